Context: an optimization exercise on an open-source flow, tuned for small area, a short achievable clock period and few clock cycles. The choices shown serve that exercise and are no tape-out recipe.
At most, simulation tests tie the RTL to the original design; equivalence was not proved.
Order is by start time. A run may have started before the one above it ended, and the first run may already hold edits.
The series may have gaps, and a smaller design here may also do less where the tests do not look.
No functional check of the RTL was part of runs 2, 3, 5 to 9, 14, 19 and 21.
Power figures rest on the tool's default switching activity, not on a simulated workload.

--- flow/design.v ---
module muldiv_unit #(
  parameter int WIDTH      = 32,
  parameter int MUL_CYCLES = 5
) (
  input  logic             clk,
  input  logic             reset,
  input  logic [WIDTH-1:0] A,
  input  logic [WIDTH-1:0] B,
  input  logic [3:0]       MULOp,
  input  logic             start,
  output logic             busy,
  output logic [WIDTH-1:0] HI,
  output logic [WIDTH-1:0] LO
);
  localparam logic [3:0] OP_MULT  = 4'd1;
  localparam logic [3:0] OP_MULTU = 4'd2;
  localparam logic [3:0] OP_DIV   = 4'd3;
  localparam logic [3:0] OP_DIVU  = 4'd4;
  localparam logic [3:0] OP_MTHI  = 4'd5;
  localparam logic [3:0] OP_MTLO  = 4'd6;
  localparam logic [3:0] OP_MADD  = 4'd7;
  localparam logic [3:0] OP_MADDU = 4'd8;
  localparam logic [3:0] OP_MSUB  = 4'd9;
  localparam logic [3:0] OP_MSUBU = 4'd10;
  typedef enum logic [2:0] {
    PH_MUL, PH_MULU, PH_ACC, PH_PREP, PH_DIV, PH_NEGR, PH_NEGQ
  } phase_e;
  logic        busy_q;
  phase_e      ph_q;
  logic [4:0]  cnt_q;
  logic        sg_q;      
  logic        uns_q;     
  logic        acc_q;     
  logic        sub_q;     
  logic        pz_q;      
  logic        an_q;      
  logic        bprev_q;   
  logic [31:0] hi_q, lo_q;
  logic [31:0] m_q;       
  logic [31:0] x_q;       
  logic [32:0] p_q;       
  logic accept;
  assign accept = start & ~busy_q;
  logic is_mul, is_div, op_sg, op_acc, op_sub, op_uns;
  always_comb begin
    is_mul = (MULOp == OP_MULT) || (MULOp == OP_MULTU);
    is_mul = is_mul || (MULOp == OP_MADD) || (MULOp == OP_MADDU) ||
             (MULOp == OP_MSUB) || (MULOp == OP_MSUBU);
    op_acc = (MULOp == OP_MADD) || (MULOp == OP_MADDU) ||
             (MULOp == OP_MSUB) || (MULOp == OP_MSUBU);
    op_sub = (MULOp == OP_MSUB) || (MULOp == OP_MSUBU);
    is_div = (MULOp == OP_DIV) || (MULOp == OP_DIVU);
    op_sg  = (MULOp == OP_MULT) || (MULOp == OP_DIV) ||
             (MULOp == OP_MADD) || (MULOp == OP_MSUB);
    op_uns = (MULOp == OP_MULTU) || (MULOp == OP_MADDU) || (MULOp == OP_MSUBU);
  end
  logic        msgn;            
  logic        bn;              
  logic        mnz;             
  logic [32:0] pm;              
  logic [34:0] a_op, b_src, sum;
  logic        b_inv;
  logic [2:0]  bd;              
  assign msgn = sg_q & m_q[31];
  assign bn   = msgn;
  assign mnz  = |m_q;
  assign pm   = pz_q ? 33'd0 : p_q;
  assign bd   = {x_q[1], x_q[0], bprev_q};
  always_comb begin
    a_op  = '0;
    b_src = '0;
    b_inv = 1'b0;
    case (ph_q)
      PH_MUL: begin
        a_op = {{2{pm[32]}}, pm};
        case (bd)
          3'b001, 3'b010: begin b_src = {{3{msgn}}, m_q};        b_inv = sub_q;  end
          3'b011:         begin b_src = {{2{msgn}}, m_q, 1'b0};  b_inv = sub_q;  end
          3'b100:         begin b_src = {{2{msgn}}, m_q, 1'b0};  b_inv = ~sub_q; end
          3'b101, 3'b110: begin b_src = {{3{msgn}}, m_q};        b_inv = ~sub_q; end
          default:        begin b_src = '0;                      b_inv = 1'b0;   end
        endcase
      end
      PH_MULU: begin
        a_op  = {{2{p_q[32]}}, p_q};
        b_src = bprev_q ? {3'b000, m_q} : 35'd0;
        b_inv = sub_q & bprev_q;
      end
      PH_ACC: begin
        a_op  = {{2{p_q[32]}}, p_q};
        b_src = {3'b000, hi_q};
      end
      PH_DIV: begin
        a_op  = {1'b0, pm[32:0], x_q[31]};
        b_src = {{3{msgn}}, m_q};
        b_inv = ~bn;
      end
      PH_PREP, PH_NEGR: begin
        b_src = {3'b000, hi_q};
        b_inv = 1'b1;
      end
      PH_NEGQ: begin
        b_src = {3'b000, x_q};
        b_inv = 1'b1;
      end
      default: ;
    endcase
    sum = a_op + (b_src ^ {35{b_inv}}) + {34'd0, b_inv};
  end
  logic [31:0] mb;
  logic [40:0] above;           
  logic [39:0] r8;              
  logic        zq_all, zq_8;
  assign mb = m_q ^ {32{bn}};
  always_comb begin
    above = '0;
    for (int j = 31; j >= 0; j--) above[j] = above[j+1] | mb[j];
    r8     = {pm[31:0], x_q[31:24]};
    zq_all = 1'b1;
    for (int j = 0; j < 32; j++) if (x_q[j] && !above[j+1]) zq_all = 1'b0;
    zq_8   = 1'b1;
    for (int j = 0; j < 40; j++) if (r8[j] && !above[j+1]) zq_8 = 1'b0;
    zq_all = zq_all & mnz;
    zq_8   = zq_8 & mnz & (cnt_q >= 5'd7);
  end
  logic        q_bit;
  logic [32:0] p_next;
  logic [31:0] x_next;
  logic        last;            
  assign q_bit = ~sum[34];
  always_comb begin
    p_next = p_q;
    x_next = x_q;
    last   = 1'b0;
    case (ph_q)
      PH_MUL: begin
        p_next = sum[34:2];
        x_next = {sum[1:0], x_q[31:2]};
        last   = (cnt_q[3:0] == 4'd0);
      end
      PH_MULU, PH_ACC: begin
        p_next = sum[32:0];
        last   = 1'b1;
      end
      PH_PREP: begin
        x_next = sum[31:0];
        last   = 1'b1;
      end
      PH_DIV: begin
        if (zq_8) begin
          p_next = {1'b0, r8[31:0]};
          x_next = {x_q[23:0], 8'd0};
          last   = (cnt_q == 5'd7);
        end else begin
          p_next = q_bit ? sum[32:0] : {pm[31:0], x_q[31]};
          x_next = {x_q[30:0], q_bit};
          last   = (cnt_q == 5'd0);
        end
      end
      PH_NEGR: begin
        p_next = sum[32:0];
        last   = 1'b1;
      end
      PH_NEGQ: begin
        x_next = sum[31:0];
        last   = 1'b1;
      end
      default: last = 1'b1;
    endcase
  end
  logic qn;
  assign qn = (an_q ^ bn) & mnz;
  logic   done, hi_we, lo_we, lo_zero;
  phase_e ph_next;
  always_comb begin
    done    = 1'b0;
    hi_we   = 1'b0;
    lo_we   = 1'b0;
    lo_zero = 1'b0;
    ph_next = ph_q;
    case (ph_q)
      PH_MUL, PH_MULU: if (last) begin
        if (uns_q && ph_q == PH_MUL) ph_next = PH_MULU;
        else if (acc_q)              ph_next = PH_ACC;
        else begin hi_we = 1'b1; lo_we = 1'b1; done = 1'b1; end
      end
      PH_ACC: begin hi_we = 1'b1; lo_we = 1'b1; done = 1'b1; end
      PH_PREP: ph_next = PH_DIV;
      PH_DIV: begin
        if (pz_q && zq_all) begin
          lo_zero = 1'b1;
          done    = 1'b1;
        end else if (last) begin
          hi_we = 1'b1;
          lo_we = 1'b1;
          if (an_q)    ph_next = PH_NEGR;
          else if (qn) ph_next = PH_NEGQ;
          else         done = 1'b1;
        end
      end
      PH_NEGR: begin
        hi_we = 1'b1;
        if (qn) ph_next = PH_NEGQ;
        else    done = 1'b1;
      end
      PH_NEGQ: begin lo_we = 1'b1; done = 1'b1; end
      default: done = 1'b1;
    endcase
  end
  always_ff @(posedge clk) begin
    if (!busy_q) begin
      m_q     <= B;
      x_q     <= A;
      p_q     <= {1'b0, lo_q};
      bprev_q <= 1'b0;
    end else begin
      p_q <= p_next;
      x_q <= x_next;
      if (ph_q == PH_MUL) bprev_q <= x_q[1];
    end
  end
  always_ff @(posedge clk) begin
    if (reset) begin
      busy_q <= 1'b0;
      hi_q   <= '0;
      lo_q   <= '0;
    end else if (!busy_q) begin
      if (start) begin
        if (MULOp == OP_MTHI || is_div) hi_q <= A;
        if (MULOp == OP_MTLO)           lo_q <= A;
        busy_q <= is_mul | is_div;
      end
    end else begin
      if (hi_we)   hi_q <= p_next[31:0];
      if (lo_we)   lo_q <= x_next;
      if (lo_zero) lo_q <= '0;
      if (done)    busy_q <= 1'b0;
    end
  end
  always_ff @(posedge clk) begin
    if (!busy_q) begin
      sg_q  <= op_sg;
      uns_q <= op_uns;
      acc_q <= op_acc;
      sub_q <= op_sub;
      pz_q  <= ~op_acc;
      an_q  <= op_sg & A[31];
      if (is_div) begin
        ph_q  <= (op_sg & A[31]) ? PH_PREP : PH_DIV;
        cnt_q <= 5'd31;
      end else begin
        ph_q  <= PH_MUL;
        cnt_q <= 5'd15;
      end
    end else begin
      ph_q <= ph_next;
      if (ph_q == PH_MUL || ph_q == PH_DIV) begin
        pz_q  <= 1'b0;
        cnt_q <= cnt_q - ((ph_q == PH_DIV && zq_8) ? 5'd8 : 5'd1);
      end
    end
  end
  assign busy = busy_q;
  assign HI   = hi_q;
  assign LO   = lo_q;
endmodule
--- flow/run.sh ---
#!/bin/bash
# synth_recipe.tcl (not shown) runs the flow's synth.tcl, then flattens the netlist and writes it again
# the make line also repeats each setting of config.mk as NAME=value (left out here)
make -C /OpenROAD-flow-scripts/flow DESIGN_CONFIG=/design/flow/config.mk WORK_HOME=/design/flow/orfs CLKGATE_MAP_FILE= SYNTH_SCRIPT=/design/flow/synth_recipe.tcl finish
--- flow/config.mk ---
export PLATFORM = sky130hd
export DESIGN_NAME = muldiv_unit
export DESIGN_NICKNAME = muldiv_unit
export VERILOG_FILES = /design/flow/design.v
export SDC_FILE = /design/flow/constraint.sdc
export NUM_CORES = 4
export LEC_CHECK = 0
export CAP_MARGIN = 20
export CORE_MARGIN = 2
export CORE_UTILIZATION = 40
export SLEW_MARGIN = 20
--- flow/constraint.sdc ---
create_clock -name core_clock -period 13.5 [get_ports {clk}]
set_input_delay 2.7000 -clock core_clock [delete_from_list [all_inputs] [get_ports {clk}]]
set_output_delay 2.7000 -clock core_clock [all_outputs]
set_load 0.01 [all_outputs]
==> results.ini, run 1 <==
[clock_tree]
postCtsResizedCells=0
h-tree-depth=4
cts_setup_buffers=0
numCtsBuffers=17
clkSlewWorstSetupHoldPaths_ns=0.09
tritoncts=built
ctsHoldBuffers=0
cts.sinks=177
cts_root_buffer=clkbuf_16
clk_path_buf_depth=2
clock_latency_ns=0.47

[timing]
fmax_mhz=144
setup_slack_ns=6.54
worstMarginPinSlew_ns=1.11
fin_crit_sh_pct=51.5
slew_headroom_pct=24.9
setup_violations=0
finalCriticalPeriod_ns=6.96
whs_ns=0.484
setup_tns_ns=0
skew_ns=0.0167
hold_violations=0
finalMaxSlewViolations=0
rsz0062_at_grt=false

[detailed_routing]
viasPerCell=6.82
first_pass_iters=10
drc=0
initialDrtViolationCount=2818
vias=16900
routed_wl_um=73200
ant_nets=0
wl_per_cell_um=29.4

[synth]
yosysSeqAreaShare_pct=27.4
synth.distinct_cells=106
ys_ff_latch=177
syn_avg_cell_area_um2=7.44
synth_area_um2=14600
synth_edf_count=46
synth_fp_nets=2074
ys_dominant_reg_cell=dfxtp_1
async_flop_share_pct=0
netlist_instances=1966
ys_warn_count=1

[flow_run]
maxCapViolations=0

[outcome]
status=complete, no violations

[floorplanning]
die_y_um=195
initial_core_util_pct=40.3
core_area_um2=36300
rows=70
boundaryPins=136
die_area_um2=38100
die_w_um=195

[place]
routabilityCongestion=1.03
dp.cells=2453
hpwl_um=53800
pre_cts_slack_ns=6.86
postPlaceCellArea_um2=16200
io_buffers=135

[final_layout]
layout_common_cells=nand2_1 (286), o21ai_0 (187), a21oi_1 (149)
mostFrequentLayoutCell=nand2_1
final_area_um2=16900
multi_input_area_um2=9770
regArea_um2=4010
nets=2112
fin_util_pct=46.5
instances_no_fill=2486
drive_above_1_share_pct=7.14
area_delta_synth_final_pct=15.4
nFillCells=3706

[grt]
track_usage_pct=37.5
antenna_found_initial=3
grt-ovfl-total=0
grt_pass1_wl_um=106000
grt_pass1_vias=15700
grt_start_max_net_pins=74

[worst_setup_path]
crit_type=flop to flop
cp_data_arrival_time_ns=7.32
end_kind=flop
worst-endpoint-required_ns=13.86
r2r_setup_slack_ns=6.54
worst_setup_path_start_kind=flop
crit_fanout=52

[power_and_ir_drop]
irDropWorstVdd_mv=0.104
p_per_area_nw_per_um2=209
p_leak_nw=6.32
p_total_mw=3.52

[min_path]
worstHoldPathType=flop to flop

==> worst max-delay path: stages (launching register included) <==
cell and delay (ns):
edfxtp_1 0.34, buf_4 0.46, buf_4 0.53, clkinv_1 0.16, nand2_1 0.36, o21ai_2 0.10
buf_4 0.26, a222oi_1 0.36, a21boi_0 0.27, xnor2_1 0.18, inv_1 0.09, fa_1 0.43
nand2b_1 0.18, a21oi_1 0.28, o21ai_1 0.23, a211oi_2 0.53, a211oi_1 0.24, o21bai_2 0.29
xnor2_2 0.10, buf_4 0.27, a21oi_1 0.51, o21bai_1 0.20, a31oi_1 0.13, o31a_1 0.29
==> path summary, 6_finish.rpt <==
kind,startpoint,endpoint,cells past startpoint
hold reg to reg,lo_q[2],lo_q[2],2
setup / recovery,ph_q[2],hi_q[27],23
hold / removal,lo_q[2],lo_q[2],2
setup reg to reg,ph_q[2],hi_q[27],23
==> routing by layer <==
layer | vias up | global-route usage [%] | share of wire (%)
met3 | 150 | 10.7 | 14
li1 | 7410 | - | -
met2 | 1219 | 50.9 | 39
met5 | - | 0 | 0.0096
met4 | 2 | 15.9 | 4.0
met1 | 8163 | 54.8 | 43
==> final cells by class <==
class / instances / area share, %
antenna: 1 / 0.0148
multi-input combinational: 1574 / 57.9
tap: 468 / 3.47
clock buffer: 17 / 2.52
sequential: 177 / 23.8
timing repair buffer: 175 / 9.79
inverter: 59 / 1.32
clock inverter: 15 / 1.19
==> state kept, by name, summed over array words and instances, names as in the netlist <==
signal and count:
p_q 33, pz_q 1, lo_q 32, an_q 1, busy_q 1, x_q 32
bprev_q 1, ph_q 3, hi_q 32, uns_q 1, m_q 32, sub_q 1
acc_q 1, cnt_q 5, sg_q 1
==> Yosys cell counts (22+ instances only) <==
library cell	number	area, um^2
nand2_1	286	1070
o21ai_0	188	941
a21oi_1	152	761
nor2_1	135	507
dfxtp_1	131	2620
clkbuf_1	111	417
a31oi_1	59	369
inv_1	57	214
xnor2_1	51	447
edfxtp_1	46	1380
nor2b_1	38	238
nor3_1	38	190
ha_1	36	450
a222oi_1	35	350
a21o_1	34	255
nand3_1	33	165
a211oi_1	29	218
nand2b_1	28	175
a22o_1	27	236
o211ai_1	26	195
o21ai_1	25	125
mux2i_1	22	220
==> report_power, final <==
part / total, mW / internal (mW) / switching (mW)
Combinational: 2.16 / 0.709 / 1.45
Clock: 0.553 / 0.272 / 0.281
Sequential: 0.807 / 0.622 / 0.185
==> kinds of logic (layout without fill, tap and decap cells) <==
logic type / Yosys count / after routing / share of synthesized area, %
other: 0 / 1 / 0
adders and majority gates: 37 / 37 / 3.22
DFF: 177 / 177 / 27.4
and+or+nand+nor: 674 / 674 / 21.8
AOI/OAI and AO/OA: 775 / 775 / 35.6
buffers and inverters: 215 / 266 / 6.32
muxes: 25 / 25 / 1.74
xor gates and xnor gates: 63 / 63 / 3.88
Testbench counts, summed over its fixed seeds: cycles 32,606.
==> run 2: changes to the inputs <==
==> flow/design.v (replaced) <==
module muldiv_unit #(
  parameter int WIDTH      = 32,
  parameter int MUL_CYCLES = 5
) (
  input  logic             clk,
  input  logic             reset,
  input  logic [WIDTH-1:0] A,
  input  logic [WIDTH-1:0] B,
  input  logic [3:0]       MULOp,
  input  logic             start,
  output logic             busy,
  output logic [WIDTH-1:0] HI,
  output logic [WIDTH-1:0] LO
);
  localparam logic [3:0] OP_MULT  = 4'd1;
  localparam logic [3:0] OP_MULTU = 4'd2;
  localparam logic [3:0] OP_DIV   = 4'd3;
  localparam logic [3:0] OP_DIVU  = 4'd4;
  localparam logic [3:0] OP_MTHI  = 4'd5;
  localparam logic [3:0] OP_MTLO  = 4'd6;
  localparam logic [3:0] OP_MADD  = 4'd7;
  localparam logic [3:0] OP_MADDU = 4'd8;
  localparam logic [3:0] OP_MSUB  = 4'd9;
  localparam logic [3:0] OP_MSUBU = 4'd10;
  localparam int SW = 41;       
  logic        busy_q;
  logic        f_mul, f_fin, f_prep, f_norm, f_div, f_corr, f_negr, f_negq;
  logic [4:0]  cnt_q;
  logic        sg_q;      
  logic        uns_q;     
  logic        acc_q;     
  logic        sub_q;     
  logic        an_q;      
  logic [3:0]  bs1_q, bs2_q, bng_q;   
  logic        e_hi_q, e_x_q, e_neg_q;  
  logic [31:0] hi_q, lo_q;
  logic [31:0] m_q;       
  logic [31:0] x_q;       
  logic [32:0] p_q;       
  logic is_mul, is_div, op_sg, op_acc, op_sub, op_uns;
  always_comb begin
    is_mul = (MULOp == OP_MULT) || (MULOp == OP_MULTU);
    is_mul = is_mul || (MULOp == OP_MADD) || (MULOp == OP_MADDU) ||
             (MULOp == OP_MSUB) || (MULOp == OP_MSUBU);
    op_acc = (MULOp == OP_MADD) || (MULOp == OP_MADDU) ||
             (MULOp == OP_MSUB) || (MULOp == OP_MSUBU);
    op_sub = (MULOp == OP_MSUB) || (MULOp == OP_MSUBU);
    is_div = (MULOp == OP_DIV) || (MULOp == OP_DIVU);
    op_sg  = (MULOp == OP_MULT) || (MULOp == OP_DIV) ||
             (MULOp == OP_MADD) || (MULOp == OP_MSUB);
    op_uns = (MULOp == OP_MULTU) || (MULOp == OP_MADDU) || (MULOp == OP_MSUBU);
  end
  function automatic logic [11:0] booth4(input logic [8:0] w, input logic neg_all);
    logic [3:0] s1, s2, ng;
    for (int j = 0; j < 4; j++) begin
      s1[j] = w[2*j] ^ w[2*j+1];
      s2[j] = (w[2*j+2] & ~w[2*j+1] & ~w[2*j]) | (~w[2*j+2] & w[2*j+1] & w[2*j]);
      ng[j] = (w[2*j+2] & ~(w[2*j+1] & w[2*j])) ^ (neg_all & (s1[j] | s2[j]));
    end
    booth4 = {ng, s2, s1};
  endfunction
  logic        msgn;            
  logic        bn;              
  logic        mnz;             
  assign msgn = sg_q & m_q[31];
  assign bn   = msgn;
  assign mnz  = |m_q;
  logic [SW-1:0] op_a, op_e, op_x, mext, sum;
  logic [SW-1:0] op_b [4];
  assign mext = {{(SW-32){msgn}}, m_q};
  always_comb begin
    op_e = '0;
    for (int j = 0; j < 4; j++) begin
      op_b[j] = ((({SW{bs1_q[j]}} & mext) | ({SW{bs2_q[j]}} & {mext[SW-2:0], 1'b0}))
                 ^ {SW{bng_q[j]}}) << (2*j);
      op_e[2*j] = bng_q[j];
    end
    op_x = ({SW{e_hi_q}} & {{(SW-32){1'b0}}, hi_q}) | ({SW{e_x_q}} & {{(SW-32){1'b0}}, x_q});
    op_x = op_x ^ {SW{e_neg_q}};
    op_e[0] = op_e[0] | e_neg_q;
    op_a = '0;
    if (f_mul | f_fin | f_corr) op_a = {{(SW-33){p_q[32]}}, p_q};
    else if (f_div)             op_a = {{(SW-34){p_q[32]}}, p_q, x_q[31]};
    op_b[1] = op_b[1] | op_x;   
    sum = op_a + op_b[0] + op_b[1] + op_b[2] + op_b[3] + op_e;
  end
  logic [31:0] mb;
  logic [5:0]  clz_x;
  logic [4:0]  msb_m;          
  logic [31:0] b_mb;
  logic [4:0]  b_msb;
  always_comb begin
    b_mb  = B ^ {32{op_sg & B[31]}};
    b_msb = 5'd0;
    for (int j = 0; j < 32; j++) if (b_mb[j]) b_msb = 5'(j);
  end
  logic [6:0]  kk;
  logic [4:0]  k;
  logic        zq;             
  logic [31:0] rot, lowm;
  assign mb = m_q ^ {32{bn}};
  function automatic logic [5:0] clz32(input logic [31:0] v);
    logic [2:0] c4 [8];
    logic [7:0] nz;
    logic [5:0] r;
    for (int g = 0; g < 8; g++) begin
      logic [3:0] n;
      n = v[4*g +: 4];
      nz[g] = |n;
      c4[g] = n[3] ? 3'd0 : n[2] ? 3'd1 : n[1] ? 3'd2 : n[0] ? 3'd3 : 3'd4;
    end
    r = 6'd32;
    for (int g = 0; g < 8; g++) if (nz[g]) r = 6'(4 * (7 - g)) + {3'd0, c4[g]};
    clz32 = r;
  endfunction
  always_comb begin
    clz_x = clz32(x_q);
    kk  = {1'b0, clz_x} + {2'b00, msb_m};
    zq  = mnz & (kk >= 7'd32);
    k   = mnz ? kk[4:0] : 5'd0;
    rot = x_q;
    if (k[0]) rot = {rot[30:0], rot[31]};
    if (k[1]) rot = {rot[29:0], rot[31:30]};
    if (k[2]) rot = {rot[27:0], rot[31:28]};
    if (k[3]) rot = {rot[23:0], rot[31:24]};
    if (k[4]) rot = {rot[15:0], rot[31:16]};
    for (int j = 0; j < 32; j++) lowm[j] = (5'(j) < k);
  end
  logic        sgn;            
  logic [32:0] p_next;
  logic [31:0] x_next;
  assign sgn = sum[SW-1];
  always_comb begin
    p_next = p_q;
    x_next = x_q;
    if (f_mul) begin
      p_next = sum[40:8];
      x_next = {sum[7:0], x_q[31:8]};
    end
    if (f_fin | f_corr | f_negr | f_div) p_next = sum[32:0];
    if (f_prep | f_negq) x_next = sum[31:0];
    if (f_div)  x_next = {x_q[30:0], ~sgn};
    if (f_norm) begin
      p_next = {1'b0, rot & lowm};
      x_next = rot & ~lowm;
    end
  end
  logic [31:0] hi_d, lo_d;
  assign hi_d = f_mul ? sum[39:8] : sum[31:0];
  assign lo_d = f_mul ? {sum[7:0], x_q[31:8]} : f_div ? {x_q[30:0], ~sgn} : sum[31:0];
  logic qn;
  assign qn = (an_q ^ bn) & mnz;
  logic mul_last, div_last, fin_need;
  assign mul_last = (cnt_q[1:0] == 2'd0);
  assign div_last = (cnt_q == 5'd0);
  assign fin_need = acc_q | (uns_q & x_q[7]);
  logic done, hi_we, lo_we, lo_zero;
  logic n_mul, n_fin, n_norm, n_div, n_corr, n_negr, n_negq;
  always_comb begin
    done    = 1'b0;
    hi_we   = 1'b0;
    lo_we   = 1'b0;
    lo_zero = 1'b0;
    n_mul = 1'b0; n_fin = 1'b0; n_norm = 1'b0; n_div = 1'b0;
    n_corr = 1'b0; n_negr = 1'b0; n_negq = 1'b0;
    if (f_mul) begin
      lo_we = 1'b1;
      if (!mul_last)     n_mul = 1'b1;
      else if (fin_need) n_fin = 1'b1;
      else begin hi_we = 1'b1; done = 1'b1; end
    end
    if (f_fin) begin hi_we = 1'b1; done = 1'b1; end
    if (f_prep) n_norm = 1'b1;
    if (f_norm) begin
      if (zq) begin lo_zero = 1'b1; done = 1'b1; end
      else n_div = 1'b1;
    end
    if (f_div | f_corr) begin
      hi_we = 1'b1;
      lo_we = f_div;
      if (f_div && !div_last) n_div  = 1'b1;
      else if (f_div && sgn)  n_corr = 1'b1;
      else if (an_q)          n_negr = 1'b1;
      else if (qn)            n_negq = 1'b1;
      else                    done   = 1'b1;
    end
    if (f_negr) begin
      hi_we = 1'b1;
      if (qn) n_negq = 1'b1;
      else    done = 1'b1;
    end
    if (f_negq) begin lo_we = 1'b1; done = 1'b1; end
  end
  always_ff @(posedge clk) begin
    if (!busy_q) begin
      m_q <= B;
      x_q <= A;
      p_q <= op_acc ? {1'b0, lo_q} : 33'd0;
    end else begin
      p_q <= p_next;
      x_q <= x_next;
    end
  end
  always_ff @(posedge clk) begin
    if (reset) begin
      busy_q <= 1'b0;
      hi_q   <= '0;
      lo_q   <= '0;
    end else if (!busy_q) begin
      if (start) begin
        if (MULOp == OP_MTHI || is_div) hi_q <= A;
        if (MULOp == OP_MTLO)           lo_q <= A;
        busy_q <= is_mul | is_div;
      end
    end else begin
      if (hi_we)   hi_q <= hi_d;
      if (lo_we)   lo_q <= lo_d;
      if (lo_zero) lo_q <= '0;
      if (done)    busy_q <= 1'b0;
    end
  end
  always_ff @(posedge clk) begin
    if (!busy_q) begin
      sg_q   <= op_sg;
      uns_q  <= op_uns;
      acc_q  <= op_acc;
      sub_q  <= op_sub;
      an_q   <= op_sg & A[31];
      f_mul  <= ~is_div;
      f_fin  <= 1'b0;
      f_prep <= is_div & op_sg & A[31];
      f_norm <= is_div & ~(op_sg & A[31]);
      f_div  <= 1'b0;
      f_corr <= 1'b0;
      f_negr <= 1'b0;
      f_negq <= 1'b0;
      cnt_q  <= 5'd3;
      {bng_q, bs2_q, bs1_q} <= is_div ? 12'd0 : booth4({A[7:0], 1'b0}, op_sub);
      msb_m   <= b_msb;
      e_hi_q  <= is_div & op_sg & A[31];
      e_x_q   <= 1'b0;
      e_neg_q <= is_div & op_sg & A[31];
    end else begin
      f_mul  <= n_mul;
      f_fin  <= n_fin;
      f_prep <= 1'b0;
      f_norm <= n_norm;
      f_div  <= n_div;
      f_corr <= n_corr;
      f_negr <= n_negr;
      f_negq <= n_negq;
      if (f_mul | f_div) cnt_q <= cnt_q - 5'd1;
      if (f_norm)        cnt_q <= 5'd31 - k;
      {bng_q, bs2_q, bs1_q} <= '0;
      if (n_mul) {bng_q, bs2_q, bs1_q} <= booth4(x_q[15:7], sub_q);
      if (n_fin) begin
        bs1_q[0] <= uns_q & x_q[7];
        bng_q[0] <= uns_q & x_q[7] & sub_q;
      end
      if (n_div) begin
        bs1_q[0] <= 1'b1;
        bng_q[0] <= f_div ? ~(bn ^ sgn) : ~bn;
      end
      if (n_corr) begin
        bs1_q[0] <= 1'b1;
        bng_q[0] <= bn;
      end
      e_hi_q  <= n_negr | (n_fin & acc_q);
      e_x_q   <= n_negq;
      e_neg_q <= n_negr | n_negq;
    end
  end
  assign busy = busy_q;
  assign HI   = hi_q;
  assign LO   = lo_q;
endmodule
==> run 2 against run 1 <==
Compared with the run above: still clean; non-clock buffer count grew 27; clock-buffer cell count stayed put; clock skew up 0.0043 ns; global-route usage fell by 2.7 points; sequential cell count grew 22; design area is 49% higher; register-to-register slack better by 0.26 ns; wire length increased by 43%; maximum frequency is 3.9% higher; critical path type unchanged.
==> results.ini, run 2 <==
[final_layout]
area_delta_synth_final_pct=10.5  ; was 15.4%
layout_common_cells=nor2_1 (285), nand2_1 (284), a21oi_1 (243)  ; was nand2_1 (286), o21ai_0 (187), a21oi_1 (149)
nets=3137  ; was 2112
largest_reg_flops=33  ; unchanged
largest_register=p_q  ; unchanged
mostFrequentLayoutCell=nor2_1  ; was nand2_1
drive_above_1_share_pct=5.77  ; was 7.14%

[worst_setup_path]
cp_data_arrival_time_ns=7.11  ; was 7.32 ns
critPathBufInv=2  ; was 6
r2r_cells=23  ; unchanged
end_kind=flop  ; unchanged
worstPathCellList=buf_4 -> a22oi_1 -> xnor2_1 -> nor2_1 -> fa_1 -> fa_1 -> inv_1 -> fa_1 -> ha_1 -> a21oi_1 -> nor2b_1 -> o21ai_0 -> nand2b_1 -> a21o_1 -> a21oi_2 -> o311ai_0 -> a221o_1 -> a21oi_1 -> a31oi_1 -> xnor2_1 -> o22ai_1 -> and3_1 -> nand2b_1  ; was buf_4 -> buf_4 -> clkinv_1 -> nand2_1 -> o21ai_2 -> buf_4 -> a222oi_1 -> a21boi_0 -> xnor2_1 -> inv_1 -> fa_1 -> nand2b_1 -> a21oi_1 -> o21ai_1 -> a211oi_2 -> a211oi_1 -> o21bai_2 -> xnor2_2 -> buf_4 -> a21oi_1 -> o21bai_1 -> a31oi_1 -> o31a_1
worst-endpoint-required_ns=13.92  ; was 13.86 ns
timing.rr.end=e_hi_q  ; was hi_q[27]
r2r-start=f_negq  ; was ph_q[2]
crit_type=flop to flop  ; unchanged
critPathMaxStageDelay_ns=0.73  ; was 0.53 ns
endpoint=e_hi_q  ; was hi_q[27]
crit_slowest_cell=xnor2_1  ; was buf_4
r2r_setup_slack_ns=6.81  ; was 6.54 ns
worst_setup_path_start_kind=flop  ; unchanged
crit_family=compound AO/OA/AOI/OAI gates  ; unchanged
worstSetupPathDepth=23  ; unchanged
crit_top_cell=fa_1  ; was buf_4
crit_start=f_negq  ; was ph_q[2]
crit_fanout=26  ; was 52

[clock_tree]
cts_root_buffer=clkbuf_16  ; unchanged
clkSlewWorstSetupHoldPaths_ns=0.09  ; about the same
h-tree-depth=4  ; unchanged
numCtsBuffers=17  ; unchanged
clock_latency_ns=0.52  ; was 0.47 ns
tritoncts=built  ; unchanged
cts.sinks=199  ; was 177
clk_path_buf_depth=2  ; unchanged
cts_setup_buffers=0  ; unchanged
ctsHoldBuffers=0  ; unchanged
postCtsResizedCells=0  ; unchanged

[timing]
slew_headroom_pct=20.5  ; was 24.9%
setup_violations=0  ; unchanged
skew_ns=0.0210  ; was 0.0167 ns
rsz0062_at_grt=false  ; unchanged
fmax_mhz=149  ; was 144 MHz
finalMaxSlewViolations=0  ; unchanged
finalCriticalPeriod_ns=6.69  ; was 6.96 ns
hold_violations=0  ; unchanged
fin_crit_sh_pct=49.6  ; was 51.5%
worstMarginPinSlew_ns=1.19  ; was 1.11 ns
setup_tns_ns=0  ; unchanged

[synth]
netlist_top_cells_count=nor2_1 (291), nand2_1 (284), a21oi_1 (243)  ; was nand2_1 (286), o21ai_0 (188), a21oi_1 (152)
syn_avg_cell_area_um2=7.77  ; was 7.44 um^2
ys_warn_count=3  ; was 1
synth.distinct_cells=85  ; was 106
ys_dominant_reg_cell=edfxtp_1  ; was dfxtp_1
netlist.area_leader.share_pct=14.2  ; was 17.9%
synth_area_leader_cell=edfxtp_1  ; was dfxtp_1
synth.most_common_cell=nor2_1  ; was nand2_1
async_flop_share_pct=0  ; unchanged
synth_area_um2=22700  ; was 14600 um^2
synth_fp_nets=3194  ; was 2074
synth.area.top_cells=edfxtp_1 (14%), fa_1 (9.7%), dfxtp_1 (8.1%)  ; was dfxtp_1 (18%), edfxtp_1 (9.4%), nand2_1 (7.3%)
ys_ff_latch=199  ; was 177
netlist_instances=2920  ; was 1966
yosysSeqAreaShare_pct=22.3  ; was 27.4%
synth_edf_count=107  ; was 46

[detailed_routing]
wl_per_cell_um=28.7  ; was 29.4 um
drc=0  ; unchanged
initialDrtViolationCount=3329  ; was 2818
ant_nets=0  ; unchanged
first_pass_iters=8  ; was 10
routed_wl_um=104000  ; was 73200 um
viasPerCell=6.40  ; was 6.82
vias=23300  ; was 16900

[min_path]
worstHoldPathType=flop to flop  ; unchanged

[floorplanning]
die_y_um=242  ; was 195 um
core_area_um2=56200  ; was 36300 um^2
die_area_um2=58600  ; was 38100 um^2
die_w_um=242  ; was 195 um
initial_core_util_pct=40.4  ; was 40.3%
boundaryPins=136  ; unchanged
rows=87  ; was 70

[grt]
track_usage_pct=34.8  ; was 37.5%
grt-ovfl-total=0  ; unchanged
antenna_found_initial=3  ; unchanged
grt_pass1_vias=22200  ; was 15700
grt_pass1_wl_um=151000  ; was 106000 um
grt_start_max_net_pins=86  ; was 74

[place]
hpwl_um=78300  ; was 53800 um
routabilityCongestion=1.03  ; about the same
io_buffers=135  ; unchanged

[flow_run]
maxCapViolations=0  ; unchanged

[outcome]
status=complete, no violations  ; unchanged

-- run 2: kinds of logic (layout without fill, tap and decap cells) --
| group | count (synthesis) | in the layout | synth area share [%] |
|---|---|---|---|
| compound gates | 885 | 885 | 25.1 |
| xor+xnor | 218 | 218 | 8.45 |
| fa+ha+maj | 203 | 203 | 14.8 |
| buf+inv | 430 | 386 | 7.33 |
| flops | 199 | 199 | 22.3 |
| mux | 97 | 97 | 4.33 |
| other cells | 0 | 2 | 0 |
| simple gates | 888 | 888 | 17.6 |
-- run 2: worst min-delay path by stage --
| stage | start | endpoint | slack (ns) | depth (start not counted) |
|---|---|---|---|---|
| 2_1_floorplan | f_prep | f_norm | 0.44 | 2 |
| 3_3_place_gp | f_prep | f_norm | 0.50 | 2 |
| 3_5_place_dp | f_prep | f_norm | 0.50 | 2 |
| 4_1_cts | f_prep | f_norm | 0.51 | 2 |
| 5_1_grt | f_prep | f_norm | 0.52 | 2 |
| 6_report | f_prep | f_norm | 0.51 | 2 |
-- run 2: metal layers --
| metal | up-vias | routed length [um] | track usage, % |
|---|---|---|---|
| met1 | 11300 | 41500 | 45.9 |
| met2 | 1467 | 45900 | 53.3 |
| li1 | 10200 | - | - |
| met4 | 2 | 6430 | 19.0 |
| met5 | - | 8 | 0 |
| met3 | 324 | 10500 | 7.12 |
-- run 2: layout make-up --
type | count | area [um^2]
antenna | 2 | 5.00
clock buffer | 17 | 425
clock inverter | 15 | 156
fill | 5706 | 31100
inverter | 152 | 572
multi-input combinational | 2291 | 16000
sequential | 199 | 5070
tap | 756 | 946
timing repair buffer | 202 | 1850
-- run 2: metrics by stage --
| step | hold slack [ns] | worst slack (ns) | area (um^2) | utilization (%) | instances |
|---|---|---|---|---|---|
| 2_1_floorplan | 0.440 | 7.42 | 22700 | - | 2920 |
| 3_3_place_gp | 0.505 | 7.01 | 24500 | 43.5 | 3600 |
| 3_5_place_dp | 0.499 | 6.99 | 24500 | 43.5 | 3600 |
| 4_1_cts | 0.513 | 6.94 | 25000 | 44.6 | 3632 |
| 5_1_grt | 0.524 | 6.38 | 25100 | 44.6 | 3633 |
| 6_report | 0.508 | 6.81 | 25100 | 44.6 | 3634 |
-- run 2: tightest hold or removal path, cell delays in order, from the launching register on --
cell	delay, ns
dfxtp_1	0.35
nand2_1	0.06
o31ai_1	0.06
Power of run 2 is left out: the tool's default activity adds up to more than one toggle a clock period on the data nets, which glitch-free logic cannot reach.
==> run 3: changes to the inputs <==
==> flow/design.v (replaced) <==
module muldiv_unit #(
  parameter int WIDTH      = 32,
  parameter int MUL_CYCLES = 5
) (
  input  logic             clk,
  input  logic             reset,
  input  logic [WIDTH-1:0] A,
  input  logic [WIDTH-1:0] B,
  input  logic [3:0]       MULOp,
  input  logic             start,
  output logic             busy,
  output logic [WIDTH-1:0] HI,
  output logic [WIDTH-1:0] LO
);
  localparam logic [3:0] OP_MULT  = 4'd1;
  localparam logic [3:0] OP_MULTU = 4'd2;
  localparam logic [3:0] OP_DIV   = 4'd3;
  localparam logic [3:0] OP_DIVU  = 4'd4;
  localparam logic [3:0] OP_MTHI  = 4'd5;
  localparam logic [3:0] OP_MTLO  = 4'd6;
  localparam logic [3:0] OP_MADD  = 4'd7;
  localparam logic [3:0] OP_MADDU = 4'd8;
  localparam logic [3:0] OP_MSUB  = 4'd9;
  localparam logic [3:0] OP_MSUBU = 4'd10;
  localparam int CW = 43;       
  localparam int FW = 35;       
  logic        busy_q;
  logic        f_mul, f_fin, f_prep, f_norm, f_div, f_corr, f_negr, f_negq;
  logic        dlast_q;   
  logic [4:0]  cnt_q;
  logic        sg_q;      
  logic        uns_q;     
  logic        acc_q;     
  logic        sub_q;     
  logic        an_q;      
  logic        first_q;   
  logic        bz_q;      
  logic [5:0]  clz_q;     
  logic [4:0]  msb_q;     
  logic [3:0]  bs1_q, bs2_q, bng_q;    
  logic        s_en_q;    
  logic        fhi_q;     
  logic        fm_q;      
  logic        eh_q;      
  logic        el_q;      
  logic        finv_q;    
  logic [1:0]  cy_q;      
  logic [31:0] hi_q, lo_q;
  logic [31:0] m_q;       
  logic [31:0] x_q;       
  logic [FW-1:0] s_q;     
  logic [FW-1:0] c_q;     
  logic is_mul, is_div, op_sg, op_acc, op_sub, op_uns;
  always_comb begin
    is_mul = (MULOp == OP_MULT) || (MULOp == OP_MULTU);
    is_mul = is_mul || (MULOp == OP_MADD) || (MULOp == OP_MADDU) ||
             (MULOp == OP_MSUB) || (MULOp == OP_MSUBU);
    op_acc = (MULOp == OP_MADD) || (MULOp == OP_MADDU) ||
             (MULOp == OP_MSUB) || (MULOp == OP_MSUBU);
    op_sub = (MULOp == OP_MSUB) || (MULOp == OP_MSUBU);
    is_div = (MULOp == OP_DIV) || (MULOp == OP_DIVU);
    op_sg  = (MULOp == OP_MULT) || (MULOp == OP_DIV) ||
             (MULOp == OP_MADD) || (MULOp == OP_MSUB);
    op_uns = (MULOp == OP_MULTU) || (MULOp == OP_MADDU) || (MULOp == OP_MSUBU);
  end
  function automatic logic [11:0] booth4(input logic [8:0] w, input logic neg_all);
    logic [3:0] s1, s2, ng;
    for (int j = 0; j < 4; j++) begin
      s1[j] = w[2*j] ^ w[2*j+1];
      s2[j] = (w[2*j+2] & ~w[2*j+1] & ~w[2*j]) | (~w[2*j+2] & w[2*j+1] & w[2*j]);
      ng[j] = (w[2*j+2] & ~(w[2*j+1] & w[2*j])) ^ (neg_all & (s1[j] | s2[j]));
    end
    booth4 = {ng, s2, s1};
  endfunction
  function automatic logic [5:0] clz32(input logic [31:0] v);
    logic [2:0] c4 [8];
    logic [7:0] nz;
    logic [5:0] r;
    for (int g = 0; g < 8; g++) begin
      logic [3:0] n;
      n = v[4*g +: 4];
      nz[g] = |n;
      c4[g] = n[3] ? 3'd0 : n[2] ? 3'd1 : n[1] ? 3'd2 : n[0] ? 3'd3 : 3'd4;
    end
    r = 6'd32;
    for (int g = 0; g < 8; g++) if (nz[g]) r = 6'(4 * (7 - g)) + {3'd0, c4[g]};
    clz32 = r;
  endfunction
  logic        in_an;
  logic [5:0]  in_clz, in_bclz;
  logic [5:0]  in_clz_f;
  logic [4:0]  in_msb_f;
  assign in_an    = op_sg & A[31];
  assign in_clz   = clz32(A ^ {32{A[31]}});
  assign in_bclz  = clz32(B ^ {32{B[31]}});
  assign in_clz_f = (A[31] & ~op_sg) ? 6'd0 : in_clz;
  assign in_msb_f = (B[31] & ~op_sg) ? 5'd31 : (in_bclz == 6'd32) ? 5'd0 : 5'(6'd31 - in_bclz);
  logic          msgn, bn;
  logic [FW-1:0] mext;
  assign msgn = sg_q & m_q[31];
  assign bn   = msgn;
  assign mext = {{(FW-32){msgn}}, m_q};
  logic [CW-1:0] pv [4];
  logic [CW-1:0] t1s, t1c, t2s, t2c, t3s, t3c, t4s, t4c;
  logic [9:0]    lowsum;
  logic [7:0]    ecor;
  function automatic logic [2*CW-1:0] csa(input logic [CW-1:0] a, b, c);
    logic [CW-1:0] s, k;
    s = a ^ b ^ c;
    k = (a & b) | (a & c) | (b & c);
    csa = {k[CW-2:0], 1'b0, s};
  endfunction
  always_comb begin
    for (int j = 0; j < 4; j++) begin
      logic [FW-1:0] v;
      v = (({FW{bs1_q[j]}} & mext) | ({FW{bs2_q[j]}} & {mext[FW-2:0], 1'b0})) ^ {FW{bng_q[j]}};
      v[FW-1] = ~v[FW-1];
      pv[j] = {{(CW-FW){1'b0}}, v} << (2*j);
    end
    pv[0] = pv[0] | ({{(CW-8){1'b0}}, 8'b1010_1010} << 34);
    {t1c, t1s} = csa({{(CW-FW){1'b0}}, s_q}, {{(CW-FW){1'b0}}, c_q}, pv[0]);
    {t2c, t2s} = csa(pv[1], pv[2], pv[3]);
    {t3c, t3s} = csa(t1s, t1c, t2s);
    {t4c, t4s} = csa(t3s, t3c, t2c);
    ecor   = {1'b0, bng_q[3], 1'b0, bng_q[2], 1'b0, bng_q[1], cy_q[1], bng_q[0]};
    lowsum = {2'b00, t4s[7:0]} + {2'b00, t4c[7:0]} + {2'b00, ecor} + {9'd0, cy_q[0]};
  end
  logic [FW-1:0] fa_s, fa_h, fsum, fu, fv;
  always_comb begin
    fa_s = ({FW{s_en_q}} & s_q) | ({FW{fhi_q}} & {{(FW-32){1'b0}}, hi_q});
    fa_h = (({FW{fm_q}} & mext) | ({FW{eh_q}} & {{(FW-32){1'b0}}, hi_q}) |
            ({FW{el_q}} & {{(FW-32){1'b0}}, lo_q})) ^ {FW{finv_q}};
    fu   = fa_s ^ c_q ^ fa_h;
    fv   = (fa_s & c_q) | (fa_s & fa_h) | (c_q & fa_h);
    fsum = fu + {fv[FW-2:0], cy_q[0] | cy_q[1]} + {{(FW-1){1'b0}}, cy_q[1] | finv_q};
  end
  logic sgn;
  assign sgn = fsum[FW-1];
  logic [6:0]  kk;
  logic [5:0]  kp;
  logic        zq;
  logic [31:0] rot, lowm;
  always_comb begin
    kk  = {1'b0, clz_q} + {2'b00, msb_q} - {6'd0, an_q};
    zq  = ~bz_q & (kk >= 7'd32);
    kp  = bz_q ? 6'd1 : (kk[5:0] + 6'd1);
    rot = x_q;
    if (kp[0]) rot = {rot[30:0], rot[31]};
    if (kp[1]) rot = {rot[29:0], rot[31:30]};
    if (kp[2]) rot = {rot[27:0], rot[31:28]};
    if (kp[3]) rot = {rot[23:0], rot[31:24]};
    if (kp[4]) rot = {rot[15:0], rot[31:16]};
    for (int j = 0; j < 32; j++) lowm[j] = (6'(j) < kp);
  end
  logic [FW-1:0] s_next, c_next;
  logic [31:0]   x_next, lo_d, mul_x;
  assign mul_x = {lowsum[7:0], x_q[31:8]};
  always_comb begin
    s_next = fsum;
    if (f_mul)            s_next = t4s[CW-1:8];
    if (f_div & ~dlast_q) s_next = {fsum[FW-2:0], x_q[31]};
    if (f_norm)           s_next = {{(FW-32){1'b0}}, rot & lowm};
    c_next = f_mul ? t4c[CW-1:8] : c_q;
    x_next = fsum[31:0];
    if (f_mul)            x_next = mul_x;
    if (f_div)            x_next = {x_q[30:0], ~sgn};
    if (f_norm)           x_next = rot & ~lowm;
  end
  assign lo_d = f_mul ? mul_x : f_div ? {x_q[30:0], ~sgn} : fsum[31:0];
  logic qn;
  assign qn = (an_q ^ bn) & ~bz_q;
  logic done, hi_we, lo_we, lo_zero;
  logic n_mul, n_fin, n_norm, n_div, n_corr, n_negr, n_negq;
  always_comb begin
    done = 1'b0; hi_we = 1'b0; lo_we = 1'b0; lo_zero = 1'b0;
    n_mul = 1'b0; n_fin = 1'b0; n_norm = 1'b0; n_div = 1'b0;
    n_corr = 1'b0; n_negr = 1'b0; n_negq = 1'b0;
    if (f_mul) begin
      lo_we = 1'b1;
      hi_we = first_q;           
      if (cnt_q[1:0] != 2'd0) n_mul = 1'b1;
      else                    n_fin = 1'b1;
    end
    if (f_fin) begin hi_we = 1'b1; done = 1'b1; end
    if (f_prep) n_norm = 1'b1;
    if (f_norm) begin
      if (zq) begin lo_zero = 1'b1; done = 1'b1; end
      else n_div = 1'b1;
    end
    if (f_div & ~dlast_q) n_div = 1'b1;
    if (f_div & dlast_q) begin
      lo_we  = 1'b1;
      n_corr = 1'b1;
    end
    if (f_corr) begin
      hi_we = 1'b1;
      if (an_q)    n_negr = 1'b1;
      else if (qn) n_negq = 1'b1;
      else         done   = 1'b1;
    end
    if (f_negr) begin
      hi_we = 1'b1;
      if (qn) n_negq = 1'b1;
      else    done = 1'b1;
    end
    if (f_negq) begin lo_we = 1'b1; done = 1'b1; end
  end
  always_ff @(posedge clk) begin
    if (!busy_q) begin
      m_q  <= B;
      x_q  <= A;
      s_q  <= {1'b1, 2'b00, op_acc ? lo_q : 32'd0};
      c_q  <= '0;
      cy_q <= 2'd0;
    end else begin
      s_q <= s_next;
      c_q <= c_next;
      x_q <= x_next;
      if (f_mul) cy_q <= lowsum[9:8];
    end
  end
  always_ff @(posedge clk) begin
    if (reset) begin
      busy_q <= 1'b0;
      hi_q   <= '0;
      lo_q   <= '0;
    end else if (!busy_q) begin
      if (start) begin
        if (MULOp == OP_MTHI || is_div) hi_q <= A;
        if (MULOp == OP_MTLO)           lo_q <= A;
        busy_q <= is_mul | is_div;
      end
    end else begin
      if (hi_we)   hi_q <= fsum[31:0];
      if (lo_we)   lo_q <= lo_d;
      if (lo_zero) lo_q <= '0;
      if (done)    busy_q <= 1'b0;
    end
  end
  always_ff @(posedge clk) begin
    if (!busy_q) begin
      sg_q   <= op_sg;
      uns_q  <= op_uns;
      acc_q  <= op_acc;
      sub_q  <= op_sub;
      an_q   <= in_an;
      bz_q   <= ~|B;
      clz_q  <= in_clz_f;
      msb_q  <= in_msb_f;
      first_q <= 1'b1;
      f_mul  <= ~is_div;
      f_fin  <= 1'b0;
      f_prep <= is_div & in_an;
      f_norm <= is_div & ~in_an;
      f_div  <= 1'b0;
      f_corr <= 1'b0;
      f_negr <= 1'b0;
      f_negq <= 1'b0;
      dlast_q <= 1'b0;
      cnt_q  <= 5'd3;
      {bng_q, bs2_q, bs1_q} <= is_div ? 12'd0 : booth4({A[7:0], 1'b0}, op_sub);
      s_en_q <= 1'b0;
      fhi_q  <= op_acc;
      fm_q   <= op_uns & A[31];
      eh_q   <= is_div & in_an;
      el_q   <= 1'b0;
      finv_q <= (is_div & in_an) | (op_sub & op_uns & A[31]);
    end else begin
      f_mul  <= n_mul;
      f_fin  <= n_fin;
      f_prep <= 1'b0;
      f_norm <= n_norm;
      f_div  <= n_div;
      f_corr <= n_corr;
      f_negr <= n_negr;
      f_negq <= n_negq;
      if (f_mul | f_div) cnt_q <= cnt_q - 5'd1;
      if (f_norm)        cnt_q <= 5'(6'd32 - kp);
      dlast_q <= f_norm ? (kp == 6'd32) : (f_div & (cnt_q == 5'd1));
      {bng_q, bs2_q, bs1_q} <= '0;
      if (n_mul) {bng_q, bs2_q, bs1_q} <= booth4(x_q[15:7], sub_q);
      first_q <= 1'b0;
      s_en_q <= n_fin | n_div | n_corr;
      fhi_q  <= 1'b0;
      fm_q   <= n_div | (n_corr & sgn);
      eh_q   <= n_fin | n_negr;
      el_q   <= n_negq;
      finv_q <= n_negr | n_negq | (n_div & (f_div ? ~(bn ^ sgn) : ~bn)) | (n_corr & bn);
    end
  end
  assign busy = busy_q;
  assign HI   = hi_q;
  assign LO   = lo_q;
endmodule
==> run 3 against run 2 <==
Compared with the run above: largest cell class unchanged; die area increased by 12%; highest routed layer is now met4; first-iteration DRC count increased by 1.5%; design area increased by 13%; final cell count increased by 7.3%.
==> results.ini, run 3 <==
[synth]
synth_fp_nets=3393  ; was 3194
ys_dominant_reg_cell=dfxtp_1  ; was edfxtp_1
synth_area_leader_cell=dfxtp_1  ; was edfxtp_1
synth.most_common_cell=inv_1  ; was nor2_1
async_flop_share_pct=0  ; unchanged
yosysSeqAreaShare_pct=21.2  ; was 22.3%
synth_area_um2=25400  ; was 22700 um^2
netlist.area_leader.share_pct=15.7  ; was 14.2%
ys_warn_count=4  ; was 3
synth_edf_count=47  ; was 107
ys_ff_latch=246  ; was 199
syn_avg_cell_area_um2=8.28  ; was 7.77 um^2
synth.distinct_cells=89  ; was 85
netlist_instances=3069  ; was 2920
netlist_top_cells_count=inv_1 (252), clkbuf_1 (222), nand2_1 (219)  ; was nor2_1 (291), nand2_1 (284), a21oi_1 (243)
synth.area.top_cells=dfxtp_1 (16%), fa_1 (13%), mux2i_1 (7.0%)  ; was edfxtp_1 (14%), fa_1 (9.7%), dfxtp_1 (8.1%)

[floorplanning]
boundaryPins=136  ; unchanged
core_area_um2=63000  ; was 56200 um^2
die_w_um=256  ; was 242 um
die_area_um2=65600  ; was 58600 um^2
initial_core_util_pct=40.4  ; about the same
rows=92  ; was 87
die_y_um=256  ; was 242 um

[worst_setup_path]
cp_data_arrival_time_ns=5.81  ; was 7.11 ns
timing.rr.end=x_q[24]  ; was e_hi_q
end_kind=flop  ; unchanged
r2r-start=f_negq  ; unchanged
crit_fanout=34  ; was 26
crit_type=flop to flop  ; unchanged
r2r_cells=16  ; was 23
worst_setup_path_start_kind=flop  ; unchanged
r2r_setup_slack_ns=8.16  ; was 6.81 ns
worst-endpoint-required_ns=13.97  ; was 13.92 ns

[timing]
hold_violations=0  ; unchanged
fin_crit_sh_pct=39.6  ; was 49.6%
finalMaxSlewViolations=0  ; unchanged
finalCriticalPeriod_ns=5.34  ; was 6.69 ns
rsz0062_at_grt=false  ; unchanged
worstMarginPinSlew_ns=1.20  ; was 1.19 ns
slew_headroom_pct=20.2  ; was 20.5%
setup_violations=0  ; unchanged
skew_ns=0.0275  ; was 0.0210 ns
whs_ns=0.489  ; was 0.508 ns
setup_tns_ns=0  ; unchanged
fmax_mhz=187  ; was 149 MHz

[flow_run]
maxCapViolations=0  ; unchanged

[grt]
antenna_found_initial=2  ; was 3
track_usage_pct=35.5  ; was 34.8%
grt_pass1_vias=24200  ; was 22200
grt_pass1_wl_um=173000  ; was 151000 um
use_met2_pct=53.6  ; was 53.3%
top_usage_layer=met2  ; unchanged
grt_start_max_net_pins=63  ; was 86
gr-usage-met3_pct=5.65  ; was 7.12%
grt-ovfl-total=0  ; unchanged
use_met1_pct=49.0  ; was 45.9%

[power_and_ir_drop]
power_switching_mw=3.99
p_int_mw=3.28
irDropWorstVdd_mv=0.204
seqPwrFrac_pct=15.9
power_frac_clock_pct=13.3
p_per_area_nw_per_um2=256
p_sw_share_pct=54.8
power_frac_comb_pct=70.9
p_leak_nw=11.8

[final_layout]
drive_above_1_share_pct=5.47  ; was 5.77%
mostFrequentLayoutCell=inv_1  ; was nor2_1
fin_util_pct=45.1  ; was 44.6%
reg_top3=s_q (35), c_q (33)
nFillCells=6145  ; was 5706
layout_common_cells=inv_1 (251), nand2_1 (219), nor2_1 (198)  ; was nor2_1 (285), nand2_1 (284), a21oi_1 (243)
area_delta_synth_final_pct=11.8  ; was 10.5%
instances_no_fill=3900  ; was 3634
n_antenna_cell=0  ; was 2
largest_register=s_q  ; was p_q
largest_reg_flops=35  ; was 33
nets=3353  ; was 3137

[min_path]
holdPathEnd=f_norm  ; unchanged
worstHoldPathType=flop to flop  ; unchanged
hold_path.startpoint=f_prep  ; unchanged
hold_path_depth=2  ; unchanged

[place]
hpwl_um=91500  ; was 78300 um
routabilityCongestion=1.02  ; was 1.03
io_buffers=135  ; unchanged
dp.cells=3839  ; was 3600

[detailed_routing]
viasPerCell=6.49  ; was 6.40
vias=25300  ; was 23300
wl_per_cell_um=30.4  ; was 28.7 um
ant_nets=0  ; unchanged
first_pass_iters=9  ; was 8
initialDrtViolationCount=3379  ; was 3329
drc=0  ; unchanged
routed_wl_um=119000  ; was 104000 um

[clock_tree]
h-tree-depth=2  ; was 4
cts.sinks=246  ; was 199
ctsHoldBuffers=0  ; unchanged
tritoncts=built  ; unchanged
clk_path_buf_depth=3  ; was 2
cts_root_buffer=clkbuf_16  ; unchanged
clkSlewWorstSetupHoldPaths_ns=0.06  ; was 0.09 ns
numCtsBuffers=34  ; was 17
postCtsResizedCells=0  ; unchanged
clock_latency_ns=0.60  ; was 0.52 ns
cts_setup_buffers=0  ; unchanged

[outcome]
status=complete, no violations  ; unchanged

[run 3: cell types whose count changed after synthesis, sizes merged, moves of 58 or more]
cell    change
nor2       -89
inv       +103
xor2       +58
dfxtp     +107
nand2      -66
mux2i      +90
fa         +60
edfxtp     -60
a21oi      -67
[run 3: layout make-up]
| cell class | instances | area (um^2) | area share (%) |
|---|---|---|---|
| multi-input cells | 2306 | 18100 | 63.7 |
| clock buffers | 43 | 965 | 3.40 |
| inverters | 253 | 952 | 3.35 |
| repair buffers | 188 | 1740 | 6.14 |
| flip-flops and latches | 246 | 5410 | 19.0 |
| well taps | 846 | 1060 | 3.73 |
| clock inverters | 18 | 196 | 0.692 |
[run 3: worst max-delay path by stage]
stage	depth (start not counted)	startpoint	endpoint
detailed placement	10	B[31]	msb_q[1]
global route	15	m_q[0]	x_q[24]
floorplan	10	B[31]	msb_q[1]
CTS	16	f_negq	x_q[24]
global placement	10	B[31]	msb_q[1]
finish	16	f_negq	x_q[24]
[run 3: power by group through the flow]
| stage | clock network, mW | registers (mW) | logic [mW] |
|---|---|---|---|
| 2_1_floorplan | 0 | 0.992 | 3.08 |
| 3_3_place_gp | 0 | 1.16 | 4.96 |
| 3_5_place_dp | 0 | 1.16 | 4.98 |
| 4_1_cts | 0.968 | 1.14 | 5.02 |
| 5_1_grt | 0.996 | 1.16 | 5.47 |
| 6_report | 0.963 | 1.15 | 5.15 |
[run 3: cell families after synthesis]
family                   after synthesis  share of synthesized area (%)
AO/OA/AOI/OAI                        933                           24.8
XOR/XNOR                             222                           7.71
adder cells (fa/ha/maj)              253                           17.5
flip-flops                           246                           21.2
AND/OR/NAND/NOR                      705                           12.8
multiplexers                         193                           8.09
buffers and inverters                517                           7.85
[run 3: metrics by stage]
step	total power [mW]	setup WS [ns]	cell area (um^2)
global placement	6.12	7.96	27200
floorplan	4.07	8.77	25400
detailed placement	6.14	7.92	27200
CTS	7.13	8.23	28400
finish	7.27	8.16	28400
global route	7.63	7.90	28400
[run 3: critical path: stages, from the launching register on]
cell       delay, ns
dfxtp_1         0.30
buf_4           0.25
a222oi_1        0.43
xnor2_1         0.14
fa_1            0.53
inv_1           0.05
fa_1            0.41
fa_1            0.48
nand2b_1        0.19
a21o_1          0.25
a21oi_1         0.24
o311a_1         0.42
o21ai_1         0.18
a2111oi_0       0.43
or3_1           0.40
o221ai_1        0.19
a211o_1         0.31
[run 3: metal layers]
metal	wire length (um)	vias up	share of wire (%)
li1	-	10900	-
met1	49400	12500	42
met2	51300	1606	43
met3	11000	281	9.3
met4	7000	0	5.9
met5	0	-	0
==> run 4: changes to the inputs <==
==> flow/design.v (replaced) <==
module muldiv_unit #(
  parameter int WIDTH      = 32,
  parameter int MUL_CYCLES = 5
) (
  input  logic             clk,
  input  logic             reset,
  input  logic [WIDTH-1:0] A,
  input  logic [WIDTH-1:0] B,
  input  logic [3:0]       MULOp,
  input  logic             start,
  output logic             busy,
  output logic [WIDTH-1:0] HI,
  output logic [WIDTH-1:0] LO
);
  localparam logic [3:0] OP_MULT  = 4'd1;
  localparam logic [3:0] OP_MULTU = 4'd2;
  localparam logic [3:0] OP_DIV   = 4'd3;
  localparam logic [3:0] OP_DIVU  = 4'd4;
  localparam logic [3:0] OP_MTHI  = 4'd5;
  localparam logic [3:0] OP_MTLO  = 4'd6;
  localparam logic [3:0] OP_MADD  = 4'd7;
  localparam logic [3:0] OP_MADDU = 4'd8;
  localparam logic [3:0] OP_MSUB  = 4'd9;
  localparam logic [3:0] OP_MSUBU = 4'd10;
  localparam int SW = 41;       
  logic        busy_q;
  logic        f_mul, f_fin, f_prep, f_norm, f_div, f_corr, f_negr, f_negq;
  logic        dlast_q;   
  logic [4:0]  cnt_q;
  logic        sg_q;      
  logic        uns_q;     
  logic        acc_q;     
  logic        sub_q;     
  logic        an_q;      
  logic        bz_q;      
  logic [5:0]  clz_q;     
  logic [4:0]  msb_q;     
  logic [3:0]  bs1_q, bs2_q, bng_q;    
  logic        e_hi_q, e_lo_q, e_neg_q, a_en_q;
  logic [31:0] hi_q, lo_q;
  logic [31:0] m_q;       
  logic [31:0] x_q;       
  logic [33:0] p_q;       
  logic is_mul, is_div, op_sg, op_acc, op_sub, op_uns;
  always_comb begin
    is_mul = (MULOp == OP_MULT) || (MULOp == OP_MULTU);
    is_mul = is_mul || (MULOp == OP_MADD) || (MULOp == OP_MADDU) ||
             (MULOp == OP_MSUB) || (MULOp == OP_MSUBU);
    op_acc = (MULOp == OP_MADD) || (MULOp == OP_MADDU) ||
             (MULOp == OP_MSUB) || (MULOp == OP_MSUBU);
    op_sub = (MULOp == OP_MSUB) || (MULOp == OP_MSUBU);
    is_div = (MULOp == OP_DIV) || (MULOp == OP_DIVU);
    op_sg  = (MULOp == OP_MULT) || (MULOp == OP_DIV) ||
             (MULOp == OP_MADD) || (MULOp == OP_MSUB);
    op_uns = (MULOp == OP_MULTU) || (MULOp == OP_MADDU) || (MULOp == OP_MSUBU);
  end
  function automatic logic [11:0] booth4(input logic [8:0] w, input logic neg_all);
    logic [3:0] s1, s2, ng;
    for (int j = 0; j < 4; j++) begin
      s1[j] = w[2*j] ^ w[2*j+1];
      s2[j] = (w[2*j+2] & ~w[2*j+1] & ~w[2*j]) | (~w[2*j+2] & w[2*j+1] & w[2*j]);
      ng[j] = (w[2*j+2] & ~(w[2*j+1] & w[2*j])) ^ (neg_all & (s1[j] | s2[j]));
    end
    booth4 = {ng, s2, s1};
  endfunction
  function automatic logic [5:0] clz32(input logic [31:0] v);
    logic [2:0] c4 [8];
    logic [7:0] nz;
    logic [5:0] r;
    for (int g = 0; g < 8; g++) begin
      logic [3:0] n;
      n = v[4*g +: 4];
      nz[g] = |n;
      c4[g] = n[3] ? 3'd0 : n[2] ? 3'd1 : n[1] ? 3'd2 : n[0] ? 3'd3 : 3'd4;
    end
    r = 6'd32;
    for (int g = 0; g < 8; g++) if (nz[g]) r = 6'(4 * (7 - g)) + {3'd0, c4[g]};
    clz32 = r;
  endfunction
  logic        in_an, in_bn;
  logic [5:0]  in_clz;
  logic [31:0] in_bm;
  logic [5:0]  in_bclz;
  assign in_an   = op_sg & A[31];
  assign in_bn   = op_sg & B[31];
  assign in_clz  = clz32(A ^ {32{in_an}});
  assign in_bm   = B ^ {32{in_bn}};
  assign in_bclz = clz32(in_bm);
  logic          msgn, bn;
  logic [SW-1:0] op_a, op_e, op_x, mext, sum;
  logic [SW-1:0] op_b [4];
  assign msgn = sg_q & m_q[31];
  assign bn   = msgn;
  assign mext = {{(SW-32){msgn}}, m_q};
  always_comb begin
    op_e = '0;
    for (int j = 0; j < 4; j++) begin
      op_b[j] = ((({SW{bs1_q[j]}} & mext) | ({SW{bs2_q[j]}} & {mext[SW-2:0], 1'b0}))
                 ^ {SW{bng_q[j]}}) << (2*j);
      op_e[2*j] = bng_q[j];
    end
    op_x = ({SW{e_hi_q}} & {{(SW-32){1'b0}}, hi_q}) | ({SW{e_lo_q}} & {{(SW-32){1'b0}}, lo_q});
    op_x = op_x ^ {SW{e_neg_q}};
    op_e[0] = op_e[0] | e_neg_q;
    op_b[1] = op_b[1] | op_x;
    op_a = {SW{a_en_q}} & {{(SW-34){p_q[33]}}, p_q};
    sum = op_a + op_b[0] + op_b[1] + op_b[2] + op_b[3] + op_e;
  end
  logic sgn;
  assign sgn = sum[SW-1];
  logic [6:0]  kk;
  logic [5:0]  kp;
  logic        zq;
  logic [31:0] rot, lowm;
  always_comb begin
    kk  = {1'b0, clz_q} + {2'b00, msb_q};
    zq  = ~bz_q & (kk >= 7'd32);
    kp  = bz_q ? 6'd1 : (kk[5:0] + 6'd1);
    rot = x_q;
    if (kp[0]) rot = {rot[30:0], rot[31]};
    if (kp[1]) rot = {rot[29:0], rot[31:30]};
    if (kp[2]) rot = {rot[27:0], rot[31:28]};
    if (kp[3]) rot = {rot[23:0], rot[31:24]};
    if (kp[4]) rot = {rot[15:0], rot[31:16]};
    for (int j = 0; j < 32; j++) lowm[j] = (6'(j) < kp);
  end
  logic [33:0] p_next;
  logic [31:0] x_next;
  always_comb begin
    p_next = sum[33:0];
    if (f_mul)               p_next = {sum[40], sum[40:8]};
    if (f_div & ~dlast_q)    p_next = {sum[32:0], x_q[31]};
    if (f_norm)              p_next = {2'b00, rot & lowm};
    x_next = sum[31:0];
    if (f_mul)               x_next = {sum[7:0], x_q[31:8]};
    if (f_div)               x_next = {x_q[30:0], ~sgn};
    if (f_norm)              x_next = rot & ~lowm;
  end
  logic [31:0] hi_d, lo_d;
  assign hi_d = f_mul ? sum[39:8] : sum[31:0];
  assign lo_d = f_mul ? {sum[7:0], x_q[31:8]} : f_div ? {x_q[30:0], ~sgn} : sum[31:0];
  logic qn, fin_need;
  assign qn       = (an_q ^ bn) & ~bz_q;
  assign fin_need = acc_q | (uns_q & x_q[7]);
  logic done, hi_we, lo_we, lo_zero;
  logic n_mul, n_fin, n_norm, n_div, n_corr, n_negr, n_negq;
  always_comb begin
    done = 1'b0; hi_we = 1'b0; lo_we = 1'b0; lo_zero = 1'b0;
    n_mul = 1'b0; n_fin = 1'b0; n_norm = 1'b0; n_div = 1'b0;
    n_corr = 1'b0; n_negr = 1'b0; n_negq = 1'b0;
    if (f_mul) begin
      lo_we = 1'b1;
      if (cnt_q[1:0] != 2'd0) n_mul = 1'b1;
      else if (fin_need)      n_fin = 1'b1;
      else begin hi_we = 1'b1; done = 1'b1; end
    end
    if (f_fin) begin hi_we = 1'b1; done = 1'b1; end
    if (f_prep) n_norm = 1'b1;
    if (f_norm) begin
      if (zq) begin lo_zero = 1'b1; done = 1'b1; end
      else n_div = 1'b1;
    end
    if (f_div & ~dlast_q) n_div = 1'b1;
    if ((f_div & dlast_q) | f_corr) begin
      hi_we = 1'b1;
      lo_we = f_div;
      if (f_div && sgn) n_corr = 1'b1;
      else if (an_q)    n_negr = 1'b1;
      else if (qn)      n_negq = 1'b1;
      else              done   = 1'b1;
    end
    if (f_negr) begin
      hi_we = 1'b1;
      if (qn) n_negq = 1'b1;
      else    done = 1'b1;
    end
    if (f_negq) begin lo_we = 1'b1; done = 1'b1; end
  end
  always_ff @(posedge clk) begin
    if (!busy_q) begin
      m_q <= B;
      x_q <= A;
      p_q <= op_acc ? {2'b00, lo_q} : 34'd0;
    end else begin
      p_q <= p_next;
      x_q <= x_next;
    end
  end
  always_ff @(posedge clk) begin
    if (reset) begin
      busy_q <= 1'b0;
      hi_q   <= '0;
      lo_q   <= '0;
    end else if (!busy_q) begin
      if (start) begin
        if (MULOp == OP_MTHI || is_div) hi_q <= A;
        if (MULOp == OP_MTLO)           lo_q <= A;
        busy_q <= is_mul | is_div;
      end
    end else begin
      if (hi_we)   hi_q <= hi_d;
      if (lo_we)   lo_q <= lo_d;
      if (lo_zero) lo_q <= '0;
      if (done)    busy_q <= 1'b0;
    end
  end
  always_ff @(posedge clk) begin
    if (!busy_q) begin
      sg_q   <= op_sg;
      uns_q  <= op_uns;
      acc_q  <= op_acc;
      sub_q  <= op_sub;
      an_q   <= in_an;
      bz_q   <= ~|B;
      clz_q  <= in_clz - {5'd0, in_an};
      msb_q  <= (in_bclz == 6'd32) ? 5'd0 : 5'(6'd31 - in_bclz);
      f_mul  <= ~is_div;
      f_fin  <= 1'b0;
      f_prep <= is_div & in_an;
      f_norm <= is_div & ~in_an;
      f_div  <= 1'b0;
      f_corr <= 1'b0;
      f_negr <= 1'b0;
      f_negq <= 1'b0;
      dlast_q <= 1'b0;
      cnt_q  <= 5'd3;
      {bng_q, bs2_q, bs1_q} <= is_div ? 12'd0 : booth4({A[7:0], 1'b0}, op_sub);
      e_hi_q  <= is_div & in_an;
      e_lo_q  <= 1'b0;
      e_neg_q <= is_div & in_an;
      a_en_q  <= ~is_div;
    end else begin
      f_mul  <= n_mul;
      f_fin  <= n_fin;
      f_prep <= 1'b0;
      f_norm <= n_norm;
      f_div  <= n_div;
      f_corr <= n_corr;
      f_negr <= n_negr;
      f_negq <= n_negq;
      if (f_mul | f_div) cnt_q <= cnt_q - 5'd1;
      if (f_norm)        cnt_q <= 5'(6'd32 - kp);
      dlast_q <= f_norm ? (kp == 6'd32) : (f_div & (cnt_q == 5'd1));
      {bng_q, bs2_q, bs1_q} <= '0;
      if (n_mul) {bng_q, bs2_q, bs1_q} <= booth4(x_q[15:7], sub_q);
      if (n_fin) begin
        bs1_q[0] <= uns_q & x_q[7];
        bng_q[0] <= uns_q & x_q[7] & sub_q;
      end
      if (n_div) begin
        bs1_q[0] <= 1'b1;
        bng_q[0] <= f_div ? ~(bn ^ sgn) : ~bn;
      end
      if (n_corr) begin
        bs1_q[0] <= 1'b1;
        bng_q[0] <= bn;
      end
      e_hi_q  <= n_negr | (n_fin & acc_q);
      e_lo_q  <= n_negq;
      e_neg_q <= n_negr | n_negq;
      a_en_q  <= n_mul | n_fin | n_div | n_corr;
    end
  end
  assign busy = busy_q;
  assign HI   = hi_q;
  assign LO   = lo_q;
endmodule
==> run 4 against run 3 <==
Compared with the run above: via count shrank 4.0%; setup slack worse by 1.1 ns; wire length is 12% lower; largest cell class unchanged; die area shrank 6.9%; synthesized area fell by 7.0%; clock skew is 0.0058 ns higher; global-route usage fell by 2.1 points; critical endpoint is now p_q[7].
==> results.ini, run 4 <==
[final_layout]
layout_common_cells=nand2_1 (271), nor2_1 (258), inv_1 (249)  ; was inv_1 (251), nand2_1 (219), nor2_1 (198)
mostFrequentLayoutCell=nand2_1  ; was inv_1
area_delta_synth_final_pct=11.1  ; was 11.8%
largest_reg_flops=34  ; was 35
drive_above_1_share_pct=6.24  ; was 5.47%
largest_register=p_q  ; was s_q
nets=3271  ; was 3353

[detailed_routing]
routed_wl_um=105000  ; was 119000 um
first_pass_iters=6  ; was 9
viasPerCell=6.41  ; was 6.49
wl_per_cell_um=27.7  ; was 30.4 um
drc=0  ; unchanged
ant_nets=0  ; unchanged
vias=24300  ; was 25300
initialDrtViolationCount=3327  ; was 3379

[synth]
synthAdderAreaFrac_pct=14.6  ; was 17.5%
yosysSeqAreaShare_pct=19.8  ; was 21.2%
synth_compound_area_share_pct=25.3  ; was 24.8%
synth_edf_count=49  ; was 47
synth.distinct_cells=98  ; was 89
netlist_instances=3031  ; was 3069
synth_area_um2=23600  ; was 25400 um^2
netlist.area_leader.share_pct=13.6  ; was 15.7%
synth_comb_area_leader=compound AO/OA/AOI/OAI gates  ; unchanged
synth.most_common_cell=nand2_1  ; was inv_1
synth_xor_area_share_pct=8.53  ; was 7.71%
async_flop_share_pct=0  ; unchanged
synthMuxAreaShare_pct=7.40  ; was 8.09%
synth.area.top_cells=dfxtp_1 (14%), fa_1 (9.3%), xnor2_1 (6.4%)  ; was dfxtp_1 (16%), fa_1 (13%), mux2i_1 (7.0%)
synth_area_leader_cell=dfxtp_1  ; unchanged
yosys.area_share.simple_pct=15.9  ; was 12.8%
ys_warn_count=4  ; unchanged
syn_avg_cell_area_um2=7.79  ; was 8.28 um^2
netlist_top_cells_count=nand2_1 (271), nor2_1 (262), inv_1 (249)  ; was inv_1 (252), clkbuf_1 (222), nand2_1 (219)
synth_fp_nets=3311  ; was 3393
ys_ff_latch=209  ; was 246
ys_dominant_reg_cell=dfxtp_1  ; unchanged

[floorplanning]
boundaryPins=136  ; unchanged
die_area_um2=61000  ; was 65600 um^2
die_w_um=247  ; was 256 um
die_y_um=247  ; was 256 um
initial_core_util_pct=40.3  ; was 40.4%
core_area_um2=58700  ; was 63000 um^2
rows=89  ; was 92

[timing]
hold_violations=0  ; unchanged
slew_headroom_pct=19.0  ; was 20.2%
fmax_mhz=156  ; was 187 MHz
setup_tns_ns=0  ; unchanged
finalMaxSlewViolations=0  ; unchanged
fin_crit_sh_pct=47.4  ; was 39.6%
worstMarginPinSlew_ns=1.21  ; was 1.20 ns
rsz0062_at_grt=false  ; unchanged
finalCriticalPeriod_ns=6.40  ; was 5.34 ns
skew_ns=0.0333  ; was 0.0275 ns
setup_violations=0  ; unchanged

[grt]
top_usage_layer=met2  ; unchanged
grt_start_max_net_pins=84  ; was 63
use_met2_pct=49.6  ; was 53.6%
gr-usage-met3_pct=5.67  ; was 5.65%
use_met1_pct=47.0  ; was 49.0%
antenna_found_initial=1  ; was 2
track_usage_pct=33.4  ; was 35.5%
grt_pass1_vias=22700  ; was 24200
grt-ovfl-total=0  ; unchanged
grt_pass1_wl_um=151000  ; was 173000 um

[clock_tree]
cts_setup_buffers=0  ; unchanged
postCtsResizedCells=0  ; unchanged
cts.sinks=209  ; was 246
clk_path_buf_depth=3  ; unchanged
cts_root_buffer=clkbuf_16  ; unchanged
clock_latency_ns=0.60  ; about the same
clkSlewWorstSetupHoldPaths_ns=0.07  ; was 0.06 ns
ctsHoldBuffers=0  ; unchanged
tritoncts=built  ; unchanged
numCtsBuffers=27  ; was 34
h-tree-depth=1  ; was 2

[outcome]
status=complete, no violations  ; unchanged

[worst_setup_path]
crit_type=flop to flop  ; unchanged
cp_data_arrival_time_ns=6.85  ; was 5.81 ns
worstPathCellList=buf_4 -> a22oi_1 -> xor2_1 -> fa_1 -> inv_1 -> fa_1 -> inv_1 -> fa_1 -> inv_1 -> ha_1 -> o21ai_0 -> o21bai_1 -> o2111ai_1 -> a21oi_1 -> xor2_1 -> a21oi_1 -> a211oi_1 -> a21oi_1 -> o21ai_0  ; was buf_4 -> a222oi_1 -> xnor2_1 -> fa_1 -> inv_1 -> fa_1 -> fa_1 -> nand2b_1 -> a21o_1 -> a21oi_1 -> o311a_1 -> o21ai_1 -> a2111oi_0 -> or3_1 -> o221ai_1 -> a211o_1
critPathBufInv=4  ; was 2
crit_family=compound AO/OA/AOI/OAI gates  ; unchanged
worst_setup_path_start_kind=flop  ; unchanged
crit_fanout=34  ; unchanged
worst-endpoint-required_ns=13.95  ; was 13.97 ns
critPathMaxStageDelay_ns=0.82  ; was 0.53 ns
end_kind=flop  ; unchanged
crit_slowest_cell=xor2_1  ; was fa_1

[place]
io_buffers=135  ; unchanged
hpwl_um=78700  ; was 91500 um
routabilityCongestion=0.996  ; was 1.02

[min_path]
worstHoldPathType=flop to flop  ; unchanged

[flow_run]
maxCapViolations=0  ; unchanged

-- run 4: area by class of cell --
cell class / count / area [um^2]
Timing Repair Buffer: 181 / 1690
Multi-Input combinational cell: 2318 / 17000
Clock inverter: 18 / 264
Clock buffer: 32 / 694
Tap cell: 773 / 967
Inverter: 254 / 957
Antenna cell: 1 / 2.50
Sequential cell: 209 / 4690
Fill cell: 5873 / 32400
-- run 4: cells by family after synthesis --
family                     after synthesis
DFF                                    209
muxes                                  151
buffers and inverters                  504
and+or+nand+nor                        822
adders and majority gates              209
AOI/OAI and AO/OA                      910
xor gates and xnor gates               226
-- run 4: worst paths after layout --
path	startpoint	endpoint	slack (ns)	cells past startpoint
min	f_prep	f_norm	0.46	2
max reg2reg	bs1_q[0]	p_q[7]	7.10	19
max	bs1_q[0]	p_q[7]	7.10	19
min reg2reg	f_prep	f_norm	0.46	2
-- run 4: through the flow --
stage	hold slack (ns)	area, um^2	std cells	setup slack [ns]	util, %
CTS	0.450	26200	3785	7.28	44.7
finish	0.464	26300	3786	7.10	44.7
global route	0.479	26200	3785	6.77	44.7
global placement	0.413	25300	3735	6.74	43.1
detailed placement	0.433	25300	3735	6.71	43.1
floorplan	0.406	23600	3031	7.98	-
-- run 4: per-layer routing --
| layer | part of all wire, % | up-vias | wire length (um) |
|---|---|---|---|
| met5 | 0.0086 | - | 9 |
| met4 | 5.6 | 2 | 5850 |
| met3 | 11 | 288 | 11400 |
| met2 | 42 | 1567 | 43800 |
| met1 | 42 | 11800 | 43700 |
| li1 | - | 10600 | - |
-- run 4: worst reg2reg max path: cells and delay by family (launching register included) --
family / cells / cell delay (ns)
AOI/OAI and AO/OA: 9 / 2.35
xor gates and xnor gates: 2 / 1.02
DFF: 1 / 0.38
buffers and inverters: 4 / 0.58
adders and majority gates: 4 / 1.93
Testbench counts for the RTL of run 4, summed over its fixed seeds: cycles 13,304.
Power of run 4 is left out: the tool's default activity adds up to more than one toggle a clock period on the data nets, which glitch-free logic cannot reach.
==> run 5: changes to the inputs <==
==> flow/design.v (replaced) <==
module muldiv_unit #(
  parameter int WIDTH      = 32,
  parameter int MUL_CYCLES = 5
) (
  input  logic             clk,
  input  logic             reset,
  input  logic [WIDTH-1:0] A,
  input  logic [WIDTH-1:0] B,
  input  logic [3:0]       MULOp,
  input  logic             start,
  output logic             busy,
  output logic [WIDTH-1:0] HI,
  output logic [WIDTH-1:0] LO
);
  localparam logic [3:0] OP_MULT  = 4'd1;
  localparam logic [3:0] OP_MULTU = 4'd2;
  localparam logic [3:0] OP_DIV   = 4'd3;
  localparam logic [3:0] OP_DIVU  = 4'd4;
  localparam logic [3:0] OP_MTHI  = 4'd5;
  localparam logic [3:0] OP_MTLO  = 4'd6;
  localparam logic [3:0] OP_MADD  = 4'd7;
  localparam logic [3:0] OP_MADDU = 4'd8;
  localparam logic [3:0] OP_MSUB  = 4'd9;
  localparam logic [3:0] OP_MSUBU = 4'd10;
  localparam int CW = 43;       
  localparam int FW = 35;       
  logic        busy_q;
  logic        f_mul, f_fin, f_prep, f_norm, f_div, f_corr, f_negr, f_negq;
  logic        dlast_q;   
  logic [4:0]  cnt_q;
  logic        sg_q;      
  logic        uns_q;     
  logic        acc_q;     
  logic        sub_q;     
  logic        an_q;      
  logic        first_q;   
  logic        bz_q;      
  logic [5:0]  clz_q;     
  logic [4:0]  msb_q;     
  logic [3:0]  bs1_q, bs2_q, bng_q;    
  logic        s_en_q;    
  logic        fhi_q;     
  logic        fm_q;      
  logic        eh_q;      
  logic        el_q;      
  logic        finv_q;    
  logic [1:0]  cy_q;      
  logic [31:0] hi_q;
  logic [31:0] lo_q;      
  logic [31:0] m_q;       
  logic [FW-1:0] s_q;     
  logic [FW-1:0] c_q;     
  logic is_mul, is_div, op_sg, op_acc, op_sub, op_uns;
  always_comb begin
    is_mul = (MULOp == OP_MULT) || (MULOp == OP_MULTU);
    is_mul = is_mul || (MULOp == OP_MADD) || (MULOp == OP_MADDU) ||
             (MULOp == OP_MSUB) || (MULOp == OP_MSUBU);
    op_acc = (MULOp == OP_MADD) || (MULOp == OP_MADDU) ||
             (MULOp == OP_MSUB) || (MULOp == OP_MSUBU);
    op_sub = (MULOp == OP_MSUB) || (MULOp == OP_MSUBU);
    is_div = (MULOp == OP_DIV) || (MULOp == OP_DIVU);
    op_sg  = (MULOp == OP_MULT) || (MULOp == OP_DIV) ||
             (MULOp == OP_MADD) || (MULOp == OP_MSUB);
    op_uns = (MULOp == OP_MULTU) || (MULOp == OP_MADDU) || (MULOp == OP_MSUBU);
  end
  function automatic logic [11:0] booth4(input logic [8:0] w, input logic neg_all);
    logic [3:0] s1, s2, ng;
    for (int j = 0; j < 4; j++) begin
      s1[j] = w[2*j] ^ w[2*j+1];
      s2[j] = (w[2*j+2] & ~w[2*j+1] & ~w[2*j]) | (~w[2*j+2] & w[2*j+1] & w[2*j]);
      ng[j] = (w[2*j+2] & ~(w[2*j+1] & w[2*j])) ^ (neg_all & (s1[j] | s2[j]));
    end
    booth4 = {ng, s2, s1};
  endfunction
  function automatic logic [5:0] clz32(input logic [31:0] v);
    logic [2:0] c4 [8];
    logic [7:0] nz;
    logic [5:0] r;
    for (int g = 0; g < 8; g++) begin
      logic [3:0] n;
      n = v[4*g +: 4];
      nz[g] = |n;
      c4[g] = n[3] ? 3'd0 : n[2] ? 3'd1 : n[1] ? 3'd2 : n[0] ? 3'd3 : 3'd4;
    end
    r = 6'd32;
    for (int g = 0; g < 8; g++) if (nz[g]) r = 6'(4 * (7 - g)) + {3'd0, c4[g]};
    clz32 = r;
  endfunction
  logic        in_an;
  logic [5:0]  in_clz, in_bclz;
  logic [5:0]  in_clz_f;
  logic [4:0]  in_msb_f;
  assign in_an    = op_sg & A[31];
  assign in_clz   = clz32({1'b0, A[30:0] ^ A[31:1]});
  assign in_bclz  = clz32({1'b0, B[30:0] ^ B[31:1]});
  assign in_clz_f = (A[31] & ~op_sg) ? 6'd0 : in_clz;
  assign in_msb_f = (B[31] & ~op_sg) ? 5'd31 : (in_bclz == 6'd32) ? 5'd0 : 5'(6'd31 - in_bclz);
  logic          msgn, bn;
  logic [FW-1:0] mext;
  assign msgn = sg_q & m_q[31];
  assign bn   = msgn;
  assign mext = {{(FW-32){msgn}}, m_q};
  logic [CW-1:0] pv [4];
  logic [CW-1:0] t1s, t1c, t2s, t2c, t3s, t3c, t4s, t4c;
  logic [9:0]    lowsum;
  logic [7:0]    ecor;
  function automatic logic [2*CW-1:0] csa(input logic [CW-1:0] a, b, c);
    logic [CW-1:0] s, k;
    s = a ^ b ^ c;
    k = (a & b) | (a & c) | (b & c);
    csa = {k[CW-2:0], 1'b0, s};
  endfunction
  always_comb begin
    for (int j = 0; j < 4; j++) begin
      logic [FW-1:0] v;
      v = (({FW{bs1_q[j]}} & mext) | ({FW{bs2_q[j]}} & {mext[FW-2:0], 1'b0})) ^ {FW{bng_q[j]}};
      v[FW-1] = ~v[FW-1];
      pv[j] = {{(CW-FW){1'b0}}, v} << (2*j);
    end
    pv[0] = pv[0] | ({{(CW-8){1'b0}}, 8'b1010_1010} << 34);
    {t1c, t1s} = csa({{(CW-FW){1'b0}}, s_q}, {{(CW-FW){1'b0}}, c_q}, pv[0]);
    {t2c, t2s} = csa(pv[1], pv[2], pv[3]);
    {t3c, t3s} = csa(t1s, t1c, t2s);
    {t4c, t4s} = csa(t3s, t3c, t2c);
    ecor   = {1'b0, bng_q[3], 1'b0, bng_q[2], 1'b0, bng_q[1], cy_q[1], bng_q[0]};
    lowsum = {2'b00, t4s[7:0]} + {2'b00, t4c[7:0]} + {2'b00, ecor} + {9'd0, cy_q[0]};
  end
  logic [FW-1:0] fa_s, fa_h, fsum, fu, fv;
  always_comb begin
    fa_s = ({FW{s_en_q}} & s_q) | ({FW{fhi_q}} & {{(FW-32){1'b0}}, hi_q});
    fa_h = (({FW{fm_q}} & mext) | ({FW{eh_q}} & {{(FW-32){1'b0}}, hi_q}) |
            ({FW{el_q}} & {{(FW-32){1'b0}}, lo_q})) ^ {FW{finv_q}};
    fu   = fa_s ^ c_q ^ fa_h;
    fv   = (fa_s & c_q) | (fa_s & fa_h) | (c_q & fa_h);
    fsum = fu + {fv[FW-2:0], cy_q[0] | cy_q[1]} + {{(FW-1){1'b0}}, cy_q[1] | finv_q};
  end
  logic sgn;
  assign sgn = fsum[FW-1];
  logic [6:0]  kk;
  logic [5:0]  kp;
  logic        zq;
  logic [31:0] rot, lowm;
  always_comb begin
    kk  = {1'b0, clz_q} + {2'b00, msb_q} - {6'd0, an_q};
    zq  = ~bz_q & (kk >= 7'd32);
    kp  = bz_q ? 6'd1 : (kk[5:0] + 6'd1);
    rot = lo_q;
    if (kp[0]) rot = {rot[30:0], rot[31]};
    if (kp[1]) rot = {rot[29:0], rot[31:30]};
    if (kp[2]) rot = {rot[27:0], rot[31:28]};
    if (kp[3]) rot = {rot[23:0], rot[31:24]};
    if (kp[4]) rot = {rot[15:0], rot[31:16]};
    for (int j = 0; j < 32; j++) lowm[j] = (6'(j) < kp);
  end
  logic [FW-1:0] s_next, c_next;
  logic [31:0]   lo_next, mul_x;
  assign mul_x = {lowsum[7:0], lo_q[31:8]};
  always_comb begin
    s_next = fsum;
    if (f_mul)            s_next = t4s[CW-1:8];
    if (f_div & ~dlast_q) s_next = {fsum[FW-2:0], lo_q[31]};
    if (f_norm)           s_next = {{(FW-32){1'b0}}, rot & lowm};
    c_next = f_mul ? t4c[CW-1:8] : c_q;
    lo_next = fsum[31:0];
    if (f_mul)            lo_next = mul_x;
    if (f_div)            lo_next = {lo_q[30:0], ~sgn};
    if (f_norm)           lo_next = rot & ~lowm;
  end
  logic qn;
  assign qn = (an_q ^ bn) & ~bz_q;
  logic done, hi_we, lo_we, lo_zero;
  logic n_mul, n_fin, n_norm, n_div, n_corr, n_negr, n_negq;
  always_comb begin
    done = 1'b0; hi_we = 1'b0; lo_we = 1'b0; lo_zero = 1'b0;
    n_mul = 1'b0; n_fin = 1'b0; n_norm = 1'b0; n_div = 1'b0;
    n_corr = 1'b0; n_negr = 1'b0; n_negq = 1'b0;
    if (f_mul) begin
      lo_we = 1'b1;
      hi_we = first_q;           
      if (cnt_q[1:0] != 2'd0) n_mul = 1'b1;
      else                    n_fin = 1'b1;
    end
    if (f_fin) begin hi_we = 1'b1; done = 1'b1; end
    if (f_prep) begin lo_we = 1'b1; n_norm = 1'b1; end
    if (f_norm) begin
      lo_we = 1'b1;
      if (zq) begin lo_zero = 1'b1; done = 1'b1; end
      else n_div = 1'b1;
    end
    if (f_div) lo_we = 1'b1;
    if (f_div & ~dlast_q) n_div = 1'b1;
    if (f_div & dlast_q) begin
      lo_we  = 1'b1;
      n_corr = 1'b1;
    end
    if (f_corr) begin
      hi_we = 1'b1;
      if (an_q)    n_negr = 1'b1;
      else if (qn) n_negq = 1'b1;
      else         done   = 1'b1;
    end
    if (f_negr) begin
      hi_we = 1'b1;
      if (qn) n_negq = 1'b1;
      else    done = 1'b1;
    end
    if (f_negq) begin lo_we = 1'b1; done = 1'b1; end
  end
  always_ff @(posedge clk) begin
    if (!busy_q) begin
      m_q  <= B;
      s_q  <= {1'b1, 2'b00, op_acc ? lo_q : 32'd0};
      c_q  <= '0;
      cy_q <= 2'd0;
    end else begin
      s_q <= s_next;
      c_q <= c_next;
      if (f_mul) cy_q <= lowsum[9:8];
    end
  end
  always_ff @(posedge clk) begin
    if (reset) begin
      busy_q <= 1'b0;
      hi_q   <= '0;
      lo_q   <= '0;
    end else if (!busy_q) begin
      if (start) begin
        if (MULOp == OP_MTHI || is_div)          hi_q <= A;
        if (MULOp == OP_MTLO || is_div || is_mul) lo_q <= A;
        busy_q <= is_mul | is_div;
      end
    end else begin
      if (hi_we)   hi_q <= fsum[31:0];
      if (lo_we)   lo_q <= lo_zero ? 32'd0 : lo_next;
      if (done)    busy_q <= 1'b0;
    end
  end
  always_ff @(posedge clk) begin
    if (!busy_q) begin
      sg_q   <= op_sg;
      uns_q  <= op_uns;
      acc_q  <= op_acc;
      sub_q  <= op_sub;
      an_q   <= in_an;
      bz_q   <= ~|B;
      clz_q  <= in_clz_f;
      msb_q  <= in_msb_f;
      first_q <= 1'b1;
      f_mul  <= ~is_div;
      f_fin  <= 1'b0;
      f_prep <= is_div & in_an;
      f_norm <= is_div & ~in_an;
      f_div  <= 1'b0;
      f_corr <= 1'b0;
      f_negr <= 1'b0;
      f_negq <= 1'b0;
      dlast_q <= 1'b0;
      cnt_q  <= 5'd3;
      {bng_q, bs2_q, bs1_q} <= is_div ? 12'd0 : booth4({A[7:0], 1'b0}, op_sub);
      s_en_q <= 1'b0;
      fhi_q  <= op_acc;
      fm_q   <= op_uns & A[31];
      eh_q   <= is_div & in_an;
      el_q   <= 1'b0;
      finv_q <= (is_div & in_an) | (op_sub & op_uns & A[31]);
    end else begin
      f_mul  <= n_mul;
      f_fin  <= n_fin;
      f_prep <= 1'b0;
      f_norm <= n_norm;
      f_div  <= n_div;
      f_corr <= n_corr;
      f_negr <= n_negr;
      f_negq <= n_negq;
      if (f_mul | f_div) cnt_q <= cnt_q - 5'd1;
      if (f_norm)        cnt_q <= 5'(6'd32 - kp);
      dlast_q <= f_norm ? (kp == 6'd32) : (f_div & (cnt_q == 5'd1));
      {bng_q, bs2_q, bs1_q} <= '0;
      if (n_mul) {bng_q, bs2_q, bs1_q} <= booth4(lo_q[15:7], sub_q);
      first_q <= 1'b0;
      s_en_q <= n_fin | n_div | n_corr;
      fhi_q  <= 1'b0;
      fm_q   <= n_div | (n_corr & sgn);
      eh_q   <= n_fin | n_negr;
      el_q   <= n_negq;
      finv_q <= n_negr | n_negq | (n_div & (f_div ? ~(bn ^ sgn) : ~bn)) | (n_corr & bn);
    end
  end
  assign busy = busy_q;
  assign HI   = hi_q;
  assign LO   = lo_q;
endmodule
==> run 5 against run 4 <==
Compared with the run above: wire length is 8.5% higher; first-iteration DRC count is 9.9% higher; final cell count is 2.2% higher; clock-buffer cell count is 1 lower; synthesized area is 5.4% higher; via count is 2.8% higher; critical path depth is 3 lower; register-to-register slack better by 0.23 ns; design area is 5.9% higher; sequential cell count is 5 higher.
==> results.ini, run 5 <==
[floorplanning]
boundaryPins=136  ; unchanged
core_area_um2=61600  ; was 58700 um^2
rows=91  ; was 89
initial_core_util_pct=40.4  ; was 40.3%
die_area_um2=64300  ; was 61000 um^2
die_w_um=254  ; was 247 um
die_y_um=254  ; was 247 um

[min_path]
worstHoldPathType=flop to flop  ; unchanged

[worst_setup_path]
crit_fanout=9  ; was 34
end_kind=flop  ; unchanged
crit_type=flop to flop  ; unchanged
worst-endpoint-required_ns=14.02  ; was 13.95 ns
r2r_setup_slack_ns=7.33  ; was 7.10 ns
worst_setup_path_start_kind=flop  ; unchanged
cp_data_arrival_time_ns=6.69  ; was 6.85 ns

[synth]
synth_fp_nets=3379  ; was 3311
ys_dominant_reg_cell=dfxtp_1  ; unchanged
syn_avg_cell_area_um2=8.21  ; was 7.79 um^2
netlist.area_leader.share_pct=13.7  ; was 13.6%
ys_warn_count=4  ; unchanged
synth.distinct_cells=94  ; was 98
ys_ff_latch=214  ; was 209
async_flop_share_pct=0  ; unchanged
synth.most_common_cell=inv_1  ; was nand2_1
netlist_top_cells_count=inv_1 (285), nor2_1 (230), clkbuf_1 (218)  ; was nand2_1 (271), nor2_1 (262), inv_1 (249)
synth_area_um2=24900  ; was 23600 um^2
yosysSeqAreaShare_pct=19.1  ; was 19.8%
netlist_instances=3032  ; was 3031
synth.area.top_cells=fa_1 (14%), dfxtp_1 (13%), edfxtp_1 (5.7%)  ; was dfxtp_1 (14%), fa_1 (9.3%), xnor2_1 (6.4%)
synth_edf_count=47  ; was 49
synth_area_leader_cell=fa_1  ; was dfxtp_1

[flow_run]
maxCapViolations=0  ; unchanged

[detailed_routing]
wl_per_cell_um=29.4  ; was 27.7 um
drc=0  ; unchanged
initialDrtViolationCount=3657  ; was 3327
ant_nets=0  ; unchanged
vias=25000  ; was 24300
routed_wl_um=114000  ; was 105000 um
viasPerCell=6.45  ; was 6.41
first_pass_iters=10  ; was 6

[clock_tree]
cts_root_buffer=clkbuf_16  ; unchanged
h-tree-depth=1  ; unchanged
clk_path_buf_depth=3  ; unchanged
clock_latency_ns=0.60  ; about the same
postCtsResizedCells=0  ; unchanged
ctsHoldBuffers=0  ; unchanged
cts.sinks=214  ; was 209
numCtsBuffers=29  ; was 27
tritoncts=built  ; unchanged
cts_setup_buffers=0  ; unchanged
clkSlewWorstSetupHoldPaths_ns=0.06  ; was 0.07 ns

[timing]
whs_ns=0.526  ; was 0.464 ns
worstMarginPinSlew_ns=1.09  ; was 1.21 ns
setup_tns_ns=0  ; unchanged
setup_violations=0  ; unchanged
skew_ns=0.0239  ; was 0.0333 ns
rsz0062_at_grt=false  ; unchanged
finalMaxSlewViolations=0  ; unchanged
slew_headroom_pct=26.3  ; was 19.0%
fin_crit_sh_pct=45.7  ; was 47.4%
hold_violations=0  ; unchanged
fmax_mhz=162  ; was 156 MHz
finalCriticalPeriod_ns=6.17  ; was 6.40 ns

[grt]
grt_pass1_vias=23800  ; was 22700
track_usage_pct=34.9  ; was 33.4%
antenna_found_initial=6  ; was 1
grt-ovfl-total=0  ; unchanged
grt_start_max_net_pins=73  ; was 84
grt_pass1_wl_um=166000  ; was 151000 um

[power_and_ir_drop]
irDropWorstVdd_mv=0.189
p_total_mw=6.54
p_per_area_nw_per_um2=235
p_leak_nw=11.4

[final_layout]
instances_no_fill=3869  ; was 3786
area_delta_synth_final_pct=11.6  ; was 11.1%
layout_common_cells=inv_1 (284), nor2_1 (227), nand2_1 (212)  ; was nand2_1 (271), nor2_1 (258), inv_1 (249)
mostFrequentLayoutCell=inv_1  ; was nand2_1
largest_register=s_q  ; was p_q
nets=3349  ; was 3271
drive_above_1_share_pct=6.68  ; was 6.24%
largest_reg_flops=35  ; was 34
reg_top3=s_q (35), c_q (33)
nFillCells=6081  ; was 5873
final_area_um2=27800  ; was 26300 um^2

[place]
hpwl_um=87300  ; was 78700 um
postPlaceCellArea_um2=26800  ; was 25300 um^2
io_buffers=135  ; unchanged
dp.cells=3808  ; was 3735
routabilityCongestion=1.09  ; was 0.996

[outcome]
status=complete, no violations  ; unchanged

## run 5: cell count changes in the layout (fill, tap and decap cells not counted), sizes merged, moves of 31 or more
cell / change
a21oi: -51
inv: +36
fa: +60
nand2: -59
xnor2: -65
nor2: -31
xor2: +77
o21ai: -46
a222oi: +32
## run 5: worst max-delay path, cell delays in order, from the launching register on
cell	delay, ns
edfxtp_1	0.72
a222oi_1	0.48
xnor2_1	0.25
fa_1	0.55
inv_1	0.05
fa_1	0.41
fa_1	0.48
nor2b_1	0.16
o31a_1	0.25
a21oi_1	0.22
a2111oi_0	0.84
buf_4	0.26
nor2_1	0.06
o311ai_1	0.54
nand2_1	0.27
a221o_1	0.36
a31oi_1	0.16
## run 5: cells by family after synthesis
logic type      synth area share, %
compound gates                 23.8
xor+xnor                       8.56
fa+ha+maj                      19.0
buf+inv                        8.56
flops                          19.1
mux                            6.67
simple gates                   14.4
## run 5: metal layers
metal  global-route usage [%]  wire [um]  vias up
met2                     53.0      48900     1537
met4                     17.9       6800        2
met5                        0         13        -
met1                     46.3      45800    12400
met3                     8.01      12100      312
li1                         -          -    10700
## run 5: metrics by stage
stage,util [%],setup WS (ns)
finish,45.1,7.33
CTS,45.1,7.40
floorplan,-,8.95
detailed placement,43.6,7.44
global route,45.1,7.00
global placement,43.6,7.44
## run 5: final cells by class
type | instances | area, um^2 | share of cell area (%)
clock inverters | 23 | 208 | 0.747
inverters | 287 | 1080 | 3.88
clock buffers | 31 | 733 | 2.64
flip-flops and latches | 214 | 4770 | 17.2
repair buffers | 208 | 1890 | 6.81
well taps | 837 | 1050 | 3.77
diodes | 7 | 17.5 | 0.0630
multi-input cells | 2262 | 18100 | 64.9
## run 5: final timing paths
check                            start  endpoint  cells after the start
worst max-delay path            m_q[0]  lo_q[30]                     16
worst min-delay path            f_prep    f_norm                      2
worst max register to register  m_q[0]  lo_q[30]                     16
worst min register to register  f_prep    f_norm                      2
## run 5: power breakdown
group | total (mW) | switching, mW | internal [mW]
clock network | 0.793 | 0.343 | 0.451
logic | 4.75 | 3.04 | 1.72
registers | 0.997 | 0.229 | 0.769
==> run 6: changes to the inputs <==
==> flow/flow/run.sh (new file) <==
#!/bin/bash
# Layout flow: the standard ORFS flow (standard synthesis, floorplan, placement,
# CTS, routing) at the design's clock period and constraints, with a larger setup
# margin for ORFS's repair_timing passes so that timing repair keeps sizing and
# buffering the longest paths instead of stopping at the 13.5 ns clock.
set -euo pipefail
bash standard.sh SETUP_SLACK_MARGIN=8 finish > flow_make.log 2>&1
==> flow/standard.sh (new file) <==
#!/bin/bash
# synth_recipe.tcl (not shown) runs the flow's synth.tcl, then flattens the netlist and writes it again
# the make line also repeats each setting of config.mk as NAME=value (left out here)
make -C /OpenROAD-flow-scripts/flow DESIGN_CONFIG=/design/flow/config.mk WORK_HOME=/design/flow/orfs CLKGATE_MAP_FILE= SYNTH_SCRIPT=/design/flow/synth_recipe.tcl "${@:-finish}"
removed: flow/run.sh
==> run 6 against run 5 <==
Compared with the run above: still clean on timing, DRC and antenna; global-route usage about the same; total power up 0.27%; final cell count about the same; clock-buffer cell count unchanged; sequential power hardly changed; die area did not move; highest routed layer unchanged.
==> results.ini, run 6 <==
[synth]
synth_edf_count=47  ; unchanged
synth_area_um2=24900  ; unchanged
ys_warn_count=4  ; unchanged
synth.distinct_cells=94  ; unchanged
ys_dominant_reg_cell=dfxtp_1  ; unchanged
async_flop_share_pct=0  ; unchanged
netlist_instances=3032  ; unchanged
synth_area_leader_cell=fa_1  ; unchanged
syn_avg_cell_area_um2=8.21  ; unchanged
netlist.area_leader.share_pct=13.7  ; unchanged
ys_ff_latch=214  ; unchanged
synth.area.top_cells=fa_1 (14%), dfxtp_1 (13%), edfxtp_1 (5.7%)  ; unchanged
yosysSeqAreaShare_pct=19.1  ; unchanged
synth.most_common_cell=inv_1  ; unchanged
synth_fp_nets=3379  ; unchanged
netlist_top_cells_count=inv_1 (285), nor2_1 (230), clkbuf_1 (218)  ; unchanged

[timing]
finalCriticalPeriod_ns=5.32  ; was 6.17 ns
setup_violations=0  ; unchanged
fmax_mhz=188  ; was 162 MHz
hold_violations=0  ; unchanged
fin_crit_sh_pct=39.4  ; was 45.7%
rsz0062_at_grt=false  ; unchanged
finalMaxSlewViolations=0  ; unchanged
setup_slack_ns=8.18  ; was 7.33 ns
worstMarginPinSlew_ns=1.09  ; about the same
slew_headroom_pct=26.8  ; was 26.3%
skew_ns=0.0195  ; was 0.0239 ns
setup_tns_ns=0  ; unchanged

[clock_tree]
numCtsBuffers=29  ; unchanged
tritoncts=built  ; unchanged
h-tree-depth=1  ; unchanged
cts_root_buffer=clkbuf_16  ; unchanged
ctsHoldBuffers=0  ; unchanged
clk_path_buf_depth=3  ; unchanged
cts.sinks=214  ; unchanged
clock_latency_ns=0.60  ; about the same
clkSlewWorstSetupHoldPaths_ns=0.06  ; about the same

[place]
routabilityCongestion=1.09  ; unchanged
postPlaceCellArea_um2=26800  ; unchanged
io_buffers=135  ; unchanged
hpwl_um=87300  ; unchanged
pre_cts_slack_ns=7.44  ; unchanged

[detailed_routing]
viasPerCell=6.44  ; was 6.45
first_pass_iters=9  ; was 10
ant_nets=0  ; unchanged
vias=25000  ; about the same
initialDrtViolationCount=3538  ; was 3657
routed_wl_um=114000  ; about the same
wl_per_cell_um=29.4  ; about the same
drc=0  ; unchanged

[worst_setup_path]
cp_data_arrival_time_ns=5.75  ; was 6.69 ns
critPathMaxStageDelay_ns=0.52  ; was 0.84 ns
end_kind=flop  ; unchanged
crit_slowest_cell=xnor2_1  ; was a2111oi_0
worst-endpoint-required_ns=13.93  ; was 14.02 ns
crit_fanout=33  ; was 9
critPathBufInv=3  ; was 2
crit_type=flop to flop  ; unchanged
crit_top_cell=fa_1  ; unchanged
crit_family=compound AO/OA/AOI/OAI gates  ; unchanged
worstPathCellList=buf_4 -> a222oi_1 -> xnor2_1 -> fa_1 -> inv_1 -> fa_1 -> fa_1 -> nor2b_1 -> o31a_1 -> a21oi_2 -> a21oi_1 -> buf_4 -> nor2b_1 -> o21ba_2 -> xnor2_4 -> or4_1 -> o311ai_0  ; was a222oi_1 -> xnor2_1 -> fa_1 -> inv_1 -> fa_1 -> fa_1 -> nor2b_1 -> o31a_1 -> a21oi_1 -> a2111oi_0 -> buf_4 -> nor2_1 -> o311ai_1 -> nand2_1 -> a221o_1 -> a31oi_1
worst_setup_path_start_kind=flop  ; unchanged

[final_layout]
final_area_um2=27900  ; was 27800 um^2
area_delta_synth_final_pct=11.9  ; was 11.6%
largest_reg_flops=35  ; unchanged
largest_register=s_q  ; unchanged
layout_common_cells=inv_1 (284), nor2_1 (227), nand2_1 (212)  ; unchanged
mostFrequentLayoutCell=inv_1  ; unchanged
reg_top3=s_q (35), c_q (33)  ; unchanged
nFillCells=6079  ; was 6081
drive_above_1_share_pct=6.84  ; was 6.68%
nets=3350  ; was 3349

[grt]
antenna_found_initial=8  ; was 6
track_usage_pct=34.9  ; about the same
grt_start_max_net_pins=73  ; unchanged
grt-ovfl-total=0  ; unchanged
grt_pass1_vias=23900  ; was 23800
grt_pass1_wl_um=165000  ; was 166000 um

[power_and_ir_drop]
p_total_mw=6.56  ; was 6.54 mW
p_per_area_nw_per_um2=235  ; about the same
irDropWorstVdd_mv=0.193  ; was 0.189 mV
p_leak_nw=11.4  ; about the same

[floorplanning]
die_y_um=254  ; unchanged
core_area_um2=61600  ; unchanged
die_w_um=254  ; unchanged
boundaryPins=136  ; unchanged
die_area_um2=64300  ; unchanged
initial_core_util_pct=40.4  ; unchanged
rows=91  ; unchanged

[flow_run]
maxCapViolations=0  ; unchanged

[outcome]
status=complete, no violations  ; unchanged

[min_path]
worstHoldPathType=flop to flop  ; unchanged

-- run 6: changes by cell type in the layout (fill, tap and decap cells not counted) --
cell / change
a2111oi_4: +1
buf_4: +1
a21oi_1: -1
o311ai_1: -1
o311ai_4: +1
xnor2_4: +1
diode_2: +2
a2111oi_0: -1
a21oi_2: +1
xnor2_1: -1
-- run 6: final timing paths --
kind | startpoint | end | slack, ns | depth (start not counted)
min | f_prep | f_norm | 0.52 | 2
min reg2reg | f_prep | f_norm | 0.52 | 2
max | fm_q | s_q[34] | 8.18 | 17
max reg2reg | fm_q | s_q[34] | 8.18 | 17
-- run 6: cells by family (layout without fill, tap and decap cells) --
logic type | Yosys count | count (layout) | synth area share (%)
adder cells (fa/ha/maj) | 276 | 276 | 19.0
buffers and inverters | 556 | 550 | 8.56
multiplexers | 134 | 134 | 6.67
AND/OR/NAND/NOR | 764 | 764 | 14.4
AO/OA/AOI/OAI | 849 | 849 | 23.8
other | 0 | 9 | 0
XOR/XNOR | 239 | 239 | 8.56
flip-flops | 214 | 214 | 19.1
-- run 6: per-layer routing --
layer  track usage [%]  vias to the layer above  part of all wire, %
li1                  -                    10700                    -
met1              46.4                    12300                   40
met2              52.4                     1553                   43
met3              7.73                      325                   11
met4              19.3                        2                  6.2
met5                 0                        -                0.011
-- run 6: timing repair --
item | 4_1_cts | 5_1_grt
gates resized for setup | 3 | 5
gates cloned | 0 | 0
endpoints found under the setup margin | 10 | 5
setup buffers | 1 | 0
-- run 6: power breakdown --
group,internal (mW),switching [mW]
clock network,0.451,0.343
logic,1.72,3.06
registers,0.769,0.228
total,2.94,3.63
-- run 6: area by class of cell --
| cell class | count | area (um^2) | area share [%] |
|---|---|---|---|
| tap | 837 | 1050 | 3.76 |
| inverter | 287 | 1080 | 3.87 |
| antenna | 9 | 22.5 | 0.0808 |
| sequential | 214 | 4770 | 17.1 |
| timing repair buffer | 209 | 1900 | 6.81 |
| multi-input combinational | 2262 | 18100 | 65.0 |
| clock inverter | 23 | 208 | 0.745 |
| clock buffer | 31 | 733 | 2.63 |
-- run 6: tightest hold or removal path, cell delays in order, from the launching register on --
cell,delay (ns)
dfxtp_1,0.34
nand2_1,0.08
o31ai_1,0.06
-- run 6: per-stage QoR --
| step | util, % | hold slack [ns] | cells |
|---|---|---|---|
| 3_5_place_dp | 43.6 | 0.508 | 3808 |
| 5_1_grt | 45.2 | 0.559 | 3863 |
| 2_1_floorplan | - | 0.453 | 3032 |
| 6_report | 45.2 | 0.525 | 3872 |
| 3_3_place_gp | 43.6 | 0.506 | 3807 |
| 4_1_cts | 45.1 | 0.522 | 3863 |
==> run 7: changes to the inputs <==
--- a/flow/design.v
+++ b/flow/design.v
@@ -39,6 +39,7 @@
   logic [4:0]  msb_q;     
   logic [3:0]  bs1_q, bs2_q, bng_q;    
   logic        s_en_q;    
+  logic        ssh_q;     
   logic        fhi_q;     
   logic        fm_q;      
   logic        eh_q;      
@@ -127,7 +128,8 @@
   end
   logic [FW-1:0] fa_s, fa_h, fsum, fu, fv;
   always_comb begin
-    fa_s = ({FW{s_en_q}} & s_q) | ({FW{fhi_q}} & {{(FW-32){1'b0}}, hi_q});
+    fa_s = ({FW{s_en_q}} & s_q) | ({FW{fhi_q}} & {{(FW-32){1'b0}}, hi_q}) |
+           ({FW{ssh_q}} & {s_q[FW-2:0], lo_q[31]});
     fa_h = (({FW{fm_q}} & mext) | ({FW{eh_q}} & {{(FW-32){1'b0}}, hi_q}) |
             ({FW{el_q}} & {{(FW-32){1'b0}}, lo_q})) ^ {FW{finv_q}};
     fu   = fa_s ^ c_q ^ fa_h;
@@ -137,20 +139,22 @@
   logic sgn;
   assign sgn = fsum[FW-1];
   logic [6:0]  kk;
+  logic [4:0]  k;
   logic [5:0]  kp;
   logic        zq;
   logic [31:0] rot, lowm;
   always_comb begin
     kk  = {1'b0, clz_q} + {2'b00, msb_q} - {6'd0, an_q};
     zq  = ~bz_q & (kk >= 7'd32);
-    kp  = bz_q ? 6'd1 : (kk[5:0] + 6'd1);
+    k   = bz_q ? 5'd0 : kk[4:0];
+    kp  = {1'b0, k} + 6'd1;
     rot = lo_q;
-    if (kp[0]) rot = {rot[30:0], rot[31]};
-    if (kp[1]) rot = {rot[29:0], rot[31:30]};
-    if (kp[2]) rot = {rot[27:0], rot[31:28]};
-    if (kp[3]) rot = {rot[23:0], rot[31:24]};
-    if (kp[4]) rot = {rot[15:0], rot[31:16]};
-    for (int j = 0; j < 32; j++) lowm[j] = (6'(j) < kp);
+    if (k[0]) rot = {rot[30:0], rot[31]};
+    if (k[1]) rot = {rot[29:0], rot[31:30]};
+    if (k[2]) rot = {rot[27:0], rot[31:28]};
+    if (k[3]) rot = {rot[23:0], rot[31:24]};
+    if (k[4]) rot = {rot[15:0], rot[31:16]};
+    for (int j = 0; j < 32; j++) lowm[j] = (5'(j) < k);
   end
   logic [FW-1:0] s_next, c_next;
   logic [31:0]   lo_next, mul_x;
@@ -158,7 +162,6 @@
   always_comb begin
     s_next = fsum;
     if (f_mul)            s_next = t4s[CW-1:8];
-    if (f_div & ~dlast_q) s_next = {fsum[FW-2:0], lo_q[31]};
     if (f_norm)           s_next = {{(FW-32){1'b0}}, rot & lowm};
     c_next = f_mul ? t4c[CW-1:8] : c_q;
     lo_next = fsum[31:0];
@@ -258,6 +261,7 @@
       cnt_q  <= 5'd3;
       {bng_q, bs2_q, bs1_q} <= is_div ? 12'd0 : booth4({A[7:0], 1'b0}, op_sub);
       s_en_q <= 1'b0;
+      ssh_q  <= 1'b0;
       fhi_q  <= op_acc;
       fm_q   <= op_uns & A[31];
       eh_q   <= is_div & in_an;
@@ -278,7 +282,8 @@
       {bng_q, bs2_q, bs1_q} <= '0;
       if (n_mul) {bng_q, bs2_q, bs1_q} <= booth4(lo_q[15:7], sub_q);
       first_q <= 1'b0;
-      s_en_q <= n_fin | n_div | n_corr;
+      s_en_q <= n_fin | n_corr;
+      ssh_q  <= n_div;
       fhi_q  <= 1'b0;
       fm_q   <= n_div | (n_corr & sgn);
       eh_q   <= n_fin | n_negr;
--- a/flow/flow/run.sh
+++ b/flow/flow/run.sh
@@ -4,4 +4,4 @@
 # margin for ORFS's repair_timing passes so that timing repair keeps sizing and
 # buffering the longest paths instead of stopping at the 13.5 ns clock.
 set -euo pipefail
-bash standard.sh SETUP_SLACK_MARGIN=8 finish > flow_make.log 2>&1
+bash standard.sh SETUP_SLACK_MARGIN=10 finish > flow_make.log 2>&1
==> run 7 against run 6 <==
Compared with the run above: critical path depth grew 4; combinational power grew 27%; sequential cell count is the same; first-iteration DRC count grew 18%; clock skew grew 0.0031 ns; design area grew 24%; clock-buffer cell count grew 4; sequential power is essentially flat; worst hold slack lost 0.063 ns; non-clock buffer count grew 358; global-route usage grew 3.4 points.
==> results.ini, run 7 <==
[timing]
finalMaxSlewViolations=0  ; unchanged
slew_headroom_pct=31.0  ; was 26.8%
setup_slack_ns=8.92  ; was 8.18 ns
setup_violations=0  ; unchanged
skew_ns=0.0227  ; was 0.0195 ns
fin_crit_sh_pct=33.9  ; was 39.4%
hold_violations=0  ; unchanged
rsz0062_at_grt=true  ; was false
worstMarginPinSlew_ns=1.03  ; was 1.09 ns
fmax_mhz=218  ; was 188 MHz
finalCriticalPeriod_ns=4.58  ; was 5.32 ns
setup_tns_ns=0  ; unchanged

[power_and_ir_drop]
p_per_area_nw_per_um2=228  ; was 235 nW/um^2
p_leak_nw=14.3  ; was 11.4 nW
irDropWorstVdd_mv=0.284  ; was 0.193 mV

[place]
io_buffers=135  ; unchanged
postPlaceCellArea_um2=26500  ; was 26800 um^2
hpwl_um=80800  ; was 87300 um
routabilityCongestion=1.02  ; was 1.09
pre_cts_slack_ns=7.89  ; was 7.44 ns

[worst_setup_path]
cp_data_arrival_time_ns=5.05  ; was 5.75 ns
r2r_setup_slack_ns=8.92  ; was 8.18 ns
crit_type=flop to flop  ; unchanged
end_kind=flop  ; unchanged
r2r_cells=21  ; was 17
worst-endpoint-required_ns=13.97  ; was 13.93 ns
crit_fanout=7  ; was 33
worst_setup_path_start_kind=flop  ; unchanged

[detailed_routing]
first_pass_iters=25  ; was 9
wl_per_cell_um=31.1  ; was 29.4 um
viasPerCell=6.55  ; was 6.44
routed_wl_um=125000  ; was 114000 um
vias=26400  ; was 25000
drc=0  ; unchanged
ant_nets=0  ; unchanged
initialDrtViolationCount=4158  ; was 3538

[final_layout]
n_antenna_cell=0  ; was 9
mostFrequentLayoutCell=inv_1  ; unchanged
drive_above_1_share_pct=39.0  ; was 6.84%
largest_reg_flops=35  ; unchanged
reg_top3=s_q (35), c_q (33)  ; unchanged
final_area_um2=34600  ; was 27900 um^2
nets=3584  ; was 3350
layout_common_cells=inv_1 (271), buf_4 (269), nor2_1 (179)  ; was inv_1 (284), nor2_1 (227), nand2_1 (212)
largest_register=s_q  ; unchanged
area_delta_synth_final_pct=44.6  ; was 11.9%

[floorplanning]
boundaryPins=136  ; unchanged
die_y_um=249  ; was 254 um
initial_core_util_pct=40.5  ; was 40.4%
core_area_um2=59100  ; was 61600 um^2
rows=89  ; was 91
die_w_um=249  ; was 254 um
die_area_um2=61900  ; was 64300 um^2

[clock_tree]
tritoncts=built  ; unchanged
cts_root_buffer=clkbuf_16  ; unchanged
clock_latency_ns=0.60  ; about the same
clk_path_buf_depth=3  ; unchanged
cts.sinks=214  ; unchanged
numCtsBuffers=27  ; was 29
ctsHoldBuffers=0  ; unchanged
h-tree-depth=1  ; unchanged
clkSlewWorstSetupHoldPaths_ns=0.06  ; about the same

[synth]
ys_warn_count=4  ; unchanged
synth_fp_nets=3236  ; was 3379
syn_avg_cell_area_um2=8.29  ; was 8.21 um^2
ys_ff_latch=214  ; unchanged
synth.most_common_cell=inv_1  ; unchanged
netlist_top_cells_count=inv_1 (311), nor2_1 (212), clkbuf_1 (207)  ; was inv_1 (285), nor2_1 (230), clkbuf_1 (218)
netlist_instances=2891  ; was 3032
synth_area_um2=24000  ; was 24900 um^2
async_flop_share_pct=0  ; unchanged
yosysSeqAreaShare_pct=19.8  ; was 19.1%
synth_edf_count=47  ; unchanged
synth.area.top_cells=fa_1 (14%), dfxtp_1 (14%), edfxtp_1 (5.9%)  ; was fa_1 (14%), dfxtp_1 (13%), edfxtp_1 (5.7%)
netlist.area_leader.share_pct=14.2  ; was 13.7%
synth.distinct_cells=101  ; was 94
ys_dominant_reg_cell=dfxtp_1  ; unchanged
synth_area_leader_cell=fa_1  ; unchanged

[min_path]
worstHoldPathType=flop to flop  ; unchanged
hold_path_depth=2  ; unchanged

[grt]
antenna_found_initial=2  ; was 8
track_usage_pct=38.3  ; was 34.9%
grt_start_max_net_pins=76  ; was 73
grt_pass1_wl_um=177000  ; was 165000 um
grt-ovfl-total=0  ; unchanged
grt_pass1_vias=25600  ; was 23900

[outcome]
status=complete, no violations  ; unchanged

[flow_run]
maxCapViolations=0  ; unchanged

run 7: changes by cell type in the layout (fill, tap and decap cells not counted), sizes merged, moves of 22 or more:
cell and delta:
buf +463, a222oi +34, nor3 +22, clkdlybuf4s50 -134, inv +22, nand3 -31
run 7: path summary, 6_finish.rpt:
check,start,endpoint
max,eh_q,lo_q[0]
min,f_prep,f_norm
max reg2reg,eh_q,lo_q[0]
min reg2reg,f_prep,f_norm
run 7: worst max-delay path, cell delays in order (launching register included):
cell and delay [ns]:
dfxtp_4 0.36, buf_6 0.11, buf_6 0.13, buf_16 0.15, buf_8 0.14, a222oi_1 0.34
xnor2_1 0.19, fa_1 0.49, ha_4 0.26, o21a_1 0.11, o31a_1 0.12, o211ai_1 0.30
a211oi_2 0.13, buf_4 0.18, o21ai_4 0.26, buf_6 0.15, a21oi_4 0.05, a311oi_2 0.32
xor2_2 0.14, buf_12 0.16, a221oi_2 0.24, o21ai_1 0.10
run 7: per-stage QoR:
step	util, %	power, mW	instances	hold WS, ns
3_3_place_gp	44.9	5.12	3608	0.457
3_5_place_dp	44.9	5.18	3608	0.445
6_report	58.6	7.89	4033	0.462
4_1_cts	56.0	7.19	3959	0.456
2_1_floorplan	-	3.55	2891	0.434
5_1_grt	58.6	8.19	4033	0.476
run 7: repair_timing:
| action | CTS | global route |
|---|---|---|
| pin swaps | 276 | 159 |
| resized for setup | 1343 | 226 |
| setup endpoints to repair | 206 | 191 |
| cloned | 19 | 3 |
| setup buffers | 282 | 71 |
run 7: kinds of logic (layout without fill, tap and decap cells):
logic type,count (synthesis),count (layout),share of synthesized area [%]
buf+inv,571,930,9.23
mux,114,114,5.38
flops,214,214,19.8
simple gates,688,698,13.3
compound gates,793,793,23.8
fa+ha+maj,274,274,19.6
xor+xnor,237,237,8.81
run 7: per-layer routing:
layer	wire [um]	track usage (%)
met5	0	0
met4	10300	24.1
met3	16500	9.93
met2	52200	56.8
met1	46500	49.6
run 7: power breakdown:
group	internal (mW)	total (mW)	leakage, nW	switching, mW
registers	0.778	1.00	1.90	0.227
logic	2.58	6.08	12.0	3.50
clock network	0.466	0.808	0.458	0.342
run 7: cell type report:
cell class / instances / area, um^2
clock buffers: 35 / 779
clock inverters: 15 / 170
fillers: 5014 / 24500
inverters: 312 / 1280
multi-input cells: 2116 / 20600
flip-flops and latches: 214 / 5020
well taps: 773 / 967
repair buffers: 567 / 5800
repair inverters: 1 / 7.51
==> run 8: changes to the inputs <==
--- a/flow/flow/run.sh
+++ b/flow/flow/run.sh
@@ -4,4 +4,4 @@
 # margin for ORFS's repair_timing passes so that timing repair keeps sizing and
 # buffering the longest paths instead of stopping at the 13.5 ns clock.
 set -euo pipefail
-bash standard.sh SETUP_SLACK_MARGIN=10 finish > flow_make.log 2>&1
+bash standard.sh SETUP_SLACK_MARGIN=9 finish > flow_make.log 2>&1
==> run 8 against run 7 <==
Compared with the run above: still clean; via count shrank 8.5%; sequential power is essentially flat; first-iteration DRC count shrank 18%; sequential cell count is the same; critical path depth shrank 2; register-to-register slack lost 0.04 ns; die area is the same; utilization shrank 10 points; critical path type unchanged.
==> results.ini, run 8 <==
[outcome]
status=complete, no violations  ; unchanged

[power_and_ir_drop]
irDropWorstVdd_mv=0.292  ; was 0.284 mV
p_per_area_nw_per_um2=233  ; was 228 nW/um^2
p_sw_share_pct=53.5  ; was 51.5%
p_leak_nw=11.9  ; was 14.3 nW
power_switching_mw=3.56  ; was 4.07 mW
p_int_mw=3.09  ; was 3.83 mW
seqPwrFrac_pct=15.0  ; was 12.7%
power_frac_clock_pct=11.9  ; was 10.2%
power_frac_comb_pct=73.1  ; was 77.0%

[place]
io_buffers=135  ; unchanged
postPlaceCellArea_um2=25800  ; was 26500 um^2
routabilityCongestion=1.02  ; about the same
hpwl_um=82400  ; was 80800 um
dp.cells=3613  ; was 3608

[synth]
netlist.area_leader.share_pct=14.2  ; unchanged
synth_fp_nets=3236  ; unchanged
netlist_instances=2891  ; unchanged
synth.area.top_cells=fa_1 (14%), dfxtp_1 (14%), edfxtp_1 (5.9%)  ; unchanged
syn_avg_cell_area_um2=8.29  ; unchanged
ys_warn_count=4  ; unchanged
synth.most_common_cell=inv_1  ; unchanged
netlist_top_cells_count=inv_1 (311), nor2_1 (212), clkbuf_1 (207)  ; unchanged
yosysSeqAreaShare_pct=19.8  ; unchanged
synth_area_um2=24000  ; unchanged
synth_edf_count=47  ; unchanged
async_flop_share_pct=0  ; unchanged
synth_area_leader_cell=fa_1  ; unchanged
ys_dominant_reg_cell=dfxtp_1  ; unchanged
ys_ff_latch=214  ; unchanged
synth.distinct_cells=101  ; unchanged

[grt]
grt_pass1_wl_um=162000  ; was 177000 um
track_usage_pct=34.7  ; was 38.3%
grt_pass1_vias=23600  ; was 25600
antenna_found_initial=6  ; was 2
grt-ovfl-total=0  ; unchanged
grt_start_max_net_pins=58  ; was 76

[worst_setup_path]
crit_fanout=8  ; was 7
crit_slowest_cell=fa_1  ; unchanged
worst-endpoint-required_ns=13.97  ; about the same
crit_family=compound AO/OA/AOI/OAI gates  ; unchanged
worstPathCellList=buf_12 -> a222oi_1 -> xnor2_1 -> fa_1 -> inv_1 -> fa_2 -> fa_2 -> nor2b_2 -> o31a_1 -> o211ai_1 -> a211oi_2 -> buf_4 -> o21ai_4 -> a21oi_4 -> a311oi_4 -> xor2_4 -> buf_12 -> a221oi_4 -> o21ai_1  ; was buf_6 -> buf_6 -> buf_16 -> buf_8 -> a222oi_1 -> xnor2_1 -> fa_1 -> ha_4 -> o21a_1 -> o31a_1 -> o211ai_1 -> a211oi_2 -> buf_4 -> o21ai_4 -> buf_6 -> a21oi_4 -> a311oi_2 -> xor2_2 -> buf_12 -> a221oi_2 -> o21ai_1
crit_type=flop to flop  ; unchanged
end_kind=flop  ; unchanged
worst_setup_path_start_kind=flop  ; unchanged
critPathBufInv=4  ; was 7
cp_data_arrival_time_ns=5.09  ; was 5.05 ns
critPathMaxStageDelay_ns=0.44  ; was 0.49 ns

[timing]
setup_violations=0  ; unchanged
finalCriticalPeriod_ns=4.62  ; was 4.58 ns
setup_tns_ns=0  ; unchanged
hold_violations=0  ; unchanged
skew_ns=0.0259  ; was 0.0227 ns
fmax_mhz=217  ; was 218 MHz
finalMaxSlewViolations=0  ; unchanged
rsz0062_at_grt=true  ; unchanged
fin_crit_sh_pct=34.2  ; was 33.9%
slew_headroom_pct=28.5  ; was 31.0%
worstMarginPinSlew_ns=1.06  ; was 1.03 ns

[clock_tree]
clock_latency_ns=0.61  ; was 0.60 ns
clkSlewWorstSetupHoldPaths_ns=0.07  ; was 0.06 ns
cts.sinks=214  ; unchanged
clk_path_buf_depth=3  ; unchanged
numCtsBuffers=29  ; was 27
cts_root_buffer=clkbuf_16  ; unchanged
ctsHoldBuffers=0  ; unchanged
tritoncts=built  ; unchanged
h-tree-depth=1  ; unchanged

[detailed_routing]
routed_wl_um=112000  ; was 125000 um
vias=24200  ; was 26400
wl_per_cell_um=30.0  ; was 31.1 um
first_pass_iters=26  ; was 25
drc=0  ; unchanged
ant_nets=0  ; unchanged
viasPerCell=6.46  ; was 6.55
initialDrtViolationCount=3411  ; was 4158

[final_layout]
largest_register=s_q  ; unchanged
drive_above_1_share_pct=14.1  ; was 39.0%
instances_no_fill=3740  ; was 4033
final_area_um2=28600  ; was 34600 um^2
mostFrequentLayoutCell=inv_1  ; unchanged
nets=3286  ; was 3584
layout_common_cells=inv_1 (306), nor2_1 (206), nand2_1 (192)  ; was inv_1 (271), buf_4 (269), nor2_1 (179)
reg_top3=s_q (35), c_q (33)  ; unchanged
nFillCells=5661  ; was 5014
largest_reg_flops=35  ; unchanged
area_delta_synth_final_pct=19.3  ; was 44.6%

[floorplanning]
die_w_um=249  ; unchanged
die_area_um2=61900  ; unchanged
initial_core_util_pct=40.5  ; unchanged
core_area_um2=59100  ; unchanged
boundaryPins=136  ; unchanged
rows=89  ; unchanged
die_y_um=249  ; unchanged

[min_path]
worstHoldPathType=flop to flop  ; unchanged

[flow_run]
maxCapViolations=0  ; unchanged

-- run 8: changes by cell type in the layout (fill, tap and decap cells not counted), sizes merged, moves of 2 or more --
cell | previous run | this run
clkinvlp | 7 | 4
dlygate4sd2 | 7 | 13
clkdlybuf4s15 | 8 | 1
buf | 538 | 137
dlymetal6s2s | 0 | 9
diode | 0 | 4
bufbuf | 4 | 1
clkdlybuf4s50 | 0 | 102
clkbuf | 44 | 54
bufinv | 3 | 1
or2 | 16 | 10
-- run 8: cell type report --
class,instances,area [um^2],area share [%]
Antenna cell,4,10.0,0.0350
Clock buffer,43,840,2.94
Clock inverter,10,98.8,0.346
Inverter,312,1180,4.12
Multi-Input combinational cell,2109,18000,63.1
Sequential cell,214,4790,16.8
Tap cell,773,967,3.38
Timing Repair Buffer,274,2660,9.31
Timing Repair inverter,1,7.51,0.0263
-- run 8: worst register-to-register path, stage by stage (launching register included) --
cell,delay [ns]
dfxtp_4,0.38
buf_12,0.16
a222oi_1,0.39
xnor2_1,0.19
fa_1,0.44
inv_1,0.08
fa_2,0.21
fa_2,0.21
nor2b_2,0.05
o31a_1,0.32
o211ai_1,0.31
a211oi_2,0.12
buf_4,0.17
o21ai_4,0.29
a21oi_4,0.12
a311oi_4,0.39
xor2_4,0.14
buf_12,0.18
a221oi_4,0.28
o21ai_1,0.08
-- run 8: logic make-up after synthesis --
group	share of synthesized area, %
adder cells (fa/ha/maj)	19.6
buffers and inverters	9.23
multiplexers	5.38
XOR/XNOR	8.81
flip-flops	19.8
AO/OA/AOI/OAI	23.8
AND/OR/NAND/NOR	13.3
-- run 8: metal layers --
metal	wire, um	global-route usage, %	up-vias
met5	38	0	-
met4	6790	16.8	2
met3	12400	8.45	329
met2	48600	53.3	1614
met1	44200	45.8	11900
li1	-	-	10300
-- run 8: power groups by stage --
stage / registers [mW] / logic, mW / clock network (mW)
after floorplan: 0.885 / 2.58 / 0
after global placement: 0.989 / 4.15 / 0
after detailed placement: 0.991 / 4.18 / 0
after CTS: 0.980 / 4.48 / 0.796
after global routing: 1.00 / 5.21 / 0.819
final: 0.994 / 4.86 / 0.793
-- run 8: repair_timing --
item                       in CTS  in global routing
setup endpoints to repair      97                 73
setup buffers                  38                 24
pin swaps                      44                 79
gates cloned                    5                  3
gates resized for setup       160                144
-- run 8: metrics by stage --
step	total power [mW]	hold slack (ns)	worst slack, ns	utilization [%]
finish	6.65	0.465	8.88	48.3
CTS	6.26	0.475	8.79	46.9
global placement	5.14	0.457	7.89	43.7
detailed placement	5.17	0.458	7.80	43.7
global route	7.03	0.474	8.76	48.3
floorplan	3.47	0.429	8.96	-
-- run 8: path summary, 6_finish.rpt --
kind,from,to,slack [ns],depth (start not counted)
worst min register to register,busy_q,cnt_q[1],0.47,1
worst max-delay path,eh_q,lo_q[0],8.88,19
worst min-delay path,busy_q,cnt_q[1],0.47,1
worst max register to register,eh_q,lo_q[0],8.88,19
==> run 9: changes to the inputs <==
--- a/flow/flow/run.sh
+++ b/flow/flow/run.sh
@@ -4,4 +4,4 @@
 # margin for ORFS's repair_timing passes so that timing repair keeps sizing and
 # buffering the longest paths instead of stopping at the 13.5 ns clock.
 set -euo pipefail
-bash standard.sh SETUP_SLACK_MARGIN=9 finish > flow_make.log 2>&1
+bash standard.sh SETUP_SLACK_MARGIN=8.5 finish > flow_make.log 2>&1
==> run 9 against run 8 <==
Compared with the run above: still clean; synthesized cell count is the same; first-iteration DRC count is 6.5% lower; clock-buffer cell count down 7; sequential cell count unchanged; critical path depth decreased by 4; global-route usage is 1.1 points lower; register-to-register slack lost 0.41 ns; worst hold slack worse by 0.0026 ns; final cell count is 1.7% lower; critical path type unchanged; largest power group unchanged.
==> results.ini, run 9 <==
[min_path]
worstHoldPathType=flop to flop  ; unchanged
hold_path.startpoint=f_prep  ; was busy_q
hold_path_depth=2  ; was 1
holdPathEnd=f_norm  ; was cnt_q[1]

[synth]
synth_fp_nets=3236  ; unchanged
netlist_instances=2891  ; unchanged
ys_warn_count=4  ; unchanged
ys_ff_latch=214  ; unchanged
synth_edf_count=47  ; unchanged
ys_dominant_reg_cell=dfxtp_1  ; unchanged
synth.most_common_cell=inv_1  ; unchanged
yosysSeqAreaShare_pct=19.8  ; unchanged
netlist.area_leader.share_pct=14.2  ; unchanged
synth_area_um2=24000  ; unchanged
netlist_top_cells_count=inv_1 (311), nor2_1 (212), clkbuf_1 (207)  ; unchanged
synth.area.top_cells=fa_1 (14%), dfxtp_1 (14%), edfxtp_1 (5.9%)  ; unchanged
syn_avg_cell_area_um2=8.29  ; unchanged
synth_area_leader_cell=fa_1  ; unchanged
async_flop_share_pct=0  ; unchanged
synth.distinct_cells=101  ; unchanged

[final_layout]
final_area_um2=27100  ; was 28600 um^2
reg_top3=s_q (35), c_q (33)  ; unchanged
drive_above_1_share_pct=8.26  ; was 14.1%
n_antenna_cell=0  ; was 4
mostFrequentLayoutCell=inv_1  ; unchanged
nets=3227  ; was 3286
largest_register=s_q  ; unchanged
area_delta_synth_final_pct=13.3  ; was 19.3%
largest_reg_flops=35  ; unchanged
layout_common_cells=inv_1 (309), nor2_1 (209), nand2_1 (195)  ; was inv_1 (306), nor2_1 (206), nand2_1 (192)

[clock_tree]
h-tree-depth=1  ; unchanged
clock_latency_ns=0.59  ; was 0.61 ns
numCtsBuffers=28  ; was 29
cts.sinks=214  ; unchanged
tritoncts=built  ; unchanged
clk_path_buf_depth=3  ; unchanged
cts_root_buffer=clkbuf_16  ; unchanged
ctsHoldBuffers=0  ; unchanged
clkSlewWorstSetupHoldPaths_ns=0.07  ; about the same

[worst_setup_path]
r2r_cells=15  ; was 19
timing.rr.end=lo_q[27]  ; was lo_q[0]
end_kind=flop  ; unchanged
crit_type=flop to flop  ; unchanged
r2r-start=bs1_q[0]  ; was eh_q
crit_fanout=34  ; was 8
worst_setup_path_start_kind=flop  ; unchanged
r2r_setup_slack_ns=8.47  ; was 8.88 ns
worst-endpoint-required_ns=13.98  ; was 13.97 ns
cp_data_arrival_time_ns=5.51  ; was 5.09 ns

[detailed_routing]
ant_nets=0  ; unchanged
drc=0  ; unchanged
routed_wl_um=107000  ; was 112000 um
initialDrtViolationCount=3189  ; was 3411
first_pass_iters=23  ; was 26
vias=23700  ; was 24200
viasPerCell=6.45  ; was 6.46
wl_per_cell_um=29.1  ; was 30.0 um

[floorplanning]
die_area_um2=61900  ; unchanged
rows=89  ; unchanged
die_y_um=249  ; unchanged
die_w_um=249  ; unchanged
boundaryPins=136  ; unchanged
initial_core_util_pct=40.5  ; unchanged
core_area_um2=59100  ; unchanged

[timing]
setup_tns_ns=0  ; unchanged
finalMaxSlewViolations=0  ; unchanged
slew_headroom_pct=19.8  ; was 28.5%
finalCriticalPeriod_ns=5.03  ; was 4.62 ns
skew_ns=0.0243  ; was 0.0259 ns
rsz0062_at_grt=true  ; unchanged
worstMarginPinSlew_ns=1.19  ; was 1.06 ns
fmax_mhz=199  ; was 217 MHz
hold_violations=0  ; unchanged
setup_violations=0  ; unchanged
setup_slack_ns=8.47  ; was 8.88 ns
fin_crit_sh_pct=37.2  ; was 34.2%

[grt]
grt_pass1_vias=22800  ; was 23600
antenna_found_initial=2  ; was 6
track_usage_pct=33.6  ; was 34.7%
grt-ovfl-total=0  ; unchanged
grt_pass1_wl_um=156000  ; was 162000 um
grt_start_max_net_pins=66  ; was 58

[power_and_ir_drop]
p_leak_nw=11.4  ; was 11.9 nW
irDropWorstVdd_mv=0.232  ; was 0.292 mV
p_per_area_nw_per_um2=229  ; was 233 nW/um^2

[place]
routabilityCongestion=1.04  ; was 1.02
postPlaceCellArea_um2=25800  ; about the same
hpwl_um=81300  ; was 82400 um
io_buffers=135  ; unchanged
pre_cts_slack_ns=7.78  ; was 7.80 ns

[flow_run]
maxCapViolations=0  ; unchanged

[outcome]
status=complete, no violations  ; unchanged

[run 9: changes by cell type in the layout (fill, tap and decap cells not counted), moves of 10 or more]
cell             delta
clkdlybuf4s50_1    +31
dfxtp_1            +13
buf_4              -20
ha_1               +16
ha_4               -12
buf_6              -20
dlygate4sd2_1      -13
dfxtp_2            -11
a22oi_1            +10
a22oi_2            -10
[run 9: per-layer routing]
metal | share of wire (%) | track usage, % | vias up
met5 | 0.025 | 0 | -
met4 | 6.6 | 18.4 | 4
met3 | 11 | 7.40 | 311
met2 | 42 | 49.5 | 1520
met1 | 40 | 45.6 | 11700
li1 | - | - | 10200
[run 9: report_power, final]
part	total, mW	leakage [nW]	switching, mW	internal [mW]
registers	0.997	1.86	0.225	0.771
clock network	0.862	0.518	0.332	0.530
logic	4.35	9.00	2.75	1.59
total	6.20	11.4	3.31	2.89
[run 9: worst max-delay path: stages (launching register included)]
cell	delay [ns]
dfxtp_1	0.36
buf_8	0.24
a22oi_1	0.14
xnor2_1	0.20
fa_1	0.47
fa_1	0.51
ha_1	0.31
ha_1	0.31
inv_1	0.07
fa_1	0.43
nor2b_1	0.16
nor4_2	0.89
a21oi_1	0.19
a21oi_1	0.24
a311oi_1	0.13
a221oi_2	0.25
[run 9: layout make-up]
| cell class | count | area (um^2) |
|---|---|---|
| repair inverters | 1 | 5.00 |
| inverters | 312 | 1180 |
| flip-flops and latches | 214 | 4770 |
| repair buffers | 219 | 2010 |
| clock inverters | 16 | 239 |
| well taps | 773 | 967 |
| clock buffers | 36 | 796 |
| fillers | 5829 | 32000 |
| multi-input cells | 2106 | 17200 |
[run 9: cell families after synthesis]
family,count (synthesis),share of synthesized area (%)
AO/OA/AOI/OAI,793,23.8
AND/OR/NAND/NOR,688,13.3
buffers and inverters,571,9.23
adder cells (fa/ha/maj),274,19.6
XOR/XNOR,237,8.81
flip-flops,214,19.8
multiplexers,114,5.38
[run 9: worst max-delay path by stage]
stage / slack [ns] / to / from
2_1_floorplan: 8.89 / lo_q[29] / MULOp[0]
3_3_place_gp: 7.84 / clz_q[1] / A[1]
3_5_place_dp: 7.78 / hi_q[3] / MULOp[0]
4_1_cts: 8.48 / lo_q[0] / f_negq
5_1_grt: 8.27 / clz_q[1] / A[5]
6_report: 8.47 / lo_q[27] / bs1_q[0]
[run 9: timing repair]
| action | CTS | global route |
|---|---|---|
| resized for setup | 11 | 31 |
| setup endpoints to repair | 20 | 29 |
| setup buffers | 2 | 10 |
| cloned | 0 | 1 |
| pin swaps | 2 | 8 |
| hold endpoints to repair | 0 | 0 |
[run 9: per-stage QoR]
stage	util [%]	std cells	hold WS, ns	total power, mW
6_report	45.9	3677	0.463	6.20
5_1_grt	45.9	3677	0.493	6.58
3_5_place_dp	43.6	3612	0.457	5.14
4_1_cts	45.5	3666	0.467	6.04
3_3_place_gp	43.6	3611	0.478	5.09
2_1_floorplan	-	2891	0.429	3.47
==> run 10: changes to the inputs <==
--- a/flow/design.v
+++ b/flow/design.v
@@ -192,15 +192,12 @@
     end
     if (f_div) lo_we = 1'b1;
     if (f_div & ~dlast_q) n_div = 1'b1;
-    if (f_div & dlast_q) begin
-      lo_we  = 1'b1;
-      n_corr = 1'b1;
-    end
-    if (f_corr) begin
+    if ((f_div & dlast_q) | f_corr) begin
       hi_we = 1'b1;
-      if (an_q)    n_negr = 1'b1;
-      else if (qn) n_negq = 1'b1;
-      else         done   = 1'b1;
+      if (f_div && sgn) n_corr = 1'b1;    
+      else if (an_q)    n_negr = 1'b1;
+      else if (qn)      n_negq = 1'b1;
+      else              done   = 1'b1;
     end
     if (f_negr) begin
       hi_we = 1'b1;
@@ -285,7 +282,7 @@
       s_en_q <= n_fin | n_corr;
       ssh_q  <= n_div;
       fhi_q  <= 1'b0;
-      fm_q   <= n_div | (n_corr & sgn);
+      fm_q   <= n_div | n_corr;
       eh_q   <= n_fin | n_negr;
       el_q   <= n_negq;
       finv_q <= n_negr | n_negq | (n_div & (f_div ? ~(bn ^ sgn) : ~bn)) | (n_corr & bn);
--- a/flow/flow/run.sh
+++ b/flow/flow/run.sh
@@ -4,4 +4,4 @@
 # margin for ORFS's repair_timing passes so that timing repair keeps sizing and
 # buffering the longest paths instead of stopping at the 13.5 ns clock.
 set -euo pipefail
-bash standard.sh SETUP_SLACK_MARGIN=8.5 finish > flow_make.log 2>&1
+bash standard.sh SETUP_SLACK_MARGIN=9 finish > flow_make.log 2>&1
==> run 10 against run 9 <==
Compared with the run above: global-route usage grew 2.0 points; non-clock buffer count grew 44; clock-buffer cell count shrank 3; critical path type unchanged.
==> results.ini, run 10 <==
[final_layout]
layout_common_cells=inv_1 (333), nor2_1 (219), nand2_1 (196)  ; was inv_1 (309), nor2_1 (209), nand2_1 (195)
nets=3285  ; was 3227
reg_top3=s_q (35), c_q (33)  ; unchanged
mostFrequentLayoutCell=inv_1  ; unchanged
largest_reg_flops=35  ; unchanged
n_antenna_cell=0  ; unchanged
instances_no_fill=3737  ; was 3677
area_delta_synth_final_pct=20.2  ; was 13.3%
largest_register=s_q  ; unchanged
drive_above_1_share_pct=13.7  ; was 8.26%

[clock_tree]
cts_root_buffer=clkbuf_16  ; unchanged
clock_latency_ns=0.64  ; was 0.59 ns
h-tree-depth=1  ; unchanged
ctsHoldBuffers=0  ; unchanged
clkSlewWorstSetupHoldPaths_ns=0.06  ; was 0.07 ns
cts.sinks=214  ; unchanged
clk_path_buf_depth=3  ; unchanged
numCtsBuffers=30  ; was 28
tritoncts=built  ; unchanged

[worst_setup_path]
crit_type=flop to flop  ; unchanged
cp_data_arrival_time_ns=5.08  ; was 5.51 ns
worstPathCellList=a22oi_1 -> xnor2_1 -> fa_1 -> fa_1 -> ha_1 -> inv_1 -> fa_1 -> inv_1 -> ha_1 -> inv_1 -> o21bai_1 -> a21oi_1 -> o21bai_1 -> xor2_1 -> a21oi_2 -> o21ai_1 -> o2bb2ai_1  ; was buf_8 -> a22oi_1 -> xnor2_1 -> fa_1 -> fa_1 -> ha_1 -> ha_1 -> inv_1 -> fa_1 -> nor2b_1 -> nor4_2 -> a21oi_1 -> a21oi_1 -> a311oi_1 -> a221oi_2
crit_slowest_cell=edfxtp_1  ; was nor4_2
crit_start=m_q[4]  ; was bs1_q[0]
r2r_setup_slack_ns=8.90  ; was 8.47 ns
worst-endpoint-required_ns=13.98  ; about the same
timing.rr.end=lo_q[31]  ; was lo_q[27]
end_kind=flop  ; unchanged
endpoint=lo_q[31]  ; was lo_q[27]
worst_setup_path_start_kind=flop  ; unchanged
r2r_cells=17  ; was 15
crit_fanout=4  ; was 34
critPathMaxStageDelay_ns=0.55  ; was 0.89 ns
r2r-start=m_q[4]  ; was bs1_q[0]

[floorplanning]
die_area_um2=61400  ; was 61900 um^2
initial_core_util_pct=40.4  ; was 40.5%
core_area_um2=58900  ; was 59100 um^2
rows=89  ; unchanged
boundaryPins=136  ; unchanged
die_y_um=248  ; was 249 um
die_w_um=248  ; was 249 um

[synth]
synth_fp_nets=3230  ; was 3236
synth.most_common_cell=inv_1  ; unchanged
ys_ff_latch=214  ; unchanged
yosysSeqAreaShare_pct=20.0  ; was 19.8%
netlist.area_leader.share_pct=14.3  ; was 14.2%
synth_area_um2=23800  ; was 24000 um^2
synth.area.top_cells=fa_1 (14%), dfxtp_1 (14%), xnor2_1 (6.3%)  ; was fa_1 (14%), dfxtp_1 (14%), edfxtp_1 (5.9%)
netlist_top_cells_count=inv_1 (344), nor2_1 (229), nand2_1 (199)  ; was inv_1 (311), nor2_1 (212), clkbuf_1 (207)
async_flop_share_pct=0  ; unchanged
synth.distinct_cells=79  ; was 101
ys_dominant_reg_cell=dfxtp_1  ; unchanged
synth_edf_count=47  ; unchanged
synth_area_leader_cell=fa_1  ; unchanged
syn_avg_cell_area_um2=8.24  ; was 8.29 um^2
ys_warn_count=4  ; unchanged
netlist_instances=2885  ; was 2891

[place]
routabilityCongestion=1.06  ; was 1.04
hpwl_um=82400  ; was 81300 um
io_buffers=135  ; unchanged
dp.cells=3618  ; was 3612

[min_path]
hold_path_depth=2  ; unchanged
hold_path.startpoint=f_prep  ; unchanged
worstHoldPathType=flop to flop  ; unchanged

[grt]
grt_start_max_net_pins=72  ; was 66
grt_pass1_vias=23300  ; was 22800
grt-ovfl-total=0  ; unchanged
grt_pass1_wl_um=161000  ; was 156000 um
track_usage_pct=35.6  ; was 33.6%
antenna_found_initial=5  ; was 2

[timing]
hold_violations=0  ; unchanged
fin_crit_sh_pct=34.1  ; was 37.2%
finalMaxSlewViolations=0  ; unchanged
slew_headroom_pct=20.7  ; was 19.8%
setup_violations=0  ; unchanged
fmax_mhz=217  ; was 199 MHz
setup_tns_ns=0  ; unchanged
rsz0062_at_grt=true  ; unchanged
skew_ns=0.0529  ; was 0.0243 ns
worstMarginPinSlew_ns=1.19  ; about the same
finalCriticalPeriod_ns=4.60  ; was 5.03 ns

[outcome]
status=complete, no violations  ; unchanged

[detailed_routing]
drc=0  ; unchanged
ant_nets=0  ; unchanged
wl_per_cell_um=29.9  ; was 29.1 um
initialDrtViolationCount=3008  ; was 3189
vias=24100  ; was 23700
first_pass_iters=10  ; was 23
routed_wl_um=112000  ; was 107000 um
viasPerCell=6.44  ; was 6.45

[power_and_ir_drop]
p_leak_nw=12.1  ; was 11.4 nW
irDropWorstVdd_mv=0.153  ; was 0.232 mV
p_per_area_nw_per_um2=231  ; was 229 nW/um^2

[flow_run]
maxCapViolations=0  ; unchanged

==> run 10: cell count changes after synthesis, sizes merged, moves of 16 or more <==
cell    before  now
xnor2      113  172
xor2       124   67
inv        311  348
nor3        74   42
mux2i       95  126
clkbuf     208  192
==> run 10: critical path, delay by kind of cell (launching register included) <==
kind,cells,cell delay [ns]
AO/OA/AOI/OAI,7,1.38
buffers and inverters,3,0.16
flip-flops,1,0.55
adder cells (fa/ha/maj),5,2.03
XOR/XNOR,2,0.31
==> run 10: cells by family (layout without fill, tap and decap cells) <==
| family | after synthesis | after routing | synth area share [%] |
|---|---|---|---|
| AO/OA/AOI/OAI | 779 | 779 | 22.9 |
| XOR/XNOR | 239 | 239 | 8.80 |
| adder cells (fa/ha/maj) | 274 | 274 | 19.8 |
| buffers and inverters | 590 | 668 | 9.48 |
| flip-flops | 214 | 214 | 20.0 |
| multiplexers | 145 | 145 | 6.77 |
| AND/OR/NAND/NOR | 644 | 645 | 12.3 |
==> run 10: worst min path at each step <==
stage,to
floorplan,f_norm
global placement,f_norm
detailed placement,f_norm
CTS,f_norm
global route,f_norm
finish,f_norm
==> run 10: layer usage <==
| layer | track usage (%) | wire, um |
|---|---|---|
| met1 | 45.2 | 42800 |
| met4 | 21.6 | 8740 |
| met3 | 8.96 | 12100 |
| met2 | 54.3 | 48100 |
| met5 | 0.556 | 92 |
==> run 10: power by group <==
part / internal (mW) / switching [mW]
Sequential: 0.776 / 0.243
Combinational: 1.74 / 2.89
Clock: 0.593 / 0.365
==> run 10: final cells by class <==
type / instances / area [um^2]
Fill cell: 5606 / 30300
Tap cell: 773 / 967
Timing Repair Buffer: 263 / 2560
Clock buffer: 33 / 783
Multi-Input combinational cell: 2082 / 17700
Clock inverter: 23 / 385
Inverter: 349 / 1350
Sequential cell: 214 / 4820
==> run 10: per-stage QoR <==
stage / instance area (um^2) / hold slack (ns) / setup slack [ns] / total power, mW / utilization (%)
finish: 28600 / 0.484 / 8.90 / 6.61 / 48.5
global route: 28600 / 0.519 / 8.76 / 6.94 / 48.5
CTS: 28000 / 0.478 / 8.91 / 6.34 / 47.5
detailed placement: 25900 / 0.468 / 7.88 / 5.24 / 43.9
global placement: 25900 / 0.466 / 7.93 / 5.22 / 43.9
floorplan: 24000 / 0.430 / 8.85 / 3.51 / -
==> run 10: repair_timing <==
item                                   in CTS  in global routing
setup endpoints to repair                 118                 68
pin swaps                                  46                 61
gates cloned                                1                  1
endpoints found under the hold margin       0                  0
setup buffers                              36                 25
resized for setup                         197                121
Testbench counts for the RTL of run 10, summed over its fixed seeds: cycles 13,972.
==> run 11: changes to the inputs <==
--- a/flow/config.mk
+++ b/flow/config.mk
@@ -7,5 +7,6 @@
 export LEC_CHECK = 0
 export CAP_MARGIN = 20
 export CORE_MARGIN = 2
-export CORE_UTILIZATION = 40
+export CORE_UTILIZATION = 52
+export PLACE_DENSITY = 0.68
 export SLEW_MARGIN = 20
==> run 11 against run 10 <==
Compared with the run above: combinational power rose by 4%; critical path depth unchanged; synthesized cell count did not move; sequential share of layout area grew 0.21 points; sequential power hardly changed; via count is 1.5% higher; critical path type unchanged.
==> results.ini, run 11 <==
[synth]
yosysSeqAreaShare_pct=20.0  ; unchanged
synth_xor_area_share_pct=8.80  ; unchanged
synth.most_common_cell=inv_1  ; unchanged
syn_avg_cell_area_um2=8.24  ; unchanged
netlist.area_leader.share_pct=14.3  ; unchanged
netlist_top_cells_count=inv_1 (344), nor2_1 (229), nand2_1 (199)  ; unchanged
netlist_instances=2885  ; unchanged
synth_edf_count=47  ; unchanged
synth.distinct_cells=79  ; unchanged
synth_area_leader_cell=fa_1  ; unchanged
yosys.area_share.simple_pct=12.3  ; unchanged
synth.area.top_cells=fa_1 (14%), dfxtp_1 (14%), xnor2_1 (6.3%)  ; unchanged
synth_comb_area_leader=compound AO/OA/AOI/OAI gates  ; unchanged
ys_ff_latch=214  ; unchanged
synthAdderAreaFrac_pct=19.8  ; unchanged
synth_fp_nets=3230  ; unchanged
async_flop_share_pct=0  ; unchanged
synth_compound_area_share_pct=22.9  ; unchanged
ys_warn_count=4  ; unchanged
ys_dominant_reg_cell=dfxtp_1  ; unchanged
synth_area_um2=23800  ; unchanged
synthMuxAreaShare_pct=6.77  ; unchanged

[floorplanning]
die_w_um=218  ; was 248 um
rows=78  ; was 89
boundaryPins=136  ; unchanged
die_area_um2=47500  ; was 61400 um^2
initial_core_util_pct=52.5  ; was 40.4%
core_area_um2=45300  ; was 58900 um^2
die_y_um=218  ; was 248 um

[place]
io_buffers=135  ; unchanged
postPlaceCellArea_um2=25700  ; was 25900 um^2
hpwl_um=79500  ; was 82400 um
dp.cells=3443  ; was 3618
routabilityCongestion=1.04  ; was 1.06

[clock_tree]
clkSlewWorstSetupHoldPaths_ns=0.06  ; about the same
cts_root_buffer=clkbuf_16  ; unchanged
numCtsBuffers=28  ; was 30
tritoncts=built  ; unchanged
h-tree-depth=1  ; unchanged
clk_path_buf_depth=3  ; unchanged
ctsHoldBuffers=0  ; unchanged
clock_latency_ns=0.62  ; was 0.64 ns
cts.sinks=214  ; unchanged

[worst_setup_path]
crit_fanout=3  ; was 4
r2r_cells=17  ; unchanged
cp_data_arrival_time_ns=5.20  ; was 5.08 ns
r2r_setup_slack_ns=8.81  ; was 8.90 ns
end_kind=flop  ; unchanged
worst_setup_path_start_kind=flop  ; unchanged
crit_type=flop to flop  ; unchanged
worst-endpoint-required_ns=14.01  ; was 13.98 ns

[final_layout]
layout_common_cells=inv_1 (334), nor2_1 (218), nand2_1 (196)  ; was inv_1 (333), nor2_1 (219), nand2_1 (196)
reg_top3=s_q (35), c_q (33)  ; unchanged
drive_above_1_share_pct=13.7  ; about the same
nets=3273  ; was 3285
mostFrequentLayoutCell=inv_1  ; unchanged
area_delta_synth_final_pct=18.9  ; was 20.2%
instances_no_fill=3551  ; was 3737
largest_register=s_q  ; unchanged
largest_reg_flops=35  ; unchanged
final_area_um2=28300  ; was 28600 um^2

[detailed_routing]
initialDrtViolationCount=4278  ; was 3008
vias=24400  ; was 24100
routed_wl_um=109000  ; was 112000 um
drc=0  ; unchanged
ant_nets=0  ; unchanged
viasPerCell=6.88  ; was 6.44
wl_per_cell_um=30.6  ; was 29.9 um
first_pass_iters=10  ; unchanged

[timing]
slew_headroom_pct=32.2  ; was 20.7%
hold_violations=0  ; unchanged
skew_ns=0.0477  ; was 0.0529 ns
setup_violations=0  ; unchanged
finalMaxSlewViolations=0  ; unchanged
setup_tns_ns=0  ; unchanged
worstMarginPinSlew_ns=1.02  ; was 1.19 ns
rsz0062_at_grt=true  ; unchanged
finalCriticalPeriod_ns=4.69  ; was 4.60 ns
fin_crit_sh_pct=34.7  ; was 34.1%
fmax_mhz=213  ; was 217 MHz
whs_ns=0.492  ; was 0.484 ns

[grt]
antenna_found_initial=6  ; was 5
grt_pass1_vias=23200  ; was 23300
grt_pass1_wl_um=155000  ; was 161000 um
grt-ovfl-total=0  ; unchanged
track_usage_pct=44.4  ; was 35.6%
grt_start_max_net_pins=71  ; was 72

[outcome]
status=complete, no violations  ; unchanged

[min_path]
hold_path_depth=2  ; unchanged
worstHoldPathType=flop to flop  ; unchanged

[power_and_ir_drop]
p_per_area_nw_per_um2=233  ; was 231 nW/um^2
p_leak_nw=11.9  ; was 12.1 nW
irDropWorstVdd_mv=0.183  ; was 0.153 mV

[flow_run]
maxCapViolations=0  ; unchanged

-- run 11: changes by cell type in the layout (fill, tap and decap cells not counted), moves of 5 or more --
cell	delta
buf_4	-17
dfxtp_2	+5
clkbuf_1	+8
clkbuf_8	+8
clkinvlp_4	-6
ha_1	-10
ha_4	+6
clkdlybuf4s50_1	+9
bufinv_16	-9
buf_12	+5
dfxtp_1	-5
dlygate4sd2_1	-8
-- run 11: cell families after synthesis --
family	Yosys count
buffers and inverters	590
muxes	145
xor gates and xnor gates	239
and+or+nand+nor	644
AOI/OAI and AO/OA	779
adders and majority gates	274
DFF	214
-- run 11: final cells by class --
class / count / area (um^2)
antenna: 2 / 5.00
clock buffer: 44 / 832
clock inverter: 7 / 62.6
fill: 3909 / 17000
inverter: 349 / 1350
multi-input combinational: 2081 / 17800
sequential: 214 / 4820
tap: 600 / 751
timing repair buffer: 254 / 2620
-- run 11: metrics by stage --
stage,utilization [%],power [mW],worst slack (ns)
3_5_place_dp,56.7,5.22,8.00
6_report,62.4,6.59,8.81
5_1_grt,62.4,6.90,8.73
3_3_place_gp,56.6,5.16,7.86
2_1_floorplan,-,3.51,8.85
4_1_cts,60.2,6.14,8.88
-- run 11: worst max-delay path, cell delays in order (launching register included) --
cell      delay [ns]
edfxtp_1        0.49
a222oi_1        0.41
xnor2_1         0.15
fa_1            0.56
inv_2           0.04
fa_2            0.36
fa_2            0.37
nor2b_2         0.13
o31a_1          0.32
o311ai_2        0.15
a31oi_2         0.18
buf_4           0.17
a21oi_2         0.06
a41oi_2         0.27
xnor2_2         0.17
nand2_1         0.10
a221o_1         0.37
a221oi_2        0.28
-- run 11: what timing repair did --
item	4_1_cts	5_1_grt
endpoints found under the setup margin	115	82
pin swaps	25	65
hold endpoints to repair	0	0
resized for setup	178	177
setup buffers	19	33
gates cloned	0	3
-- run 11: worst paths after layout --
check	end	startpoint
setup / recovery	lo_q[28]	m_q[0]
hold / removal	f_norm	f_prep
setup reg to reg	lo_q[28]	m_q[0]
hold reg to reg	f_norm	f_prep
-- run 11: metal layers --
| metal | global-route usage [%] | routed length (um) | share of wire, % | up-vias |
|---|---|---|---|---|
| li1 | - | - | - | 10200 |
| met1 | 58.0 | 40600 | 37 | 11900 |
| met2 | 67.3 | 46300 | 43 | 1877 |
| met3 | 9.80 | 13100 | 12 | 436 |
| met4 | 26.5 | 8540 | 7.9 | 6 |
| met5 | 0 | 37 | 0.034 | - |
-- run 11: where the power goes --
| group | switching, mW | internal, mW | total, mW |
|---|---|---|---|
| logic | 2.96 | 1.87 | 4.82 |
| registers | 0.232 | 0.777 | 1.01 |
| clock network | 0.335 | 0.423 | 0.758 |
==> run 12: changes to the inputs <==
--- a/flow/design.v
+++ b/flow/design.v
@@ -95,7 +95,7 @@
   assign in_clz   = clz32({1'b0, A[30:0] ^ A[31:1]});
   assign in_bclz  = clz32({1'b0, B[30:0] ^ B[31:1]});
   assign in_clz_f = (A[31] & ~op_sg) ? 6'd0 : in_clz;
-  assign in_msb_f = (B[31] & ~op_sg) ? 5'd31 : (in_bclz == 6'd32) ? 5'd0 : 5'(6'd31 - in_bclz);
+  assign in_msb_f = (B[31] & ~op_sg) ? 5'd0 : (in_bclz[4:0] | {5{in_bclz[5]}});
   logic          msgn, bn;
   logic [FW-1:0] mext;
   assign msgn = sg_q & m_q[31];
@@ -144,7 +144,7 @@
   logic        zq;
   logic [31:0] rot, lowm;
   always_comb begin
-    kk  = {1'b0, clz_q} + {2'b00, msb_q} - {6'd0, an_q};
+    kk  = {1'b0, clz_q} + 7'd31 - {2'b00, msb_q} - {6'd0, an_q};
     zq  = ~bz_q & (kk >= 7'd32);
     k   = bz_q ? 5'd0 : kk[4:0];
     kp  = {1'b0, k} + 6'd1;
==> flow/flow/run.sh (replaced) <==
#!/bin/bash
# Layout flow: the standard ORFS flow (standard synthesis, floorplan, placement,
# CTS, routing) at the design's clock period and constraints, with
#  - a larger setup margin for ORFS's repair_timing passes, so that timing repair keeps
#    sizing and buffering the longest paths instead of stopping at the 13.5 ns clock;
#  - every port still buffered, with a plain buffer cell instead of a delay cell.
set -euo pipefail
bash standard.sh SETUP_SLACK_MARGIN=9.5 \
  "BUFFER_PORTS_ARGS=-buffer_cell sky130_fd_sc_hd__buf_1" finish > flow_make.log 2>&1
--- a/flow/config.mk
+++ b/flow/config.mk
@@ -7,6 +7,5 @@
 export LEC_CHECK = 0
 export CAP_MARGIN = 20
 export CORE_MARGIN = 2
-export CORE_UTILIZATION = 52
-export PLACE_DENSITY = 0.68
+export CORE_UTILIZATION = 40
 export SLEW_MARGIN = 20
==> run 12 against run 11 <==
Compared with the run above: non-clock buffer count up 109; sequential power about the same; utilization down 11 points; critical path type unchanged; via count up 3.3%; total power up 15%; first-iteration DRC count down 26%; sequential cell count unchanged; critical endpoint is now lo_q[20]; global-route usage down 8.6 points; synthesized area up 2.4%.
==> results.ini, run 12 <==
[detailed_routing]
routed_wl_um=116000  ; was 109000 um
first_pass_iters=7  ; was 10
initialDrtViolationCount=3172  ; was 4278
vias=25200  ; was 24400
wl_per_cell_um=29.9  ; was 30.6 um
ant_nets=0  ; unchanged
viasPerCell=6.51  ; was 6.88
drc=0  ; unchanged

[worst_setup_path]
crit_top_cell=fa_2  ; unchanged
critPathBufInv=3  ; was 2
crit_family=compound AO/OA/AOI/OAI gates  ; unchanged
timing.rr.end=lo_q[20]  ; was lo_q[28]
r2r_cells=17  ; unchanged
worst-endpoint-required_ns=14.01  ; about the same
crit_type=flop to flop  ; unchanged
cp_data_arrival_time_ns=5.08  ; was 5.20 ns
critPathMaxStageDelay_ns=0.53  ; was 0.56 ns
r2r_setup_slack_ns=8.92  ; was 8.81 ns
crit_slowest_cell=fa_1  ; unchanged
worstPathCellList=buf_6 -> a222oi_1 -> xnor2_1 -> fa_1 -> inv_1 -> fa_2 -> fa_2 -> nand2b_4 -> a21oi_4 -> o211ai_4 -> a211oi_4 -> buf_12 -> o211ai_1 -> and3b_1 -> nor3_2 -> o221ai_1 -> a221oi_1  ; was a222oi_1 -> xnor2_1 -> fa_1 -> inv_2 -> fa_2 -> fa_2 -> nor2b_2 -> o31a_1 -> o311ai_2 -> a31oi_2 -> buf_4 -> a21oi_2 -> a41oi_2 -> xnor2_2 -> nand2_1 -> a221o_1 -> a221oi_2
r2r-start=eh_q  ; was m_q[0]
end_kind=flop  ; unchanged
crit_fanout=32  ; was 3
worst_setup_path_start_kind=flop  ; unchanged

[power_and_ir_drop]
p_total_mw=7.58  ; was 6.59 mW
p_per_area_nw_per_um2=245  ; was 233 nW/um^2
irDropWorstVdd_mv=0.219  ; was 0.183 mV
p_leak_nw=12.9  ; was 11.9 nW

[floorplanning]
rows=90  ; was 78
boundaryPins=136  ; unchanged
core_area_um2=60200  ; was 45300 um^2
die_y_um=251  ; was 218 um
die_w_um=251  ; was 218 um
initial_core_util_pct=40.4  ; was 52.5%
die_area_um2=62800  ; was 47500 um^2

[grt]
grt_start_max_net_pins=57  ; was 71
track_usage_pct=35.8  ; was 44.4%
grt-ovfl-total=0  ; unchanged
antenna_found_initial=8  ; was 6
grt_pass1_wl_um=167000  ; was 155000 um
grt_pass1_vias=24500  ; was 23200

[synth]
async_flop_share_pct=0  ; unchanged
yosysSeqAreaShare_pct=19.5  ; was 20.0%
netlist_top_cells_count=inv_1 (317), nand2_1 (218), clkbuf_1 (204)  ; was inv_1 (344), nor2_1 (229), nand2_1 (199)
synth_fp_nets=3282  ; was 3230
ys_warn_count=4  ; unchanged
synth_area_um2=24300  ; was 23800 um^2
ys_dominant_reg_cell=dfxtp_1  ; unchanged
syn_avg_cell_area_um2=8.30  ; was 8.24 um^2
synth.distinct_cells=96  ; was 79
synth_area_leader_cell=fa_1  ; unchanged
synth.most_common_cell=inv_1  ; unchanged
synth.area.top_cells=fa_1 (14%), dfxtp_1 (14%), edfxtp_1 (5.8%)  ; was fa_1 (14%), dfxtp_1 (14%), xnor2_1 (6.3%)
synth_edf_count=47  ; unchanged
netlist.area_leader.share_pct=14.0  ; was 14.3%
netlist_instances=2932  ; was 2885
ys_ff_latch=214  ; unchanged

[timing]
worstMarginPinSlew_ns=1.19  ; was 1.02 ns
setup_tns_ns=0  ; unchanged
finalCriticalPeriod_ns=4.58  ; was 4.69 ns
fin_crit_sh_pct=33.9  ; was 34.7%
rsz0062_at_grt=true  ; unchanged
skew_ns=0.0286  ; was 0.0477 ns
finalMaxSlewViolations=0  ; unchanged
fmax_mhz=218  ; was 213 MHz
slew_headroom_pct=20.4  ; was 32.2%
whs_ns=0.544  ; was 0.492 ns
setup_violations=0  ; unchanged
hold_violations=0  ; unchanged

[min_path]
holdPathEnd=f_negq  ; was f_norm
worstHoldPathType=flop to flop  ; unchanged
hold_path_depth=2  ; unchanged
hold_path.startpoint=f_negr  ; was f_prep

[final_layout]
largest_reg_flops=35  ; unchanged
area_delta_synth_final_pct=26.9  ; was 18.9%
layout_common_cells=inv_1 (289), nand2_1 (210), fa_1 (166)  ; was inv_1 (334), nor2_1 (218), nand2_1 (196)
largest_register=s_q  ; unchanged
nFillCells=5531  ; was 3909
nets=3422  ; was 3273
drive_above_1_share_pct=25.4  ; was 13.7%
mostFrequentLayoutCell=inv_1  ; unchanged
reg_top3=s_q (35), c_q (33)  ; unchanged
instances_no_fill=3877  ; was 3551

[clock_tree]
clock_latency_ns=0.61  ; was 0.62 ns
cts_root_buffer=clkbuf_16  ; unchanged
cts.sinks=214  ; unchanged
clk_path_buf_depth=3  ; unchanged
ctsHoldBuffers=0  ; unchanged
h-tree-depth=1  ; unchanged
clkSlewWorstSetupHoldPaths_ns=0.06  ; about the same
tritoncts=built  ; unchanged
numCtsBuffers=28  ; unchanged

[outcome]
status=complete, no violations  ; unchanged

[flow_run]
maxCapViolations=0  ; unchanged

[place]
io_buffers=135  ; unchanged
hpwl_um=79500  ; about the same
routabilityCongestion=1.01  ; was 1.04
dp.cells=3656  ; was 3443

==> run 12: cell types whose count changed after synthesis, moves of 19 or more <==
cell      previous run  this run
nor2_1             229       189
xnor2_1            172       141
a211oi_1            58        29
xor2_1              67        95
inv_1              344       317
nand3_1             31        52
o21ai_1              3        24
nand2_1            199       218
==> run 12: worst min-delay path: stages (launching register included) <==
cell	delay, ns
dfxtp_1	0.33
nand2b_1	0.09
a211oi_2	0.08
==> run 12: how the worst max path moves through the flow <==
stage                     startpoint        to  slack (ns)  cells after the start
after CTS                       B[0]  msb_q[1]        9.00                     11
final                           eh_q  lo_q[20]        8.92                     17
after floorplan                 B[1]  msb_q[1]        9.16                     10
after detailed placement        B[2]  msb_q[1]        7.81                     10
after global routing          f_negq  lo_q[30]        8.80                     17
after global placement          B[2]  msb_q[1]        7.84                     10
==> run 12: report_power, final <==
part / total [mW] / internal, mW / switching [mW] / leakage, nW
logic: 5.73 / 2.29 / 3.44 / 10.5
registers: 1.01 / 0.780 / 0.228 / 1.89
clock network: 0.842 / 0.501 / 0.341 / 0.469
==> run 12: layout make-up <==
type | count | area [um^2] | share of cell area, %
Sequential cell | 214 | 4900 | 15.9
Tap cell | 782 | 978 | 3.17
Clock buffer | 39 | 783 | 2.53
Timing Repair Buffer | 363 | 3170 | 10.3
Multi-Input combinational cell | 2144 | 19600 | 63.5
Clock inverter | 13 | 210 | 0.680
Antenna cell | 1 | 2.50 | 0.00810
Inverter | 321 | 1240 | 4.02
==> run 12: metrics by stage <==
step	utilization (%)	setup slack (ns)	cell area, um^2
finish	51.3	8.92	30900
global route	51.3	8.80	30900
CTS	49.0	9.00	29500
detailed placement	42.6	7.81	25700
global placement	42.6	7.84	25700
floorplan	-	9.16	24900
==> run 12: repair_timing <==
item | 4_1_cts | 5_1_grt
resized for setup | 411 | 264
setup buffers | 116 | 40
setup endpoints to repair | 165 | 130
pin swaps | 156 | 127
cloned | 11 | 1
==> run 12: layer usage <==
| metal | up-vias | routed length, um | global-route usage [%] |
|---|---|---|---|
| met4 | 12 | 9720 | 23.9 |
| met2 | 1648 | 50400 | 54.7 |
| met1 | 12500 | 43500 | 44.7 |
| met3 | 461 | 12200 | 8.81 |
| met5 | - | 180 | 0 |
| li1 | 10600 | - | - |
==> run 12: logic make-up after synthesis <==
family                     share of synthesized area [%]
and+or+nand+nor                                     13.0
adders and majority gates                           19.6
xor gates and xnor gates                            8.49
muxes                                               6.79
buffers and inverters                               9.21
AOI/OAI and AO/OA                                   23.4
DFF                                                 19.5
Testbench counts for the RTL of run 12, summed over its fixed seeds: cycles 13,972.
==> run 13: changes to the inputs <==
--- a/flow/flow/run.sh
+++ b/flow/flow/run.sh
@@ -5,5 +5,5 @@
 #    sizing and buffering the longest paths instead of stopping at the 13.5 ns clock;
 #  - every port still buffered, with a plain buffer cell instead of a delay cell.
 set -euo pipefail
-bash standard.sh SETUP_SLACK_MARGIN=9.5 \
+bash standard.sh SETUP_SLACK_MARGIN=9 \
   "BUFFER_PORTS_ARGS=-buffer_cell sky130_fd_sc_hd__buf_1" finish > flow_make.log 2>&1
==> run 13 against run 12 <==
Compared with the run above: critical path depth down 3; clock power shrank 2%; register-to-register slack barely moved; still clean on timing, DRC and antenna; via count is 4.9% lower; sequential power barely moved; clock-buffer cell count fell by 4; critical endpoint is now lo_q[30]; largest cell class unchanged.
==> results.ini, run 13 <==
[outcome]
status=complete, no violations  ; unchanged

[worst_setup_path]
endpoint=lo_q[30]  ; was lo_q[20]
end_kind=flop  ; unchanged
crit_slowest_cell=fa_1  ; unchanged
crit_type=flop to flop  ; unchanged
crit_start=bs1_q[2]  ; was eh_q
worstPathCellList=buf_6 -> a22oi_1 -> xnor2_1 -> fa_1 -> inv_1 -> fa_1 -> fa_1 -> fa_1 -> ha_1 -> xnor2_2 -> a21oi_1 -> nor2_1 -> nand3_1 -> a221oi_2  ; was buf_6 -> a222oi_1 -> xnor2_1 -> fa_1 -> inv_1 -> fa_2 -> fa_2 -> nand2b_4 -> a21oi_4 -> o211ai_4 -> a211oi_4 -> buf_12 -> o211ai_1 -> and3b_1 -> nor3_2 -> o221ai_1 -> a221oi_1
r2r_setup_slack_ns=8.94  ; was 8.92 ns
cp_data_arrival_time_ns=5.06  ; was 5.08 ns
timing.rr.end=lo_q[30]  ; was lo_q[20]
crit_top_cell=fa_1  ; was fa_2
worst_setup_path_start_kind=flop  ; unchanged
critPathMaxStageDelay_ns=0.58  ; was 0.53 ns
worst-endpoint-required_ns=13.99  ; was 14.01 ns
crit_fanout=34  ; was 32
r2r-start=bs1_q[2]  ; was eh_q
r2r_cells=14  ; was 17

[synth]
synth_area_leader_cell=fa_1  ; unchanged
syn_avg_cell_area_um2=8.30  ; unchanged
yosysSeqAreaShare_pct=19.5  ; unchanged
ys_dominant_reg_cell=dfxtp_1  ; unchanged
synth.most_common_cell=inv_1  ; unchanged
synth_fp_nets=3282  ; unchanged
ys_warn_count=4  ; unchanged
netlist_instances=2932  ; unchanged
netlist_top_cells_count=inv_1 (317), nand2_1 (218), clkbuf_1 (204)  ; unchanged
netlist.area_leader.share_pct=14.0  ; unchanged
synth.distinct_cells=96  ; unchanged
synth_edf_count=47  ; unchanged
async_flop_share_pct=0  ; unchanged
synth_area_um2=24300  ; unchanged
ys_ff_latch=214  ; unchanged
synth.area.top_cells=fa_1 (14%), dfxtp_1 (14%), edfxtp_1 (5.8%)  ; unchanged

[floorplanning]
initial_core_util_pct=40.4  ; unchanged
die_y_um=251  ; unchanged
die_w_um=251  ; unchanged
die_area_um2=62800  ; unchanged
boundaryPins=136  ; unchanged
core_area_um2=60200  ; unchanged
rows=90  ; unchanged

[clock_tree]
cts.sinks=214  ; unchanged
tritoncts=built  ; unchanged
h-tree-depth=1  ; unchanged
numCtsBuffers=29  ; was 28
clock_latency_ns=0.59  ; was 0.61 ns
cts_root_buffer=clkbuf_16  ; unchanged
clk_path_buf_depth=3  ; unchanged
ctsHoldBuffers=0  ; unchanged
clkSlewWorstSetupHoldPaths_ns=0.07  ; was 0.06 ns

[grt]
grt_start_max_net_pins=51  ; was 57
grt_pass1_vias=22900  ; was 24500
track_usage_pct=32.4  ; was 35.8%
grt_pass1_wl_um=153000  ; was 167000 um
grt-ovfl-total=0  ; unchanged
antenna_found_initial=5  ; was 8

[final_layout]
multi_input_area_um2=17800  ; was 19600 um^2
reg_top3=s_q (35), c_q (33)  ; unchanged
area_delta_synth_final_pct=12.2  ; was 26.9%
mostFrequentLayoutCell=inv_1  ; unchanged
nFillCells=5951  ; was 5531
layout_common_cells=inv_1 (315), nand2_1 (217), nor2_1 (187)  ; was inv_1 (289), nand2_1 (210), fa_1 (166)
final_area_um2=27300  ; was 30900 um^2
nets=3299  ; was 3422
largest_reg_flops=35  ; unchanged
regArea_um2=4790  ; was 4900 um^2
drive_above_1_share_pct=10.3  ; was 25.4%
largest_register=s_q  ; unchanged

[place]
io_buffers=135  ; unchanged
routabilityCongestion=1.01  ; about the same
postPlaceCellArea_um2=25400  ; was 25700 um^2
hpwl_um=80400  ; was 79500 um

[timing]
worstMarginPinSlew_ns=1.10  ; was 1.19 ns
finalCriticalPeriod_ns=4.56  ; was 4.58 ns
skew_ns=0.0109  ; was 0.0286 ns
finalMaxSlewViolations=0  ; unchanged
setup_violations=0  ; unchanged
fin_crit_sh_pct=33.8  ; was 33.9%
setup_tns_ns=0  ; unchanged
rsz0062_at_grt=true  ; unchanged
fmax_mhz=219  ; was 218 MHz
slew_headroom_pct=25.9  ; was 20.4%
hold_violations=0  ; unchanged

[flow_run]
maxCapViolations=0  ; unchanged

[min_path]
worstHoldPathType=flop to flop  ; unchanged

[power_and_ir_drop]
p_leak_nw=11.6  ; was 12.9 nW
irDropWorstVdd_mv=0.266  ; was 0.219 mV
p_per_area_nw_per_um2=248  ; was 245 nW/um^2

[detailed_routing]
vias=24000  ; was 25200
initialDrtViolationCount=3369  ; was 3172
routed_wl_um=106000  ; was 116000 um
drc=0  ; unchanged
first_pass_iters=11  ; was 7
ant_nets=0  ; unchanged
viasPerCell=6.39  ; was 6.51
wl_per_cell_um=28.2  ; was 29.9 um

[run 13: cell count changes in the layout (fill, tap and decap cells not counted), sizes merged, moves of 3 or more]
cell	before	now
inv	319	325
clkbuf	54	41
buf	340	237
clkinvlp	4	1
clkinv	6	10
bufbuf	8	0
[run 13: metrics by stage]
step	util [%]	cells	total power [mW]	setup slack (ns)	hold slack, ns
2_1_floorplan	-	2932	3.83	9.03	0.441
3_3_place_gp	42.2	3670	5.54	8.00	0.510
3_5_place_dp	42.2	3670	5.58	7.93	0.505
4_1_cts	44.3	3731	6.50	8.89	0.513
5_1_grt	45.3	3754	7.15	8.86	0.526
6_report	45.3	3755	6.78	8.94	0.523
[run 13: timing repair]
item                       CTS  global route
resized for setup           48            92
cloned                       0             4
setup buffers                8            17
pin swaps                   10            32
hold endpoints to repair     0             0
setup endpoints to repair   66            66
[run 13: logic make-up (layout without fill, tap and decap cells)]
kind of cell	count (synthesis)	after routing	synth area share [%]
AOI/OAI and AO/OA	802	802	23.4
xor gates and xnor gates	236	236	8.49
adders and majority gates	279	279	19.6
buffers and inverters	578	617	9.21
DFF	214	214	19.5
muxes	144	144	6.79
other	0	2	0
and+or+nand+nor	679	679	13.0
[run 13: power by group]
group	internal, mW	switching (mW)	total, mW	leakage [nW]
Clock	0.481	0.345	0.826	0.492
Combinational	1.84	3.13	4.97	9.25
Sequential	0.772	0.210	0.982	1.87
Total	3.09	3.69	6.78	11.6
[run 13: final cells by class]
type                    count  area share [%]
inverters                 321            4.42
well taps                 782            3.58
clock buffers              35            2.93
multi-input cells        2140            65.1
clock inverters            18           0.710
diodes                      2          0.0183
repair buffers            243            5.69
flip-flops and latches    214            17.5
[run 13: worst min-delay path by stage]
stage / from / to / cells past startpoint
floorplan: cnt_q[4] / dlast_q / 1
global placement: cy_q[0] / cy_q[0] / 2
detailed placement: cnt_q[4] / dlast_q / 1
CTS: cnt_q[4] / dlast_q / 1
global route: cnt_q[4] / dlast_q / 1
finish: cnt_q[4] / dlast_q / 1
[run 13: critical path, delay by kind of cell (launching register included)]
kind                       cells  cell delay, ns
AOI/OAI and AO/OA              3            0.58
xor gates and xnor gates       2            0.61
adders and majority gates      5            2.27
buffers and inverters          2            0.37
DFF                            1            0.33
and+or+nand+nor                2            0.26
[run 13: routing by layer]
layer	part of all wire (%)	GRT usage (%)	up-vias	routed length [um]
met5	0.038	0	-	40
met4	5.4	14.7	6	5690
met3	12	6.72	246	12700
met2	42	48.2	1522	44900
met1	40	45.0	11900	42700
li1	-	-	10400	-
==> run 14: changes to the inputs <==
--- a/flow/design.v
+++ b/flow/design.v
@@ -104,13 +104,13 @@
   logic [CW-1:0] pv [4];
   logic [CW-1:0] t1s, t1c, t2s, t2c, t3s, t3c, t4s, t4c;
   logic [9:0]    lowsum;
-  logic [7:0]    ecor;
   function automatic logic [2*CW-1:0] csa(input logic [CW-1:0] a, b, c);
     logic [CW-1:0] s, k;
     s = a ^ b ^ c;
     k = (a & b) | (a & c) | (b & c);
     csa = {k[CW-2:0], 1'b0, s};
   endfunction
+  logic          c7;
   always_comb begin
     for (int j = 0; j < 4; j++) begin
       logic [FW-1:0] v;
@@ -118,13 +118,18 @@
       v[FW-1] = ~v[FW-1];
       pv[j] = {{(CW-FW){1'b0}}, v} << (2*j);
     end
+    pv[3][6] = bs1_q[3] & m_q[0];
+    c7       = bng_q[3] & ~(bs1_q[3] & m_q[0]);
     pv[0] = pv[0] | ({{(CW-8){1'b0}}, 8'b1010_1010} << 34);
+    pv[1][0] = bng_q[0];
+    pv[1][1] = cy_q[1];
+    pv[2][2] = bng_q[1];
+    pv[3][4] = bng_q[2];
     {t1c, t1s} = csa({{(CW-FW){1'b0}}, s_q}, {{(CW-FW){1'b0}}, c_q}, pv[0]);
     {t2c, t2s} = csa(pv[1], pv[2], pv[3]);
     {t3c, t3s} = csa(t1s, t1c, t2s);
     {t4c, t4s} = csa(t3s, t3c, t2c);
-    ecor   = {1'b0, bng_q[3], 1'b0, bng_q[2], 1'b0, bng_q[1], cy_q[1], bng_q[0]};
-    lowsum = {2'b00, t4s[7:0]} + {2'b00, t4c[7:0]} + {2'b00, ecor} + {9'd0, cy_q[0]};
+    lowsum = {2'b00, t4s[7:0]} + {2'b00, t4c[7:0]} + {2'b00, c7, 7'd0} + {9'd0, cy_q[0]};
   end
   logic [FW-1:0] fa_s, fa_h, fsum, fu, fv;
   always_comb begin
@@ -134,7 +139,12 @@
             ({FW{el_q}} & {{(FW-32){1'b0}}, lo_q})) ^ {FW{finv_q}};
     fu   = fa_s ^ c_q ^ fa_h;
     fv   = (fa_s & c_q) | (fa_s & fa_h) | (c_q & fa_h);
-    fsum = fu + {fv[FW-2:0], cy_q[0] | cy_q[1]} + {{(FW-1){1'b0}}, cy_q[1] | finv_q};
+    if (!f_fin) begin
+      fu = fa_s;
+      fv = fa_h >> 1;
+    end
+    fsum = fu + {fv[FW-2:0], cy_q[0] | cy_q[1] | (~f_fin & fa_h[0])}
+         + {{(FW-1){1'b0}}, cy_q[1] | finv_q};
   end
   logic sgn;
   assign sgn = fsum[FW-1];
==> run 14 against run 13 <==
Compared with the run above: design area increased by 3.9%; utilization rose by 0.71 points; global-route usage rose by 1.3 points; final cell count grew 3.8%; wire length is 4.1% higher; combinational power fell by 9.3%; sequential share of layout area fell by 0.62 points.
==> results.ini, run 14 <==
[outcome]
status=complete, no violations  ; unchanged

[synth]
synth_area_leader_cell=fa_1  ; unchanged
async_flop_share_pct=0  ; unchanged
ys_dominant_reg_cell=dfxtp_1  ; unchanged
synth.area.top_cells=fa_1 (14%), dfxtp_1 (13%), edfxtp_1 (5.7%)  ; was fa_1 (14%), dfxtp_1 (14%), edfxtp_1 (5.8%)
synth.most_common_cell=nand2_1  ; was inv_1
synth_fp_nets=3348  ; was 3282
synth_area_um2=24800  ; was 24300 um^2
netlist.area_leader.share_pct=13.6  ; was 14.0%
netlist_instances=2999  ; was 2932
netlist_top_cells_count=nand2_1 (324), inv_1 (266), clkbuf_1 (224)  ; was inv_1 (317), nand2_1 (218), clkbuf_1 (204)
syn_avg_cell_area_um2=8.29  ; was 8.30 um^2
yosysSeqAreaShare_pct=19.1  ; was 19.5%
ys_ff_latch=214  ; unchanged
synth.distinct_cells=88  ; was 96
ys_warn_count=4  ; unchanged
synth_edf_count=47  ; unchanged

[worst_setup_path]
crit_type=flop to flop  ; unchanged
critPathBufInv=3  ; was 2
crit_fanout=34  ; unchanged
crit_slowest_cell=fa_1  ; unchanged
critPathMaxStageDelay_ns=0.47  ; was 0.58 ns
crit_family=compound AO/OA/AOI/OAI gates  ; was adder cells
worst_setup_path_start_kind=flop  ; unchanged
cp_data_arrival_time_ns=5.13  ; was 5.06 ns
crit_top_cell=a211o_1  ; was fa_1
worst-endpoint-required_ns=13.99  ; about the same
worstPathCellList=buf_12 -> a222oi_1 -> xor2_1 -> fa_1 -> nand2_1 -> and2_1 -> inv_1 -> fa_2 -> nor2b_4 -> o31ai_2 -> a21boi_2 -> buf_6 -> o2111ai_4 -> a2111oi_4 -> nor3_2 -> o31a_1 -> a211o_1 -> a211o_1  ; was buf_6 -> a22oi_1 -> xnor2_1 -> fa_1 -> inv_1 -> fa_1 -> fa_1 -> fa_1 -> ha_1 -> xnor2_2 -> a21oi_1 -> nor2_1 -> nand3_1 -> a221oi_2
end_kind=flop  ; unchanged

[place]
routabilityCongestion=0.995  ; was 1.01
hpwl_um=80900  ; was 80400 um
dp.cells=3764  ; was 3670
io_buffers=135  ; unchanged

[timing]
hold_violations=0  ; unchanged
rsz0062_at_grt=true  ; unchanged
setup_violations=0  ; unchanged
fin_crit_sh_pct=34.4  ; was 33.8%
skew_ns=0.0179  ; was 0.0109 ns
slew_headroom_pct=23.3  ; was 25.9%
worstMarginPinSlew_ns=1.14  ; was 1.10 ns
finalCriticalPeriod_ns=4.64  ; was 4.56 ns
setup_tns_ns=0  ; unchanged
fmax_mhz=216  ; was 219 MHz
finalMaxSlewViolations=0  ; unchanged

[clock_tree]
cts_root_buffer=clkbuf_16  ; unchanged
cts.sinks=214  ; unchanged
h-tree-depth=1  ; unchanged
numCtsBuffers=30  ; was 29
ctsHoldBuffers=0  ; unchanged
clock_latency_ns=0.60  ; was 0.59 ns
clk_path_buf_depth=3  ; unchanged
tritoncts=built  ; unchanged
clkSlewWorstSetupHoldPaths_ns=0.06  ; was 0.07 ns

[final_layout]
layout_common_cells=nand2_1 (321), inv_1 (262), nor2_1 (177)  ; was inv_1 (315), nand2_1 (217), nor2_1 (187)
mostFrequentLayoutCell=nand2_1  ; was inv_1
nFillCells=6114  ; was 5951
largest_reg_flops=35  ; unchanged
reg_top3=s_q (35), c_q (33)  ; unchanged
area_delta_synth_final_pct=14.1  ; was 12.2%
nets=3383  ; was 3299
instances_no_fill=3896  ; was 3755
largest_register=s_q  ; unchanged
drive_above_1_share_pct=13.9  ; was 10.3%
fin_util_pct=46.0  ; was 45.3%

[power_and_ir_drop]
power_frac_clock_pct=13.2  ; was 12.2%
p_total_mw=6.37  ; was 6.78 mW
p_sw_share_pct=53.1  ; was 54.4%
p_per_area_nw_per_um2=225  ; was 248 nW/um^2
power_frac_comb_pct=70.7  ; was 73.3%
seqPwrFrac_pct=16.1  ; was 14.5%
p_int_mw=2.99  ; was 3.09 mW
power_switching_mw=3.39  ; was 3.69 mW
irDropWorstVdd_mv=0.156  ; was 0.266 mV
p_leak_nw=12.0  ; was 11.6 nW

[floorplanning]
die_w_um=253  ; was 251 um
rows=91  ; was 90
die_y_um=253  ; was 251 um
initial_core_util_pct=40.3  ; was 40.4%
die_area_um2=64100  ; was 62800 um^2
boundaryPins=136  ; unchanged
core_area_um2=61600  ; was 60200 um^2

[grt]
grt-ovfl-total=0  ; unchanged
track_usage_pct=33.7  ; was 32.4%
grt_pass1_vias=23600  ; was 22900
grt_pass1_wl_um=160000  ; was 153000 um
grt_start_max_net_pins=76  ; was 51
antenna_found_initial=2  ; was 5

[detailed_routing]
vias=24600  ; was 24000
ant_nets=0  ; unchanged
first_pass_iters=8  ; was 11
drc=0  ; unchanged
viasPerCell=6.32  ; was 6.39
routed_wl_um=110000  ; was 106000 um
initialDrtViolationCount=3252  ; was 3369
wl_per_cell_um=28.3  ; was 28.2 um

[min_path]
worstHoldPathType=flop to flop  ; unchanged

[flow_run]
maxCapViolations=0  ; unchanged

run 14: cell types whose count changed after synthesis, moves of 11 or more:
| cell | delta |
|---|---|
| xnor2_1 | -25 |
| mux4_2 | +17 |
| mux2_2 | +29 |
| a222oi_1 | -31 |
| nand2_1 | +106 |
| a21oi_1 | -16 |
| xor2_1 | +21 |
| nand3_1 | -18 |
| clkbuf_1 | +20 |
| mux2i_1 | -11 |
| o21ai_1 | -13 |
| inv_1 | -51 |
| a22oi_1 | +40 |
run 14: power groups by stage:
stage	combinational [mW]	clock, mW	sequential (mW)
2_1_floorplan	2.63	0	0.886
3_3_place_gp	4.11	0	1.05
3_5_place_dp	4.18	0	1.05
4_1_cts	4.35	0.845	1.02
5_1_grt	4.80	0.870	1.03
6_report	4.51	0.839	1.03
run 14: cells by family after synthesis:
logic type                 count (synthesis)  synth area share (%)
AOI/OAI and AO/OA                        804                  22.7
xor gates and xnor gates                 232                  8.18
adders and majority gates                278                  19.1
buffers and inverters                    540                  8.32
DFF                                      214                  19.1
muxes                                    177                  8.97
and+or+nand+nor                          754                  13.6
run 14: final timing paths:
kind	startpoint	cells after the start	end	slack [ns]
worst min-delay path	f_prep	2	f_norm	0.47
worst max register to register	f_negq	18	finv_q	8.86
worst min register to register	f_prep	2	f_norm	0.47
worst max-delay path	f_negq	18	finv_q	8.86
run 14: layout make-up:
cell class	instances	area, um^2	share of cell area (%)
Clock buffer	47	980	3.45
Clock inverter	9	66.3	0.234
Multi-Input combinational cell	2245	18800	66.2
Antenna cell	1	2.50	0.00882
Timing Repair Buffer	273	1680	5.93
Sequential cell	214	4800	16.9
Inverter	270	1020	3.61
Tap cell	837	1050	3.69
run 14: timing repair:
action / CTS / global route
endpoints found under the setup margin: 94 / 82
gates resized for setup: 81 / 100
setup buffers: 29 / 45
pin swaps: 30 / 53
gates cloned: 1 / 0
run 14: layer usage:
layer	global-route usage (%)	up-vias	routed length (um)
met1	43.0	12100	42900
met2	52.4	1529	49000
li1	-	10700	-
met4	21.6	0	8250
met5	0	-	0
met3	6.23	321	10300
run 14: tightest hold or removal path: cells and delay by family (launching register included):
family | cells | cell delay (ns)
AOI/OAI and AO/OA | 1 | 0.06
DFF | 1 | 0.32
and+or+nand+nor | 1 | 0.05
run 14: stage by stage:
stage                     hold WS, ns  instance area [um^2]  setup WS (ns)
after floorplan                 0.429                 24900           8.94
after global placement          0.443                 25900           7.73
after detailed placement        0.455                 25900           7.84
after CTS                       0.466                 27600           8.80
after global routing            0.489                 28400           8.74
final                           0.469                 28400           8.86
==> run 15: changes to the inputs <==
--- a/flow/design.v
+++ b/flow/design.v
@@ -104,13 +104,13 @@
   logic [CW-1:0] pv [4];
   logic [CW-1:0] t1s, t1c, t2s, t2c, t3s, t3c, t4s, t4c;
   logic [9:0]    lowsum;
+  logic [7:0]    ecor;
   function automatic logic [2*CW-1:0] csa(input logic [CW-1:0] a, b, c);
     logic [CW-1:0] s, k;
     s = a ^ b ^ c;
     k = (a & b) | (a & c) | (b & c);
     csa = {k[CW-2:0], 1'b0, s};
   endfunction
-  logic          c7;
   always_comb begin
     for (int j = 0; j < 4; j++) begin
       logic [FW-1:0] v;
@@ -118,18 +118,13 @@
       v[FW-1] = ~v[FW-1];
       pv[j] = {{(CW-FW){1'b0}}, v} << (2*j);
     end
-    pv[3][6] = bs1_q[3] & m_q[0];
-    c7       = bng_q[3] & ~(bs1_q[3] & m_q[0]);
     pv[0] = pv[0] | ({{(CW-8){1'b0}}, 8'b1010_1010} << 34);
-    pv[1][0] = bng_q[0];
-    pv[1][1] = cy_q[1];
-    pv[2][2] = bng_q[1];
-    pv[3][4] = bng_q[2];
     {t1c, t1s} = csa({{(CW-FW){1'b0}}, s_q}, {{(CW-FW){1'b0}}, c_q}, pv[0]);
     {t2c, t2s} = csa(pv[1], pv[2], pv[3]);
     {t3c, t3s} = csa(t1s, t1c, t2s);
     {t4c, t4s} = csa(t3s, t3c, t2c);
-    lowsum = {2'b00, t4s[7:0]} + {2'b00, t4c[7:0]} + {2'b00, c7, 7'd0} + {9'd0, cy_q[0]};
+    ecor   = {1'b0, bng_q[3], 1'b0, bng_q[2], 1'b0, bng_q[1], cy_q[1], bng_q[0]};
+    lowsum = {2'b00, t4s[7:0]} + {2'b00, t4c[7:0]} + {2'b00, ecor} + {9'd0, cy_q[0]};
   end
   logic [FW-1:0] fa_s, fa_h, fsum, fu, fv;
   always_comb begin
@@ -139,12 +134,7 @@
             ({FW{el_q}} & {{(FW-32){1'b0}}, lo_q})) ^ {FW{finv_q}};
     fu   = fa_s ^ c_q ^ fa_h;
     fv   = (fa_s & c_q) | (fa_s & fa_h) | (c_q & fa_h);
-    if (!f_fin) begin
-      fu = fa_s;
-      fv = fa_h >> 1;
-    end
-    fsum = fu + {fv[FW-2:0], cy_q[0] | cy_q[1] | (~f_fin & fa_h[0])}
-         + {{(FW-1){1'b0}}, cy_q[1] | finv_q};
+    fsum = fu + {fv[FW-2:0], cy_q[0] | cy_q[1]} + {{(FW-1){1'b0}}, cy_q[1] | finv_q};
   end
   logic sgn;
   assign sgn = fsum[FW-1];
--- a/flow/flow/run.sh
+++ b/flow/flow/run.sh
@@ -5,5 +5,5 @@
 #    sizing and buffering the longest paths instead of stopping at the 13.5 ns clock;
 #  - every port still buffered, with a plain buffer cell instead of a delay cell.
 set -euo pipefail
-bash standard.sh SETUP_SLACK_MARGIN=9 \
+bash standard.sh SETUP_SLACK_MARGIN=9 MATCH_CELL_FOOTPRINT=0 \
   "BUFFER_PORTS_ARGS=-buffer_cell sky130_fd_sc_hd__buf_1" finish > flow_make.log 2>&1
==> run 15 against run 14 <==
Compared with the run above: total power is 7.0% higher; clock power shrank 2%; synthesized cell count fell by 2.2%; clock skew decreased by 0.0052 ns; sequential power is 4% lower; utilization down 0.66 points; sequential cell count did not move; still clean on timing, DRC and antenna; global-route usage fell by 1.3 points; die area fell by 2.0%; worst hold slack improved by 0.054 ns; register-to-register slack improved by 0.17 ns; maximum frequency increased by 3.1%.
==> results.ini, run 15 <==
[final_layout]
nets=3298  ; was 3383
layout_common_cells=inv_1 (315), nand2_1 (217), nor2_1 (187)  ; was nand2_1 (321), inv_1 (262), nor2_1 (177)
fin_util_pct=45.4  ; was 46.0%
area_delta_synth_final_pct=12.3  ; was 14.1%
reg_top3=s_q (35), c_q (33)  ; unchanged
largest_register=s_q  ; unchanged
final_area_um2=27300  ; was 28400 um^2
drive_above_1_share_pct=10.5  ; was 13.9%
mostFrequentLayoutCell=inv_1  ; was nand2_1
largest_reg_flops=35  ; unchanged

[detailed_routing]
viasPerCell=6.42  ; was 6.32
wl_per_cell_um=28.3  ; about the same
routed_wl_um=106000  ; was 110000 um
first_pass_iters=10  ; was 8
drc=0  ; unchanged
ant_nets=0  ; unchanged
initialDrtViolationCount=3409  ; was 3252
vias=24100  ; was 24600

[place]
hpwl_um=80400  ; was 80900 um
routabilityCongestion=1.01  ; was 0.995
io_buffers=135  ; unchanged
pre_cts_slack_ns=7.93  ; was 7.84 ns
postPlaceCellArea_um2=25400  ; was 25900 um^2

[clock_tree]
tritoncts=built  ; unchanged
cts.sinks=214  ; unchanged
clock_latency_ns=0.60  ; about the same
ctsHoldBuffers=0  ; unchanged
h-tree-depth=1  ; unchanged
cts_root_buffer=clkbuf_16  ; unchanged
clkSlewWorstSetupHoldPaths_ns=0.07  ; was 0.06 ns
clk_path_buf_depth=3  ; unchanged
numCtsBuffers=29  ; was 30

[worst_setup_path]
r2r_setup_slack_ns=9.03  ; was 8.86 ns
crit_fanout=4  ; was 34
cp_data_arrival_time_ns=4.88  ; was 5.13 ns
timing.rr.end=lo_q[30]  ; was finv_q
worst-endpoint-required_ns=13.88  ; was 13.99 ns
endpoint=msb_q[1]  ; was finv_q
end_kind=flop  ; unchanged
crit_type=input port to flop  ; was flop to flop
crit_start=B[2]  ; was f_negq
r2r_cells=15  ; was 18
r2r-start=m_q[1]  ; was f_negq
worst_setup_path_start_kind=input port  ; was flop

[floorplanning]
core_area_um2=60200  ; was 61600 um^2
die_area_um2=62800  ; was 64100 um^2
die_w_um=251  ; was 253 um
rows=90  ; was 91
die_y_um=251  ; was 253 um
boundaryPins=136  ; unchanged
initial_core_util_pct=40.4  ; was 40.3%

[grt]
track_usage_pct=32.4  ; was 33.7%
grt_start_max_net_pins=51  ; was 76
antenna_found_initial=5  ; was 2
grt_pass1_wl_um=153000  ; was 160000 um
grt_pass1_vias=22900  ; was 23600
grt-ovfl-total=0  ; unchanged

[synth]
syn_avg_cell_area_um2=8.30  ; was 8.29 um^2
synth.area.top_cells=fa_1 (14%), dfxtp_1 (14%), edfxtp_1 (5.8%)  ; was fa_1 (14%), dfxtp_1 (13%), edfxtp_1 (5.7%)
synth_area_leader_cell=fa_1  ; unchanged
yosysSeqAreaShare_pct=19.5  ; was 19.1%
synth.distinct_cells=96  ; was 88
ys_warn_count=4  ; unchanged
synth.most_common_cell=inv_1  ; was nand2_1
ys_dominant_reg_cell=dfxtp_1  ; unchanged
netlist_top_cells_count=inv_1 (317), nand2_1 (218), clkbuf_1 (204)  ; was nand2_1 (324), inv_1 (266), clkbuf_1 (224)
synth_edf_count=47  ; unchanged
netlist_instances=2932  ; was 2999
netlist.area_leader.share_pct=14.0  ; was 13.6%
synth_area_um2=24300  ; was 24800 um^2
ys_ff_latch=214  ; unchanged
synth_fp_nets=3282  ; was 3348
async_flop_share_pct=0  ; unchanged

[timing]
skew_ns=0.0128  ; was 0.0179 ns
rsz0062_at_grt=true  ; unchanged
slew_headroom_pct=25.7  ; was 23.3%
setup_slack_ns=9.00  ; was 8.86 ns
hold_violations=0  ; unchanged
setup_tns_ns=0  ; unchanged
setup_violations=0  ; unchanged
fmax_mhz=222  ; was 216 MHz
worstMarginPinSlew_ns=1.11  ; was 1.14 ns
finalMaxSlewViolations=0  ; unchanged
fin_crit_sh_pct=33.3  ; was 34.4%
finalCriticalPeriod_ns=4.50  ; was 4.64 ns

[power_and_ir_drop]
power_switching_mw=3.70  ; was 3.39 mW
p_total_mw=6.82  ; was 6.37 mW
irDropWorstVdd_mv=0.260  ; was 0.156 mV
power_frac_clock_pct=12.1  ; was 13.2%
p_sw_share_pct=54.2  ; was 53.1%
p_leak_nw=11.6  ; was 12.0 nW
p_per_area_nw_per_um2=250  ; was 225 nW/um^2
p_int_mw=3.12  ; was 2.99 mW
seqPwrFrac_pct=14.4  ; was 16.1%
power_frac_comb_pct=73.5  ; was 70.7%

[min_path]
hold_path_depth=1  ; was 2
worstHoldPathType=flop to flop  ; unchanged

[outcome]
status=complete, no violations  ; unchanged

[flow_run]
maxCapViolations=0  ; unchanged

[run 15: repair_timing]
item                                   4_1_cts  5_1_grt
endpoints found under the hold margin        0        0
setup endpoints to repair                   66       66
pin swaps                                   10       29
setup buffers                                8       16
gates resized for setup                     49       97
gates cloned                                 0        4
[run 15: worst max-delay path: stages]
cell and delay (ns):
clkbuf_2 0.14, inv_1 0.06, ha_1 0.33, o31ai_2 0.26, a21oi_1 0.09, o31a_1 0.26, o31a_1 0.28, o31ai_2 0.22
nand3_2 0.16, a211oi_4 0.36
[run 15: kinds of logic (layout without fill, tap and decap cells)]
group                    count (synthesis)  after routing  share of synthesized area, %
AO/OA/AOI/OAI                          802            802                          23.4
other                                    0              2                             0
adder cells (fa/ha/maj)                279            279                          19.6
multiplexers                           144            144                          6.79
buffers and inverters                  578            616                          9.21
XOR/XNOR                               236            236                          8.49
flip-flops                             214            214                          19.5
AND/OR/NAND/NOR                        679            679                          13.0
[run 15: worst min path at each step]
stage / start / endpoint / slack [ns]
finish: cnt_q[4] / dlast_q / 0.52
global route: cnt_q[4] / dlast_q / 0.53
CTS: cnt_q[4] / dlast_q / 0.51
detailed placement: cnt_q[4] / dlast_q / 0.50
global placement: cy_q[0] / cy_q[0] / 0.51
floorplan: cnt_q[4] / dlast_q / 0.44
[run 15: cell type report]
cell class / count / area [um^2]
Fill cell: 5945 / 32900
Multi-Input combinational cell: 2140 / 17800
Sequential cell: 214 / 4790
Timing Repair Buffer: 242 / 1550
Inverter: 321 / 1210
Tap cell: 782 / 978
Clock buffer: 35 / 800
Clock inverter: 18 / 194
Antenna cell: 2 / 5.00
[run 15: through the flow]
step	cells	hold WS [ns]
final	3754	0.523
after global routing	3753	0.526
after global placement	3670	0.510
after CTS	3731	0.513
after floorplan	2932	0.441
after detailed placement	3670	0.505
[run 15: routing by layer]
metal	GRT usage (%)	routed length, um
met5	0	40
met4	14.7	5750
met3	6.72	12700
met2	48.2	44700
met1	45.0	42900
[run 15: power groups by stage]
stage               combinational, mW  sequential [mW]  clock, mW
detailed placement               4.59            0.986          0
finish                           5.01            0.984      0.825
floorplan                        2.95            0.884          0
global route                     5.35            0.991      0.856
CTS                              4.69            0.975      0.833
global placement                 4.55            0.987          0
Testbench counts for the RTL of run 15, summed over its fixed seeds: cycles 13,972.
==> run 16: changes to the inputs <==
--- a/flow/flow/run.sh
+++ b/flow/flow/run.sh
@@ -5,5 +5,5 @@
 #    sizing and buffering the longest paths instead of stopping at the 13.5 ns clock;
 #  - every port still buffered, with a plain buffer cell instead of a delay cell.
 set -euo pipefail
-bash standard.sh SETUP_SLACK_MARGIN=9 MATCH_CELL_FOOTPRINT=0 \
+bash standard.sh SETUP_SLACK_MARGIN=8.75 \
   "BUFFER_PORTS_ARGS=-buffer_cell sky130_fd_sc_hd__buf_1" finish > flow_make.log 2>&1
==> run 16 against run 15 <==
Compared with the run above: still clean; sequential power down 0.7%; critical path depth up 6; non-clock buffer count down 8; clock-buffer cell count up 6; final cell count down 0.11%; wire length up 1.4%; global-route usage up 1.2 points; utilization down 0.81 points; synthesized area unchanged; combinational power down 1%; clock power up 4.0%; worst hold slack worse by 0.021 ns; critical path type is now flop to flop; highest routed layer is now met4.
==> results.ini, run 16 <==
[synth]
yosys.area_share.simple_pct=13.0  ; unchanged
synth.area.top_cells=fa_1 (14%), dfxtp_1 (14%), edfxtp_1 (5.8%)  ; unchanged
synth_area_leader_cell=fa_1  ; unchanged
synth_comb_area_leader=compound AO/OA/AOI/OAI gates  ; unchanged
netlist_instances=2932  ; unchanged
ys_warn_count=4  ; unchanged
synthMuxAreaShare_pct=6.79  ; unchanged
synth.most_common_cell=inv_1  ; unchanged
synth_fp_nets=3282  ; unchanged
synthAdderAreaFrac_pct=19.6  ; unchanged
async_flop_share_pct=0  ; unchanged
synth_edf_count=47  ; unchanged
synth_compound_area_share_pct=23.4  ; unchanged
netlist.area_leader.share_pct=14.0  ; unchanged
synth.distinct_cells=96  ; unchanged
synth_xor_area_share_pct=8.49  ; unchanged
yosysSeqAreaShare_pct=19.5  ; unchanged
ys_ff_latch=214  ; unchanged
netlist_top_cells_count=inv_1 (317), nand2_1 (218), clkbuf_1 (204)  ; unchanged
ys_dominant_reg_cell=dfxtp_1  ; unchanged
syn_avg_cell_area_um2=8.30  ; unchanged
synth_area_um2=24300  ; unchanged

[place]
routabilityCongestion=1.02  ; was 1.01
pre_cts_slack_ns=8.27  ; was 7.93 ns
io_buffers=135  ; unchanged
hpwl_um=82200  ; was 80400 um
dp.cells=3668  ; was 3670

[worst_setup_path]
crit_fanout=13  ; was 4
critPathMaxStageDelay_ns=0.69  ; was 0.36 ns
worst-endpoint-required_ns=13.97  ; was 13.88 ns
crit_family=adder cells  ; was compound AO/OA/AOI/OAI gates
worstPathCellList=ha_1 -> inv_1 -> ha_1 -> ha_1 -> inv_1 -> fa_2 -> or2_4 -> buf_12 -> mux2i_1 -> mux2i_1 -> mux2i_1 -> nand2_1 -> nand3_1 -> nand2_1 -> a222oi_1 -> o21ai_1  ; was clkbuf_2 -> inv_1 -> ha_1 -> o31ai_2 -> a21oi_1 -> o31a_1 -> o31a_1 -> o31ai_2 -> nand3_2 -> a211oi_4
crit_slowest_cell=fa_2  ; was a211oi_4
end_kind=flop  ; unchanged
worst_setup_path_start_kind=flop  ; was input port
critPathBufInv=3  ; was 2
cp_data_arrival_time_ns=5.09  ; was 4.88 ns
crit_type=flop to flop  ; was input port to flop

[detailed_routing]
first_pass_iters=9  ; was 10
routed_wl_um=108000  ; was 106000 um
wl_per_cell_um=28.7  ; was 28.3 um
viasPerCell=6.39  ; was 6.42
ant_nets=0  ; unchanged
drc=0  ; unchanged
vias=24000  ; was 24100
initialDrtViolationCount=3320  ; was 3409

[floorplanning]
boundaryPins=136  ; unchanged
rows=90  ; unchanged
die_area_um2=62800  ; unchanged
die_y_um=251  ; unchanged
initial_core_util_pct=40.4  ; unchanged
core_area_um2=60200  ; unchanged
die_w_um=251  ; unchanged

[power_and_ir_drop]
p_per_area_nw_per_um2=253  ; was 250 nW/um^2
power_frac_clock_pct=12.6  ; was 12.1%
irDropWorstVdd_mv=0.155  ; was 0.260 mV
power_switching_mw=3.69  ; was 3.70 mW
p_leak_nw=11.5  ; was 11.6 nW
p_total_mw=6.80  ; was 6.82 mW
seqPwrFrac_pct=14.4  ; about the same
p_sw_share_pct=54.3  ; was 54.2%
power_frac_comb_pct=73.0  ; was 73.5%
p_int_mw=3.10  ; was 3.12 mW

[timing]
setup_tns_ns=0  ; unchanged
finalMaxSlewViolations=0  ; unchanged
worstMarginPinSlew_ns=1.15  ; was 1.11 ns
fmax_mhz=216  ; was 222 MHz
setup_violations=0  ; unchanged
finalCriticalPeriod_ns=4.63  ; was 4.50 ns
fin_crit_sh_pct=34.3  ; was 33.3%
setup_slack_ns=8.87  ; was 9.00 ns
whs_ns=0.502  ; was 0.523 ns
rsz0062_at_grt=true  ; unchanged
slew_headroom_pct=23.3  ; was 25.7%
skew_ns=0.0292  ; was 0.0128 ns
hold_violations=0  ; unchanged

[final_layout]
instances_no_fill=3750  ; was 3754
regArea_um2=4770  ; was 4790 um^2
nets=3292  ; was 3298
multi_input_area_um2=17500  ; was 17800 um^2
mostFrequentLayoutCell=inv_1  ; unchanged
largest_reg_flops=35  ; unchanged
layout_common_cells=inv_1 (316), nand2_1 (218), nor2_1 (187)  ; was inv_1 (315), nand2_1 (217), nor2_1 (187)
largest_register=s_q  ; unchanged
reg_top3=s_q (35), c_q (33)  ; unchanged
drive_above_1_share_pct=8.36  ; was 10.5%
nFillCells=5974  ; was 5945
area_delta_synth_final_pct=10.3  ; was 12.3%

[grt]
grt_start_max_net_pins=66  ; was 51
antenna_found_initial=2  ; was 5
grt_pass1_wl_um=159000  ; was 153000 um
track_usage_pct=33.5  ; was 32.4%
grt_pass1_vias=23200  ; was 22900
grt-ovfl-total=0  ; unchanged

[clock_tree]
clock_latency_ns=0.61  ; was 0.60 ns
tritoncts=built  ; unchanged
h-tree-depth=1  ; unchanged
numCtsBuffers=30  ; was 29
clk_path_buf_depth=3  ; unchanged
ctsHoldBuffers=0  ; unchanged
clkSlewWorstSetupHoldPaths_ns=0.07  ; about the same
cts_root_buffer=clkbuf_16  ; unchanged
cts.sinks=214  ; unchanged

[flow_run]
maxCapViolations=0  ; unchanged

[outcome]
status=complete, no violations  ; unchanged

[min_path]
worstHoldPathType=flop to flop  ; unchanged

==> run 16: cell types whose count changed in the layout (fill, tap and decap cells not counted), sizes merged <==
cell / previous run / this run
buf: 229 / 232
clkbuf: 48 / 43
clkinv: 10 / 9
clkinvlp: 1 / 4
inv: 325 / 320
or2: 7 / 8
==> run 16: repair_timing <==
item	4_1_cts	5_1_grt
resized for setup	12	42
gates cloned	0	1
endpoints found under the setup margin	38	56
pin swaps	4	9
setup buffers	5	17
==> run 16: power groups by stage <==
stage               clock network, mW  registers (mW)  logic (mW)
finish                          0.858           0.977        4.96
global route                    0.887           0.987        5.31
CTS                             0.864           0.968        4.73
detailed placement                  0           0.979        4.65
global placement                    0           0.979        4.62
floorplan                           0           0.884        2.94
==> run 16: stage by stage <==
| stage | area, um^2 | util [%] |
|---|---|---|
| 2_1_floorplan | 24300 | - |
| 3_3_place_gp | 25400 | 42.2 |
| 3_5_place_dp | 25400 | 42.2 |
| 4_1_cts | 26500 | 44.1 |
| 5_1_grt | 26900 | 44.6 |
| 6_report | 26900 | 44.6 |
==> run 16: path summary, 6_finish.rpt <==
check / startpoint / end / slack (ns) / cells after the start
worst max-delay path: msb_q[1] / s_q[29] / 8.87 / 16
worst min-delay path: f_prep / f_norm / 0.50 / 2
worst max register to register: msb_q[1] / s_q[29] / 8.87 / 16
worst min register to register: f_prep / f_norm / 0.50 / 2
==> run 16: cell type report <==
class                   count  area share, %
clock buffers              41           3.29
flip-flops and latches    214           17.8
well taps                 782           3.64
diodes                      2         0.0186
multi-input cells        2141           65.2
repair buffers            234           4.94
inverters                 321           4.50
clock inverters            15          0.578
==> run 16: cell families (layout without fill, tap and decap cells) <==
| logic type | after synthesis | after routing |
|---|---|---|
| flip-flops | 214 | 214 |
| other | 0 | 2 |
| AND/OR/NAND/NOR | 679 | 680 |
| multiplexers | 144 | 144 |
| adder cells (fa/ha/maj) | 279 | 279 |
| AO/OA/AOI/OAI | 802 | 802 |
| buffers and inverters | 578 | 611 |
| XOR/XNOR | 236 | 236 |
==> run 16: worst register-to-register path, delay by kind of cell (launching register included) <==
family / cells / cell delay [ns]
AO/OA/AOI/OAI: 2 / 0.74
adder cells (fa/ha/maj): 4 / 1.46
buffers and inverters: 3 / 0.28
flip-flops: 1 / 0.53
multiplexers: 3 / 0.81
AND/OR/NAND/NOR: 4 / 0.69
==> run 16: metal layers <==
layer,up-vias,GRT usage (%),share of wire (%)
met1,11900,46.7,41
met2,1451,50.5,43
met5,-,0,0
met3,222,6.33,11
li1,10400,-,-
met4,0,14.8,5.1
==> run 17: changes to the inputs <==
--- a/flow/flow/run.sh
+++ b/flow/flow/run.sh
@@ -5,5 +5,5 @@
 #    sizing and buffering the longest paths instead of stopping at the 13.5 ns clock;
 #  - every port still buffered, with a plain buffer cell instead of a delay cell.
 set -euo pipefail
-bash standard.sh SETUP_SLACK_MARGIN=8.75 \
+bash standard.sh SETUP_SLACK_MARGIN=9 \
   "BUFFER_PORTS_ARGS=-buffer_cell sky130_fd_sc_hd__buf_1" finish > flow_make.log 2>&1
--- a/flow/config.mk
+++ b/flow/config.mk
@@ -8,4 +8,5 @@
 export CAP_MARGIN = 20
 export CORE_MARGIN = 2
 export CORE_UTILIZATION = 40
+export CTS_BUF_LIST = sky130_fd_sc_hd__clkbuf_8
 export SLEW_MARGIN = 20
==> run 17 against run 16 <==
Compared with the run above: synthesized cell count unchanged; non-clock buffer count increased by 13; wire length decreased by 0.93%; die area unchanged; global-route usage decreased by 1.0 points; largest cell class unchanged; clock-buffer cell count increased by 15; sequential cell count unchanged; sequential share of layout area decreased by 0.29 points; critical endpoint is now lo_q[30]; setup slack improved by 0.13 ns.
==> results.ini, run 17 <==
[clock_tree]
clkSlewWorstSetupHoldPaths_ns=0.07  ; about the same
cts.sinks=214  ; unchanged
h-tree-depth=2  ; was 1
numCtsBuffers=43  ; was 30
tritoncts=built  ; unchanged
cts_root_buffer=clkbuf_8  ; was clkbuf_16
clk_path_buf_depth=3  ; unchanged
clock_latency_ns=0.67  ; was 0.61 ns

[power_and_ir_drop]
p_sw_share_pct=54.6  ; was 54.3%
p_int_mw=3.09  ; was 3.10 mW
p_total_mw=6.81  ; was 6.80 mW
irDropWorstVdd_mv=0.184  ; was 0.155 mV
power_frac_clock_pct=11.7  ; was 12.6%
seqPwrFrac_pct=14.5  ; was 14.4%
power_switching_mw=3.72  ; was 3.69 mW
p_leak_nw=11.7  ; was 11.5 nW
p_per_area_nw_per_um2=249  ; was 253 nW/um^2
power_frac_comb_pct=73.9  ; was 73.0%

[detailed_routing]
first_pass_iters=11  ; was 9
ant_nets=0  ; unchanged
routed_wl_um=107000  ; was 108000 um
vias=24200  ; was 24000
viasPerCell=6.40  ; was 6.39
drc=0  ; unchanged
initialDrtViolationCount=3290  ; was 3320
wl_per_cell_um=28.1  ; was 28.7 um

[synth]
ys_dominant_reg_cell=dfxtp_1  ; unchanged
ys_warn_count=4  ; unchanged
synth_fp_nets=3282  ; unchanged
synth_edf_count=47  ; unchanged
netlist.area_leader.share_pct=14.0  ; unchanged
yosysSeqAreaShare_pct=19.5  ; unchanged
syn_avg_cell_area_um2=8.30  ; unchanged
synth.most_common_cell=inv_1  ; unchanged
netlist_top_cells_count=inv_1 (317), nand2_1 (218), clkbuf_1 (204)  ; unchanged
synth.area.top_cells=fa_1 (14%), dfxtp_1 (14%), edfxtp_1 (5.8%)  ; unchanged
synth.distinct_cells=96  ; unchanged
synth_area_um2=24300  ; unchanged
ys_ff_latch=214  ; unchanged
synth_area_leader_cell=fa_1  ; unchanged
netlist_instances=2932  ; unchanged
async_flop_share_pct=0  ; unchanged

[final_layout]
nets=3317  ; was 3292
area_delta_synth_final_pct=12.5  ; was 10.3%
reg_top3=s_q (35), c_q (33)  ; unchanged
largest_reg_flops=35  ; unchanged
drive_above_1_share_pct=11.1  ; was 8.36%
instances_no_fill=3785  ; was 3750
layout_common_cells=inv_1 (319), nand2_1 (217), nor2_1 (187)  ; was inv_1 (316), nand2_1 (218), nor2_1 (187)
mostFrequentLayoutCell=inv_1  ; unchanged
largest_register=s_q  ; unchanged

[floorplanning]
initial_core_util_pct=40.4  ; unchanged
die_area_um2=62800  ; unchanged
die_y_um=251  ; unchanged
die_w_um=251  ; unchanged
core_area_um2=60200  ; unchanged
boundaryPins=136  ; unchanged
rows=90  ; unchanged

[grt]
grt-ovfl-total=0  ; unchanged
grt_pass1_wl_um=153000  ; was 159000 um
antenna_found_initial=5  ; was 2
grt_pass1_vias=23000  ; was 23200
track_usage_pct=32.5  ; was 33.5%
grt_start_max_net_pins=51  ; was 66

[timing]
skew_ns=0.0593  ; was 0.0292 ns
worstMarginPinSlew_ns=1.09  ; was 1.15 ns
fin_crit_sh_pct=33.3  ; was 34.3%
finalMaxSlewViolations=0  ; unchanged
slew_headroom_pct=27.6  ; was 23.3%
setup_tns_ns=0  ; unchanged
hold_violations=0  ; unchanged
whs_ns=0.531  ; was 0.502 ns
finalCriticalPeriod_ns=4.50  ; was 4.63 ns
setup_violations=0  ; unchanged
fmax_mhz=222  ; was 216 MHz
rsz0062_at_grt=true  ; unchanged

[place]
hpwl_um=80400  ; was 82200 um
dp.cells=3670  ; was 3668
routabilityCongestion=1.01  ; was 1.02
io_buffers=135  ; unchanged

[worst_setup_path]
cp_data_arrival_time_ns=5.01  ; was 5.09 ns
worst_setup_path_start_kind=flop  ; unchanged
crit_top_cell=mux2i_1
end_kind=flop  ; unchanged
crit_slowest_cell=fa_1  ; was fa_2
worst-endpoint-required_ns=14.01  ; was 13.97 ns
critPathMaxStageDelay_ns=0.68  ; was 0.69 ns
crit_fanout=33  ; was 13
crit_type=flop to flop  ; unchanged
worstPathCellList=ha_1 -> inv_1 -> ha_1 -> ha_1 -> inv_1 -> fa_1 -> or2_2 -> buf_12 -> mux2i_1 -> mux2i_1 -> mux2i_1 -> mux2i_1 -> nor2_1 -> a21oi_1 -> a221oi_1 -> a221oi_2  ; was ha_1 -> inv_1 -> ha_1 -> ha_1 -> inv_1 -> fa_2 -> or2_4 -> buf_12 -> mux2i_1 -> mux2i_1 -> mux2i_1 -> nand2_1 -> nand3_1 -> nand2_1 -> a222oi_1 -> o21ai_1

[outcome]
status=complete, no violations  ; unchanged

[min_path]
worstHoldPathType=flop to flop  ; unchanged

[flow_run]
maxCapViolations=0  ; unchanged

run 17: cell counts after synthesis:
Identical to the previous run, type by type.
run 17: repair_timing:
action,CTS,global route
pin swaps,8,33
endpoints found under the setup margin,68,68
hold endpoints to repair,0,0
hold buffers,0,0
cloned,0,4
gates resized for setup,44,97
setup buffers,8,21
run 17: area by class of cell:
class | count | area (um^2)
fillers | 5961 | 32900
multi-input cells | 2140 | 17800
flip-flops and latches | 214 | 4790
repair buffers | 247 | 1600
inverters | 321 | 1210
well taps | 782 | 978
clock buffers | 56 | 771
clock inverters | 23 | 215
diodes | 2 | 5.00
run 17: path summary, 6_finish.rpt:
kind	to	cells after the start	from	slack, ns
setup reg to reg	lo_q[30]	16	msb_q[1]	9.00
setup / recovery	lo_q[30]	16	msb_q[1]	9.00
hold / removal	dlast_q	1	cnt_q[4]	0.53
hold reg to reg	dlast_q	1	cnt_q[4]	0.53
run 17: cell families after synthesis:
kind of cell | count (synthesis) | synth area share [%]
and+or+nand+nor | 679 | 13.0
muxes | 144 | 6.79
adders and majority gates | 279 | 19.6
xor gates and xnor gates | 236 | 8.49
DFF | 214 | 19.5
AOI/OAI and AO/OA | 802 | 23.4
buffers and inverters | 578 | 9.21
run 17: metal layers:
| metal | share of wire, % | global-route usage [%] |
|---|---|---|
| met2 | 42 | 48.2 |
| met1 | 41 | 44.7 |
| met5 | 0.021 | 0 |
| met4 | 5.5 | 14.5 |
| met3 | 12 | 7.88 |
run 17: per-stage QoR:
stage | setup WS (ns) | cell area, um^2 | utilization [%]
after CTS | 8.91 | 26700 | 44.3
after global placement | 8.00 | 25400 | 42.2
final | 9.00 | 27400 | 45.4
after detailed placement | 7.93 | 25400 | 42.2
after global routing | 8.91 | 27400 | 45.4
after floorplan | 9.03 | 24300 | -
run 17: power groups by stage:
stage	registers (mW)	clock network (mW)	logic [mW]
global placement	0.987	0	4.55
detailed placement	0.986	0	4.59
global route	0.991	0.830	5.38
finish	0.985	0.794	5.03
floorplan	0.884	0	2.95
CTS	0.975	0.800	4.68
run 17: critical path: cells and delay by family, from the launching register on:
| family | cells | cell delay [ns] |
|---|---|---|
| flip-flops | 1 | 0.45 |
| buffers and inverters | 3 | 0.37 |
| multiplexers | 4 | 1.13 |
| AO/OA/AOI/OAI | 3 | 0.63 |
| AND/OR/NAND/NOR | 2 | 0.32 |
| adder cells (fa/ha/maj) | 4 | 1.44 |
==> run 18: changes to the inputs <==
--- a/flow/design.v
+++ b/flow/design.v
@@ -154,7 +154,7 @@
     if (k[2]) rot = {rot[27:0], rot[31:28]};
     if (k[3]) rot = {rot[23:0], rot[31:24]};
     if (k[4]) rot = {rot[15:0], rot[31:16]};
-    for (int j = 0; j < 32; j++) lowm[j] = (5'(j) < k);
+    for (int j = 0; j < 32; j++) lowm[j] = (5'(j) < k) | zq;    
   end
   logic [FW-1:0] s_next, c_next;
   logic [31:0]   lo_next, mul_x;
@@ -163,7 +163,7 @@
     s_next = fsum;
     if (f_mul)            s_next = t4s[CW-1:8];
     if (f_norm)           s_next = {{(FW-32){1'b0}}, rot & lowm};
-    c_next = f_mul ? t4c[CW-1:8] : c_q;
+    c_next = {FW{f_mul}} & t4c[CW-1:8];    
     lo_next = fsum[31:0];
     if (f_mul)            lo_next = mul_x;
     if (f_div)            lo_next = {lo_q[30:0], ~sgn};
@@ -171,10 +171,10 @@
   end
   logic qn;
   assign qn = (an_q ^ bn) & ~bz_q;
-  logic done, hi_we, lo_we, lo_zero;
+  logic done, hi_we, lo_we;
   logic n_mul, n_fin, n_norm, n_div, n_corr, n_negr, n_negq;
   always_comb begin
-    done = 1'b0; hi_we = 1'b0; lo_we = 1'b0; lo_zero = 1'b0;
+    done = 1'b0; hi_we = 1'b0; lo_we = 1'b0;
     n_mul = 1'b0; n_fin = 1'b0; n_norm = 1'b0; n_div = 1'b0;
     n_corr = 1'b0; n_negr = 1'b0; n_negq = 1'b0;
     if (f_mul) begin
@@ -187,8 +187,8 @@
     if (f_prep) begin lo_we = 1'b1; n_norm = 1'b1; end
     if (f_norm) begin
       lo_we = 1'b1;
-      if (zq) begin lo_zero = 1'b1; done = 1'b1; end
-      else n_div = 1'b1;
+      if (zq) done = 1'b1;
+      else    n_div = 1'b1;
     end
     if (f_div) lo_we = 1'b1;
     if (f_div & ~dlast_q) n_div = 1'b1;
@@ -231,7 +231,7 @@
       end
     end else begin
       if (hi_we)   hi_q <= fsum[31:0];
-      if (lo_we)   lo_q <= lo_zero ? 32'd0 : lo_next;
+      if (lo_we)   lo_q <= lo_next;
       if (done)    busy_q <= 1'b0;
     end
   end
--- a/flow/flow/run.sh
+++ b/flow/flow/run.sh
@@ -5,5 +5,5 @@
 #    sizing and buffering the longest paths instead of stopping at the 13.5 ns clock;
 #  - every port still buffered, with a plain buffer cell instead of a delay cell.
 set -euo pipefail
-bash standard.sh SETUP_SLACK_MARGIN=9 \
+bash standard.sh SETUP_SLACK_MARGIN=9 MATCH_CELL_FOOTPRINT=0 \
   "BUFFER_PORTS_ARGS=-buffer_cell sky130_fd_sc_hd__buf_1" finish > flow_make.log 2>&1
--- a/flow/config.mk
+++ b/flow/config.mk
@@ -8,5 +8,6 @@
 export CAP_MARGIN = 20
 export CORE_MARGIN = 2
 export CORE_UTILIZATION = 40
-export CTS_BUF_LIST = sky130_fd_sc_hd__clkbuf_8
+export CTS_BUF_LIST = sky130_fd_sc_hd__clkbuf_4 sky130_fd_sc_hd__clkbuf_8
+export CTS_CLUSTER_SIZE = 24
 export SLEW_MARGIN = 20
==> run 18 against run 17 <==
Compared with the run above: synthesized cell count decreased by 6.8%; worst hold slack got worse by 0.024 ns; largest power group unchanged; critical path depth decreased by 4; total power decreased by 0.13%.
==> results.ini, run 18 <==
[worst_setup_path]
r2r_setup_slack_ns=9.01  ; was 9.00 ns
worstPathCellList=a222oi_1 -> xnor2_1 -> fa_1 -> ha_1 -> and4_1 -> and4_1 -> nand3_1 -> o211ai_4 -> a31oi_4 -> o21ai_4 -> mux2i_4 -> mux2_4  ; was ha_1 -> inv_1 -> ha_1 -> ha_1 -> inv_1 -> fa_1 -> or2_2 -> buf_12 -> mux2i_1 -> mux2i_1 -> mux2i_1 -> mux2i_1 -> nor2_1 -> a21oi_1 -> a221oi_1 -> a221oi_2
r2r_cells=12  ; was 16
crit_top_cell=and4_1  ; was mux2i_1
worstSetupPathDepth=12  ; was 16
crit_type=flop to flop  ; unchanged
r2r-start=m_q[21]  ; was msb_q[1]
end_kind=flop  ; unchanged
critPathBufInv=0  ; was 3
critPathMaxStageDelay_ns=0.57  ; was 0.68 ns
cp_data_arrival_time_ns=5.01  ; about the same
worst-endpoint-required_ns=14.02  ; was 14.01 ns
crit_fanout=9  ; was 33
timing.rr.end=finv_q  ; was lo_q[30]
crit_family=compound AO/OA/AOI/OAI gates  ; was adder cells
crit_slowest_cell=edfxtp_1  ; was fa_1
worst_setup_path_start_kind=flop  ; unchanged

[grt]
track_usage_pct=36.8  ; was 32.5%
grt-ovfl-total=0  ; unchanged
antenna_found_initial=9  ; was 5
grt_start_max_net_pins=56  ; was 51
use_met2_pct=55.3  ; was 48.2%
grt_pass1_wl_um=163000  ; was 153000 um
use_met1_pct=49.4  ; was 44.7%
top_usage_layer=met2  ; unchanged
gr-usage-met3_pct=8.63  ; was 7.88%
grt_pass1_vias=23000  ; about the same

[power_and_ir_drop]
p_total_mw=6.81  ; about the same
irDropWorstVdd_mv=0.228  ; was 0.184 mV
p_leak_nw=11.3  ; was 11.7 nW
p_per_area_nw_per_um2=256  ; was 249 nW/um^2

[final_layout]
regArea_um2=4780  ; was 4790 um^2
fin_util_pct=45.3  ; was 45.4%
nets=3138  ; was 3317
largest_register=s_q  ; unchanged
mostFrequentLayoutCell=inv_1  ; unchanged
reg_top3=s_q (35), c_q (33)  ; unchanged
drive_above_1_share_pct=11.9  ; was 11.1%
area_delta_synth_final_pct=12.6  ; was 12.5%
nFillCells=5771  ; was 5961
largest_reg_flops=35  ; unchanged
layout_common_cells=inv_1 (221), nand2_1 (196), fa_1 (166)  ; was inv_1 (319), nand2_1 (217), nor2_1 (187)
multi_input_area_um2=17400  ; was 17800 um^2

[synth]
async_flop_share_pct=0  ; unchanged
ys_ff_latch=214  ; unchanged
synth.area.top_cells=fa_1 (14%), dfxtp_1 (14%), edfxtp_1 (6.0%)  ; was fa_1 (14%), dfxtp_1 (14%), edfxtp_1 (5.8%)
synth_fp_nets=3084  ; was 3282
synth.distinct_cells=89  ; was 96
ys_warn_count=4  ; unchanged
synth_area_leader_cell=fa_1  ; unchanged
yosysSeqAreaShare_pct=20.2  ; was 19.5%
netlist_instances=2734  ; was 2932
netlist.area_leader.share_pct=14.4  ; was 14.0%
netlist_top_cells_count=inv_1 (223), nand2_1 (196), clkbuf_1 (186)  ; was inv_1 (317), nand2_1 (218), clkbuf_1 (204)
syn_avg_cell_area_um2=8.63  ; was 8.30 um^2
synth.most_common_cell=inv_1  ; unchanged
ys_dominant_reg_cell=dfxtp_1  ; unchanged
synth_edf_count=47  ; unchanged
synth_area_um2=23600  ; was 24300 um^2

[outcome]
status=complete, no violations  ; unchanged

[clock_tree]
cts_root_buffer=clkbuf_8  ; unchanged
cts.sinks=214  ; unchanged
clock_latency_ns=0.65  ; was 0.67 ns
clk_path_buf_depth=3  ; unchanged
clkSlewWorstSetupHoldPaths_ns=0.06  ; was 0.07 ns
numCtsBuffers=47  ; was 43
h-tree-depth=2  ; unchanged
tritoncts=built  ; unchanged

[detailed_routing]
drc=0  ; unchanged
viasPerCell=6.60  ; was 6.40
wl_per_cell_um=31.4  ; was 28.1 um
first_pass_iters=12  ; was 11
routed_wl_um=113000  ; was 107000 um
initialDrtViolationCount=3532  ; was 3290
ant_nets=0  ; unchanged
vias=23800  ; was 24200

[floorplanning]
boundaryPins=136  ; unchanged
initial_core_util_pct=40.2  ; was 40.4%
core_area_um2=58700  ; was 60200 um^2
die_y_um=247  ; was 251 um
rows=89  ; was 90
die_w_um=247  ; was 251 um
die_area_um2=60900  ; was 62800 um^2

[min_path]
hold_path.startpoint=cy_q[1]  ; was cnt_q[4]
worstHoldPathType=flop to flop  ; unchanged
holdPathEnd=cy_q[1]  ; was dlast_q
hold_path_depth=2  ; was 1

[timing]
rsz0062_at_grt=true  ; unchanged
skew_ns=0.0335  ; was 0.0593 ns
worstMarginPinSlew_ns=1.12  ; was 1.09 ns
hold_violations=0  ; unchanged
whs_ns=0.507  ; was 0.531 ns
setup_tns_ns=0  ; unchanged
fmax_mhz=223  ; was 222 MHz
setup_slack_ns=9.01  ; was 9.00 ns
setup_violations=0  ; unchanged
slew_headroom_pct=24.8  ; was 27.6%
finalMaxSlewViolations=0  ; unchanged
fin_crit_sh_pct=33.3  ; about the same
finalCriticalPeriod_ns=4.49  ; was 4.50 ns

[place]
io_buffers=135  ; unchanged
pre_cts_slack_ns=8.07  ; was 7.93 ns
hpwl_um=84000  ; was 80400 um
routabilityCongestion=1.02  ; was 1.01

[flow_run]
maxCapViolations=0  ; unchanged

-- run 18: through the flow --
step | cells | instance area (um^2)
2_1_floorplan | 2734 | 23600
3_3_place_gp | 3471 | 24700
3_5_place_dp | 3471 | 24700
4_1_cts | 3578 | 26100
5_1_grt | 3598 | 26600
6_report | 3602 | 26600
-- run 18: worst reg2reg max path, delay by kind of cell (launching register included) --
| kind | cells | cell delay, ns |
|---|---|---|
| DFF | 1 | 0.57 |
| AOI/OAI and AO/OA | 4 | 1.15 |
| xor gates and xnor gates | 1 | 0.20 |
| adders and majority gates | 2 | 0.91 |
| and+or+nand+nor | 3 | 0.82 |
| muxes | 2 | 0.73 |
-- run 18: cells by family after synthesis --
kind of cell / share of synthesized area [%]
AOI/OAI and AO/OA: 23.2
xor gates and xnor gates: 8.87
adders and majority gates: 20.2
buffers and inverters: 7.66
DFF: 20.2
muxes: 7.50
and+or+nand+nor: 12.4
-- run 18: power by group --
group / switching [mW] / total [mW] / leakage, nW / internal [mW]
Clock: 0.357 / 0.845 / 0.569 / 0.489
Combinational: 3.14 / 4.98 / 8.88 / 1.84
Sequential: 0.215 / 0.983 / 1.87 / 0.768
Total: 3.71 / 6.81 / 11.3 / 3.10
-- run 18: worst max-delay path by stage --
stage	endpoint	slack (ns)	startpoint
6_report	finv_q	9.01	m_q[21]
5_1_grt	finv_q	8.94	eh_q
4_1_cts	finv_q	8.98	fm_q
3_5_place_dp	msb_q[1]	8.07	B[16]
3_3_place_gp	msb_q[1]	7.56	B[16]
2_1_floorplan	lo_q[0]	9.00	MULOp[2]
-- run 18: repair_timing --
action,4_1_cts,5_1_grt
setup buffers,19,19
resized for setup,49,56
pin swaps,5,24
hold buffers,0,0
gates cloned,2,1
endpoints found under the setup margin,48,55
-- run 18: routing by layer --
metal  vias up  wire length, um
met2      1658            48600
li1       9968                -
met3       321            13300
met5         -               13
met1     11800            44600
met4         2             6760
-- run 18: area by class of cell --
class                           count  share of cell area (%)
Timing Repair Buffer              244                    5.52
Sequential cell                   214                    18.0
Inverter                          226                    3.22
Clock buffer                       71                    3.44
Antenna cell                        4                  0.0377
Multi-Input combinational cell   2055                    65.6
Clock inverter                     15                   0.556
Tap cell                          773                    3.64
Testbench counts for the RTL of run 18, summed over its fixed seeds: cycles 13,972.
==> run 19: changes to the inputs <==
--- a/flow/design.v
+++ b/flow/design.v
@@ -35,8 +35,6 @@
   logic        an_q;      
   logic        first_q;   
   logic        bz_q;      
-  logic [5:0]  clz_q;     
-  logic [4:0]  msb_q;     
   logic [3:0]  bs1_q, bs2_q, bng_q;    
   logic        s_en_q;    
   logic        ssh_q;     
@@ -88,14 +86,7 @@
     clz32 = r;
   endfunction
   logic        in_an;
-  logic [5:0]  in_clz, in_bclz;
-  logic [5:0]  in_clz_f;
-  logic [4:0]  in_msb_f;
-  assign in_an    = op_sg & A[31];
-  assign in_clz   = clz32({1'b0, A[30:0] ^ A[31:1]});
-  assign in_bclz  = clz32({1'b0, B[30:0] ^ B[31:1]});
-  assign in_clz_f = (A[31] & ~op_sg) ? 6'd0 : in_clz;
-  assign in_msb_f = (B[31] & ~op_sg) ? 5'd0 : (in_bclz[4:0] | {5{in_bclz[5]}});
+  assign in_an = op_sg & A[31];
   logic          msgn, bn;
   logic [FW-1:0] mext;
   assign msgn = sg_q & m_q[31];
@@ -143,8 +134,14 @@
   logic [5:0]  kp;
   logic        zq;
   logic [31:0] rot, lowm;
-  always_comb begin
-    kk  = {1'b0, clz_q} + 7'd31 - {2'b00, msb_q} - {6'd0, an_q};
+  logic [5:0] clz_a, in_clz_b;
+  logic [4:0] lsb_m;      
+  always_comb begin
+    clz_a    = clz32(lo_q);
+    in_clz_b = clz32({1'b0, B[30:0] ^ B[31:1]});
+  end
+  always_comb begin
+    kk  = {1'b0, clz_a} + 7'd31 - {2'b00, lsb_m};
     zq  = ~bz_q & (kk >= 7'd32);
     k   = bz_q ? 5'd0 : kk[4:0];
     kp  = {1'b0, k} + 6'd1;
@@ -243,9 +240,8 @@
       sub_q  <= op_sub;
       an_q   <= in_an;
       bz_q   <= ~|B;
-      clz_q  <= in_clz_f;
-      msb_q  <= in_msb_f;
       first_q <= 1'b1;
+      lsb_m   <= (B[31] & ~op_sg) ? 5'd0 : (in_clz_b[4:0] | {5{in_clz_b[5]}});
       f_mul  <= ~is_div;
       f_fin  <= 1'b0;
       f_prep <= is_div & in_an;
--- a/flow/config.mk
+++ b/flow/config.mk
@@ -8,6 +8,4 @@
 export CAP_MARGIN = 20
 export CORE_MARGIN = 2
 export CORE_UTILIZATION = 40
-export CTS_BUF_LIST = sky130_fd_sc_hd__clkbuf_4 sky130_fd_sc_hd__clkbuf_8
-export CTS_CLUSTER_SIZE = 24
 export SLEW_MARGIN = 20
==> run 19 against run 18 <==
Compared with the run above: critical endpoint is now lo_q[27]; synthesized cell count decreased by 3.8%; non-clock buffer count increased by 49; setup slack got worse by 0.27 ns; wire length decreased by 5.9%.
==> results.ini, run 19 <==
[detailed_routing]
routed_wl_um=107000  ; was 113000 um
vias=22900  ; was 23800
highest_layer=met5  ; unchanged
viasPerCell=6.57  ; was 6.60
met3WireLength_um=13600  ; was 13300 um
drc=0  ; unchanged
ant_nets=0  ; unchanged
initialDrtViolationCount=3465  ; was 3532
wl_per_cell_um=30.6  ; was 31.4 um
first_pass_iters=10  ; was 12
met1_length_um=42200  ; was 44600 um
wl_met2_um=44300  ; was 48600 um

[grt]
grt-ovfl-total=0  ; unchanged
antenna_found_initial=3  ; was 9
grt_start_max_net_pins=61  ; was 56
grt_pass1_wl_um=154000  ; was 163000 um
track_usage_pct=35.2  ; was 36.8%
grt_pass1_vias=21900  ; was 23000

[timing]
fin_crit_sh_pct=35.3  ; was 33.3%
hold_violations=0  ; unchanged
skew_ns=0.0277  ; was 0.0335 ns
finalCriticalPeriod_ns=4.76  ; was 4.49 ns
slew_headroom_pct=13.2  ; was 24.8%
worstMarginPinSlew_ns=1.30  ; was 1.12 ns
setup_tns_ns=0  ; unchanged
setup_violations=0  ; unchanged
setup_slack_ns=8.74  ; was 9.01 ns
rsz0062_at_grt=true  ; unchanged
fmax_mhz=210  ; was 223 MHz
finalMaxSlewViolations=0  ; unchanged

[clock_tree]
numCtsBuffers=28  ; was 47
tritoncts=built  ; unchanged
cts_root_buffer=clkbuf_16  ; was clkbuf_8
h-tree-depth=1  ; was 2
cts.sinks=208  ; was 214
clk_path_buf_depth=3  ; unchanged
ctsHoldBuffers=0  ; unchanged
clock_latency_ns=0.60  ; was 0.65 ns
clkSlewWorstSetupHoldPaths_ns=0.06  ; about the same

[worst_setup_path]
worstPathCellList=nor2_4 -> o21ai_2 -> a211oi_2 -> o31ai_2 -> a211oi_2 -> o21ai_1 -> a211oi_1 -> nor3_1 -> nor3_1 -> ha_1 -> ha_4 -> inv_2 -> fa_2 -> or2_4 -> buf_12 -> mux4_2 -> mux2i_4 -> mux2i_1 -> mux2i_1 -> o21ai_0 -> o2111ai_1 -> nor2b_1  ; was a222oi_1 -> xnor2_1 -> fa_1 -> ha_1 -> and4_1 -> and4_1 -> nand3_1 -> o211ai_4 -> a31oi_4 -> o21ai_4 -> mux2i_4 -> mux2_4
crit_family=compound AO/OA/AOI/OAI gates  ; unchanged
crit_slowest_cell=fa_2  ; was edfxtp_1
critPathBufInv=2  ; was 0
timing.rr.end=lo_q[27]  ; was finv_q
worst_setup_path_start_kind=flop  ; unchanged
r2r-start=lo_q[2]  ; was m_q[21]
r2r_setup_slack_ns=8.74  ; was 9.01 ns
crit_type=flop to flop  ; unchanged
cp_data_arrival_time_ns=5.28  ; was 5.01 ns
crit_fanout=7  ; was 9
critPathMaxStageDelay_ns=0.47  ; was 0.57 ns
worst-endpoint-required_ns=14.02  ; about the same
r2r_cells=22  ; was 12
end_kind=flop  ; unchanged

[synth]
ys_dominant_reg_cell=dfxtp_1  ; unchanged
synth.distinct_cells=95  ; was 89
synth_area_leader_cell=fa_1  ; unchanged
syn_avg_cell_area_um2=8.68  ; was 8.63 um^2
synth.area.top_cells=fa_1 (15%), dfxtp_1 (15%), xnor2_1 (6.6%)  ; was fa_1 (14%), dfxtp_1 (14%), edfxtp_1 (6.0%)
synth.most_common_cell=nand2_1  ; was inv_1
async_flop_share_pct=0  ; unchanged
ys_ff_latch=208  ; was 214
netlist_top_cells_count=nand2_1 (215), inv_1 (204), clkbuf_1 (195)  ; was inv_1 (223), nand2_1 (196), clkbuf_1 (186)
netlist_instances=2629  ; was 2734
netlist.area_leader.share_pct=14.9  ; was 14.4%
synth_edf_count=41  ; was 47
synth_area_um2=22800  ; was 23600 um^2
synth_fp_nets=2965  ; was 3084
yosysSeqAreaShare_pct=20.0  ; was 20.2%
ys_warn_count=4  ; unchanged

[floorplanning]
die_area_um2=59000  ; was 60900 um^2
initial_core_util_pct=40.5  ; was 40.2%
rows=87  ; was 89
die_y_um=243  ; was 247 um
die_w_um=243  ; was 247 um
core_area_um2=56400  ; was 58700 um^2
boundaryPins=136  ; unchanged

[final_layout]
area_delta_synth_final_pct=18.2  ; was 12.6%
reg_top3=s_q (35), c_q (33)  ; unchanged
layout_common_cells=inv_1 (203), nand2_1 (203), xnor2_1 (165), fa_1 (165), nor2_1 (159)  ; was inv_1 (221), nand2_1 (196), fa_1 (166)
fin_util_pct=47.8  ; was 45.3%
nets=3039  ; was 3138
largest_reg_flops=35  ; unchanged
drive_above_1_share_pct=17.5  ; was 11.9%
n_antenna_cell=0  ; was 4
largest_register=s_q  ; unchanged

[place]
pre_cts_slack_ns=7.92  ; was 8.07 ns
routabilityCongestion=1.06  ; was 1.02
hpwl_um=78100  ; was 84000 um
io_buffers=135  ; unchanged

[min_path]
holdPathEnd=f_norm  ; was cy_q[1]
hold_path_depth=2  ; unchanged
hold_path.startpoint=f_prep  ; was cy_q[1]
worstHoldPathType=flop to flop  ; unchanged

[flow_run]
maxCapViolations=0  ; unchanged

[outcome]
status=complete, no violations  ; unchanged

## run 19: cell types whose count changed in the layout (fill, tap and decap cells not counted), sizes merged, moves of 31 or more
cell	previous run	this run
buf	237	286
nor2	129	171
clkbuf	78	39
mux2i	96	65
o21ai	167	104
xnor2	136	173
xor2	103	66
## run 19: final cells by class
| class | instances | area (um^2) |
|---|---|---|
| Clock buffer | 32 | 737 |
| Clock inverter | 20 | 214 |
| Fill cell | 5528 | 29400 |
| Inverter | 208 | 811 |
| Multi-Input combinational cell | 1964 | 17600 |
| Sequential cell | 208 | 4630 |
| Tap cell | 756 | 946 |
| Timing Repair Buffer | 293 | 2030 |
## run 19: worst max-delay path by stage
stage / startpoint / endpoint / slack [ns] / cells past startpoint
detailed placement: lo_q[1] / s_q[9] / 7.92 / 21
floorplan: lo_q[2] / s_q[29] / 8.97 / 26
global placement: lo_q[0] / s_q[9] / 7.86 / 21
finish: lo_q[2] / lo_q[27] / 8.74 / 22
CTS: lo_q[2] / s_q[29] / 8.79 / 24
global route: lo_q[2] / s_q[29] / 8.56 / 24
## run 19: what timing repair did
action                     in CTS  in global routing
pin swaps                      51                 65
gates cloned                    5                  0
setup buffers                  46                 36
setup endpoints to repair      87                 93
gates resized for setup       215                136
## run 19: per-layer routing
metal,vias to the layer above,GRT usage (%)
met5,-,0
met2,1613,51.6
met1,11400,48.0
met4,4,16.8
met3,297,9.31
li1,9593,-
## run 19: worst min-delay path, cell delays in order, from the launching register on
cell and delay, ns:
dfxtp_1 0.34, nand2_1 0.05, o21ai_0 0.06
## run 19: logic make-up after synthesis
group / share of synthesized area, %
AOI/OAI and AO/OA: 22.9
and+or+nand+nor: 12.6
buffers and inverters: 8.16
adders and majority gates: 20.1
xor gates and xnor gates: 9.24
DFF: 20.0
muxes: 6.96
## run 19: stage by stage
stage	cells	hold slack, ns	instance area [um^2]
6_report	3481	0.484	27000
4_1_cts	3445	0.492	26000
3_3_place_gp	3342	0.462	23800
3_5_place_dp	3342	0.477	23800
5_1_grt	3481	0.517	27000
2_1_floorplan	2629	0.430	22900
Power of run 19 is left out: the tool's default activity adds up to more than one toggle a clock period on the data nets, which glitch-free logic cannot reach.
==> run 20: changes to the inputs <==
--- a/flow/design.v
+++ b/flow/design.v
@@ -35,6 +35,8 @@
   logic        an_q;      
   logic        first_q;   
   logic        bz_q;      
+  logic [5:0]  clz_q;     
+  logic [4:0]  msb_q;     
   logic [3:0]  bs1_q, bs2_q, bng_q;    
   logic        s_en_q;    
   logic        ssh_q;     
@@ -86,7 +88,14 @@
     clz32 = r;
   endfunction
   logic        in_an;
-  assign in_an = op_sg & A[31];
+  logic [5:0]  in_clz, in_bclz;
+  logic [5:0]  in_clz_f;
+  logic [4:0]  in_msb_f;
+  assign in_an    = op_sg & A[31];
+  assign in_clz   = clz32({1'b0, A[30:0] ^ A[31:1]});
+  assign in_bclz  = clz32({1'b0, B[30:0] ^ B[31:1]});
+  assign in_clz_f = (A[31] & ~op_sg) ? 6'd0 : in_clz;
+  assign in_msb_f = (B[31] & ~op_sg) ? 5'd0 : (in_bclz[4:0] | {5{in_bclz[5]}});
   logic          msgn, bn;
   logic [FW-1:0] mext;
   assign msgn = sg_q & m_q[31];
@@ -134,14 +143,8 @@
   logic [5:0]  kp;
   logic        zq;
   logic [31:0] rot, lowm;
-  logic [5:0] clz_a, in_clz_b;
-  logic [4:0] lsb_m;      
-  always_comb begin
-    clz_a    = clz32(lo_q);
-    in_clz_b = clz32({1'b0, B[30:0] ^ B[31:1]});
-  end
-  always_comb begin
-    kk  = {1'b0, clz_a} + 7'd31 - {2'b00, lsb_m};
+  always_comb begin
+    kk  = {1'b0, clz_q} + 7'd31 - {2'b00, msb_q} - {6'd0, an_q};
     zq  = ~bz_q & (kk >= 7'd32);
     k   = bz_q ? 5'd0 : kk[4:0];
     kp  = {1'b0, k} + 6'd1;
@@ -240,8 +243,9 @@
       sub_q  <= op_sub;
       an_q   <= in_an;
       bz_q   <= ~|B;
+      clz_q  <= in_clz_f;
+      msb_q  <= in_msb_f;
       first_q <= 1'b1;
-      lsb_m   <= (B[31] & ~op_sg) ? 5'd0 : (in_clz_b[4:0] | {5{in_clz_b[5]}});
       f_mul  <= ~is_div;
       f_fin  <= 1'b0;
       f_prep <= is_div & in_an;
==> run 20 against run 19 <==
Compared with the run above: wire length increased by 6.2%; via count increased by 3.6%; die area increased by 3.3%; utilization decreased by 2.5 points; first-iteration DRC count decreased by 7.7%; synthesized cell count increased by 4.0%; still clean on timing, DRC and antenna; final cell count increased by 2.8%; worst hold slack improved by 0.019 ns; sequential cell count increased by 6; maximum frequency increased by 5.7%.
==> results.ini, run 20 <==
[place]
routabilityCongestion=1.02  ; was 1.06
pre_cts_slack_ns=8.07  ; was 7.92 ns
dp.cells=3471  ; was 3342
io_buffers=135  ; unchanged
hpwl_um=84000  ; was 78100 um

[clock_tree]
cts.sinks=214  ; was 208
clkSlewWorstSetupHoldPaths_ns=0.06  ; about the same
numCtsBuffers=30  ; was 28
clk_path_buf_depth=3  ; unchanged
tritoncts=built  ; unchanged
clock_latency_ns=0.60  ; about the same
h-tree-depth=1  ; unchanged
cts_root_buffer=clkbuf_16  ; unchanged

[synth]
netlist.area_leader.share_pct=14.4  ; was 14.9%
synth_area_leader_cell=fa_1  ; unchanged
synth.area.top_cells=fa_1 (14%), dfxtp_1 (14%), edfxtp_1 (6.0%)  ; was fa_1 (15%), dfxtp_1 (15%), xnor2_1 (6.6%)
synth_edf_count=47  ; was 41
syn_avg_cell_area_um2=8.63  ; was 8.68 um^2
netlist_top_cells_count=inv_1 (223), nand2_1 (196), clkbuf_1 (186)  ; was nand2_1 (215), inv_1 (204), clkbuf_1 (195)
synth.most_common_cell=inv_1  ; was nand2_1
netlist_instances=2734  ; was 2629
yosysSeqAreaShare_pct=20.2  ; was 20.0%
synth.distinct_cells=89  ; was 95
synth_fp_nets=3084  ; was 2965
ys_warn_count=4  ; unchanged
ys_ff_latch=214  ; was 208
ys_dominant_reg_cell=dfxtp_1  ; unchanged
async_flop_share_pct=0  ; unchanged
synth_area_um2=23600  ; was 22800 um^2

[grt]
grt_pass1_vias=22800  ; was 21900
antenna_found_initial=11  ; was 3
track_usage_pct=36.7  ; was 35.2%
grt_pass1_wl_um=163000  ; was 154000 um
grt-ovfl-total=0  ; unchanged
grt_start_max_net_pins=56  ; was 61

[final_layout]
area_delta_synth_final_pct=12.7  ; was 18.2%
regArea_um2=4780  ; was 4630 um^2
nets=3132  ; was 3039
largest_reg_flops=35  ; unchanged
largest_register=s_q  ; unchanged
mostFrequentLayoutCell=inv_1
instances_no_fill=3578  ; was 3481
multi_input_area_um2=17400  ; was 17600 um^2
layout_common_cells=inv_1 (221), nand2_1 (196), fa_1 (166)  ; was inv_1 (203), nand2_1 (203), xnor2_1 (165), fa_1 (165), nor2_1 (159)
reg_top3=s_q (35), c_q (33)  ; unchanged
nFillCells=5743  ; was 5528
drive_above_1_share_pct=11.2  ; was 17.5%

[worst_setup_path]
worstSetupPathDepth=12  ; was 22
crit_type=flop to flop  ; unchanged
crit_family=compound AO/OA/AOI/OAI gates  ; unchanged
crit_start=m_q[21]  ; was lo_q[2]
r2r_cells=12  ; was 22
crit_slowest_cell=edfxtp_1  ; was fa_2
r2r_setup_slack_ns=9.00  ; was 8.74 ns
r2r-start=m_q[21]  ; was lo_q[2]
end_kind=flop  ; unchanged
worst_setup_path_start_kind=flop  ; unchanged
critPathMaxStageDelay_ns=0.57  ; was 0.47 ns
worstPathCellList=a222oi_1 -> xnor2_1 -> fa_1 -> ha_1 -> and4_1 -> and4_1 -> nand3_1 -> o211ai_4 -> a31oi_4 -> o21ai_4 -> mux2i_4 -> mux2_4  ; was nor2_4 -> o21ai_2 -> a211oi_2 -> o31ai_2 -> a211oi_2 -> o21ai_1 -> a211oi_1 -> nor3_1 -> nor3_1 -> ha_1 -> ha_4 -> inv_2 -> fa_2 -> or2_4 -> buf_12 -> mux4_2 -> mux2i_4 -> mux2i_1 -> mux2i_1 -> o21ai_0 -> o2111ai_1 -> nor2b_1
critPathBufInv=0  ; was 2
worst-endpoint-required_ns=13.99  ; was 14.02 ns
crit_fanout=8  ; was 7
crit_top_cell=and4_1
cp_data_arrival_time_ns=4.99  ; was 5.28 ns

[flow_run]
maxCapViolations=0  ; unchanged

[detailed_routing]
wl_per_cell_um=31.6  ; was 30.6 um
routed_wl_um=113000  ; was 107000 um
initialDrtViolationCount=3198  ; was 3465
drc=0  ; unchanged
vias=23700  ; was 22900
ant_nets=0  ; unchanged
first_pass_iters=9  ; was 10
viasPerCell=6.62  ; was 6.57

[power_and_ir_drop]
p_total_mw=6.75
irDropWorstVdd_mv=0.238
p_leak_nw=11.3
p_per_area_nw_per_um2=254

[timing]
skew_ns=0.0187  ; was 0.0277 ns
hold_violations=0  ; unchanged
fmax_mhz=222  ; was 210 MHz
worstMarginPinSlew_ns=1.11  ; was 1.30 ns
finalCriticalPeriod_ns=4.50  ; was 4.76 ns
rsz0062_at_grt=true  ; unchanged
fin_crit_sh_pct=33.4  ; was 35.3%
setup_tns_ns=0  ; unchanged
slew_headroom_pct=25.6  ; was 13.2%
whs_ns=0.503  ; was 0.484 ns
finalMaxSlewViolations=0  ; unchanged
setup_slack_ns=9.00  ; was 8.74 ns
setup_violations=0  ; unchanged

[floorplanning]
core_area_um2=58700  ; was 56400 um^2
die_w_um=247  ; was 243 um
initial_core_util_pct=40.2  ; was 40.5%
rows=89  ; was 87
die_y_um=247  ; was 243 um
die_area_um2=60900  ; was 59000 um^2
boundaryPins=136  ; unchanged

[outcome]
status=complete, no violations  ; unchanged

[min_path]
hold_path_depth=2  ; unchanged
worstHoldPathType=flop to flop  ; unchanged
hold_path.startpoint=cy_q[1]  ; was f_prep

==> run 20: cell types whose count changed after synthesis, sizes merged, moves of 17 or more <==
cell and change:
inv +19, nand3 +17, xnor2 -37, nor2 -42, nand2 -20, a211oi -20, xor2 +37, clkbuf -17
o21ai +63, a31oi +30, mux2i +31
==> run 20: kinds of logic (layout without fill, tap and decap cells) <==
group           Yosys count  after routing  synth area share (%)
fa+ha+maj               279            279                  20.2
compound gates          798            798                  23.2
buf+inv                 466            535                  7.66
xor+xnor                239            239                  8.87
simple gates            604            605                  12.4
flops                   214            214                  20.2
mux                     134            134                  7.50
other cells               0              1                     0
==> run 20: metal layers <==
layer	up-vias	GRT usage, %	part of all wire [%]
met3	302	8.13	12
met4	4	18.0	6.1
met2	1603	55.4	43
li1	9952	-	-
met1	11800	49.4	39
met5	-	0	0.024
==> run 20: final cells by class <==
type | count | share of cell area [%]
clock inverter | 12 | 0.452
sequential | 214 | 18.0
tap | 773 | 3.64
inverter | 226 | 3.21
timing repair buffer | 255 | 5.84
antenna | 1 | 0.00941
clock buffer | 42 | 3.46
multi-input combinational | 2055 | 65.4
==> run 20: report_power, final <==
part / internal, mW / leakage (nW) / switching, mW / total [mW]
combinational: 1.80 / 8.94 / 3.11 / 4.91
sequential: 0.768 / 1.87 / 0.215 / 0.983
clock: 0.509 / 0.506 / 0.348 / 0.857
total: 3.08 / 11.3 / 3.68 / 6.75
==> run 20: repair_timing <==
action,CTS,global route
setup endpoints to repair,46,55
cloned,2,1
pin swaps,5,28
gates resized for setup,48,56
hold buffers,0,0
endpoints found under the hold margin,0,0
setup buffers,25,24
==> run 20: final timing paths <==
kind,endpoint
max reg2reg,finv_q
min reg2reg,cy_q[1]
min,cy_q[1]
max,finv_q
==> run 20: through the flow <==
stage	utilization, %	instance area (um^2)
after CTS	44.6	26200
after global placement	42.1	24700
after floorplan	-	23600
final	45.3	26600
after detailed placement	42.1	24700
after global routing	45.3	26600
==> run 20: worst min-delay path: cells and delay by family, from the launching register on <==
kind	cells	cell delay, ns
flip-flops	1	0.33
AND/OR/NAND/NOR	1	0.07
AO/OA/AOI/OAI	1	0.06
Testbench counts for the RTL of run 20, summed over its fixed seeds: cycles 13,972.
==> run 21: changes to the inputs <==
--- a/flow/design.v
+++ b/flow/design.v
@@ -126,6 +126,22 @@
     ecor   = {1'b0, bng_q[3], 1'b0, bng_q[2], 1'b0, bng_q[1], cy_q[1], bng_q[0]};
     lowsum = {2'b00, t4s[7:0]} + {2'b00, t4c[7:0]} + {2'b00, ecor} + {9'd0, cy_q[0]};
   end
+  function automatic logic [FW-1:0] add_sk(input logic [FW-1:0] a, b, input logic ci);
+    logic [FW-1:0] p0, g, p;
+    p0 = a ^ b;
+    g  = a & b;
+    p  = p0;
+    g[0] = g[0] | (p0[0] & ci);
+    for (int l = 0; l < 6; l++)
+      for (int i = 0; i < FW; i++)
+        if (((i >> l) & 1) == 1) begin
+          int j;
+          j = ((i >> l) << l) - 1;
+          g[i] = g[i] | (p[i] & g[j]);
+          p[i] = p[i] & p[j];
+        end
+    add_sk = p0 ^ {g[FW-2:0], ci};
+  endfunction
   logic [FW-1:0] fa_s, fa_h, fsum, fu, fv;
   always_comb begin
     fa_s = ({FW{s_en_q}} & s_q) | ({FW{fhi_q}} & {{(FW-32){1'b0}}, hi_q}) |
@@ -134,7 +150,7 @@
             ({FW{el_q}} & {{(FW-32){1'b0}}, lo_q})) ^ {FW{finv_q}};
     fu   = fa_s ^ c_q ^ fa_h;
     fv   = (fa_s & c_q) | (fa_s & fa_h) | (c_q & fa_h);
-    fsum = fu + {fv[FW-2:0], cy_q[0] | cy_q[1]} + {{(FW-1){1'b0}}, cy_q[1] | finv_q};
+    fsum = add_sk(fu, {fv[FW-2:0], cy_q[0] | cy_q[1]}, cy_q[1] | finv_q);
   end
   logic sgn;
   assign sgn = fsum[FW-1];
==> run 21 against run 20 <==
Compared with the run above: synthesized area shrank 0.85%; clock-buffer cell count shrank 6; setup slack lost 0.12 ns; synthesized cell count shrank 1.6%; wire length shrank 10%; final cell count shrank 2.3%; utilization grew 0.20 points; critical path type unchanged; critical endpoint is now hi_q[23]; highest routed layer unchanged.
==> results.ini, run 21 <==
[timing]
slew_headroom_pct=31.1  ; was 25.6%
setup_tns_ns=0  ; unchanged
finalCriticalPeriod_ns=4.62  ; was 4.50 ns
fmax_mhz=216  ; was 222 MHz
finalMaxSlewViolations=0  ; unchanged
skew_ns=0.0121  ; was 0.0187 ns
setup_violations=0  ; unchanged
rsz0062_at_grt=true  ; unchanged
worstMarginPinSlew_ns=1.03  ; was 1.11 ns
fin_crit_sh_pct=34.2  ; was 33.4%
hold_violations=0  ; unchanged

[final_layout]
drive_above_1_share_pct=10.9  ; was 11.2%
mostFrequentLayoutCell=inv_1  ; unchanged
reg_top3=s_q (35), c_q (33)  ; unchanged
instances_no_fill=3497  ; was 3578
fin_util_pct=45.5  ; was 45.3%
area_delta_synth_final_pct=12.5  ; was 12.7%
largest_register=s_q  ; unchanged
layout_common_cells=inv_1 (220), nand2_1 (197), nor2_1 (181)  ; was inv_1 (221), nand2_1 (196), fa_1 (166)
nets=3064  ; was 3132
largest_reg_flops=35  ; unchanged

[detailed_routing]
drc=0  ; unchanged
ant_nets=0  ; unchanged
first_pass_iters=10  ; was 9
viasPerCell=6.51  ; was 6.62
wl_per_cell_um=29.0  ; was 31.6 um
routed_wl_um=102000  ; was 113000 um
initialDrtViolationCount=3279  ; was 3198
vias=22800  ; was 23700

[worst_setup_path]
crit_type=flop to flop  ; unchanged
cp_data_arrival_time_ns=5.11  ; was 4.99 ns
crit_slowest_cell=edfxtp_1  ; unchanged
crit_family=compound AO/OA/AOI/OAI gates  ; unchanged
critPathMaxStageDelay_ns=0.49  ; was 0.57 ns
end_kind=flop  ; unchanged
worst_setup_path_start_kind=flop  ; unchanged
worst-endpoint-required_ns=13.99  ; about the same
crit_fanout=5  ; was 8
critPathBufInv=1  ; was 0
r2r_setup_slack_ns=8.88  ; was 9.00 ns
crit_top_cell=fa_2  ; was and4_1
worstPathCellList=a222oi_1 -> xnor2_1 -> fa_1 -> fa_2 -> fa_2 -> a211oi_4 -> o211a_4 -> o31ai_4 -> buf_4 -> a2111o_1 -> a211o_1 -> nand4_1 -> nand2_1 -> a311oi_1  ; was a222oi_1 -> xnor2_1 -> fa_1 -> ha_1 -> and4_1 -> and4_1 -> nand3_1 -> o211ai_4 -> a31oi_4 -> o21ai_4 -> mux2i_4 -> mux2_4

[floorplanning]
core_area_um2=57800  ; was 58700 um^2
initial_core_util_pct=40.5  ; was 40.2%
die_y_um=246  ; was 247 um
die_w_um=246  ; was 247 um
rows=88  ; was 89
die_area_um2=60400  ; was 60900 um^2
boundaryPins=136  ; unchanged

[synth]
synth.distinct_cells=94  ; was 89
synth.most_common_cell=inv_1  ; unchanged
synth_fp_nets=3044  ; was 3084
ys_warn_count=4  ; unchanged
ys_dominant_reg_cell=dfxtp_1  ; unchanged
async_flop_share_pct=0  ; unchanged
ys_ff_latch=214  ; unchanged
netlist_top_cells_count=inv_1 (221), nand2_1 (197), clkbuf_1 (196)  ; was inv_1 (223), nand2_1 (196), clkbuf_1 (186)
synth_area_um2=23400  ; was 23600 um^2
synth.area.top_cells=fa_1 (15%), dfxtp_1 (14%), edfxtp_1 (6.0%)  ; was fa_1 (14%), dfxtp_1 (14%), edfxtp_1 (6.0%)
netlist.area_leader.share_pct=15.0  ; was 14.4%
syn_avg_cell_area_um2=8.70  ; was 8.63 um^2
netlist_instances=2690  ; was 2734
synth_edf_count=47  ; unchanged
synth_area_leader_cell=fa_1  ; unchanged
yosysSeqAreaShare_pct=20.3  ; was 20.2%

[min_path]
worstHoldPathType=flop to flop  ; unchanged

[outcome]
status=complete, no violations  ; unchanged

[place]
io_buffers=135  ; unchanged
routabilityCongestion=0.992  ; was 1.02
dp.cells=3405  ; was 3471
hpwl_um=74500  ; was 84000 um

[clock_tree]
cts_root_buffer=clkbuf_16  ; unchanged
ctsHoldBuffers=0  ; unchanged
clkSlewWorstSetupHoldPaths_ns=0.06  ; about the same
clock_latency_ns=0.59  ; was 0.60 ns
h-tree-depth=1  ; unchanged
cts.sinks=214  ; unchanged
numCtsBuffers=28  ; was 30
clk_path_buf_depth=3  ; unchanged
tritoncts=built  ; unchanged

[grt]
antenna_found_initial=2  ; was 11
grt_start_max_net_pins=74  ; was 56
track_usage_pct=32.9  ; was 36.7%
grt-ovfl-total=0  ; unchanged
grt_pass1_vias=21700  ; was 22800
grt_pass1_wl_um=148000  ; was 163000 um

[flow_run]
maxCapViolations=0  ; unchanged

-- run 21: changes by cell type in the layout (fill, tap and decap cells not counted), moves of 17 or more --
cell,before,now
o21ai_0,160,79
buf_4,102,70
nor2_1,125,181
a31oi_1,38,21
a211oi_1,16,48
a21oi_1,157,132
xor2_1,101,84
-- run 21: what timing repair did --
action | 4_1_cts | 5_1_grt
setup buffers | 21 | 17
endpoints found under the setup margin | 78 | 63
gates cloned | 1 | 1
gates resized for setup | 58 | 68
pin swaps | 32 | 38
-- run 21: per-stage QoR --
step	worst slack [ns]	cell area [um^2]	hold WS, ns
global placement	8.20	24400	0.518
finish	8.88	26300	0.534
global route	8.77	26300	0.558
CTS	8.89	25800	0.535
floorplan	8.97	23400	0.453
detailed placement	8.23	24400	0.526
-- run 21: metal layers --
metal,track usage [%],routed length [um]
met1,45.7,40900
met2,50.2,44100
met3,5.76,11600
met4,13.7,4970
met5,0,12
-- run 21: logic make-up (layout without fill, tap and decap cells) --
logic type / after synthesis / after routing / share of synthesized area [%]
other cells: 0 / 1 / 0
buf+inv: 466 / 507 / 7.76
flops: 214 / 214 / 20.3
fa+ha+maj: 283 / 283 / 20.8
simple gates: 674 / 674 / 13.8
compound gates: 697 / 697 / 21.6
mux: 127 / 127 / 7.17
xor+xnor: 229 / 229 / 8.57
-- run 21: worst min-delay path: cells and delay by family, from the launching register on --
family             cells  cell delay [ns]
AOI/OAI and AO/OA      1             0.05
DFF                    1             0.33
and+or+nand+nor        1             0.10
-- run 21: path summary, 6_finish.rpt --
path | start | endpoint | cells past startpoint
min reg2reg | hi_q[13] | hi_q[13] | 2
max reg2reg | m_q[0] | hi_q[23] | 14
min | hi_q[13] | hi_q[13] | 2
max | m_q[0] | hi_q[23] | 14
-- run 21: cell type report --
cell class	count	area, um^2
diodes	1	2.50
inverters	225	851
clock inverters	15	210
clock buffers	36	815
well taps	765	957
flip-flops and latches	214	4780
multi-input cells	2010	17300
fillers	5660	31500
repair buffers	231	1440
Power of run 21 is not shown: the default activity estimate is doubtful for this run.
==> run 22: changes to the inputs <==
--- a/flow/design.v
+++ b/flow/design.v
@@ -126,22 +126,6 @@
     ecor   = {1'b0, bng_q[3], 1'b0, bng_q[2], 1'b0, bng_q[1], cy_q[1], bng_q[0]};
     lowsum = {2'b00, t4s[7:0]} + {2'b00, t4c[7:0]} + {2'b00, ecor} + {9'd0, cy_q[0]};
   end
-  function automatic logic [FW-1:0] add_sk(input logic [FW-1:0] a, b, input logic ci);
-    logic [FW-1:0] p0, g, p;
-    p0 = a ^ b;
-    g  = a & b;
-    p  = p0;
-    g[0] = g[0] | (p0[0] & ci);
-    for (int l = 0; l < 6; l++)
-      for (int i = 0; i < FW; i++)
-        if (((i >> l) & 1) == 1) begin
-          int j;
-          j = ((i >> l) << l) - 1;
-          g[i] = g[i] | (p[i] & g[j]);
-          p[i] = p[i] & p[j];
-        end
-    add_sk = p0 ^ {g[FW-2:0], ci};
-  endfunction
   logic [FW-1:0] fa_s, fa_h, fsum, fu, fv;
   always_comb begin
     fa_s = ({FW{s_en_q}} & s_q) | ({FW{fhi_q}} & {{(FW-32){1'b0}}, hi_q}) |
@@ -150,7 +134,7 @@
             ({FW{el_q}} & {{(FW-32){1'b0}}, lo_q})) ^ {FW{finv_q}};
     fu   = fa_s ^ c_q ^ fa_h;
     fv   = (fa_s & c_q) | (fa_s & fa_h) | (c_q & fa_h);
-    fsum = add_sk(fu, {fv[FW-2:0], cy_q[0] | cy_q[1]}, cy_q[1] | finv_q);
+    fsum = fu + {fv[FW-2:0], cy_q[0] | cy_q[1]} + {{(FW-1){1'b0}}, cy_q[1] | finv_q};
   end
   logic sgn;
   assign sgn = fsum[FW-1];
--- a/flow/config.mk
+++ b/flow/config.mk
@@ -5,6 +5,7 @@
 export SDC_FILE = /design/flow/constraint.sdc
 export NUM_CORES = 4
 export LEC_CHECK = 0
+export ABC_AREA = 1
 export CAP_MARGIN = 20
 export CORE_MARGIN = 2
 export CORE_UTILIZATION = 40
==> run 22 against run 21 <==
Compared with the run above: non-clock buffer count decreased by 34; clock-buffer cell count unchanged; sequential share of layout area decreased by 0.074 points; still clean on timing, DRC and antenna; largest cell class unchanged; wire length increased by 4.2%; setup slack improved by 0.15 ns; synthesized cell count increased by 28%; clock skew increased by 0.021 ns.
==> results.ini, run 22 <==
[timing]
fmax_mhz=223  ; was 216 MHz
finalCriticalPeriod_ns=4.48  ; was 4.62 ns
hold_violations=0  ; unchanged
finalMaxSlewViolations=0  ; unchanged
setup_tns_ns=0  ; unchanged
worstMarginPinSlew_ns=1.01  ; was 1.03 ns
setup_violations=0  ; unchanged
rsz0062_at_grt=true  ; unchanged
slew_headroom_pct=32.0  ; was 31.1%
skew_ns=0.0332  ; was 0.0121 ns
fin_crit_sh_pct=33.1  ; was 34.2%

[final_layout]
largest_register=s_q  ; unchanged
largest_reg_flops=35  ; unchanged
area_delta_synth_final_pct=9.82  ; was 12.5%
drive_above_1_share_pct=5.59  ; was 10.9%
mostFrequentLayoutCell=nand2_1  ; was inv_1
nFillCells=6172  ; was 5660
reg_top3=s_q (35), c_q (33)  ; unchanged
nets=3870  ; was 3064
layout_common_cells=nand2_1 (789), inv_1 (418), nor2_1 (252)  ; was inv_1 (220), nand2_1 (197), nor2_1 (181)

[grt]
antenna_found_initial=5  ; was 2
grt_pass1_vias=23000  ; was 21700
grt_pass1_wl_um=154000  ; was 148000 um
grt-ovfl-total=0  ; unchanged
use_met2_pct=51.3  ; was 50.2%
track_usage_pct=33.1  ; was 32.9%
use_met1_pct=44.4  ; was 45.7%
grt_start_max_net_pins=66  ; was 74
top_usage_layer=met2  ; unchanged
gr-usage-met3_pct=5.65  ; was 5.76%

[worst_setup_path]
worst-endpoint-required_ns=13.98  ; was 13.99 ns
crit_type=flop to flop  ; unchanged
end_kind=flop  ; unchanged
cp_data_arrival_time_ns=4.95  ; was 5.11 ns
worst_setup_path_start_kind=flop  ; unchanged
crit_fanout=5  ; unchanged

[synth]
synth.distinct_cells=60  ; was 94
netlist_top_cells_count=nand2_1 (791), inv_1 (425), nor2_1 (256)  ; was inv_1 (221), nand2_1 (197), clkbuf_1 (196)
ys_warn_count=4  ; unchanged
ys_ff_latch=214  ; unchanged
netlist.area_leader.share_pct=14.2  ; was 15.0%
synth_area_um2=24000  ; was 23400 um^2
yosys.area_share.simple_pct=22.7  ; was 13.8%
synth_area_leader_cell=fa_1  ; unchanged
synth_edf_count=47  ; unchanged
synthMuxAreaShare_pct=0.167  ; was 7.17%
netlist_instances=3456  ; was 2690
synthAdderAreaFrac_pct=19.8  ; was 20.8%
synth_compound_area_share_pct=18.6  ; was 21.6%
yosysSeqAreaShare_pct=19.8  ; was 20.3%
synth_fp_nets=3806  ; was 3044
synth.area.top_cells=fa_1 (14%), dfxtp_1 (14%), nand2_1 (12%)  ; was fa_1 (15%), dfxtp_1 (14%), edfxtp_1 (6.0%)
synth_comb_area_leader=simple AND/OR/NAND/NOR gates  ; was compound AO/OA/AOI/OAI gates
async_flop_share_pct=0  ; unchanged
ys_dominant_reg_cell=dfxtp_1  ; unchanged
syn_avg_cell_area_um2=6.96  ; was 8.70 um^2
synth.most_common_cell=nand2_1  ; was inv_1
synth_xor_area_share_pct=8.53  ; was 8.57%

[clock_tree]
h-tree-depth=1  ; unchanged
clk_path_buf_depth=3  ; unchanged
clkSlewWorstSetupHoldPaths_ns=0.06  ; about the same
ctsHoldBuffers=0  ; unchanged
cts_root_buffer=clkbuf_16  ; unchanged
tritoncts=built  ; unchanged
cts.sinks=214  ; unchanged
clock_latency_ns=0.60  ; was 0.59 ns
numCtsBuffers=27  ; was 28

[place]
routabilityCongestion=1.02  ; was 0.992
hpwl_um=83200  ; was 74500 um
io_buffers=135  ; unchanged

[flow_run]
maxCapViolations=0  ; unchanged

[floorplanning]
initial_core_util_pct=40.6  ; was 40.5%
boundaryPins=136  ; unchanged
die_w_um=249  ; was 246 um
rows=89  ; was 88
core_area_um2=59200  ; was 57800 um^2
die_y_um=249  ; was 246 um
die_area_um2=62100  ; was 60400 um^2

[detailed_routing]
ant_nets=0  ; unchanged
routed_wl_um=106000  ; was 102000 um
initialDrtViolationCount=2894  ; was 3279
drc=0  ; unchanged
viasPerCell=5.73  ; was 6.51
wl_per_cell_um=24.5  ; was 29.0 um
first_pass_iters=8  ; was 10
vias=24700  ; was 22800

[outcome]
status=complete, no violations  ; unchanged

[power_and_ir_drop]
p_per_area_nw_per_um2=234
irDropWorstVdd_mv=0.149
p_leak_nw=12.1
p_total_mw=6.19

[min_path]
worstHoldPathType=flop to flop  ; unchanged

## run 22: cell types whose count changed after synthesis, moves of 71 or more
cell	change
a22oi_1	-123
clkbuf_1	-98
inv_1	+204
mux2i_1	-87
nand2_1	+594
nand3_1	+151
nor2_1	+71
o21ai_0	+92
o22ai_1	+123
xnor2_1	-111
xor2_1	+116
## run 22: power by group
group / internal, mW / leakage, nW / switching (mW)
Clock: 0.452 / 0.445 / 0.321
Combinational: 1.41 / 9.79 / 3.03
Sequential: 0.771 / 1.87 / 0.206
## run 22: area by class of cell
cell class	count	area [um^2]	share of cell area [%]
Multi-Input combinational cell	2603	16800	63.8
Timing Repair Buffer	197	1030	3.89
Clock inverter	12	149	0.564
Tap cell	773	967	3.66
Sequential cell	214	4780	18.1
Timing Repair inverter	7	37.5	0.142
Inverter	470	1830	6.92
Antenna cell	1	2.50	0.00948
Clock buffer	36	761	2.88
## run 22: stage by stage
stage	hold slack, ns	cells	utilization, %	instance area (um^2)	setup WS (ns)
after floorplan	0.430	3456	-	24000	9.21
after global placement	0.454	4225	42.2	25000	8.24
after detailed placement	0.452	4225	42.2	25000	8.08
after CTS	0.467	4292	44.1	26100	8.82
after global routing	0.509	4312	44.6	26400	8.84
final	0.468	4313	44.6	26400	9.02
## run 22: path summary, 6_finish.rpt
| path | start | end | slack [ns] | depth (start not counted) |
|---|---|---|---|---|
| setup / recovery | m_q[4] | lo_q[31] | 9.02 | 20 |
| hold / removal | f_prep | f_norm | 0.47 | 2 |
| setup reg to reg | m_q[4] | lo_q[31] | 9.02 | 20 |
| hold reg to reg | f_prep | f_norm | 0.47 | 2 |
## run 22: cell families (layout without fill, tap and decap cells)
| logic type | after synthesis | after routing |
|---|---|---|
| xor gates and xnor gates | 234 | 234 |
| and+or+nand+nor | 1325 | 1325 |
| DFF | 214 | 214 |
| AOI/OAI and AO/OA | 761 | 761 |
| buffers and inverters | 639 | 722 |
| adders and majority gates | 279 | 279 |
| other | 0 | 1 |
| muxes | 4 | 4 |
## run 22: what timing repair did
item	in CTS	in global routing
gates resized for setup	24	42
setup endpoints to repair	61	87
gates cloned	6	1
pin swaps	0	3
setup buffers	13	19
## run 22: layer usage
metal / wire, um / vias to the layer above
met5: 29 / -
met4: 6150 / 4
met3: 9820 / 222
met2: 46200 / 1245
met1: 43600 / 11800
li1: - / 11500
## run 22: worst max-delay path, stage by stage, from the launching register on
cell and delay (ns):
edfxtp_1 0.37, clkinvlp_4 0.18, buf_4 0.18, buf_4 0.12
o22ai_1 0.13, xor2_1 0.21, fa_1 0.46, fa_1 0.51
fa_1 0.49, ha_1 0.30, ha_1 0.33, nand2_1 0.08
nand2_1 0.07, a21oi_1 0.07, or2_2 0.29, nand3_1 0.11
nand2_2 0.12, inv_1 0.10, nand2_1 0.08, a21oi_2 0.13
nor2_1 0.05
Testbench counts for the RTL of run 22, summed over its fixed seeds: cycles 13,972.
==> run 23: changes to the inputs <==
--- a/flow/design.v
+++ b/flow/design.v
@@ -104,13 +104,13 @@
   logic [CW-1:0] pv [4];
   logic [CW-1:0] t1s, t1c, t2s, t2c, t3s, t3c, t4s, t4c;
   logic [9:0]    lowsum;
-  logic [7:0]    ecor;
   function automatic logic [2*CW-1:0] csa(input logic [CW-1:0] a, b, c);
     logic [CW-1:0] s, k;
     s = a ^ b ^ c;
     k = (a & b) | (a & c) | (b & c);
     csa = {k[CW-2:0], 1'b0, s};
   endfunction
+  logic          c7;
   always_comb begin
     for (int j = 0; j < 4; j++) begin
       logic [FW-1:0] v;
@@ -118,13 +118,18 @@
       v[FW-1] = ~v[FW-1];
       pv[j] = {{(CW-FW){1'b0}}, v} << (2*j);
     end
+    pv[3][6] = bs1_q[3] & m_q[0];
+    c7       = bng_q[3] & ~(bs1_q[3] & m_q[0]);
     pv[0] = pv[0] | ({{(CW-8){1'b0}}, 8'b1010_1010} << 34);
+    pv[1][0] = bng_q[0];
+    pv[1][1] = cy_q[1];
+    pv[2][2] = bng_q[1];
+    pv[3][4] = bng_q[2];
     {t1c, t1s} = csa({{(CW-FW){1'b0}}, s_q}, {{(CW-FW){1'b0}}, c_q}, pv[0]);
     {t2c, t2s} = csa(pv[1], pv[2], pv[3]);
     {t3c, t3s} = csa(t1s, t1c, t2s);
     {t4c, t4s} = csa(t3s, t3c, t2c);
-    ecor   = {1'b0, bng_q[3], 1'b0, bng_q[2], 1'b0, bng_q[1], cy_q[1], bng_q[0]};
-    lowsum = {2'b00, t4s[7:0]} + {2'b00, t4c[7:0]} + {2'b00, ecor} + {9'd0, cy_q[0]};
+    lowsum = {2'b00, t4s[7:0]} + {2'b00, t4c[7:0]} + {2'b00, c7, 7'd0} + {9'd0, cy_q[0]};
   end
   logic [FW-1:0] fa_s, fa_h, fsum, fu, fv;
   always_comb begin
--- a/flow/config.mk
+++ b/flow/config.mk
@@ -5,7 +5,6 @@
 export SDC_FILE = /design/flow/constraint.sdc
 export NUM_CORES = 4
 export LEC_CHECK = 0
-export ABC_AREA = 1
 export CAP_MARGIN = 20
 export CORE_MARGIN = 2
 export CORE_UTILIZATION = 40
==> run 23 against run 22 <==
Compared with the run above: final cell count down 17%; clock power up 16%; maximum frequency up 0.39%; sequential power up 2%; critical path type unchanged; highest routed layer is now met4.
==> results.ini, run 23 <==
[outcome]
status=complete, no violations  ; unchanged

[detailed_routing]
drc=0  ; unchanged
routed_wl_um=113000  ; was 106000 um
initialDrtViolationCount=3817  ; was 2894
wl_per_cell_um=31.6  ; was 24.5 um
ant_nets=0  ; unchanged
first_pass_iters=10  ; was 8
viasPerCell=6.64  ; was 5.73
vias=23800  ; was 24700

[floorplanning]
die_y_um=247  ; was 249 um
core_area_um2=57900  ; was 59200 um^2
rows=88  ; was 89
boundaryPins=136  ; unchanged
die_w_um=247  ; was 249 um
initial_core_util_pct=40.7  ; was 40.6%
die_area_um2=60800  ; was 62100 um^2

[timing]
worstMarginPinSlew_ns=1.27  ; was 1.01 ns
hold_violations=0  ; unchanged
whs_ns=0.525  ; was 0.468 ns
slew_headroom_pct=14.8  ; was 32.0%
setup_tns_ns=0  ; unchanged
finalMaxSlewViolations=0  ; unchanged
fmax_mhz=224  ; was 223 MHz
finalCriticalPeriod_ns=4.46  ; was 4.48 ns
skew_ns=0.0305  ; was 0.0332 ns
rsz0062_at_grt=true  ; unchanged
setup_violations=0  ; unchanged
fin_crit_sh_pct=33.0  ; was 33.1%

[synth]
synth_compound_area_share_pct=23.6  ; was 18.6%
yosys.area_share.simple_pct=12.9  ; was 22.7%
syn_avg_cell_area_um2=8.58  ; was 6.96 um^2
synth.distinct_cells=87  ; was 60
ys_warn_count=4  ; unchanged
synthMuxAreaShare_pct=6.73  ; was 0.167%
netlist_instances=2746  ; was 3456
synth.area.top_cells=fa_1 (14%), dfxtp_1 (14%), edfxtp_1 (6.0%)  ; was fa_1 (14%), dfxtp_1 (14%), nand2_1 (12%)
netlist_top_cells_count=inv_1 (226), clkbuf_1 (208), nand2_1 (191)  ; was nand2_1 (791), inv_1 (425), nor2_1 (256)
synth_area_um2=23600  ; was 24000 um^2
synth.most_common_cell=inv_1  ; was nand2_1
synth_edf_count=47  ; unchanged
synth_area_leader_cell=fa_1  ; unchanged
ys_ff_latch=214  ; unchanged
synth_fp_nets=3095  ; was 3806
yosysSeqAreaShare_pct=20.2  ; was 19.8%
synthAdderAreaFrac_pct=20.2  ; was 19.8%
async_flop_share_pct=0  ; unchanged
netlist.area_leader.share_pct=14.4  ; was 14.2%
synth_xor_area_share_pct=8.81  ; was 8.53%
synth_comb_area_leader=compound AO/OA/AOI/OAI gates  ; was simple AND/OR/NAND/NOR gates
ys_dominant_reg_cell=dfxtp_1  ; unchanged

[worst_setup_path]
crit_top_cell=fa_1
cp_data_arrival_time_ns=4.94  ; was 4.95 ns
worst_setup_path_start_kind=flop  ; unchanged
r2r-start=m_q[2]  ; was m_q[4]
crit_slowest_cell=fa_1  ; unchanged
crit_type=flop to flop  ; unchanged
crit_fanout=5  ; unchanged
timing.rr.end=lo_q[29]  ; was lo_q[31]
critPathMaxStageDelay_ns=0.60  ; was 0.51 ns
r2r_setup_slack_ns=9.04  ; was 9.02 ns
worstPathCellList=a22oi_2 -> xor2_1 -> fa_1 -> inv_1 -> fa_1 -> fa_1 -> ha_4 -> ha_4 -> a21oi_2 -> nor2_1 -> nor2_2 -> xnor2_1 -> nand2_1 -> nand3_1 -> a21oi_1 -> a221oi_1  ; was clkinvlp_4 -> buf_4 -> buf_4 -> o22ai_1 -> xor2_1 -> fa_1 -> fa_1 -> fa_1 -> ha_1 -> ha_1 -> nand2_1 -> nand2_1 -> a21oi_1 -> or2_2 -> nand3_1 -> nand2_2 -> inv_1 -> nand2_1 -> a21oi_2 -> nor2_1
r2r_cells=16  ; was 20
worst-endpoint-required_ns=13.98  ; about the same
end_kind=flop  ; unchanged

[final_layout]
largest_register=s_q  ; unchanged
nets=3137  ; was 3870
mostFrequentLayoutCell=inv_1  ; was nand2_1
drive_above_1_share_pct=11.6  ; was 5.59%
nFillCells=5744  ; was 6172
area_delta_synth_final_pct=13.4  ; was 9.82%
layout_common_cells=inv_1 (225), nand2_1 (189), nor2_1 (164), fa_1 (164), a21oi_1 (157)  ; was nand2_1 (789), inv_1 (418), nor2_1 (252)
n_antenna_cell=0  ; was 1
reg_top3=s_q (35), c_q (33)  ; unchanged
largest_reg_flops=35  ; unchanged

[power_and_ir_drop]
irDropWorstVdd_mv=0.165  ; was 0.149 mV
p_per_area_nw_per_um2=250  ; was 234 nW/um^2
p_leak_nw=11.0  ; was 12.1 nW

[flow_run]
maxCapViolations=0  ; unchanged

[grt]
track_usage_pct=36.2  ; was 33.1%
grt_pass1_vias=22500  ; was 23000
grt_pass1_wl_um=160000  ; was 154000 um
antenna_found_initial=3  ; was 5
grt_start_max_net_pins=65  ; was 66
grt-ovfl-total=0  ; unchanged

[clock_tree]
cts.sinks=214  ; unchanged
h-tree-depth=1  ; unchanged
clk_path_buf_depth=3  ; unchanged
ctsHoldBuffers=0  ; unchanged
tritoncts=built  ; unchanged
clock_latency_ns=0.62  ; was 0.60 ns
cts_root_buffer=clkbuf_16  ; unchanged
clkSlewWorstSetupHoldPaths_ns=0.06  ; about the same
numCtsBuffers=29  ; was 27

[place]
io_buffers=135  ; unchanged
routabilityCongestion=1.02  ; about the same
hpwl_um=84400  ; was 83200 um

[min_path]
holdPathEnd=f_negq  ; was f_norm
worstHoldPathType=flop to flop  ; unchanged
hold_path_depth=2  ; unchanged
hold_path.startpoint=f_negr  ; was f_prep

-- run 23: repair_timing --
action | 4_1_cts | 5_1_grt
resized for setup | 36 | 82
setup buffers | 5 | 37
pin swaps | 5 | 26
cloned | 1 | 2
setup endpoints to repair | 56 | 64
-- run 23: stage by stage --
step	worst slack, ns	total power, mW	cell area, um^2	utilization, %	instances
CTS	8.96	6.37	26000	44.9	3537
global placement	8.09	5.35	24700	42.6	3477
detailed placement	7.98	5.37	24700	42.6	3477
global route	8.97	6.95	26700	46.1	3576
finish	9.04	6.68	26700	46.1	3576
floorplan	9.01	3.55	23600	-	2746
-- run 23: how the worst max path moves through the flow --
stage / end / depth (start not counted) / slack (ns) / startpoint
2_1_floorplan: lo_q[0] / 16 / 9.01 / f_div
3_3_place_gp: msb_q[1] / 10 / 8.09 / B[0]
3_5_place_dp: msb_q[1] / 9 / 7.98 / B[3]
4_1_cts: lo_q[30] / 16 / 8.96 / bs1_q[0]
5_1_grt: hi_q[24] / 15 / 8.97 / fm_q
6_report: lo_q[29] / 16 / 9.04 / m_q[2]
-- run 23: cell families after synthesis --
| logic type | after synthesis |
|---|---|
| buffers and inverters | 467 |
| DFF | 214 |
| AOI/OAI and AO/OA | 796 |
| xor gates and xnor gates | 237 |
| and+or+nand+nor | 642 |
| adders and majority gates | 278 |
| muxes | 112 |
-- run 23: report_power, final --
part           switching (mW)  internal (mW)
Combinational            3.02           1.78
Sequential              0.224          0.769
Clock                   0.352          0.546
-- run 23: final cells by class --
type / instances / area, um^2 / share of cell area (%)
tap: 765 / 957 / 3.59
timing repair buffer: 249 / 1550 / 5.81
clock inverter: 17 / 275 / 1.03
inverter: 229 / 861 / 3.22
clock buffer: 37 / 817 / 3.06
sequential: 214 / 4790 / 17.9
multi-input combinational: 2065 / 17400 / 65.4
-- run 23: critical path, delay by kind of cell, from the launching register on --
family | cells | cell delay, ns
AOI/OAI and AO/OA | 4 | 0.65
xor gates and xnor gates | 2 | 0.54
adders and majority gates | 5 | 2.12
buffers and inverters | 1 | 0.05
DFF | 1 | 0.54
and+or+nand+nor | 4 | 0.44
-- run 23: layer usage --
metal  part of all wire, %  vias up  GRT usage (%)
met4                   6.8        0           19.8
met1                    39    11700           48.1
met2                    43     1724           54.4
li1                      -     9992              -
met3                    11      365           8.25
met5                     0        -              0
Testbench counts for the RTL of run 23, summed over its fixed seeds: cycles 13,972.
==> run 24: changes to the inputs <==
--- a/flow/flow/run.sh
+++ b/flow/flow/run.sh
@@ -5,5 +5,5 @@
 #    sizing and buffering the longest paths instead of stopping at the 13.5 ns clock;
 #  - every port still buffered, with a plain buffer cell instead of a delay cell.
 set -euo pipefail
-bash standard.sh SETUP_SLACK_MARGIN=9 MATCH_CELL_FOOTPRINT=0 \
+bash standard.sh SETUP_SLACK_MARGIN=9.3 MATCH_CELL_FOOTPRINT=0 \
   "BUFFER_PORTS_ARGS=-buffer_cell sky130_fd_sc_hd__buf_1" finish > flow_make.log 2>&1
--- a/flow/config.mk
+++ b/flow/config.mk
@@ -5,6 +5,7 @@
 export SDC_FILE = /design/flow/constraint.sdc
 export NUM_CORES = 4
 export LEC_CHECK = 0
+export ABC_AREA = 1
 export CAP_MARGIN = 20
 export CORE_MARGIN = 2
 export CORE_UTILIZATION = 40
==> run 24 against run 23 <==
Compared with the run above: largest cell class unchanged; critical path depth up 1; maximum frequency up 3.9%; setup slack better by 0.17 ns; combinational power up 1%; critical endpoint is now lo_q[31].
==> results.ini, run 24 <==
[worst_setup_path]
r2r-start=bs1_q[0]  ; was m_q[2]
crit_type=flop to flop  ; unchanged
worst_setup_path_start_kind=flop  ; unchanged
end_kind=flop  ; unchanged
crit_fanout=7  ; was 5
cp_data_arrival_time_ns=4.78  ; was 4.94 ns
r2r_setup_slack_ns=9.21  ; was 9.04 ns
worst-endpoint-required_ns=13.99  ; was 13.98 ns
r2r_cells=17  ; was 16
timing.rr.end=lo_q[31]  ; was lo_q[29]

[final_layout]
drive_above_1_share_pct=8.53  ; was 11.6%
nets=3901  ; was 3137
layout_common_cells=nand2_1 (777), inv_1 (414), nand3_1 (280)  ; was inv_1 (225), nand2_1 (189), nor2_1 (164), fa_1 (164), a21oi_1 (157)
fin_util_pct=46.3  ; was 46.1%
largest_reg_flops=35  ; unchanged
largest_register=s_q  ; unchanged
reg_top3=s_q (35), c_q (33)  ; unchanged
instances_no_fill=4349  ; was 3576
area_delta_synth_final_pct=14.9  ; was 13.4%
mostFrequentLayoutCell=nand2_1  ; was inv_1

[floorplanning]
die_y_um=248  ; was 247 um
rows=89  ; was 88
initial_core_util_pct=40.3  ; was 40.7%
core_area_um2=58800  ; was 57900 um^2
boundaryPins=136  ; unchanged
die_area_um2=61300  ; was 60800 um^2
die_w_um=248  ; was 247 um

[min_path]
hold_path.startpoint=f_prep  ; was f_negr
hold_path_depth=2  ; unchanged
holdPathEnd=f_norm  ; was f_negq
worstHoldPathType=flop to flop  ; unchanged

[synth]
synth_comb_area_leader=simple AND/OR/NAND/NOR gates  ; was compound AO/OA/AOI/OAI gates
netlist_instances=3441  ; was 2746
ys_ff_latch=214  ; unchanged
synth_compound_area_share_pct=16.9  ; was 23.6%
netlist_top_cells_count=nand2_1 (786), inv_1 (443), nand3_1 (285)  ; was inv_1 (226), clkbuf_1 (208), nand2_1 (191)
synth.area.top_cells=fa_1 (14%), dfxtp_1 (14%), nand2_1 (12%)  ; was fa_1 (14%), dfxtp_1 (14%), edfxtp_1 (6.0%)
synth.most_common_cell=nand2_1  ; was inv_1
ys_warn_count=4  ; unchanged
yosys.area_share.simple_pct=24.5  ; was 12.9%
syn_avg_cell_area_um2=6.89  ; was 8.58 um^2
synth_xor_area_share_pct=8.31  ; was 8.81%
synth_edf_count=47  ; unchanged
synth_fp_nets=3790  ; was 3095
netlist.area_leader.share_pct=14.3  ; was 14.4%
synthMuxAreaShare_pct=0.0422  ; was 6.73%
synth.distinct_cells=49  ; was 87
yosysSeqAreaShare_pct=20.0  ; was 20.2%
synth_area_um2=23700  ; was 23600 um^2
ys_dominant_reg_cell=dfxtp_1  ; unchanged
synth_area_leader_cell=fa_1  ; unchanged
async_flop_share_pct=0  ; unchanged
synthAdderAreaFrac_pct=20.0  ; was 20.2%

[timing]
fin_crit_sh_pct=31.8  ; was 33.0%
worstMarginPinSlew_ns=1.01  ; was 1.27 ns
hold_violations=0  ; unchanged
setup_tns_ns=0  ; unchanged
rsz0062_at_grt=true  ; unchanged
skew_ns=0.0338  ; was 0.0305 ns
finalCriticalPeriod_ns=4.29  ; was 4.46 ns
finalMaxSlewViolations=0  ; unchanged
setup_violations=0  ; unchanged
fmax_mhz=233  ; was 224 MHz
slew_headroom_pct=32.6  ; was 14.8%
setup_slack_ns=9.21  ; was 9.04 ns

[outcome]
status=complete, no violations  ; unchanged

[clock_tree]
cts_root_buffer=clkbuf_16  ; unchanged
clk_path_buf_depth=3  ; unchanged
clock_latency_ns=0.61  ; was 0.62 ns
cts.sinks=214  ; unchanged
tritoncts=built  ; unchanged
ctsHoldBuffers=0  ; unchanged
numCtsBuffers=28  ; was 29
h-tree-depth=1  ; unchanged
clkSlewWorstSetupHoldPaths_ns=0.06  ; about the same

[flow_run]
maxCapViolations=0  ; unchanged

[detailed_routing]
first_pass_iters=6  ; was 10
routed_wl_um=112000  ; was 113000 um
viasPerCell=5.88  ; was 6.64
initialDrtViolationCount=3852  ; was 3817
drc=0  ; unchanged
vias=25600  ; was 23800
ant_nets=0  ; unchanged
wl_per_cell_um=25.7  ; was 31.6 um

[power_and_ir_drop]
p_per_area_nw_per_um2=244  ; was 250 nW/um^2
p_leak_nw=12.7  ; was 11.0 nW
irDropWorstVdd_mv=0.288  ; was 0.165 mV

[place]
pre_cts_slack_ns=8.17  ; was 7.98 ns
hpwl_um=85000  ; was 84400 um
io_buffers=135  ; unchanged
routabilityCongestion=1.03  ; was 1.02
dp.cells=4219  ; was 3477

[grt]
antenna_found_initial=3  ; unchanged
grt-ovfl-total=0  ; unchanged
grt_pass1_vias=23300  ; was 22500
grt_pass1_wl_um=156000  ; was 160000 um
grt_start_max_net_pins=58  ; was 65
track_usage_pct=34.9  ; was 36.2%

## run 24: cell count changes in the layout (fill, tap and decap cells not counted), moves of 69 or more
| cell | before | now |
|---|---|---|
| a21oi_1 | 157 | 231 |
| a222oi_1 | 69 | 0 |
| a22oi_1 | 130 | 3 |
| inv_1 | 225 | 414 |
| nand2_1 | 189 | 777 |
| nand3_1 | 37 | 280 |
| o22ai_1 | 17 | 126 |
| xnor2_1 | 111 | 30 |
| xor2_1 | 120 | 190 |
## run 24: area by class of cell
| class | count | area [um^2] |
|---|---|---|
| Tap cell | 773 | 967 |
| Clock inverter | 18 | 195 |
| Timing Repair inverter | 7 | 37.5 |
| Timing Repair Buffer | 241 | 1680 |
| Clock buffer | 34 | 795 |
| Inverter | 456 | 1780 |
| Fill cell | 6177 | 31500 |
| Antenna cell | 2 | 5.00 |
| Multi-Input combinational cell | 2604 | 17000 |
| Sequential cell | 214 | 4800 |
## run 24: how the worst max path moves through the flow
stage,from,to,slack (ns),cells after the start
2_1_floorplan,bs1_q[1],lo_q[31],9.30,20
3_3_place_gp,A[6],clz_q[2],8.16,10
3_5_place_dp,A[6],clz_q[2],8.17,10
4_1_cts,bs2_q[1],lo_q[31],9.16,20
5_1_grt,bs1_q[0],lo_q[31],9.04,17
6_report,bs1_q[0],lo_q[31],9.21,17
## run 24: logic make-up (layout without fill, tap and decap cells)
family / count (synthesis) / after routing
buffers and inverters: 623 / 756
flip-flops: 214 / 214
adder cells (fa/ha/maj): 278 / 278
XOR/XNOR: 225 / 225
AND/OR/NAND/NOR: 1389 / 1389
AO/OA/AOI/OAI: 711 / 711
multiplexers: 1 / 1
other: 0 / 2
## run 24: layer usage
| layer | up-vias | global-route usage, % | wire length (um) |
|---|---|---|---|
| met5 | - | 0 | 18 |
| met4 | 2 | 21.6 | 8130 |
| met3 | 341 | 8.07 | 12600 |
| met2 | 1637 | 52.4 | 47500 |
| met1 | 12000 | 45.4 | 43700 |
| li1 | 11600 | - | - |
## run 24: power by group
group	internal, mW	total [mW]	switching, mW
combinational	1.67	4.84	3.17
sequential	0.774	0.991	0.217
clock	0.477	0.820	0.342
## run 24: repair_timing
| item | 4_1_cts | 5_1_grt |
|---|---|---|
| pin swaps | 7 | 29 |
| cloned | 9 | 7 |
| setup endpoints to repair | 113 | 99 |
| setup buffers | 26 | 34 |
| gates resized for setup | 83 | 108 |
## run 24: worst max-delay path, cell delays in order, from the launching register on
cell and delay (ns):
dfxtp_4 0.36, clkinvlp_4 0.22, buf_6 0.20, o22ai_1 0.20
xor2_1 0.26, fa_2 0.49, fa_1 0.48, fa_2 0.58
ha_1 0.27, ha_4 0.31, a21oi_2 0.07, or2_4 0.25
nand3_2 0.06, nand2_2 0.06, inv_2 0.10, nand2_2 0.06
a21oi_2 0.14, nor2_1 0.05
## run 24: per-stage QoR
step / power, mW / instance area, um^2 / hold WS (ns)
floorplan: 3.69 / 23700 / 0.430
global placement: 5.34 / 24800 / 0.454
detailed placement: 5.35 / 24800 / 0.476
CTS: 6.25 / 26400 / 0.492
global route: 7.05 / 27200 / 0.518
finish: 6.65 / 27200 / 0.478
==> run 25: changes to the inputs <==
--- a/flow/flow/run.sh
+++ b/flow/flow/run.sh
@@ -5,5 +5,5 @@
 #    sizing and buffering the longest paths instead of stopping at the 13.5 ns clock;
 #  - every port still buffered, with a plain buffer cell instead of a delay cell.
 set -euo pipefail
-bash standard.sh SETUP_SLACK_MARGIN=9.3 MATCH_CELL_FOOTPRINT=0 \
+bash standard.sh SETUP_SLACK_MARGIN=9 MATCH_CELL_FOOTPRINT=0 \
   "BUFFER_PORTS_ARGS=-buffer_cell sky130_fd_sc_hd__buf_1" finish > flow_make.log 2>&1
==> run 25 against run 24 <==
Compared with the run above: utilization down 1.6 points; maximum frequency down 2.1%; combinational power fell by 5.8%; register-to-register slack lost 0.09 ns; setup slack worse by 0.093 ns; clock-buffer cell count unchanged; global-route usage decreased by 0.91 points; wire length down 4.7%; clock skew is 0.012 ns lower; critical path type unchanged.
==> results.ini, run 25 <==
[outcome]
status=complete, no violations  ; unchanged

[floorplanning]
initial_core_util_pct=40.3  ; unchanged
die_area_um2=61300  ; unchanged
die_w_um=248  ; unchanged
core_area_um2=58800  ; unchanged
boundaryPins=136  ; unchanged
die_y_um=248  ; unchanged
rows=89  ; unchanged

[synth]
synth.distinct_cells=49  ; unchanged
synth_area_um2=23700  ; unchanged
synth_edf_count=47  ; unchanged
synth_comb_area_leader=simple AND/OR/NAND/NOR gates  ; unchanged
yosysSeqAreaShare_pct=20.0  ; unchanged
synthMuxAreaShare_pct=0.0422  ; unchanged
synth_compound_area_share_pct=16.9  ; unchanged
async_flop_share_pct=0  ; unchanged
netlist_top_cells_count=nand2_1 (786), inv_1 (443), nand3_1 (285)  ; unchanged
netlist_instances=3441  ; unchanged
synthAdderAreaFrac_pct=20.0  ; unchanged
yosys.area_share.simple_pct=24.5  ; unchanged
ys_dominant_reg_cell=dfxtp_1  ; unchanged
synth.area.top_cells=fa_1 (14%), dfxtp_1 (14%), nand2_1 (12%)  ; unchanged
ys_warn_count=4  ; unchanged
synth.most_common_cell=nand2_1  ; unchanged
synth_xor_area_share_pct=8.31  ; unchanged
netlist.area_leader.share_pct=14.3  ; unchanged
synth_fp_nets=3790  ; unchanged
syn_avg_cell_area_um2=6.89  ; unchanged
synth_area_leader_cell=fa_1  ; unchanged
ys_ff_latch=214  ; unchanged

[power_and_ir_drop]
p_total_mw=6.36  ; was 6.65 mW
p_per_area_nw_per_um2=241  ; was 244 nW/um^2
irDropWorstVdd_mv=0.128  ; was 0.288 mV
p_leak_nw=12.3  ; was 12.7 nW

[detailed_routing]
wl_per_cell_um=24.8  ; was 25.7 um
highest_layer=met4  ; was met5
met3WireLength_um=11300  ; was 12600 um
routed_wl_um=107000  ; was 112000 um
ant_nets=0  ; unchanged
first_pass_iters=6  ; unchanged
met1_length_um=42000  ; was 43700 um
vias=25100  ; was 25600
wl_met2_um=45700  ; was 47500 um
viasPerCell=5.84  ; was 5.88
drc=0  ; unchanged
initialDrtViolationCount=2885  ; was 3852

[final_layout]
fin_util_pct=44.8  ; was 46.3%
layout_common_cells=nand2_1 (785), inv_1 (429), nand3_1 (284)  ; was nand2_1 (777), inv_1 (414), nand3_1 (280)
regArea_um2=4780  ; was 4800 um^2
multi_input_area_um2=16700  ; was 17000 um^2
nFillCells=6254  ; was 6177
area_delta_synth_final_pct=11.0  ; was 14.9%
nets=3857  ; was 3901
reg_top3=s_q (35), c_q (33)  ; unchanged
instances_no_fill=4302  ; was 4349
drive_above_1_share_pct=5.33  ; was 8.53%
largest_reg_flops=35  ; unchanged
largest_register=s_q  ; unchanged
mostFrequentLayoutCell=nand2_1  ; unchanged

[timing]
finalMaxSlewViolations=0  ; unchanged
setup_violations=0  ; unchanged
finalCriticalPeriod_ns=4.38  ; was 4.29 ns
whs_ns=0.484  ; was 0.478 ns
setup_tns_ns=0  ; unchanged
rsz0062_at_grt=true  ; unchanged
worstMarginPinSlew_ns=1.00  ; was 1.01 ns
fin_crit_sh_pct=32.5  ; was 31.8%
slew_headroom_pct=33.3  ; was 32.6%
hold_violations=0  ; unchanged
skew_ns=0.0214  ; was 0.0338 ns
fmax_mhz=228  ; was 233 MHz

[grt]
grt_pass1_wl_um=153000  ; was 156000 um
grt-ovfl-total=0  ; unchanged
antenna_found_initial=0  ; was 3
grt_start_max_net_pins=70  ; was 58
grt_pass1_vias=23400  ; was 23300
track_usage_pct=34.0  ; was 34.9%

[place]
io_buffers=135  ; unchanged
dp.cells=4219  ; unchanged
routabilityCongestion=1.09  ; was 1.03
hpwl_um=83300  ; was 85000 um

[clock_tree]
h-tree-depth=1  ; unchanged
clk_path_buf_depth=3  ; unchanged
numCtsBuffers=27  ; was 28
cts_root_buffer=clkbuf_16  ; unchanged
tritoncts=built  ; unchanged
cts.sinks=214  ; unchanged
clkSlewWorstSetupHoldPaths_ns=0.06  ; about the same
ctsHoldBuffers=0  ; unchanged
clock_latency_ns=0.59  ; was 0.61 ns

[worst_setup_path]
cp_data_arrival_time_ns=4.86  ; was 4.78 ns
critPathMaxStageDelay_ns=0.54  ; was 0.58 ns
crit_slowest_cell=fa_1  ; was fa_2
worst_setup_path_start_kind=flop  ; unchanged
worstPathCellList=inv_4 -> buf_12 -> o22ai_2 -> xor2_1 -> fa_1 -> inv_1 -> fa_1 -> inv_1 -> fa_1 -> inv_1 -> fa_1 -> ha_4 -> inv_1 -> or2_2 -> nand3_1 -> nand2_2 -> inv_1 -> nand2_1 -> a21oi_1 -> nor2_1  ; was clkinvlp_4 -> buf_6 -> o22ai_1 -> xor2_1 -> fa_2 -> fa_1 -> fa_2 -> ha_1 -> ha_4 -> a21oi_2 -> or2_4 -> nand3_2 -> nand2_2 -> inv_2 -> nand2_2 -> a21oi_2 -> nor2_1
end_kind=flop  ; unchanged
crit_top_cell=inv_1
worst-endpoint-required_ns=13.97  ; was 13.99 ns
r2r_cells=20  ; was 17
crit_type=flop to flop  ; unchanged
crit_fanout=16  ; was 7

[min_path]
worstHoldPathType=flop to flop  ; unchanged
hold_path_depth=2  ; unchanged

[flow_run]
maxCapViolations=0  ; unchanged

[run 25: changes by cell type in the layout (fill, tap and decap cells not counted), moves of 6 or more]
cell,change
nand2_2,-7
buf_4,-27
clkbuf_16,-7
dfxtp_4,-6
inv_2,-6
a21oi_1,+9
a21oi_2,-8
inv_1,+15
inv_4,-6
clkinvlp_4,-9
nand2_1,+8
[run 25: logic make-up after synthesis]
logic type,Yosys count
AND/OR/NAND/NOR,1389
multiplexers,1
buffers and inverters,623
flip-flops,214
adder cells (fa/ha/maj),278
XOR/XNOR,225
AO/OA/AOI/OAI,711
[run 25: area by class of cell]
type | instances | share of cell area, %
tap | 773 | 3.67
clock buffer | 34 | 2.94
sequential | 214 | 18.2
inverter | 456 | 6.63
antenna | 1 | 0.00950
timing repair buffer | 201 | 4.49
clock inverter | 15 | 0.637
multi-input combinational | 2604 | 63.4
timing repair inverter | 4 | 0.0855
[run 25: worst max-delay path, delay by kind of cell, from the launching register on]
kind | cells | cell delay [ns]
adder cells (fa/ha/maj) | 5 | 2.34
AO/OA/AOI/OAI | 2 | 0.24
XOR/XNOR | 1 | 0.19
flip-flops | 1 | 0.34
AND/OR/NAND/NOR | 5 | 0.60
buffers and inverters | 7 | 0.56
[run 25: layer usage]
layer  vias up  GRT usage [%]
met5         -              0
met4         0           19.5
met3       301           6.46
met2      1515           52.0
met1     11800           44.9
li1      11500              -
[run 25: path summary, 6_finish.rpt]
check	slack (ns)	startpoint	to
setup / recovery	9.12	bs1_q[1]	lo_q[31]
hold / removal	0.48	f_prep	f_norm
setup reg to reg	9.12	bs1_q[1]	lo_q[31]
hold reg to reg	0.48	f_prep	f_norm
[run 25: per-stage QoR]
stage	cell area, um^2	setup WS [ns]
detailed placement	24800	8.20
global placement	24800	8.25
CTS	25900	9.01
global route	26300	8.94
floorplan	23700	9.16
finish	26300	9.12
[run 25: repair_timing]
action                     CTS  global route
gates resized for setup     27            63
setup buffers                5            22
cloned                       3             3
setup endpoints to repair   25            81
pin swaps                    0            12
[run 25: power by group]
group | total (mW) | switching (mW) | internal, mW
clock network | 0.792 | 0.328 | 0.464
logic | 4.56 | 3.02 | 1.54
registers | 1.00 | 0.231 | 0.773
total | 6.36 | 3.58 | 2.78

## re-timing with driven ports
No port has a modelled driver above. Below, the same layouts with a new extraction and two added sets of constraints. Step 1, drivers: a clkbuf_16 drives clk and a buf_2 each remaining input, both assumed. Step 2 also shifts input and output timing later by t, the mid clock arrival at the registers, as if the neighbouring blocks saw the same clock. Slacks: no drivers / after step 1 / after step 2; pairs: no drivers / after step 1.
| run | t (ns) | setup WS [ns] | cell pins on the clock port's net |
|---|---|---|---|
| run 1 | 0.512 | 6.542 / 6.542 / 6.542 | 1 |
| run 2 | 0.568 | 6.805 / 6.805 / 6.805 | 1 |
| run 3 | 0.642 | 8.157 / 8.157 / 7.858 | 1 |
| run 4 | 0.637 | 7.099 / 7.099 / 6.668 | 1 |
| run 5 | 0.653 | 7.333 / 7.333 / 7.333 | 1 |
| run 6 | 0.651 | 8.178 / 8.178 / 7.959 | 1 |
| run 7 | 0.641 | 8.921 / 8.921 / 8.697 | 1 |
| run 8 | 0.657 | 8.884 / 8.884 / 8.414 | 1 |
| run 9 | 0.637 | 8.474 / 8.474 / 7.898 | 1 |
| run 10 | 0.674 | 8.901 / 8.901 / 8.404 | 1 |
| run 11 | 0.658 | 8.809 / 8.809 / 8.400 | 1 |
| run 12 | 0.660 | 8.923 / 8.923 / 8.411 | 1 |
| run 13 | 0.649 | 8.937 / 8.937 / 8.370 | 1 |
| run 14 | 0.659 | 8.860 / 8.860 / 8.453 | 1 |
| run 15 | 0.649 | 8.998 / 9.035 / 8.385 | 1 |
| run 16 | 0.661 | 8.875 / 8.875 / 8.264 | 1 |
| run 17 | 0.695 | 9.004 / 9.004 / 8.379 | 1 |
| run 18 | 0.688 | 9.008 / 9.008 / 8.382 | 1 |
| run 19 | 0.647 | 8.737 / 8.737 / 8.423 | 1 |
| run 20 | 0.659 | 8.995 / 8.995 / 8.394 | 1 |
| run 21 | 0.644 | 8.876 / 8.876 / 8.480 | 1 |
| run 22 | 0.646 | 9.025 / 9.025 / 8.446 | 1 |
| run 23 | 0.661 | 9.042 / 9.042 / 8.528 | 1 |
| run 24 | 0.649 | 9.211 / 9.211 / 8.664 | 1 |
| run 25 | 0.635 | 9.118 / 9.118 / 8.527 | 1 |
After both steps every run listed still meets setup and hold. For run 18, which loses most, drivers alone change the setup slack by 0.000 ns; drivers and shift together by -0.626 ns.
